This is an optimization exercise on Yosys and OpenROAD, whose aim is small area, a short achievable clock period and few clock cycles, not a production implementation. Where RTL was checked, it was by simulation tests only, not by an equivalence proof against the original. The runs stand in the order in which they began. Some may have run side by side, so a run need not build on the results above it, and the first need not be the original design. Not every run is shown, and edits may drop behaviour that the tests do not exercise. Only the layout flow was run in runs 4, 5, 7, 9 to 11, 13, 15 to 18, 21, 22 and 25 to 28; the RTL was not checked for function there.

==> flow/design.v <==
`default_nettype none
package monexp_pkg;
	typedef logic [16-1:0] word_t;  
	typedef logic [(16 * 4)-1:0] oper_t;  
	typedef struct packed {
		word_t m;  
		word_t e;  
		word_t n;  
		word_t t;  
		word_t r;  
	} load_word_t;
	typedef struct packed {
		oper_t m;
		oper_t e;
		oper_t n;
		oper_t t;
		oper_t r;
		word_t n0prime;  
	} operand_set_t;
	typedef struct packed {
		oper_t a;
		oper_t b;
	} mont_req_t;
endpackage
`default_nettype wire
`timescale 1ns/1ps
`default_nettype none
module operand_loader (
	input  logic clk,
	input  logic reset,
	input  logic start,
	input  logic idle,
	input  monexp_pkg::load_word_t in_word,
	input  monexp_pkg::word_t n0prime,
	output monexp_pkg::operand_set_t operands,
	output logic loaded
);
	localparam int CNT_W = $clog2(4);
	localparam logic [CNT_W-1:0] LAST = CNT_W'(4 - 1);
	logic loading;  
	logic [CNT_W-1:0] cnt;  
	logic accept;
	assign accept = start && idle && !loading && !loaded;
	always_ff @(posedge clk or posedge reset) begin
		if (reset) begin
			loading <= 1'b0;
			cnt <= '0;
			loaded <= 1'b0;
		end else begin
			loaded <= 1'b0;  
			if (loading) begin
				cnt <= cnt + 1'b1;  
				if (cnt == LAST) begin
					loading <= 1'b0;
					loaded <= 1'b1;
				end
			end else if (accept) begin
				loading <= 1'b1;
				cnt <= '0;
			end
		end
	end
	always_ff @(posedge clk) begin
		if (accept)
			operands.n0prime <= n0prime;  
		if (loading) begin
			operands.m <= {in_word.m, operands.m[(16 * 4)-1:16]};
			operands.e <= {in_word.e, operands.e[(16 * 4)-1:16]};
			operands.n <= {in_word.n, operands.n[(16 * 4)-1:16]};
			operands.t <= {in_word.t, operands.t[(16 * 4)-1:16]};
			operands.r <= {in_word.r, operands.r[(16 * 4)-1:16]};
		end
	end
endmodule
`default_nettype wire
`timescale 1ns/1ps
`default_nettype none
module mont_product (
	input  logic clk,
	input  logic reset,
	input  logic mont_start,
	input  monexp_pkg::mont_req_t req,
	input  monexp_pkg::oper_t modulus,
	input  monexp_pkg::word_t n0prime,
	output monexp_pkg::oper_t product,
	output logic done
);
	localparam int IDX_W = $clog2(4);
	localparam logic [IDX_W-1:0] LAST = IDX_W'(4 - 1);
	typedef enum logic [2:0] {
		PH_MUL,  
		PH_TOP,  
		PH_M,  
		PH_RED,  
		PH_FOLD1,  
		PH_FOLD2  
	} phase_t;
	phase_t phase;
	logic running;
	logic store;  
	logic [IDX_W-1:0] i;  
	logic [IDX_W-1:0] j;  
	monexp_pkg::word_t v [4 + 2];  
	monexp_pkg::word_t carry;
	monexp_pkg::word_t m_red;  
	monexp_pkg::word_t x_d, y_d, z_d, cin_d;
	monexp_pkg::word_t x_q, y_q, z_q, cin_q;  
	logic [2*16-1:0] mac;
	assign mac = x_q * y_q + z_q + cin_q;
	always_comb begin
		x_d = '0;
		y_d = '0;
		z_d = '0;
		cin_d = '0;
		case (phase)
			PH_MUL: begin
				x_d = req.a[i*16 +: 16];
				y_d = req.b[j*16 +: 16];
				z_d = (i == '0) ? '0 : v[j];  
				cin_d = (j == '0) ? '0 : carry;  
			end
			PH_TOP: begin
				z_d = v[4];
				cin_d = carry;
			end
			PH_M: begin
				x_d = v[0];
				y_d = n0prime;  
			end
			PH_RED: begin
				x_d = m_red;
				y_d = modulus[j*16 +: 16];
				z_d = v[j];
				cin_d = (j == '0) ? '0 : carry;
			end
			PH_FOLD1: begin
				z_d = v[4];
				cin_d = carry;
			end
			PH_FOLD2: begin
				z_d = v[4 + 1];
				cin_d = carry;
			end
			default: ;
		endcase
	end
	always_ff @(posedge clk) begin
		if (!store) begin
			x_q <= x_d;
			y_q <= y_d;
			z_q <= z_d;
			cin_q <= cin_d;
		end
	end
	always_ff @(posedge clk or posedge reset) begin
		if (reset) begin
			running <= 1'b0;
			store <= 1'b0;
			phase <= PH_MUL;
			i <= '0;
			j <= '0;
			done <= 1'b0;
		end else begin
			done <= 1'b0;
			if (!running) begin
				if (mont_start) begin
					running <= 1'b1;
					store <= 1'b1;  
				end
			end else if (!store) begin
				store <= 1'b1;
			end else begin
				store <= 1'b0;
				case (phase)
					PH_MUL: begin
						j <= (j == LAST) ? '0 : j + 1'b1;
						if (j == LAST)
							phase <= PH_TOP;
					end
					PH_TOP: phase <= PH_M;
					PH_M: phase <= PH_RED;
					PH_RED: begin
						j <= (j == LAST) ? '0 : j + 1'b1;
						if (j == LAST)
							phase <= PH_FOLD1;
					end
					PH_FOLD1: phase <= PH_FOLD2;
					default: begin
						phase <= PH_MUL;  
						i <= (i == LAST) ? '0 : i + 1'b1;
						if (i == LAST) begin
							running <= 1'b0;
							done <= 1'b1;
						end
					end
				endcase
			end
		end
	end
	always_ff @(posedge clk) begin
		if (mont_start && !running) begin
			for (int w = 0; w < 4 + 2; w++)
				v[w] <= '0;  
		end else if (store) begin
			case (phase)
				PH_MUL: begin
					v[j] <= mac[16-1:0];
					carry <= mac[2*16-1:16];
				end
				PH_TOP: begin
					v[4] <= mac[16-1:0];
					v[4 + 1] <= mac[2*16-1:16];
				end
				PH_M: m_red <= mac[16-1:0];
				PH_RED: begin
					if (j != '0)
						v[j - 1'b1] <= mac[16-1:0];  
					carry <= mac[2*16-1:16];
				end
				PH_FOLD1: begin
					v[4 - 1] <= mac[16-1:0];
					carry <= mac[2*16-1:16];
				end
				default: v[4] <= mac[16-1:0];
			endcase
		end
	end
	always_comb begin
		for (int w = 0; w < 4; w++)
			product[w*16 +: 16] = v[w];
	end
endmodule
`default_nettype wire
`timescale 1ns/1ps
`default_nettype none
module exp_sequencer (
	input  logic clk,
	input  logic reset,
	input  logic loaded,
	input  monexp_pkg::operand_set_t operands,
	output logic mont_start,
	output monexp_pkg::mont_req_t req,
	input  monexp_pkg::oper_t product,
	input  logic mont_done,
	output logic result_ready,
	output monexp_pkg::oper_t result,
	output logic busy
);
	localparam int BIT_W = $clog2((16 * 4));
	localparam monexp_pkg::oper_t MONT_ONE = {{((16 * 4)-1){1'b0}}, 1'b1};  
	typedef enum logic [2:0] {ST_IDLE, ST_MBAR, ST_SCAN, ST_SQR, ST_MUL, ST_FINAL} state_t;
	state_t state;
	logic [BIT_W-1:0] bit_idx;  
	monexp_pkg::oper_t m_bar, c_bar;
	logic cur_bit, last_bit;
	logic issue;  
	monexp_pkg::mont_req_t next_req;
	assign cur_bit = operands.e[bit_idx];
	assign last_bit = (bit_idx == '0);
	always_comb begin
		issue = 1'b0;
		next_req = {product, product};  
		case (state)
			ST_IDLE: begin
				issue = loaded;
				next_req = {operands.m, operands.t};  
			end
			ST_SCAN: begin
				issue = cur_bit;  
				next_req = {c_bar, c_bar};
			end
			ST_SQR: begin
				issue = mont_done;
				if (cur_bit)
					next_req = {product, m_bar};
				else if (last_bit)
					next_req = {product, MONT_ONE};
			end
			ST_MUL: begin
				issue = mont_done;
				if (last_bit)
					next_req = {product, MONT_ONE};
			end
			default: ;
		endcase
	end
	always_ff @(posedge clk or posedge reset) begin
		if (reset) begin
			state <= ST_IDLE;
			bit_idx <= '0;
			mont_start <= 1'b0;
			result_ready <= 1'b0;
			busy <= 1'b0;
		end else begin
			mont_start <= issue;
			result_ready <= 1'b0;
			if (result_ready)
				busy <= 1'b0;  
			case (state)
				ST_IDLE: if (loaded) begin
					state <= ST_MBAR;
					bit_idx <= BIT_W'((16 * 4) - 1);  
					busy <= 1'b1;
				end
				ST_MBAR: if (mont_done)
					state <= ST_SCAN;
				ST_SCAN: begin
					if (cur_bit)
						state <= ST_SQR;
					else
						bit_idx <= bit_idx - 1'b1;  
				end
				ST_SQR: if (mont_done) begin
					if (cur_bit)
						state <= ST_MUL;
					else if (last_bit)
						state <= ST_FINAL;
					else
						bit_idx <= bit_idx - 1'b1;
				end
				ST_MUL: if (mont_done) begin
					if (last_bit)
						state <= ST_FINAL;
					else begin
						state <= ST_SQR;
						bit_idx <= bit_idx - 1'b1;
					end
				end
				default: if (mont_done) begin
					state <= ST_IDLE;
					result_ready <= 1'b1;
				end
			endcase
		end
	end
	always_ff @(posedge clk) begin
		if (issue)
			req <= next_req;  
		if (state == ST_IDLE && loaded)
			c_bar <= operands.r;  
		if (mont_done) begin
			if (state == ST_MBAR)
				m_bar <= product;
			if (state == ST_SQR || state == ST_MUL)
				c_bar <= product;
			if (state == ST_FINAL)
				result <= product;
		end
	end
endmodule
`default_nettype wire
`timescale 1ns/1ps
`default_nettype none
module result_unloader (
	input  logic clk,
	input  logic reset,
	input  logic result_ready,
	input  monexp_pkg::oper_t result,
	output monexp_pkg::word_t res_word,
	output logic res_valid,
	output logic unloading
);
	localparam int CNT_W = $clog2(4);
	localparam logic [CNT_W-1:0] LAST = CNT_W'(4 - 1);
	monexp_pkg::oper_t shift_q;  
	logic [CNT_W-1:0] cnt;
	always_ff @(posedge clk or posedge reset) begin
		if (reset) begin
			unloading <= 1'b0;
			cnt <= '0;
		end else if (unloading) begin
			cnt <= cnt + 1'b1;
			if (cnt == LAST)
				unloading <= 1'b0;  
		end else if (result_ready) begin
			unloading <= 1'b1;
			cnt <= '0;
		end
	end
	always_ff @(posedge clk) begin
		if (unloading)
			shift_q <= shift_q >> 16;  
		else if (result_ready)
			shift_q <= result;
	end
	assign res_valid = unloading;
	assign res_word = unloading ? shift_q[16-1:0] : '0;  
endmodule
`default_nettype wire
`timescale 1ns/1ps
`default_nettype none
module monexp_top (
	input  logic clk,
	input  logic reset,
	input  logic start,
	input  logic [5*16-1:0] in_word,  
	input  logic [16-1:0] n0prime,
	output logic busy,
	output logic [16-1:0] res_word,
	output logic res_valid
);
	monexp_pkg::operand_set_t operands;
	monexp_pkg::mont_req_t req;
	monexp_pkg::oper_t product;
	monexp_pkg::oper_t result;
	logic loaded;
	logic mont_start;
	logic mont_done;
	logic result_ready;
	logic seq_busy;
	logic unloading;
	assign busy = seq_busy | unloading;  
	operand_loader u_loader (
		.clk(clk),
		.reset(reset),
		.start(start),
		.idle(!busy),  
		.in_word(in_word),
		.n0prime(n0prime),
		.operands(operands),
		.loaded(loaded)
	);
	exp_sequencer u_seq (
		.clk(clk),
		.reset(reset),
		.loaded(loaded),
		.operands(operands),
		.mont_start(mont_start),
		.req(req),
		.product(product),
		.mont_done(mont_done),
		.result_ready(result_ready),
		.result(result),
		.busy(seq_busy)
	);
	mont_product u_mont (
		.clk(clk),
		.reset(reset),
		.mont_start(mont_start),
		.req(req),
		.modulus(operands.n),
		.n0prime(operands.n0prime),
		.product(product),
		.done(mont_done)
	);
	result_unloader u_unload (
		.clk(clk),
		.reset(reset),
		.result_ready(result_ready),
		.result(result),
		.res_word(res_word),
		.res_valid(res_valid),
		.unloading(unloading)
	);
endmodule
`default_nettype wire
==> flow/run.sh <==
#!/bin/bash
# synth_recipe.tcl (not shown) runs the flow's synth.tcl, then flattens the netlist and writes it again
# the make line also repeats each setting of config.mk as NAME=value (left out here)
make -C /OpenROAD-flow-scripts/flow DESIGN_CONFIG=/design/flow/config.mk WORK_HOME=/design/flow/orfs CLKGATE_MAP_FILE= SYNTH_SCRIPT=/design/flow/synth_recipe.tcl finish
==> flow/config.mk <==
export PLATFORM = sky130hd
export DESIGN_NAME = monexp_top
export DESIGN_NICKNAME = monexp_top
export VERILOG_FILES = /design/flow/design.v
export SDC_FILE = /design/flow/constraint.sdc
export NUM_CORES = 4
export LEC_CHECK = 0
export CAP_MARGIN = 20
export CORE_MARGIN = 2
export CORE_UTILIZATION = 40
export SLEW_MARGIN = 20
==> flow/constraint.sdc <==
create_clock -name core_clock -period 10.0 [get_ports {clk}]
set_input_delay 2.0000 -clock core_clock [delete_from_list [all_inputs] [get_ports {clk}]]
set_output_delay 2.0000 -clock core_clock [all_outputs]
set_load 0.01 [all_outputs]
==> results of run 1 <==
-- cell families after synthesis --
| family | count (synthesis) | share of synthesized area [%] |
|---|---|---|
| mux | 253 | 7.39 |
| compound gates | 594 | 7.85 |
| fa+ha+maj | 339 | 12.5 |
| flops | 941 | 57.4 |
| simple gates | 1051 | 9.94 |
| buf+inv | 554 | 4.52 |
| xor+xnor | 24 | 0.442 |
-- layer usage --
| layer | share of wire [%] | track usage (%) | vias up |
|---|---|---|---|
| met2 | 48 | 35.3 | 1247 |
| met1 | 41 | 29.7 | 15000 |
| li1 | - | - | 13400 |
| met5 | 0 | 0 | - |
| met3 | 7.8 | 2.94 | 176 |
| met4 | 3.4 | 7.48 | 0 |
-- worst paths after layout --
| kind | depth (start not counted) | end | startpoint | slack (ns) |
|---|---|---|---|---|
| worst min-delay path | 0 | u_loader.operands[298] | u_loader.operands[314] | 0.44 |
| max in group asynchronous | 3 | u_mont.j[0] | reset | 7.77 |
| worst min register to register | 0 | u_loader.operands[298] | u_loader.operands[314] | 0.44 |
| worst max-delay path | 20 | u_mont.v[5][9] | u_mont.x_q[10] | 3.39 |
| worst max register to register | 20 | u_mont.v[5][9] | u_mont.x_q[10] | 3.39 |
| min in group asynchronous | 3 | u_loader.cnt[1] | reset | 1.76 |
-- layout make-up --
type | count | area share, %
Sequential cell | 941 | 51.3
Multi-Input combinational cell | 2261 | 34.2
Clock buffer | 113 | 4.64
Tap cell | 1536 | 3.61
Timing Repair Buffer | 162 | 2.83
Inverter | 337 | 2.37
Clock inverter | 64 | 1.06
Antenna cell | 1 | 0.00469
-- synthesized netlist by cell type (all sizes together), types with 89 or more instances --
master / n
clkbuf: 175
fa: 226
nand2: 455
nand3: 89
ha: 113
inv: 337
edfxtp: 832
o21ai: 177
a21oi: 152
and2: 185
mux2i: 127
nor2: 237
-- flip-flops by register name, indices dropped and copies added, names as in the netlist, 2 cells and up --
register / cells
u_mont.m_red: 16
u_mont.x_q: 16
u_seq.result: 64
u_loader.cnt: 2
u_mont.cin_q: 16
u_unload.shift_q: 64
u_mont.i: 2
u_seq.req: 128
u_mont.j: 2
u_mont.y_q: 16
u_mont.phase: 3
u_seq.c_bar: 64
u_mont.z_q: 16
u_unload.cnt: 2
u_seq.bit_idx: 6
u_loader.operands: 336
u_mont.carry: 16
u_mont.v: 96
u_seq.state: 3
u_seq.m_bar: 64
-- cell usage in the layout, fill, tap and decap left out, types with 46 or more instances in the layout --
cell type          n
fa_1             226
ha_1             113
nor2_1           233
a21oi_1          148
mux2_2            54
a21o_1            62
a31oi_1           78
o21ai_0          173
edfxtp_1         832
dfxtp_1           80
mux4_2            68
clkbuf_16         95
and2_1           183
mux2i_1          127
nand3_1           86
nand2_1          451
buf_4             46
inv_1            334
clkdlybuf4s50_1  116
-- metrics by stage --
step	cells	utilization (%)	hold WS, ns	setup slack, ns	cell area (um2)
6_report	5415	45.1	0.444	3.39	53300
2_1_floorplan	3756	-	0.417	2.10	47600
4_1_cts	5413	45.1	0.437	3.39	53300
3_5_place_dp	5236	42.6	0.427	3.40	50300
3_3_place_gp	5236	42.6	0.423	3.44	50300
5_1_grt	5414	45.1	0.447	3.08	53300
==> run notes, run 1 <==
status=timing/DRC/antenna clean; synthesized instance count=3756; RD Place Congestion=0.893; Synth Flop Type=edfxtp_1; startpoint types=flop; ys async rst share=3.08%; clock root cell=clkbuf_16; Multi-input gate area=18200 um2; drt wl/cell=24.2 um; worst-path maximum fanout=16; clock latency (worst-skew pair)=0.68 ns; drc violations=0; core area=118000 um2; Cell Area, Synth=47600 um2; DRT Pass-1 Iters=6; via density per instance=5.50; Die Area=122000 um2; unrepaired setup endpoints after global routing=no; critical path required time=10.40 ns; sequential share of the synthesized area=57.4%; MaxCap Viol Count=0; clk sinks=941; worst path arrival time=7.00 ns; die height=349 um; FF+latch count, synth=941; largest net degree at the start of global routing=79; H-tree Lvls=3; EDFF count, synth=832; first-pass GRT wire length=195000 um; Avg Cell Area, Syn=12.7 um2; cell mode on critical path=fa_1; syn nets=4194; share of cells above drive strength 1=9.21%; row count=126; final hold violation count=0; hold buffers post-CTS=0; leading area contributor after synthesis=edfxtp_1; I/O pins=117; grt ovf=0; min Tclk post-route=6.61 ns; 1st-iter DRT viols=3191; Setup-failing EPs final=0; type of element capturing the critical path=flop; WS Path Type=flop to flop; CTS tree=done; relative slew slack=26.4%; Worst-Margin Slew=1.10 ns; fin. max-slew vios=0; Worst Hold Class=flop to flop; IO buf count=116; Die Wd=349 um; CP cell instances=and2_1 > fa_1 > inv_1 > fa_1 > inv_1 > fa_1 > inv_1 > fa_1 > fa_1 > fa_1 > inv_1 > ha_1 > nand2_1 > o21ai_0 > o211ai_1 > o21ba_2 > o21ai_1 > a41oi_1 > xnor2_1 > and2_1; fill cell count=10500; ANT nets after route=0; area share of the largest cell type after synthesis=52.5%; worst path bufs/invs=4; f_max=151 MHz; post_cts resized=0; DP HPWL=89600 um; crit share post-route=66.1%; WL final=131000 um; top cell family by delay on the critical path=adder cells; vias in the first global route=29500; Max Root-Sink Buffers=3; setup bufs post-CTS=0; gr usage total=21.6%; Clock Pin Slew Worst Setup and Hold Paths=0.06 ns; Yosys warning total=4; via count=29800; Layout area overhead=12.0%; post-synth cell types=66; sequential standard cell area=27300 um2; Layout Nets=4235; Crit-path slowest cell=edfxtp_1; synth top area cells=edfxtp_1 (52%), fa_1 (9.5%), nand2_1 (3.6%); TNS Setup=0 ns; CP max stage delay=0.63 ns; Initial Utilization=40.3%; Num CTS Buffers=94; initial antenna violation count=1; clk_skew=0.0441 ns
Testbench counts, summed over its fixed seeds: cycles 601,743.
Power of run 1 is not shown: the default activity estimate is doubtful for this run.
==> run 2: changes to the inputs <==
==> flow/design.v (replaced) <==
`default_nettype none
package monexp_pkg;
	typedef logic [16-1:0] word_t;  
	typedef logic [(16 * 4)-1:0] oper_t;  
	typedef struct packed {
		word_t m;  
		word_t e;  
		word_t n;  
		word_t t;  
		word_t r;  
	} load_word_t;
	typedef struct packed {
		oper_t m;
		oper_t e;
		oper_t n;
		oper_t t;
		oper_t r;
		word_t n0prime;  
	} operand_set_t;
	typedef struct packed {
		oper_t a;
		oper_t b;
	} mont_req_t;
endpackage
`default_nettype wire
`timescale 1ns/1ps
`default_nettype none
module monexp_top (
	input  logic clk,
	input  logic reset,
	input  logic start,
	input  logic [79:0] in_word,  
	input  logic [15:0] n0prime,
	output logic busy,
	output logic [15:0] res_word,
	output logic res_valid
);
	localparam logic [2:0] S_IDLE = 3'd0, S_LOAD = 3'd1, S_RUN = 3'd2, S_WAIT = 3'd3, S_UNLD = 3'd4;
	localparam logic [1:0] P_MBAR = 2'd0, P_SQR = 2'd1, P_MUL = 2'd2, P_FIN = 2'd3;
	logic [2:0] state;
	logic [1:0] wcnt;  
	logic [1:0] ptype;  
	logic [3:0] it;  
	logic conv;  
	logic bsel;  
	logic [5:0] bcnt;  
	logic [61:0] n_q;  
	logic [63:0] e_q;  
	logic [62:0] mb_q;  
	logic [63:0] c_q;  
	logic [3:0] np_q;  
	logic [63:0] ss_q, sc_q;  
	logic gam_q;  
	logic [3:0] a_q;  
	logic [3:0] p_q;  
	wire [15:0] w_m = in_word[79:64];
	wire [15:0] w_e = in_word[63:48];
	wire [15:0] w_n = in_word[47:32];
	wire [15:0] w_t = in_word[31:16];
	wire accept = start & ~busy & (state == S_IDLE);
	wire iter = (state == S_RUN) & ~conv;
	wire last_it = (it == 4'd15);
	wire [62:0] b_op = bsel ? mb_q : c_q[62:0];
	wire [3:0] u = ss_q[3:0] + sc_q[3:0] + {3'b0, gam_q} + p_q;
	wire [3:0] q = u * np_q;
	wire [67:0] r0 = {4'b0, ss_q};
	wire [67:0] r1 = {4'b0, sc_q};
	wire [67:0] r2 = {5'b0, b_op & {63{a_q[0]}}};
	wire [67:0] r3 = {4'b0, b_op & {63{a_q[1]}}, gam_q};
	wire [67:0] r4 = {3'b0, b_op & {63{a_q[2]}}, 2'b0};
	wire [67:0] r5 = {2'b0, b_op & {63{a_q[3]}}, 3'b0};
	wire [67:0] r6 = {6'b0, n_q & {62{q[0]}}};
	wire [67:0] r7 = {5'b0, n_q & {62{q[1]}}, 1'b0};
	wire [67:0] r8 = {4'b0, n_q & {62{q[2]}}, 2'b0};
	wire [67:0] r9 = {3'b0, n_q & {62{q[3]}}, 3'b0};
	wire [67:0] s1a = r0 ^ r1 ^ r2;
	wire [67:0] c1a = {(r0[66:0] & r1[66:0]) | (r0[66:0] & r2[66:0]) | (r1[66:0] & r2[66:0]), 1'b0};
	wire [67:0] s1b = r3 ^ r4 ^ r5;
	wire [67:0] c1b = {(r3[66:0] & r4[66:0]) | (r3[66:0] & r5[66:0]) | (r4[66:0] & r5[66:0]), 1'b0};
	wire [67:0] s2 = s1a ^ c1a ^ s1b;
	wire [67:0] c2 = {(s1a[66:0] & c1a[66:0]) | (s1a[66:0] & s1b[66:0]) | (c1a[66:0] & s1b[66:0]), 1'b0};
	wire [67:0] x1 = s2 ^ c2 ^ c1b;
	wire [67:0] x2 = {(s2[66:0] & c2[66:0]) | (s2[66:0] & c1b[66:0]) | (c2[66:0] & c1b[66:0]), 1'b0};
	wire [67:0] s4a = x1 ^ x2 ^ r6;
	wire [67:0] c4a = {(x1[66:0] & x2[66:0]) | (x1[66:0] & r6[66:0]) | (x2[66:0] & r6[66:0]), 1'b0};
	wire [67:0] s4b = r7 ^ r8 ^ r9;
	wire [67:0] c4b = {(r7[66:0] & r8[66:0]) | (r7[66:0] & r9[66:0]) | (r8[66:0] & r9[66:0]), 1'b0};
	wire [67:0] s5 = s4a ^ c4a ^ s4b;
	wire [67:0] c5 = {(s4a[66:0] & c4a[66:0]) | (s4a[66:0] & s4b[66:0]) | (c4a[66:0] & s4b[66:0]), 1'b0};
	wire [67:0] s6 = s5 ^ c5 ^ c4b;
	wire [67:0] c6 = {(s5[66:0] & c5[66:0]) | (s5[66:0] & c4b[66:0]) | (c5[66:0] & c4b[66:0]), 1'b0};
	wire gam_n = |(s6[3:0] | c6[3:0]);
	wire [63:0] sum = ss_q + sc_q + {63'b0, gam_q};
	wire bit_one = e_q[63];
	wire bits_done = (bcnt == 6'd0);
	wire scan_more = (ptype == P_MBAR) & ~bit_one & ~bits_done;
	wire nx_mul = (ptype == P_SQR) & bit_one;
	wire nx_fin = ~nx_mul & bits_done;
	wire [3:0] c_lo = conv ? sum[3:0] : c_q[3:0];  
	wire [3:0] nx_a = nx_fin ? 4'd1 : c_lo;
	wire [3:0] nx_b = nx_mul ? mb_q[3:0] : c_lo;
	logic [3:0] a_dig;
	always_comb begin
		a_dig = 4'd0;
		for (int k = 0; k < 16; k++)
			if (it == 4'(k - 1) && ptype != P_FIN)
				a_dig = c_q[4*k +: 4];
	end
	logic [3:0] a_n, b_n;  
	always_comb begin
		a_n = a_dig;
		b_n = b_op[3:0];
		if (state == S_LOAD) begin
			a_n = c_q[19:16];  
			b_n = mb_q[3:0];
		end else if (state != S_RUN || conv) begin
			a_n = nx_a;
			b_n = nx_b;
		end
	end
	wire [3:0] p_n = a_n * b_n;
	always_ff @(posedge clk) begin
		a_q <= a_n;
		p_q <= p_n;
		if (iter) begin
			ss_q <= s6[67:4];
			sc_q <= c6[67:4];
			gam_q <= gam_n;
		end else begin
			ss_q <= '0;
			sc_q <= '0;
			gam_q <= 1'b0;
		end
		if (accept)
			np_q <= n0prime[3:0];
		if (state == S_LOAD) begin
			case (wcnt)
				2'd0: begin n_q[15:0] <= w_n; mb_q[15:0] <= w_m; end
				2'd1: begin n_q[31:16] <= w_n; mb_q[31:16] <= w_m; end
				2'd2: begin n_q[47:32] <= w_n; mb_q[47:32] <= w_m; end
				default: begin n_q[61:48] <= w_n[13:0]; mb_q[62:48] <= w_m[14:0]; end
			endcase
		end else if (conv && ptype == P_MBAR)
			mb_q <= sum[62:0];
		if (state == S_LOAD || state == S_UNLD)
			c_q <= {w_t, c_q[63:16]};
		else if (conv)
			c_q <= {1'b0, sum[62:0]};
	end
	wire e_shift = ((state == S_RUN) & (ptype == P_MBAR) & ~bit_one & ~bits_done)  
		| (((state == S_RUN) & conv) | ((state == S_WAIT) & ~scan_more)) & (ptype != P_FIN) & ~nx_mul & ~nx_fin & ~scan_more  
		| ((state == S_WAIT) & scan_more);
	always_ff @(posedge clk) begin
		if (state == S_LOAD) begin
			case (wcnt)
				2'd0: e_q[15:0] <= w_e;
				2'd1: e_q[31:16] <= w_e;
				2'd2: e_q[47:32] <= w_e;
				default: e_q[63:48] <= w_e;
			endcase
		end else if (e_shift)
			e_q <= {e_q[62:0], 1'b0};
	end
	always_ff @(posedge clk or posedge reset) begin
		if (reset) begin
			state <= S_IDLE;
			wcnt <= '0;
			ptype <= P_MBAR;
			it <= '0;
			conv <= 1'b0;
			bsel <= 1'b0;
			bcnt <= '0;
			busy <= 1'b0;
			res_valid <= 1'b0;
		end else begin
			if (e_shift)
				bcnt <= bcnt - 1'b1;
			case (state)
				S_IDLE: if (accept) begin
					state <= S_LOAD;
					wcnt <= '0;
					busy <= 1'b1;
				end
				S_LOAD: begin
					wcnt <= wcnt + 1'b1;
					if (wcnt == 2'd3) begin
						state <= S_RUN;
						ptype <= P_MBAR;
						bsel <= 1'b1;  
						it <= '0;
						conv <= 1'b0;
						bcnt <= 6'd63;
					end
				end
				S_RUN: begin
					if (!conv) begin
						it <= it + 1'b1;
						if (last_it)
							conv <= 1'b1;
					end else begin
						conv <= 1'b0;
						if (ptype == P_FIN) begin
							state <= S_UNLD;
							wcnt <= '0;
							res_valid <= 1'b1;
						end else if (scan_more) begin
							state <= S_WAIT;
						end else begin
							ptype <= nx_mul ? P_MUL : (nx_fin ? P_FIN : P_SQR);
							bsel <= nx_mul;
						end
					end
				end
				S_WAIT: if (!scan_more) begin
					state <= S_RUN;
					ptype <= nx_fin ? P_FIN : P_SQR;
					bsel <= 1'b0;
				end
				S_UNLD: begin
					wcnt <= wcnt + 1'b1;
					if (wcnt == 2'd3) begin
						state <= S_IDLE;
						busy <= 1'b0;
						res_valid <= 1'b0;
					end
				end
				default: state <= S_IDLE;
			endcase
		end
	end
	assign res_word = c_q[15:0];
endmodule
`default_nettype wire
--- a/flow/config.mk
+++ b/flow/config.mk
@@ -5,6 +5,7 @@
 export SDC_FILE = /design/flow/constraint.sdc
 export NUM_CORES = 4
 export LEC_CHECK = 0
+export ABC_CLOCK_PERIOD_IN_PS = 3000
 export CAP_MARGIN = 20
 export CORE_MARGIN = 2
 export CORE_UTILIZATION = 40
==> run notes, run 2 <==
Yosys warning total=1 (-3); crit share post-route=65.6% (-0.51 points); fin. max-slew vios=0 (unchanged); die height=302 um (-14%); hold buffers post-CTS=0 (unchanged); via count=24300 (-19%); relative slew slack=25.7% (-0.65 points); startpoint types=flop; most frequent cells after synthesis=inv_1 (506), fa_1 (502), nand2_1 (382), nor2b_1 (266), edfxtp_1 (257); Initial Utilization=40.3% (-0.047 points); largest net degree at the start of global routing=113 (+43%); hold depth=2 (+2); setup bufs post-CTS=0 (unchanged); area share of the largest cell type after synthesis=28.3% (-24 points); WL final=97700 um (-25%); core area=88100 um2 (-25%); final hold violation count=0 (unchanged); first-pass GRT wire length=153000 um (-22%); Setup-failing EPs final=0 (unchanged); top cell family by delay on the critical path=adder cells; type of element capturing the critical path=flop; drt wl/cell=20.9 um (-14%); H-tree Lvls=2 (-1); R2R Setup Slk=3.44 ns (+0.05 ns); TNS Setup=0 ns (unchanged); sequential share of the synthesized area=31.0% (-26 points); FF+latch count, synth=415 (-56%); RD Place Congestion=0.919 (+3.0%); post-synth cell types=81 (+23%); Num CTS Buffers=52 (-45%); Crit-path slowest cell=xor2_4; most frequent cells in the layout=inv_1 (506), fa_1 (502), nand2_1 (382); Avg Cell Area, Syn=10.2 um2 (-20%); row count=109 (-13%); status=timing/DRC/antenna clean; cell mode on critical path=fa_1; DRT Pass-1 Iters=6 (unchanged); Worst Hold Class=flop to flop; MaxCap Viol Count=0 (unchanged); clk sinks=415 (-56%); Synth Flop Type=edfxtp_1; CP cell instances=fa_1 > ha_1 > inv_1 > fa_1 > nor2b_1 > ha_1 > ha_1 > ha_1 > xor2_1 > xnor2_1 > xnor2_1 > xor2_4 > buf_4 > nor2b_1 > fa_1 > inv_1 > fa_1 > inv_1 > fa_1 > and3_1; clk_skew=0.0338 ns (-0.0103 ns); via density per instance=5.19 (-5.7%); Layout Nets=4166 (-1.6%); Hold Startpoint=e_q[22]; worst-path maximum fanout=36 (+20); Multi-input gate area=21900 um2 (+20%); r2r worst-path depth=20 (unchanged); worst path arrival time=7.06 ns (+0.06 ns); Die Area=91100 um2 (-25%); Layout area overhead=10.1%; ANT nets after route=0 (unchanged); share of cells above drive strength 1=4.25% (-5.0 points); gr usage total=22.1% (+0.43 points); critical path required time=10.51 ns (+0.11 ns); initial antenna violation count=11 (+10); WS Path Type=flop to flop; Clock Pin Slew Worst Setup and Hold Paths=0.06 ns (about the same); vias in the first global route=25400 (-14%); CTS tree=done; synth top area cells=fa_1 (28%), edfxtp_1 (22%), dfxtp_1 (7.7%); synthesized instance count=3480 (-7.3%); DP HPWL=73500 um (-18%); reg-to-reg startpoint=ss_q[0]; ys async rst share=5.06% (+2.0 points); unrepaired setup endpoints after global routing=no; f_max=153 MHz (+0.77%); fill cell count=8405 (-20%); top-count cell post-synth=inv_1; Worst-Margin Slew=1.11 ns (+0.0134 ns); Cell Area, Synth=35500 um2 (-25%); EDFF count, synth=257 (-69%); syn nets=4183 (-0.26%); grt ovf=0 (unchanged); post_cts resized=0 (unchanged); IO buf count=88 (-24%); min Tclk post-route=6.56 ns (-0.0505 ns); sequential standard cell area=11000 um2 (-60%); leading area contributor after synthesis=fa_1; commonest non-fill, non-tap cell in the layout=inv_1; hold endpoint=e_q[23]; CP max stage delay=0.78 ns (+0.15 ns); clock latency (worst-skew pair)=0.62 ns (-0.06 ns); Max Root-Sink Buffers=3 (unchanged); drc violations=0 (unchanged); Worst R2R End=ss_q[28]; 1st-iter DRT viols=1913 (-40%); I/O pins=117 (unchanged); clock root cell=clkbuf_16; worst path bufs/invs=4 (unchanged); Die Wd=302 um (-14%)
==> run 2: cell types whose count changed after synthesis, sizes merged, moves of 65 or more <==
cell    change
mux4       -72
fa        +276
edfxtp    -575
nand2      -73
a31oi      -66
nand2b     +65
nand3      -74
and3      +107
nor2      -153
nor2b     +258
inv       +169
==> run 2: metrics by stage <==
stage | hold slack, ns | worst slack (ns) | cell area [um2] | util (%) | std cells
final | 0.509 | 3.44 | 39100 | 44.3 | 4674
after global routing | 0.533 | 3.06 | 39100 | 44.3 | 4671
after CTS | 0.511 | 3.42 | 39000 | 44.3 | 4671
after detailed placement | 0.498 | 3.41 | 37300 | 42.3 | 4574
after global placement | 0.494 | 3.43 | 37300 | 42.3 | 4574
after floorplan | 0.489 | 4.54 | 35500 | - | 3480
==> run 2: how the worst max path moves through the flow <==
stage | slack, ns | start | endpoint | depth (start not counted)
3_3_place_gp | 3.43 | ss_q[0] | ss_q[24] | 20
6_report | 3.44 | ss_q[0] | ss_q[28] | 20
5_1_grt | 3.06 | ss_q[0] | ss_q[21] | 20
4_1_cts | 3.42 | ss_q[0] | ss_q[28] | 20
3_5_place_dp | 3.41 | ss_q[0] | ss_q[14] | 20
2_1_floorplan | 4.54 | ss_q[0] | ss_q[10] | 20
==> run 2: cells by family after synthesis <==
group           Yosys count  share of synthesized area, %
simple gates           1178                          17.5
buf+inv                 682                          7.41
fa+ha+maj               605                          32.0
compound gates          456                          8.33
flops                   415                          31.0
xor+xnor                 75                          1.85
mux                      69                          1.96
==> run 2: cell type report <==
class                   instances  share of cell area (%)
flip-flops and latches        415                    28.2
repair buffers                105                    2.58
multi-input cells            2383                    56.1
clock inverters                32                   0.862
well taps                    1165                    3.73
clock buffers                  65                    3.67
inverters                     506                    4.86
diodes                          3                  0.0192
==> run 2: per-layer routing <==
layer,GRT usage (%),routed length (um),vias up
li1,-,-,11100
met3,2.75,5240,132
met5,0,0,-
met1,31.8,45100,12400
met4,5.55,2380,0
met2,35.4,45100,607
==> run 2: tightest hold or removal path: stages, from the launching register on <==
cell and delay (ns):
edfxtp_1 0.32, nand2_1 0.04, nand2_1 0.05
Testbench counts for the RTL of run 2, summed over its fixed seeds: cycles 103,715.
Power of run 2 is not shown: default switching activity piles up to over one toggle a cycle in this logic, so the estimate is an artifact.
==> run 3: changes to the inputs <==
--- a/flow/config.mk
+++ b/flow/config.mk
@@ -5,7 +5,6 @@
 export SDC_FILE = /design/flow/constraint.sdc
 export NUM_CORES = 4
 export LEC_CHECK = 0
-export ABC_CLOCK_PERIOD_IN_PS = 3000
 export CAP_MARGIN = 20
 export CORE_MARGIN = 2
 export CORE_UTILIZATION = 40
==> run notes, run 3 <==
status=timing/DRC/antenna clean; design area=39100 um2 (unchanged); commonest non-fill, non-tap cell in the layout=inv_1; Placement Cell Area=37300 um2 (unchanged); fill cell count=8405 (unchanged); DP HPWL=73500 um (unchanged); DRT Pass-1 Iters=6 (unchanged); crit share post-route=65.6% (unchanged); type of element capturing the critical path=flop; FF+latch count, synth=415 (unchanged); syn nets=4183 (unchanged); Clock Pin Slew Worst Setup and Hold Paths=0.06 ns (about the same); Final Core Density=44.3% (unchanged); setup bufs post-CTS=0 (unchanged); vias in the first global route=25400 (unchanged); initial antenna violation count=11 (unchanged); via count=24300 (unchanged); clock root cell=clkbuf_16; drt wl/cell=20.9 um (unchanged); met1 wire length=45100 um (unchanged); final hold violation count=0 (unchanged); via density per instance=5.19 (unchanged); Met3 Wirelength=5240 um (unchanged); Die Area=91100 um2 (unchanged); Yosys warning total=1 (unchanged); MaxCap Viol Count=0 (unchanged); clock latency (worst-skew pair)=0.62 ns (about the same); die height=302 um (unchanged); Die Wd=302 um (unchanged); Detail Route met2 WL=45100 um (unchanged); Max Root-Sink Buffers=3 (unchanged); WL final=97700 um (unchanged); top-count cell post-synth=inv_1; CTS tree=done; core area=88100 um2 (unchanged); Avg Cell Area, Syn=10.2 um2 (unchanged); hold buffers post-CTS=0 (unchanged); 1st-iter DRT viols=1913 (unchanged); share of cells above drive strength 1=4.25% (unchanged); I/O pins=117 (unchanged); Setup-failing EPs final=0 (unchanged); ys async rst share=5.06% (unchanged); clk_skew=0.0338 ns (unchanged); synthesized instance count=3480 (unchanged); post-synth cell types=81 (unchanged); Cell Area, Synth=35500 um2 (unchanged); relative slew slack=25.7% (unchanged); EDFF count, synth=257 (unchanged); row count=109 (unchanged); leading area contributor after synthesis=fa_1; critical path required time=10.51 ns (about the same); Layout Nets=4166 (unchanged); area share of the largest cell type after synthesis=28.3% (unchanged); gr usage total=22.1% (unchanged); Max Used Layer=met4; clk sinks=415 (unchanged); synth top area cells=fa_1 (28%), edfxtp_1 (22%), dfxtp_1 (7.7%); startpoint types=flop; TNS Setup=0 ns (unchanged); Worst-Margin Slew=1.11 ns (unchanged); RD Place Congestion=0.919 (unchanged); min Tclk post-route=6.56 ns (unchanged); Num CTS Buffers=52 (unchanged); WS Path Type=flop to flop; post_cts resized=0 (unchanged); Initial Utilization=40.3% (unchanged); Layout area overhead=10.1% (unchanged); grt ovf=0 (unchanged); IO buf count=88 (unchanged); first-pass GRT wire length=153000 um (unchanged); Synth Flop Type=edfxtp_1; unrepaired setup endpoints after global routing=no; f_max=153 MHz (unchanged); Worst Hold Class=flop to flop; largest net degree at the start of global routing=113 (unchanged); drc violations=0 (unchanged); ANT nets after route=0 (unchanged); worst path arrival time=7.06 ns (about the same); worst-path maximum fanout=36 (unchanged); sequential share of the synthesized area=31.0% (unchanged); most frequent cells in the layout=inv_1 (506), fa_1 (502), nand2_1 (382); fin. max-slew vios=0 (unchanged); H-tree Lvls=2 (unchanged); most frequent cells after synthesis=inv_1 (506), fa_1 (502), nand2_1 (382), nor2b_1 (266), edfxtp_1 (257)
==> run 3: worst paths after layout <==
| path | slack (ns) | start | depth (start not counted) | end |
|---|---|---|---|---|
| setup / recovery | 3.44 | ss_q[0] | 20 | ss_q[28] |
| hold / removal | 0.51 | e_q[22] | 2 | e_q[23] |
| setup reg to reg | 3.44 | ss_q[0] | 20 | ss_q[28] |
| hold reg to reg | 0.51 | e_q[22] | 2 | e_q[23] |
| max in group asynchronous | 7.41 | reset | 2 | bsel |
| min in group asynchronous | 1.90 | reset | 2 | it[2] |
==> run 3: routing by layer <==
layer / vias to the layer above / GRT usage [%]
met5: - / 0
met4: 0 / 5.55
met3: 132 / 2.75
met2: 607 / 35.4
met1: 12400 / 31.8
li1: 11100 / -
==> run 3: cells by family (layout without fill, tap and decap cells) <==
| kind of cell | after synthesis | in the layout | share of synthesized area (%) |
|---|---|---|---|
| AOI/OAI and AO/OA | 456 | 456 | 8.33 |
| xor gates and xnor gates | 75 | 75 | 1.85 |
| and+or+nand+nor | 1178 | 1178 | 17.5 |
| DFF | 415 | 415 | 31.0 |
| buffers and inverters | 682 | 708 | 7.41 |
| adders and majority gates | 605 | 605 | 32.0 |
| muxes | 69 | 69 | 1.96 |
| other | 0 | 3 | 0 |
==> run 3: worst max-delay path, stage by stage (launching register included) <==
cell     delay [ns]
dfxtp_1        0.36
fa_1           0.52
ha_1           0.18
inv_1          0.07
fa_1           0.58
nor2b_1        0.06
ha_1           0.27
ha_1           0.29
ha_1           0.19
xor2_1         0.15
xnor2_1        0.14
xnor2_1        0.35
xor2_4         0.78
buf_4          0.54
nor2b_1        0.14
fa_1           0.55
inv_1          0.05
fa_1           0.53
inv_1          0.05
fa_1           0.44
and3_1         0.15
==> run 3: per-stage QoR <==
step           std cells  worst slack [ns]  hold slack, ns
2_1_floorplan       3480              4.54           0.489
3_3_place_gp        4574              3.43           0.494
3_5_place_dp        4574              3.41           0.498
4_1_cts             4671              3.42           0.511
5_1_grt             4671              3.06           0.533
6_report            4674              3.44           0.509
==> run 3: area by class of cell <==
class / instances / area (um2) / share of cell area, %
Antenna cell: 3 / 7.51 / 0.0192
Clock buffer: 65 / 1430 / 3.67
Clock inverter: 32 / 337 / 0.862
Inverter: 506 / 1900 / 4.86
Multi-Input combinational cell: 2383 / 21900 / 56.1
Sequential cell: 415 / 11000 / 28.2
Tap cell: 1165 / 1460 / 3.73
Timing Repair Buffer: 105 / 1010 / 2.58
Power of run 3 is left out for the same reason.
==> run 4: changes to the inputs <==
--- a/flow/design.v
+++ b/flow/design.v
@@ -52,7 +52,7 @@
 	logic [63:0] ss_q, sc_q;  
 	logic gam_q;  
 	logic [3:0] a_q;  
-	logic [3:0] p_q;  
+	logic [3:0] q_q;  
 	wire [15:0] w_m = in_word[79:64];
 	wire [15:0] w_e = in_word[63:48];
 	wire [15:0] w_n = in_word[47:32];
@@ -60,9 +60,15 @@
 	wire accept = start & ~busy & (state == S_IDLE);
 	wire iter = (state == S_RUN) & ~conv;
 	wire last_it = (it == 4'd15);
+	logic [3:0] a_dig;
+	always_comb begin
+		a_dig = 4'd0;
+		for (int k = 0; k < 16; k++)
+			if (it == 4'(k - 1) && ptype != P_FIN)
+				a_dig = c_q[4*k +: 4];
+	end
 	wire [62:0] b_op = bsel ? mb_q : c_q[62:0];
-	wire [3:0] u = ss_q[3:0] + sc_q[3:0] + {3'b0, gam_q} + p_q;
-	wire [3:0] q = u * np_q;
+	wire [3:0] q = q_q;
 	wire [67:0] r0 = {4'b0, ss_q};
 	wire [67:0] r1 = {4'b0, sc_q};
 	wire [67:0] r2 = {5'b0, b_op & {63{a_q[0]}}};
@@ -73,23 +79,25 @@
 	wire [67:0] r7 = {5'b0, n_q & {62{q[1]}}, 1'b0};
 	wire [67:0] r8 = {4'b0, n_q & {62{q[2]}}, 2'b0};
 	wire [67:0] r9 = {3'b0, n_q & {62{q[3]}}, 3'b0};
-	wire [67:0] s1a = r0 ^ r1 ^ r2;
-	wire [67:0] c1a = {(r0[66:0] & r1[66:0]) | (r0[66:0] & r2[66:0]) | (r1[66:0] & r2[66:0]), 1'b0};
-	wire [67:0] s1b = r3 ^ r4 ^ r5;
-	wire [67:0] c1b = {(r3[66:0] & r4[66:0]) | (r3[66:0] & r5[66:0]) | (r4[66:0] & r5[66:0]), 1'b0};
-	wire [67:0] s2 = s1a ^ c1a ^ s1b;
-	wire [67:0] c2 = {(s1a[66:0] & c1a[66:0]) | (s1a[66:0] & s1b[66:0]) | (c1a[66:0] & s1b[66:0]), 1'b0};
-	wire [67:0] x1 = s2 ^ c2 ^ c1b;
-	wire [67:0] x2 = {(s2[66:0] & c2[66:0]) | (s2[66:0] & c1b[66:0]) | (c2[66:0] & c1b[66:0]), 1'b0};
-	wire [67:0] s4a = x1 ^ x2 ^ r6;
-	wire [67:0] c4a = {(x1[66:0] & x2[66:0]) | (x1[66:0] & r6[66:0]) | (x2[66:0] & r6[66:0]), 1'b0};
-	wire [67:0] s4b = r7 ^ r8 ^ r9;
-	wire [67:0] c4b = {(r7[66:0] & r8[66:0]) | (r7[66:0] & r9[66:0]) | (r8[66:0] & r9[66:0]), 1'b0};
-	wire [67:0] s5 = s4a ^ c4a ^ s4b;
-	wire [67:0] c5 = {(s4a[66:0] & c4a[66:0]) | (s4a[66:0] & s4b[66:0]) | (c4a[66:0] & s4b[66:0]), 1'b0};
-	wire [67:0] s6 = s5 ^ c5 ^ c4b;
-	wire [67:0] c6 = {(s5[66:0] & c5[66:0]) | (s5[66:0] & c4b[66:0]) | (c5[66:0] & c4b[66:0]), 1'b0};
+	function automatic [67:0] fa_s(input [67:0] a, input [67:0] b, input [67:0] c);
+		fa_s = a ^ b ^ c;
+	endfunction
+	function automatic [67:0] fa_c(input [67:0] a, input [67:0] b, input [67:0] c);
+		fa_c = {(a[66:0] & b[66:0]) | (a[66:0] & c[66:0]) | (b[66:0] & c[66:0]), 1'b0};
+	endfunction
+	wire [67:0] l1a_s = fa_s(r0, r1, r2), l1a_c = fa_c(r0, r1, r2);
+	wire [67:0] l1b_s = fa_s(r3, r4, r5), l1b_c = fa_c(r3, r4, r5);
+	wire [67:0] l1c_s = fa_s(r6, r7, r8), l1c_c = fa_c(r6, r7, r8);
+	wire [67:0] l2a_s = fa_s(l1a_s, l1a_c, l1b_s), l2a_c = fa_c(l1a_s, l1a_c, l1b_s);
+	wire [67:0] l2b_s = fa_s(l1b_c, l1c_s, l1c_c), l2b_c = fa_c(l1b_c, l1c_s, l1c_c);
+	wire [67:0] l3a_s = fa_s(l2a_s, l2a_c, l2b_s), l3a_c = fa_c(l2a_s, l2a_c, l2b_s);
+	wire [67:0] l3b_s = fa_s(l2b_c, r9, 68'b0), l3b_c = fa_c(l2b_c, r9, 68'b0);
+	wire [67:0] l4_s = fa_s(l3a_s, l3a_c, l3b_s), l4_c = fa_c(l3a_s, l3a_c, l3b_s);
+	wire [67:0] s6 = fa_s(l4_s, l4_c, l3b_c), c6 = fa_c(l4_s, l4_c, l3b_c);
 	wire gam_n = |(s6[3:0] | c6[3:0]);
+	wire [3:0] p_nx = a_dig * b_op[3:0];
+	wire [3:0] u_nx = s6[7:4] + c6[7:4] + {3'b0, gam_n} + p_nx;
+	wire [3:0] q_it = u_nx * np_q;
 	wire [63:0] sum = ss_q + sc_q + {63'b0, gam_q};
 	wire bit_one = e_q[63];
 	wire bits_done = (bcnt == 6'd0);
@@ -99,13 +107,6 @@
 	wire [3:0] c_lo = conv ? sum[3:0] : c_q[3:0];  
 	wire [3:0] nx_a = nx_fin ? 4'd1 : c_lo;
 	wire [3:0] nx_b = nx_mul ? mb_q[3:0] : c_lo;
-	logic [3:0] a_dig;
-	always_comb begin
-		a_dig = 4'd0;
-		for (int k = 0; k < 16; k++)
-			if (it == 4'(k - 1) && ptype != P_FIN)
-				a_dig = c_q[4*k +: 4];
-	end
 	logic [3:0] a_n, b_n;  
 	always_comb begin
 		a_n = a_dig;
@@ -118,10 +119,10 @@
 			b_n = nx_b;
 		end
 	end
-	wire [3:0] p_n = a_n * b_n;
+	wire [3:0] q_pre = a_n * b_n * np_q;  
 	always_ff @(posedge clk) begin
 		a_q <= a_n;
-		p_q <= p_n;
+		q_q <= iter ? q_it : q_pre;
 		if (iter) begin
 			ss_q <= s6[67:4];
 			sc_q <= c6[67:4];
==> run notes, run 4 <==
status=timing/DRC/antenna clean; via density per instance=5.21 (+0.47%); I/O pins=117 (unchanged); EDFF count, synth=257 (unchanged); TNS Setup=0 ns (unchanged); worst slack, placed=2.23 ns (-1.18 ns); Yosys warning total=1 (unchanged); met1 Use GR=31.8% (about the same); critical path required time=10.47 ns (-0.04 ns); area share of the largest cell type after synthesis=28.1% (-0.20 points); biggest regs=c_q x64, e_q x64, sc_q x64; r2r worst-path depth=26 (+30%); largest net degree at the start of global routing=107 (-5.3%); vias in the first global route=25200 (-0.52%); clock root cell=clkbuf_16; Synth Flop Type=edfxtp_1; die height=303 um (+0.55%); worst path arrival time=8.24 ns (+1.18 ns); crit path launch=bsel; WS Path Type=flop to flop; row count=109 (unchanged); M2 GR Usage=36.1% (+0.69 points); Hold Startpoint=e_q[24]; Worst Hold Class=flop to flop; leading area contributor after synthesis=fa_1; startpoint types=flop; relative slew slack=26.0% (+0.22 points); IO buf count=88 (unchanged); post_cts resized=0 (unchanged); gr usage total=22.5% (+0.42 points); share of cells above drive strength 1=6.00% (+1.7 points); Cell Area, Synth=35900 um2 (+1.1%); GR Layer Usage met3=3.70% (+0.95 points); Die Wd=303 um (+0.55%); 1st-iter DRT viols=1893 (-1.0%); WL final=101000 um (+3.0%); most used routing layer=met2; type of element capturing the critical path=flop; clock latency (worst-skew pair)=0.61 ns (about the same); Min Hold Slack=0.515 ns (+0.00670 ns); syn nets=4252 (+1.6%); clk sinks=414 (-0.24%); clk_skew=0.0206 ns (-0.0132 ns); MaxCap Viol Count=0 (unchanged); most frequent cells in the layout=nand2_1 (563), fa_1 (504), inv_1 (443); Max Root-Sink Buffers=3 (unchanged); most frequent cells after synthesis=nand2_1 (563), fa_1 (504), inv_1 (444), and2_1 (401), edfxtp_1 (257); ys async rst share=5.07% (+0.012 points); Die Area=92100 um2 (+1.1%); hold depth=2 (unchanged); synth top area cells=fa_1 (28%), edfxtp_1 (22%), dfxtp_1 (7.6%); post-synth cell types=100 (+23%); top-count cell post-synth=nand2_1; DP HPWL=77500 um (+5.3%); FF+latch count, synth=414 (-0.24%); reg-to-reg startpoint=bsel; drc violations=0 (unchanged); final hold violation count=0 (unchanged); Avg Cell Area, Syn=10.3 um2 (+0.98%); Worst-Margin Slew=1.11 ns (-0.00680 ns); fin. max-slew vios=0 (unchanged); ANT nets after route=0 (unchanged); H-tree Lvls=2 (unchanged); setup bufs post-CTS=0 (unchanged); crit share post-route=77.7% (+12 points); initial antenna violation count=5 (-6); min Tclk post-route=7.77 ns (+1.22 ns); Initial Utilization=40.5% (+0.20 points); unrepaired setup endpoints after global routing=no; first-pass GRT wire length=155000 um (+1.8%); CTS tree=done; sequential share of the synthesized area=30.6% (-0.40 points); Layout area overhead=10.4%; Final WS setup=2.23 ns (-1.22 ns); RD Place Congestion=0.891 (-3.1%); DRT Pass-1 Iters=5 (-1); grt ovf=0 (unchanged); commonest non-fill, non-tap cell in the layout=nand2_1; Clock Pin Slew Worst Setup and Hold Paths=0.06 ns (about the same); f_max=129 MHz (-16%); via count=24500 (+1.2%); Num CTS Buffers=52 (unchanged); core area=88600 um2 (+0.62%); Layout Nets=4259 (+2.2%); drt wl/cell=21.4 um (+2.3%); synthesized instance count=3485 (+0.14%); hold buffers post-CTS=0 (unchanged); worst-path maximum fanout=36 (unchanged); Setup-failing EPs final=0 (unchanged)
-- run 4: worst paths after layout --
check,endpoint,slack (ns)
setup / recovery,q_q[3],2.23
hold / removal,e_q[25],0.52
setup reg to reg,q_q[3],2.23
hold reg to reg,e_q[25],0.52
max in group asynchronous,bsel,7.68
min in group asynchronous,bcnt[5],1.84
-- run 4: stage by stage --
stage                     utilization [%]  cell area [um2]  instances
after floorplan                         -            35900       3485
after global placement               42.5            37700       4603
after detailed placement             42.5            37700       4603
after CTS                            44.7            39600       4700
after global routing                 44.7            39600       4701
final                                44.7            39600       4706
-- run 4: per-layer routing --
| layer | wire, um | vias to the layer above |
|---|---|---|
| met1 | 44500 | 12500 |
| met2 | 46700 | 748 |
| met5 | 0 | - |
| li1 | - | 11200 |
| met3 | 6990 | 99 |
| met4 | 2460 | 0 |
-- run 4: worst max-delay path, stage by stage, from the launching register on --
cell and delay [ns]:
dfrtp_2 0.54, buf_4 0.50, mux2_2 0.44, and2_1 0.18
fa_1 0.48, inv_1 0.06, fa_1 0.51, fa_1 0.49
inv_1 0.05, fa_1 0.47, inv_1 0.05, fa_1 0.53
inv_1 0.08, fa_1 0.48, ha_1 0.32, fa_1 0.44
ha_1 0.30, and2_1 0.16, ha_1 0.29, ha_1 0.19
xnor2_1 0.13, xnor2_1 0.18, xnor2_1 0.09, xnor2_1 0.25
nor2_1 0.09, a211oi_1 0.26, a211oi_2 0.05
-- run 4: kinds of logic after synthesis --
| kind of cell | after synthesis | share of synthesized area, % |
|---|---|---|
| compound gates | 439 | 7.98 |
| xor+xnor | 89 | 2.22 |
| fa+ha+maj | 668 | 33.9 |
| buf+inv | 601 | 6.61 |
| flops | 414 | 30.6 |
| mux | 70 | 2.16 |
| simple gates | 1204 | 16.6 |
-- run 4: cell type report --
class,count,area [um2]
clock inverters,26,433
clock buffers,71,1460
fillers,8412,49000
multi-input cells,2470,22600
well taps,1165,1460
inverters,444,1670
repair buffers,110,1050
flip-flops and latches,414,11000
diodes,6,15.0
Power of run 4 is not shown: the default activity estimate is doubtful for this run.
==> run 5: changes to the inputs <==
--- a/flow/design.v
+++ b/flow/design.v
@@ -40,7 +40,7 @@
 	logic [2:0] state;
 	logic [1:0] wcnt;  
 	logic [1:0] ptype;  
-	logic [3:0] it;  
+	logic [4:0] it;  
 	logic conv;  
 	logic bsel;  
 	logic [5:0] bcnt;  
@@ -48,84 +48,74 @@
 	logic [63:0] e_q;  
 	logic [62:0] mb_q;  
 	logic [63:0] c_q;  
-	logic [3:0] np_q;  
+	logic [1:0] np_q;  
 	logic [63:0] ss_q, sc_q;  
 	logic gam_q;  
-	logic [3:0] a_q;  
-	logic [3:0] q_q;  
+	logic [1:0] a_q;  
+	logic [1:0] q_q;  
 	wire [15:0] w_m = in_word[79:64];
 	wire [15:0] w_e = in_word[63:48];
 	wire [15:0] w_n = in_word[47:32];
 	wire [15:0] w_t = in_word[31:16];
 	wire accept = start & ~busy & (state == S_IDLE);
 	wire iter = (state == S_RUN) & ~conv;
-	wire last_it = (it == 4'd15);
-	logic [3:0] a_dig;
+	wire last_it = (it == 5'd31);
+	logic [1:0] a_dig;
 	always_comb begin
-		a_dig = 4'd0;
-		for (int k = 0; k < 16; k++)
-			if (it == 4'(k - 1) && ptype != P_FIN)
-				a_dig = c_q[4*k +: 4];
+		a_dig = '0;
+		for (int k = 1; k < 32; k++)
+			if (it == 5'(k - 1) && ptype != P_FIN)
+				a_dig = c_q[2*k +: 2];
 	end
 	wire [62:0] b_op = bsel ? mb_q : c_q[62:0];
-	wire [3:0] q = q_q;
-	wire [67:0] r0 = {4'b0, ss_q};
-	wire [67:0] r1 = {4'b0, sc_q};
-	wire [67:0] r2 = {5'b0, b_op & {63{a_q[0]}}};
-	wire [67:0] r3 = {4'b0, b_op & {63{a_q[1]}}, gam_q};
-	wire [67:0] r4 = {3'b0, b_op & {63{a_q[2]}}, 2'b0};
-	wire [67:0] r5 = {2'b0, b_op & {63{a_q[3]}}, 3'b0};
-	wire [67:0] r6 = {6'b0, n_q & {62{q[0]}}};
-	wire [67:0] r7 = {5'b0, n_q & {62{q[1]}}, 1'b0};
-	wire [67:0] r8 = {4'b0, n_q & {62{q[2]}}, 2'b0};
-	wire [67:0] r9 = {3'b0, n_q & {62{q[3]}}, 3'b0};
-	function automatic [67:0] fa_s(input [67:0] a, input [67:0] b, input [67:0] c);
+	function automatic [65:0] fa_s(input [65:0] a, input [65:0] b, input [65:0] c);
 		fa_s = a ^ b ^ c;
 	endfunction
-	function automatic [67:0] fa_c(input [67:0] a, input [67:0] b, input [67:0] c);
-		fa_c = {(a[66:0] & b[66:0]) | (a[66:0] & c[66:0]) | (b[66:0] & c[66:0]), 1'b0};
+	function automatic [65:0] fa_c(input [65:0] a, input [65:0] b, input [65:0] c);
+		fa_c = {(a[64:0] & b[64:0]) | (a[64:0] & c[64:0]) | (b[64:0] & c[64:0]), 1'b0};
 	endfunction
-	wire [67:0] l1a_s = fa_s(r0, r1, r2), l1a_c = fa_c(r0, r1, r2);
-	wire [67:0] l1b_s = fa_s(r3, r4, r5), l1b_c = fa_c(r3, r4, r5);
-	wire [67:0] l1c_s = fa_s(r6, r7, r8), l1c_c = fa_c(r6, r7, r8);
-	wire [67:0] l2a_s = fa_s(l1a_s, l1a_c, l1b_s), l2a_c = fa_c(l1a_s, l1a_c, l1b_s);
-	wire [67:0] l2b_s = fa_s(l1b_c, l1c_s, l1c_c), l2b_c = fa_c(l1b_c, l1c_s, l1c_c);
-	wire [67:0] l3a_s = fa_s(l2a_s, l2a_c, l2b_s), l3a_c = fa_c(l2a_s, l2a_c, l2b_s);
-	wire [67:0] l3b_s = fa_s(l2b_c, r9, 68'b0), l3b_c = fa_c(l2b_c, r9, 68'b0);
-	wire [67:0] l4_s = fa_s(l3a_s, l3a_c, l3b_s), l4_c = fa_c(l3a_s, l3a_c, l3b_s);
-	wire [67:0] s6 = fa_s(l4_s, l4_c, l3b_c), c6 = fa_c(l4_s, l4_c, l3b_c);
-	wire gam_n = |(s6[3:0] | c6[3:0]);
-	wire [3:0] p_nx = a_dig * b_op[3:0];
-	wire [3:0] u_nx = s6[7:4] + c6[7:4] + {3'b0, gam_n} + p_nx;
-	wire [3:0] q_it = u_nx * np_q;
+	wire [65:0] r0 = {2'b0, ss_q};
+	wire [65:0] r1 = {2'b0, sc_q};
+	wire [65:0] r2 = {3'b0, b_op & {63{a_q[0]}}};
+	wire [65:0] r3 = {2'b0, b_op & {63{a_q[1]}}, gam_q};
+	wire [65:0] r4 = {4'b0, n_q & {62{q_q[0]}}};
+	wire [65:0] r5 = {3'b0, n_q & {62{q_q[1]}}, 1'b0};
+	wire [65:0] l1_0_s = fa_s(r0, r1, r2), l1_0_c = fa_c(r0, r1, r2);
+	wire [65:0] l1_1_s = fa_s(r3, r4, r5), l1_1_c = fa_c(r3, r4, r5);
+	wire [65:0] l2_0_s = fa_s(l1_0_s, l1_0_c, l1_1_s), l2_0_c = fa_c(l1_0_s, l1_0_c, l1_1_s);
+	wire [65:0] l3_0_s = fa_s(l2_0_s, l2_0_c, l1_1_c), l3_0_c = fa_c(l2_0_s, l2_0_c, l1_1_c);
+	wire gam_n = |(l3_0_s[1:0] | l3_0_c[1:0]);
+	wire [1:0] p_nx = a_dig * b_op[1:0];
+	wire [1:0] u_nx = l3_0_s[3:2] + l3_0_c[3:2] + {1'b0, gam_n} + p_nx;
+	wire [1:0] q_it = u_nx * np_q;
 	wire [63:0] sum = ss_q + sc_q + {63'b0, gam_q};
 	wire bit_one = e_q[63];
 	wire bits_done = (bcnt == 6'd0);
 	wire scan_more = (ptype == P_MBAR) & ~bit_one & ~bits_done;
 	wire nx_mul = (ptype == P_SQR) & bit_one;
 	wire nx_fin = ~nx_mul & bits_done;
-	wire [3:0] c_lo = conv ? sum[3:0] : c_q[3:0];  
-	wire [3:0] nx_a = nx_fin ? 4'd1 : c_lo;
-	wire [3:0] nx_b = nx_mul ? mb_q[3:0] : c_lo;
-	logic [3:0] a_n, b_n;  
+	wire [1:0] c_lo = conv ? sum[1:0] : c_q[1:0];  
+	wire [1:0] nx_a = nx_fin ? 2'd1 : c_lo;
+	wire [1:0] nx_b = nx_mul ? mb_q[1:0] : c_lo;
+	logic [1:0] a_n, b_n;  
 	always_comb begin
 		a_n = a_dig;
-		b_n = b_op[3:0];
+		b_n = b_op[1:0];
 		if (state == S_LOAD) begin
-			a_n = c_q[19:16];  
-			b_n = mb_q[3:0];
+			a_n = c_q[17:16];  
+			b_n = mb_q[1:0];
 		end else if (state != S_RUN || conv) begin
 			a_n = nx_a;
 			b_n = nx_b;
 		end
 	end
-	wire [3:0] q_pre = a_n * b_n * np_q;  
+	wire [1:0] q_pre = a_n * b_n * np_q;  
 	always_ff @(posedge clk) begin
 		a_q <= a_n;
 		q_q <= iter ? q_it : q_pre;
 		if (iter) begin
-			ss_q <= s6[67:4];
-			sc_q <= c6[67:4];
+			ss_q <= l3_0_s[65:2];
+			sc_q <= l3_0_c[65:2];
 			gam_q <= gam_n;
 		end else begin
 			ss_q <= '0;
@@ -133,7 +123,7 @@
 			gam_q <= 1'b0;
 		end
 		if (accept)
-			np_q <= n0prime[3:0];
+			np_q <= n0prime[1:0];
 		if (state == S_LOAD) begin
 			case (wcnt)
 				2'd0: begin n_q[15:0] <= w_n; mb_q[15:0] <= w_m; end
@@ -195,7 +185,7 @@
 				end
 				S_RUN: begin
 					if (!conv) begin
-						it <= it + 1'b1;
+						it <= last_it ? '0 : it + 1'b1;
 						if (last_it)
 							conv <= 1'b1;
 					end else begin
--- a/flow/config.mk
+++ b/flow/config.mk
@@ -8,4 +8,5 @@
 export CAP_MARGIN = 20
 export CORE_MARGIN = 2
 export CORE_UTILIZATION = 40
+export SETUP_SLACK_MARGIN = 5
 export SLEW_MARGIN = 20
==> run notes, run 5 <==
status=timing/DRC/antenna clean; fill cell count=6356 (-24%); row count=96 (-12%); unrepaired setup endpoints after global routing=no; CP cell instances=mux2i_1 > nor2b_1 > fa_1 > inv_1 > fa_1 > inv_1 > fa_1 > or2_2 > fa_1 > xnor2_1 > xnor2_1 > xnor2_1 > mux2i_1 > xnor2_1 > o211a_1; worst slack, placed=5.17 ns (+2.93 ns); area share of the largest cell type after synthesis=27.7% (-0.47 points); initial antenna violation count=17 (+12); DP HPWL=56100 um (-28%); ANT nets after route=0 (unchanged); worst-path maximum fanout=23 (-36%); Layout Nets=3159 (-26%); type of element capturing the critical path=flop; Yosys warning total=1 (unchanged); H-tree Lvls=2 (unchanged); top-count cell post-synth=inv_1; Placement Cell Area=29300 um2 (-22%); CP max stage delay=0.69 ns (+0.15 ns); MaxCap Viol Count=0 (unchanged); Synth Flop Type=edfxtp_1; biggest regs=c_q x64, e_q x64; crit share post-route=47.8% (-30 points); Final WS setup=5.22 ns (+2.99 ns); clk sinks=408 (-1.4%); final hold violation count=0 (unchanged); Worst-Margin Slew=1.01 ns (-0.0971 ns); clock root cell=clkbuf_16; Die Wd=267 um (-12%); Cell Area, Synth=27700 um2 (-23%); Layout area overhead=12.0%; startpoint types=flop; syn nets=3139 (-26%); FF+latch count, synth=408 (-1.4%); CTS tree=done; first-pass GRT wire length=119000 um (-24%); post-synth cell types=96 (-4.0%); gr usage total=22.2% (-0.30 points); design area=31000 um2 (-22%); synthesized instance count=2710 (-22%); Initial Utilization=40.4% (-0.091 points); Die Area=71300 um2 (-23%); Crit-path slowest cell=dfrtp_4; commonest non-fill, non-tap cell in the layout=inv_1; fin. max-slew vios=0 (unchanged); RD Place Congestion=0.916 (+2.8%); TNS Setup=0 ns (unchanged); synth top area cells=edfxtp_1 (28%), fa_1 (18%), dfxtp_1 (9.5%); via density per instance=5.24 (+0.48%); relative slew slack=32.7% (+6.7 points); Clock Pin Slew Worst Setup and Hold Paths=0.06 ns (about the same); Worst Hold Class=flop to flop; sequential share of the synthesized area=39.1% (+8.5 points); drt wl/cell=20.9 um (-2.2%); worst path arrival time=5.27 ns (-2.97 ns); core area=68600 um2 (-23%); Avg Cell Area, Syn=10.2 um2 (-0.73%); ys async rst share=5.39% (+0.32 points); clk_skew=0.0198 ns (-0.000844 ns); Max Root-Sink Buffers=3 (unchanged); f_max=209 MHz (+63%); critical path required time=10.48 ns (about the same); most frequent cells after synthesis=inv_1 (349), nand2_1 (315), and2_1 (261), edfxtp_1 (255), fa_1 (252); grt ovf=0 (unchanged); I/O pins=117 (unchanged); via count=19400 (-21%); Setup-failing EPs final=0 (unchanged); largest net degree at the start of global routing=98 (-8.4%); die height=267 um (-12%); post_cts resized=0 (unchanged); setup bufs post-CTS=0 (unchanged); WS Path Type=flop to flop; min Tclk post-route=4.78 ns (-2.99 ns); EDFF count, synth=255 (-0.78%); vias in the first global route=20000 (-21%); Final Core Density=45.2% (+0.53 points); most frequent cells in the layout=inv_1 (349), nand2_1 (313), and2_1 (260); 1st-iter DRT viols=1585 (-16%); Num CTS Buffers=49 (-5.8%); WL final=77500 um (-23%); clock latency (worst-skew pair)=0.61 ns (about the same); leading area contributor after synthesis=edfxtp_1; share of cells above drive strength 1=5.38% (-0.62 points); hold buffers post-CTS=0 (unchanged); DRT Pass-1 Iters=5 (unchanged); IO buf count=86 (-2.3%); drc violations=0 (unchanged)
run 5: cell count changes after synthesis, moves of 45 or more:
cell,delta
nand2b_1,+60
fa_1,-252
ha_1,-86
nand2_1,-248
nor2b_1,+45
and2_1,-140
mux2i_1,+50
inv_1,-95
run 5: per-layer routing:
| layer | wire length (um) | vias to the layer above | track usage [%] |
|---|---|---|---|
| met5 | 0 | - | 0 |
| met4 | 2750 | 0 | 7.52 |
| met3 | 7000 | 132 | 4.19 |
| met2 | 35000 | 648 | 35.3 |
| met1 | 32800 | 9698 | 30.4 |
| li1 | - | 8939 | - |
run 5: cell families (layout without fill, tap and decap cells):
family,count (synthesis),in the layout,share of synthesized area [%]
flip-flops,408,408,39.1
other,0,4,0
adder cells (fa/ha/maj),331,331,21.8
AO/OA/AOI/OAI,412,412,9.70
buffers and inverters,480,541,6.80
XOR/XNOR,62,62,1.96
AND/OR/NAND/NOR,941,941,17.8
multiplexers,76,76,2.81
run 5: critical path, delay by kind of cell (launching register included):
family,cells,cell delay [ns]
AO/OA/AOI/OAI,1,0.21
flip-flops,1,0.69
buffers and inverters,2,0.10
adder cells (fa/ha/maj),4,1.83
XOR/XNOR,4,0.62
AND/OR/NAND/NOR,2,0.45
multiplexers,2,0.78
run 5: through the flow:
stage | hold slack, ns | cells
final | 0.513 | 3706
after global routing | 0.532 | 3702
after CTS | 0.513 | 3702
after detailed placement | 0.499 | 3610
after global placement | 0.495 | 3610
after floorplan | 0.489 | 2710
run 5: final timing paths:
path	startpoint	end	slack (ns)	cells past startpoint
setup reg to reg	bsel	q_q[1]	5.22	15
min in group asynchronous	reset	state[2]	1.89	2
max in group asynchronous	reset	bsel	7.45	2
hold / removal	e_q[24]	e_q[25]	0.51	2
hold reg to reg	e_q[24]	e_q[25]	0.51	2
setup / recovery	bsel	q_q[1]	5.22	15
run 5: area by class of cell:
type	instances	area, um2	share of cell area [%]
multi-input combinational	1822	15000	48.4
inverter	349	1310	4.22
tap	931	1160	3.76
sequential	408	10800	35.0
clock inverter	31	397	1.28
clock buffer	61	1320	4.26
antenna	4	10.0	0.0323
timing repair buffer	100	966	3.11
Power of run 5 is not shown: the default activity estimate is doubtful for this run.
==> run 6: changes to the inputs <==
==> flow/design.v: back to that of run 2 <==
--- a/flow/config.mk
+++ b/flow/config.mk
@@ -7,6 +7,6 @@
 export LEC_CHECK = 0
 export CAP_MARGIN = 20
 export CORE_MARGIN = 2
-export CORE_UTILIZATION = 40
+export CORE_UTILIZATION = 65
 export SETUP_SLACK_MARGIN = 5
 export SLEW_MARGIN = 20
==> run notes, run 6 <==
status=timing/DRC/antenna clean; drc violations=0 (unchanged); relative slew slack=25.0% (-7.7 points); I/O pins=117 (unchanged); fill cell count=3772 (-41%); M2 GR Usage=58.5% (+23 points); Clock Pin Slew Worst Setup and Hold Paths=0.06 ns (about the same); top-count cell post-synth=inv_1; row count=85 (-11%); core area=53900 um2 (-21%); synthesized instance count=3480 (+28%); CTS tree=done; worst path bufs/invs=5 (+3); startpoint types=flop; via density per instance=6.02 (+15%); IO buf count=88 (+2.3%); Yosys warning total=1 (unchanged); drt wl/cell=23.9 um (+14%); TNS Setup=0 ns (unchanged); syn nets=4183 (+33%); WL final=101000 um (+30%); fin. max-slew vios=0 (unchanged); EDFF count, synth=257 (+0.78%); share of cells above drive strength 1=11.0% (+5.6 points); Synth Flop Type=edfxtp_1; Die Area=56500 um2 (-21%); Setup-failing EPs final=0 (unchanged); DP HPWL=73000 um (+30%); largest net degree at the start of global routing=130 (+33%); type of element capturing the critical path=flop; crit path launch=ss_q[0]; clock latency (worst-skew pair)=0.61 ns (about the same); CP max stage delay=0.54 ns (-0.15 ns); most used routing layer=met2; H-tree Lvls=2 (unchanged); RD Place Congestion=0.951 (+3.8%); MaxCap Viol Count=0 (unchanged); unrepaired setup endpoints after global routing=yes; final hold violation count=0 (unchanged); clk sinks=415 (+1.7%); reg-to-reg startpoint=ss_q[0]; synth top area cells=fa_1 (28%), edfxtp_1 (22%), dfxtp_1 (7.7%); most frequent cells after synthesis=inv_1 (506), fa_1 (502), nand2_1 (382), nor2b_1 (266), edfxtp_1 (257); via count=25500 (+31%); post-synth cell types=81 (-16%); initial antenna violation count=6 (-11); crit share post-route=56.5% (+8.7 points); GR Layer Usage met3=6.25% (+2.1 points); sequential share of the synthesized area=31.0% (-8.1 points); min Tclk post-route=5.65 ns (+0.865 ns); first-pass GRT wire length=155000 um (+31%); Num CTS Buffers=49 (unchanged); clk_skew=0.0219 ns (+0.00210 ns); Hold Startpoint=e_q[28]; worst-path maximum fanout=5 (-78%); Layout Nets=4194 (+33%); clock root cell=clkbuf_16; ys async rst share=5.06% (-0.33 points); most frequent cells in the layout=fa_1 (441), inv_1 (425), nand2_1 (382); f_max=177 MHz (-15%); Layout area overhead=11.5%; top cell family by delay on the critical path=adder cells; Crit-path slowest cell=fa_1; Die Wd=238 um (-11%); die height=238 um (-11%); 1st-iter DRT viols=2308 (+46%); Avg Cell Area, Syn=10.2 um2 (-0.24%); gr usage total=36.6% (+14 points); FF+latch count, synth=415 (+1.7%); vias in the first global route=26700 (+33%); grt ovf=0 (unchanged); leading area contributor after synthesis=fa_1; Initial Utilization=65.8% (+25 points); DRT Pass-1 Iters=5 (unchanged); Worst Hold Class=flop to flop; cell mode on critical path=fa_1; Worst-Margin Slew=1.12 ns (+0.111 ns); area share of the largest cell type after synthesis=28.3% (+0.68 points); commonest non-fill, non-tap cell in the layout=fa_1; critical path required time=10.47 ns (about the same); worst path arrival time=6.11 ns (+0.84 ns); met1 Use GR=49.9% (+20 points); Cell Area, Synth=35500 um2 (+28%); CP cell instances=fa_1 > ha_2 > inv_2 > fa_1 > nor2b_2 > ha_4 > ha_4 > ha_4 > xor2_2 > xnor2_2 > xnor2_4 > xor2_4 > buf_12 > buf_12 > nor2b_1 > fa_1 > inv_1 > fa_1 > inv_2 > fa_2 > nor4_1 > a21oi_1; ANT nets after route=0 (unchanged); WS Path Type=flop to flop; Max Root-Sink Buffers=3 (unchanged)
[run 6: changes by cell type in the layout (fill, tap and decap cells not counted), moves of 61 or more]
cell / before / now
and3_1: 13 / 135
fa_2: 0 / 61
inv_1: 349 / 425
inv_2: 0 / 81
and2_1: 260 / 141
nor2b_1: 77 / 209
nand2_1: 313 / 382
fa_1: 252 / 441
[run 6: logic make-up (layout without fill, tap and decap cells)]
kind of cell,Yosys count,after routing,share of synthesized area (%)
buffers and inverters,682,733,7.41
AO/OA/AOI/OAI,456,456,8.33
XOR/XNOR,75,76,1.85
adder cells (fa/ha/maj),605,605,32.0
multiplexers,69,69,1.96
other,0,4,0
AND/OR/NAND/NOR,1178,1178,17.5
flip-flops,415,415,31.0
[run 6: per-stage QoR]
| step | cell area (um2) | setup WS (ns) | hold slack [ns] | instances | utilization, % |
|---|---|---|---|---|---|
| after global placement | 36700 | 3.48 | 0.495 | 4108 | 68.1 |
| after detailed placement | 36700 | 3.28 | 0.502 | 4108 | 68.1 |
| after global routing | 39500 | 4.18 | 0.540 | 4228 | 73.3 |
| after CTS | 38800 | 4.36 | 0.518 | 4214 | 71.9 |
| final | 39600 | 4.35 | 0.520 | 4232 | 73.4 |
| after floorplan | 35500 | 4.72 | 0.489 | 3480 | - |
[run 6: area by class of cell]
type                            instances  area (um2)  area share [%]
Antenna cell                            4        10.0          0.0253
Clock inverter                         35         442            1.12
Clock buffer                           57        1260            3.18
Timing Repair Buffer                  135        1550            3.92
Tap cell                              696         871            2.20
Sequential cell                       415       11000            27.8
Inverter                              506        1900            4.80
Multi-Input combinational cell       2384       22500            57.0
[run 6: path summary, 6_finish.rpt]
| check | end | slack, ns | cells after the start |
|---|---|---|---|
| max | gam_q | 4.35 | 22 |
| min | e_q[29] | 0.52 | 2 |
| max reg2reg | gam_q | 4.35 | 22 |
| min reg2reg | e_q[29] | 0.52 | 2 |
| max in group asynchronous | bsel | 7.49 | 2 |
| min in group asynchronous | wcnt[0] | 1.87 | 2 |
[run 6: what timing repair did]
item                                    4_1_cts  5_1_grt
gates resized for setup                      44      230
setup buffers                                 9       10
hold buffers                                  0        0
pin swaps                                    13      132
endpoints found under the setup margin      125      126
cloned                                        5        4
[run 6: routing by layer]
metal,wire length (um),share of wire (%),vias to the layer above
li1,-,-,11200
met1,39700,39,13100
met2,47400,47,996
met3,8680,8.6,215
met4,5300,5.2,2
met5,15,0.015,-
[run 6: worst reg2reg max path: stages (launching register included)]
cell	delay, ns
dfxtp_4	0.36
fa_1	0.54
ha_2	0.19
inv_2	0.04
fa_1	0.48
nor2b_2	0.18
ha_4	0.23
ha_4	0.24
ha_4	0.16
xor2_2	0.15
xnor2_2	0.17
xnor2_4	0.28
xor2_4	0.20
buf_12	0.17
buf_12	0.13
nor2b_1	0.06
fa_1	0.48
inv_1	0.05
fa_1	0.46
inv_2	0.08
fa_2	0.42
nor4_1	0.32
a21oi_1	0.13
Testbench counts for the RTL of run 6, summed over its fixed seeds: cycles 103,715.
Power of run 6 is not shown: default switching activity piles up to over one toggle a cycle in this logic, so the estimate is an artifact.
==> run 7: changes to the inputs <==
--- a/flow/design.v
+++ b/flow/design.v
@@ -73,22 +73,20 @@
 	wire [67:0] r7 = {5'b0, n_q & {62{q[1]}}, 1'b0};
 	wire [67:0] r8 = {4'b0, n_q & {62{q[2]}}, 2'b0};
 	wire [67:0] r9 = {3'b0, n_q & {62{q[3]}}, 3'b0};
-	wire [67:0] s1a = r0 ^ r1 ^ r2;
-	wire [67:0] c1a = {(r0[66:0] & r1[66:0]) | (r0[66:0] & r2[66:0]) | (r1[66:0] & r2[66:0]), 1'b0};
-	wire [67:0] s1b = r3 ^ r4 ^ r5;
-	wire [67:0] c1b = {(r3[66:0] & r4[66:0]) | (r3[66:0] & r5[66:0]) | (r4[66:0] & r5[66:0]), 1'b0};
-	wire [67:0] s2 = s1a ^ c1a ^ s1b;
-	wire [67:0] c2 = {(s1a[66:0] & c1a[66:0]) | (s1a[66:0] & s1b[66:0]) | (c1a[66:0] & s1b[66:0]), 1'b0};
-	wire [67:0] x1 = s2 ^ c2 ^ c1b;
-	wire [67:0] x2 = {(s2[66:0] & c2[66:0]) | (s2[66:0] & c1b[66:0]) | (c2[66:0] & c1b[66:0]), 1'b0};
-	wire [67:0] s4a = x1 ^ x2 ^ r6;
-	wire [67:0] c4a = {(x1[66:0] & x2[66:0]) | (x1[66:0] & r6[66:0]) | (x2[66:0] & r6[66:0]), 1'b0};
-	wire [67:0] s4b = r7 ^ r8 ^ r9;
-	wire [67:0] c4b = {(r7[66:0] & r8[66:0]) | (r7[66:0] & r9[66:0]) | (r8[66:0] & r9[66:0]), 1'b0};
-	wire [67:0] s5 = s4a ^ c4a ^ s4b;
-	wire [67:0] c5 = {(s4a[66:0] & c4a[66:0]) | (s4a[66:0] & s4b[66:0]) | (c4a[66:0] & s4b[66:0]), 1'b0};
-	wire [67:0] s6 = s5 ^ c5 ^ c4b;
-	wire [67:0] c6 = {(s5[66:0] & c5[66:0]) | (s5[66:0] & c4b[66:0]) | (c5[66:0] & c4b[66:0]), 1'b0};
+	function automatic [67:0] fa_s(input [67:0] a, input [67:0] b, input [67:0] c);
+		fa_s = a ^ b ^ c;
+	endfunction
+	function automatic [67:0] fa_c(input [67:0] a, input [67:0] b, input [67:0] c);
+		fa_c = {(a[66:0] & b[66:0]) | (a[66:0] & c[66:0]) | (b[66:0] & c[66:0]), 1'b0};
+	endfunction
+	wire [67:0] l1a_s = fa_s(r0, r1, r2), l1a_c = fa_c(r0, r1, r2);
+	wire [67:0] l1b_s = fa_s(r3, r4, r5), l1b_c = fa_c(r3, r4, r5);
+	wire [67:0] l2a_s = fa_s(l1a_s, l1a_c, l1b_s), l2a_c = fa_c(l1a_s, l1a_c, l1b_s);
+	wire [67:0] l2b_s = fa_s(l1b_c, r6, r7), l2b_c = fa_c(l1b_c, r6, r7);
+	wire [67:0] l3_s = fa_s(l2a_s, l2a_c, l2b_s), l3_c = fa_c(l2a_s, l2a_c, l2b_s);
+	wire [67:0] x1 = fa_s(l3_s, l3_c, l2b_c), x2 = fa_c(l3_s, l3_c, l2b_c);
+	wire [67:0] l5_s = fa_s(r8, r9, x1), l5_c = fa_c(r8, r9, x1);
+	wire [67:0] s6 = fa_s(l5_s, l5_c, x2), c6 = fa_c(l5_s, l5_c, x2);
 	wire gam_n = |(s6[3:0] | c6[3:0]);
 	wire [63:0] sum = ss_q + sc_q + {63'b0, gam_q};
 	wire bit_one = e_q[63];
--- a/flow/config.mk
+++ b/flow/config.mk
@@ -5,8 +5,9 @@
 export SDC_FILE = /design/flow/constraint.sdc
 export NUM_CORES = 4
 export LEC_CHECK = 0
+export ABC_CLOCK_PERIOD_IN_PS = 3000
 export CAP_MARGIN = 20
 export CORE_MARGIN = 2
-export CORE_UTILIZATION = 65
+export CORE_UTILIZATION = 40
 export SETUP_SLACK_MARGIN = 5
 export SLEW_MARGIN = 20
==> run notes, run 7 <==
status=timing/DRC/antenna clean; row count=109 (+28%); r2r worst-path depth=18 (-18%); largest family of logic cells by synthesized area=adder cells; Yosys warning total=1 (unchanged); unrepaired setup endpoints after global routing=yes; Worst R2R End=ss_q[47]; GR Layer Usage met3=2.79% (-3.5 points); TNS Setup=0 ns (unchanged); crit share post-route=54.6% (-1.9 points); cell mode on critical path=fa_1; ANT nets after route=0 (unchanged); Synth Flop Type=edfxtp_1; Worst-Margin Slew=1.05 ns (-0.0676 ns); syn nets=4388 (+4.9%); adder and majority gate portion of the synthesized area=31.4% (-0.60 points); CP max stage delay=0.61 ns (+0.07 ns); startpoint types=flop; CP cell instances=fa_1 > inv_1 > fa_2 > nor2b_4 > ha_4 > buf_12 > clkbuf_16 > buf_12 > nand2_4 > fa_1 > inv_1 > fa_1 > inv_2 > fa_1 > inv_2 > fa_2 > fa_2 > and2_1; biggest regs=c_q x64, e_q x64, sc_q x64; share of cells above drive strength 1=10.3% (-0.67 points); initial antenna violation count=13 (+7); Layout area overhead=13.7%; relative slew slack=29.6% (+4.6 points); final hold violation count=0 (unchanged); largest net degree at the start of global routing=80 (-38%); hold buffers post-CTS=0 (unchanged); R2R Setup Slk=4.54 ns (+0.19 ns); Avg Cell Area, Syn=9.75 um2 (-4.3%); sequential share of the synthesized area=30.5% (-0.50 points); RD Place Congestion=0.922 (-3.1%); ys async rst share=5.07% (+0.012 points); 1st-iter DRT viols=2346 (+1.6%); M2 GR Usage=36.2% (-22 points); fin. max-slew vios=0 (unchanged); crit path launch=ss_q[1]; Setup-failing EPs final=0 (unchanged); grt ovf=0 (unchanged); core area=88800 um2 (+65%); MaxCap Viol Count=0 (unchanged); most frequent cells after synthesis=inv_1 (725), fa_1 (503), nand2_1 (435), nor2b_1 (266), edfxtp_1 (257); min Tclk post-route=5.46 ns (-0.188 ns); IO buf count=88 (unchanged); Initial Utilization=40.5% (-25 points); mux cell area share after synthesis=1.93% (-0.028 points); Num CTS Buffers=50 (+2.0%); I/O pins=117 (unchanged); drt wl/cell=21.7 um (-9.3%); drc violations=0 (unchanged); Worst Hold Class=flop to flop; Min Hold Slack=0.509 ns (-0.0112 ns); met1 Use GR=32.6% (-17 points); first-pass GRT wire length=159000 um (+2.7%); DRT Pass-1 Iters=9 (+4); die height=304 um (+28%); commonest non-fill, non-tap cell in the layout=inv_1; CTS tree=done; reg-to-reg startpoint=ss_q[1]; clock latency (worst-skew pair)=0.63 ns (+0.02 ns); area share of xor/xnor cells in the synthesized design=1.84% (-0.012 points); f_max=183 MHz (+3.4%); clk_skew=0.0295 ns (+0.00760 ns); area share of the largest cell type after synthesis=28.0% (-0.35 points); via count=25500 (+0.071%); top-count cell post-synth=inv_1; worst-path maximum fanout=8 (+3); clk sinks=414 (-0.24%); post-synth cell types=78 (-3.7%); Die Area=92400 um2 (+64%); FF+latch count, synth=414 (-0.24%); most frequent cells in the layout=inv_1 (667), fa_1 (433), nand2_1 (392); WL final=107000 um (+5.6%); final cell count without fillers=4928 (+16%); WS Path Type=flop to flop; fill cell count=8364 (+120%); post-synthesis simple-gate area fraction=17.0% (-0.49 points); Die Wd=304 um (+28%); EDFF count, synth=257 (unchanged); synthesized instance count=3689 (+6.0%); most used routing layer=met2; vias in the first global route=25800 (-3.4%); Clock Pin Slew Worst Setup and Hold Paths=0.07 ns (about the same); Max Root-Sink Buffers=3 (unchanged); CP endpoint=ss_q[47]; gr usage total=22.7% (-14 points); via density per instance=5.17 (-14%); clock root cell=clkbuf_16; synth top area cells=fa_1 (28%), edfxtp_1 (21%), dfxtp_1 (7.6%); Layout Nets=4418 (+5.3%); Cell Area, Synth=36000 um2 (+1.4%); H-tree Lvls=2 (unchanged); Crit-path slowest cell=fa_2; Compound-Gate Fraction of Synth Area=7.85% (-0.48 points); type of element capturing the critical path=flop; dpl cells=4786 (+17%); critical path required time=10.52 ns (+0.05 ns); DP HPWL=74600 um (+2.2%); leading area contributor after synthesis=fa_1; worst path arrival time=5.98 ns (-0.13 ns)
[run 7: cell type report]
class                   count  area [um2]  share of cell area [%]
multi-input cells        2380       22300                    54.4
diodes                      3        7.51                  0.0184
clock inverters            30         324                   0.792
repair buffers            148        1770                    4.34
well taps                1165        1460                    3.56
flip-flops and latches    414       11000                    26.8
clock buffers              63        1380                    3.38
inverters                 725        2720                    6.65
[run 7: kinds of logic after synthesis]
kind of cell	Yosys count
and+or+nand+nor	1185
buffers and inverters	895
DFF	414
adders and majority gates	600
AOI/OAI and AO/OA	452
muxes	69
xor gates and xnor gates	74
[run 7: through the flow]
stage	utilization [%]	setup WS, ns	area [um2]
3_5_place_dp	42.6	4.16	37800
4_1_cts	44.8	4.62	39800
5_1_grt	46.1	4.40	40900
6_report	46.1	4.54	40900
3_3_place_gp	42.6	4.15	37800
2_1_floorplan	-	4.96	36100
[run 7: worst min path at each step]
stage	cells after the start	endpoint	start
2_1_floorplan	2	bcnt[5]	bcnt[5]
3_3_place_gp	2	e_q[56]	e_q[55]
3_5_place_dp	2	e_q[37]	e_q[36]
4_1_cts	2	e_q[12]	e_q[11]
5_1_grt	2	e_q[37]	e_q[36]
6_report	2	e_q[60]	e_q[59]
[run 7: what timing repair did]
| item | 4_1_cts | 5_1_grt |
|---|---|---|
| gates cloned | 2 | 6 |
| setup buffers | 10 | 28 |
| pin swaps | 7 | 117 |
| setup endpoints to repair | 125 | 125 |
| gates resized for setup | 31 | 256 |
[run 7: per-layer routing]
metal	wire (um)	share of wire, %
met5	8	0.0075
met4	3750	3.5
met3	7720	7.2
met2	49100	46
met1	46300	43
[run 7: critical path: cells and delay by family (launching register included)]
| kind | cells | cell delay, ns |
|---|---|---|
| flops | 1 | 0.40 |
| simple gates | 3 | 0.25 |
| buf+inv | 7 | 0.75 |
| fa+ha+maj | 8 | 3.95 |
Power of run 7 is not shown: the default activity estimate is doubtful for this run.
==> run 8: changes to the inputs <==
--- a/flow/design.v
+++ b/flow/design.v
@@ -73,20 +73,22 @@
 	wire [67:0] r7 = {5'b0, n_q & {62{q[1]}}, 1'b0};
 	wire [67:0] r8 = {4'b0, n_q & {62{q[2]}}, 2'b0};
 	wire [67:0] r9 = {3'b0, n_q & {62{q[3]}}, 3'b0};
-	function automatic [67:0] fa_s(input [67:0] a, input [67:0] b, input [67:0] c);
-		fa_s = a ^ b ^ c;
-	endfunction
-	function automatic [67:0] fa_c(input [67:0] a, input [67:0] b, input [67:0] c);
-		fa_c = {(a[66:0] & b[66:0]) | (a[66:0] & c[66:0]) | (b[66:0] & c[66:0]), 1'b0};
-	endfunction
-	wire [67:0] l1a_s = fa_s(r0, r1, r2), l1a_c = fa_c(r0, r1, r2);
-	wire [67:0] l1b_s = fa_s(r3, r4, r5), l1b_c = fa_c(r3, r4, r5);
-	wire [67:0] l2a_s = fa_s(l1a_s, l1a_c, l1b_s), l2a_c = fa_c(l1a_s, l1a_c, l1b_s);
-	wire [67:0] l2b_s = fa_s(l1b_c, r6, r7), l2b_c = fa_c(l1b_c, r6, r7);
-	wire [67:0] l3_s = fa_s(l2a_s, l2a_c, l2b_s), l3_c = fa_c(l2a_s, l2a_c, l2b_s);
-	wire [67:0] x1 = fa_s(l3_s, l3_c, l2b_c), x2 = fa_c(l3_s, l3_c, l2b_c);
-	wire [67:0] l5_s = fa_s(r8, r9, x1), l5_c = fa_c(r8, r9, x1);
-	wire [67:0] s6 = fa_s(l5_s, l5_c, x2), c6 = fa_c(l5_s, l5_c, x2);
+	wire [67:0] s1a = r0 ^ r1 ^ r2;
+	wire [67:0] c1a = {(r0[66:0] & r1[66:0]) | (r0[66:0] & r2[66:0]) | (r1[66:0] & r2[66:0]), 1'b0};
+	wire [67:0] s1b = r3 ^ r4 ^ r5;
+	wire [67:0] c1b = {(r3[66:0] & r4[66:0]) | (r3[66:0] & r5[66:0]) | (r4[66:0] & r5[66:0]), 1'b0};
+	wire [67:0] s2 = s1a ^ c1a ^ s1b;
+	wire [67:0] c2 = {(s1a[66:0] & c1a[66:0]) | (s1a[66:0] & s1b[66:0]) | (c1a[66:0] & s1b[66:0]), 1'b0};
+	wire [67:0] x1 = s2 ^ c2 ^ c1b;
+	wire [67:0] x2 = {(s2[66:0] & c2[66:0]) | (s2[66:0] & c1b[66:0]) | (c2[66:0] & c1b[66:0]), 1'b0};
+	wire [67:0] s4a = x1 ^ x2 ^ r6;
+	wire [67:0] c4a = {(x1[66:0] & x2[66:0]) | (x1[66:0] & r6[66:0]) | (x2[66:0] & r6[66:0]), 1'b0};
+	wire [67:0] s4b = r7 ^ r8 ^ r9;
+	wire [67:0] c4b = {(r7[66:0] & r8[66:0]) | (r7[66:0] & r9[66:0]) | (r8[66:0] & r9[66:0]), 1'b0};
+	wire [67:0] s5 = s4a ^ c4a ^ s4b;
+	wire [67:0] c5 = {(s4a[66:0] & c4a[66:0]) | (s4a[66:0] & s4b[66:0]) | (c4a[66:0] & s4b[66:0]), 1'b0};
+	wire [67:0] s6 = s5 ^ c5 ^ c4b;
+	wire [67:0] c6 = {(s5[66:0] & c5[66:0]) | (s5[66:0] & c4b[66:0]) | (c5[66:0] & c4b[66:0]), 1'b0};
 	wire gam_n = |(s6[3:0] | c6[3:0]);
 	wire [63:0] sum = ss_q + sc_q + {63'b0, gam_q};
 	wire bit_one = e_q[63];
==> run notes, run 8 <==
CTS tree=done; Min Hold Slack=0.513 ns (+0.00464 ns); Clock Pin Slew Worst Setup and Hold Paths=0.06 ns (about the same); Yosys warning total=1 (unchanged); met1 wire length=44400 um (-4.0%); MaxCap Viol Count=0 (unchanged); Avg Cell Area, Syn=10.2 um2 (+4.5%); Die Area=91100 um2 (-1.4%); startpoint types=flop; via density per instance=5.21 (+0.79%); top cell family by delay on the critical path=adder cells; min Tclk post-route=5.57 ns (+0.109 ns); CP cell instances=fa_1 > ha_2 > inv_2 > fa_1 > nor2b_1 > ha_1 > ha_1 > ha_2 > xor2_2 > xnor2_2 > xnor2_4 > xor2_4 > buf_12 > buf_16 > buf_12 > buf_12 > nor2b_4 > fa_1 > inv_2 > fa_2 > inv_2 > fa_2 > and3_1; DP HPWL=73900 um (-1.0%); fill cell count=8352 (-0.14%); post-synth cell types=81 (+3.8%); unrepaired setup endpoints after global routing=yes; Die Wd=302 um (-0.70%); leading area contributor after synthesis=fa_1; core area=88100 um2 (-0.77%); clock root cell=clkbuf_16; hold endpoint=e_q[40]; Worst Hold Class=flop to flop; hold depth=2 (unchanged); Layout area overhead=13.5%; via count=24600 (-3.6%); Crit-path slowest cell=fa_1; syn nets=4183 (-4.7%); I/O pins=117 (unchanged); clk sinks=415 (+0.24%); Worst R2R End=ss_q[36]; drc violations=0 (unchanged); gr usage total=22.7% (about the same); initial antenna violation count=15 (+2); drt wl/cell=21.6 um (-0.21%); sequential share of the synthesized area=31.0% (+0.50 points); most frequent cells after synthesis=inv_1 (506), fa_1 (502), nand2_1 (382), nor2b_1 (266), edfxtp_1 (257); WL final=102000 um (-4.5%); relative slew slack=20.4% (-9.2 points); H-tree Lvls=2 (unchanged); Worst-Margin Slew=1.19 ns (+0.136 ns); Met3 Wirelength=7500 um (-2.9%); WS Path Type=flop to flop; synth top area cells=fa_1 (28%), edfxtp_1 (22%), dfxtp_1 (7.7%); crit share post-route=55.7% (+1.1 points); worst-path maximum fanout=7 (-1); TNS Setup=0 ns (unchanged); ANT nets after route=0 (unchanged); Max Root-Sink Buffers=3 (unchanged); Hold Startpoint=e_q[39]; most frequent cells in the layout=fa_1 (457), inv_1 (446), nand2_1 (382); clock latency (worst-skew pair)=0.63 ns (about the same); f_max=180 MHz (-2.0%); vias in the first global route=25700 (-0.21%); share of cells above drive strength 1=10.1% (-0.25 points); Max Used Layer=met4; clk_skew=0.0278 ns (-0.00166 ns); row count=109 (unchanged); commonest non-fill, non-tap cell in the layout=fa_1; top-count cell post-synth=inv_1; grt ovf=0 (unchanged); area share of the largest cell type after synthesis=28.3% (+0.35 points); Detail Route met2 WL=47400 um (-3.5%); worst path arrival time=6.13 ns (+0.15 ns); die height=302 um (-0.70%); ys async rst share=5.06% (-0.012 points); type of element capturing the critical path=flop; RD Place Congestion=0.910 (-1.3%); dpl cells=4574 (-4.4%); worst path bufs/invs=7 (unchanged); hold buffers post-CTS=0 (unchanged); fin. max-slew vios=0 (unchanged); Synth Flop Type=edfxtp_1; EDFF count, synth=257 (unchanged); FF+latch count, synth=415 (+0.24%); Layout Nets=4196 (-5.0%); CP max stage delay=0.54 ns (-0.07 ns); Setup-failing EPs final=0 (unchanged); 1st-iter DRT viols=2190 (-6.6%); reg-to-reg startpoint=p_q[0]; synthesized instance count=3480 (-5.7%); Cell Area, Synth=35500 um2 (-1.4%); largest net degree at the start of global routing=115 (+44%); final hold violation count=0 (unchanged); final cell count without fillers=4714 (-4.3%); Initial Utilization=40.3% (-0.27 points); IO buf count=88 (unchanged); R2R Setup Slk=4.43 ns (-0.11 ns); r2r worst-path depth=23 (+5); status=timing/DRC/antenna clean; critical path required time=10.56 ns (+0.04 ns); first-pass GRT wire length=156000 um (-2.1%); Num CTS Buffers=52 (+4.0%); DRT Pass-1 Iters=6 (-3)
run 8: worst min-delay path, cell delays in order, from the launching register on:
cell and delay [ns]:
edfxtp_1 0.32, nand2_1 0.05, nand2_1 0.05
run 8: how the worst max path moves through the flow:
stage                        from  endpoint  slack (ns)  cells after the start
after floorplan           ss_q[0]  ss_q[10]        4.72                     20
after global placement    ss_q[1]   ss_q[2]        3.45                     19
after detailed placement  ss_q[1]  ss_q[27]        3.41                     19
after CTS                  p_q[0]     gam_q        4.46                     22
after global routing      ss_q[0]   ss_q[2]        4.26                     22
final                      p_q[0]  ss_q[36]        4.43                     23
run 8: logic make-up after synthesis:
logic type,count (synthesis),synth area share (%)
xor gates and xnor gates,75,1.85
DFF,415,31.0
adders and majority gates,605,32.0
and+or+nand+nor,1178,17.5
muxes,69,1.96
AOI/OAI and AO/OA,456,8.33
buffers and inverters,682,7.41
run 8: what timing repair did:
item                                    4_1_cts  5_1_grt
resized for setup                            86      150
cloned                                        5        2
setup buffers                                13       10
pin swaps                                    30       54
endpoints found under the setup margin      125      124
run 8: through the flow:
step | utilization [%] | setup slack (ns) | cell area (um2)
after global placement | 42.3 | 3.45 | 37300
after floorplan | - | 4.72 | 35500
after global routing | 45.7 | 4.26 | 40200
after CTS | 45.0 | 4.46 | 39700
after detailed placement | 42.3 | 3.41 | 37300
final | 45.7 | 4.43 | 40300
run 8: layout make-up:
type | count | area (um2) | share of cell area (%)
Clock buffer | 64 | 1400 | 3.47
Inverter | 506 | 1900 | 4.72
Clock inverter | 32 | 445 | 1.11
Tap cell | 1165 | 1460 | 3.62
Multi-Input combinational cell | 2384 | 22500 | 55.8
Timing Repair Buffer | 134 | 1530 | 3.81
Antenna cell | 14 | 35.0 | 0.0870
Sequential cell | 415 | 11000 | 27.4
run 8: metal layers:
layer / vias to the layer above / track usage (%)
li1: 11200 / -
met1: 12500 / 31.6
met2: 741 / 35.8
met3: 131 / 4.60
met4: 0 / 7.21
met5: - / 0
Testbench counts for the RTL of run 8, summed over its fixed seeds: cycles 103,715.
Power of run 8 is not shown: default switching activity piles up to over one toggle a cycle in this logic, so the estimate is an artifact.
==> run 9: changes to the inputs <==
--- a/flow/design.v
+++ b/flow/design.v
@@ -73,22 +73,20 @@
 	wire [67:0] r7 = {5'b0, n_q & {62{q[1]}}, 1'b0};
 	wire [67:0] r8 = {4'b0, n_q & {62{q[2]}}, 2'b0};
 	wire [67:0] r9 = {3'b0, n_q & {62{q[3]}}, 3'b0};
-	wire [67:0] s1a = r0 ^ r1 ^ r2;
-	wire [67:0] c1a = {(r0[66:0] & r1[66:0]) | (r0[66:0] & r2[66:0]) | (r1[66:0] & r2[66:0]), 1'b0};
-	wire [67:0] s1b = r3 ^ r4 ^ r5;
-	wire [67:0] c1b = {(r3[66:0] & r4[66:0]) | (r3[66:0] & r5[66:0]) | (r4[66:0] & r5[66:0]), 1'b0};
-	wire [67:0] s2 = s1a ^ c1a ^ s1b;
-	wire [67:0] c2 = {(s1a[66:0] & c1a[66:0]) | (s1a[66:0] & s1b[66:0]) | (c1a[66:0] & s1b[66:0]), 1'b0};
-	wire [67:0] x1 = s2 ^ c2 ^ c1b;
-	wire [67:0] x2 = {(s2[66:0] & c2[66:0]) | (s2[66:0] & c1b[66:0]) | (c2[66:0] & c1b[66:0]), 1'b0};
-	wire [67:0] s4a = x1 ^ x2 ^ r6;
-	wire [67:0] c4a = {(x1[66:0] & x2[66:0]) | (x1[66:0] & r6[66:0]) | (x2[66:0] & r6[66:0]), 1'b0};
-	wire [67:0] s4b = r7 ^ r8 ^ r9;
-	wire [67:0] c4b = {(r7[66:0] & r8[66:0]) | (r7[66:0] & r9[66:0]) | (r8[66:0] & r9[66:0]), 1'b0};
-	wire [67:0] s5 = s4a ^ c4a ^ s4b;
-	wire [67:0] c5 = {(s4a[66:0] & c4a[66:0]) | (s4a[66:0] & s4b[66:0]) | (c4a[66:0] & s4b[66:0]), 1'b0};
-	wire [67:0] s6 = s5 ^ c5 ^ c4b;
-	wire [67:0] c6 = {(s5[66:0] & c5[66:0]) | (s5[66:0] & c4b[66:0]) | (c5[66:0] & c4b[66:0]), 1'b0};
+	function automatic [67:0] fa_s(input [67:0] a, input [67:0] b, input [67:0] c);
+		fa_s = a ^ b ^ c;
+	endfunction
+	function automatic [67:0] fa_c(input [67:0] a, input [67:0] b, input [67:0] c);
+		fa_c = {(a[66:0] & b[66:0]) | (a[66:0] & c[66:0]) | (b[66:0] & c[66:0]), 1'b0};
+	endfunction
+	wire [67:0] l1a_s = fa_s(r0, r1, r2), l1a_c = fa_c(r0, r1, r2);
+	wire [67:0] l1b_s = fa_s(r3, r4, r5), l1b_c = fa_c(r3, r4, r5);
+	wire [67:0] l2_s = fa_s(l1a_s, l1a_c, l1b_s), l2_c = fa_c(l1a_s, l1a_c, l1b_s);
+	wire [67:0] x1 = fa_s(l2_s, l2_c, l1b_c), x2 = fa_c(l2_s, l2_c, l1b_c);
+	wire [67:0] l4_s = fa_s(r6, r7, x1), l4_c = fa_c(r6, r7, x1);
+	wire [67:0] y1 = fa_s(l4_s, l4_c, x2), y2 = fa_c(l4_s, l4_c, x2);
+	wire [67:0] l6_s = fa_s(r8, r9, y1), l6_c = fa_c(r8, r9, y1);
+	wire [67:0] s6 = fa_s(l6_s, l6_c, y2), c6 = fa_c(l6_s, l6_c, y2);
 	wire gam_n = |(s6[3:0] | c6[3:0]);
 	wire [63:0] sum = ss_q + sc_q + {63'b0, gam_q};
 	wire bit_one = e_q[63];
==> run notes, run 9 <==
Max Used Layer=met5; Initial Utilization=40.4% (+0.11 points); Avg Cell Area, Syn=9.83 um2 (-3.5%); 1st-iter DRT viols=2308 (+5.4%); initial antenna violation count=15 (unchanged); Die Wd=305 um (+1.2%); clock latency (worst-skew pair)=0.61 ns (-0.02 ns); Worst-Margin Slew=1.11 ns (-0.0803 ns); type of element capturing the critical path=flop; synth top area cells=fa_1 (28%), edfxtp_1 (21%), dfxtp_1 (7.5%); fill cell count=8404 (+0.62%); hold buffers post-CTS=0 (unchanged); crit share post-route=52.7% (-3.0 points); Layout area overhead=16.9%; unrepaired setup endpoints after global routing=yes; worst-path maximum fanout=7 (unchanged); most frequent cells after synthesis=inv_1 (608), fa_1 (503), nand2_1 (464), nor2b_1 (263), edfxtp_1 (257); via density per instance=5.30 (+1.8%); Synth Flop Type=edfxtp_1; syn nets=4395 (+5.1%); largest net degree at the start of global routing=69 (-40%); gr usage total=23.6% (+0.90 points); RD Place Congestion=0.929 (+2.1%); commonest non-fill, non-tap cell in the layout=inv_1; status=timing/DRC/antenna clean; EDFF count, synth=257 (unchanged); clock root cell=clkbuf_16; f_max=190 MHz (+5.8%); post-synth cell types=86 (+6.2%); core area=90000 um2 (+2.2%); FF+latch count, synth=414 (-0.24%); reg-to-reg startpoint=bsel; critical path required time=10.49 ns (-0.07 ns); most frequent cells in the layout=inv_1 (555), nand2_1 (461), fa_1 (390); sequential share of the synthesized area=30.2% (-0.79 points); Die Area=93300 um2 (+2.4%); startpoint types=flop; I/O pins=117 (unchanged); IO buf count=88 (unchanged); Detail Route met2 WL=51600 um (+9.0%); synthesized instance count=3696 (+6.2%); leading area contributor after synthesis=fa_1; row count=110 (+0.92%); TNS Setup=0 ns (unchanged); MaxCap Viol Count=0 (unchanged); drt wl/cell=22.1 um (+2.3%); Max Root-Sink Buffers=3 (unchanged); vias in the first global route=26900 (+4.5%); min Tclk post-route=5.27 ns (-0.304 ns); die height=305 um (+1.2%); CTS tree=done; top-count cell post-synth=inv_1; Layout Nets=4437 (+5.7%); WS Path Type=flop to flop; ys async rst share=5.07% (+0.012 points); DP HPWL=78000 um (+5.6%); area share of the largest cell type after synthesis=27.7% (-0.62 points); grt ovf=0 (unchanged); Clock Pin Slew Worst Setup and Hold Paths=0.06 ns (about the same); Worst Hold Class=flop to flop; Setup-failing EPs final=0 (unchanged); biggest regs=c_q x64, e_q x64, sc_q x64; final hold violation count=0 (unchanged); H-tree Lvls=2 (unchanged); relative slew slack=25.8% (+5.4 points); Met3 Wirelength=7670 um (+2.4%); Hold Startpoint=e_q[30]; first-pass GRT wire length=166000 um (+6.4%); crit path launch=bsel; Yosys warning total=1 (unchanged); WL final=110000 um (+7.6%); clk sinks=414 (-0.24%); Num CTS Buffers=49 (-5.8%); ANT nets after route=0 (unchanged); met1 wire length=46500 um (+4.8%); Cell Area, Synth=36300 um2 (+2.4%); worst path arrival time=5.76 ns (-0.37 ns); drc violations=0 (unchanged); share of cells above drive strength 1=15.5% (+5.4 points); via count=26300 (+7.1%); DRT Pass-1 Iters=6 (unchanged); fin. max-slew vios=0 (unchanged); clk_skew=0.0211 ns (-0.00673 ns)
[run 9: routing by layer]
layer / vias up / GRT usage [%]
li1: 11900 / -
met1: 13400 / 32.1
met2: 869 / 38.7
met3: 179 / 4.01
met4: 4 / 7.38
met5: - / 0
[run 9: cell type report]
cell class	instances	area [um2]	area share, %
Clock buffer	61	1340	3.16
Antenna cell	5	12.5	0.0295
Sequential cell	414	11000	25.9
Multi-Input combinational cell	2495	24000	56.6
Clock inverter	30	267	0.627
Timing Repair Buffer	170	2080	4.89
Inverter	608	2280	5.37
Tap cell	1176	1470	3.46
[run 9: worst max-delay path, cell delays in order (launching register included)]
cell and delay, ns:
dfrtp_4 0.51, buf_12 0.17, buf_16 0.18, mux2i_4 0.23, nand2b_4 0.16, fa_1 0.50
inv_2 0.04, fa_1 0.58, inv_2 0.05, fa_2 0.57, fa_2 0.46, fa_1 0.53
inv_2 0.04, fa_2 0.53, fa_2 0.42, and2_1 0.14
[run 9: through the flow]
step           std cells  util, %  hold WS, ns  instance area (um2)  setup WS [ns]
2_1_floorplan       3696        -        0.492                36400           5.06
3_3_place_gp        4798     42.4        0.494                38100           3.68
3_5_place_dp        4798     42.4        0.502                38100           3.65
4_1_cts             4923     46.4        0.517                41800           4.76
5_1_grt             4958     47.2        0.532                42500           4.63
6_report            4959     47.2        0.508                42500           4.73
[run 9: what timing repair did]
item                                    CTS  global route
setup buffers                            26            28
gates cloned                              8             3
endpoints found under the hold margin     0             0
resized for setup                       358           143
pin swaps                               211           134
endpoints found under the setup margin  126           125
[run 9: logic make-up (layout without fill, tap and decap cells)]
family / after synthesis / after routing / synth area share [%]
buf+inv: 787 / 869 / 8.35
compound gates: 490 / 490 / 8.79
simple gates: 1269 / 1269 / 18.0
other cells: 0 / 5 / 0
flops: 414 / 414 / 30.2
mux: 73 / 73 / 2.02
xor+xnor: 63 / 63 / 1.56
fa+ha+maj: 600 / 600 / 31.1
[run 9: final timing paths]
kind,cells past startpoint,slack (ns),to
min in group asynchronous,2,1.89,res_valid
max,15,4.73,ss_q[39]
min,2,0.51,e_q[31]
max reg2reg,15,4.73,ss_q[39]
min reg2reg,2,0.51,e_q[31]
max in group asynchronous,2,7.45,bsel
Power of run 9 is not shown: the default activity estimate is doubtful for this run.
==> run 10: changes to the inputs <==
--- a/flow/config.mk
+++ b/flow/config.mk
@@ -5,9 +5,7 @@
 export SDC_FILE = /design/flow/constraint.sdc
 export NUM_CORES = 4
 export LEC_CHECK = 0
-export ABC_CLOCK_PERIOD_IN_PS = 3000
 export CAP_MARGIN = 20
 export CORE_MARGIN = 2
 export CORE_UTILIZATION = 40
-export SETUP_SLACK_MARGIN = 5
 export SLEW_MARGIN = 20
==> run notes, run 10 <==
1st-iter DRT viols=2057 (-11%); fin. max-slew vios=0 (unchanged); Worst Hold Class=flop to flop; worst-path maximum fanout=41 (+34); ANT nets after route=0 (unchanged); sequential share of the synthesized area=30.2% (unchanged); drt wl/cell=20.9 um (-5.4%); initial antenna violation count=15 (unchanged); Die Wd=305 um (unchanged); via count=25500 (-2.9%); core area=90000 um2 (unchanged); most frequent cells after synthesis=inv_1 (608), fa_1 (503), nand2_1 (464), nor2b_1 (263), edfxtp_1 (257); first-pass GRT wire length=161000 um (-2.9%); f_max=158 MHz (-17%); hold buffers post-CTS=0 (unchanged); Cell Area, Synth=36300 um2 (unchanged); H-tree Lvls=2 (unchanged); I/O pins=117 (unchanged); crit share post-route=63.4% (+11 points); DP HPWL=77500 um (-0.62%); row count=110 (unchanged); clock root cell=clkbuf_16; relative slew slack=26.5% (+0.74 points); final hold violation count=0 (unchanged); clk_skew=0.0248 ns (+0.00377 ns); area share of xor/xnor cells in the synthesized design=1.56% (unchanged); WS Path Type=flop to flop; Min Hold Slack=0.509 ns (+0.00129 ns); area share of the largest cell type after synthesis=27.7% (unchanged); largest net degree at the start of global routing=94 (+36%); CTS tree=done; via density per instance=5.22 (-1.6%); Initial Utilization=40.4% (unchanged); CP cell instances=buf_4 > mux2i_1 > nor2b_1 > fa_1 > fa_1 > inv_1 > fa_1 > fa_1 > fa_1 > inv_1 > fa_1 > fa_1 > and2_1; mux cell area share after synthesis=2.02% (unchanged); leading area contributor after synthesis=fa_1; unrepaired setup endpoints after global routing=no; Compound-Gate Fraction of Synth Area=8.79% (unchanged); TNS Setup=0 ns (unchanged); syn nets=4395 (unchanged); Num CTS Buffers=48 (-2.0%); gr usage total=22.6% (-1.0 points); cell mode on critical path=fa_1; post_cts resized=0 (-100%); CP max stage delay=0.98 ns (+0.40 ns); Die Area=93300 um2 (unchanged); top cell family by delay on the critical path=adder cells; Clock Pin Slew Worst Setup and Hold Paths=0.06 ns (about the same); critical path required time=10.49 ns (about the same); MaxCap Viol Count=0 (unchanged); min Tclk post-route=6.34 ns (+1.07 ns); clock latency (worst-skew pair)=0.61 ns (about the same); drc violations=0 (unchanged); post-synthesis simple-gate area fraction=18.0% (unchanged); WL final=102000 um (-6.6%); clk sinks=414 (unchanged); RD Place Congestion=0.947 (+1.9%); Yosys warning total=1 (unchanged); Setup-failing EPs final=0 (unchanged); DRT Pass-1 Iters=5 (-1); status=timing/DRC/antenna clean; Synth Flop Type=edfxtp_1; top-count cell post-synth=inv_1; commonest non-fill, non-tap cell in the layout=inv_1; adder and majority gate portion of the synthesized area=31.1% (unchanged); IO buf count=88 (unchanged); grt ovf=0 (unchanged); largest family of logic cells by synthesized area=adder cells; Crit-path slowest cell=dfrtp_4; worst path bufs/invs=3 (-2); die height=305 um (unchanged); most frequent cells in the layout=inv_1 (608), fa_1 (503), nand2_1 (462); ys async rst share=5.07% (unchanged); Worst-Margin Slew=1.10 ns (-0.0111 ns); Max Root-Sink Buffers=3 (unchanged); worst path arrival time=6.82 ns (+1.06 ns); EDFF count, synth=257 (unchanged); post-synth cell types=86 (unchanged); setup bufs post-CTS=0 (-100%); FF+latch count, synth=414 (unchanged); startpoint types=flop; Avg Cell Area, Syn=9.83 um2 (unchanged); Layout Nets=4372 (-1.5%); type of element capturing the critical path=flop; synthesized instance count=3696 (unchanged); Layout area overhead=9.46%; synth top area cells=fa_1 (28%), edfxtp_1 (21%), dfxtp_1 (7.5%); vias in the first global route=26500 (-1.4%); biggest regs=c_q x64, e_q x64, sc_q x64; share of cells above drive strength 1=3.42% (-12 points)
run 10: cell counts after synthesis:
No cell type changed its count.
run 10: final cells by class:
| class | instances | area, um2 |
|---|---|---|
| Clock inverter | 24 | 280 |
| Clock buffer | 66 | 1340 |
| Inverter | 608 | 2280 |
| Multi-Input combinational cell | 2495 | 22400 |
| Fill cell | 8755 | 50200 |
| Sequential cell | 414 | 11000 |
| Antenna cell | 6 | 15.0 |
| Tap cell | 1176 | 1470 |
| Timing Repair Buffer | 106 | 1020 |
run 10: metal layers:
| metal | part of all wire [%] | track usage [%] | routed length (um) | vias up |
|---|---|---|---|---|
| met5 | 0.011 | 0 | 11 | - |
| met4 | 3.0 | 6.11 | 3020 | 2 |
| met3 | 5.8 | 3.40 | 5960 | 146 |
| met2 | 47 | 37.0 | 48200 | 696 |
| met1 | 44 | 31.3 | 45200 | 13000 |
| li1 | - | - | - | 11700 |
run 10: kinds of logic after synthesis:
family                   after synthesis
multiplexers                          73
adder cells (fa/ha/maj)              600
flip-flops                           414
XOR/XNOR                              63
buffers and inverters                787
AND/OR/NAND/NOR                     1269
AO/OA/AOI/OAI                        490
run 10: worst min-delay path, delay by kind of cell (launching register included):
family           cells  cell delay [ns]
AND/OR/NAND/NOR      2             0.09
flip-flops           1             0.32
run 10: per-stage QoR:
stage | std cells | utilization (%) | cell area, um2 | setup WS, ns
after floorplan | 3696 | - | 36300 | 4.71
after global placement | 4799 | 42.4 | 38100 | 3.68
after detailed placement | 4799 | 42.4 | 38100 | 3.68
after CTS | 4889 | 44.2 | 39800 | 3.66
after global routing | 4893 | 44.2 | 39800 | 3.47
final | 4895 | 44.2 | 39800 | 3.66
run 10: worst paths after layout:
path | startpoint | endpoint | slack [ns] | depth (start not counted)
worst max-delay path | bsel | ss_q[42] | 3.66 | 13
worst min-delay path | e_q[27] | e_q[28] | 0.51 | 2
worst max register to register | bsel | ss_q[42] | 3.66 | 13
worst min register to register | e_q[27] | e_q[28] | 0.51 | 2
max in group asynchronous | reset | bsel | 7.42 | 2
min in group asynchronous | reset | conv | 1.91 | 2
Power of run 10 is not shown: the default activity estimate is doubtful for this run.
==> run 11: changes to the inputs <==
--- a/flow/design.v
+++ b/flow/design.v
@@ -42,7 +42,7 @@
 	logic [1:0] ptype;  
 	logic [3:0] it;  
 	logic conv;  
-	logic bsel;  
+	logic asel;  
 	logic [5:0] bcnt;  
 	logic [61:0] n_q;  
 	logic [63:0] e_q;  
@@ -60,7 +60,7 @@
 	wire accept = start & ~busy & (state == S_IDLE);
 	wire iter = (state == S_RUN) & ~conv;
 	wire last_it = (it == 4'd15);
-	wire [62:0] b_op = bsel ? mb_q : c_q[62:0];
+	wire [62:0] b_op = c_q[62:0];
 	wire [3:0] u = ss_q[3:0] + sc_q[3:0] + {3'b0, gam_q} + p_q;
 	wire [3:0] q = u * np_q;
 	wire [67:0] r0 = {4'b0, ss_q};
@@ -83,10 +83,10 @@
 	wire [67:0] l1b_s = fa_s(r3, r4, r5), l1b_c = fa_c(r3, r4, r5);
 	wire [67:0] l2_s = fa_s(l1a_s, l1a_c, l1b_s), l2_c = fa_c(l1a_s, l1a_c, l1b_s);
 	wire [67:0] x1 = fa_s(l2_s, l2_c, l1b_c), x2 = fa_c(l2_s, l2_c, l1b_c);
-	wire [67:0] l4_s = fa_s(r6, r7, x1), l4_c = fa_c(r6, r7, x1);
-	wire [67:0] y1 = fa_s(l4_s, l4_c, x2), y2 = fa_c(l4_s, l4_c, x2);
-	wire [67:0] l6_s = fa_s(r8, r9, y1), l6_c = fa_c(r8, r9, y1);
-	wire [67:0] s6 = fa_s(l6_s, l6_c, y2), c6 = fa_c(l6_s, l6_c, y2);
+	wire [67:0] l4_s = fa_s(x2, r6, r7), l4_c = fa_c(x2, r6, r7);
+	wire [67:0] y1 = fa_s(x1, l4_s, l4_c), y2 = fa_c(x1, l4_s, l4_c);
+	wire [67:0] z1 = fa_s(y1, y2, r8), z2 = fa_c(y1, y2, r8);
+	wire [67:0] s6 = fa_s(z1, z2, r9), c6 = fa_c(z1, z2, r9);
 	wire gam_n = |(s6[3:0] | c6[3:0]);
 	wire [63:0] sum = ss_q + sc_q + {63'b0, gam_q};
 	wire bit_one = e_q[63];
@@ -95,22 +95,26 @@
 	wire nx_mul = (ptype == P_SQR) & bit_one;
 	wire nx_fin = ~nx_mul & bits_done;
 	wire [3:0] c_lo = conv ? sum[3:0] : c_q[3:0];  
-	wire [3:0] nx_a = nx_fin ? 4'd1 : c_lo;
-	wire [3:0] nx_b = nx_mul ? mb_q[3:0] : c_lo;
-	logic [3:0] a_dig;
+	wire [3:0] nx_a = nx_fin ? 4'd1 : (nx_mul ? mb_q[3:0] : c_lo);
+	wire [3:0] nx_b = c_lo;
+	logic [3:0] a_dig_c, a_dig_m;
 	always_comb begin
-		a_dig = 4'd0;
-		for (int k = 0; k < 16; k++)
-			if (it == 4'(k - 1) && ptype != P_FIN)
-				a_dig = c_q[4*k +: 4];
-	end
+		a_dig_c = 4'd0;
+		a_dig_m = 4'd0;
+		for (int k = 1; k < 16; k++)
+			if (it == 4'(k - 1)) begin
+				a_dig_c = c_q[4*k +: 4];
+				a_dig_m = (k < 15) ? mb_q[4*k +: 4] : {1'b0, mb_q[62:60]};
+			end
+	end
+	wire [3:0] a_dig = (ptype == P_FIN) ? 4'd0 : (asel ? a_dig_m : a_dig_c);
 	logic [3:0] a_n, b_n;  
 	always_comb begin
 		a_n = a_dig;
 		b_n = b_op[3:0];
 		if (state == S_LOAD) begin
-			a_n = c_q[19:16];  
-			b_n = mb_q[3:0];
+			a_n = mb_q[3:0];  
+			b_n = c_q[19:16];
 		end else if (state != S_RUN || conv) begin
 			a_n = nx_a;
 			b_n = nx_b;
@@ -166,7 +170,7 @@
 			ptype <= P_MBAR;
 			it <= '0;
 			conv <= 1'b0;
-			bsel <= 1'b0;
+			asel <= 1'b0;
 			bcnt <= '0;
 			busy <= 1'b0;
 			res_valid <= 1'b0;
@@ -184,7 +188,7 @@
 					if (wcnt == 2'd3) begin
 						state <= S_RUN;
 						ptype <= P_MBAR;
-						bsel <= 1'b1;  
+						asel <= 1'b1;  
 						it <= '0;
 						conv <= 1'b0;
 						bcnt <= 6'd63;
@@ -205,14 +209,14 @@
 							state <= S_WAIT;
 						end else begin
 							ptype <= nx_mul ? P_MUL : (nx_fin ? P_FIN : P_SQR);
-							bsel <= nx_mul;
+							asel <= nx_mul;
 						end
 					end
 				end
 				S_WAIT: if (!scan_more) begin
 					state <= S_RUN;
 					ptype <= nx_fin ? P_FIN : P_SQR;
-					bsel <= 1'b0;
+					asel <= 1'b0;
 				end
 				S_UNLD: begin
 					wcnt <= wcnt + 1'b1;
--- a/flow/config.mk
+++ b/flow/config.mk
@@ -5,7 +5,9 @@
 export SDC_FILE = /design/flow/constraint.sdc
 export NUM_CORES = 4
 export LEC_CHECK = 0
+export ABC_CLOCK_PERIOD_IN_PS = 3000
 export CAP_MARGIN = 20
 export CORE_MARGIN = 2
 export CORE_UTILIZATION = 40
+export SETUP_SLACK_MARGIN = 5
 export SLEW_MARGIN = 20
==> run notes, run 11 <==
die height=301 um (-1.4%); top-count cell post-synth=inv_1; FF+latch count, synth=415 (+0.24%); ANT nets after route=0 (unchanged); clk sinks=415 (+0.24%); crit share post-route=48.9% (-15 points); Setup-failing EPs final=0 (unchanged); gr usage total=21.9% (-0.71 points); relative slew slack=27.9% (+1.3 points); grt ovf=0 (unchanged); MaxCap Viol Count=0 (unchanged); worst-path maximum fanout=44 (+7.3%); Initial Utilization=40.2% (-0.19 points); most frequent cells in the layout=inv_1 (555), nand2_1 (536), fa_1 (501); DP HPWL=73600 um (-5.0%); post-synth cell types=84 (-2.3%); crit path launch=it[0]; Min Hold Slack=0.514 ns (+0.00465 ns); area share of the largest cell type after synthesis=28.4% (+0.72 points); TNS Setup=0 ns (unchanged); r2r worst-path depth=22 (+9); vias in the first global route=25300 (-4.8%); final hold violation count=0 (unchanged); syn nets=4294 (-2.3%); Worst-Margin Slew=1.08 ns (-0.0166 ns); largest net degree at the start of global routing=95 (+1.1%); Worst Hold Class=flop to flop; Layout area overhead=10.3%; startpoint types=flop; WL final=99000 um (-3.3%); reg-to-reg startpoint=it[0]; synthesized instance count=3591 (-2.8%); unrepaired setup endpoints after global routing=yes; critical path required time=10.47 ns (-0.02 ns); most frequent cells after synthesis=inv_1 (555), nand2_1 (537), fa_1 (502), and2_1 (393), edfxtp_1 (257); first-pass GRT wire length=151000 um (-6.3%); Final Core Density=44.3% (+0.15 points); DRT Pass-1 Iters=9 (+4); Die Area=90700 um2 (-2.7%); sequential share of the synthesized area=31.1% (+0.90 points); f_max=205 MHz (+30%); worst path arrival time=5.36 ns (-1.46 ns); hold depth=2 (unchanged); synth top area cells=fa_1 (28%), edfxtp_1 (22%), dfxtp_1 (7.8%); hold endpoint=e_q[11]; H-tree Lvls=2 (unchanged); hold buffers post-CTS=0 (unchanged); I/O pins=117 (unchanged); clk_skew=0.0215 ns (-0.00334 ns); Layout Nets=4290 (-1.9%); via density per instance=5.22 (about the same); row count=109 (-0.91%); via count=25000 (-2.0%); Clock Pin Slew Worst Setup and Hold Paths=0.06 ns (about the same); Yosys warning total=1 (unchanged); leading area contributor after synthesis=fa_1; Die Wd=301 um (-1.4%); clock root cell=clkbuf_16; status=timing/DRC/antenna clean; drc violations=0 (unchanged); ys async rst share=5.06% (-0.012 points); min Tclk post-route=4.89 ns (-1.45 ns); Cell Area, Synth=35300 um2 (-2.7%); Max Root-Sink Buffers=3 (unchanged); Synth Flop Type=edfxtp_1; commonest non-fill, non-tap cell in the layout=inv_1; clock latency (worst-skew pair)=0.62 ns (about the same); share of cells above drive strength 1=4.36% (+0.94 points); type of element capturing the critical path=flop; RD Place Congestion=0.937 (-1.1%); CTS tree=done; fin. max-slew vios=0 (unchanged); EDFF count, synth=257 (unchanged); drt wl/cell=20.7 um (-1.3%); WS Path Type=flop to flop; initial antenna violation count=13 (-2); 1st-iter DRT viols=2207 (+7.3%); Worst R2R End=p_q[3]; IO buf count=88 (unchanged); Num CTS Buffers=49 (+2.1%); R2R Setup Slk=5.11 ns (+1.45 ns); Avg Cell Area, Syn=9.84 um2 (+0.11%); Hold Startpoint=e_q[10]; core area=88000 um2 (-2.3%)
run 11: changes by cell type after synthesis, moves of 19 or more:
| cell | change |
|---|---|
| and2_1 | +183 |
| o31ai_1 | -19 |
| inv_1 | -53 |
| nand2b_1 | -67 |
| a21oi_1 | +26 |
| mux2i_1 | -61 |
| nand2_1 | +73 |
| o21ai_0 | +33 |
| nor2b_1 | -189 |
run 11: kinds of logic (layout without fill, tap and decap cells):
kind of cell | count (synthesis) | after routing | share of synthesized area, %
and+or+nand+nor | 1236 | 1236 | 17.4
xor gates and xnor gates | 77 | 77 | 1.95
other | 0 | 4 | 0
buffers and inverters | 731 | 766 | 8.02
muxes | 12 | 12 | 0.382
DFF | 415 | 415 | 31.1
AOI/OAI and AO/OA | 516 | 516 | 9.08
adders and majority gates | 604 | 604 | 32.0
run 11: cell type report:
class | instances | area [um2]
diodes | 4 | 10.0
clock buffers | 59 | 1290
clock inverters | 31 | 292
fillers | 8439 | 49000
inverters | 555 | 2080
multi-input cells | 2445 | 21600
flip-flops and latches | 415 | 11000
well taps | 1165 | 1460
repair buffers | 121 | 1260
run 11: metal layers:
layer | vias up | part of all wire, % | GRT usage (%)
li1 | 11400 | - | -
met1 | 12700 | 44 | 31.1
met2 | 818 | 46 | 34.9
met4 | 2 | 2.8 | 6.06
met3 | 134 | 7.5 | 3.21
met5 | - | 0.013 | 0
run 11: worst max-delay path by stage:
stage                  end  slack, ns  depth (start not counted)
floorplan            gam_q       5.19                         17
global placement     gam_q       4.64                         16
detailed placement   gam_q       4.64                         16
CTS                  gam_q       4.97                         16
global route        p_q[3]       4.96                         16
finish              p_q[3]       5.11                         22
run 11: per-stage QoR:
stage | cell area (um2) | instances | worst slack, ns
final | 39000 | 4795 | 5.11
after global routing | 39000 | 4791 | 4.96
after CTS | 38800 | 4780 | 4.97
after detailed placement | 37100 | 4689 | 4.64
after global placement | 37100 | 4689 | 4.64
after floorplan | 35300 | 3591 | 5.19
run 11: worst max-delay path: stages (launching register included):
cell       delay (ns)
dfrtp_2          0.44
inv_1            0.10
ha_2             0.18
buf_6            0.33
inv_1            0.13
o211ai_1         0.11
o211ai_1         0.15
a221oi_1         0.58
a2111oi_1        0.14
o22ai_1          0.25
a31oi_2          0.10
o221ai_2         0.24
o21ai_2          0.10
nor2_1           0.15
ha_1             0.24
ha_1             0.30
ha_1             0.19
xnor2_1          0.16
nor2_1           0.15
nand2_1          0.09
o211a_1          0.26
o211ai_1         0.10
xnor3_1          0.26
run 11: repair_timing:
item	4_1_cts	5_1_grt
setup buffers	1	7
pin swaps	1	4
endpoints found under the setup margin	123	88
gates resized for setup	8	20
cloned	0	4
Power of run 11 is not shown: the default activity estimate is doubtful for this run.
==> run 12: changes to the inputs <==
--- a/flow/design.v
+++ b/flow/design.v
@@ -83,10 +83,10 @@
 	wire [67:0] l1b_s = fa_s(r3, r4, r5), l1b_c = fa_c(r3, r4, r5);
 	wire [67:0] l2_s = fa_s(l1a_s, l1a_c, l1b_s), l2_c = fa_c(l1a_s, l1a_c, l1b_s);
 	wire [67:0] x1 = fa_s(l2_s, l2_c, l1b_c), x2 = fa_c(l2_s, l2_c, l1b_c);
-	wire [67:0] l4_s = fa_s(x2, r6, r7), l4_c = fa_c(x2, r6, r7);
-	wire [67:0] y1 = fa_s(x1, l4_s, l4_c), y2 = fa_c(x1, l4_s, l4_c);
-	wire [67:0] z1 = fa_s(y1, y2, r8), z2 = fa_c(y1, y2, r8);
-	wire [67:0] s6 = fa_s(z1, z2, r9), c6 = fa_c(z1, z2, r9);
+	wire [67:0] l4_s = fa_s(r6, r7, x1), l4_c = fa_c(r6, r7, x1);
+	wire [67:0] y1 = fa_s(l4_s, l4_c, x2), y2 = fa_c(l4_s, l4_c, x2);
+	wire [67:0] l6_s = fa_s(r8, r9, y1), l6_c = fa_c(r8, r9, y1);
+	wire [67:0] s6 = fa_s(l6_s, l6_c, y2), c6 = fa_c(l6_s, l6_c, y2);
 	wire gam_n = |(s6[3:0] | c6[3:0]);
 	wire [63:0] sum = ss_q + sc_q + {63'b0, gam_q};
 	wire bit_one = e_q[63];
==> run notes, run 12 <==
most frequent cells after synthesis=inv_1 (619), nand2_1 (544), fa_1 (503), and2_1 (389), edfxtp_1 (257); Initial Utilization=40.4% (+0.18 points); 1st-iter DRT viols=2381 (+7.9%); most frequent cells in the layout=inv_1 (617), nand2_1 (543), fa_1 (495); gr usage total=23.3% (+1.5 points); type of element capturing the critical path=flop; Num CTS Buffers=50 (+2.0%); DP HPWL=75900 um (+3.2%); ANT nets after route=0 (unchanged); EDFF count, synth=257 (unchanged); sequential share of the synthesized area=30.8% (-0.29 points); biggest regs=c_q x64, e_q x64, sc_q x64; first-pass GRT wire length=161000 um (+6.3%); Min Hold Slack=0.512 ns (-0.00247 ns); fin. max-slew vios=0 (unchanged); Setup-failing EPs final=0 (unchanged); H-tree Lvls=2 (unchanged); grt ovf=0 (unchanged); unrepaired setup endpoints after global routing=yes; clk_skew=0.0203 ns (-0.00117 ns); Synth Flop Type=edfxtp_1; via count=25600 (+2.1%); RD Place Congestion=0.952 (+1.6%); Max Root-Sink Buffers=3 (unchanged); crit path launch=ss_q[0]; synth top area cells=fa_1 (28%), edfxtp_1 (22%), dfxtp_1 (7.6%); Cell Area, Synth=35600 um2 (+0.75%); WS Path Type=flop to flop; Die Area=91400 um2 (+0.74%); initial antenna violation count=9 (-4); CTS tree=done; Worst-Margin Slew=1.02 ns (-0.0580 ns); Crit-path slowest cell=fa_1; Die Wd=302 um (+0.37%); design area=39700 um2 (+1.8%); critical path required time=10.47 ns (about the same); Layout area overhead=11.5%; DRT Pass-1 Iters=5 (-4); worst path arrival time=5.48 ns (+0.12 ns); f_max=199 MHz (-2.6%); Placement Cell Area=37400 um2 (+0.78%); Layout Nets=4379 (+2.1%); area share of the largest cell type after synthesis=28.3% (-0.16 points); MaxCap Viol Count=0 (unchanged); WL final=107000 um (+7.7%); worst-path maximum fanout=6 (-86%); post-synth cell types=85 (+1.2%); IO buf count=88 (unchanged); vias in the first global route=25800 (+2.3%); via density per instance=5.23 (+0.15%); startpoint types=flop; synthesized instance count=3669 (+2.2%); status=timing/DRC/antenna clean; Final WS setup=4.99 ns (-0.128 ns); drt wl/cell=21.8 um (+5.6%); CP cell instances=fa_1 > ha_2 > inv_2 > fa_1 > nor2b_1 > ha_1 > ha_1 > ha_2 > xnor2_2 > xnor2_2 > xnor2_2 > xor2_4 > buf_12 > buf_16 > nand2b_4 > fa_1 > inv_2 > fa_1 > nor3_2 > a21oi_1; cell mode on critical path=fa_1; hold buffers post-CTS=0 (unchanged); largest net degree at the start of global routing=90 (-5.3%); min Tclk post-route=5.01 ns (+0.128 ns); leading area contributor after synthesis=fa_1; relative slew slack=31.7% (+3.9 points); clock root cell=clkbuf_16; clk sinks=414 (-0.24%); die height=302 um (+0.37%); FF+latch count, synth=414 (-0.24%); ys async rst share=5.07% (+0.012 points); syn nets=4368 (+1.7%); Worst Hold Class=flop to flop; Avg Cell Area, Syn=9.70 um2 (-1.4%); TNS Setup=0 ns (unchanged); drc violations=0 (unchanged); row count=109 (unchanged); Yosys warning total=1 (unchanged); worst slack, placed=4.45 ns (-0.190 ns); I/O pins=117 (unchanged); Clock Pin Slew Worst Setup and Hold Paths=0.06 ns (about the same); share of cells above drive strength 1=5.48% (+1.1 points); core area=88200 um2 (+0.31%); reg-to-reg startpoint=ss_q[0]; crit share post-route=50.1% (+1.3 points); top-count cell post-synth=inv_1; final hold violation count=0 (unchanged); commonest non-fill, non-tap cell in the layout=inv_1; clock latency (worst-skew pair)=0.62 ns (about the same); CP max stage delay=0.55 ns (-0.03 ns); Hold Startpoint=e_q[44]
## run 12: cell count changes after synthesis, sizes merged, moves of 8 or more
cell	delta
inv	+64
buf	-19
clkbuf	+13
a21oi	-9
o22ai	+9
o31ai	+9
nand3	+8
or3	+8
xor2	-8
## run 12: worst paths after layout
path / end / slack, ns / cells after the start
max: gam_q / 4.99 / 20
min: e_q[45] / 0.51 / 2
max reg2reg: gam_q / 4.99 / 20
min reg2reg: e_q[45] / 0.51 / 2
max in group asynchronous: state[2] / 7.52 / 2
min in group asynchronous: state[0] / 1.93 / 2
## run 12: critical path, delay by kind of cell (launching register included)
| family | cells | cell delay (ns) |
|---|---|---|
| xor+xnor | 4 | 0.64 |
| fa+ha+maj | 8 | 3.08 |
| simple gates | 3 | 0.32 |
| compound gates | 1 | 0.07 |
| flops | 1 | 0.35 |
| buf+inv | 4 | 0.40 |
## run 12: through the flow
step,cells,util (%)
2_1_floorplan,3669,-
3_3_place_gp,4773,42.4
3_5_place_dp,4773,42.4
4_1_cts,4869,44.4
5_1_grt,4888,45.0
6_report,4890,45.0
## run 12: cells by family (layout without fill, tap and decap cells)
| family | count (synthesis) | in the layout | synth area share [%] |
|---|---|---|---|
| XOR/XNOR | 68 | 68 | 1.71 |
| buffers and inverters | 789 | 841 | 8.58 |
| flip-flops | 414 | 414 | 30.8 |
| adder cells (fa/ha/maj) | 600 | 600 | 31.7 |
| AO/OA/AOI/OAI | 520 | 520 | 9.11 |
| other | 0 | 4 | 0 |
| multiplexers | 11 | 11 | 0.323 |
| AND/OR/NAND/NOR | 1267 | 1267 | 17.8 |
## run 12: cell type report
type	instances	area (um2)
inverter	619	2320
sequential	414	11000
multi-input combinational	2466	21800
clock buffer	69	1430
timing repair buffer	129	1500
antenna	4	10.0
clock inverter	24	208
fill	8454	48600
tap	1165	1460
## run 12: routing by layer
| metal | part of all wire, % | GRT usage, % |
|---|---|---|
| met1 | 44 | 34.2 |
| met2 | 46 | 36.5 |
| met3 | 7.1 | 3.56 |
| met4 | 2.6 | 5.48 |
| met5 | 0.012 | 0 |
## run 12: what timing repair did
action / in CTS / in global routing
pin swaps: 4 / 41
setup endpoints to repair: 127 / 124
cloned: 2 / 6
resized for setup: 20 / 58
setup buffers: 1 / 11
Testbench counts for the RTL of run 12, summed over its fixed seeds: cycles 103,715.
Power of run 12 is not shown: the default activity estimate is doubtful for this run.
==> run 13: changes to the inputs <==
--- a/flow/design.v
+++ b/flow/design.v
@@ -61,8 +61,17 @@
 	wire iter = (state == S_RUN) & ~conv;
 	wire last_it = (it == 4'd15);
 	wire [62:0] b_op = c_q[62:0];
-	wire [3:0] u = ss_q[3:0] + sc_q[3:0] + {3'b0, gam_q} + p_q;
-	wire [3:0] q = u * np_q;
+	wire [3:0] qs1 = ss_q[3:0] ^ sc_q[3:0] ^ p_q;
+	wire [3:0] qc1 = {(ss_q[2:0] & sc_q[2:0]) | (ss_q[2:0] & p_q[2:0]) | (sc_q[2:0] & p_q[2:0]), gam_q};
+	wire qk1 = qs1[0] & qc1[0];  
+	wire [1:0] u_lo = {qs1[1] ^ qc1[1] ^ qk1, qs1[0] ^ qc1[0]};
+	wire qk2 = (qs1[1] & qc1[1]) | (qs1[1] & qk1) | (qc1[1] & qk1);  
+	wire [1:0] v0 = qs1[3:2] + qc1[3:2];  
+	wire [1:0] v1 = qs1[3:2] + qc1[3:2] + 2'd1;
+	wire [3:0] w = u_lo * np_q;  
+	wire [1:0] qh0 = v0 + {v0[0] & np_q[1], 1'b0} + w[3:2];
+	wire [1:0] qh1 = v1 + {v1[0] & np_q[1], 1'b0} + w[3:2];
+	wire [3:0] q = {qk2 ? qh1 : qh0, w[1:0]};
 	wire [67:0] r0 = {4'b0, ss_q};
 	wire [67:0] r1 = {4'b0, sc_q};
 	wire [67:0] r2 = {5'b0, b_op & {63{a_q[0]}}};
@@ -81,12 +90,12 @@
 	endfunction
 	wire [67:0] l1a_s = fa_s(r0, r1, r2), l1a_c = fa_c(r0, r1, r2);
 	wire [67:0] l1b_s = fa_s(r3, r4, r5), l1b_c = fa_c(r3, r4, r5);
-	wire [67:0] l2_s = fa_s(l1a_s, l1a_c, l1b_s), l2_c = fa_c(l1a_s, l1a_c, l1b_s);
-	wire [67:0] x1 = fa_s(l2_s, l2_c, l1b_c), x2 = fa_c(l2_s, l2_c, l1b_c);
-	wire [67:0] l4_s = fa_s(r6, r7, x1), l4_c = fa_c(r6, r7, x1);
-	wire [67:0] y1 = fa_s(l4_s, l4_c, x2), y2 = fa_c(l4_s, l4_c, x2);
-	wire [67:0] l6_s = fa_s(r8, r9, y1), l6_c = fa_c(r8, r9, y1);
-	wire [67:0] s6 = fa_s(l6_s, l6_c, y2), c6 = fa_c(l6_s, l6_c, y2);
+	wire [67:0] l2a_s = fa_s(l1a_s, l1a_c, l1b_s), l2a_c = fa_c(l1a_s, l1a_c, l1b_s);
+	wire [67:0] l2b_s = fa_s(l1b_c, r6, r7), l2b_c = fa_c(l1b_c, r6, r7);
+	wire [67:0] l3a_s = fa_s(l2a_s, l2a_c, l2b_s), l3a_c = fa_c(l2a_s, l2a_c, l2b_s);
+	wire [67:0] l3b_s = fa_s(l2b_c, r8, r9), l3b_c = fa_c(l2b_c, r8, r9);
+	wire [67:0] l4_s = fa_s(l3a_s, l3a_c, l3b_s), l4_c = fa_c(l3a_s, l3a_c, l3b_s);
+	wire [67:0] s6 = fa_s(l4_s, l4_c, l3b_c), c6 = fa_c(l4_s, l4_c, l3b_c);
 	wire gam_n = |(s6[3:0] | c6[3:0]);
 	wire [63:0] sum = ss_q + sc_q + {63'b0, gam_q};
 	wire bit_one = e_q[63];
==> run notes, run 13 <==
Setup-failing EPs final=0 (unchanged); syn nets=4220 (-3.4%); r2r worst-path depth=21 (+5.0%); DRT Pass-1 Iters=6 (+1); most used routing layer=met2; design area=39300 um2 (-0.85%); sequential share of the synthesized area=31.7% (+0.91 points); drc violations=0 (unchanged); Placement Cell Area=36400 um2 (-2.7%); MaxCap Viol Count=0 (unchanged); FF+latch count, synth=414 (unchanged); H-tree Lvls=2 (unchanged); initial antenna violation count=19 (+10); Die Wd=298 um (-1.4%); met1 Use GR=31.9% (-2.2 points); DP HPWL=74300 um (-2.2%); ANT nets after route=0 (unchanged); f_max=180 MHz (-9.5%); Die Area=88800 um2 (-2.8%); status=timing/DRC/antenna clean; worst-path maximum fanout=8 (+2); Min Hold Slack=0.490 ns (-0.0215 ns); Worst path depth=21 (+5.0%); worst path arrival time=6.09 ns (+0.61 ns); startpoint types=flop; post-synth cell types=83 (-2.4%); 1st-iter DRT viols=2289 (-3.9%); Worst Hold Class=flop to flop; via count=25200 (-1.6%); die height=298 um (-1.4%); Worst R2R End=ss_q[51]; critical path required time=10.55 ns (+0.08 ns); CP endpoint=ss_q[51]; core area=85400 um2 (-3.2%); clock root cell=clkbuf_16; area share of the largest cell type after synthesis=29.2% (+0.89 points); drt wl/cell=22.5 um (+3.1%); vias in the first global route=26200 (+1.2%); grt ovf=0 (unchanged); synthesized instance count=3522 (-4.0%); crit path launch=p_q[0]; min Tclk post-route=5.54 ns (+0.528 ns); hold buffers post-CTS=0 (unchanged); synth top area cells=fa_1 (29%), edfxtp_1 (22%), dfxtp_1 (7.9%); IO buf count=88 (unchanged); biggest regs=c_q x64, e_q x64, sc_q x64; R2R Setup Slk=4.46 ns (-0.53 ns); Synth Flop Type=edfxtp_1; Num CTS Buffers=52 (+4.0%); TNS Setup=0 ns (unchanged); fin. max-slew vios=0 (unchanged); I/O pins=117 (unchanged); share of cells above drive strength 1=8.57% (+3.1 points); Layout Nets=4237 (-3.2%); WL final=107000 um (about the same); CP cell instances=fa_1 > ha_4 > fa_2 > and2_4 > ha_4 > fa_2 > ha_4 > and3_4 > nor3_4 > a21oi_4 > xnor2_4 > buf_12 > buf_12 > buf_16 > buf_12 > nand2_4 > fa_1 > fa_1 > inv_1 > fa_2 > and2_1; RD Place Congestion=0.888 (-6.7%); top-count cell post-synth=nand2_1; via density per instance=5.30 (+1.4%); Initial Utilization=40.5% (+0.14 points); unrepaired setup endpoints after global routing=yes; GR Layer Usage met3=4.63% (+1.1 points); clk sinks=414 (unchanged); M2 GR Usage=38.7% (+2.2 points); CTS tree=done; Crit-path slowest cell=fa_1; commonest non-fill, non-tap cell in the layout=nand2_1; type of element capturing the critical path=flop; Avg Cell Area, Syn=9.82 um2 (+1.2%); final hold violation count=0 (unchanged); leading area contributor after synthesis=fa_1; Worst-Margin Slew=1.19 ns (+0.166 ns); Layout area overhead=13.8%; gr usage total=24.0% (+0.65 points); row count=107 (-1.8%); most frequent cells in the layout=nand2_1 (646), inv_1 (530), fa_1 (461); Cell Area, Synth=34600 um2 (-2.9%); crit share post-route=55.4% (+5.3 points); CP max stage delay=0.58 ns (+0.03 ns); first-pass GRT wire length=161000 um (+0.15%); Yosys warning total=1 (unchanged); Max Root-Sink Buffers=3 (unchanged); EDFF count, synth=257 (unchanged); reg-to-reg startpoint=p_q[0]; clk_skew=0.0262 ns (+0.00587 ns); relative slew slack=20.4% (-11 points); largest net degree at the start of global routing=87 (-3.3%); most frequent cells after synthesis=nand2_1 (688), inv_1 (544), fa_1 (504), edfxtp_1 (257), and2_1 (225); clock latency (worst-skew pair)=0.63 ns (about the same); top cell family by delay on the critical path=adder cells; Final Core Density=46.1% (+1.1 points); Clock Pin Slew Worst Setup and Hold Paths=0.07 ns (about the same); WS Path Type=flop to flop; ys async rst share=5.07% (unchanged); worst path bufs/invs=5 (+1)
==> run 13: routing by layer <==
| metal | vias up | wire [um] |
|---|---|---|
| li1 | 11300 | - |
| met4 | 10 | 4930 |
| met5 | - | 70 |
| met2 | 935 | 49300 |
| met3 | 211 | 8580 |
| met1 | 12700 | 43900 |
==> run 13: worst min-delay path by stage <==
stage | start | to | slack (ns) | cells after the start
floorplan | mb_q[3] | a_q[3] | 0.44 | 2
global placement | mb_q[3] | a_q[3] | 0.48 | 2
detailed placement | mb_q[3] | a_q[3] | 0.49 | 2
CTS | mb_q[3] | a_q[3] | 0.50 | 2
global route | mb_q[3] | a_q[3] | 0.52 | 2
finish | mb_q[3] | a_q[3] | 0.49 | 2
==> run 13: metrics by stage <==
| stage | setup WS [ns] | instances |
|---|---|---|
| after global routing | 4.33 | 4729 |
| after detailed placement | 3.66 | 4597 |
| final | 4.46 | 4745 |
| after global placement | 3.70 | 4597 |
| after floorplan | 4.92 | 3522 |
| after CTS | 4.41 | 4713 |
==> run 13: repair_timing <==
action,4_1_cts,5_1_grt
endpoints found under the setup margin,127,125
setup buffers,13,10
gates cloned,6,3
gates resized for setup,154,28
pin swaps,106,12
==> run 13: kinds of logic (layout without fill, tap and decap cells) <==
kind of cell             after synthesis  in the layout  share of synthesized area (%)
adder cells (fa/ha/maj)              599            599                           32.6
other                                  0             19                              0
AO/OA/AOI/OAI                        484            484                           9.04
XOR/XNOR                              75             75                           1.94
flip-flops                           414            414                           31.7
multiplexers                          11             11                          0.333
AND/OR/NAND/NOR                     1215           1215                           16.3
buffers and inverters                724            784                           8.12
==> run 13: cell type report <==
type / count / area, um2
Tap cell: 1144 / 1430
Inverter: 545 / 2050
Fill cell: 8148 / 46100
Clock buffer: 73 / 1470
Clock inverter: 24 / 284
Multi-Input combinational cell: 2384 / 21400
Timing Repair Buffer: 142 / 1710
Antenna cell: 19 / 47.5
Sequential cell: 414 / 11000
==> run 13: tightest hold or removal path: stages, from the launching register on <==
cell	delay (ns)
edfxtp_1	0.32
nand2_1	0.06
o311ai_2	0.08
Power of run 13 is left out: the tool's default activity adds up to more than one toggle a clock period on the data nets, which glitch-free logic cannot reach.
==> run 14: changes to the inputs <==
--- a/flow/design.v
+++ b/flow/design.v
@@ -61,17 +61,8 @@
 	wire iter = (state == S_RUN) & ~conv;
 	wire last_it = (it == 4'd15);
 	wire [62:0] b_op = c_q[62:0];
-	wire [3:0] qs1 = ss_q[3:0] ^ sc_q[3:0] ^ p_q;
-	wire [3:0] qc1 = {(ss_q[2:0] & sc_q[2:0]) | (ss_q[2:0] & p_q[2:0]) | (sc_q[2:0] & p_q[2:0]), gam_q};
-	wire qk1 = qs1[0] & qc1[0];  
-	wire [1:0] u_lo = {qs1[1] ^ qc1[1] ^ qk1, qs1[0] ^ qc1[0]};
-	wire qk2 = (qs1[1] & qc1[1]) | (qs1[1] & qk1) | (qc1[1] & qk1);  
-	wire [1:0] v0 = qs1[3:2] + qc1[3:2];  
-	wire [1:0] v1 = qs1[3:2] + qc1[3:2] + 2'd1;
-	wire [3:0] w = u_lo * np_q;  
-	wire [1:0] qh0 = v0 + {v0[0] & np_q[1], 1'b0} + w[3:2];
-	wire [1:0] qh1 = v1 + {v1[0] & np_q[1], 1'b0} + w[3:2];
-	wire [3:0] q = {qk2 ? qh1 : qh0, w[1:0]};
+	wire [3:0] u = ss_q[3:0] + sc_q[3:0] + {3'b0, gam_q} + p_q;
+	wire [3:0] q = u * np_q;
 	wire [67:0] r0 = {4'b0, ss_q};
 	wire [67:0] r1 = {4'b0, sc_q};
 	wire [67:0] r2 = {5'b0, b_op & {63{a_q[0]}}};
@@ -90,14 +81,257 @@
 	endfunction
 	wire [67:0] l1a_s = fa_s(r0, r1, r2), l1a_c = fa_c(r0, r1, r2);
 	wire [67:0] l1b_s = fa_s(r3, r4, r5), l1b_c = fa_c(r3, r4, r5);
-	wire [67:0] l2a_s = fa_s(l1a_s, l1a_c, l1b_s), l2a_c = fa_c(l1a_s, l1a_c, l1b_s);
-	wire [67:0] l2b_s = fa_s(l1b_c, r6, r7), l2b_c = fa_c(l1b_c, r6, r7);
-	wire [67:0] l3a_s = fa_s(l2a_s, l2a_c, l2b_s), l3a_c = fa_c(l2a_s, l2a_c, l2b_s);
-	wire [67:0] l3b_s = fa_s(l2b_c, r8, r9), l3b_c = fa_c(l2b_c, r8, r9);
-	wire [67:0] l4_s = fa_s(l3a_s, l3a_c, l3b_s), l4_c = fa_c(l3a_s, l3a_c, l3b_s);
-	wire [67:0] s6 = fa_s(l4_s, l4_c, l3b_c), c6 = fa_c(l4_s, l4_c, l3b_c);
-	wire gam_n = |(s6[3:0] | c6[3:0]);
-	wire [63:0] sum = ss_q + sc_q + {63'b0, gam_q};
+	wire [67:0] l2_s = fa_s(l1a_s, l1a_c, l1b_s), l2_c = fa_c(l1a_s, l1a_c, l1b_s);
+	wire [67:0] x1 = fa_s(l2_s, l2_c, l1b_c), x2 = fa_c(l2_s, l2_c, l1b_c);
+	wire [67:0] l4_s = fa_s(x2, r6, r7), l4_c = fa_c(x2, r6, r7);
+	wire [67:0] y1 = fa_s(x1, l4_s, l4_c), y2 = fa_c(x1, l4_s, l4_c);
+	wire [67:0] z1 = fa_s(y1, y2, r8), z2 = fa_c(y1, y2, r8);
+	wire [67:0] s6 = fa_s(z1, z2, r9), c6 = fa_c(z1, z2, r9);
+	wire gam_n = |s6[3:0];  
+	wire [63:0] bk_p = ss_q ^ sc_q;
+	wire [63:0] bk_g = ss_q & sc_q;
+	wire bk_g0c = bk_g[0] | (bk_p[0] & gam_q);
+	wire bk_gg1 = bk_g[1] | (bk_p[1] & bk_g0c);
+	wire bk_pp1 = bk_p[1] & bk_p[0];
+	wire bk_gg2 = bk_g[3] | (bk_p[3] & bk_g[2]);
+	wire bk_pp2 = bk_p[3] & bk_p[2];
+	wire bk_gg3 = bk_g[5] | (bk_p[5] & bk_g[4]);
+	wire bk_pp3 = bk_p[5] & bk_p[4];
+	wire bk_gg4 = bk_g[7] | (bk_p[7] & bk_g[6]);
+	wire bk_pp4 = bk_p[7] & bk_p[6];
+	wire bk_gg5 = bk_g[9] | (bk_p[9] & bk_g[8]);
+	wire bk_pp5 = bk_p[9] & bk_p[8];
+	wire bk_gg6 = bk_g[11] | (bk_p[11] & bk_g[10]);
+	wire bk_pp6 = bk_p[11] & bk_p[10];
+	wire bk_gg7 = bk_g[13] | (bk_p[13] & bk_g[12]);
+	wire bk_pp7 = bk_p[13] & bk_p[12];
+	wire bk_gg8 = bk_g[15] | (bk_p[15] & bk_g[14]);
+	wire bk_pp8 = bk_p[15] & bk_p[14];
+	wire bk_gg9 = bk_g[17] | (bk_p[17] & bk_g[16]);
+	wire bk_pp9 = bk_p[17] & bk_p[16];
+	wire bk_gg10 = bk_g[19] | (bk_p[19] & bk_g[18]);
+	wire bk_pp10 = bk_p[19] & bk_p[18];
+	wire bk_gg11 = bk_g[21] | (bk_p[21] & bk_g[20]);
+	wire bk_pp11 = bk_p[21] & bk_p[20];
+	wire bk_gg12 = bk_g[23] | (bk_p[23] & bk_g[22]);
+	wire bk_pp12 = bk_p[23] & bk_p[22];
+	wire bk_gg13 = bk_g[25] | (bk_p[25] & bk_g[24]);
+	wire bk_pp13 = bk_p[25] & bk_p[24];
+	wire bk_gg14 = bk_g[27] | (bk_p[27] & bk_g[26]);
+	wire bk_pp14 = bk_p[27] & bk_p[26];
+	wire bk_gg15 = bk_g[29] | (bk_p[29] & bk_g[28]);
+	wire bk_pp15 = bk_p[29] & bk_p[28];
+	wire bk_gg16 = bk_g[31] | (bk_p[31] & bk_g[30]);
+	wire bk_pp16 = bk_p[31] & bk_p[30];
+	wire bk_gg17 = bk_g[33] | (bk_p[33] & bk_g[32]);
+	wire bk_pp17 = bk_p[33] & bk_p[32];
+	wire bk_gg18 = bk_g[35] | (bk_p[35] & bk_g[34]);
+	wire bk_pp18 = bk_p[35] & bk_p[34];
+	wire bk_gg19 = bk_g[37] | (bk_p[37] & bk_g[36]);
+	wire bk_pp19 = bk_p[37] & bk_p[36];
+	wire bk_gg20 = bk_g[39] | (bk_p[39] & bk_g[38]);
+	wire bk_pp20 = bk_p[39] & bk_p[38];
+	wire bk_gg21 = bk_g[41] | (bk_p[41] & bk_g[40]);
+	wire bk_pp21 = bk_p[41] & bk_p[40];
+	wire bk_gg22 = bk_g[43] | (bk_p[43] & bk_g[42]);
+	wire bk_pp22 = bk_p[43] & bk_p[42];
+	wire bk_gg23 = bk_g[45] | (bk_p[45] & bk_g[44]);
+	wire bk_pp23 = bk_p[45] & bk_p[44];
+	wire bk_gg24 = bk_g[47] | (bk_p[47] & bk_g[46]);
+	wire bk_pp24 = bk_p[47] & bk_p[46];
+	wire bk_gg25 = bk_g[49] | (bk_p[49] & bk_g[48]);
+	wire bk_pp25 = bk_p[49] & bk_p[48];
+	wire bk_gg26 = bk_g[51] | (bk_p[51] & bk_g[50]);
+	wire bk_pp26 = bk_p[51] & bk_p[50];
+	wire bk_gg27 = bk_g[53] | (bk_p[53] & bk_g[52]);
+	wire bk_pp27 = bk_p[53] & bk_p[52];
+	wire bk_gg28 = bk_g[55] | (bk_p[55] & bk_g[54]);
+	wire bk_pp28 = bk_p[55] & bk_p[54];
+	wire bk_gg29 = bk_g[57] | (bk_p[57] & bk_g[56]);
+	wire bk_pp29 = bk_p[57] & bk_p[56];
+	wire bk_gg30 = bk_g[59] | (bk_p[59] & bk_g[58]);
+	wire bk_pp30 = bk_p[59] & bk_p[58];
+	wire bk_gg31 = bk_g[61] | (bk_p[61] & bk_g[60]);
+	wire bk_pp31 = bk_p[61] & bk_p[60];
+	wire bk_gg32 = bk_g[63] | (bk_p[63] & bk_g[62]);
+	wire bk_pp32 = bk_p[63] & bk_p[62];
+	wire bk_gg33 = bk_gg2 | (bk_pp2 & bk_gg1);
+	wire bk_pp33 = bk_pp2 & bk_pp1;
+	wire bk_gg34 = bk_gg4 | (bk_pp4 & bk_gg3);
+	wire bk_pp34 = bk_pp4 & bk_pp3;
+	wire bk_gg35 = bk_gg6 | (bk_pp6 & bk_gg5);
+	wire bk_pp35 = bk_pp6 & bk_pp5;
+	wire bk_gg36 = bk_gg8 | (bk_pp8 & bk_gg7);
+	wire bk_pp36 = bk_pp8 & bk_pp7;
+	wire bk_gg37 = bk_gg10 | (bk_pp10 & bk_gg9);
+	wire bk_pp37 = bk_pp10 & bk_pp9;
+	wire bk_gg38 = bk_gg12 | (bk_pp12 & bk_gg11);
+	wire bk_pp38 = bk_pp12 & bk_pp11;
+	wire bk_gg39 = bk_gg14 | (bk_pp14 & bk_gg13);
+	wire bk_pp39 = bk_pp14 & bk_pp13;
+	wire bk_gg40 = bk_gg16 | (bk_pp16 & bk_gg15);
+	wire bk_pp40 = bk_pp16 & bk_pp15;
+	wire bk_gg41 = bk_gg18 | (bk_pp18 & bk_gg17);
+	wire bk_pp41 = bk_pp18 & bk_pp17;
+	wire bk_gg42 = bk_gg20 | (bk_pp20 & bk_gg19);
+	wire bk_pp42 = bk_pp20 & bk_pp19;
+	wire bk_gg43 = bk_gg22 | (bk_pp22 & bk_gg21);
+	wire bk_pp43 = bk_pp22 & bk_pp21;
+	wire bk_gg44 = bk_gg24 | (bk_pp24 & bk_gg23);
+	wire bk_pp44 = bk_pp24 & bk_pp23;
+	wire bk_gg45 = bk_gg26 | (bk_pp26 & bk_gg25);
+	wire bk_pp45 = bk_pp26 & bk_pp25;
+	wire bk_gg46 = bk_gg28 | (bk_pp28 & bk_gg27);
+	wire bk_pp46 = bk_pp28 & bk_pp27;
+	wire bk_gg47 = bk_gg30 | (bk_pp30 & bk_gg29);
+	wire bk_pp47 = bk_pp30 & bk_pp29;
+	wire bk_gg48 = bk_gg32 | (bk_pp32 & bk_gg31);
+	wire bk_pp48 = bk_pp32 & bk_pp31;
+	wire bk_gg49 = bk_gg34 | (bk_pp34 & bk_gg33);
+	wire bk_pp49 = bk_pp34 & bk_pp33;
+	wire bk_gg50 = bk_gg36 | (bk_pp36 & bk_gg35);
+	wire bk_pp50 = bk_pp36 & bk_pp35;
+	wire bk_gg51 = bk_gg38 | (bk_pp38 & bk_gg37);
+	wire bk_pp51 = bk_pp38 & bk_pp37;
+	wire bk_gg52 = bk_gg40 | (bk_pp40 & bk_gg39);
+	wire bk_pp52 = bk_pp40 & bk_pp39;
+	wire bk_gg53 = bk_gg42 | (bk_pp42 & bk_gg41);
+	wire bk_pp53 = bk_pp42 & bk_pp41;
+	wire bk_gg54 = bk_gg44 | (bk_pp44 & bk_gg43);
+	wire bk_pp54 = bk_pp44 & bk_pp43;
+	wire bk_gg55 = bk_gg46 | (bk_pp46 & bk_gg45);
+	wire bk_pp55 = bk_pp46 & bk_pp45;
+	wire bk_gg56 = bk_gg48 | (bk_pp48 & bk_gg47);
+	wire bk_pp56 = bk_pp48 & bk_pp47;
+	wire bk_gg57 = bk_gg50 | (bk_pp50 & bk_gg49);
+	wire bk_pp57 = bk_pp50 & bk_pp49;
+	wire bk_gg58 = bk_gg52 | (bk_pp52 & bk_gg51);
+	wire bk_pp58 = bk_pp52 & bk_pp51;
+	wire bk_gg59 = bk_gg54 | (bk_pp54 & bk_gg53);
+	wire bk_pp59 = bk_pp54 & bk_pp53;
+	wire bk_gg60 = bk_gg56 | (bk_pp56 & bk_gg55);
+	wire bk_pp60 = bk_pp56 & bk_pp55;
+	wire bk_gg61 = bk_gg58 | (bk_pp58 & bk_gg57);
+	wire bk_pp61 = bk_pp58 & bk_pp57;
+	wire bk_gg62 = bk_gg60 | (bk_pp60 & bk_gg59);
+	wire bk_pp62 = bk_pp60 & bk_pp59;
+	wire bk_gg63 = bk_gg62 | (bk_pp62 & bk_gg61);
+	wire bk_pp63 = bk_pp62 & bk_pp61;
+	wire bk_gg64 = bk_gg59 | (bk_pp59 & bk_gg61);
+	wire bk_pp64 = bk_pp59 & bk_pp61;
+	wire bk_gg65 = bk_gg51 | (bk_pp51 & bk_gg57);
+	wire bk_pp65 = bk_pp51 & bk_pp57;
+	wire bk_gg66 = bk_gg53 | (bk_pp53 & bk_gg61);
+	wire bk_pp66 = bk_pp53 & bk_pp61;
+	wire bk_gg67 = bk_gg55 | (bk_pp55 & bk_gg64);
+	wire bk_pp67 = bk_pp55 & bk_pp64;
+	wire bk_gg68 = bk_gg35 | (bk_pp35 & bk_gg49);
+	wire bk_pp68 = bk_pp35 & bk_pp49;
+	wire bk_gg69 = bk_gg37 | (bk_pp37 & bk_gg57);
+	wire bk_pp69 = bk_pp37 & bk_pp57;
+	wire bk_gg70 = bk_gg39 | (bk_pp39 & bk_gg65);
+	wire bk_pp70 = bk_pp39 & bk_pp65;
+	wire bk_gg71 = bk_gg41 | (bk_pp41 & bk_gg61);
+	wire bk_pp71 = bk_pp41 & bk_pp61;
+	wire bk_gg72 = bk_gg43 | (bk_pp43 & bk_gg66);
+	wire bk_pp72 = bk_pp43 & bk_pp66;
+	wire bk_gg73 = bk_gg45 | (bk_pp45 & bk_gg64);
+	wire bk_pp73 = bk_pp45 & bk_pp64;
+	wire bk_gg74 = bk_gg47 | (bk_pp47 & bk_gg67);
+	wire bk_pp74 = bk_pp47 & bk_pp67;
+	wire bk_gg75 = bk_gg3 | (bk_pp3 & bk_gg33);
+	wire bk_pp75 = bk_pp3 & bk_pp33;
+	wire bk_gg76 = bk_gg5 | (bk_pp5 & bk_gg49);
+	wire bk_pp76 = bk_pp5 & bk_pp49;
+	wire bk_gg77 = bk_gg7 | (bk_pp7 & bk_gg68);
+	wire bk_pp77 = bk_pp7 & bk_pp68;
+	wire bk_gg78 = bk_gg9 | (bk_pp9 & bk_gg57);
+	wire bk_pp78 = bk_pp9 & bk_pp57;
+	wire bk_gg79 = bk_gg11 | (bk_pp11 & bk_gg69);
+	wire bk_pp79 = bk_pp11 & bk_pp69;
+	wire bk_gg80 = bk_gg13 | (bk_pp13 & bk_gg65);
+	wire bk_pp80 = bk_pp13 & bk_pp65;
+	wire bk_gg81 = bk_gg15 | (bk_pp15 & bk_gg70);
+	wire bk_pp81 = bk_pp15 & bk_pp70;
+	wire bk_gg82 = bk_gg17 | (bk_pp17 & bk_gg61);
+	wire bk_pp82 = bk_pp17 & bk_pp61;
+	wire bk_gg83 = bk_gg19 | (bk_pp19 & bk_gg71);
+	wire bk_pp83 = bk_pp19 & bk_pp71;
+	wire bk_gg84 = bk_gg21 | (bk_pp21 & bk_gg66);
+	wire bk_pp84 = bk_pp21 & bk_pp66;
+	wire bk_gg85 = bk_gg23 | (bk_pp23 & bk_gg72);
+	wire bk_pp85 = bk_pp23 & bk_pp72;
+	wire bk_gg86 = bk_gg25 | (bk_pp25 & bk_gg64);
+	wire bk_pp86 = bk_pp25 & bk_pp64;
+	wire bk_gg87 = bk_gg27 | (bk_pp27 & bk_gg73);
+	wire bk_pp87 = bk_pp27 & bk_pp73;
+	wire bk_gg88 = bk_gg29 | (bk_pp29 & bk_gg67);
+	wire bk_pp88 = bk_pp29 & bk_pp67;
+	wire bk_gg89 = bk_gg31 | (bk_pp31 & bk_gg74);
+	wire bk_pp89 = bk_pp31 & bk_pp74;
+	wire bk_gg90 = bk_g[2] | (bk_p[2] & bk_gg1);
+	wire bk_pp90 = bk_p[2] & bk_pp1;
+	wire bk_gg91 = bk_g[4] | (bk_p[4] & bk_gg33);
+	wire bk_pp91 = bk_p[4] & bk_pp33;
+	wire bk_gg92 = bk_g[6] | (bk_p[6] & bk_gg75);
+	wire bk_pp92 = bk_p[6] & bk_pp75;
+	wire bk_gg93 = bk_g[8] | (bk_p[8] & bk_gg49);
+	wire bk_pp93 = bk_p[8] & bk_pp49;
+	wire bk_gg94 = bk_g[10] | (bk_p[10] & bk_gg76);
+	wire bk_pp94 = bk_p[10] & bk_pp76;
+	wire bk_gg95 = bk_g[12] | (bk_p[12] & bk_gg68);
+	wire bk_pp95 = bk_p[12] & bk_pp68;
+	wire bk_gg96 = bk_g[14] | (bk_p[14] & bk_gg77);
+	wire bk_pp96 = bk_p[14] & bk_pp77;
+	wire bk_gg97 = bk_g[16] | (bk_p[16] & bk_gg57);
+	wire bk_pp97 = bk_p[16] & bk_pp57;
+	wire bk_gg98 = bk_g[18] | (bk_p[18] & bk_gg78);
+	wire bk_pp98 = bk_p[18] & bk_pp78;
+	wire bk_gg99 = bk_g[20] | (bk_p[20] & bk_gg69);
+	wire bk_pp99 = bk_p[20] & bk_pp69;
+	wire bk_gg100 = bk_g[22] | (bk_p[22] & bk_gg79);
+	wire bk_pp100 = bk_p[22] & bk_pp79;
+	wire bk_gg101 = bk_g[24] | (bk_p[24] & bk_gg65);
+	wire bk_pp101 = bk_p[24] & bk_pp65;
+	wire bk_gg102 = bk_g[26] | (bk_p[26] & bk_gg80);
+	wire bk_pp102 = bk_p[26] & bk_pp80;
+	wire bk_gg103 = bk_g[28] | (bk_p[28] & bk_gg70);
+	wire bk_pp103 = bk_p[28] & bk_pp70;
+	wire bk_gg104 = bk_g[30] | (bk_p[30] & bk_gg81);
+	wire bk_pp104 = bk_p[30] & bk_pp81;
+	wire bk_gg105 = bk_g[32] | (bk_p[32] & bk_gg61);
+	wire bk_pp105 = bk_p[32] & bk_pp61;
+	wire bk_gg106 = bk_g[34] | (bk_p[34] & bk_gg82);
+	wire bk_pp106 = bk_p[34] & bk_pp82;
+	wire bk_gg107 = bk_g[36] | (bk_p[36] & bk_gg71);
+	wire bk_pp107 = bk_p[36] & bk_pp71;
+	wire bk_gg108 = bk_g[38] | (bk_p[38] & bk_gg83);
+	wire bk_pp108 = bk_p[38] & bk_pp83;
+	wire bk_gg109 = bk_g[40] | (bk_p[40] & bk_gg66);
+	wire bk_pp109 = bk_p[40] & bk_pp66;
+	wire bk_gg110 = bk_g[42] | (bk_p[42] & bk_gg84);
+	wire bk_pp110 = bk_p[42] & bk_pp84;
+	wire bk_gg111 = bk_g[44] | (bk_p[44] & bk_gg72);
+	wire bk_pp111 = bk_p[44] & bk_pp72;
+	wire bk_gg112 = bk_g[46] | (bk_p[46] & bk_gg85);
+	wire bk_pp112 = bk_p[46] & bk_pp85;
+	wire bk_gg113 = bk_g[48] | (bk_p[48] & bk_gg64);
+	wire bk_pp113 = bk_p[48] & bk_pp64;
+	wire bk_gg114 = bk_g[50] | (bk_p[50] & bk_gg86);
+	wire bk_pp114 = bk_p[50] & bk_pp86;
+	wire bk_gg115 = bk_g[52] | (bk_p[52] & bk_gg73);
+	wire bk_pp115 = bk_p[52] & bk_pp73;
+	wire bk_gg116 = bk_g[54] | (bk_p[54] & bk_gg87);
+	wire bk_pp116 = bk_p[54] & bk_pp87;
+	wire bk_gg117 = bk_g[56] | (bk_p[56] & bk_gg67);
+	wire bk_pp117 = bk_p[56] & bk_pp67;
+	wire bk_gg118 = bk_g[58] | (bk_p[58] & bk_gg88);
+	wire bk_pp118 = bk_p[58] & bk_pp88;
+	wire bk_gg119 = bk_g[60] | (bk_p[60] & bk_gg74);
+	wire bk_pp119 = bk_p[60] & bk_pp74;
+	wire bk_gg120 = bk_g[62] | (bk_p[62] & bk_gg89);
+	wire bk_pp120 = bk_p[62] & bk_pp89;
+	wire [63:0] sum = bk_p ^ {bk_gg120, bk_gg89, bk_gg119, bk_gg74, bk_gg118, bk_gg88, bk_gg117, bk_gg67, bk_gg116, bk_gg87, bk_gg115, bk_gg73, bk_gg114, bk_gg86, bk_gg113, bk_gg64, bk_gg112, bk_gg85, bk_gg111, bk_gg72, bk_gg110, bk_gg84, bk_gg109, bk_gg66, bk_gg108, bk_gg83, bk_gg107, bk_gg71, bk_gg106, bk_gg82, bk_gg105, bk_gg61, bk_gg104, bk_gg81, bk_gg103, bk_gg70, bk_gg102, bk_gg80, bk_gg101, bk_gg65, bk_gg100, bk_gg79, bk_gg99, bk_gg69, bk_gg98, bk_gg78, bk_gg97, bk_gg57, bk_gg96, bk_gg77, bk_gg95, bk_gg68, bk_gg94, bk_gg76, bk_gg93, bk_gg49, bk_gg92, bk_gg75, bk_gg91, bk_gg33, bk_gg90, bk_gg1, bk_g0c, gam_q};
 	wire bit_one = e_q[63];
 	wire bits_done = (bcnt == 6'd0);
 	wire scan_more = (ptype == P_MBAR) & ~bit_one & ~bits_done;
--- a/flow/config.mk
+++ b/flow/config.mk
@@ -9,5 +9,7 @@
 export CAP_MARGIN = 20
 export CORE_MARGIN = 2
 export CORE_UTILIZATION = 40
+export CTS_BUF_LIST = sky130_fd_sc_hd__clkbuf_8
+export CTS_CLUSTER_SIZE = 30
 export SETUP_SLACK_MARGIN = 5
 export SLEW_MARGIN = 20
==> run notes, run 14 <==
status=timing/DRC/antenna clean; Num CTS Buffers=78 (+50%); ANT nets after route=0 (unchanged); Layout area overhead=10.7%; Avg Cell Area, Syn=10.2 um2 (+3.8%); clock latency (worst-skew pair)=0.71 ns (+0.08 ns); Detail Route met2 WL=43300 um (-12%); worst-path maximum fanout=46 (+38); H-tree Lvls=3 (+1); via density per instance=5.02 (-5.2%); synth top area cells=fa_1 (31%), edfxtp_1 (23%), dfxtp_1 (8.0%); core area=84900 um2 (-0.63%); Met3 Wirelength=6560 um (-24%); IO buf count=88 (unchanged); synthesized instance count=3353 (-4.8%); Die Area=87800 um2 (-1.1%); MaxCap Viol Count=0 (unchanged); I/O pins=117 (unchanged); Worst R2R End=ss_q[0]; ys async rst share=5.06% (-0.012 points); Worst Hold Class=flop to flop; Max Root-Sink Buffers=3 (unchanged); worst slack, placed=4.41 ns (+0.752 ns); area share of xor/xnor cells in the synthesized design=1.40% (-0.54 points); final hold violation count=0 (unchanged); Clock Pin Slew Worst Setup and Hold Paths=0.06 ns (about the same); min Tclk post-route=4.80 ns (-0.746 ns); Min Hold Slack=0.512 ns (+0.0215 ns); crit share post-route=48.0% (-7.5 points); gr usage total=22.4% (-1.6 points); die height=296 um (-0.58%); adder and majority gate portion of the synthesized area=34.8% (+2.2 points); worst path arrival time=5.37 ns (-0.72 ns); Setup-failing EPs final=0 (unchanged); top-count cell post-synth=nand2_1; DRT Pass-1 Iters=8 (+2); hold buffers post-CTS=0 (unchanged); row count=107 (unchanged); CTS tree=done; post-synth cell types=75 (-9.6%); leading area contributor after synthesis=fa_1; DP HPWL=70600 um (-5.0%); WL final=94700 um (-11%); FF+latch count, synth=415 (+0.24%); R2R Setup Slk=5.20 ns (+0.75 ns); Layout Nets=4126 (-2.6%); clock root cell=clkbuf_8; Yosys warning total=1 (unchanged); WS Path Type=flop to flop; EDFF count, synth=257 (unchanged); clk sinks=415 (+0.24%); vias in the first global route=24100 (-7.8%); RD Place Congestion=0.913 (+2.8%); TNS Setup=0 ns (unchanged); Final WS setup=5.20 ns (+0.746 ns); initial antenna violation count=11 (-8); Hold Startpoint=e_q[43]; grt ovf=0 (unchanged); 1st-iter DRT viols=1839 (-20%); Initial Utilization=40.3% (-0.22 points); first-pass GRT wire length=147000 um (-8.8%); largest net degree at the start of global routing=98 (+13%); hold endpoint=e_q[44]; Cell Area, Synth=34200 um2 (-1.2%); met1 wire length=41200 um (-6.1%); unrepaired setup endpoints after global routing=yes; sequential share of the synthesized area=32.1% (+0.43 points); most frequent cells in the layout=nand2_1 (577), inv_1 (554), fa_1 (532); type of element capturing the critical path=flop; largest family of logic cells by synthesized area=adder cells; drt wl/cell=20.5 um (-8.6%); r2r worst-path depth=12 (-43%); hold depth=2 (unchanged); via count=23200 (-8.0%); reg-to-reg startpoint=a_q[1]; post-synthesis simple-gate area fraction=18.1% (+1.8 points); Worst-Margin Slew=1.12 ns (-0.0718 ns); Synth Flop Type=edfxtp_1; syn nets=4084 (-3.2%); Max Used Layer=met5; most frequent cells after synthesis=nand2_1 (578), inv_1 (535), fa_1 (532), and2_1 (396), edfxtp_1 (257); relative slew slack=25.4% (+5.0 points); mux cell area share after synthesis=0.220% (-0.11 points); f_max=209 MHz (+16%); critical path required time=10.57 ns (+0.02 ns); Compound-Gate Fraction of Synth Area=5.57% (-3.5 points); drc violations=0 (unchanged); share of cells above drive strength 1=4.48% (-4.1 points); area share of the largest cell type after synthesis=31.2% (+2.0 points); clk_skew=0.0414 ns (+0.0152 ns); startpoint types=flop; commonest non-fill, non-tap cell in the layout=nand2_1; fin. max-slew vios=0 (unchanged); Die Wd=296 um (-0.58%)
==> run 14: cell count changes in the layout (fill, tap and decap cells not counted), sizes merged, moves of 13 or more <==
| cell | previous run | this run |
|---|---|---|
| a21oi | 105 | 134 |
| o21ai | 184 | 68 |
| and2 | 225 | 396 |
| diode | 19 | 6 |
| xor2 | 30 | 8 |
| and3 | 75 | 19 |
| fa | 504 | 532 |
| nor2b | 21 | 77 |
| nor2 | 101 | 79 |
| nand2 | 688 | 578 |
| clkinv | 13 | 31 |
| buf | 52 | 23 |
| a211oi | 22 | 9 |
==> run 14: metal layers <==
metal	GRT usage [%]	vias up
li1	-	10500
met1	30.8	11800
met2	35.9	729
met3	3.59	181
met4	8.31	2
met5	0	-
==> run 14: worst max-delay path, stage by stage (launching register included) <==
cell     delay (ns)
dfxtp_2        0.58
buf_6          0.44
and2_1         0.21
fa_1           0.41
inv_1          0.09
fa_1           0.40
fa_1           0.41
fa_1           0.49
inv_1          0.05
fa_1           0.46
fa_1           0.52
fa_1           0.42
and2_1         0.15
==> run 14: cells by family (layout without fill, tap and decap cells) <==
logic type / after synthesis / in the layout
buffers and inverters: 684 / 790
other: 0 / 6
AO/OA/AOI/OAI: 315 / 315
flip-flops: 415 / 415
AND/OR/NAND/NOR: 1246 / 1246
multiplexers: 7 / 7
adder cells (fa/ha/maj): 633 / 633
XOR/XNOR: 53 / 53
==> run 14: worst max path at each step <==
stage / start / end / cells past startpoint
after floorplan: ss_q[0] / gam_q / 17
after global placement: ss_q[0] / gam_q / 16
after detailed placement: ss_q[0] / gam_q / 16
after CTS: a_q[3] / ss_q[0] / 12
after global routing: it[0] / p_q[3] / 19
final: a_q[1] / ss_q[0] / 12
==> run 14: through the flow <==
step	instance area, um2	util (%)	instances
after floorplan	34200	-	3353
after CTS	37800	44.5	4603
after global placement	36100	42.5	4456
after global routing	37800	44.6	4605
after detailed placement	36100	42.5	4456
final	37800	44.6	4609
==> run 14: layout make-up <==
type                    count  area [um2]
well taps                1144        1430
flip-flops and latches    415       11000
repair buffers            111        1110
clock inverters            64         567
inverters                 535        2010
fillers                  8150       47000
multi-input cells        2254       20600
clock buffers              80        1100
diodes                      6        15.0
==> run 14: timing repair <==
item,4_1_cts,5_1_grt
resized for setup,5,11
setup buffers,3,0
setup endpoints to repair,85,17
pin swaps,1,0
Testbench counts for the RTL of run 14, summed over its fixed seeds: cycles 103,715.
Power of run 14 is left out for the same reason.
==> run 15: changes to the inputs <==
--- a/flow/design.v
+++ b/flow/design.v
@@ -63,16 +63,17 @@
 	wire [62:0] b_op = c_q[62:0];
 	wire [3:0] u = ss_q[3:0] + sc_q[3:0] + {3'b0, gam_q} + p_q;
 	wire [3:0] q = u * np_q;
-	wire [67:0] r0 = {4'b0, ss_q};
-	wire [67:0] r1 = {4'b0, sc_q};
+	wire [67:0] r0 = {4'b0, ss_q & {64{iter}}};
+	wire [67:0] r1 = {4'b0, sc_q & {64{iter}}};
+	wire [61:0] n_it = n_q & {62{iter}};
 	wire [67:0] r2 = {5'b0, b_op & {63{a_q[0]}}};
-	wire [67:0] r3 = {4'b0, b_op & {63{a_q[1]}}, gam_q};
+	wire [67:0] r3 = {4'b0, b_op & {63{a_q[1]}}, gam_q & iter};
 	wire [67:0] r4 = {3'b0, b_op & {63{a_q[2]}}, 2'b0};
 	wire [67:0] r5 = {2'b0, b_op & {63{a_q[3]}}, 3'b0};
-	wire [67:0] r6 = {6'b0, n_q & {62{q[0]}}};
-	wire [67:0] r7 = {5'b0, n_q & {62{q[1]}}, 1'b0};
-	wire [67:0] r8 = {4'b0, n_q & {62{q[2]}}, 2'b0};
-	wire [67:0] r9 = {3'b0, n_q & {62{q[3]}}, 3'b0};
+	wire [67:0] r6 = {6'b0, n_it & {62{q[0]}}};
+	wire [67:0] r7 = {5'b0, n_it & {62{q[1]}}, 1'b0};
+	wire [67:0] r8 = {4'b0, n_it & {62{q[2]}}, 2'b0};
+	wire [67:0] r9 = {3'b0, n_it & {62{q[3]}}, 3'b0};
 	function automatic [67:0] fa_s(input [67:0] a, input [67:0] b, input [67:0] c);
 		fa_s = a ^ b ^ c;
 	endfunction
@@ -356,10 +357,10 @@
 		a_n = a_dig;
 		b_n = b_op[3:0];
 		if (state == S_LOAD) begin
-			a_n = mb_q[3:0];  
+			a_n = (wcnt == 2'd3) ? mb_q[3:0] : 4'd0;  
 			b_n = c_q[19:16];
 		end else if (state != S_RUN || conv) begin
-			a_n = nx_a;
+			a_n = scan_more ? 4'd0 : nx_a;  
 			b_n = nx_b;
 		end
 	end
@@ -367,15 +368,9 @@
 	always_ff @(posedge clk) begin
 		a_q <= a_n;
 		p_q <= p_n;
-		if (iter) begin
-			ss_q <= s6[67:4];
-			sc_q <= c6[67:4];
-			gam_q <= gam_n;
-		end else begin
-			ss_q <= '0;
-			sc_q <= '0;
-			gam_q <= 1'b0;
-		end
+		ss_q <= s6[67:4];
+		sc_q <= c6[67:4];
+		gam_q <= gam_n;
 		if (accept)
 			np_q <= n0prime[3:0];
 		if (state == S_LOAD) begin
--- a/flow/config.mk
+++ b/flow/config.mk
@@ -9,7 +9,5 @@
 export CAP_MARGIN = 20
 export CORE_MARGIN = 2
 export CORE_UTILIZATION = 40
-export CTS_BUF_LIST = sky130_fd_sc_hd__clkbuf_8
-export CTS_CLUSTER_SIZE = 30
 export SETUP_SLACK_MARGIN = 5
 export SLEW_MARGIN = 20
==> run notes, run 15 <==
grt ovf=0 (unchanged); clock latency (worst-skew pair)=0.63 ns (-0.08 ns); Layout Nets=4043 (-2.0%); worst-path maximum fanout=6 (-87%); first-pass GRT wire length=151000 um (+3.1%); status=timing/DRC/antenna clean; gr usage total=23.6% (+1.2 points); Clock Pin Slew Worst Setup and Hold Paths=0.06 ns (about the same); RD Place Congestion=0.877 (-3.9%); Initial Utilization=40.2% (-0.079 points); worst path arrival time=5.46 ns (+0.09 ns); Synth Flop Type=edfxtp_1; MaxCap Viol Count=0 (unchanged); relative slew slack=29.6% (+4.1 points); via count=23400 (+1.2%); Avg Cell Area, Syn=10.3 um2 (+0.70%); WS Path Type=flop to flop; most frequent cells in the layout=nand2_1 (698), fa_1 (511), inv_1 (420); syn nets=3991 (-2.3%); sequential share of the synthesized area=32.8% (+0.68 points); final hold violation count=0 (unchanged); Layout area overhead=13.3%; share of cells above drive strength 1=6.86% (+2.4 points); row count=106 (-0.93%); hold buffers post-CTS=0 (unchanged); leading area contributor after synthesis=fa_1; Num CTS Buffers=49 (-37%); sequential standard cell area=11000 um2 (about the same); TNS Setup=0 ns (unchanged); Yosys warning total=1 (unchanged); f_max=201 MHz (-3.5%); core area=83300 um2 (-1.9%); synth top area cells=fa_1 (32%), edfxtp_1 (23%), dfxtp_1 (8.2%); area share of the largest cell type after synthesis=31.8% (+0.66 points); synthesized instance count=3261 (-2.7%); type of element capturing the critical path=flop; commonest non-fill, non-tap cell in the layout=nand2_1; Multi-input gate area=20400 um2 (-0.99%); Cell Area, Synth=33500 um2 (-2.1%); WL final=101000 um (+6.2%); Final Core Density=45.6% (+0.98 points); largest net degree at the start of global routing=89 (-9.2%); FF+latch count, synth=415 (unchanged); unrepaired setup endpoints after global routing=yes; ANT nets after route=0 (unchanged); clock root cell=clkbuf_16; ys async rst share=5.06% (unchanged); via density per instance=5.28 (+5.2%); Die Area=86000 um2 (-2.0%); critical path required time=10.49 ns (-0.08 ns); EDFF count, synth=257 (unchanged); die height=293 um (-1.0%); Max Root-Sink Buffers=3 (unchanged); clk sinks=415 (unchanged); fill cell count=7793 (-4.4%); clk_skew=0.0341 ns (-0.00734 ns); min Tclk post-route=4.97 ns (+0.174 ns); Setup-failing EPs final=0 (unchanged); initial antenna violation count=11 (unchanged); DRT Pass-1 Iters=6 (-2); DP HPWL=69300 um (-1.8%); Die Wd=293 um (-1.0%); vias in the first global route=24200 (+0.16%); most frequent cells after synthesis=nand2_1 (701), fa_1 (532), inv_1 (437), and2_1 (280), edfxtp_1 (257); fin. max-slew vios=0 (unchanged); I/O pins=117 (unchanged); Worst-Margin Slew=1.05 ns (-0.0642 ns); drc violations=0 (unchanged); drt wl/cell=22.7 um (+10%); CTS tree=done; top-count cell post-synth=nand2_1; post-synth cell types=68 (-9.3%); 1st-iter DRT viols=2031 (+10%); startpoint types=flop; IO buf count=88 (unchanged); H-tree Lvls=2 (-1); crit share post-route=49.7% (+1.7 points); Worst Hold Class=flop to flop
==> run 15: area by class of cell <==
cell class | instances | area share, %
multi-input combinational | 2258 | 53.8
sequential | 415 | 29.0
timing repair buffer | 152 | 4.82
inverter | 437 | 4.32
tap | 1080 | 3.56
clock buffer | 56 | 3.38
clock inverter | 36 | 1.12
antenna | 2 | 0.0132
==> run 15: cell families after synthesis <==
family	after synthesis	synth area share (%)
buf+inv	592	6.82
mux	10	0.306
xor+xnor	53	1.43
simple gates	1264	17.7
flops	415	32.8
compound gates	296	5.46
fa+ha+maj	631	35.5
==> run 15: path summary, 6_finish.rpt <==
kind                          from  endpoint  slack [ns]  depth (start not counted)
max                           conv  ss_q[29]        5.03                         17
min                        e_q[33]   e_q[34]        0.51                          2
max reg2reg                   conv  ss_q[29]        5.03                         17
min reg2reg                e_q[33]   e_q[34]        0.51                          2
max in group asynchronous    reset      conv        7.51                          2
min in group asynchronous    reset   bcnt[2]        1.88                          2
==> run 15: metal layers <==
metal	GRT usage, %	wire, um
met5	0	0
met4	6.45	3530
met3	3.28	7460
met2	39.2	47700
met1	32.5	41900
==> run 15: worst max-delay path: stages, from the launching register on <==
cell       delay, ns
dfrtp_2         0.42
or2_4           0.27
nor2_4          0.11
buf_12          0.16
buf_16          0.15
buf_12          0.13
clkbuf_16       0.15
nand2_1         0.08
fa_2            0.47
fa_1            0.51
inv_1           0.05
fa_1            0.36
inv_1           0.07
fa_1            0.40
inv_1           0.09
fa_1            0.45
fa_2            0.55
fa_1            0.40
==> run 15: repair_timing <==
action | 4_1_cts | 5_1_grt
endpoints found under the setup margin | 125 | 95
cloned | 9 | 11
setup buffers | 17 | 12
pin swaps | 8 | 47
gates resized for setup | 33 | 63
hold endpoints to repair | 0 | 0
==> run 15: stage by stage <==
stage | hold WS (ns) | instances | instance area (um2) | setup WS (ns)
after floorplan | 0.489 | 3261 | 33500 | 4.94
after global placement | 0.495 | 4293 | 35300 | 3.88
after detailed placement | 0.499 | 4293 | 35300 | 3.84
after CTS | 0.513 | 4411 | 37500 | 5.01
after global routing | 0.527 | 4434 | 37900 | 4.86
final | 0.508 | 4436 | 37900 | 5.03
Power of run 15 is not shown: the default activity estimate is doubtful for this run.
==> run 16: changes to the inputs <==
--- a/flow/design.v
+++ b/flow/design.v
@@ -84,10 +84,10 @@
 	wire [67:0] l1b_s = fa_s(r3, r4, r5), l1b_c = fa_c(r3, r4, r5);
 	wire [67:0] l2_s = fa_s(l1a_s, l1a_c, l1b_s), l2_c = fa_c(l1a_s, l1a_c, l1b_s);
 	wire [67:0] x1 = fa_s(l2_s, l2_c, l1b_c), x2 = fa_c(l2_s, l2_c, l1b_c);
-	wire [67:0] l4_s = fa_s(x2, r6, r7), l4_c = fa_c(x2, r6, r7);
-	wire [67:0] y1 = fa_s(x1, l4_s, l4_c), y2 = fa_c(x1, l4_s, l4_c);
-	wire [67:0] z1 = fa_s(y1, y2, r8), z2 = fa_c(y1, y2, r8);
-	wire [67:0] s6 = fa_s(z1, z2, r9), c6 = fa_c(z1, z2, r9);
+	wire [67:0] l4_s = fa_s(x1, x2, r6), l4_c = fa_c(x1, x2, r6);
+	wire [67:0] l5_s = fa_s(l4_s, l4_c, r7), l5_c = fa_c(l4_s, l4_c, r7);
+	wire [67:0] l6_s = fa_s(l5_s, l5_c, r8), l6_c = fa_c(l5_s, l5_c, r8);
+	wire [67:0] s6 = fa_s(l6_s, l6_c, r9), c6 = fa_c(l6_s, l6_c, r9);
 	wire gam_n = |s6[3:0];  
 	wire [63:0] bk_p = ss_q ^ sc_q;
 	wire [63:0] bk_g = ss_q & sc_q;
==> run notes, run 16 <==
Avg Cell Area, Syn=10.5 um2 (+2.6%); Layout area overhead=12.5%; largest net degree at the start of global routing=76 (-15%); CTS tree=done; first-pass GRT wire length=150000 um (-0.88%); via count=23000 (-2.0%); final hold violation count=0 (unchanged); most frequent cells in the layout=nand2_1 (694), fa_1 (529), inv_1 (312); ANT nets after route=0 (unchanged); clock root cell=clkbuf_16; IO buf count=88 (unchanged); Worst R2R End=ss_q[26]; r2r worst-path depth=15 (-2); mux cell area share after synthesis=0.223% (-0.083 points); commonest non-fill, non-tap cell in the layout=nand2_1; MaxCap Viol Count=0 (unchanged); status=timing/DRC/antenna clean; f_max=199 MHz (-1.0%); I/O pins=117 (unchanged); relative slew slack=24.9% (-4.7 points); WS Path Type=flop to flop; Layout Nets=3908 (-3.3%); CP max stage delay=0.53 ns (-0.02 ns); Compound-Gate Fraction of Synth Area=5.75% (+0.29 points); dpl cells=4155 (-3.2%); worst path arrival time=5.51 ns (+0.05 ns); TNS Setup=0 ns (unchanged); leading area contributor after synthesis=fa_1; RD Place Congestion=0.934 (+6.5%); share of cells above drive strength 1=5.88% (-0.98 points); hold endpoint=e_q[15]; Crit-path slowest cell=fa_1; min Tclk post-route=5.02 ns (+0.0521 ns); clk sinks=415 (unchanged); Clock Pin Slew Worst Setup and Hold Paths=0.06 ns (about the same); syn nets=3868 (-3.1%); area share of xor/xnor cells in the synthesized design=1.46% (+0.027 points); Initial Utilization=40.3% (+0.098 points); worst-path maximum fanout=12 (+6); core area=82000 um2 (-1.6%); vias in the first global route=24600 (+1.6%); cell mode on critical path=fa_1; Die Wd=291 um (-0.66%); 1st-iter DRT viols=2119 (+4.3%); CP cell instances=or2_4 > nor2_4 > buf_4 > buf_12 > buf_4 > buf_6 > nand2_1 > fa_1 > fa_1 > fa_1 > fa_1 > fa_1 > inv_1 > fa_1 > fa_1; most frequent cells after synthesis=nand2_1 (698), fa_1 (533), inv_1 (315), and2_1 (276), edfxtp_1 (257); drt wl/cell=22.9 um (+1.0%); WL final=98100 um (-2.4%); post-synthesis simple-gate area fraction=17.6% (-0.023 points); Max Root-Sink Buffers=3 (unchanged); synth top area cells=fa_1 (32%), edfxtp_1 (23%), dfxtp_1 (8.3%); startpoint types=flop; FF+latch count, synth=415 (unchanged); Worst-Margin Slew=1.12 ns (+0.0679 ns); area share of the largest cell type after synthesis=32.3% (+0.49 points); adder and majority gate portion of the synthesized area=36.1% (+0.58 points); Worst Hold Class=flop to flop; H-tree Lvls=2 (unchanged); hold depth=2 (unchanged); worst path bufs/invs=5 (-2); Synth Flop Type=edfxtp_1; gr usage total=23.4% (-0.20 points); Die Area=84900 um2 (-1.3%); reg-to-reg startpoint=state[0]; post-synth cell types=78 (+15%); Cell Area, Synth=33000 um2 (-1.3%); Hold Startpoint=e_q[14]; top cell family by delay on the critical path=adder cells; clock latency (worst-skew pair)=0.62 ns (about the same); type of element capturing the critical path=flop; final cell count without fillers=4284 (-3.4%); DRT Pass-1 Iters=6 (unchanged); largest family of logic cells by synthesized area=adder cells; unrepaired setup endpoints after global routing=yes; synthesized instance count=3136 (-3.8%); sequential share of the synthesized area=33.3% (+0.44 points); die height=291 um (-0.66%); R2R Setup Slk=4.98 ns (-0.05 ns); DP HPWL=68600 um (-1.0%); design area=37200 um2 (-2.1%); Min Hold Slack=0.515 ns (+0.00653 ns); fin. max-slew vios=0 (unchanged); Yosys warning total=1 (unchanged); Setup-failing EPs final=0 (unchanged); via density per instance=5.36 (+1.5%); EDFF count, synth=257 (unchanged); top-count cell post-synth=nand2_1; row count=105 (-0.94%); critical path required time=10.49 ns (about the same); clk_skew=0.0372 ns (+0.00310 ns); crit share post-route=50.2% (+0.52 points); drc violations=0 (unchanged); grt ovf=0 (unchanged); Num CTS Buffers=47 (-4.1%); ys async rst share=5.06% (unchanged); initial antenna violation count=11 (unchanged); Placement Cell Area=34800 um2 (-1.4%)
==> run 16: changes by cell type after synthesis, moves of 4 or more <==
cell,before,now
a32oi_1,7,1
and2_1,280,276
buf_2,2,8
clkbuf_1,128,121
inv_1,437,315
mux2i_1,8,4
nand3_1,25,29
nor2b_1,21,9
o211ai_1,14,8
o21ai_0,49,56
o21ai_1,1,5
==> run 16: layer usage <==
layer  track usage (%)  vias to the layer above  wire (um)
met1              32.1                    11800      40900
li1                  -                    10100          -
met3              3.68                      183       8020
met5                 0                        -         27
met2              37.8                      878      45700
met4              8.07                        4       3490
==> run 16: how the worst max path moves through the flow <==
stage	startpoint	to	slack, ns	cells after the start
2_1_floorplan	state[0]	ss_q[17]	5.00	15
3_3_place_gp	conv	ss_q[28]	3.83	13
3_5_place_dp	conv	ss_q[28]	3.81	13
4_1_cts	state[0]	ss_q[38]	4.97	15
5_1_grt	state[0]	ss_q[44]	4.87	15
6_report	state[0]	ss_q[26]	4.98	15
==> run 16: kinds of logic (layout without fill, tap and decap cells) <==
group / after synthesis / after routing
fa+ha+maj: 633 / 633
other cells: 0 / 1
mux: 7 / 7
xor+xnor: 55 / 55
compound gates: 307 / 307
flops: 415 / 415
buf+inv: 473 / 548
simple gates: 1246 / 1248
==> run 16: timing repair <==
item                       CTS  global route
gates cloned                 8             9
hold endpoints to repair     0             0
setup endpoints to repair  125           102
setup buffers               19             5
pin swaps                   22            18
hold buffers                 0             0
resized for setup           36            18
==> run 16: cell type report <==
cell class,instances,area [um2]
Fill cell,7721,44800
Multi-Input combinational cell,2250,20300
Sequential cell,415,11000
Timing Repair Buffer,144,1720
Tap cell,1070,1340
Clock buffer,57,1250
Inverter,318,1200
Clock inverter,29,322
Antenna cell,1,2.50
==> run 16: through the flow <==
stage	utilization (%)	setup WS, ns
2_1_floorplan	-	5.00
3_3_place_gp	42.4	3.83
3_5_place_dp	42.4	3.81
4_1_cts	44.9	4.97
5_1_grt	45.3	4.87
6_report	45.3	4.98
==> run 16: worst reg2reg max path, cell delays in order (launching register included) <==
cell	delay, ns
dfrtp_2	0.41
or2_4	0.26
nor2_4	0.16
buf_4	0.15
buf_12	0.17
buf_4	0.16
buf_6	0.13
nand2_1	0.08
fa_1	0.53
fa_1	0.44
fa_1	0.53
fa_1	0.46
fa_1	0.50
inv_1	0.05
fa_1	0.49
fa_1	0.40
Power of run 16 is left out: the tool's default activity adds up to more than one toggle a clock period on the data nets, which glitch-free logic cannot reach.
==> run 17: changes to the inputs <==
--- a/flow/design.v
+++ b/flow/design.v
@@ -58,7 +58,7 @@
 	wire [15:0] w_n = in_word[47:32];
 	wire [15:0] w_t = in_word[31:16];
 	wire accept = start & ~busy & (state == S_IDLE);
-	wire iter = (state == S_RUN) & ~conv;
+	logic iter;  
 	wire last_it = (it == 4'd15);
 	wire [62:0] b_op = c_q[62:0];
 	wire [3:0] u = ss_q[3:0] + sc_q[3:0] + {3'b0, gam_q} + p_q;
@@ -410,6 +410,7 @@
 			conv <= 1'b0;
 			asel <= 1'b0;
 			bcnt <= '0;
+			iter <= 1'b0;
 			busy <= 1'b0;
 			res_valid <= 1'b0;
 		end else begin
@@ -429,14 +430,17 @@
 						asel <= 1'b1;  
 						it <= '0;
 						conv <= 1'b0;
+						iter <= 1'b1;
 						bcnt <= 6'd63;
 					end
 				end
 				S_RUN: begin
 					if (!conv) begin
 						it <= it + 1'b1;
-						if (last_it)
+						if (last_it) begin
 							conv <= 1'b1;
+							iter <= 1'b0;
+						end
 					end else begin
 						conv <= 1'b0;
 						if (ptype == P_FIN) begin
@@ -446,6 +450,7 @@
 						end else if (scan_more) begin
 							state <= S_WAIT;
 						end else begin
+							iter <= 1'b1;
 							ptype <= nx_mul ? P_MUL : (nx_fin ? P_FIN : P_SQR);
 							asel <= nx_mul;
 						end
@@ -453,6 +458,7 @@
 				end
 				S_WAIT: if (!scan_more) begin
 					state <= S_RUN;
+					iter <= 1'b1;
 					ptype <= nx_fin ? P_FIN : P_SQR;
 					asel <= 1'b0;
 				end
==> run notes, run 17 <==
clock latency (worst-skew pair)=0.63 ns (about the same); Die Area=87500 um2 (+3.0%); clk_skew=0.0212 ns (-0.0160 ns); commonest non-fill, non-tap cell in the layout=fa_1; drc violations=0 (unchanged); Worst-Margin Slew=1.11 ns (-0.0117 ns); DP HPWL=67600 um (-1.5%); fill cell count=7953 (+3.0%); vias in the first global route=24300 (-0.95%); row count=106 (+0.95%); grt ovf=0 (unchanged); largest family of logic cells by synthesized area=adder cells; Layout area overhead=10.2%; min Tclk post-route=4.92 ns (-0.0978 ns); CTS tree=done; reg-to-reg startpoint=iter; crit share post-route=49.2% (-0.98 points); status=timing/DRC/antenna clean; Max Root-Sink Buffers=3 (unchanged); Hold Startpoint=e_q[16]; Initial Utilization=40.6% (+0.26 points); ys async rst share=5.29% (+0.23 points); post-synth cell types=74 (-5.1%); adder and majority gate portion of the synthesized area=35.0% (-1.0 points); die height=296 um (+1.5%); MaxCap Viol Count=0 (unchanged); largest net degree at the start of global routing=110 (+45%); Compound-Gate Fraction of Synth Area=5.66% (-0.098 points); sequential share of the synthesized area=32.3% (-0.92 points); unrepaired setup endpoints after global routing=yes; worst-path maximum fanout=105 (+93); Worst Hold Class=flop to flop; worst path arrival time=5.41 ns (-0.10 ns); Setup-failing EPs final=0 (unchanged); WL final=95400 um (-2.8%); Clock Pin Slew Worst Setup and Hold Paths=0.06 ns (about the same); startpoint types=flop; Cell Area, Synth=34000 um2 (+3.1%); mux cell area share after synthesis=0.180% (-0.043 points); initial antenna violation count=10 (-1); top-count cell post-synth=fa_1; hold buffers post-CTS=0 (unchanged); final hold violation count=0 (unchanged); relative slew slack=25.7% (+0.78 points); critical path required time=10.49 ns (about the same); via count=23400 (+2.0%); crit path launch=iter; WS Path Type=flop to flop; type of element capturing the critical path=flop; FF+latch count, synth=416 (+0.24%); ANT nets after route=0 (unchanged); post-synthesis simple-gate area fraction=18.6% (+0.98 points); IO buf count=88 (unchanged); clk sinks=416 (+0.24%); leading area contributor after synthesis=fa_1; RD Place Congestion=0.882 (-5.6%); Synth Flop Type=edfxtp_1; most frequent cells after synthesis=fa_1 (533), nand2_1 (445), inv_1 (421), and2_1 (395), edfxtp_1 (257); sequential standard cell area=11000 um2 (+0.24%); via density per instance=5.27 (-1.6%); drt wl/cell=21.5 um (-6.3%); gr usage total=22.6% (-0.74 points); Multi-input gate area=20800 um2 (+2.3%); TNS Setup=0 ns (unchanged); area share of the largest cell type after synthesis=31.3% (-0.96 points); clock root cell=clkbuf_16; 1st-iter DRT viols=2157 (+1.8%); syn nets=4010 (+3.7%); synth top area cells=fa_1 (31%), edfxtp_1 (23%), dfxtp_1 (8.1%); Layout Nets=3996 (+2.3%); most frequent cells in the layout=fa_1 (533), nand2_1 (444), inv_1 (421); I/O pins=117 (unchanged); core area=84000 um2 (+2.4%); share of cells above drive strength 1=3.66% (-2.2 points); fin. max-slew vios=0 (unchanged); Yosys warning total=1 (unchanged); DRT Pass-1 Iters=5 (-1); Num CTS Buffers=48 (+2.1%); synthesized instance count=3278 (+4.5%); Avg Cell Area, Syn=10.4 um2 (-1.4%); first-pass GRT wire length=149000 um (-0.50%); H-tree Lvls=2 (unchanged); EDFF count, synth=257 (unchanged); f_max=203 MHz (+2.0%); Die Wd=296 um (+1.5%); area share of xor/xnor cells in the synthesized design=1.41% (-0.044 points)
[run 17: cell types whose count changed in the layout (fill, tap and decap cells not counted), moves of 19 or more]
cell,previous run,this run
a21o_1,23,42
nand2_1,694,444
and2_1,274,394
inv_1,312,421
nor2_1,90,146
o21ai_0,56,34
nand3_1,28,138
[run 17: cell type report]
type                            instances  share of cell area, %
Antenna cell                            4                 0.0267
Inverter                              423                   4.23
Multi-Input combinational cell       2269                   55.5
Clock buffer                           61                   3.46
Sequential cell                       416                   29.4
Timing Repair Buffer                  106                   2.98
Tap cell                             1134                   3.78
Clock inverter                         27                  0.674
[run 17: critical path, stage by stage (launching register included)]
cell and delay [ns]:
dfrtp_4 0.60, buf_16 0.24, and2_1 0.27, fa_1 0.51, inv_1 0.05, fa_1 0.47
fa_1 0.55, fa_1 0.46, fa_1 0.50, inv_1 0.05, fa_1 0.51, fa_1 0.42
[run 17: metrics by stage]
step | util (%) | setup slack (ns) | hold WS, ns | std cells | area, um2
final | 44.7 | 5.08 | 0.514 | 4440 | 37500
after global routing | 44.7 | 4.96 | 0.539 | 4436 | 37500
after CTS | 44.6 | 5.04 | 0.517 | 4434 | 37500
after detailed placement | 42.6 | 4.57 | 0.504 | 4343 | 35800
after global placement | 42.6 | 4.55 | 0.494 | 4343 | 35800
after floorplan | - | 5.35 | 0.472 | 3278 | 34000
[run 17: routing by layer]
| metal | vias up | track usage [%] | routed length, um |
|---|---|---|---|
| met5 | - | 0 | 10 |
| met4 | 2 | 6.66 | 2560 |
| met3 | 138 | 3.69 | 7640 |
| met2 | 846 | 34.8 | 42800 |
| met1 | 12100 | 33.0 | 42300 |
| li1 | 10400 | - | - |
[run 17: final timing paths]
check	endpoint	slack [ns]	depth (start not counted)
max reg2reg	ss_q[30]	5.08	11
max in group asynchronous	iter	7.43	2
max	ss_q[30]	5.08	11
min in group asynchronous	wcnt[0]	1.88	2
min reg2reg	e_q[17]	0.51	2
min	e_q[17]	0.51	2
[run 17: repair_timing]
action	CTS	global route
endpoints found under the setup margin	118	63
setup buffers	2	2
endpoints found under the hold margin	0	0
cloned	1	0
resized for setup	6	7
[run 17: cell families (layout without fill, tap and decap cells)]
kind of cell	count (synthesis)	after routing
compound gates	303	303
xor+xnor	55	55
fa+ha+maj	634	634
buf+inv	593	617
flops	416	416
mux	6	6
other cells	0	4
simple gates	1271	1271
Power of run 17 is left out for the same reason.
==> run 18: changes to the inputs <==
--- a/flow/design.v
+++ b/flow/design.v
@@ -58,22 +58,21 @@
 	wire [15:0] w_n = in_word[47:32];
 	wire [15:0] w_t = in_word[31:16];
 	wire accept = start & ~busy & (state == S_IDLE);
-	logic iter;  
+	wire iter = (state == S_RUN) & ~conv;
 	wire last_it = (it == 4'd15);
 	wire [62:0] b_op = c_q[62:0];
 	wire [3:0] u = ss_q[3:0] + sc_q[3:0] + {3'b0, gam_q} + p_q;
 	wire [3:0] q = u * np_q;
-	wire [67:0] r0 = {4'b0, ss_q & {64{iter}}};
-	wire [67:0] r1 = {4'b0, sc_q & {64{iter}}};
-	wire [61:0] n_it = n_q & {62{iter}};
+	wire [67:0] r0 = {4'b0, ss_q};
+	wire [67:0] r1 = {4'b0, sc_q};
 	wire [67:0] r2 = {5'b0, b_op & {63{a_q[0]}}};
-	wire [67:0] r3 = {4'b0, b_op & {63{a_q[1]}}, gam_q & iter};
+	wire [67:0] r3 = {4'b0, b_op & {63{a_q[1]}}, gam_q};
 	wire [67:0] r4 = {3'b0, b_op & {63{a_q[2]}}, 2'b0};
 	wire [67:0] r5 = {2'b0, b_op & {63{a_q[3]}}, 3'b0};
-	wire [67:0] r6 = {6'b0, n_it & {62{q[0]}}};
-	wire [67:0] r7 = {5'b0, n_it & {62{q[1]}}, 1'b0};
-	wire [67:0] r8 = {4'b0, n_it & {62{q[2]}}, 2'b0};
-	wire [67:0] r9 = {3'b0, n_it & {62{q[3]}}, 3'b0};
+	wire [67:0] r6 = {6'b0, n_q & {62{q[0]}}};
+	wire [67:0] r7 = {5'b0, n_q & {62{q[1]}}, 1'b0};
+	wire [67:0] r8 = {4'b0, n_q & {62{q[2]}}, 2'b0};
+	wire [67:0] r9 = {3'b0, n_q & {62{q[3]}}, 3'b0};
 	function automatic [67:0] fa_s(input [67:0] a, input [67:0] b, input [67:0] c);
 		fa_s = a ^ b ^ c;
 	endfunction
@@ -357,10 +356,10 @@
 		a_n = a_dig;
 		b_n = b_op[3:0];
 		if (state == S_LOAD) begin
-			a_n = (wcnt == 2'd3) ? mb_q[3:0] : 4'd0;  
+			a_n = mb_q[3:0];  
 			b_n = c_q[19:16];
 		end else if (state != S_RUN || conv) begin
-			a_n = scan_more ? 4'd0 : nx_a;  
+			a_n = nx_a;
 			b_n = nx_b;
 		end
 	end
@@ -368,9 +367,15 @@
 	always_ff @(posedge clk) begin
 		a_q <= a_n;
 		p_q <= p_n;
-		ss_q <= s6[67:4];
-		sc_q <= c6[67:4];
-		gam_q <= gam_n;
+		if (iter) begin
+			ss_q <= s6[67:4];
+			sc_q <= c6[67:4];
+			gam_q <= gam_n;
+		end else begin
+			ss_q <= '0;
+			sc_q <= '0;
+			gam_q <= 1'b0;
+		end
 		if (accept)
 			np_q <= n0prime[3:0];
 		if (state == S_LOAD) begin
@@ -410,7 +415,6 @@
 			conv <= 1'b0;
 			asel <= 1'b0;
 			bcnt <= '0;
-			iter <= 1'b0;
 			busy <= 1'b0;
 			res_valid <= 1'b0;
 		end else begin
@@ -430,17 +434,14 @@
 						asel <= 1'b1;  
 						it <= '0;
 						conv <= 1'b0;
-						iter <= 1'b1;
 						bcnt <= 6'd63;
 					end
 				end
 				S_RUN: begin
 					if (!conv) begin
 						it <= it + 1'b1;
-						if (last_it) begin
+						if (last_it)
 							conv <= 1'b1;
-							iter <= 1'b0;
-						end
 					end else begin
 						conv <= 1'b0;
 						if (ptype == P_FIN) begin
@@ -450,7 +451,6 @@
 						end else if (scan_more) begin
 							state <= S_WAIT;
 						end else begin
-							iter <= 1'b1;
 							ptype <= nx_mul ? P_MUL : (nx_fin ? P_FIN : P_SQR);
 							asel <= nx_mul;
 						end
@@ -458,7 +458,6 @@
 				end
 				S_WAIT: if (!scan_more) begin
 					state <= S_RUN;
-					iter <= 1'b1;
 					ptype <= nx_fin ? P_FIN : P_SQR;
 					asel <= 1'b0;
 				end
==> run notes, run 18 <==
status=timing/DRC/antenna clean; crit path launch=it[0]; RD Place Congestion=0.902 (+2.3%); core area=83400 um2 (-0.63%); fin. max-slew vios=0 (unchanged); WL final=91500 um (-4.1%); Max Root-Sink Buffers=3 (unchanged); leading area contributor after synthesis=fa_1; EDFF count, synth=257 (unchanged); R2R Setup Slk=5.13 ns (+0.05 ns); worst-path maximum fanout=35 (-67%); worst path arrival time=5.39 ns (-0.02 ns); Yosys warning total=1 (unchanged); synthesized instance count=3199 (-2.4%); Layout Nets=3951 (-1.1%); area share of the largest cell type after synthesis=31.7% (+0.39 points); IO buf count=88 (unchanged); via density per instance=5.19 (-1.7%); clock latency (worst-skew pair)=0.62 ns (about the same); Worst R2R End=p_q[3]; gr usage total=22.1% (-0.54 points); ANT nets after route=0 (unchanged); commonest non-fill, non-tap cell in the layout=nand2_1; I/O pins=117 (unchanged); 1st-iter DRT viols=1881 (-13%); drt wl/cell=21.1 um (-1.9%); Layout area overhead=10.4%; Die Area=86400 um2 (-1.2%); Die Wd=294 um (-0.60%); critical path required time=10.52 ns (+0.03 ns); H-tree Lvls=2 (unchanged); relative slew slack=22.1% (-3.6 points); initial antenna violation count=11 (+1); clk_skew=0.0302 ns (+0.00903 ns); clock root cell=clkbuf_16; r2r worst-path depth=18 (+7); Synth Flop Type=edfxtp_1; Hold Startpoint=mb_q[3]; startpoint types=flop; TNS Setup=0 ns (unchanged); MaxCap Viol Count=0 (unchanged); unrepaired setup endpoints after global routing=no; reg-to-reg startpoint=it[0]; post-synth cell types=77 (+4.1%); hold endpoint=a_q[3]; crit share post-route=48.7% (-0.53 points); synth top area cells=fa_1 (32%), edfxtp_1 (23%), dfxtp_1 (8.2%); Clock Pin Slew Worst Setup and Hold Paths=0.07 ns (about the same); Worst Hold Class=flop to flop; first-pass GRT wire length=144000 um (-3.2%); Initial Utilization=40.3% (-0.24 points); via count=22500 (-3.8%); row count=106 (unchanged); Worst-Margin Slew=1.16 ns (+0.0544 ns); syn nets=3932 (-1.9%); clk sinks=415 (-0.24%); CTS tree=done; Num CTS Buffers=49 (+2.1%); die height=294 um (-0.60%); DRT Pass-1 Iters=6 (+1); FF+latch count, synth=415 (-0.24%); Cell Area, Synth=33600 um2 (-1.2%); drc violations=0 (unchanged); Setup-failing EPs final=0 (unchanged); largest net degree at the start of global routing=72 (-35%); top-count cell post-synth=nand2_1; most frequent cells after synthesis=nand2_1 (566), fa_1 (533), inv_1 (426), and2_1 (388), edfxtp_1 (257); sequential share of the synthesized area=32.7% (+0.32 points); most frequent cells in the layout=nand2_1 (566), fa_1 (533), inv_1 (426); ys async rst share=5.06% (-0.23 points); Avg Cell Area, Syn=10.5 um2 (+1.2%); DP HPWL=67500 um (-0.10%); WS Path Type=flop to flop; final hold violation count=0 (unchanged); type of element capturing the critical path=flop; vias in the first global route=23700 (-2.4%); f_max=205 MHz (+1.1%); hold depth=1 (-1); min Tclk post-route=4.87 ns (-0.0526 ns); share of cells above drive strength 1=4.23% (+0.57 points); grt ovf=0 (unchanged)
## run 18: worst max path at each step
stage	end	cells past startpoint
after floorplan	ss_q[57]	14
after global placement	p_q[3]	18
after detailed placement	p_q[3]	18
after CTS	ss_q[2]	11
after global routing	p_q[3]	19
final	p_q[3]	18
## run 18: what timing repair did
item | CTS | global route
setup endpoints to repair | 86 | 67
hold buffers | 0 | 0
resized for setup | 16 | 16
endpoints found under the hold margin | 0 | 0
setup buffers | 0 | 1
pin swaps | 0 | 1
cloned | 0 | 1
## run 18: logic make-up after synthesis
group	count (synthesis)	synth area share, %
simple gates	1218	17.8
fa+ha+maj	635	35.5
flops	415	32.7
buf+inv	570	6.63
mux	10	0.309
compound gates	298	5.62
xor+xnor	53	1.44
## run 18: per-layer routing
metal | up-vias | GRT usage (%) | wire, um
met2 | 715 | 34.6 | 41800
met5 | - | 0 | 0
met4 | 0 | 5.24 | 2140
met1 | 11600 | 32.1 | 40900
li1 | 10100 | - | -
met3 | 116 | 3.63 | 6670
## run 18: stage by stage
stage / setup WS [ns] / area [um2] / hold slack, ns / instances / util (%)
5_1_grt: 4.99 / 37100 / 0.530 / 4341 / 44.5
4_1_cts: 5.07 / 37100 / 0.499 / 4337 / 44.4
3_3_place_gp: 4.26 / 35500 / 0.495 / 4245 / 42.5
3_5_place_dp: 4.24 / 35500 / 0.481 / 4245 / 42.5
2_1_floorplan: 5.56 / 33600 / 0.457 / 3199 / -
6_report: 5.13 / 37100 / 0.498 / 4342 / 44.5
## run 18: area by class of cell
type,count,area [um2]
inverter,427,1600
multi-input combinational,2214,20500
fill,7832,46300
clock inverter,33,293
clock buffer,59,1260
tap,1080,1350
timing repair buffer,111,1130
sequential,415,11000
antenna,3,7.51
## run 18: critical path: stages, from the launching register on
cell and delay, ns:
dfrtp_1 0.46, ha_1 0.28, buf_4 0.27, a211oi_1 0.24, a211oi_1 0.10, a31oi_1 0.33
o21ai_0 0.22, a221oi_1 0.38, nor2_1 0.09, a211oi_2 0.26, o21ai_1 0.17, o211a_1 0.16
ha_1 0.29, ha_1 0.29, ha_1 0.20, xnor2_1 0.25, xnor2_2 0.17, xnor3_1 0.34
xnor2_1 0.25
Power of run 18 is left out for the same reason.
==> run 19: changes to the inputs <==
--- a/flow/design.v
+++ b/flow/design.v
@@ -83,10 +83,10 @@
 	wire [67:0] l1b_s = fa_s(r3, r4, r5), l1b_c = fa_c(r3, r4, r5);
 	wire [67:0] l2_s = fa_s(l1a_s, l1a_c, l1b_s), l2_c = fa_c(l1a_s, l1a_c, l1b_s);
 	wire [67:0] x1 = fa_s(l2_s, l2_c, l1b_c), x2 = fa_c(l2_s, l2_c, l1b_c);
-	wire [67:0] l4_s = fa_s(x1, x2, r6), l4_c = fa_c(x1, x2, r6);
-	wire [67:0] l5_s = fa_s(l4_s, l4_c, r7), l5_c = fa_c(l4_s, l4_c, r7);
-	wire [67:0] l6_s = fa_s(l5_s, l5_c, r8), l6_c = fa_c(l5_s, l5_c, r8);
-	wire [67:0] s6 = fa_s(l6_s, l6_c, r9), c6 = fa_c(l6_s, l6_c, r9);
+	wire [67:0] l4_s = fa_s(x2, r6, r7), l4_c = fa_c(x2, r6, r7);
+	wire [67:0] y1 = fa_s(x1, l4_s, l4_c), y2 = fa_c(x1, l4_s, l4_c);
+	wire [67:0] z1 = fa_s(y1, y2, r8), z2 = fa_c(y1, y2, r8);
+	wire [67:0] s6 = fa_s(z1, z2, r9), c6 = fa_c(z1, z2, r9);
 	wire gam_n = |s6[3:0];  
 	wire [63:0] bk_p = ss_q ^ sc_q;
 	wire [63:0] bk_g = ss_q & sc_q;
==> flow/flow/run.sh (new file) <==
#!/bin/bash
set -euo pipefail
export SETUP_SLACK_MARGIN=6
bash standard.sh > standard.log 2>&1
==> flow/standard.sh (new file) <==
#!/bin/bash
# synth_recipe.tcl (not shown) runs the flow's synth.tcl, then flattens the netlist and writes it again
# the make line also repeats each setting of config.mk as NAME=value (left out here)
make -C /OpenROAD-flow-scripts/flow DESIGN_CONFIG=/design/flow/config.mk WORK_HOME=/design/flow/orfs CLKGATE_MAP_FILE= SYNTH_SCRIPT=/design/flow/synth_recipe.tcl "${@:-finish}"
--- a/flow/config.mk
+++ b/flow/config.mk
@@ -9,5 +9,4 @@
 export CAP_MARGIN = 20
 export CORE_MARGIN = 2
 export CORE_UTILIZATION = 40
-export SETUP_SLACK_MARGIN = 5
 export SLEW_MARGIN = 20
removed: flow/run.sh
==> run notes, run 19 <==
ANT nets after route=0 (unchanged); Final WS setup=5.24 ns (+0.112 ns); Max Root-Sink Buffers=3 (unchanged); clock root cell=clkbuf_16; Yosys warning total=1 (unchanged); worst-path maximum fanout=8 (-77%); TNS Setup=0 ns (unchanged); worst slack, placed=4.67 ns (+0.429 ns); WL final=104000 um (+13%); drc violations=0 (unchanged); Min Hold Slack=0.515 ns (+0.0167 ns); first-pass GRT wire length=157000 um (+9.1%); DP HPWL=70100 um (+3.8%); Layout Nets=4158 (+5.2%); leading area contributor after synthesis=fa_1; Crit-path slowest cell=fa_1; EDFF count, synth=257 (unchanged); WS Path Type=flop to flop; initial antenna violation count=8 (-3); syn nets=4084 (+3.9%); CP cell instances=fa_1 > ha_2 > inv_2 > fa_1 > nor2b_2 > ha_4 > buf_12 > buf_8 > buf_16 > nand2_2 > fa_1 > inv_1 > fa_1 > fa_1 > fa_2 > and2_1; 1st-iter DRT viols=2080 (+11%); area share of the largest cell type after synthesis=31.2% (-0.57 points); Synth Flop Type=edfxtp_1; unrepaired setup endpoints after global routing=yes; via count=23800 (+5.7%); worst path arrival time=5.25 ns (-0.14 ns); f_max=210 MHz (+2.3%); core area=84900 um2 (+1.7%); most frequent cells after synthesis=nand2_1 (578), inv_1 (535), fa_1 (532), and2_1 (396), edfxtp_1 (257); largest net degree at the start of global routing=89 (+24%); share of cells above drive strength 1=11.7% (+7.5 points); critical path required time=10.49 ns (-0.03 ns); Num CTS Buffers=48 (-2.0%); relative slew slack=30.5% (+8.5 points); top-count cell post-synth=nand2_1; post-synth cell types=75 (-2.6%); final hold violation count=0 (unchanged); vias in the first global route=24800 (+4.4%); synth top area cells=fa_1 (31%), edfxtp_1 (23%), dfxtp_1 (8.0%); DRT Pass-1 Iters=6 (unchanged); synthesized instance count=3353 (+4.8%); crit share post-route=47.6% (-1.1 points); FF+latch count, synth=415 (unchanged); startpoint types=flop; Avg Cell Area, Syn=10.2 um2 (-3.0%); Layout area overhead=16.4%; via density per instance=5.16 (-0.62%); die height=296 um (+0.81%); row count=107 (+0.94%); clock latency (worst-skew pair)=0.61 ns (about the same); status=timing/DRC/antenna clean; Clock Pin Slew Worst Setup and Hold Paths=0.06 ns (about the same); gr usage total=24.3% (+2.2 points); I/O pins=117 (unchanged); fin. max-slew vios=0 (unchanged); grt ovf=0 (unchanged); ys async rst share=5.06% (unchanged); worst path bufs/invs=5 (+4); Placement Cell Area=36100 um2 (+1.8%); MaxCap Viol Count=0 (unchanged); Worst-Margin Slew=1.04 ns (-0.126 ns); cell mode on critical path=fa_1; clk sinks=415 (unchanged); top cell family by delay on the critical path=adder cells; clk_skew=0.0294 ns (-0.000821 ns); min Tclk post-route=4.76 ns (-0.112 ns); Initial Utilization=40.3% (-0.042 points); type of element capturing the critical path=flop; design area=39800 um2 (+7.1%); CP max stage delay=0.53 ns (+0.07 ns); Die Area=87800 um2 (+1.6%); most frequent cells in the layout=nand2_1 (546), inv_1 (511), fa_1 (475); Die Wd=296 um (+0.81%); drt wl/cell=22.5 um (+6.6%); commonest non-fill, non-tap cell in the layout=nand2_1; Cell Area, Synth=34200 um2 (+1.6%); Worst Hold Class=flop to flop; Setup-failing EPs final=0 (unchanged); CTS tree=done; RD Place Congestion=0.930 (+3.1%); H-tree Lvls=2 (unchanged); hold buffers post-CTS=0 (unchanged); IO buf count=88 (unchanged); sequential share of the synthesized area=32.1% (-0.53 points)
==> run 19: layout make-up <==
type	instances	area, um2
antenna	6	15.0
tap	1144	1430
clock inverter	26	298
multi-input combinational	2255	21600
fill	7871	45100
timing repair buffer	172	2120
clock buffer	63	1310
sequential	415	11000
inverter	535	2010
==> run 19: what timing repair did <==
| item | in CTS | in global routing |
|---|---|---|
| resized for setup | 178 | 149 |
| endpoints found under the setup margin | 142 | 164 |
| hold endpoints to repair | 0 | 0 |
| setup buffers | 29 | 21 |
| cloned | 15 | 1 |
| pin swaps | 108 | 110 |
==> run 19: logic make-up after synthesis <==
logic type               share of synthesized area (%)
multiplexers                                     0.220
XOR/XNOR                                          1.40
flip-flops                                        32.1
AO/OA/AOI/OAI                                     5.57
buffers and inverters                             7.76
AND/OR/NAND/NOR                                   18.1
adder cells (fa/ha/maj)                           34.8
==> run 19: worst register-to-register path, cell delays in order (launching register included) <==
cell and delay [ns]:
dfxtp_4 0.35, fa_1 0.51, ha_2 0.19, inv_2 0.04, fa_1 0.52, nor2b_2 0.07, ha_4 0.28, buf_12 0.14
buf_8 0.15, buf_16 0.17, nand2_2 0.09, fa_1 0.53, inv_1 0.05, fa_1 0.48, fa_1 0.53, fa_2 0.44
and2_1 0.14
==> run 19: final timing paths <==
path | startpoint | slack (ns) | end | cells past startpoint
max | ss_q[0] | 5.24 | ss_q[43] | 16
min in group asynchronous | reset | 1.94 | it[1] | 2
min | e_q[5] | 0.52 | e_q[6] | 2
max in group asynchronous | reset | 7.36 | state[1] | 2
min reg2reg | e_q[5] | 0.52 | e_q[6] | 2
max reg2reg | ss_q[0] | 5.24 | ss_q[43] | 16
==> run 19: metal layers <==
layer | track usage (%) | vias up | share of wire [%] | routed length [um]
li1 | - | 10500 | - | -
met1 | 33.9 | 12200 | 42 | 43800
met2 | 38.5 | 901 | 46 | 47300
met3 | 3.97 | 197 | 7.8 | 8110
met4 | 8.87 | 0 | 4.3 | 4450
met5 | 0 | - | 0 | 0
==> run 19: stage by stage <==
| step | instances | utilization (%) |
|---|---|---|
| 2_1_floorplan | 3353 | - |
| 3_3_place_gp | 4455 | 42.5 |
| 3_5_place_dp | 4455 | 42.5 |
| 4_1_cts | 4588 | 46.0 |
| 5_1_grt | 4610 | 46.9 |
| 6_report | 4616 | 46.9 |
Testbench counts for the RTL of run 19, summed over its fixed seeds: cycles 103,715.
Power of run 19 is left out for the same reason.
==> run 20: changes to the inputs <==
==> flow/run.sh (new file) <==
#!/bin/bash
# synth_recipe.tcl (not shown) runs the flow's synth.tcl, then flattens the netlist and writes it again
# the make line also repeats each setting of config.mk as NAME=value (left out here)
make -C /OpenROAD-flow-scripts/flow DESIGN_CONFIG=/design/flow/config.mk WORK_HOME=/design/flow/orfs CLKGATE_MAP_FILE= SYNTH_SCRIPT=/design/flow/synth_recipe.tcl finish
--- a/flow/config.mk
+++ b/flow/config.mk
@@ -9,4 +9,5 @@
 export CAP_MARGIN = 20
 export CORE_MARGIN = 2
 export CORE_UTILIZATION = 40
+export SETUP_SLACK_MARGIN = 5
 export SLEW_MARGIN = 20
removed: flow/flow/run.sh
removed: flow/standard.sh
==> run notes, run 20 <==
dpl cells=4456 (+0.022%); die height=296 um (unchanged); fill cell count=8127 (+3.3%); Layout area overhead=10.7%; DP HPWL=70600 um (+0.68%); CP cell instances=fa_1 > ha_1 > inv_1 > fa_1 > nor2b_2 > ha_4 > buf_4 > nand2_1 > fa_1 > inv_1 > fa_1 > fa_1 > fa_1 > and2_1; vias in the first global route=23900 (-3.4%); Crit-path slowest cell=fa_1; sequential standard cell area=11000 um2 (-0.21%); cell mode on critical path=fa_1; commonest non-fill, non-tap cell in the layout=nand2_1; CP max stage delay=0.59 ns (+0.06 ns); R2R Setup Slk=5.18 ns (-0.06 ns); largest net degree at the start of global routing=98 (+10%); final cell count without fillers=4554 (-1.3%); Avg Cell Area, Syn=10.2 um2 (unchanged); hold buffers post-CTS=0 (unchanged); share of cells above drive strength 1=3.76% (-8.0 points); Initial Utilization=40.3% (unchanged); critical path required time=10.51 ns (+0.02 ns); Worst Hold Class=flop to flop; Num CTS Buffers=49 (+2.1%); relative slew slack=24.4% (-6.1 points); WL final=93900 um (-9.5%); Cell Area, Synth=34200 um2 (unchanged); row count=107 (unchanged); EDFF count, synth=257 (unchanged); Synth Flop Type=edfxtp_1; clk_skew=0.0358 ns (+0.00640 ns); synthesized instance count=3353 (unchanged); clock latency (worst-skew pair)=0.63 ns (+0.02 ns); crit share post-route=48.2% (+0.65 points); post-synth cell types=75 (unchanged); min Tclk post-route=4.82 ns (+0.0648 ns); Die Wd=296 um (unchanged); most frequent cells in the layout=nand2_1 (577), inv_1 (535), fa_1 (532); drt wl/cell=20.6 um (-8.2%); syn nets=4084 (unchanged); CTS tree=done; Multi-input gate area=20600 um2 (-4.5%); most frequent cells after synthesis=nand2_1 (578), inv_1 (535), fa_1 (532), and2_1 (396), edfxtp_1 (257); via count=22900 (-3.7%); initial antenna violation count=11 (+3); DRT Pass-1 Iters=6 (unchanged); Setup-failing EPs final=0 (unchanged); Clock Pin Slew Worst Setup and Hold Paths=0.06 ns (about the same); core area=84900 um2 (unchanged); unrepaired setup endpoints after global routing=yes; Layout Nets=4097 (-1.5%); clk sinks=415 (unchanged); drc violations=0 (unchanged); 1st-iter DRT viols=1850 (-11%); f_max=207 MHz (-1.3%); TNS Setup=0 ns (unchanged); final hold violation count=0 (unchanged); ys async rst share=5.06% (unchanged); WS Path Type=flop to flop; Yosys warning total=1 (unchanged); via density per instance=5.03 (-2.3%); type of element capturing the critical path=flop; Max Root-Sink Buffers=3 (unchanged); startpoint types=flop; IO buf count=88 (unchanged); fin. max-slew vios=0 (unchanged); worst-path maximum fanout=12 (+4); Die Area=87800 um2 (unchanged); synth top area cells=fa_1 (31%), edfxtp_1 (23%), dfxtp_1 (8.0%); H-tree Lvls=2 (unchanged); first-pass GRT wire length=146000 um (-7.3%); grt ovf=0 (unchanged); gr usage total=22.2% (-2.1 points); I/O pins=117 (unchanged); clock root cell=clkbuf_16; Worst-Margin Slew=1.13 ns (+0.0923 ns); sequential share of the synthesized area=32.1% (unchanged); worst path arrival time=5.33 ns (+0.08 ns); Min Hold Slack=0.510 ns (-0.00486 ns); status=timing/DRC/antenna clean; MaxCap Viol Count=0 (unchanged); leading area contributor after synthesis=fa_1; ANT nets after route=0 (unchanged); RD Place Congestion=0.913 (-1.8%); top-count cell post-synth=nand2_1; area share of the largest cell type after synthesis=31.2% (unchanged); FF+latch count, synth=415 (unchanged)
-- run 20: cell counts after synthesis --
No cell type changed its count.
-- run 20: through the flow --
step                instance area (um2)  setup WS (ns)  utilization, %
floorplan                         34200           5.22               -
global placement                  36100           4.46            42.5
detailed placement                36100           4.41            42.5
CTS                               37800           5.04            44.5
global route                      37800           4.97            44.6
finish                            37800           5.18            44.6
-- run 20: what timing repair did --
item | in CTS | in global routing
setup buffers | 3 | 0
pin swaps | 1 | 0
resized for setup | 5 | 11
endpoints found under the setup margin | 80 | 14
-- run 20: kinds of logic after synthesis --
family                   after synthesis  synth area share (%)
multiplexers                           7                 0.220
buffers and inverters                684                  7.76
flip-flops                           415                  32.1
adder cells (fa/ha/maj)              633                  34.8
AND/OR/NAND/NOR                     1246                  18.1
AO/OA/AOI/OAI                        315                  5.57
XOR/XNOR                              53                  1.40
-- run 20: worst paths after layout --
kind,cells past startpoint,start,to
worst max-delay path,14,ss_q[0],ss_q[51]
worst min-delay path,2,e_q[37],e_q[38]
worst max register to register,14,ss_q[0],ss_q[51]
worst min register to register,2,e_q[37],e_q[38]
max in group asynchronous,2,reset,ptype[1]
min in group asynchronous,2,reset,bcnt[4]
-- run 20: layer usage --
metal,up-vias,GRT usage [%],wire (um)
met4,2,6.70,3360
met5,-,0,8
met3,144,3.19,6160
li1,10400,-,-
met2,657,36.1,43500
met1,11700,30.9,40800
-- run 20: area by class of cell --
class / count / share of cell area, %
antenna: 3 / 0.0198
clock buffer: 54 / 3.34
clock inverter: 38 / 1.06
inverter: 535 / 5.31
multi-input combinational: 2254 / 54.5
sequential: 415 / 29.1
tap: 1144 / 3.78
timing repair buffer: 111 / 2.93
-- run 20: worst max-delay path, delay by kind of cell (launching register included) --
kind                     cells  cell delay, ns
adder cells (fa/ha/maj)      8            3.61
buffers and inverters        3            0.41
flip-flops                   1            0.36
AND/OR/NAND/NOR              3            0.35
Power of run 20 is left out for the same reason.
==> run 21: changes to the inputs <==
==> flow/design.v: back to that of run 17 <==
--- a/flow/config.mk
+++ b/flow/config.mk
@@ -5,9 +5,7 @@
 export SDC_FILE = /design/flow/constraint.sdc
 export NUM_CORES = 4
 export LEC_CHECK = 0
-export ABC_CLOCK_PERIOD_IN_PS = 3000
 export CAP_MARGIN = 20
 export CORE_MARGIN = 2
 export CORE_UTILIZATION = 40
-export SETUP_SLACK_MARGIN = 5
 export SLEW_MARGIN = 20
==> run notes, run 21 <==
Layout area overhead=9.73%; DRT Pass-1 Iters=5 (-1); gr usage total=22.4% (+0.21 points); FF+latch count, synth=416 (+0.24%); syn nets=4010 (-1.8%); post_cts resized=0 (-5); TNS Setup=0 ns (unchanged); Setup-failing EPs final=0 (unchanged); relative slew slack=24.4% (about the same); Die Area=87500 um2 (-0.39%); mux cell area share after synthesis=0.180% (-0.040 points); Die Wd=296 um (-0.20%); startpoint types=flop; vias in the first global route=24100 (+0.83%); setup bufs post-CTS=0 (-3); clock root cell=clkbuf_16; ys async rst share=5.29% (+0.23 points); Yosys warning total=1 (unchanged); I/O pins=117 (unchanged); via count=23300 (+1.7%); RD Place Congestion=0.882 (-3.4%); CTS tree=done; CP max stage delay=0.82 ns (+0.23 ns); Synth Flop Type=edfxtp_1; commonest non-fill, non-tap cell in the layout=fa_1; R2R Setup Slk=4.52 ns (-0.65 ns); f_max=183 MHz (-12%); initial antenna violation count=12 (+1); post-synthesis simple-gate area fraction=18.6% (+0.54 points); Initial Utilization=40.6% (+0.28 points); adder and majority gate portion of the synthesized area=35.0% (+0.20 points); CP endpoint=ss_q[22]; first-pass GRT wire length=148000 um (+1.3%); crit share post-route=54.8% (+6.5 points); synth top area cells=fa_1 (31%), edfxtp_1 (23%), dfxtp_1 (8.1%); CP cell instances=buf_4 > and2_1 > fa_1 > inv_1 > fa_1 > fa_1 > fa_1 > fa_1 > inv_1 > fa_1 > fa_1; drc violations=0 (unchanged); via density per instance=5.26 (+4.4%); Worst path depth=11 (-3); synthesized instance count=3278 (-2.2%); unrepaired setup endpoints after global routing=no; min Tclk post-route=5.48 ns (+0.655 ns); Max Root-Sink Buffers=3 (unchanged); cell mode on critical path=fa_1; worst-path maximum fanout=109 (+97); share of cells above drive strength 1=3.40% (-0.36 points); final hold violation count=0 (unchanged); top cell family by delay on the critical path=adder cells; Cell Area, Synth=34000 um2 (-0.40%); sequential share of the synthesized area=32.3% (+0.20 points); Worst-Margin Slew=1.13 ns (-0.00186 ns); largest net degree at the start of global routing=211 (+120%); die height=296 um (-0.20%); Compound-Gate Fraction of Synth Area=5.66% (+0.081 points); crit path launch=iter; hold buffers post-CTS=0 (unchanged); largest family of logic cells by synthesized area=adder cells; Avg Cell Area, Syn=10.4 um2 (+1.9%); type of element capturing the critical path=flop; post-synth cell types=74 (-1.3%); row count=106 (-0.93%); MaxCap Viol Count=0 (unchanged); clk sinks=416 (+0.24%); most frequent cells in the layout=fa_1 (533), nand2_1 (444), inv_1 (421); clk_skew=0.0182 ns (-0.0176 ns); fin. max-slew vios=0 (unchanged); IO buf count=88 (unchanged); Worst Hold Class=flop to flop; clock latency (worst-skew pair)=0.63 ns (about the same); worst path bufs/invs=3 (unchanged); worst path arrival time=5.98 ns (+0.65 ns); grt ovf=0 (unchanged); H-tree Lvls=2 (unchanged); reg-to-reg startpoint=iter; critical path required time=10.50 ns (about the same); leading area contributor after synthesis=fa_1; r2r worst-path depth=11 (-3); Crit-path slowest cell=buf_4; Num CTS Buffers=48 (-2.0%); WL final=94500 um (+0.64%); area share of the largest cell type after synthesis=31.3% (+0.18 points); ANT nets after route=0 (unchanged); area share of xor/xnor cells in the synthesized design=1.41% (+0.017 points); Clock Pin Slew Worst Setup and Hold Paths=0.06 ns (about the same); WS Path Type=flop to flop; status=timing/DRC/antenna clean; top-count cell post-synth=fa_1; DP HPWL=67600 um (-4.2%); Layout Nets=3991 (-2.6%); Worst R2R End=ss_q[22]; drt wl/cell=21.3 um (+3.4%); 1st-iter DRT viols=2139 (+16%); EDFF count, synth=257 (unchanged); core area=84000 um2 (-1.1%); most frequent cells after synthesis=fa_1 (533), nand2_1 (445), inv_1 (421), and2_1 (395), edfxtp_1 (257)
-- run 21: cell types whose count changed in the layout (fill, tap and decap cells not counted), sizes merged, moves of 14 or more --
cell,change
nand2,-133
nand3,+117
inv,-110
nor2,+67
nor2b,-64
and3,+50
o21ai,-26
a21o,+14
-- run 21: cell type report --
cell class | count | area [um2]
timing repair buffer | 101 | 991
clock buffer | 61 | 1300
sequential | 416 | 11000
clock inverter | 27 | 253
fill | 7968 | 46600
multi-input combinational | 2269 | 20800
antenna | 3 | 7.51
inverter | 423 | 1590
tap | 1134 | 1420
-- run 21: logic make-up after synthesis --
family | count (synthesis)
compound gates | 303
xor+xnor | 55
fa+ha+maj | 634
buf+inv | 593
flops | 416
mux | 6
simple gates | 1271
-- run 21: worst reg2reg max path: cells and delay by family, from the launching register on --
kind | cells | cell delay [ns]
flip-flops | 1 | 0.79
buffers and inverters | 3 | 1.00
AND/OR/NAND/NOR | 1 | 0.29
adder cells (fa/ha/maj) | 7 | 3.28
-- run 21: worst min-delay path by stage --
stage               startpoint  endpoint  slack (ns)  cells after the start
floorplan              mb_q[3]    a_q[3]        0.47                      2
global placement        e_q[0]    e_q[1]        0.49                      2
detailed placement     e_q[16]   e_q[17]        0.50                      2
CTS                    e_q[16]   e_q[17]        0.52                      2
global route           e_q[18]   e_q[19]        0.54                      2
finish                 e_q[16]   e_q[17]        0.51                      2
-- run 21: through the flow --
stage	area (um2)	cells	util (%)	hold WS (ns)	setup slack (ns)
2_1_floorplan	34000	3278	-	0.472	5.35
3_3_place_gp	35800	4343	42.6	0.494	4.55
3_5_place_dp	35800	4343	42.6	0.504	4.57
4_1_cts	37400	4431	44.5	0.517	4.51
5_1_grt	37400	4431	44.5	0.539	4.23
6_report	37400	4434	44.5	0.514	4.52
-- run 21: routing by layer --
metal | share of wire, % | track usage (%) | up-vias
met5 | 0.018 | 0 | -
met2 | 45 | 34.8 | 798
li1 | - | - | 10400
met3 | 7.5 | 3.51 | 135
met4 | 2.6 | 6.03 | 2
met1 | 45 | 32.7 | 12000
Power of run 21 is left out for the same reason.
==> run 22: changes to the inputs <==
--- a/flow/design.v
+++ b/flow/design.v
@@ -36,17 +36,21 @@
 	output logic res_valid
 );
 	localparam logic [2:0] S_IDLE = 3'd0, S_LOAD = 3'd1, S_RUN = 3'd2, S_WAIT = 3'd3, S_UNLD = 3'd4;
-	localparam logic [1:0] P_MBAR = 2'd0, P_SQR = 2'd1, P_MUL = 2'd2, P_FIN = 2'd3;
+	localparam logic [2:0] P_MBAR = 3'd0, P_SQR = 3'd1, P_MUL = 3'd2, P_FIN = 3'd3,
+		P_SQW = 3'd4, P_MUL3 = 3'd5, P_M3 = 3'd6;
 	logic [2:0] state;
 	logic [1:0] wcnt;  
-	logic [1:0] ptype;  
+	logic [2:0] ptype;  
 	logic [3:0] it;  
 	logic conv;  
-	logic asel;  
+	logic [1:0] asel;  
+	logic m3_ok;  
+	logic wr_m3;  
 	logic [5:0] bcnt;  
 	logic [61:0] n_q;  
 	logic [63:0] e_q;  
 	logic [62:0] mb_q;  
+	logic [62:0] m3_q;  
 	logic [63:0] c_q;  
 	logic [3:0] np_q;  
 	logic [63:0] ss_q, sc_q;  
@@ -336,22 +340,32 @@
 	wire bit_one = e_q[63];
 	wire bits_done = (bcnt == 6'd0);
 	wire scan_more = (ptype == P_MBAR) & ~bit_one & ~bits_done;
-	wire nx_mul = (ptype == P_SQR) & bit_one;
-	wire nx_fin = ~nx_mul & bits_done;
-	wire [3:0] c_lo = conv ? sum[3:0] : c_q[3:0];  
-	wire [3:0] nx_a = nx_fin ? 4'd1 : (nx_mul ? mb_q[3:0] : c_lo);
+	wire sq = (ptype == P_SQR);
+	wire nx_m3 = sq & ~m3_ok & ~bit_one;
+	wire nx_mul = sq & bit_one & (~m3_ok | bits_done | ~e_q[62]);
+	wire nx_sqw = sq & m3_ok & bit_one & ~bits_done & e_q[62];
+	wire nx_mul3 = (ptype == P_SQW);
+	wire bit_fin = ~(nx_m3 | nx_mul | nx_sqw | nx_mul3);  
+	wire nx_fin = bit_fin & bits_done;
+	wire nx_sqr = bit_fin & ~bits_done;
+	wire decide = ((state == S_RUN) & conv & (ptype != P_FIN) & ~scan_more) | ((state == S_WAIT) & ~scan_more);
+	wire c_new = conv & (ptype != P_M3);  
+	wire [3:0] c_lo = c_new ? sum[3:0] : c_q[3:0];  
+	wire [3:0] nx_a = nx_fin ? 4'd1 : (nx_m3 | nx_mul) ? mb_q[3:0] : nx_mul3 ? m3_q[3:0] : c_lo;
 	wire [3:0] nx_b = c_lo;
-	logic [3:0] a_dig_c, a_dig_m;
+	logic [3:0] a_dig_c, a_dig_m, a_dig_3;
 	always_comb begin
 		a_dig_c = 4'd0;
 		a_dig_m = 4'd0;
+		a_dig_3 = 4'd0;
 		for (int k = 1; k < 16; k++)
 			if (it == 4'(k - 1)) begin
 				a_dig_c = c_q[4*k +: 4];
 				a_dig_m = (k < 15) ? mb_q[4*k +: 4] : {1'b0, mb_q[62:60]};
+				a_dig_3 = (k < 15) ? m3_q[4*k +: 4] : {1'b0, m3_q[62:60]};
 			end
 	end
-	wire [3:0] a_dig = (ptype == P_FIN) ? 4'd0 : (asel ? a_dig_m : a_dig_c);
+	wire [3:0] a_dig = (ptype == P_FIN) ? 4'd0 : (asel == 2'd1) ? a_dig_m : (asel == 2'd2) ? a_dig_3 : a_dig_c;
 	logic [3:0] a_n, b_n;  
 	always_comb begin
 		a_n = a_dig;
@@ -382,14 +396,16 @@
 			endcase
 		end else if (conv && ptype == P_MBAR)
 			mb_q <= sum[62:0];
+		if (conv && wr_m3)
+			m3_q <= sum[62:0];
 		if (state == S_LOAD || state == S_UNLD)
 			c_q <= {w_t, c_q[63:16]};
-		else if (conv)
+		else if (c_new)
 			c_q <= {1'b0, sum[62:0]};
 	end
 	wire e_shift = ((state == S_RUN) & (ptype == P_MBAR) & ~bit_one & ~bits_done)  
-		| (((state == S_RUN) & conv) | ((state == S_WAIT) & ~scan_more)) & (ptype != P_FIN) & ~nx_mul & ~nx_fin & ~scan_more  
-		| ((state == S_WAIT) & scan_more);
+		| ((state == S_WAIT) & scan_more)
+		| (decide & (nx_sqr | nx_sqw));  
 	always_ff @(posedge clk) begin
 		if (state == S_LOAD) begin
 			case (wcnt)
@@ -408,7 +424,9 @@
 			ptype <= P_MBAR;
 			it <= '0;
 			conv <= 1'b0;
-			asel <= 1'b0;
+			asel <= '0;
+			m3_ok <= 1'b0;
+			wr_m3 <= 1'b0;
 			bcnt <= '0;
 			iter <= 1'b0;
 			busy <= 1'b0;
@@ -427,7 +445,9 @@
 					if (wcnt == 2'd3) begin
 						state <= S_RUN;
 						ptype <= P_MBAR;
-						asel <= 1'b1;  
+						asel <= 2'd1;  
+						m3_ok <= 1'b0;
+						wr_m3 <= 1'b0;
 						it <= '0;
 						conv <= 1'b0;
 						iter <= 1'b1;
@@ -443,6 +463,8 @@
 						end
 					end else begin
 						conv <= 1'b0;
+						if (wr_m3)
+							m3_ok <= 1'b1;
 						if (ptype == P_FIN) begin
 							state <= S_UNLD;
 							wcnt <= '0;
@@ -451,8 +473,9 @@
 							state <= S_WAIT;
 						end else begin
 							iter <= 1'b1;
-							ptype <= nx_mul ? P_MUL : (nx_fin ? P_FIN : P_SQR);
-							asel <= nx_mul;
+							ptype <= nx_m3 ? P_M3 : nx_mul ? P_MUL : nx_sqw ? P_SQW : nx_mul3 ? P_MUL3 : nx_fin ? P_FIN : P_SQR;
+							asel <= (nx_m3 | nx_mul) ? 2'd1 : nx_mul3 ? 2'd2 : 2'd0;
+							wr_m3 <= nx_m3 | (nx_mul & ~m3_ok);
 						end
 					end
 				end
@@ -460,7 +483,8 @@
 					state <= S_RUN;
 					iter <= 1'b1;
 					ptype <= nx_fin ? P_FIN : P_SQR;
-					asel <= 1'b0;
+					asel <= 2'd0;
+					wr_m3 <= 1'b0;
 				end
 				S_UNLD: begin
 					wcnt <= wcnt + 1'b1;
--- a/flow/config.mk
+++ b/flow/config.mk
@@ -5,7 +5,9 @@
 export SDC_FILE = /design/flow/constraint.sdc
 export NUM_CORES = 4
 export LEC_CHECK = 0
+export ABC_CLOCK_PERIOD_IN_PS = 3000
 export CAP_MARGIN = 20
 export CORE_MARGIN = 2
 export CORE_UTILIZATION = 40
+export SETUP_SLACK_MARGIN = 5
 export SLEW_MARGIN = 20
==> run notes, run 22 <==
Worst R2R End=ss_q[30]; IO buf count=88 (unchanged); fin. max-slew vios=0 (unchanged); fill cell count=8918 (+12%); Setup-failing EPs final=0 (unchanged); status=timing/DRC/antenna clean; largest net degree at the start of global routing=111 (-47%); reg-to-reg startpoint=iter; Worst-Margin Slew=1.15 ns (+0.0209 ns); CP max stage delay=0.56 ns (-0.26 ns); R2R Setup Slk=5.11 ns (+0.59 ns); clk_skew=0.0289 ns (+0.0107 ns); CTS tree=done; ANT nets after route=0 (unchanged); CP endpoint=ss_q[30]; sequential share of the synthesized area=34.7% (+2.4 points); post-synth cell types=92 (+24%); Die Area=96100 um2 (+9.8%); crit path launch=iter; clock root cell=clkbuf_16; min Tclk post-route=4.89 ns (-0.593 ns); final hold violation count=0 (unchanged); Num CTS Buffers=57 (+19%); Clock Pin Slew Worst Setup and Hold Paths=0.07 ns (about the same); synthesized instance count=3587 (+9.4%); Synth Flop Type=edfxtp_1; Min Hold Slack=0.503 ns (-0.0116 ns); WL final=109000 um (+16%); critical path required time=10.50 ns (about the same); MaxCap Viol Count=0 (unchanged); vias in the first global route=26700 (+11%); leading area contributor after synthesis=fa_1; DRT Pass-1 Iters=8 (+3); Avg Cell Area, Syn=10.4 um2 (+0.47%); clock latency (worst-skew pair)=0.65 ns (+0.02 ns); dpl cells=4768 (+9.8%); H-tree Lvls=2 (unchanged); Cell Area, Synth=37400 um2 (+9.9%); TNS Setup=0 ns (unchanged); r2r worst-path depth=11 (unchanged); row count=112 (+5.7%); initial antenna violation count=11 (-1); Worst path depth=11 (unchanged); most frequent cells after synthesis=fa_1 (533), nand2_1 (474), inv_1 (457), and2_1 (386), edfxtp_1 (320); f_max=205 MHz (+12%); Layout Nets=4317 (+8.2%); core area=93000 um2 (+11%); relative slew slack=23.0% (-1.4 points); worst-path maximum fanout=110 (+0.92%); Max Root-Sink Buffers=3 (unchanged); Multi-input gate area=22100 um2 (+6.2%); FF+latch count, synth=483 (+16%); synth top area cells=fa_1 (29%), edfxtp_1 (26%), dfxtp_1 (7.3%); CP cell instances=buf_16 > and2_1 > fa_1 > inv_1 > fa_1 > fa_1 > fa_1 > fa_1 > inv_1 > fa_1 > fa_1; die height=310 um (+4.8%); final cell count without fillers=4889 (+10%); worst path arrival time=5.39 ns (-0.59 ns); share of cells above drive strength 1=5.31% (+1.9 points); clk sinks=483 (+16%); drt wl/cell=22.4 um (+5.0%); RD Place Congestion=0.944 (+7.1%); most frequent cells in the layout=fa_1 (533), nand2_1 (473), inv_1 (456); crit share post-route=48.9% (-5.9 points); 1st-iter DRT viols=2380 (+11%); top cell family by delay on the critical path=adder cells; sequential standard cell area=13000 um2 (+18%); unrepaired setup endpoints after global routing=yes; top-count cell post-synth=fa_1; ys async rst share=5.38% (+0.095 points); cell mode on critical path=fa_1; gr usage total=23.1% (+0.64 points); I/O pins=117 (unchanged); Layout area overhead=11.1%; commonest non-fill, non-tap cell in the layout=fa_1; area share of the largest cell type after synthesis=28.5% (-2.8 points); DP HPWL=76700 um (+14%); grt ovf=0 (unchanged); EDFF count, synth=320 (+25%); WS Path Type=flop to flop; first-pass GRT wire length=166000 um (+12%); via count=25900 (+11%); Crit-path slowest cell=dfrtp_4; Yosys warning total=1 (unchanged); Initial Utilization=40.2% (-0.33 points); worst path bufs/invs=3 (unchanged); type of element capturing the critical path=flop; hold buffers post-CTS=0 (unchanged); hold depth=2 (unchanged); Die Wd=310 um (+4.8%); Worst Hold Class=flop to flop; startpoint types=flop; syn nets=4320 (+7.7%); via density per instance=5.30 (+0.78%); drc violations=0 (unchanged)
[run 22: changes by cell type in the layout (fill, tap and decap cells not counted), moves of 12 or more]
cell / before / now
nand2_1: 444 / 473
edfxtp_1: 257 / 320
a21oi_1: 126 / 151
nand3_1: 138 / 150
inv_1: 421 / 456
o21ai_0: 34 / 59
[run 22: worst register-to-register path: cells and delay by family (launching register included)]
family	cells	cell delay (ns)
simple gates	1	0.46
flops	1	0.56
fa+ha+maj	7	3.39
buf+inv	3	0.32
[run 22: through the flow]
| stage | worst slack (ns) | cell area [um2] | util (%) |
|---|---|---|---|
| floorplan | 5.43 | 37400 | - |
| global placement | 4.43 | 39300 | 42.2 |
| detailed placement | 4.36 | 39300 | 42.2 |
| CTS | 4.93 | 41400 | 44.4 |
| global route | 4.95 | 41600 | 44.7 |
| finish | 5.11 | 41600 | 44.7 |
[run 22: worst min path at each step]
stage | to | start | slack [ns]
detailed placement | wr_m3 | wr_m3 | 0.49
floorplan | wr_m3 | wr_m3 | 0.44
global route | e_q[38] | e_q[37] | 0.53
global placement | wr_m3 | wr_m3 | 0.46
CTS | wr_m3 | wr_m3 | 0.50
finish | wr_m3 | wr_m3 | 0.50
[run 22: cells by family (layout without fill, tap and decap cells)]
logic type / count (synthesis) / in the layout / share of synthesized area (%)
fa+ha+maj: 635 / 635 / 31.9
mux: 5 / 5 / 0.140
buf+inv: 646 / 690 / 6.88
simple gates: 1363 / 1364 / 18.3
xor+xnor: 53 / 53 / 1.28
compound gates: 402 / 402 / 6.82
flops: 483 / 483 / 34.7
other cells: 0 / 3 / 0
[run 22: layout make-up]
| cell class | instances | area share [%] |
|---|---|---|
| Clock buffer | 65 | 3.52 |
| Timing Repair Buffer | 123 | 3.25 |
| Tap cell | 1254 | 3.77 |
| Inverter | 460 | 4.17 |
| Antenna cell | 3 | 0.0180 |
| Multi-Input combinational cell | 2459 | 53.0 |
| Clock inverter | 42 | 0.935 |
| Sequential cell | 483 | 31.3 |
[run 22: per-layer routing]
metal	track usage, %	vias to the layer above	wire length, um	share of wire (%)
met3	3.35	178	7950	7.3
li1	-	11600	-	-
met5	0	-	75	0.069
met1	32.6	13200	47400	43
met2	37.0	957	50900	47
met4	6.71	10	3120	2.9
[run 22: timing repair]
action | CTS | global route
endpoints found under the setup margin | 117 | 33
setup buffers | 2 | 4
gates cloned | 1 | 4
gates resized for setup | 26 | 32
pin swaps | 0 | 3
Power of run 22 is left out for the same reason.
==> run 23: changes to the inputs <==
==> flow/design.v: back to that of run 14 <==
--- a/flow/config.mk
+++ b/flow/config.mk
@@ -8,6 +8,6 @@
 export ABC_CLOCK_PERIOD_IN_PS = 3000
 export CAP_MARGIN = 20
 export CORE_MARGIN = 2
-export CORE_UTILIZATION = 40
+export CORE_UTILIZATION = 55
 export SETUP_SLACK_MARGIN = 5
 export SLEW_MARGIN = 20
==> run notes, run 23 <==
initial antenna violation count=8 (-3); synth top area cells=fa_1 (31%), edfxtp_1 (23%), dfxtp_1 (8.0%); synthesized instance count=3353 (-6.5%); Worst-Margin Slew=1.13 ns (-0.0238 ns); drc violations=0 (unchanged); top cell family by delay on the critical path=adder cells; WL final=95200 um (-13%); IO buf count=88 (unchanged); EDFF count, synth=257 (-20%); Max Root-Sink Buffers=3 (unchanged); Num CTS Buffers=49 (-14%); syn nets=4084 (-5.5%); Yosys warning total=1 (unchanged); most frequent cells in the layout=nand2_1 (576), inv_1 (535), fa_1 (531); Synth Flop Type=edfxtp_1; critical path required time=10.49 ns (about the same); fill cell count=5210 (-42%); hold buffers post-CTS=0 (unchanged); I/O pins=117 (unchanged); startpoint types=flop; via density per instance=5.51 (+3.9%); grt ovf=0 (unchanged); ANT nets after route=0 (unchanged); clock latency (worst-skew pair)=0.62 ns (-0.03 ns); share of cells above drive strength 1=3.99% (-1.3 points); type of element capturing the critical path=flop; Setup-failing EPs final=0 (unchanged); clock root cell=clkbuf_16; final hold violation count=0 (unchanged); DP HPWL=69100 um (-10%); CP max stage delay=0.56 ns (about the same); vias in the first global route=24600 (-7.8%); status=timing/DRC/antenna clean; relative slew slack=24.7% (+1.7 points); DRT Pass-1 Iters=5 (-3); cell mode on critical path=fa_1; gr usage total=30.0% (+7.0 points); worst-path maximum fanout=8 (-93%); Avg Cell Area, Syn=10.2 um2 (-2.3%); met1 wire length=40000 um (-16%); via count=23400 (-9.6%); sequential share of the synthesized area=32.1% (-2.6 points); clk sinks=415 (-14%); FF+latch count, synth=415 (-14%); crit share post-route=48.5% (-0.36 points); leading area contributor after synthesis=fa_1; Clock Pin Slew Worst Setup and Hold Paths=0.07 ns (about the same); most frequent cells after synthesis=nand2_1 (578), inv_1 (535), fa_1 (532), and2_1 (396), edfxtp_1 (257); CTS tree=done; Met3 Wirelength=7320 um (-7.9%); TNS Setup=0 ns (unchanged); Layout area overhead=9.75%; largest net degree at the start of global routing=90 (-19%); Cell Area, Synth=34200 um2 (-8.7%); RD Place Congestion=0.943 (-0.16%); die height=253 um (-18%); Crit-path slowest cell=fa_1; H-tree Lvls=2 (unchanged); drt wl/cell=22.4 um (about the same); Detail Route met2 WL=45300 um (-11%); CP cell instances=fa_1 > ha_2 > inv_1 > fa_1 > nor2b_2 > ha_4 > clkbuf_16 > nand2_2 > fa_1 > inv_1 > fa_1 > fa_1 > fa_1 > and2_1; area share of the largest cell type after synthesis=31.2% (+2.7 points); f_max=206 MHz (+0.75%); Max Used Layer=met4; Die Area=64200 um2 (-33%); worst path bufs/invs=3 (unchanged); Initial Utilization=55.5% (+15 points); row count=91 (-19%); unrepaired setup endpoints after global routing=yes; fin. max-slew vios=0 (unchanged); first-pass GRT wire length=144000 um (-13%); ys async rst share=5.06% (-0.32 points); WS Path Type=flop to flop; top-count cell post-synth=nand2_1; core area=61600 um2 (-34%); clk_skew=0.0262 ns (-0.00263 ns); Worst Hold Class=flop to flop; Die Wd=253 um (-18%); min Tclk post-route=4.85 ns (-0.0365 ns); commonest non-fill, non-tap cell in the layout=nand2_1; MaxCap Viol Count=0 (unchanged); worst path arrival time=5.34 ns (-0.05 ns); post-synth cell types=75 (-18%); Layout Nets=4102 (-5.0%); 1st-iter DRT viols=2314 (-2.8%)
## run 23: cells by family (layout without fill, tap and decap cells)
logic type,Yosys count,after routing,synth area share (%)
buf+inv,684,742,7.76
flops,415,415,32.1
mux,7,7,0.220
fa+ha+maj,633,633,34.8
other cells,0,4,0
simple gates,1246,1246,18.1
compound gates,315,315,5.57
xor+xnor,53,53,1.40
## run 23: worst register-to-register path: stages, from the launching register on
cell	delay, ns
dfxtp_2	0.35
fa_1	0.51
ha_2	0.17
inv_1	0.05
fa_1	0.51
nor2b_2	0.06
ha_4	0.47
clkbuf_16	0.29
nand2_2	0.08
fa_1	0.54
inv_1	0.05
fa_1	0.51
fa_1	0.56
fa_1	0.40
and2_1	0.16
## run 23: what timing repair did
action | in CTS | in global routing
setup buffers | 0 | 3
pin swaps | 0 | 4
gates resized for setup | 7 | 21
setup endpoints to repair | 123 | 125
cloned | 0 | 6
hold endpoints to repair | 0 | 0
## run 23: path summary, 6_finish.rpt
kind,startpoint,to,slack [ns],cells past startpoint
setup / recovery,ss_q[0],ss_q[9],5.15,14
hold / removal,e_q[36],e_q[37],0.52,2
setup reg to reg,ss_q[0],ss_q[9],5.15,14
hold reg to reg,e_q[36],e_q[37],0.52,2
max in group asynchronous,reset,state[2],7.54,2
min in group asynchronous,reset,it[1],1.92,2
## run 23: per-stage QoR
step                      instances  area [um2]  hold slack (ns)  util [%]  setup WS [ns]
after floorplan                3353       34200            0.492         -           5.22
after global placement         4148       35700            0.494      57.9           4.73
after detailed placement       4148       35700            0.506      57.9           4.72
after CTS                      4239       37300            0.521      60.5           5.02
after global routing           4248       37500            0.536      60.9           4.98
final                          4252       37500            0.516      60.9           5.15
## run 23: metal layers
layer | vias up | global-route usage, %
li1 | 10400 | -
met1 | 12000 | 42.7
met2 | 812 | 48.8
met3 | 139 | 4.03
met4 | 0 | 8.32
met5 | - | 0
## run 23: final cells by class
type                       count  area, um2  share of cell area [%]
tap                          837       1050                    2.79
antenna                        4       10.0                  0.0267
sequential                   415      11000                    29.3
multi-input combinational   2254      20600                    55.0
clock inverter                36        349                   0.930
clock buffer                  55       1250                    3.33
inverter                     535       2010                    5.35
timing repair buffer         116       1230                    3.29
Testbench counts for the RTL of run 23, summed over its fixed seeds: cycles 103,715.
Power of run 23 is left out for the same reason.
==> run 24: changes to the inputs <==
--- a/flow/config.mk
+++ b/flow/config.mk
@@ -8,6 +8,6 @@
 export ABC_CLOCK_PERIOD_IN_PS = 3000
 export CAP_MARGIN = 20
 export CORE_MARGIN = 2
-export CORE_UTILIZATION = 55
+export CORE_UTILIZATION = 30
 export SETUP_SLACK_MARGIN = 5
 export SLEW_MARGIN = 20
==> run notes, run 24 <==
row count=123 (+35%); min Tclk post-route=4.90 ns (+0.0475 ns); type of element capturing the critical path=flop; Avg Cell Area, Syn=10.2 um2 (unchanged); Clock Pin Slew Worst Setup and Hold Paths=0.06 ns (about the same); unrepaired setup endpoints after global routing=yes; drt wl/cell=20.4 um (-9.0%); Synth Flop Type=edfxtp_1; syn nets=4084 (unchanged); via count=23600 (+0.93%); synth top area cells=fa_1 (31%), edfxtp_1 (23%), dfxtp_1 (8.0%); gr usage total=17.4% (-13 points); Setup-failing EPs final=0 (unchanged); Cell Area, Synth=34200 um2 (unchanged); top-count cell post-synth=nand2_1; worst path arrival time=5.39 ns (+0.05 ns); design area=38500 um2 (+2.7%); share of cells above drive strength 1=4.10% (+0.11 points); status=timing/DRC/antenna clean; synthesized instance count=3353 (unchanged); sequential standard cell area=11000 um2 (about the same); ANT nets after route=0 (unchanged); startpoint types=flop; relative slew slack=20.0% (-4.8 points); fill cell count=11400 (+120%); MaxCap Viol Count=0 (unchanged); die height=342 um (+35%); IO buf count=88 (unchanged); f_max=204 MHz (-0.97%); EDFF count, synth=257 (unchanged); first-pass GRT wire length=153000 um (+6.4%); WL final=100000 um (+5.3%); ys async rst share=5.06% (unchanged); Layout Nets=4108 (+0.15%); clock root cell=clkbuf_16; Layout area overhead=12.7%; clock latency (worst-skew pair)=0.62 ns (about the same); commonest non-fill, non-tap cell in the layout=nand2_1; crit share post-route=49.0% (+0.48 points); I/O pins=117 (unchanged); area share of the largest cell type after synthesis=31.2% (unchanged); DRT Pass-1 Iters=6 (+1); core area=113000 um2 (+83%); Die Area=117000 um2 (+82%); clk sinks=415 (unchanged); initial antenna violation count=17 (+9); Max Root-Sink Buffers=3 (unchanged); Num CTS Buffers=51 (+4.1%); WS Path Type=flop to flop; Worst Hold Class=flop to flop; FF+latch count, synth=415 (unchanged); 1st-iter DRT viols=2192 (-5.3%); Die Wd=342 um (+35%); most frequent cells after synthesis=nand2_1 (578), inv_1 (535), fa_1 (532), and2_1 (396), edfxtp_1 (257); most frequent cells in the layout=nand2_1 (577), inv_1 (535), fa_1 (531); final hold violation count=0 (unchanged); sequential share of the synthesized area=32.1% (unchanged); via density per instance=4.80 (-13%); H-tree Lvls=2 (unchanged); drc violations=0 (unchanged); R2R Setup Slk=5.10 ns (-0.05 ns); hold buffers post-CTS=0 (unchanged); Multi-input gate area=20600 um2 (unchanged); worst-path maximum fanout=42 (+34); leading area contributor after synthesis=fa_1; largest net degree at the start of global routing=108 (+20%); Yosys warning total=1 (unchanged); Placement Cell Area=36500 um2 (+2.4%); grt ovf=0 (unchanged); RD Place Congestion=0.916 (-2.9%); post-synth cell types=75 (unchanged); DP HPWL=73100 um (+5.9%); TNS Setup=0 ns (unchanged); clk_skew=0.0301 ns (+0.00382 ns); vias in the first global route=24600 (+0.16%); critical path required time=10.50 ns (about the same); CTS tree=done; fin. max-slew vios=0 (unchanged); Worst-Margin Slew=1.20 ns (+0.0692 ns); Initial Utilization=30.3% (-25 points)
==> run 24: cell counts after synthesis <==
Identical to the previous run, type by type.
==> run 24: what timing repair did <==
action,in CTS,in global routing
setup buffers,3,6
gates resized for setup,8,14
pin swaps,1,4
endpoints found under the setup margin,108,114
cloned,0,2
==> run 24: critical path: stages, from the launching register on <==
cell and delay (ns):
dfxtp_2 0.48, buf_8 0.25, and2_1 0.25, fa_1 0.53
inv_1 0.05, fa_1 0.53, inv_1 0.06, fa_1 0.38
inv_1 0.11, fa_1 0.42, inv_1 0.09, fa_1 0.46
fa_1 0.54, fa_1 0.40, and2_1 0.14
==> run 24: stage by stage <==
step                hold WS (ns)  utilization [%]  std cells  worst slack, ns
floorplan                  0.492                -       3353             5.22
global placement           0.496             32.4       4812             4.36
detailed placement         0.502             32.4       4813             4.34
CTS                        0.516             34.0       4910             4.97
global route               0.545             34.2       4918             4.91
finish                     0.513             34.2       4925             5.10
==> run 24: layout make-up <==
class                           instances  share of cell area (%)
Multi-Input combinational cell       2254                    53.5
Sequential cell                       415                    28.5
Inverter                              535                    5.21
Clock buffer                           60                    3.51
Clock inverter                         34                    1.04
Tap cell                             1500                    4.87
Timing Repair Buffer                  120                    3.30
Antenna cell                            7                  0.0454
==> run 24: final timing paths <==
path | startpoint | cells past startpoint | to
min | e_q[62] | 2 | e_q[63]
min reg2reg | e_q[62] | 2 | e_q[63]
max | a_q[3] | 14 | ss_q[49]
max in group asynchronous | reset | 2 | state[1]
max reg2reg | a_q[3] | 14 | ss_q[49]
min in group asynchronous | reset | 2 | wcnt[0]
==> run 24: cells by family after synthesis <==
| logic type | after synthesis | synth area share (%) |
|---|---|---|
| compound gates | 315 | 5.57 |
| xor+xnor | 53 | 1.40 |
| fa+ha+maj | 633 | 34.8 |
| buf+inv | 684 | 7.76 |
| flops | 415 | 32.1 |
| mux | 7 | 0.220 |
| simple gates | 1246 | 18.1 |
==> run 24: layer usage <==
| layer | GRT usage [%] | wire length [um] | part of all wire (%) |
|---|---|---|---|
| met1 | 24.4 | 42600 | 42 |
| met4 | 6.13 | 4120 | 4.1 |
| met3 | 2.81 | 8570 | 8.6 |
| met2 | 27.2 | 45000 | 45 |
| met5 | 0 | 13 | 0.013 |
Power of run 24 is left out for the same reason.
==> run 25: changes to the inputs <==
--- a/flow/design.v
+++ b/flow/design.v
@@ -49,6 +49,7 @@
 	logic [62:0] mb_q;  
 	logic [63:0] c_q;  
 	logic [3:0] np_q;  
+	logic [31:0] qt_q;  
 	logic [63:0] ss_q, sc_q;  
 	logic gam_q;  
 	logic [3:0] a_q;  
@@ -62,7 +63,7 @@
 	wire last_it = (it == 4'd15);
 	wire [62:0] b_op = c_q[62:0];
 	wire [3:0] u = ss_q[3:0] + sc_q[3:0] + {3'b0, gam_q} + p_q;
-	wire [3:0] q = u * np_q;
+	wire [3:0] q = {qt_q[2*u +: 2], u[1] ^ (u[0] & np_q[1]), u[0]};  
 	wire [67:0] r0 = {4'b0, ss_q};
 	wire [67:0] r1 = {4'b0, sc_q};
 	wire [67:0] r2 = {5'b0, b_op & {63{a_q[0]}}};
@@ -378,6 +379,9 @@
 		end
 		if (accept)
 			np_q <= n0prime[3:0];
+		if (state == S_LOAD)
+			for (int k = 0; k < 16; k++)
+				qt_q[2*k +: 2] <= 2'((4'(k) * np_q) >> 2);
 		if (state == S_LOAD) begin
 			case (wcnt)
 				2'd0: begin n_q[15:0] <= w_n; mb_q[15:0] <= w_m; end
--- a/flow/config.mk
+++ b/flow/config.mk
@@ -8,6 +8,6 @@
 export ABC_CLOCK_PERIOD_IN_PS = 3000
 export CAP_MARGIN = 20
 export CORE_MARGIN = 2
-export CORE_UTILIZATION = 30
+export CORE_UTILIZATION = 40
 export SETUP_SLACK_MARGIN = 5
 export SLEW_MARGIN = 20
==> run notes, run 25 <==
CTS tree=done; dpl cells=4521 (-6.1%); Die Wd=300 um (-12%); row count=108 (-12%); area share of the largest cell type after synthesis=30.4% (-0.72 points); Compound-Gate Fraction of Synth Area=5.83% (+0.26 points); I/O pins=117 (unchanged); RD Place Congestion=0.911 (-0.54%); unrepaired setup endpoints after global routing=yes; Max Root-Sink Buffers=3 (unchanged); f_max=209 MHz (+2.4%); Layout area overhead=10.9%; via density per instance=5.07 (+5.7%); Yosys warning total=1 (unchanged); worst-path maximum fanout=27 (-36%); commonest non-fill, non-tap cell in the layout=nand2_1; Worst Hold Class=flop to flop; syn nets=4146 (+1.5%); vias in the first global route=24800 (+0.50%); final hold violation count=0 (unchanged); ANT cells=0 (-7); leading area contributor after synthesis=fa_1; initial antenna violation count=10 (-7); design area=39000 um2 (+1.1%); top-count cell post-synth=nand2_1; most frequent cells in the layout=nand2_1 (567), inv_1 (559), fa_1 (533); EDFF count, synth=273 (+6.2%); 1st-iter DRT viols=2037 (-7.1%); drc violations=0 (unchanged); Hold Startpoint=e_q[19]; reg-to-reg startpoint=it[1]; Synth Flop Type=edfxtp_1; clk sinks=431 (+3.9%); share of cells above drive strength 1=4.47% (+0.38 points); worst path arrival time=5.29 ns (-0.10 ns); gr usage total=22.0% (+4.6 points); synth top area cells=fa_1 (30%), edfxtp_1 (23%), and2_1 (8.1%); Layout Nets=4158 (+1.2%); startpoint types=flop; H-tree Lvls=2 (unchanged); Clock Pin Slew Worst Setup and Hold Paths=0.06 ns (about the same); post-synth cell types=77 (+2.7%); largest family of logic cells by synthesized area=adder cells; Setup-failing EPs final=0 (unchanged); IO buf count=88 (unchanged); sequential standard cell area=11500 um2 (+4.3%); final cell count without fillers=4621 (-6.2%); min Tclk post-route=4.78 ns (-0.117 ns); drt wl/cell=20.7 um (+1.5%); Num CTS Buffers=52 (+2.0%); Multi-input gate area=21000 um2 (+1.8%); Initial Utilization=40.4% (+10 points); adder and majority gate portion of the synthesized area=34.1% (-0.74 points); Min Hold Slack=0.512 ns (-0.00117 ns); via count=23400 (-0.80%); die height=300 um (-12%); status=timing/DRC/antenna clean; clk_skew=0.0598 ns (+0.0297 ns); hold buffers post-CTS=0 (unchanged); Placement Cell Area=37000 um2 (+1.3%); critical path required time=10.51 ns (about the same); WL final=95500 um (-4.8%); fin. max-slew vios=0 (unchanged); crit path launch=it[1]; largest net degree at the start of global routing=98 (-9.3%); clock root cell=clkbuf_16; most frequent cells after synthesis=nand2_1 (567), inv_1 (559), fa_1 (534), and2_1 (455), edfxtp_1 (273); mux cell area share after synthesis=0.698% (+0.48 points); Cell Area, Synth=35100 um2 (+2.8%); core area=86900 um2 (-23%); DRT Pass-1 Iters=5 (-1); relative slew slack=26.6% (+6.6 points); grt ovf=0 (unchanged); Worst-Margin Slew=1.10 ns (-0.0950 ns); sequential share of the synthesized area=32.6% (+0.50 points); FF+latch count, synth=431 (+3.9%); fill cell count=8254 (-27%); Avg Cell Area, Syn=10.3 um2 (+1.0%); WS Path Type=flop to flop; crit share post-route=47.8% (-1.2 points); DP HPWL=70700 um (-3.3%); post-synthesis simple-gate area fraction=17.3% (-0.76 points); type of element capturing the critical path=flop; clock latency (worst-skew pair)=0.64 ns (+0.02 ns); ys async rst share=4.87% (-0.19 points); synthesized instance count=3410 (+1.7%); Die Area=90200 um2 (-23%); area share of xor/xnor cells in the synthesized design=1.53% (+0.13 points); TNS Setup=0 ns (unchanged); ANT nets after route=0 (unchanged); MaxCap Viol Count=0 (unchanged); first-pass GRT wire length=150000 um (-2.2%)
==> run 25: per-layer routing <==
metal | track usage, % | vias to the layer above | routed length (um)
li1 | - | 10600 | -
met3 | 4.43 | 154 | 7470
met5 | 0 | - | 52
met1 | 31.6 | 11900 | 42700
met2 | 33.9 | 746 | 42400
met4 | 6.19 | 8 | 2830
==> run 25: what timing repair did <==
action | CTS | global route
endpoints found under the setup margin | 124 | 102
setup buffers | 0 | 2
gates cloned | 0 | 0
pin swaps | 0 | 3
endpoints found under the hold margin | 0 | 0
gates resized for setup | 11 | 10
==> run 25: cells by family after synthesis <==
logic type,count (synthesis)
buffers and inverters,711
multiplexers,18
XOR/XNOR,59
adder cells (fa/ha/maj),637
AND/OR/NAND/NOR,1229
flip-flops,431
AO/OA/AOI/OAI,325
==> run 25: cell type report <==
cell class	count	share of cell area [%]
inverter	560	5.40
multi-input combinational	2268	53.9
sequential	431	29.5
timing repair buffer	109	2.80
clock inverter	36	1.22
tap	1155	3.71
clock buffer	62	3.54
==> run 25: worst max-delay path: stages (launching register included) <==
cell and delay, ns:
dfrtp_1 0.45, inv_1 0.12, ha_1 0.20, buf_4 0.24, and3b_2 0.33, a221o_1 0.44
nor3_1 0.34, o21ai_1 0.22, a31oi_4 0.33, nor2_1 0.09, ha_1 0.28, ha_1 0.30
ha_1 0.21, xnor2_2 0.28, or3_1 0.17, o211ai_1 0.08, a31oi_1 0.15, o311a_1 0.20
xnor3_1 0.24
==> run 25: final timing paths <==
kind	to	cells after the start	slack, ns
setup reg to reg	p_q[3]	18	5.22
hold / removal	e_q[20]	2	0.51
hold reg to reg	e_q[20]	2	0.51
setup / recovery	p_q[3]	18	5.22
min in group asynchronous	res_valid	2	1.88
max in group asynchronous	state[1]	2	7.48
==> run 25: stage by stage <==
step / utilization [%] / setup WS (ns)
finish: 44.8 / 5.22
CTS: 44.8 / 5.03
global route: 44.8 / 4.96
detailed placement: 42.6 / 4.49
floorplan: - / 5.02
global placement: 42.6 / 4.54
Power of run 25 is not shown: the default activity estimate is doubtful for this run.
==> run 26: changes to the inputs <==
--- a/flow/design.v
+++ b/flow/design.v
@@ -53,6 +53,7 @@
 	logic [63:0] ss_q, sc_q;  
 	logic gam_q;  
 	logic [3:0] a_q;  
+	logic [3:0] a1_q;  
 	logic [3:0] p_q;  
 	wire [15:0] w_m = in_word[79:64];
 	wire [15:0] w_e = in_word[63:48];
@@ -341,32 +342,38 @@
 	wire [3:0] c_lo = conv ? sum[3:0] : c_q[3:0];  
 	wire [3:0] nx_a = nx_fin ? 4'd1 : (nx_mul ? mb_q[3:0] : c_lo);
 	wire [3:0] nx_b = c_lo;
+	wire [3:0] c_lo1 = conv ? sum[7:4] : c_q[7:4];
+	wire [3:0] nx_a1 = nx_fin ? 4'd0 : (nx_mul ? mb_q[7:4] : c_lo1);
 	logic [3:0] a_dig_c, a_dig_m;
 	always_comb begin
 		a_dig_c = 4'd0;
 		a_dig_m = 4'd0;
-		for (int k = 1; k < 16; k++)
-			if (it == 4'(k - 1)) begin
+		for (int k = 2; k < 16; k++)
+			if (it == 4'(k - 2)) begin
 				a_dig_c = c_q[4*k +: 4];
 				a_dig_m = (k < 15) ? mb_q[4*k +: 4] : {1'b0, mb_q[62:60]};
 			end
 	end
 	wire [3:0] a_dig = (ptype == P_FIN) ? 4'd0 : (asel ? a_dig_m : a_dig_c);
-	logic [3:0] a_n, b_n;  
+	logic [3:0] a_n, a1_n, b_n;  
 	always_comb begin
-		a_n = a_dig;
+		a_n = a1_q;
+		a1_n = a_dig;
 		b_n = b_op[3:0];
 		if (state == S_LOAD) begin
 			a_n = mb_q[3:0];  
+			a1_n = mb_q[7:4];
 			b_n = c_q[19:16];
 		end else if (state != S_RUN || conv) begin
 			a_n = nx_a;
+			a1_n = nx_a1;
 			b_n = nx_b;
 		end
 	end
 	wire [3:0] p_n = a_n * b_n;
 	always_ff @(posedge clk) begin
 		a_q <= a_n;
+		a1_q <= a1_n;
 		p_q <= p_n;
 		if (iter) begin
 			ss_q <= s6[67:4];
==> run notes, run 26 <==
status=timing/DRC/antenna clean; ys async rst share=4.83% (-0.045 points); startpoint types=flop; TNS Setup=0 ns (unchanged); fin. max-slew vios=0 (unchanged); Synth Flop Type=edfxtp_1; die height=297 um (-1.1%); f_max=207 MHz (-0.88%); Worst-Margin Slew=1.09 ns (-0.0158 ns); CTS tree=done; fill cell count=8099 (-1.9%); design area=38100 um2 (-2.3%); relative slew slack=27.3% (+0.74 points); sequential share of the synthesized area=33.6% (+1.0 points); first-pass GRT wire length=143000 um (-4.5%); grt ovf=0 (unchanged); initial antenna violation count=7 (-3); post-synth cell types=72 (-6.5%); clock latency (worst-skew pair)=0.65 ns (about the same); crit share post-route=48.2% (+0.42 points); area share of the largest cell type after synthesis=31.1% (+0.72 points); Placement Cell Area=36200 um2 (-2.2%); commonest non-fill, non-tap cell in the layout=fa_1; Avg Cell Area, Syn=10.6 um2 (+3.3%); clk_skew=0.0414 ns (-0.0184 ns); most frequent cells in the layout=fa_1 (533), nand2_1 (477), inv_1 (437); Layout area overhead=10.9% (about the same); row count=107 (-0.93%); DP HPWL=68200 um (-3.6%); Layout Nets=3975 (-4.4%); 1st-iter DRT viols=1716 (-16%); EDFF count, synth=273 (unchanged); clk sinks=435 (+0.93%); gr usage total=21.3% (-0.68 points); Setup-failing EPs final=0 (unchanged); synthesized instance count=3226 (-5.4%); Yosys warning total=1 (unchanged); unrepaired setup endpoints after global routing=yes; via count=22600 (-3.7%); Max Root-Sink Buffers=3 (unchanged); sequential standard cell area=11600 um2 (+0.71%); FF+latch count, synth=435 (+0.93%); leading area contributor after synthesis=fa_1; final hold violation count=0 (unchanged); top-count cell post-synth=fa_1; critical path required time=10.51 ns (about the same); Die Wd=297 um (-1.1%); worst path arrival time=5.33 ns (+0.04 ns); WL final=92400 um (-3.2%); Num CTS Buffers=52 (unchanged); I/O pins=117 (unchanged); Min Hold Slack=0.488 ns (-0.0234 ns); MaxCap Viol Count=0 (unchanged); WS Path Type=flop to flop; via density per instance=5.10 (+0.52%); Initial Utilization=40.3% (-0.13 points); H-tree Lvls=2 (unchanged); drc violations=0 (unchanged); vias in the first global route=23700 (-4.2%); largest net degree at the start of global routing=129 (+32%); IO buf count=88 (unchanged); most frequent cells after synthesis=fa_1 (534), nand2_1 (479), inv_1 (438), and2_1 (329), edfxtp_1 (273); core area=85100 um2 (-2.0%); worst-path maximum fanout=32 (+19%); drt wl/cell=20.9 um (+1.1%); ANT nets after route=0 (unchanged); DRT Pass-1 Iters=5 (unchanged); type of element capturing the critical path=flop; syn nets=3962 (-4.4%); min Tclk post-route=4.82 ns (+0.0424 ns); clock root cell=clkbuf_16; synth top area cells=fa_1 (31%), edfxtp_1 (24%), dfxtp_1 (8.2%); Clock Pin Slew Worst Setup and Hold Paths=0.06 ns (about the same); RD Place Congestion=0.900 (-1.3%); Die Area=88200 um2 (-2.3%); Cell Area, Synth=34300 um2 (-2.3%); Worst Hold Class=flop to flop; Multi-input gate area=20600 um2 (-2.0%); share of cells above drive strength 1=4.14% (-0.33 points)
run 26: cell families after synthesis:
| family | synth area share (%) |
|---|---|
| AO/OA/AOI/OAI | 6.42 |
| adder cells (fa/ha/maj) | 34.9 |
| multiplexers | 0.510 |
| flip-flops | 33.6 |
| buffers and inverters | 6.60 |
| AND/OR/NAND/NOR | 16.3 |
| XOR/XNOR | 1.58 |
run 26: cell type report:
class                   instances  share of cell area (%)
diodes                          1                 0.00658
clock buffers                  65                    3.83
clock inverters                32                   0.927
inverters                     438                    4.32
multi-input cells            2208                    54.0
flip-flops and latches        435                    30.4
well taps                    1144                    3.76
repair buffers                104                    2.75
run 26: stage by stage:
step	instances	setup WS (ns)	util (%)
6_report	4427	5.18	44.7
3_5_place_dp	4328	4.64	42.5
4_1_cts	4425	4.96	44.6
3_3_place_gp	4328	4.68	42.5
5_1_grt	4426	4.94	44.7
2_1_floorplan	3226	5.13	-
run 26: timing repair:
| action | in CTS | in global routing |
|---|---|---|
| pin swaps | 0 | 1 |
| endpoints found under the setup margin | 124 | 104 |
| setup buffers | 0 | 1 |
| hold buffers | 0 | 0 |
| resized for setup | 5 | 7 |
run 26: critical path: stages (launching register included):
cell	delay [ns]
dfxtp_4	0.56
buf_6	0.32
nand2_1	0.13
fa_1	0.53
fa_1	0.55
inv_1	0.06
fa_1	0.40
fa_1	0.52
fa_1	0.45
fa_1	0.54
fa_1	0.43
and2_1	0.15
run 26: path summary, 6_finish.rpt:
path / start / end / slack (ns) / depth (start not counted)
worst min-delay path: mb_q[5] / a1_q[1] / 0.49 / 1
worst max register to register: a_q[3] / ss_q[41] / 5.18 / 11
worst max-delay path: a_q[3] / ss_q[41] / 5.18 / 11
max in group asynchronous: reset / asel / 7.60 / 2
min in group asynchronous: reset / busy / 1.85 / 2
worst min register to register: mb_q[5] / a1_q[1] / 0.49 / 1
run 26: routing by layer:
metal  up-vias  GRT usage (%)  wire (um)
met5         -          0.758         93
met3       122           6.04       8460
met4         4           5.53       1970
met1     11500           29.8      40100
li1      10200              -          -
met2       737           32.7      41800
Power of run 26 is not shown: the default activity estimate is doubtful for this run.
==> run 27: changes to the inputs <==
--- a/flow/design.v
+++ b/flow/design.v
@@ -54,7 +54,8 @@
 	logic gam_q;  
 	logic [3:0] a_q;  
 	logic [3:0] a1_q;  
-	logic [3:0] p_q;  
+	logic [7:0] prod_n;  
+	logic [3:0] kap_q;  
 	wire [15:0] w_m = in_word[79:64];
 	wire [15:0] w_e = in_word[63:48];
 	wire [15:0] w_n = in_word[47:32];
@@ -63,14 +64,17 @@
 	wire iter = (state == S_RUN) & ~conv;
 	wire last_it = (it == 4'd15);
 	wire [62:0] b_op = c_q[62:0];
-	wire [3:0] u = ss_q[3:0] + sc_q[3:0] + {3'b0, gam_q} + p_q;
+	wire [3:0] u = ss_q[3:0] + sc_q[3:0] + {3'b0, gam_q};
 	wire [3:0] q = {qt_q[2*u +: 2], u[1] ^ (u[0] & np_q[1]), u[0]};  
 	wire [67:0] r0 = {4'b0, ss_q};
 	wire [67:0] r1 = {4'b0, sc_q};
-	wire [67:0] r2 = {5'b0, b_op & {63{a_q[0]}}};
-	wire [67:0] r3 = {4'b0, b_op & {63{a_q[1]}}, gam_q};
-	wire [67:0] r4 = {3'b0, b_op & {63{a_q[2]}}, 2'b0};
-	wire [67:0] r5 = {2'b0, b_op & {63{a_q[3]}}, 3'b0};
+	wire [62:0] b_hi = {b_op[62:4], 4'b0};
+	wire [67:0] r2 = {5'b0, b_hi[62:1] & {62{a_q[0]}}, gam_q};
+	wire [67:0] r3 = {4'b0, b_hi & {63{a_q[1]}}, 1'b0};
+	wire [67:0] r4 = {3'b0, b_hi & {63{a_q[2]}}, 2'b0};
+	wire [67:0] r5 = {2'b0, b_hi & {63{a_q[3]}}, 3'b0};
+	wire [67:0] rk = {60'b0, kap_q, 4'b0};
+	wire [67:0] rp = {60'b0, prod_n[3:0], 4'b0};  
 	wire [67:0] r6 = {6'b0, n_q & {62{q[0]}}};
 	wire [67:0] r7 = {5'b0, n_q & {62{q[1]}}, 1'b0};
 	wire [67:0] r8 = {4'b0, n_q & {62{q[2]}}, 2'b0};
@@ -81,14 +85,16 @@
 	function automatic [67:0] fa_c(input [67:0] a, input [67:0] b, input [67:0] c);
 		fa_c = {(a[66:0] & b[66:0]) | (a[66:0] & c[66:0]) | (b[66:0] & c[66:0]), 1'b0};
 	endfunction
-	wire [67:0] l1a_s = fa_s(r0, r1, r2), l1a_c = fa_c(r0, r1, r2);
-	wire [67:0] l1b_s = fa_s(r3, r4, r5), l1b_c = fa_c(r3, r4, r5);
-	wire [67:0] l2_s = fa_s(l1a_s, l1a_c, l1b_s), l2_c = fa_c(l1a_s, l1a_c, l1b_s);
-	wire [67:0] x1 = fa_s(l2_s, l2_c, l1b_c), x2 = fa_c(l2_s, l2_c, l1b_c);
-	wire [67:0] l4_s = fa_s(x2, r6, r7), l4_c = fa_c(x2, r6, r7);
-	wire [67:0] y1 = fa_s(x1, l4_s, l4_c), y2 = fa_c(x1, l4_s, l4_c);
-	wire [67:0] z1 = fa_s(y1, y2, r8), z2 = fa_c(y1, y2, r8);
-	wire [67:0] s6 = fa_s(z1, z2, r9), c6 = fa_c(z1, z2, r9);
+	wire [67:0] t1_s = fa_s(r0, r1, rk), t1_c = fa_c(r0, r1, rk);  
+	wire [67:0] t2_s = fa_s(r2, r3, r4), t2_c = fa_c(r2, r3, r4);  
+	wire [67:0] t3_s = fa_s(r5, t1_s, t1_c), t3_c = fa_c(r5, t1_s, t1_c);  
+	wire [67:0] t4_s = fa_s(r6, t2_s, t2_c), t4_c = fa_c(r6, t2_s, t2_c);  
+	wire [67:0] t5_s = fa_s(t3_s, t3_c, rp), t5_c = fa_c(t3_s, t3_c, rp);  
+	wire [67:0] t6_s = fa_s(r7, t4_s, t4_c), t6_c = fa_c(r7, t4_s, t4_c);  
+	wire [67:0] t7_s = fa_s(t5_s, t5_c, t6_s), t7_c = fa_c(t5_s, t5_c, t6_s);  
+	wire [67:0] t8_s = fa_s(t6_c, r8, r9), t8_c = fa_c(t6_c, r8, r9);  
+	wire [67:0] t9_s = fa_s(t7_s, t7_c, t8_s), t9_c = fa_c(t7_s, t7_c, t8_s);  
+	wire [67:0] s6 = fa_s(t8_c, t9_s, t9_c), c6 = fa_c(t8_c, t9_s, t9_c);  
 	wire gam_n = |s6[3:0];  
 	wire [63:0] bk_p = ss_q ^ sc_q;
 	wire [63:0] bk_g = ss_q & sc_q;
@@ -370,17 +376,17 @@
 			b_n = nx_b;
 		end
 	end
-	wire [3:0] p_n = a_n * b_n;
+	assign prod_n = a_n * b_n;
 	always_ff @(posedge clk) begin
 		a_q <= a_n;
 		a1_q <= a1_n;
-		p_q <= p_n;
+		kap_q <= prod_n[7:4];
 		if (iter) begin
 			ss_q <= s6[67:4];
 			sc_q <= c6[67:4];
 			gam_q <= gam_n;
 		end else begin
-			ss_q <= '0;
+			ss_q <= {60'b0, prod_n[3:0]};  
 			sc_q <= '0;
 			gam_q <= 1'b0;
 		end
==> run notes, run 27 <==
status=timing/DRC/antenna clean; initial antenna violation count=11 (+4); Yosys warning total=1 (unchanged); CTS tree=done; RD Place Congestion=0.914 (+1.6%); Max Root-Sink Buffers=3 (unchanged); WS Path Type=flop to flop; Min Hold Slack=0.507 ns (+0.0181 ns); clock latency (worst-skew pair)=0.63 ns (-0.02 ns); Die Area=94200 um2 (+6.8%); die height=307 um (+3.4%); synth top area cells=fa_1 (29%), edfxtp_1 (22%), inv_1 (8.5%); type of element capturing the critical path=flop; core area=91200 um2 (+7.2%); hold depth=2 (+1); clk sinks=435 (unchanged); final hold violation count=0 (unchanged); Initial Utilization=40.2% (-0.086 points); Layout Nets=4595 (+16%); commonest non-fill, non-tap cell in the layout=inv_1; I/O pins=117 (unchanged); DP HPWL=73500 um (+7.8%); most frequent cells in the layout=inv_1 (756), nand2_1 (495), fa_1 (471); clk_skew=0.0205 ns (-0.0209 ns); Setup-failing EPs final=0 (unchanged); fin. max-slew vios=0 (unchanged); startpoint types=flop; r2r worst-path depth=18 (+7); Layout area overhead=15.1%; syn nets=4514 (+14%); EDFF count, synth=273 (unchanged); largest net degree at the start of global routing=79 (-39%); top-count cell post-synth=inv_1; final cell count without fillers=5023 (+13%); clock root cell=clkbuf_16; Worst Hold Class=flop to flop; via density per instance=5.13 (+0.67%); f_max=163 MHz (-21%); MaxCap Viol Count=0 (unchanged); crit share post-route=61.4% (+13 points); dpl cells=4842 (+12%); sequential standard cell area=11600 um2 (about the same); H-tree Lvls=2 (unchanged); worst-path maximum fanout=2 (-94%); 1st-iter DRT viols=2004 (+17%); synthesized instance count=3707 (+15%); ANT nets after route=0 (unchanged); min Tclk post-route=6.14 ns (+1.32 ns); fill cell count=8578 (+5.9%); relative slew slack=30.5% (+3.2 points); unrepaired setup endpoints after global routing=yes; Final WS setup=3.86 ns (-1.32 ns); DRT Pass-1 Iters=5 (unchanged); leading area contributor after synthesis=fa_1; grt ovf=0 (unchanged); WL final=109000 um (+18%); drt wl/cell=21.7 um (+3.8%); Worst-Margin Slew=1.04 ns (-0.0437 ns); TNS Setup=0 ns (unchanged); ys async rst share=4.83% (unchanged); sequential share of the synthesized area=31.5% (-2.2 points); Synth Flop Type=edfxtp_1; Clock Pin Slew Worst Setup and Hold Paths=0.06 ns (about the same); first-pass GRT wire length=165000 um (+15%); row count=111 (+3.7%); Die Wd=307 um (+3.4%); vias in the first global route=26800 (+13%); most frequent cells after synthesis=inv_1 (827), fa_1 (528), nand2_1 (505), and2_1 (313), edfxtp_1 (273); IO buf count=88 (unchanged); worst slack, placed=3.38 ns (-1.26 ns); Multi-input gate area=21900 um2 (+6.3%); area share of the largest cell type after synthesis=28.8% (-2.3 points); critical path required time=10.51 ns (about the same); share of cells above drive strength 1=11.1% (+7.0 points); drc violations=0 (unchanged); via count=25800 (+14%); gr usage total=23.5% (+2.2 points); Cell Area, Synth=36700 um2 (+6.9%); post-synth cell types=61 (-15%); FF+latch count, synth=435 (unchanged); Num CTS Buffers=54 (+3.8%); Avg Cell Area, Syn=9.90 um2 (-6.9%); worst path arrival time=6.65 ns (+1.32 ns)
[run 27: changes by cell type after synthesis, sizes merged, moves of 21 or more]
| cell | delta |
|---|---|
| inv | +391 |
| and3 | +124 |
| ha | +77 |
| nor2b | -56 |
| o21ai | -43 |
| nand2 | +26 |
| clkbuf | +25 |
| xor2 | -25 |
| xnor2 | +21 |
[run 27: repair_timing]
action                                 4_1_cts  5_1_grt
hold buffers                                 0        0
gates cloned                                11        6
setup endpoints to repair                  127      121
pin swaps                                  190        5
setup buffers                               41       18
endpoints found under the hold margin        0        0
resized for setup                          224       58
[run 27: metal layers]
layer / vias to the layer above / GRT usage, % / routed length [um] / share of wire, %
li1: 11600 / - / - / -
met1: 13100 / 32.0 / 45300 / 42
met2: 926 / 38.0 / 50600 / 47
met3: 179 / 4.34 / 8830 / 8.1
met4: 0 / 7.57 / 4110 / 3.8
met5: - / 0 / 0 / 0
[run 27: cells by family after synthesis]
family                     share of synthesized area [%]
xor gates and xnor gates                            1.38
DFF                                                 31.5
buffers and inverters                               10.3
AOI/OAI and AO/OA                                   5.32
muxes                                              0.648
and+or+nand+nor                                     16.0
adders and majority gates                           34.9
[run 27: final timing paths]
check                        start  endpoint  slack (ns)
setup / recovery           ss_q[0]   ss_q[3]        3.86
hold / removal              e_q[4]    e_q[5]        0.51
setup reg to reg           ss_q[0]   ss_q[3]        3.86
hold reg to reg             e_q[4]    e_q[5]        0.51
max in group asynchronous    reset      conv        7.54
min in group asynchronous    reset   bcnt[2]        1.87
[run 27: area by class of cell]
type,instances,area share (%)
inverter,830,7.39
clock inverter,34,1.11
clock buffer,67,3.41
antenna,4,0.0237
sequential,435,27.4
tap,1186,3.51
multi-input combinational,2284,51.8
timing repair buffer,183,5.43
[run 27: stage by stage]
stage,util [%],area (um2)
finish,46.3,42300
global route,46.3,42300
CTS,45.8,41800
detailed placement,42.4,38700
global placement,42.4,38700
floorplan,-,36700
[run 27: worst max-delay path, cell delays in order (launching register included)]
cell and delay [ns]:
dfxtp_2 0.33, inv_2 0.04, fa_4 0.50, fa_2 0.37
fa_2 0.40, xor2_4 0.18, o21ai_2 0.16, mux2i_2 0.10
or2_4 0.24, fa_1 0.46, fa_1 0.55, fa_1 0.48
fa_1 0.54, inv_2 0.04, fa_1 0.45, fa_1 0.53
fa_2 0.46, nor2_1 0.13, a21oi_1 0.05
Power of run 27 is not shown: default switching activity piles up to over one toggle a cycle in this logic, so the estimate is an artifact.
==> run 28: changes to the inputs <==
--- a/flow/design.v
+++ b/flow/design.v
@@ -54,8 +54,7 @@
 	logic gam_q;  
 	logic [3:0] a_q;  
 	logic [3:0] a1_q;  
-	logic [7:0] prod_n;  
-	logic [3:0] kap_q;  
+	logic [3:0] p_q;  
 	wire [15:0] w_m = in_word[79:64];
 	wire [15:0] w_e = in_word[63:48];
 	wire [15:0] w_n = in_word[47:32];
@@ -64,17 +63,14 @@
 	wire iter = (state == S_RUN) & ~conv;
 	wire last_it = (it == 4'd15);
 	wire [62:0] b_op = c_q[62:0];
-	wire [3:0] u = ss_q[3:0] + sc_q[3:0] + {3'b0, gam_q};
+	wire [3:0] u = ss_q[3:0] + sc_q[3:0] + {3'b0, gam_q} + p_q;
 	wire [3:0] q = {qt_q[2*u +: 2], u[1] ^ (u[0] & np_q[1]), u[0]};  
 	wire [67:0] r0 = {4'b0, ss_q};
 	wire [67:0] r1 = {4'b0, sc_q};
-	wire [62:0] b_hi = {b_op[62:4], 4'b0};
-	wire [67:0] r2 = {5'b0, b_hi[62:1] & {62{a_q[0]}}, gam_q};
-	wire [67:0] r3 = {4'b0, b_hi & {63{a_q[1]}}, 1'b0};
-	wire [67:0] r4 = {3'b0, b_hi & {63{a_q[2]}}, 2'b0};
-	wire [67:0] r5 = {2'b0, b_hi & {63{a_q[3]}}, 3'b0};
-	wire [67:0] rk = {60'b0, kap_q, 4'b0};
-	wire [67:0] rp = {60'b0, prod_n[3:0], 4'b0};  
+	wire [67:0] r2 = {5'b0, b_op & {63{a_q[0]}}};
+	wire [67:0] r3 = {4'b0, b_op & {63{a_q[1]}}, gam_q};
+	wire [67:0] r4 = {3'b0, b_op & {63{a_q[2]}}, 2'b0};
+	wire [67:0] r5 = {2'b0, b_op & {63{a_q[3]}}, 3'b0};
 	wire [67:0] r6 = {6'b0, n_q & {62{q[0]}}};
 	wire [67:0] r7 = {5'b0, n_q & {62{q[1]}}, 1'b0};
 	wire [67:0] r8 = {4'b0, n_q & {62{q[2]}}, 2'b0};
@@ -85,16 +81,14 @@
 	function automatic [67:0] fa_c(input [67:0] a, input [67:0] b, input [67:0] c);
 		fa_c = {(a[66:0] & b[66:0]) | (a[66:0] & c[66:0]) | (b[66:0] & c[66:0]), 1'b0};
 	endfunction
-	wire [67:0] t1_s = fa_s(r0, r1, rk), t1_c = fa_c(r0, r1, rk);  
-	wire [67:0] t2_s = fa_s(r2, r3, r4), t2_c = fa_c(r2, r3, r4);  
-	wire [67:0] t3_s = fa_s(r5, t1_s, t1_c), t3_c = fa_c(r5, t1_s, t1_c);  
-	wire [67:0] t4_s = fa_s(r6, t2_s, t2_c), t4_c = fa_c(r6, t2_s, t2_c);  
-	wire [67:0] t5_s = fa_s(t3_s, t3_c, rp), t5_c = fa_c(t3_s, t3_c, rp);  
-	wire [67:0] t6_s = fa_s(r7, t4_s, t4_c), t6_c = fa_c(r7, t4_s, t4_c);  
+	wire [67:0] t1_s = fa_s(r0, r1, r2), t1_c = fa_c(r0, r1, r2);  
+	wire [67:0] t2_s = fa_s(r3, r4, r5), t2_c = fa_c(r3, r4, r5);  
+	wire [67:0] t3_s = fa_s(r6, t1_s, t1_c), t3_c = fa_c(r6, t1_s, t1_c);  
+	wire [67:0] t4_s = fa_s(t2_s, t2_c, r7), t4_c = fa_c(t2_s, t2_c, r7);  
+	wire [67:0] t5_s = fa_s(t3_s, t3_c, t4_s), t5_c = fa_c(t3_s, t3_c, t4_s);  
+	wire [67:0] t6_s = fa_s(t4_c, r8, r9), t6_c = fa_c(t4_c, r8, r9);  
 	wire [67:0] t7_s = fa_s(t5_s, t5_c, t6_s), t7_c = fa_c(t5_s, t5_c, t6_s);  
-	wire [67:0] t8_s = fa_s(t6_c, r8, r9), t8_c = fa_c(t6_c, r8, r9);  
-	wire [67:0] t9_s = fa_s(t7_s, t7_c, t8_s), t9_c = fa_c(t7_s, t7_c, t8_s);  
-	wire [67:0] s6 = fa_s(t8_c, t9_s, t9_c), c6 = fa_c(t8_c, t9_s, t9_c);  
+	wire [67:0] s6 = fa_s(t6_c, t7_s, t7_c), c6 = fa_c(t6_c, t7_s, t7_c);  
 	wire gam_n = |s6[3:0];  
 	wire [63:0] bk_p = ss_q ^ sc_q;
 	wire [63:0] bk_g = ss_q & sc_q;
@@ -376,17 +370,17 @@
 			b_n = nx_b;
 		end
 	end
-	assign prod_n = a_n * b_n;
+	wire [3:0] p_n = a_n * b_n;
 	always_ff @(posedge clk) begin
 		a_q <= a_n;
 		a1_q <= a1_n;
-		kap_q <= prod_n[7:4];
+		p_q <= p_n;
 		if (iter) begin
 			ss_q <= s6[67:4];
 			sc_q <= c6[67:4];
 			gam_q <= gam_n;
 		end else begin
-			ss_q <= {60'b0, prod_n[3:0]};  
+			ss_q <= '0;
 			sc_q <= '0;
 			gam_q <= 1'b0;
 		end
==> run notes, run 28 <==
status=timing/DRC/antenna clean; drt wl/cell=21.7 um (+0.31%); Yosys warning total=1 (unchanged); DP HPWL=71600 um (-2.5%); TNS Setup=0 ns (unchanged); synth top area cells=fa_1 (30%), edfxtp_1 (23%), inv_1 (9.0%); DRT Pass-1 Iters=6 (+1); WL final=107000 um (-2.0%); CTS tree=done; first-pass GRT wire length=163000 um (-0.88%); hold buffers post-CTS=0 (unchanged); final hold violation count=0 (unchanged); via density per instance=5.09 (-0.85%); share of cells above drive strength 1=11.3% (+0.19 points); hold depth=1 (-1); worst-path maximum fanout=7 (+5); type of element capturing the critical path=flop; crit share post-route=54.3% (-7.1 points); unrepaired setup endpoints after global routing=yes; relative slew slack=28.3% (-2.2 points); ys async rst share=4.84% (+0.011 points); post-synth cell types=73 (+20%); Layout Nets=4431 (-3.6%); Avg Cell Area, Syn=9.88 um2 (-0.20%); largest net degree at the start of global routing=89 (+13%); Max Root-Sink Buffers=3 (unchanged); Crit-path slowest cell=mux4_4; crit path launch=ss_q[0]; Clock Pin Slew Worst Setup and Hold Paths=0.06 ns (about the same); die height=304 um (-1.0%); sequential share of the synthesized area=32.1% (+0.59 points); worst path bufs/invs=7 (+5); WS Path Type=flop to flop; critical path required time=10.57 ns (+0.06 ns); synthesized instance count=3640 (-1.8%); r2r worst-path depth=17 (-1); RD Place Congestion=0.920 (+0.73%); initial antenna violation count=13 (+2); syn nets=4373 (-3.1%); core area=88800 um2 (-2.7%); min Tclk post-route=5.43 ns (-0.709 ns); Cell Area, Synth=36000 um2 (-2.0%); 1st-iter DRT viols=2033 (+1.4%); leading area contributor after synthesis=fa_1; Worst-Margin Slew=1.07 ns (+0.0336 ns); fin. max-slew vios=0 (unchanged); MaxCap Viol Count=0 (unchanged); Setup-failing EPs final=0 (unchanged); most frequent cells in the layout=inv_1 (787), nand2_1 (480), fa_1 (461); area share of the largest cell type after synthesis=29.7% (+0.92 points); worst path arrival time=6.00 ns (-0.65 ns); Synth Flop Type=edfxtp_1; Hold Startpoint=mb_q[3]; clock root cell=clkbuf_16; Worst path depth=17 (-1); EDFF count, synth=273 (unchanged); CP max stage delay=0.67 ns (+0.12 ns); startpoint types=flop; sequential standard cell area=11500 um2 (-0.12%); f_max=184 MHz (+13%); H-tree Lvls=2 (unchanged); grt ovf=0 (unchanged); drc violations=0 (unchanged); Num CTS Buffers=51 (-5.6%); top cell family by delay on the critical path=adder cells; clock latency (worst-skew pair)=0.63 ns (about the same); biggest regs=c_q x64, e_q x64, sc_q x64; via count=25000 (-3.1%); Die Wd=304 um (-1.0%); top-count cell post-synth=inv_1; Layout area overhead=14.1%; IO buf count=88 (unchanged); fill cell count=8380 (-2.3%); Multi-input gate area=21300 um2 (-2.8%); reg-to-reg startpoint=ss_q[0]; Worst Hold Class=flop to flop; ANT nets after route=0 (unchanged); I/O pins=117 (unchanged); commonest non-fill, non-tap cell in the layout=inv_1; gr usage total=23.6% (+0.074 points); clk_skew=0.0224 ns (+0.00198 ns); FF+latch count, synth=434 (-0.23%); Die Area=92300 um2 (-2.0%); row count=109 (-1.8%); CP cell instances=fa_1 > ha_4 > inv_2 > fa_2 > buf_12 > mux4_2 > mux4_4 > buf_12 > buf_16 > buf_12 > and2_4 > fa_1 > inv_1 > fa_2 > inv_2 > fa_2 > and2_1; most frequent cells after synthesis=inv_1 (862), fa_1 (534), and2_1 (511), nand2_1 (482), edfxtp_1 (273); clk sinks=434 (-0.23%); vias in the first global route=26100 (-2.5%); Initial Utilization=40.5% (+0.29 points)
[run 28: logic make-up after synthesis]
logic type | synth area share, %
AND/OR/NAND/NOR | 16.7
buffers and inverters | 10.6
adder cells (fa/ha/maj) | 33.2
flip-flops | 32.1
XOR/XNOR | 1.49
multiplexers | 0.574
AO/OA/AOI/OAI | 5.39
[run 28: final timing paths]
check	slack, ns	endpoint
min in group asynchronous	1.92	state[1]
worst max-delay path	4.57	ss_q[48]
worst max register to register	4.57	ss_q[48]
worst min register to register	0.49	a_q[3]
max in group asynchronous	7.49	res_valid
worst min-delay path	0.49	a_q[3]
[run 28: routing by layer]
layer	track usage, %	up-vias	part of all wire, %	wire length (um)
li1	-	11100	-	-
met5	0	-	0.0094	10
met1	33.5	12900	43	46200
met2	36.8	850	45	48100
met4	7.78	2	3.5	3720
met3	3.92	185	8.1	8640
[run 28: metrics by stage]
stage                     utilization, %  instance area (um2)  hold WS (ns)  setup WS, ns  std cells
final                               46.2                41000         0.492          4.57       4910
after global routing                46.2                41000         0.502          4.46       4906
after CTS                           45.9                40800         0.487          4.61       4901
after detailed placement            42.7                37900         0.473          3.97       4764
after global placement              42.7                37900         0.466          3.99       4764
after floorplan                        -                36000         0.424          5.04       3640
[run 28: repair_timing]
| action | in CTS | in global routing |
|---|---|---|
| endpoints found under the setup margin | 126 | 125 |
| pin swaps | 147 | 51 |
| gates cloned | 9 | 1 |
| setup buffers | 32 | 4 |
| gates resized for setup | 202 | 91 |
[run 28: final cells by class]
| class | count | area share (%) |
|---|---|---|
| inverters | 862 | 7.89 |
| repair buffers | 141 | 4.20 |
| flip-flops and latches | 434 | 28.1 |
| well taps | 1165 | 3.55 |
| diodes | 4 | 0.0244 |
| clock inverters | 32 | 1.01 |
| clock buffers | 64 | 3.38 |
| multi-input cells | 2208 | 51.8 |
[run 28: worst reg2reg max path: stages (launching register included)]
cell	delay, ns
dfxtp_4	0.35
fa_1	0.58
ha_4	0.15
inv_2	0.04
fa_2	0.56
buf_12	0.12
mux4_2	0.52
mux4_4	0.67
buf_12	0.18
buf_16	0.17
buf_12	0.14
and2_4	0.13
fa_1	0.48
inv_1	0.05
fa_2	0.53
inv_2	0.04
fa_2	0.54
and2_1	0.11
Power of run 28 is not shown: the default activity estimate is doubtful for this run.
==> run 29: changes to the inputs <==
==> flow/design.v: back to that of run 14 <==
--- a/flow/config.mk
+++ b/flow/config.mk
@@ -6,8 +6,8 @@
 export NUM_CORES = 4
 export LEC_CHECK = 0
 export ABC_CLOCK_PERIOD_IN_PS = 3000
-export CAP_MARGIN = 20
+export CAP_MARGIN = 5
 export CORE_MARGIN = 2
 export CORE_UTILIZATION = 40
 export SETUP_SLACK_MARGIN = 5
-export SLEW_MARGIN = 20
+export SLEW_MARGIN = 5
==> run notes, run 29 <==
status=timing/DRC/antenna clean; Num CTS Buffers=49 (-3.9%); die height=296 um (-2.5%); crit share post-route=48.2% (-6.0 points); Setup-failing EPs final=0 (unchanged); worst-path maximum fanout=12 (+5); clk_skew=0.0358 ns (+0.0134 ns); Clock Pin Slew Worst Setup and Hold Paths=0.06 ns (about the same); min Tclk post-route=4.82 ns (-0.605 ns); EDFF count, synth=257 (-5.9%); most frequent cells in the layout=nand2_1 (577), inv_1 (535), fa_1 (532); WL final=93900 um (-12%); CP max stage delay=0.59 ns (-0.08 ns); row count=107 (-1.8%); clock root cell=clkbuf_16; via density per instance=5.03 (-1.1%); largest net degree at the start of global routing=98 (+10%); RD Place Congestion=0.913 (-0.83%); vias in the first global route=23900 (-8.2%); Layout Nets=4097 (-7.5%); Worst-Margin Slew=1.13 ns (+0.0564 ns); sequential share of the synthesized area=32.1% (+0.085 points); WS Path Type=flop to flop; IO buf count=88 (unchanged); top-count cell post-synth=nand2_1; CTS tree=done; Initial Utilization=40.3% (-0.23 points); FF+latch count, synth=415 (-4.4%); ys async rst share=5.06% (+0.22 points); cell mode on critical path=fa_1; post-synth cell types=75 (+2.7%); drc violations=0 (unchanged); unrepaired setup endpoints after global routing=yes; Cell Area, Synth=34200 um2 (-4.9%); MaxCap Viol Count=0 (unchanged); startpoint types=flop; worst path arrival time=5.33 ns (-0.67 ns); Die Area=87800 um2 (-4.9%); synthesized instance count=3353 (-7.9%); via count=22900 (-8.3%); clock latency (worst-skew pair)=0.63 ns (about the same); Layout area overhead=10.7%; core area=84900 um2 (-4.4%); drt wl/cell=20.6 um (-5.2%); clk sinks=415 (-4.4%); Avg Cell Area, Syn=10.2 um2 (+3.2%); Die Wd=296 um (-2.5%); Max Root-Sink Buffers=3 (unchanged); H-tree Lvls=2 (unchanged); type of element capturing the critical path=flop; first-pass GRT wire length=146000 um (-11%); grt ovf=0 (unchanged); most frequent cells after synthesis=nand2_1 (578), inv_1 (535), fa_1 (532), and2_1 (396), edfxtp_1 (257); critical path required time=10.51 ns (-0.06 ns); DRT Pass-1 Iters=6 (unchanged); CP cell instances=fa_1 > ha_1 > inv_1 > fa_1 > nor2b_2 > ha_4 > buf_4 > nand2_1 > fa_1 > inv_1 > fa_1 > fa_1 > fa_1 > and2_1; syn nets=4084 (-6.6%); synth top area cells=fa_1 (31%), edfxtp_1 (23%), dfxtp_1 (8.0%); TNS Setup=0 ns (unchanged); share of cells above drive strength 1=3.76% (-7.6 points); Synth Flop Type=edfxtp_1; ANT nets after route=0 (unchanged); f_max=207 MHz (+13%); fin. max-slew vios=0 (unchanged); Yosys warning total=1 (unchanged); relative slew slack=24.4% (-3.8 points); initial antenna violation count=11 (-2); final hold violation count=0 (unchanged); 1st-iter DRT viols=1850 (-9.0%); commonest non-fill, non-tap cell in the layout=nand2_1; area share of the largest cell type after synthesis=31.2% (+1.4 points); Worst Hold Class=flop to flop; Crit-path slowest cell=fa_1; leading area contributor after synthesis=fa_1; gr usage total=22.2% (-1.4 points); hold buffers post-CTS=0 (unchanged); I/O pins=117 (unchanged); DP HPWL=70600 um (-1.5%)
run 29: changes by cell type in the layout (fill, tap and decap cells not counted), sizes merged, moves of 12 or more:
cell | previous run | this run
a21oi | 110 | 134
edfxtp | 273 | 257
a22oi | 13 | 1
buf | 50 | 23
nor2b | 11 | 77
nand2b | 9 | 22
nand2 | 482 | 578
inv | 863 | 537
nor2 | 101 | 79
and2 | 512 | 396
run 29: kinds of logic after synthesis:
group | Yosys count | synth area share [%]
AND/OR/NAND/NOR | 1246 | 18.1
XOR/XNOR | 53 | 1.40
multiplexers | 7 | 0.220
buffers and inverters | 684 | 7.76
flip-flops | 415 | 32.1
adder cells (fa/ha/maj) | 633 | 34.8
AO/OA/AOI/OAI | 315 | 5.57
run 29: what timing repair did:
action                     4_1_cts  5_1_grt
gates resized for setup          5       11
setup endpoints to repair       80       14
pin swaps                        1        0
setup buffers                    3        0
run 29: path summary, 6_finish.rpt:
path | endpoint | slack (ns) | from | depth (start not counted)
setup / recovery | ss_q[51] | 5.18 | ss_q[0] | 14
hold / removal | e_q[38] | 0.51 | e_q[37] | 2
setup reg to reg | ss_q[51] | 5.18 | ss_q[0] | 14
hold reg to reg | e_q[38] | 0.51 | e_q[37] | 2
max in group asynchronous | ptype[1] | 7.58 | reset | 2
min in group asynchronous | bcnt[4] | 1.87 | reset | 2
run 29: critical path: cells and delay by family (launching register included):
kind,cells,cell delay (ns)
adders and majority gates,8,3.61
buffers and inverters,3,0.41
DFF,1,0.36
and+or+nand+nor,3,0.35
run 29: metrics by stage:
stage	setup WS, ns	hold WS [ns]	utilization, %	instance area (um2)	cells
global route	4.97	0.521	44.6	37800	4552
floorplan	5.22	0.492	-	34200	3353
global placement	4.46	0.494	42.5	36100	4456
finish	5.18	0.510	44.6	37800	4554
detailed placement	4.41	0.499	42.5	36100	4456
CTS	5.04	0.512	44.5	37800	4551
run 29: final cells by class:
cell class | instances | area, um2
well taps | 1144 | 1430
repair buffers | 111 | 1110
diodes | 3 | 7.51
clock inverters | 38 | 402
fillers | 8127 | 47000
multi-input cells | 2254 | 20600
flip-flops and latches | 415 | 11000
inverters | 535 | 2010
clock buffers | 54 | 1260
run 29: per-layer routing:
layer	wire (um)	share of wire (%)	global-route usage, %
met1	40800	43	30.9
met4	3360	3.6	6.70
met2	43500	46	36.1
met3	6160	6.6	3.19
met5	8	0.0085	0
Testbench counts for the RTL of run 29, summed over its fixed seeds: cycles 103,715.
Power of run 29 is left out: the tool's default activity adds up to more than one toggle a clock period on the data nets, which glitch-free logic cannot reach.
==> run 30: changes to the inputs <==
--- a/flow/config.mk
+++ b/flow/config.mk
@@ -6,8 +6,10 @@
 export NUM_CORES = 4
 export LEC_CHECK = 0
 export ABC_CLOCK_PERIOD_IN_PS = 3000
-export CAP_MARGIN = 5
+export CAP_MARGIN = 20
 export CORE_MARGIN = 2
 export CORE_UTILIZATION = 40
+export GPL_ROUTABILITY_DRIVEN = 0
+export PLACE_DENSITY = 0.7
 export SETUP_SLACK_MARGIN = 5
-export SLEW_MARGIN = 5
+export SLEW_MARGIN = 20
==> run notes, run 30 <==
status=timing/DRC/antenna clean; top-count cell post-synth=nand2_1; largest net degree at the start of global routing=129 (+32%); Synth Flop Type=edfxtp_1; final hold violation count=0 (unchanged); hold endpoint=e_q[12]; Crit-path slowest cell=fa_1; critical path required time=10.47 ns (-0.04 ns); gr usage total=21.7% (-0.49 points); DP HPWL=68700 um (-2.6%); top cell family by delay on the critical path=adder cells; R2R Setup Slk=5.17 ns (about the same); cell mode on critical path=fa_1; startpoint types=flop; row count=107 (unchanged); Max Root-Sink Buffers=3 (unchanged); clk_skew=0.0627 ns (+0.0269 ns); DRT Pass-1 Iters=5 (-1); CTS tree=done; Initial Utilization=40.3% (unchanged); most frequent cells after synthesis=nand2_1 (578), inv_1 (535), fa_1 (532), and2_1 (396), edfxtp_1 (257); min Tclk post-route=4.83 ns (+0.00490 ns); syn nets=4084 (unchanged); FF+latch count, synth=415 (unchanged); sequential standard cell area=11000 um2 (about the same); Multi-input gate area=20600 um2 (about the same); r2r worst-path depth=14 (unchanged); area share of the largest cell type after synthesis=31.2% (unchanged); Setup-failing EPs final=0 (unchanged); reg-to-reg startpoint=a_q[3]; f_max=207 MHz (-0.10%); most frequent cells in the layout=nand2_1 (577), inv_1 (535), fa_1 (532); unrepaired setup endpoints after global routing=no; Yosys warning total=1 (unchanged); WS Path Type=flop to flop; synthesized instance count=3353 (unchanged); leading area contributor after synthesis=fa_1; Layout area overhead=10.8%; clock root cell=clkbuf_16; synth top area cells=fa_1 (31%), edfxtp_1 (23%), dfxtp_1 (8.0%); worst path arrival time=5.30 ns (-0.03 ns); MaxCap Viol Count=0 (unchanged); I/O pins=117 (unchanged); via density per instance=5.11 (+1.4%); die height=296 um (unchanged); type of element capturing the critical path=flop; Clock Pin Slew Worst Setup and Hold Paths=0.06 ns (about the same); share of cells above drive strength 1=3.84% (+0.086 points); TNS Setup=0 ns (unchanged); drc violations=0 (unchanged); hold depth=2 (unchanged); CP max stage delay=0.54 ns (-0.05 ns); Worst Hold Class=flop to flop; WL final=91700 um (-2.4%); IO buf count=88 (unchanged); worst path bufs/invs=5 (+2); Cell Area, Synth=34200 um2 (unchanged); core area=84900 um2 (unchanged); 1st-iter DRT viols=2127 (+15%); clk sinks=415 (unchanged); initial antenna violation count=12 (+1); hold buffers post-CTS=0 (unchanged); Avg Cell Area, Syn=10.2 um2 (unchanged); grt ovf=0 (unchanged); post-synth cell types=75 (unchanged); Hold Startpoint=e_q[11]; first-pass GRT wire length=145000 um (-0.89%); drt wl/cell=20.1 um (-2.4%); via count=23300 (+1.5%); ys async rst share=5.06% (unchanged); sequential share of the synthesized area=32.1% (unchanged); Layout Nets=4097 (unchanged); EDFF count, synth=257 (unchanged); Worst R2R End=ss_q[42]; fin. max-slew vios=0 (unchanged); commonest non-fill, non-tap cell in the layout=nand2_1; fill cell count=7981 (-1.8%); crit share post-route=48.3% (+0.049 points); clock latency (worst-skew pair)=0.64 ns (about the same); Die Area=87800 um2 (unchanged); CP cell instances=buf_6 > and2_1 > fa_1 > inv_1 > fa_1 > inv_1 > fa_1 > inv_1 > fa_1 > inv_1 > fa_1 > fa_1 > fa_1 > and2_1; Num CTS Buffers=51 (+4.1%); Die Wd=296 um (unchanged); Worst-Margin Slew=1.09 ns (-0.0369 ns); ANT nets after route=0 (unchanged); worst-path maximum fanout=38 (+26); vias in the first global route=24500 (+2.3%); H-tree Lvls=2 (unchanged); relative slew slack=26.9% (+2.5 points)
-- run 30: changes by cell type in the layout (fill, tap and decap cells not counted), moves of 2 or more --
cell        delta
clkbuf_8       +2
clkbuf_1       +3
clkbuf_16      +4
clkinvlp_4     +2
buf_6          -2
bufinv_16      -3
clkinv_1       -4
buf_4          -2
-- run 30: worst max path at each step --
stage	start	to	slack, ns	cells after the start
5_1_grt	a_q[3]	ss_q[41]	5.00	14
6_report	a_q[3]	ss_q[42]	5.17	14
4_1_cts	ss_q[0]	gam_q	4.97	15
2_1_floorplan	ss_q[0]	gam_q	5.22	17
3_5_place_dp	ss_q[0]	gam_q	4.42	16
3_3_place_gp	ss_q[0]	gam_q	4.47	16
-- run 30: cell families (layout without fill, tap and decap cells) --
kind of cell	Yosys count	count (layout)	synth area share (%)
buffers and inverters	684	740	7.76
and+or+nand+nor	1246	1246	18.1
muxes	7	7	0.220
xor gates and xnor gates	53	53	1.40
DFF	415	415	32.1
adders and majority gates	633	633	34.8
other	0	4	0
AOI/OAI and AO/OA	315	315	5.57
-- run 30: repair_timing --
action                                  4_1_cts  5_1_grt
setup buffers                                 3        0
endpoints found under the setup margin      100       66
resized for setup                             4       12
pin swaps                                     1        0
-- run 30: layout make-up --
class,instances,share of cell area (%)
Antenna cell,4,0.0264
Multi-Input combinational cell,2254,54.4
Inverter,535,5.30
Clock inverter,33,0.793
Tap cell,1144,3.78
Clock buffer,63,3.71
Sequential cell,415,29.0
Timing Repair Buffer,109,2.92
-- run 30: metal layers --
layer  wire length (um)  GRT usage [%]
met5                 34              0
met4               4480           9.42
met3               7100           3.57
met2              43000           35.3
met1              37100           28.8
-- run 30: worst register-to-register path, cell delays in order (launching register included) --
cell and delay, ns:
dfxtp_2 0.50, buf_6 0.29, and2_1 0.23, fa_1 0.53
inv_1 0.06, fa_1 0.54, inv_1 0.05, fa_1 0.37
inv_1 0.09, fa_1 0.42, inv_1 0.09, fa_1 0.45
fa_1 0.53, fa_1 0.41, and2_1 0.14
-- run 30: metrics by stage --
stage | instance area, um2 | util, % | std cells | worst slack, ns | hold WS, ns
floorplan | 34200 | - | 3353 | 5.22 | 0.492
global placement | 36000 | 42.5 | 4454 | 4.47 | 0.495
detailed placement | 36000 | 42.5 | 4454 | 4.42 | 0.504
CTS | 37800 | 44.6 | 4553 | 4.97 | 0.518
global route | 37900 | 44.6 | 4555 | 5.00 | 0.530
finish | 37900 | 44.6 | 4557 | 5.17 | 0.513
Power of run 30 is left out for the same reason.
==> run 31: changes to the inputs <==
==> flow/config.mk (replaced) <==
export PLATFORM = sky130hd
export DESIGN_NAME = monexp_top
export DESIGN_NICKNAME = monexp_top
export VERILOG_FILES = /design/flow/design.v
export SDC_FILE = /design/flow/constraint.sdc
export NUM_CORES = 4
export LEC_CHECK = 0
export ABC_AREA = 1
export CAP_MARGIN = 20
export CORE_MARGIN = 2
export CORE_UTILIZATION = 40
export SETUP_SLACK_MARGIN = 5
export SLEW_MARGIN = 20
==> run notes, run 31 <==
row count=108 (+0.93%); MaxCap Viol Count=0 (unchanged); most frequent cells in the layout=inv_1 (1126), nand2_1 (923), fa_1 (531); Layout Nets=4731 (+15%); Layout area overhead=11.3%; clock latency (worst-skew pair)=0.62 ns (-0.02 ns); Num CTS Buffers=51 (unchanged); synthesized instance count=3959 (+18%); ANT nets after route=0 (unchanged); Placement Cell Area=36700 um2 (+1.9%); Detail Route met2 WL=45500 um (+5.8%); sequential standard cell area=11000 um2 (about the same); synth top area cells=fa_1 (31%), edfxtp_1 (22%), inv_1 (12%); final hold violation count=0 (unchanged); Worst-Margin Slew=1.10 ns (+0.00250 ns); DP HPWL=69600 um (+1.3%); Yosys warning total=1 (unchanged); RD Place Congestion=0.867; startpoint types=flop; clock root cell=clkbuf_16; drc violations=0 (unchanged); Setup-failing EPs final=0 (unchanged); status=timing/DRC/antenna clean; leading area contributor after synthesis=fa_1; first-pass GRT wire length=147000 um (+1.6%); Worst Hold Class=flop to flop; top-count cell post-synth=inv_1; DRT Pass-1 Iters=6 (+1); sequential share of the synthesized area=31.6% (-0.54 points); relative slew slack=26.6% (-0.24 points); 1st-iter DRT viols=2024 (-4.8%); Cell Area, Synth=34800 um2 (+1.7%); fin. max-slew vios=0 (unchanged); worst-path maximum fanout=16 (-58%); core area=86500 um2 (+1.9%); Max Root-Sink Buffers=3 (unchanged); IO buf count=88 (unchanged); vias in the first global route=25400 (+3.7%); Die Area=89300 um2 (+1.7%); gr usage total=21.6% (-0.16 points); worst path arrival time=5.35 ns (+0.05 ns); drt wl/cell=18.6 um (-7.7%); type of element capturing the critical path=flop; fill cell count=8467 (+6.1%); WS Path Type=flop to flop; H-tree Lvls=2 (unchanged); share of cells above drive strength 1=4.03% (+0.19 points); Met3 Wirelength=7190 um (+1.3%); largest net degree at the start of global routing=89 (-31%); post-synth cell types=48 (-36%); Initial Utilization=40.2% (-0.074 points); FF+latch count, synth=415 (unchanged); clk sinks=415 (unchanged); critical path required time=10.48 ns (about the same); syn nets=4690 (+15%); min Tclk post-route=4.87 ns (+0.0444 ns); CTS tree=done; Avg Cell Area, Syn=8.78 um2 (-14%); grt ovf=0 (unchanged); f_max=205 MHz (-0.91%); Clock Pin Slew Worst Setup and Hold Paths=0.06 ns (about the same); crit share post-route=48.7% (+0.44 points); Synth Flop Type=edfxtp_1; Die Wd=299 um (+0.84%); clk_skew=0.0325 ns (-0.0303 ns); via count=24800 (+6.6%); commonest non-fill, non-tap cell in the layout=inv_1; ys async rst share=5.06% (unchanged); initial antenna violation count=14 (+2); Multi-input gate area=19000 um2 (-7.8%); hold buffers post-CTS=0 (unchanged); Max Used Layer=met5; met1 wire length=41300 um (+11%); TNS Setup=0 ns (unchanged); area share of the largest cell type after synthesis=30.6% (-0.52 points); unrepaired setup endpoints after global routing=yes; I/O pins=117 (unchanged); die height=299 um (+0.84%); design area=38700 um2 (+2.1%); WL final=96700 um (+5.5%); via density per instance=4.76 (-6.7%); most frequent cells after synthesis=inv_1 (1129), nand2_1 (925), fa_1 (532), nor2_1 (304), edfxtp_1 (257); EDFF count, synth=257 (unchanged)
-- run 31: cell types whose count changed in the layout (fill, tap and decap cells not counted), moves of 39 or more --
cell	change
a21oi_1	-86
inv_1	+591
nor2_1	+220
nand3_1	+47
xnor2_1	-39
nand2_1	+346
and2_1	-395
nor2b_1	-75
o21ai_0	+92
-- run 31: worst paths after layout --
path,start,endpoint,slack [ns],cells past startpoint
worst min register to register,bcnt[0],bcnt[0],0.48,2
min in group asynchronous,reset,busy,1.89,2
worst max-delay path,ss_q[0],ss_q[51],5.13,15
worst min-delay path,bcnt[0],bcnt[0],0.48,2
max in group asynchronous,reset,it[0],7.54,2
worst max register to register,ss_q[0],ss_q[51],5.13,15
-- run 31: cell families (layout without fill, tap and decap cells) --
kind of cell / Yosys count / after routing / synth area share (%)
AO/OA/AOI/OAI: 249 / 249 / 3.89
adder cells (fa/ha/maj): 632 / 632 / 34.2
AND/OR/NAND/NOR: 1357 / 1357 / 15.3
buffers and inverters: 1265 / 1349 / 13.9
other: 0 / 11 / 0
flip-flops: 415 / 415 / 31.6
XOR/XNOR: 41 / 41 / 1.03
-- run 31: stage by stage --
step                setup WS, ns  utilization, %  std cells  hold slack, ns
floorplan                   5.23               -       3959           0.452
global placement            4.72            42.5       5092           0.466
detailed placement          4.67            42.5       5092           0.475
CTS                         5.01            44.4       5188           0.487
global route                4.96            44.7       5201           0.501
finish                      5.13            44.7       5209           0.482
-- run 31: final cells by class --
cell class | count | area share (%)
multi-input combinational | 2279 | 49.1
sequential | 415 | 28.4
inverter | 1133 | 11.0
tap | 1155 | 3.74
clock buffer | 64 | 3.50
timing repair buffer | 120 | 3.31
clock inverter | 32 | 0.792
antenna | 11 | 0.0711
-- run 31: layer usage --
metal	GRT usage (%)	vias to the layer above
met2	35.4	738
li1	-	11600
met1	29.7	12400
met5	0	-
met4	5.70	2
met3	3.63	128
-- run 31: repair_timing --
action	in CTS	in global routing
setup endpoints to repair	122	100
setup buffers	0	4
gates resized for setup	8	17
gates cloned	0	5
pin swaps	0	4
-- run 31: critical path: stages, from the launching register on --
cell and delay (ns):
dfxtp_2 0.35, fa_1 0.51, ha_1 0.14, inv_1 0.06, fa_2 0.56, nor2_2 0.06
ha_4 0.42, clkbuf_16 0.31, nand2_1 0.11, fa_1 0.54, inv_1 0.06, fa_1 0.49
fa_1 0.57, fa_1 0.43, inv_1 0.06, nor2_1 0.04
Power of run 31 is not shown: the default activity estimate is doubtful for this run.

[re-timing with driven ports]
In the flow no input, the clock included, has a driving cell. The finished layouts below were timed again as built, in two steps. Step 1, drivers: a clkbuf_16 drives clk and a buf_2 each remaining input, both assumed. Step 2 adds t to the input delays and takes it off the output delays; t is the mean of the earliest and latest rising clock arrival at the registers after step 1. Input paths then give back, and output paths get back, about the clock's delay inside the block. Slacks: ideal ports / drivers / drivers and shift; pairs: ideal ports / drivers.
run	shift t [ns]	setup WS [ns]	latest minus earliest clock arrival (ns)	cell pins on the clock port's net
run 1	0.725	3.393 / 3.393 / 3.393	0.044 / 0.044	1
run 2	0.678	3.444 / 3.444 / 3.444	0.035 / 0.034	1
run 3	0.678	3.444 / 3.444 / 3.444	0.035 / 0.034	1
run 4	0.665	2.226 / 2.226 / 2.226	0.022 / 0.022	1
run 5	0.664	5.216 / 5.216 / 5.216	0.020 / 0.020	1
run 6	0.667	4.351 / 4.351 / 4.351	0.022 / 0.022	1
run 7	0.680	4.539 / 4.539 / 4.539	0.030 / 0.030	1
run 8	0.674	4.430 / 4.430 / 4.430	0.028 / 0.028	1
run 9	0.667	4.734 / 4.734 / 4.734	0.024 / 0.024	1
run 10	0.657	3.663 / 3.663 / 3.663	0.027 / 0.026	1
run 11	0.667	5.114 / 5.114 / 5.114	0.022 / 0.023	1
run 12	0.671	4.986 / 4.986 / 4.986	0.026 / 0.026	1
run 13	0.678	4.458 / 4.458 / 4.458	0.028 / 0.028	1
run 14	0.758	5.204 / 5.204 / 5.204	0.041 / 0.041	1
run 15	0.672	5.030 / 5.030 / 5.030	0.034 / 0.034	1
run 16	0.661	4.978 / 4.978 / 4.978	0.041 / 0.041	1
run 17	0.689	5.076 / 5.076 / 5.076	0.022 / 0.022	1
run 18	0.676	5.129 / 5.129 / 5.129	0.031 / 0.031	1
run 19	0.659	5.240 / 5.240 / 5.240	0.030 / 0.029	1
run 20	0.678	5.176 / 5.176 / 5.176	0.036 / 0.036	1
run 21	0.692	4.521 / 4.521 / 4.521	0.020 / 0.020	1
run 22	0.702	5.114 / 5.114 / 5.114	0.030 / 0.030	1
run 23	0.669	5.150 / 5.150 / 5.150	0.026 / 0.026	1
run 24	0.668	5.103 / 5.103 / 5.103	0.032 / 0.032	1
run 25	0.685	5.219 / 5.219 / 5.219	0.060 / 0.060	1
run 26	0.691	5.177 / 5.177 / 5.177	0.046 / 0.047	1
run 27	0.688	3.861 / 3.861 / 3.861	0.021 / 0.021	1
run 28	0.684	4.571 / 4.571 / 4.571	0.022 / 0.023	1
run 29	0.678	5.176 / 5.176 / 5.176	0.036 / 0.036	1
run 30	0.673	5.171 / 5.171 / 5.171	0.063 / 0.063	1
run 31	0.663	5.126 / 5.126 / 5.126	0.032 / 0.033	1
After both steps setup and hold are still met in every run listed.
